Source: an optimization exercise on an open RTL-to-GDS flow (aim: small area). Production flows keep margins and buffers that such runs may drop.
At most, simulation tests tie the RTL to the original design; equivalence was not proved.
Order is by start time. A run may have started before the one above it ended, and the first run may already hold edits.
Some runs may be left out. An edit can pass the tests and still lose a function that they never use.
For runs 4 to 8, 13, 14, 26, 27, 41, 42 and 45, only the layout was checked, not whether the RTL still works.

--- flow/config.mk ---
export PLATFORM = sky130hd
export DESIGN_NAME = cnn_top
export DESIGN_NICKNAME = cnn_top
export VERILOG_FILES = /design/flow/design.v
export SDC_FILE = /design/flow/constraint.sdc
export NUM_CORES = 4
export LEC_CHECK = 0
export CAP_MARGIN = 20
export CORE_MARGIN = 2
export CORE_UTILIZATION = 40
export SLEW_MARGIN = 20
--- flow/constraint.sdc ---
create_clock -name core_clock -period 10.0 [get_ports {clk}]
set_input_delay 2.0000 -clock core_clock [delete_from_list [all_inputs] [get_ports {clk}]]
set_output_delay 2.0000 -clock core_clock [all_outputs]
set_load 0.01 [all_outputs]
--- flow/design.v ---
`timescale 1ns/1ns
module load_port
(
    input  logic        clk,
    input  logic        reset,
    input  logic        load_req,
    input  logic [15:0] load_cmd,
    input  logic        busy,
    output logic        load_ack,
    output logic        wr_en,
    output logic [15:0] wr_cmd
);
    logic take;
    assign take = load_req && !load_ack && !busy;    
    always_ff @(posedge clk or negedge reset)
    begin
        if (!reset)
        begin
            load_ack <= 1'b0;
            wr_en    <= 1'b0;
        end
        else
        begin
            wr_en <= take;                           
            if (take)
            begin
                load_ack <= 1'b1;
            end
            else if (!load_req)
            begin
                load_ack <= 1'b0;                    
            end
        end
    end
    always_ff @(posedge clk)
    begin
        if (take)
        begin
            wr_cmd <= load_cmd;
        end
    end
endmodule
`timescale 1ns/1ns
module run_control
(
    input  logic clk,
    input  logic reset,
    input  logic run_req,
    input  logic conv_done,
    input  logic dense_done,
    output logic conv_go,
    output logic dense_go,
    output logic busy,
    output logic run_ack
);
    localparam logic [1:0] S_IDLE  = 2'd0;
    localparam logic [1:0] S_CONV  = 2'd1;
    localparam logic [1:0] S_DENSE = 2'd2;
    localparam logic [1:0] S_ACK   = 2'd3;
    logic [1:0] state;
    assign busy = run_req || (state != S_IDLE);
    always_ff @(posedge clk or negedge reset)
    begin
        if (!reset)
        begin
            state    <= S_IDLE;
            conv_go  <= 1'b0;
            dense_go <= 1'b0;
            run_ack  <= 1'b0;
        end
        else
        begin
            conv_go  <= 1'b0;
            dense_go <= 1'b0;
            case (state)
                S_IDLE:
                begin
                    if (run_req)
                    begin
                        state   <= S_CONV;
                        conv_go <= 1'b1;
                    end
                end
                S_CONV:
                begin
                    if (conv_done)
                    begin
                        state    <= S_DENSE;
                        dense_go <= 1'b1;      
                    end
                end
                S_DENSE:
                begin
                    if (dense_done)
                    begin
                        state   <= S_ACK;
                        run_ack <= 1'b1;
                    end
                end
                default:
                begin
                    if (!run_req)
                    begin
                        state   <= S_IDLE;
                        run_ack <= 1'b0;
                    end
                end
            endcase
        end
    end
endmodule
`timescale 1ns/1ns
module image_memory
(
    input  logic        clk,
    input  logic        reset,
    input  logic        wr_en,
    input  logic [15:0] wr_cmd,
    input  logic [2:0]  win_row,
    input  logic [2:0]  win_col,
    output logic [3*3-1:0][7:0] window   
);
    logic [7:0] mem [0:8*8-1];
    logic [3*3-1:0][7:0] win_next;
    always_ff @(posedge clk)
    begin
        if (wr_en && wr_cmd[15:14] == 2'd0)
        begin
            mem[wr_cmd[13:8]] <= wr_cmd[7:0];           
        end
    end
    always_comb
    begin
        for (int r = 0; r < 3; r++)
        begin
            for (int c = 0; c < 3; c++)
            begin
                win_next[r*3+c] = mem[{win_row + 3'(r), win_col + 3'(c)}];
            end
        end
    end
    always_ff @(posedge clk or negedge reset)
    begin
        if (!reset)
        begin
            window <= '0;
        end
        else
        begin
            window <= win_next;                         
        end
    end
endmodule
`timescale 1ns/1ns
module coef_store
(
    input  logic        clk,
    input  logic        reset,
    input  logic        wr_en,
    input  logic [15:0] wr_cmd,
    output logic [3*3-1:0][7:0] kernel,   
    input  logic [5:0]  w_addr,
    output logic [7:0]  weight                                  
);
    logic [7:0] wmem [0:36-1];                
    logic       wr_filter;
    logic       wr_weight;
    assign wr_filter = wr_en && wr_cmd[15:14] == 2'd1
                       && wr_cmd[13:8] < 3*3;
    assign wr_weight = wr_en && wr_cmd[15:14] == 2'd2
                       && wr_cmd[13:8] < 36;
    always_ff @(posedge clk or negedge reset)
    begin
        if (!reset)
        begin
            kernel <= '0;
        end
        else if (wr_filter)
        begin
            for (int i = 0; i < 3*3; i++)
            begin
                if (wr_cmd[13:8] == 6'(i))
                begin
                    kernel[i] <= wr_cmd[7:0];           
                end
            end
        end
    end
    always_ff @(posedge clk)
    begin
        if (wr_weight)
        begin
            wmem[wr_cmd[13:8]] <= wr_cmd[7:0];
        end
    end
    always_ff @(posedge clk or negedge reset)
    begin
        if (!reset)
        begin
            weight <= '0;
        end
        else
        begin
            weight <= wmem[w_addr];                     
        end
    end
endmodule
`timescale 1ns/1ns
module conv_pool_engine
(
    input  logic         clk,
    input  logic         reset,
    input  logic         conv_go,
    input  logic [3*3-1:0][7:0] window,    
    input  logic [3*3-1:0][7:0] kernel,    
    output logic [2:0]   win_row,
    output logic [2:0]   win_col,
    output logic [9-1:0][7:0] features,
    output logic         conv_done
);
    logic        scanning;
    logic [1:0]  grp_row;                        
    logic [1:0]  grp_col;
    logic [1:0]  sub;                            
    logic [3:0]  feat_idx;
    logic        v1;
    logic        v2;
    logic        first1;
    logic        first2;
    logic        last1;
    logic        last2;
    logic [3:0]  idx1;
    logic [3:0]  idx2;
    logic signed [19:0] conv_sum;                
    logic signed [19:0] sum_q;
    logic [7:0]  relu;
    logic [7:0]  pool_max;
    logic [7:0]  pool_next;
    assign win_row  = {grp_row, sub[1]};
    assign win_col  = {grp_col, sub[0]};
    assign feat_idx = grp_row * 4'(3) + 4'(grp_col);
    always_ff @(posedge clk or negedge reset)
    begin
        if (!reset)
        begin
            scanning <= 1'b0;
            grp_row  <= '0;
            grp_col  <= '0;
            sub      <= '0;
        end
        else if (conv_go)
        begin
            scanning <= 1'b1;
            grp_row  <= '0;
            grp_col  <= '0;
            sub      <= '0;
        end
        else if (scanning)
        begin
            sub <= sub + 2'd1;
            if (sub == 2'd3)
            begin
                if (grp_col == 6/2-1)
                begin
                    grp_col <= '0;
                    if (grp_row == 6/2-1)
                    begin
                        scanning <= 1'b0;        
                    end
                    else
                    begin
                        grp_row <= grp_row + 2'd1;
                    end
                end
                else
                begin
                    grp_col <= grp_col + 2'd1;
                end
            end
        end
    end
    always_comb
    begin
        conv_sum = '0;
        for (int i = 0; i < 3*3; i++)
        begin
            conv_sum = conv_sum + $signed({1'b0, window[i]}) * $signed(kernel[i]);
        end
    end
    always_comb
    begin
        if (sum_q < 0)
        begin
            relu = '0;
        end
        else if (sum_q > 255)
        begin
            relu = 8'(255);
        end
        else
        begin
            relu = sum_q[7:0];
        end
        pool_next = (first2 || relu > pool_max) ? relu : pool_max;
    end
    always_ff @(posedge clk or negedge reset)
    begin
        if (!reset)
        begin
            v1        <= 1'b0;
            v2        <= 1'b0;
            conv_done <= 1'b0;
        end
        else
        begin
            v1        <= scanning;
            v2        <= v1;
            conv_done <= v2 && last2 && idx2 == 9-1;
        end
    end
    always_ff @(posedge clk)
    begin
        first1 <= (sub == 2'd0);
        last1  <= (sub == 2'd3);
        idx1   <= feat_idx;
        first2 <= first1;
        last2  <= last1;
        idx2   <= idx1;
        sum_q  <= conv_sum;
        if (v2)
        begin
            pool_max <= pool_next;
        end
        if (v2 && last2)
        begin
            features[idx2] <= pool_next;         
        end
    end
endmodule
`timescale 1ns/1ns
module dense_layer
(
    input  logic         clk,
    input  logic         reset,
    input  logic         dense_go,
    input  logic [9-1:0][7:0] features,
    output logic [5:0]   w_addr,
    input  logic signed [7:0]  weight,
    output logic [2+20*4-1:0] result,      
    output logic         dense_done
);
    logic       active;
    logic [3:0] k0;                              
    logic [1:0] cls0;
    logic       v1;                              
    logic [3:0] k1;
    logic [1:0] cls1;
    logic       last1;
    logic signed [19:0] acc;
    logic signed [19:0] acc_base;
    logic signed [19:0] mac_sum;
    logic signed [19:0] scores [0:4-1];
    logic [1:0] win_class;
    assign result = {win_class, scores[3], scores[2], scores[1], scores[0]};
    assign last1 = v1 && k1 == 9-1;
    always_comb
    begin
        if (k1 == 4'd0)
        begin
            acc_base = '0;                       
        end
        else
        begin
            acc_base = acc;
        end
        mac_sum = acc_base + $signed({1'b0, features[k1]}) * $signed(weight);
    end
    always_ff @(posedge clk or negedge reset)
    begin
        if (!reset)
        begin
            active     <= 1'b0;
            w_addr     <= '0;
            k0         <= '0;
            cls0       <= '0;
            v1         <= 1'b0;
            k1         <= '0;
            cls1       <= '0;
            dense_done <= 1'b0;
        end
        else
        begin
            v1         <= active;
            k1         <= k0;
            cls1       <= cls0;
            dense_done <= last1 && cls1 == 4-1;
            if (dense_go)
            begin
                active <= 1'b1;
                w_addr <= '0;
                k0     <= '0;
                cls0   <= '0;
            end
            else if (active)
            begin
                w_addr <= w_addr + 6'd1;
                if (k0 == 9-1)
                begin
                    k0   <= '0;
                    cls0 <= cls0 + 2'd1;
                end
                else
                begin
                    k0 <= k0 + 4'd1;
                end
                if (w_addr == 36-1)
                begin
                    active <= 1'b0;
                end
            end
        end
    end
    always_ff @(posedge clk)
    begin
        if (v1)
        begin
            acc <= mac_sum;
        end
    end
    always_ff @(posedge clk or negedge reset)
    begin
        if (!reset)
        begin
            for (int q = 0; q < 4; q++)
            begin
                scores[q] <= '0;
            end
            win_class <= '0;
        end
        else if (last1)
        begin
            for (int q = 0; q < 4; q++)
            begin
                if (cls1 == 2'(q))
                begin
                    scores[q] <= mac_sum;
                end
            end
            if (cls1 == 2'd0 || mac_sum > scores[win_class])
            begin
                win_class <= cls1;
            end
        end
    end
endmodule
`timescale 1ns/1ns
module cnn_top
(
    input  logic        clk,
    input  logic        reset,
    input  logic        load_req,
    input  logic [15:0] load_cmd,        
    output logic        load_ack,
    input  logic        run_req,
    output logic        run_ack,
    output logic [81:0] result           
);
    logic         busy;
    logic         wr_en;
    logic [15:0]  wr_cmd;
    logic         conv_go;
    logic         conv_done;
    logic         dense_go;
    logic         dense_done;
    logic [2:0]   win_row;
    logic [2:0]   win_col;
    logic [3*3-1:0][7:0] window;
    logic [3*3-1:0][7:0] kernel;
    logic [9-1:0][7:0] features;
    logic [5:0]   w_addr;
    logic [7:0]   weight;
    load_port u_load_port (.clk(clk), .reset(reset), .load_req(load_req), .load_cmd(load_cmd),
        .busy(busy), .load_ack(load_ack), .wr_en(wr_en), .wr_cmd(wr_cmd));
    run_control u_run_control (.clk(clk), .reset(reset), .run_req(run_req),
        .conv_done(conv_done), .dense_done(dense_done), .conv_go(conv_go),
        .dense_go(dense_go), .busy(busy), .run_ack(run_ack));
    image_memory u_image_memory (.clk(clk), .reset(reset), .wr_en(wr_en), .wr_cmd(wr_cmd),
        .win_row(win_row), .win_col(win_col), .window(window));
    coef_store u_coef_store (.clk(clk), .reset(reset), .wr_en(wr_en), .wr_cmd(wr_cmd),
        .kernel(kernel), .w_addr(w_addr), .weight(weight));
    conv_pool_engine u_conv_pool_engine (.clk(clk), .reset(reset), .conv_go(conv_go),
        .window(window), .kernel(kernel), .win_row(win_row), .win_col(win_col),
        .features(features), .conv_done(conv_done));
    dense_layer u_dense_layer (.clk(clk), .reset(reset), .dense_go(dense_go),
        .features(features), .w_addr(w_addr), .weight(weight), .result(result),
        .dense_done(dense_done));
endmodule
--- flow/run.sh ---
#!/bin/bash
# synth_recipe.tcl (not shown) runs the flow's synth.tcl, then flattens the netlist and writes it again
# the make line also repeats each setting of config.mk as NAME=value (left out here)
make -C /OpenROAD-flow-scripts/flow DESIGN_CONFIG=/design/flow/config.mk WORK_HOME=/design/flow/orfs CLKGATE_MAP_FILE= SYNTH_SCRIPT=/design/flow/synth_recipe.tcl finish
==> notes.md, run 1 <==
status timing/DRC/antenna clean; most common cell after layout, fill and taps aside edfxtp_1; Final Skew 0.07333 ns; Worst R2R Start u_dense_layer.k1[0]; Slew Viols, Final 0; Avg Cell Area, Syn 12.99 um^2; CTS resizes 0; CTS tree built; Core Area approximately 0.2 mm^2; FMAX 107.6 MHz; GRT Util Overall around 22%; share of synthesized registers carrying an async set or reset approximately 22%; die span in x 458.1 um; DRT iter0 DRCs 4325; worst reg2reg setup slack 0.70 ns; Worst EP required 10.70 ns; CP max stage cell dfrtp_2; Area Overhead vs Synth 10.59%; Synth cell types 73; Yosys reg bits ~1200; I/O pin count 104; Final Setup Violations 0; WP data arrival roughly 10 ns; Final period util between 90 and 100%; H-Tree Level Count 4; largest net degree at the start of global routing 142; TritonCTS buffer count ~140; initial antenna violation count 27; Worst-path clk slew 0.06 ns; share of post-route cells with drive strength above 1 14.43%; post-DP HPWL 168900 um; crit-path max FO 9; first-pass GRT wire length roughly 350000 um; DRT met1 WL 94010 um; yosys warns 7; hold endpoint u_conv_pool_engine.idx2[3]; min-delay src u_conv_pool_engine.idx1[3]; RSZ-0062 raised after global routing no; # clock sinks roughly 1200; RD Place Congestion 0.9625; Synthesized Nets about 7400; number of synthesized flops with an enable pin 916; commonest non-fill, non-tap cells in the layout edfxtp_1 (916), inv_1 (749), ha_1 (513); Wirelength per Cell around 25 um; CTS root buf clkbuf_16; CP Capture Type flip-flop; die area 0.2099 mm^2; Period minus WS final 9.297 ns; gr ovfl total 0; Min-Delay Path Class reg -> reg; crit path kind reg -> reg; Slew HR 16.71%; Hold Path Depth 0; worst slew pin tran 1.245 ns; Post-Syn Area a little over 0.08 mm^2; sequential area share after synthesis ~42%; DR DRC count 0; WL met3 14610 um; R2R depth 34; Crit Reg-Reg Endpoint u_dense_layer.win_class[1]; vias in the first global route 52790; Max Cap Viol 0; Initial Util between 40 and 50%; Area contributors post-synth edfxtp_1 (33%), mux4_2 (12%), fa_1 (12%), dfrtp_1 (8.3%), ha_1 (7.8%); routed wl met2 between 100000 and 150000 um; hold_buf cts 0; Die H 458.1 um; Max clock buf depth 3; Skew-Pair Late Insertion Delay 0.82 ns; Mapped Cells 6349; Final Hold Viols 0; setup tns final 0 ns; post-route ant nets 0; Post-CTS Setup Inserts 0; crit start category flip-flop; post-DR vias/cell 5.561; Yosys top cell area share 33.35%; vias 51330; family with the most delay on the worst path adder cells; cell taking the most area after synthesis edfxtp_1; Layout Nets 7448; drt total wl 231000 um; First-pass DRT Iterations 6; Buf/Inv on CP 4; row count approximately 170; top sig layer met5; main flop type after synthesis edfxtp_1; CP max stage delay 0.55 ns; port buffer count between 100 and 150
-- per-stage QoR --
stage	instance area (um^2)	worst slack (ns)	instances	util, %	hold WS, ns
after floorplan	82490	1.558	6349	-	0.3096
after global placement	86450	0.5753	8962	42.21	0.3117
after detailed placement	86460	0.4726	8962	42.22	0.3121
after CTS	91170	0.4643	9220	44.52	0.3288
after global routing	91200	0.007378	9223	44.53	0.3410
final	91220	0.7034	9231	44.54	0.3274
-- flip-flops by register name (all words and copies together), names as in the netlist, 4 cells and up --
name and flops:
u_dense_layer.acc 20, u_image_memory.mem 512, u_coef_store.weight 8, u_load_port.wr_cmd 16
u_conv_pool_engine.idx1 4, u_dense_layer.k1 4, u_conv_pool_engine.idx2 4, u_image_memory.window 72
u_coef_store.wmem 288, u_conv_pool_engine.pool_max 8, u_dense_layer.k0 4, u_coef_store.kernel 72
u_dense_layer.scores 80, u_conv_pool_engine.sum_q 20, u_conv_pool_engine.features 72, u_dense_layer.w_addr 6
-- worst reg2reg max path: cells and delay by family, from the launching register on --
family | cells | cell delay, ns
simple gates | 5 | 1.03
xor+xnor | 3 | 0.90
fa+ha+maj | 7 | 3.07
mux | 3 | 1.02
flops | 1 | 0.55
buf+inv | 4 | 0.20
compound gates | 12 | 2.45
-- routing by layer --
layer / global-route usage [%] / vias up
met5: 0 / -
met4: 10.73 / 18
met3: 3.726 / 456
met2: 35.98 / 1639
met1: 28.94 / 26590
li1: - / 22630
-- cells in the mapped netlist, types with 71 or more instances --
master    instances
a21oi_1         224
and2_1          348
buf_2            72
clkbuf_1        130
dfrtp_1         272
edfxtp_1        916
fa_1            494
ha_1            516
inv_1           751
mux2_2          159
mux2i_1         318
mux4_2          452
nand2_1         498
nand2b_1         78
nor2_1          285
o21ai_0         176
xnor2_1          95
xor2_1           71
-- how the worst max path moves through the flow --
stage	endpoint	depth (start not counted)	startpoint
floorplan	u_dense_layer.win_class[0]	37	u_dense_layer.k1[0]
global route	u_dense_layer.win_class[1]	34	u_dense_layer.k1[0]
global placement	u_dense_layer.win_class[1]	34	u_dense_layer.k1[0]
CTS	u_dense_layer.win_class[1]	34	u_dense_layer.k1[0]
finish	u_dense_layer.win_class[1]	34	u_dense_layer.k1[0]
detailed placement	u_dense_layer.win_class[1]	34	u_dense_layer.k1[0]
-- kinds of logic (layout without fill, tap and decap cells) --
family | after synthesis | after routing | share of synthesized area (%)
compound gates | 589 | 589 | 4.238
other cells | 0 | 10 | 0
fa+ha+maj | 1010 | 1010 | 19.82
mux | 950 | 950 | 18.69
buf+inv | 1000 | 1184 | 4.760
flops | 1220 | 1220 | 42.37
simple gates | 1414 | 1414 | 8.362
xor+xnor | 166 | 166 | 1.763
-- cell type report --
cell class / count / area [um^2]
Antenna cell: 10 / 25.02
Tap cell: 2688 / 3363
Sequential cell: 1220 / 34970
Clock inverter: 79 / 942.2
Fill cell: 18500 / 113600
Multi-Input combinational cell: 4129 / 43720
Inverter: 755 / 2836
Clock buffer: 179 / 3774
Timing Repair Buffer: 171 / 1584
Power of run 1 is not shown: the default activity estimate is doubtful for this run.
==> run 2: changes to the inputs <==
==> flow/design.v (replaced) <==
`timescale 1ns/1ns
module cnn_top
(
    input  logic        clk,
    input  logic        reset,
    input  logic        load_req,
    input  logic [15:0] load_cmd,        
    output logic        load_ack,
    input  logic        run_req,
    output logic        run_ack,
    output logic [81:0] result           
);
    localparam logic [2:0] S_IDLE  = 3'd0;
    localparam logic [2:0] S_WAIT  = 3'd1;
    localparam logic [2:0] S_CONV  = 3'd2;
    localparam logic [2:0] S_DENSE = 3'd3;
    localparam logic [2:0] S_ACK   = 3'd4;
    logic [2:0]  state;
    logic [5:0]  phi;
    logic [3:0]  psi;
    logic [1:0]  cls;
    logic        wflag;                      
    logic [63:0][7:0] img;
    logic [8:0][7:0]  flt;
    logic [35:0][7:0] wts;
    logic [8:0][7:0]  fea;
    logic signed [19:0] acc;
    logic [7:0]  pend;                       
    logic signed [19:0] scores [0:3];
    logic [1:0]  win_class;
    assign result = {win_class, scores[3], scores[2], scores[1], scores[0]};
    logic psi_end;
    logic t_last;                            
    assign psi_end = (psi == 4'd8);
    assign t_last  = psi_end && cls == 2'd3 && phi == 6'd63;
    always_ff @(posedge clk or negedge reset)
    begin
        if (!reset)
        begin
            phi <= '0;
            psi <= '0;
            cls <= '0;
        end
        else
        begin
            phi <= phi + 6'd1;
            psi <= psi_end ? 4'd0 : psi + 4'd1;
            if (psi_end)
            begin
                cls <= cls + 2'd1;
            end
        end
    end
    logic [1:0] tgt;
    logic [5:0] addr;
    logic [7:0] din;
    logic [5:0] d_img;
    logic [5:0] chi;
    logic [6:0] d_wts;
    logic [5:0] e_wts;
    logic       pending;
    logic       wr_ok;
    logic       ack_ok;
    logic       hit_img, hit_flt, hit_wts, ignored, we;
    assign tgt  = load_cmd[15:14];
    assign addr = load_cmd[13:8];
    assign din  = load_cmd[7:0];
    assign d_img = addr - phi;
    assign chi   = {cls, 3'b000} + 6'(cls) + 6'(psi);
    assign d_wts = {1'b0, addr} - {1'b0, chi};
    assign e_wts = d_wts[6] ? 6'(d_wts + 7'd36) : d_wts[5:0];
    assign hit_img = tgt == 2'd0 && d_img[3:0] == 4'd0;
    assign hit_flt = tgt == 2'd1 && addr == 6'(psi);
    assign hit_wts = tgt == 2'd2 && addr < 6'd36
                     && (e_wts == 6'd0 || e_wts == 6'd12 || e_wts == 6'd24);
    assign ignored = tgt == 2'd3 || (tgt == 2'd1 && addr >= 6'd9)
                     || (tgt == 2'd2 && addr >= 6'd36);
    assign pending = load_req && !load_ack;
    assign ack_ok  = state == S_IDLE && !run_req;
    assign wr_ok   = ack_ok || state == S_ACK;      
    assign we      = pending && wr_ok;
    always_ff @(posedge clk or negedge reset)
    begin
        if (!reset)
        begin
            load_ack <= 1'b0;
            wflag    <= 1'b0;
        end
        else
        begin
            wflag <= pending && (wflag || (we && (hit_img || hit_flt || hit_wts)));
            if (pending && ack_ok && (hit_img || hit_flt || hit_wts || ignored || wflag))
            begin
                load_ack <= 1'b1;
            end
            else if (!load_req)
            begin
                load_ack <= 1'b0;
            end
        end
    end
    always_ff @(posedge clk)
    begin
        for (int p = 0; p < 64; p++)
        begin
            img[p] <= img[(p + 1) % 64];
        end
        for (int m = 0; m < 4; m++)
        begin
            if (we && hit_img && d_img[5:4] == 2'(m + 1))
            begin
                img[16*m + 15] <= din;
            end
        end
    end
    always_ff @(posedge clk)
    begin
        for (int p = 0; p < 8; p++)
        begin
            flt[p] <= flt[p + 1];
        end
        flt[8] <= (we && hit_flt) ? din : flt[0];
    end
    always_ff @(posedge clk)
    begin
        for (int p = 0; p < 36; p++)
        begin
            wts[p] <= wts[(p + 1) % 36];
        end
        for (int m = 0; m < 3; m++)
        begin
            if (we && hit_wts && e_wts == 6'(12*((m + 1) % 3)))
            begin
                wts[12*m + 11] <= din;
            end
        end
    end
    logic [7:0]  opa;                        
    logic [7:0]  opb;                        
    logic signed [19:0] sum;
    logic dense;
    assign dense = state == S_DENSE;
    always_comb
    begin
        if (dense)
        begin
            opa = fea[0];
            opb = wts[0];
        end
        else
        begin
            opa = (psi < 4'd3) ? img[0] : (psi < 4'd6) ? img[5] : img[10];
            opb = flt[0];
        end
        sum = ((psi == 4'd0) ? 20'sd0 : acc)
              + 20'($signed({1'b0, opa}) * $signed(opb));
    end
    always_ff @(posedge clk)
    begin
        acc <= sum;
        if (psi_end)
        begin
            pend <= sum < 0 ? 8'd0 : sum > 255 ? 8'd255 : sum[7:0];
        end
    end
    logic [5:0] prev_o;
    logic       prev_valid;
    logic       prev_first;                  
    logic [3:0] prev_g;
    logic       upd;
    assign prev_o     = phi - 6'(psi) - 6'd9;
    assign prev_valid = prev_o[5:3] < 3'd6 && prev_o[2:0] < 3'd6;
    assign prev_g     = 4'(prev_o[5:4]) * 4'd3 + 4'(prev_o[2:1]);
    assign prev_first = prev_o == 6'd0 || prev_o == 6'd3 || prev_o == 6'd5
                        || prev_o == 6'd17 || prev_o == 6'd18 || prev_o == 6'd21
                        || prev_o == 6'd33 || prev_o == 6'd35 || prev_o == 6'd36;
    assign upd = state == S_CONV && prev_valid && prev_g == psi;
    always_ff @(posedge clk)
    begin
        for (int p = 0; p < 8; p++)
        begin
            fea[p] <= fea[p + 1];
        end
        if (upd && (prev_first || pend > fea[0]))
        begin
            fea[8] <= pend;
        end
        else
        begin
            fea[8] <= fea[0];
        end
    end
    always_ff @(posedge clk)
    begin
        if (dense && psi_end)
        begin
            for (int q = 0; q < 4; q++)
            begin
                if (cls == 2'(q))
                begin
                    scores[q] <= sum;
                end
            end
            if (cls == 2'd0 || sum > scores[win_class])
            begin
                win_class <= cls;
            end
        end
    end
    always_ff @(posedge clk or negedge reset)
    begin
        if (!reset)
        begin
            state   <= S_IDLE;
            run_ack <= 1'b0;
        end
        else
        begin
            case (state)
                S_IDLE:
                begin
                    if (run_req)
                    begin
                        state <= S_WAIT;
                    end
                end
                S_WAIT:
                begin
                    if (t_last)
                    begin
                        state <= S_CONV;
                    end
                end
                S_CONV:
                begin
                    if (t_last)
                    begin
                        state <= S_DENSE;
                    end
                end
                S_DENSE:
                begin
                    if (psi_end && cls == 2'd3)
                    begin
                        state   <= S_ACK;
                        run_ack <= 1'b1;
                    end
                end
                default:
                begin
                    if (!run_req)
                    begin
                        state   <= S_IDLE;
                        run_ack <= 1'b0;
                    end
                end
            endcase
        end
    end
endmodule
==> notes.md, run 2 <==
status timing/DRC/antenna clean; Final Hold Viols 0 (unchanged); Area Overhead vs Synth 19.47%; sequential area share after synthesis 75.67% (+33 points); Avg Cell Area, Syn 15.44 um^2 (+19%); vias in the first global route 14680 (-72%); DRT iter0 DRCs 781 (-82%); Synthesized Nets 2123 (-71%); Slew HR 28.42% (+12 points); H-Tree Level Count 3 (-1); die span in x 276.4 um (-40%); post-DR vias/cell 4.416 (-21%); main flop type after synthesis dfxtp_1; Yosys top cell area share 65.04% (+32 points); setup tns final 0 ns (unchanged); DP Cell Count 2976 (-67%); hold_buf cts 0 (unchanged); Ant. Diodes 0 (-10); worst setup path endpoint win_class[1]; DR DRC count 0 (unchanged); Post-CTS Setup Inserts 0 (unchanged); Post-Syn Area 0.02967 mm^2 (-64%); commonest non-fill, non-tap cells in the layout dfxtp_1 (964), ha_1 (123), inv_1 (114); Yosys reg bits 1072 (-12%); max reg flops 512 (unchanged); First-pass DRT Iterations 4 (-2); Skew-Pair Late Insertion Delay 0.65 ns (-0.17 ns); worst slew pin tran 1.067 ns (-0.1774 ns); Crit Reg-Reg Endpoint win_class[1]; CTS root buf clkbuf_16; Final Setup Violations 0 (unchanged); worst reg2reg setup slack 1.50 ns (+0.80 ns); Period minus WS final 8.501 ns (-0.7957 ns); Hold Path Depth 0 (unchanged); first-pass GRT wire length 82090 um (-76%); WP data arrival 8.83 ns (-1.17 ns); routed wl met2 22660 um (-79%); Min-Delay Path Class reg -> reg; most common cell after layout, fill and taps aside dfxtp_1; Hold WS 0.3079 ns (-0.01946 ns); Mapped Cells 1922 (-70%); initial antenna violation count 0 (-100%); port buffer count 103 (unchanged); Die H 276.4 um (-40%); Critical Path Source psi[0]; # clock sinks 1072 (-12%); post-DP HPWL 34050 um (-80%); GRT Util Overall 13.66% (-8.5 points); Wirelength per Cell 16.11 um (-36%); Layout Nets 2319 (-69%); pre-CTS setup slack 1.525 ns (+1.053 ns); Worst-path clk slew 0.06 ns (about the same); Max Cap Viol 0 (unchanged); RD Place Congestion 0.7987 (-17%); FMAX 117.6 MHz (+9.4%); Core Area 0.07321 mm^2 (-64%); CP Capture Type flip-flop; count leader, synth dfxtp_1; CTS tree built; vias 13960 (-73%); Worst R2R Start psi[0]; number of synthesized flops with an enable pin 90 (-90%); Max clock buf depth 3 (unchanged); share of synthesized registers carrying an async set or reset 1.679% (-21 points); RSZ-0062 raised after global routing no; R2R depth 27 (-21%); crit path kind reg -> reg; CTS resizes 0 (unchanged); Worst EP required 10.33 ns (-0.37 ns); Final Skew 0.03940 ns (-0.03393 ns); Area contributors post-synth dfxtp_1 (65%), edfxtp_1 (9.1%), ha_1 (5.2%), fa_1 (3.9%), mux2_2 (3.0%); fillcell total 6115 (-67%); WL met3 2207 um (-85%); DRT met1 WL 24600 um (-74%); TritonCTS buffer count 99 (-30%); Final period util 85.01% (-8.0 points); row count 99 (-40%); crit start category flip-flop; Synth cell types 64 (-12%); Initial Util 40.53% (+0.25 points); drt total wl 50920 um (-78%); cell taking the most area after synthesis dfxtp_1; I/O pin count 104 (unchanged); largest net degree at the start of global routing 23 (-84%); die area 0.07637 mm^2 (-64%); min-delay src img[281]; synth cell count leaders dfxtp_1 (964), ha_1 (123), inv_1 (114), edfxtp_1 (90), mux2_2 (79); yosys warns 2 (-5); Non-Filler Instances 3161 (-66%); top sig layer met4; crit-path max FO 16 (+7); share of post-route cells with drive strength above 1 13.62% (-0.81 points); gr ovfl total 0 (unchanged); post-route ant nets 0 (unchanged); setup slack after layout 1.499 ns (+0.7957 ns); Slew Viols, Final 0 (unchanged)
## run 2: changes by cell type after synthesis, moves of 183 or more
cell      previous run  this run
mux4_2             452        19
inv_1              751       114
fa_1               494        58
dfrtp_1            272        18
dfxtp_1             32       964
nor2_1             285        77
mux2i_1            318        16
and2_1             348        21
a21oi_1            224        41
edfxtp_1           916        90
nand2_1            498        40
ha_1               516       123
## run 2: how the worst min path moves through the flow
stage	slack, ns	endpoint
floorplan	0.31	fea[0]
global placement	0.31	flt[21]
detailed placement	0.31	img[357]
CTS	0.31	wts[35]
global route	0.31	wts[35]
finish	0.31	img[273]
## run 2: cell families (layout without fill, tap and decap cells)
logic type,Yosys count,count (layout),share of synthesized area (%)
mux,114,114,4.980
compound gates,130,130,2.834
simple gates,243,243,4.276
buf+inv,133,413,1.683
xor+xnor,46,46,1.358
fa+ha+maj,184,184,9.201
flops,1072,1072,75.67
## run 2: layout make-up
type                            instances  area, um^2  share of cell area, %
Inverter                              114       427.9                  1.207
Multi-Input combinational cell        717        6725                  18.97
Clock buffer                          142        2950                  8.323
Sequential cell                      1072       22450                  63.33
Tap cell                              959        1200                  3.385
Clock inverter                         43       580.6                  1.638
Timing Repair Buffer                  114        1114                  3.141
## run 2: layer usage
| layer | track usage [%] | vias up |
|---|---|---|
| met3 | 3.177 | 120 |
| met1 | 18.43 | 6759 |
| met5 | 0 | - |
| li1 | - | 6787 |
| met4 | 4.386 | 0 |
| met2 | 21.75 | 293 |
## run 2: stage by stage
step                cell area [um^2]  util, %
floorplan                      29670        -
global placement               31920    43.60
detailed placement             31920    43.60
CTS                            35450    48.42
global route                   35450    48.42
finish                         35450    48.42
## run 2: critical path: stages (launching register included)
cell	delay, ns
dfrtp_1	0.47
ha_1	0.27
or3_1	0.53
nor2_1	0.16
a211oi_1	0.06
a21oi_1	0.51
nand2_1	0.17
fa_1	0.53
fa_1	0.55
inv_1	0.05
fa_1	0.50
fa_1	0.51
fa_1	0.51
ha_1	0.35
o211ai_1	0.12
o21a_1	0.25
nand2_1	0.12
a21oi_1	0.10
o21ai_0	0.18
a21o_1	0.14
a21oi_1	0.08
xnor2_1	0.68
inv_1	0.26
ha_1	0.39
nand3_1	0.09
nor2_1	0.18
o21ai_0	0.14
a31oi_1	0.30
Power of run 2 is not shown: the default activity estimate is doubtful for this run.
==> run 3: changes to the inputs <==
--- a/flow/config.mk
+++ b/flow/config.mk
@@ -8,4 +8,5 @@
 export CAP_MARGIN = 20
 export CORE_MARGIN = 2
 export CORE_UTILIZATION = 40
+export CTS_BUF_LIST = sky130_fd_sc_hd__clkbuf_2 sky130_fd_sc_hd__clkbuf_4
 export SLEW_MARGIN = 20
==> notes.md, run 3 <==
Skew-Pair Late Insertion Delay 1.03 ns (+0.38 ns); first-pass GRT wire length 84000 um (+2.3%); Max clock buf depth 3 (unchanged); largest family of logic cells by synthesized area adder cells; CP Capture Type flip-flop; Layout Nets 2459 (+6.0%); initial antenna violation count 1 (+1); Post-CTS Setup Inserts 0 (unchanged); Area Overhead vs Synth 18.28%; mux contribution to synthesized area 4.980% (unchanged); RSZ-0062 raised after global routing no; status timing/DRC/antenna clean; Period minus WS final 8.536 ns (+0.03454 ns); CTS tree built; crit path kind reg -> reg; Area contributors post-synth dfxtp_1 (65%), edfxtp_1 (9.1%), ha_1 (5.2%), fa_1 (3.9%), mux2_2 (3.0%); Die H 276.4 um (unchanged); vias in the first global route 15840 (+7.9%); pre-CTS setup slack 1.525 ns (unchanged); gr ovfl total 0 (unchanged); row count 99 (unchanged); setup tns final 0 ns (unchanged); Hold WS 0.2764 ns (-0.03154 ns); Final Hold Viols 0 (unchanged); synth cell count leaders dfxtp_1 (964), ha_1 (123), inv_1 (114), edfxtp_1 (90), mux2_2 (79); die area 0.07637 mm^2 (unchanged); WP data arrival 9.24 ns (+0.41 ns); Synth cell types 64 (unchanged); Worst EP required 10.71 ns (+0.38 ns); I/O pin count 104 (unchanged); Max Cap Viol 0 (unchanged); max reg flops 512 (unchanged); First-pass DRT Iterations 5 (+1); XOR/XNOR share of the synthesized area 1.358% (unchanged); Slew Viols, Final 0 (unchanged); FMAX 117.2 MHz (-0.40%); Synthesized Nets 2123 (unchanged); hold_buf cts 0 (unchanged); Worst-path clk slew 0.07 ns (about the same); simple-gate share of the synthesized area 4.276% (unchanged); Initial Util 40.53% (unchanged); fraction of the mapped netlist area in adder cells 9.201% (unchanged); vias 14800 (+6.0%); Yosys reg bits 1072 (unchanged); die span in x 276.4 um (unchanged); port buffer count 103 (unchanged); H-Tree Level Count 4 (+1); RD Place Congestion 0.7987 (unchanged); Final period util 85.36% (+0.35 points); most common cell after layout, fill and taps aside dfxtp_1; count leader, synth dfxtp_1; main flop type after synthesis dfxtp_1; TritonCTS buffer count 239 (+140%); crit start category flip-flop; largest net degree at the start of global routing 23 (unchanged); Post-Syn Area 0.02967 mm^2 (unchanged); # clock sinks 1072 (unchanged); cell taking the most area after synthesis dfxtp_1; DR DRC count 0 (unchanged); drt total wl 51670 um (+1.5%); Min-Delay Path Class reg -> reg; number of synthesized flops with an enable pin 90 (unchanged); Core Util, Final 47.94% (-0.49 points); setup slack after layout 1.465 ns (-0.03454 ns); CTS resizes 0 (unchanged); share of post-route cells with drive strength above 1 20.96% (+7.3 points); Final Setup Violations 0 (unchanged); Yosys top cell area share 65.04% (unchanged); CTS root buf clkbuf_4; post-synthesis compound-gate area fraction 2.834% (unchanged); post-route ant nets 0 (unchanged); commonest non-fill, non-tap cells in the layout dfxtp_1 (964), clkbuf_4 (364), ha_1 (123); Core Area 0.07321 mm^2 (unchanged); DRT iter0 DRCs 773 (-1.0%); post-DR vias/cell 4.343 (-1.7%); yosys warns 2 (unchanged); Avg Cell Area, Syn 15.44 um^2 (unchanged); worst slew pin tran 1.075 ns (+0.008152 ns); crit-path max FO 16 (unchanged); share of synthesized registers carrying an async set or reset 1.679% (unchanged); GRT Util Overall 14.06% (+0.41 points); post-DP HPWL 34050 um (unchanged); Final Skew 0.07526 ns (+0.03586 ns); sequential area share after synthesis 75.67% (unchanged); Slew HR 27.87% (-0.55 points); Mapped Cells 1922 (unchanged); Wirelength per Cell 15.17 um (-5.8%)
-- run 3: worst paths after layout --
check / depth (start not counted) / endpoint / slack [ns] / startpoint
setup / recovery: 27 / win_class[1] / 1.46 / psi[1]
hold / removal: 0 / fea[6] / 0.28 / fea[14]
setup reg to reg: 27 / win_class[1] / 1.46 / psi[1]
hold reg to reg: 0 / fea[6] / 0.28 / fea[14]
max in group asynchronous: 1 / psi[0] / 7.94 / reset
min in group asynchronous: 1 / phi[5] / 1.47 / reset
-- run 3: per-stage QoR --
step / std cells / area, um^2
5_1_grt: 3407 / 35090
2_1_floorplan: 1922 / 29670
3_5_place_dp: 2976 / 31920
3_3_place_gp: 2976 / 31920
6_report: 3407 / 35090
4_1_cts: 3406 / 35090
-- run 3: cells by family (layout without fill, tap and decap cells) --
family | count (synthesis) | in the layout
muxes | 114 | 114
DFF | 1072 | 1072
xor gates and xnor gates | 46 | 46
adders and majority gates | 184 | 184
and+or+nand+nor | 243 | 243
other | 0 | 1
buffers and inverters | 133 | 658
AOI/OAI and AO/OA | 130 | 130
-- run 3: critical path, stage by stage (launching register included) --
cell and delay, ns:
dfrtp_1 0.48, ha_1 0.25, or3_1 0.53, nor2_1 0.16
a211oi_1 0.06, a21oi_1 0.51, nand2_1 0.17, fa_1 0.53
fa_1 0.55, inv_1 0.05, fa_1 0.50, fa_1 0.51
fa_1 0.51, ha_1 0.35, o211ai_1 0.12, o21a_1 0.25
nand2_1 0.12, a21oi_1 0.10, o21ai_0 0.18, a21o_1 0.14
a21oi_1 0.08, xnor2_1 0.71, inv_1 0.27, ha_1 0.39
nand3_1 0.08, nor2_1 0.16, o21ai_0 0.14, a31oi_1 0.31
-- run 3: layout make-up --
cell class | instances | area, um^2
antenna | 1 | 2.502
clock buffer | 364 | 2733
clock inverter | 66 | 440.4
fill | 6311 | 38110
inverter | 114 | 427.9
multi-input combinational | 717 | 6725
sequential | 1072 | 22450
tap | 959 | 1200
timing repair buffer | 114 | 1114
-- run 3: metal layers --
| metal | global-route usage, % | vias to the layer above | share of wire [%] | wire length (um) |
|---|---|---|---|---|
| met3 | 4.394 | 85 | 4.5 | 2344 |
| met2 | 21.75 | 355 | 45 | 23340 |
| met4 | 6.235 | 0 | 2.2 | 1144 |
| met5 | 0 | - | 0 | 0 |
| li1 | - | 7226 | - | - |
| met1 | 18.12 | 7129 | 48 | 24840 |
Power of run 3 is not shown: the default activity estimate is doubtful for this run.
==> run 4: changes to the inputs <==
--- a/flow/design.v
+++ b/flow/design.v
@@ -24,7 +24,6 @@
     logic [8:0][7:0]  flt;
     logic [35:0][7:0] wts;
     logic [8:0][7:0]  fea;
-    logic signed [19:0] acc;
     logic [7:0]  pend;                       
     logic signed [19:0] scores [0:3];
     logic [1:0]  win_class;
@@ -152,12 +151,15 @@
             opa = (psi < 4'd3) ? img[0] : (psi < 4'd6) ? img[5] : img[10];
             opb = flt[0];
         end
-        sum = ((psi == 4'd0) ? 20'sd0 : acc)
+        sum = ((psi == 4'd0) ? 20'sd0 : scores[3])
               + 20'($signed({1'b0, opa}) * $signed(opb));
     end
     always_ff @(posedge clk)
     begin
-        acc <= sum;
+        if (state != S_ACK)
+        begin
+            scores[3] <= sum;
+        end
         if (psi_end)
         begin
             pend <= sum < 0 ? 8'd0 : sum > 255 ? 8'd255 : sum[7:0];
@@ -190,18 +192,21 @@
             fea[8] <= fea[0];
         end
     end
+    logic [1:0] best_idx;
+    logic signed [19:0] best;
+    assign best_idx = win_class - cls + 2'd3;
+    assign best = (best_idx == 2'd0) ? scores[0] : (best_idx == 2'd1) ? scores[1] : scores[2];
     always_ff @(posedge clk)
     begin
         if (dense && psi_end)
         begin
-            for (int q = 0; q < 4; q++)
-            begin
-                if (cls == 2'(q))
-                begin
-                    scores[q] <= sum;
-                end
-            end
-            if (cls == 2'd0 || sum > scores[win_class])
+            if (cls != 2'd3)
+            begin
+                scores[2] <= sum;
+                scores[1] <= scores[2];
+                scores[0] <= scores[1];
+            end
+            if (cls == 2'd0 || sum > best)
             begin
                 win_class <= cls;
             end
==> flow/flow/run.sh (new file) <==
#!/bin/bash
set -euo pipefail
export BUFFER_PORTS_ARGS="-buffer_cell sky130_fd_sc_hd__buf_1"
export CTS_ARGS="-sink_clustering_enable -repair_clock_nets -dont_use_dummy_load -buf_list sky130_fd_sc_hd__clkbuf_8 -sink_clustering_size 16 -sink_clustering_max_diameter 60"
bash standard.sh > standard.log 2>&1
==> flow/standard.sh (new file) <==
#!/bin/bash
# synth_recipe.tcl (not shown) runs the flow's synth.tcl, then flattens the netlist and writes it again
# the make line also repeats each setting of config.mk as NAME=value (left out here)
make -C /OpenROAD-flow-scripts/flow DESIGN_CONFIG=/design/flow/config.mk WORK_HOME=/design/flow/orfs CLKGATE_MAP_FILE= SYNTH_SCRIPT=/design/flow/synth_recipe.tcl "${@:-finish}"
--- a/flow/config.mk
+++ b/flow/config.mk
@@ -8,5 +8,4 @@
 export CAP_MARGIN = 20
 export CORE_MARGIN = 2
 export CORE_UTILIZATION = 40
-export CTS_BUF_LIST = sky130_fd_sc_hd__clkbuf_2 sky130_fd_sc_hd__clkbuf_4
 export SLEW_MARGIN = 20
removed: flow/run.sh
==> notes.md, run 4 <==
vias in the first global route 13630 (-14%); main flop type after synthesis dfxtp_1; GRT Util Overall 12.91% (-1.1 points); share of synthesized registers carrying an async set or reset 1.711% (+0.032 points); Min-Delay Path Class reg -> reg; first-pass GRT wire length 75930 um (-9.6%); I/O pin count 104 (unchanged); port buffer count 103 (unchanged); DP Cell Count 2988 (+0.40%); RSZ-0062 raised after global routing no; vias 13410 (-9.4%); initial antenna violation count 1 (unchanged); max reg flops 512 (unchanged); First-pass DRT Iterations 4 (-1); WP data arrival 9.12 ns (-0.12 ns); fraction of the mapped netlist area in adder cells 9.318% (+0.12 points); Yosys reg bits 1052 (-1.9%); yosys warns 2 (unchanged); die area 0.07522 mm^2 (-1.5%); post-synthesis compound-gate area fraction 3.499% (+0.66 points); DR DRC count 0 (unchanged); Layout Nets 2312 (-6.0%); Synthesized Nets 2142 (+0.89%); Area Overhead vs Synth 9.125%; Post-CTS Setup Inserts 0 (unchanged); setup tns final 0 ns (unchanged); Avg Cell Area, Syn 15.06 um^2 (-2.4%); sequential area share after synthesis 75.47% (-0.20 points); Max clock buf depth 3 (unchanged); Final period util 86.77% (+1.4 points); CP max stage cell or3_1; Core Area 0.07259 mm^2 (-0.85%); hold_buf cts 0 (unchanged); RD Place Congestion 0.8006 (+0.24%); Max Cap Viol 0 (unchanged); row count 99 (unchanged); # clock sinks 1052 (-1.9%); CP Capture Type flip-flop; post-DR vias/cell 4.367 (+0.56%); cell taking the most area after synthesis dfxtp_1; mux contribution to synthesized area 4.282% (-0.70 points); post-DP HPWL 33250 um (-2.4%); CTS resizes 0 (unchanged); Final Setup Violations 0 (unchanged); FMAX 115.2 MHz (-1.6%); H-Tree Level Count 3 (-1); commonest non-fill, non-tap cells in the layout dfxtp_1 (944), ha_1 (124), inv_1 (114); most common cell after layout, fill and taps aside dfxtp_1; worst slew pin tran 1.068 ns (-0.007202 ns); crit-path max FO 16 (unchanged); synth cell count leaders dfxtp_1 (944), ha_1 (124), inv_1 (114), edfxtp_1 (90), nor2_1 (80); CTS root buf clkbuf_8; family with the most delay on the worst path adder cells; drt total wl 47520 um (-8.0%); Die H 274.3 um (-0.75%); Initial Util 40.25% (-0.28 points); Slew Viols, Final 0 (unchanged); post-route ant nets 0 (unchanged); TritonCTS buffer count 79 (-67%); die span in x 274.3 um (-0.75%); Wirelength per Cell 15.47 um (+2.0%); Area contributors post-synth dfxtp_1 (65%), edfxtp_1 (9.2%), ha_1 (5.3%), fa_1 (4.0%), mux2_2 (2.7%); Hold WS 0.2957 ns (+0.01936 ns); Period minus WS final 8.677 ns (+0.1414 ns); Worst EP required 10.45 ns (-0.26 ns); simple-gate share of the synthesized area 3.953% (-0.32 points); CP max stage delay 0.55 ns (-0.16 ns); Skew-Pair Late Insertion Delay 0.67 ns (-0.36 ns); crit start category flip-flop; Core Util, Final 43.93% (-4.0 points); Buf/Inv on CP 2 (unchanged); CTS tree built; number of synthesized flops with an enable pin 90 (unchanged); largest net degree at the start of global routing 61 (+170%); DRT iter0 DRCs 697 (-9.8%); crit path kind reg -> reg; count leader, synth dfxtp_1; Final Hold Viols 0 (unchanged); largest family of logic cells by synthesized area adder cells; status timing/DRC/antenna clean; Synth cell types 66 (+3.1%); Mapped Cells 1940 (+0.94%); Non-Filler Instances 3071 (-9.9%); gr ovfl total 0 (unchanged); Worst-path clk slew 0.10 ns (+0.03 ns); XOR/XNOR share of the synthesized area 1.614% (+0.26 points); share of post-route cells with drive strength above 1 8.444% (-13 points); Final Skew 0.05776 ns (-0.01750 ns); Yosys top cell area share 64.68% (-0.36 points); Post-Syn Area 0.02922 mm^2 (-1.5%); Slew HR 28.52% (+0.65 points)
-- run 4: cell types whose count changed in the layout (fill, tap and decap cells not counted), sizes merged, moves of 8 or more --
cell,previous run,this run
dfxtp,964,944
clkinv,56,0
xor2,14,22
a21oi,41,54
clkdlybuf4s50,103,0
buf,11,112
nand2,40,59
mux2i,16,35
mux4,19,0
nand2b,22,10
clkbuf,364,80
-- run 4: metrics by stage --
stage          setup WS [ns]  instance area [um^2]
2_1_floorplan          2.080                 29220
3_3_place_gp           1.468                 30790
3_5_place_dp           1.236                 30790
4_1_cts                1.210                 31870
5_1_grt               0.7224                 31880
6_report               1.323                 31880
-- run 4: final timing paths --
| kind | start | depth (start not counted) | slack (ns) | to |
|---|---|---|---|---|
| hold reg to reg | fea[61] | 0 | 0.30 | fea[53] |
| min in group asynchronous | reset | 1 | 1.29 | cls[1] |
| max in group asynchronous | reset | 1 | 8.28 | phi[0] |
| setup reg to reg | psi[0] | 27 | 1.32 | win_class[1] |
| hold / removal | fea[61] | 0 | 0.30 | fea[53] |
| setup / recovery | psi[0] | 27 | 1.32 | win_class[1] |
-- run 4: logic make-up after synthesis --
group / count (synthesis)
flip-flops: 1052
AND/OR/NAND/NOR: 241
buffers and inverters: 140
XOR/XNOR: 53
multiplexers: 115
AO/OA/AOI/OAI: 156
adder cells (fa/ha/maj): 183
-- run 4: routing by layer --
layer  part of all wire [%]  GRT usage (%)  vias to the layer above
met2                     44          20.13                      213
met5                      0              0                        -
met1                     49          18.04                     6452
li1                       -              -                     6670
met3                    4.1          2.338                       76
met4                    2.3          4.634                        0
-- run 4: layout make-up --
| type | instances | area [um^2] |
|---|---|---|
| antenna | 4 | 10.01 |
| clock buffer | 79 | 1087 |
| fill | 6509 | 40700 |
| inverter | 116 | 435.4 |
| multi-input combinational | 748 | 6638 |
| sequential | 1052 | 22050 |
| tap | 959 | 1200 |
| timing repair buffer | 113 | 462.9 |
Power of run 4 is not shown: the default activity estimate is doubtful for this run.
==> run 5: changes to the inputs <==
==> flow/flow/run.sh (replaced) <==
#!/bin/bash
# Standard layout with two changes: input/output ports are buffered with the
# smallest buffer, and clock tree synthesis uses no dummy loads.
set -euo pipefail
export BUFFER_PORTS_ARGS="-buffer_cell sky130_fd_sc_hd__buf_1"
export CTS_ARGS="-sink_clustering_enable -repair_clock_nets -dont_use_dummy_load"
bash standard.sh > standard.log 2>&1
==> notes.md, run 5 <==
RD Place Congestion 0.8006 (unchanged); largest net degree at the start of global routing 61 (unchanged); Synthesized Nets 2142 (unchanged); Skew-Pair Late Insertion Delay 0.63 ns (-0.04 ns); CP Capture Type flip-flop; Worst-path clk slew 0.06 ns (-0.04 ns); busiest layer in global routing met2; WP data arrival 9.06 ns (-0.06 ns); main flop type after synthesis dfxtp_1; Yosys reg bits 1052 (unchanged); Avg Cell Area, Syn 15.06 um^2 (unchanged); Wirelength per Cell 15.62 um (+0.94%); share of post-route cells with drive strength above 1 9.134% (+0.69 points); Yosys top cell area share 64.68% (unchanged); DR DRC count 0 (unchanged); vias in the first global route 13840 (+1.5%); met3 Resource Use GR 2.557% (+0.22 points); Area contributors post-synth dfxtp_1 (65%), edfxtp_1 (9.2%), ha_1 (5.3%), fa_1 (4.0%), mux2_2 (2.7%); port buffer count 103 (unchanged); Core Util, Final 45.69% (+1.8 points); setup tns final 0 ns (unchanged); Area Overhead vs Synth 13.51%; TritonCTS buffer count 95 (+20%); Crit Reg-Reg Endpoint win_class[0]; count leader, synth dfxtp_1; Final Skew 0.06072 ns (+0.002961 ns); # clock sinks 1052 (unchanged); DRT iter0 DRCs 670 (-3.9%); Die H 274.3 um (unchanged); Min-Delay Path Class reg -> reg; Mapped Cells 1940 (unchanged); FMAX 115.1 MHz (-0.12%); hold_buf cts 0 (unchanged); CTS resizes 0 (unchanged); commonest non-fill, non-tap cells in the layout dfxtp_1 (944), ha_1 (124), inv_1 (114); yosys warns 2 (unchanged); crit path kind reg -> reg; pre-CTS setup slack 1.236 ns (unchanged); Period minus WS final 8.688 ns (+0.01070 ns); crit start category flip-flop; crit-path max FO 16 (unchanged); post-DR vias/cell 4.410 (+0.98%); GRT Util Overall 13.07% (+0.16 points); cell taking the most area after synthesis dfxtp_1; synth cell count leaders dfxtp_1 (944), ha_1 (124), inv_1 (114), edfxtp_1 (90), nor2_1 (80); max reg flops 512 (unchanged); drt total wl 48150 um (+1.3%); hold endpoint wts[162]; R2R depth 27 (unchanged); share of synthesized registers carrying an async set or reset 1.711% (unchanged); sequential area share after synthesis 75.47% (unchanged); initial antenna violation count 0 (-1); Layout Nets 2328 (+0.69%); post-DP HPWL 33250 um (unchanged); most common cell after layout, fill and taps aside dfxtp_1; die span in x 274.3 um (unchanged); row count 99 (unchanged); Max clock buf depth 3 (unchanged); setup slack after layout 1.312 ns (-0.01070 ns); Worst R2R Start psi[0]; Final period util 86.88% (+0.11 points); Post-Syn Area 0.02922 mm^2 (unchanged); Ant. Diodes 0 (-4); GRT met1 Usage 18.13% (+0.096 points); Max Cap Viol 0 (unchanged); Slew Viols, Final 0 (unchanged); placed inst area 0.03079 mm^2 (unchanged); status timing/DRC/antenna clean; First-pass DRT Iterations 4 (unchanged); gr ovfl total 0 (unchanged); first-pass GRT wire length 77000 um (+1.4%); I/O pin count 104 (unchanged); Synth cell types 66 (unchanged); met2 usage 20.43% (+0.30 points); Slew HR 28.64% (+0.12 points); CTS tree built; Initial Util 40.25% (unchanged); CTS root buf clkbuf_16; Worst EP required 10.37 ns (-0.08 ns); design area 0.03316 mm^2 (+4.0%); post-route ant nets 0 (unchanged); RSZ-0062 raised after global routing no; die area 0.07522 mm^2 (unchanged); worst slew pin tran 1.067 ns (-0.001747 ns); Core Area 0.07259 mm^2 (unchanged); Post-CTS Setup Inserts 0 (unchanged); vias 13600 (+1.4%); Final Hold Viols 0 (unchanged); Hold Path Depth 0 (unchanged); H-Tree Level Count 3 (unchanged); min-delay src wts[170]; number of synthesized flops with an enable pin 90 (unchanged); worst reg2reg setup slack 1.31 ns (about the same); Final Setup Violations 0 (unchanged)
==> run 5: cell counts after synthesis <==
Identical to the previous run, type by type.
==> run 5: layout make-up <==
type / count / area [um^2]
inverters: 116 / 435.4
well taps: 959 / 1200
repair buffers: 113 / 462.9
flip-flops and latches: 1052 / 22050
clock buffers: 95 / 2377
multi-input cells: 748 / 6638
fillers: 6359 / 39420
==> run 5: worst max-delay path: stages (launching register included) <==
cell and delay (ns):
dfrtp_1 0.47, ha_1 0.26, or3_1 0.54, nor2_1 0.17, a211oi_1 0.06, a21oi_1 0.53, nand2_1 0.18, fa_1 0.53
fa_1 0.52, fa_1 0.54, inv_1 0.05, fa_1 0.48, ha_1 0.32, ha_1 0.43, a2111oi_4 0.37, o21ai_1 0.12
a31oi_1 0.37, a21oi_1 0.22, a21o_1 0.21, a21oi_1 0.22, xnor2_2 0.22, inv_1 0.14, ha_1 0.34, nand4_1 0.08
or2_2 0.31, o21ba_2 0.22, o311ai_0 0.28, o21ba_2 0.22
==> run 5: metrics by stage <==
stage,std cells,hold slack [ns]
floorplan,1940,0.3096
global placement,2988,0.3097
detailed placement,2988,0.3121
finish,3083,0.2910
CTS,3083,0.2922
global route,3083,0.2951
==> run 5: worst max path at each step <==
stage,from,endpoint,slack (ns)
after floorplan,psi[3],win_class[0],2.08
after global placement,psi[0],win_class[0],1.47
after detailed placement,psi[0],win_class[1],1.24
after CTS,psi[0],win_class[1],1.21
after global routing,psi[0],win_class[0],0.72
final,psi[0],win_class[0],1.31
==> run 5: per-layer routing <==
layer / vias to the layer above / part of all wire, %
met5: - / 0
met1: 6548 / 49
met2: 250 / 44
li1: 6719 / -
met3: 79 / 4.2
met4: 0 / 2.4
==> run 5: kinds of logic after synthesis <==
| family | count (synthesis) | synth area share [%] |
|---|---|---|
| mux | 115 | 4.282 |
| xor+xnor | 53 | 1.614 |
| buf+inv | 140 | 1.863 |
| flops | 1052 | 75.47 |
| simple gates | 241 | 3.953 |
| fa+ha+maj | 183 | 9.318 |
| compound gates | 156 | 3.499 |
Power of run 5 is not shown: the default activity estimate is doubtful for this run.
==> run 6: changes to the inputs <==
==> flow/flow/run.sh (replaced) <==
#!/bin/bash
set -euo pipefail
export BUFFER_PORTS_ARGS="-buffer_cell sky130_fd_sc_hd__buf_1"
export CTS_ARGS="-sink_clustering_enable -repair_clock_nets -dont_use_dummy_load -buf_list sky130_fd_sc_hd__clkbuf_8 -sink_clustering_size 20 -sink_clustering_max_diameter 80"
bash standard.sh > standard.log 2>&1
==> notes.md, run 6 <==
setup tns final 0 ns (unchanged); Crit Reg-Reg Endpoint win_class[1]; Non-Filler Instances 3058 (-0.81%); hold endpoint img[329]; Hold WS 0.2577 ns (-0.03331 ns); Yosys reg bits 1052 (unchanged); main flop type after synthesis dfxtp_1; port buffer count 103 (unchanged); TritonCTS buffer count 66 (-31%); Post-CTS Setup Inserts 0 (unchanged); I/O pin count 104 (unchanged); crit start category flip-flop; worst slew pin tran 1.075 ns (+0.008023 ns); Worst EP required 10.43 ns (+0.06 ns); CTS tree built; status timing/DRC/antenna clean; crit path kind reg -> reg; H-Tree Level Count 3 (unchanged); count leader, synth dfxtp_1; die span in x 274.3 um (unchanged); die area 0.07522 mm^2 (unchanged); Slew HR 28.10% (-0.54 points); Min-Delay Path Class reg -> reg; largest net degree at the start of global routing 61 (unchanged); Max Cap Viol 0 (unchanged); post-DR vias/cell 4.382 (-0.64%); fillcell total 6521 (+2.5%); Area Overhead vs Synth 8.513%; synth cell count leaders dfxtp_1 (944), ha_1 (124), inv_1 (114), edfxtp_1 (90), nor2_1 (80); CTS root buf clkbuf_8; commonest non-fill, non-tap cells in the layout dfxtp_1 (944), ha_1 (124), inv_1 (114); Period minus WS final 8.692 ns (+0.004830 ns); max reg flops 512 (unchanged); Skew-Pair Late Insertion Delay 0.66 ns (+0.03 ns); Yosys top cell area share 64.68% (unchanged); CP max stage cell or3_1; Final Skew 0.08667 ns (+0.02595 ns); multi-input logic area 0.006638 mm^2 (unchanged); Max clock buf depth 3 (unchanged); worst reg2reg setup slack 1.31 ns (about the same); # clock sinks 1052 (unchanged); Wirelength per Cell 15.51 um (-0.68%); WP data arrival 9.12 ns (+0.06 ns); GRT Util Overall 12.82% (-0.26 points); sequential area share after synthesis 75.47% (unchanged); Layout Nets 2299 (-1.2%); Final Setup Violations 0 (unchanged); CP Capture Type flip-flop; Hold Path Depth 0 (unchanged); DP Cell Count 2988 (unchanged); Slew Viols, Final 0 (unchanged); min-delay src img[337]; first-pass GRT wire length 75420 um (-2.1%); Die H 274.3 um (unchanged); Synth cell types 66 (unchanged); number of synthesized flops with an enable pin 90 (unchanged); Avg Cell Area, Syn 15.06 um^2 (unchanged); DR DRC count 0 (unchanged); Worst R2R Start psi[0]; crit-path max FO 16 (unchanged); Final period util 86.92% (about the same); R2R depth 27 (unchanged); post-DP HPWL 33250 um (unchanged); Buf/Inv on CP 2 (unchanged); vias in the first global route 13420 (-3.0%); CTS resizes 0 (unchanged); most common cell after layout, fill and taps aside dfxtp_1; CP max stage delay 0.54 ns (about the same); Core Util, Final 43.68% (-2.0 points); share of post-route cells with drive strength above 1 7.876% (-1.3 points); vias 13400 (-1.4%); Synthesized Nets 2142 (unchanged); FMAX 115.0 MHz (about the same); Reg area 0.02205 mm^2 (unchanged); initial antenna violation count 1 (+1); RSZ-0062 raised after global routing no; Mapped Cells 1940 (unchanged); drt total wl 47440 um (-1.5%); Final Hold Viols 0 (unchanged); gr ovfl total 0 (unchanged); DRT iter0 DRCs 743 (+11%); Core Area 0.07259 mm^2 (unchanged); share of synthesized registers carrying an async set or reset 1.711% (unchanged); family with the most delay on the worst path adder cells; First-pass DRT Iterations 4 (unchanged); RD Place Congestion 0.8006 (unchanged); cell taking the most area after synthesis dfxtp_1; Post-Syn Area 0.02922 mm^2 (unchanged); Initial Util 40.25% (unchanged); yosys warns 2 (unchanged); row count 99 (unchanged); Worst-path clk slew 0.12 ns (+0.06 ns); Area contributors post-synth dfxtp_1 (65%), edfxtp_1 (9.2%), ha_1 (5.3%), fa_1 (4.0%), mux2_2 (2.7%); post-route ant nets 0 (unchanged); hold_buf cts 0 (unchanged)
[run 6: cell count changes in the layout (fill, tap and decap cells not counted)]
cell / delta
clkbuf_16: -95
diode_2: +4
clkbuf_8: +66
[run 6: cell families (layout without fill, tap and decap cells)]
family	Yosys count	in the layout	share of synthesized area [%]
and+or+nand+nor	241	241	3.953
AOI/OAI and AO/OA	156	156	3.499
DFF	1052	1052	75.47
other	0	4	0
adders and majority gates	183	183	9.318
buffers and inverters	140	295	1.863
muxes	115	115	4.282
xor gates and xnor gates	53	53	1.614
[run 6: worst reg2reg max path: stages, from the launching register on]
cell,delay [ns]
dfrtp_1,0.49
ha_1,0.26
or3_1,0.54
nor2_1,0.18
a211oi_1,0.06
a21oi_1,0.53
nand2_1,0.18
fa_1,0.53
fa_1,0.52
fa_1,0.54
inv_1,0.05
fa_1,0.48
ha_1,0.32
ha_1,0.43
a2111oi_4,0.37
o21ai_1,0.12
a31oi_1,0.36
a21oi_1,0.22
a21o_1,0.21
a21oi_1,0.22
xnor2_2,0.22
inv_1,0.14
ha_1,0.35
nand4_1,0.08
or2_2,0.32
o21ba_2,0.23
o311ai_0,0.28
o21ba_2,0.22
[run 6: worst max-delay path by stage]
stage	startpoint	to	slack, ns	cells past startpoint
6_report	psi[0]	win_class[1]	1.31	27
5_1_grt	psi[0]	win_class[0]	0.71	29
4_1_cts	psi[0]	win_class[1]	1.20	27
3_5_place_dp	psi[0]	win_class[1]	1.24	27
3_3_place_gp	psi[0]	win_class[0]	1.47	27
2_1_floorplan	psi[3]	win_class[0]	2.08	28
[run 6: per-stage QoR]
stage / instance area (um^2) / setup slack (ns)
5_1_grt: 31710 / 0.7144
3_5_place_dp: 30790 / 1.236
2_1_floorplan: 29220 / 2.080
3_3_place_gp: 30790 / 1.468
6_report: 31710 / 1.308
4_1_cts: 31690 / 1.197
[run 6: final cells by class]
class / instances / area share [%]
Inverter: 116 / 1.373
Sequential cell: 1052 / 69.55
Antenna cell: 4 / 0.03157
Timing Repair Buffer: 113 / 1.460
Multi-Input combinational cell: 748 / 20.94
Tap cell: 959 / 3.785
Clock buffer: 66 / 2.865
[run 6: metal layers]
layer  vias up  GRT usage (%)  wire length [um]
li1       6640              -                 -
met1      6463          18.06             23650
met2       213          19.93             20780
met3        84          2.224              1847
met4         0          4.462              1158
met5         -              0                 0
Power of run 6 is not shown: the default activity estimate is doubtful for this run.
==> run 7: changes to the inputs <==
--- a/flow/design.v
+++ b/flow/design.v
@@ -1,3 +1,379 @@
+module cnn_mac (input logic [7:0] a, input logic [7:0] b, input logic [19:0] acc,
+                input logic clr, output logic [19:0] q);
+    logic p1;
+    logic p2;
+    logic p3;
+    logic p4;
+    logic p5;
+    logic p6;
+    logic p7;
+    logic p8;
+    logic p9;
+    logic p10;
+    logic p11;
+    logic p12;
+    logic p13;
+    logic p14;
+    logic p15;
+    logic p16;
+    logic p17;
+    logic p18;
+    logic p19;
+    logic p20;
+    logic p21;
+    logic p22;
+    logic p23;
+    logic p24;
+    logic p25;
+    logic p26;
+    logic p27;
+    logic p28;
+    logic p29;
+    logic p30;
+    logic p31;
+    logic p32;
+    logic p33;
+    logic p34;
+    logic p35;
+    logic p36;
+    logic p37;
+    logic p38;
+    logic p39;
+    logic p40;
+    logic p41;
+    logic p42;
+    logic p43;
+    logic p44;
+    logic p45;
+    logic p46;
+    logic p47;
+    logic p48;
+    logic p49;
+    logic p50;
+    logic p51;
+    logic p52;
+    logic p53;
+    logic p54;
+    logic p55;
+    logic p56;
+    logic p57;
+    logic p58;
+    logic p59;
+    logic p60;
+    logic p61;
+    logic p62;
+    logic p63;
+    logic p64;
+    logic p65;
+    logic p66;
+    logic p67;
+    logic p68;
+    logic p69;
+    logic p70;
+    logic p71;
+    logic p72;
+    logic p73;
+    logic p74;
+    logic p75;
+    logic p76;
+    logic p77;
+    logic p78;
+    logic p79;
+    logic p80;
+    logic p81;
+    logic p82;
+    logic p83;
+    logic p84;
+    logic s85;
+    logic c86;
+    logic s87;
+    logic c88;
+    logic s89;
+    logic c90;
+    logic s91;
+    logic c92;
+    logic s93;
+    logic c94;
+    logic s95;
+    logic c96;
+    logic s97;
+    logic c98;
+    logic s99;
+    logic c100;
+    logic s101;
+    logic c102;
+    logic s103;
+    logic c104;
+    logic s105;
+    logic c106;
+    logic s107;
+    logic c108;
+    logic s109;
+    logic c110;
+    logic s111;
+    logic c112;
+    logic s113;
+    logic c114;
+    logic s115;
+    logic c116;
+    logic s117;
+    logic c118;
+    logic s119;
+    logic c120;
+    logic s121;
+    logic c122;
+    logic s123;
+    logic c124;
+    logic s125;
+    logic c126;
+    logic s127;
+    logic c128;
+    logic s129;
+    logic c130;
+    logic s131;
+    logic c132;
+    logic s133;
+    logic c134;
+    logic s135;
+    logic c136;
+    logic s137;
+    logic c138;
+    logic s139;
+    logic c140;
+    logic s141;
+    logic c142;
+    logic s143;
+    logic c144;
+    logic s145;
+    logic c146;
+    logic s147;
+    logic c148;
+    logic s149;
+    logic c150;
+    logic s151;
+    logic c152;
+    logic s153;
+    logic c154;
+    logic s155;
+    logic c156;
+    logic s157;
+    logic c158;
+    logic s159;
+    logic c160;
+    logic s161;
+    logic c162;
+    logic s163;
+    logic c164;
+    logic s165;
+    logic c166;
+    logic s167;
+    logic c168;
+    logic s169;
+    logic c170;
+    logic s171;
+    logic c172;
+    logic s173;
+    logic c174;
+    logic s175;
+    logic c176;
+    logic s177;
+    logic c178;
+    logic s179;
+    logic c180;
+    logic s181;
+    logic c182;
+    logic s183;
+    logic c184;
+    logic s185;
+    logic c186;
+    logic s187;
+    logic c188;
+    logic s189;
+    logic c190;
+    logic s191;
+    logic c192;
+    logic s193;
+    logic c194;
+    logic s195;
+    logic c196;
+    logic s197;
+    logic c198;
+    logic s199;
+    logic c200;
+    logic s201;
+    logic c202;
+    logic s203;
+    logic c204;
+    logic s205;
+    logic c206;
+    logic s207;
+    logic c208;
+    assign p1 = (a[0] & b[0]);
+    assign p2 = (acc[0] & ~clr);
+    assign p3 = (a[0] & b[1]);
+    assign p4 = (a[1] & b[0]);
+    assign p5 = (acc[1] & ~clr);
+    assign p6 = (a[0] & b[2]);
+    assign p7 = (a[1] & b[1]);
+    assign p8 = (a[2] & b[0]);
+    assign p9 = (acc[2] & ~clr);
+    assign p10 = (a[0] & b[3]);
+    assign p11 = (a[1] & b[2]);
+    assign p12 = (a[2] & b[1]);
+    assign p13 = (a[3] & b[0]);
+    assign p14 = (acc[3] & ~clr);
+    assign p15 = (a[0] & b[4]);
+    assign p16 = (a[1] & b[3]);
+    assign p17 = (a[2] & b[2]);
+    assign p18 = (a[3] & b[1]);
+    assign p19 = (a[4] & b[0]);
+    assign p20 = (acc[4] & ~clr);
+    assign p21 = (a[0] & b[5]);
+    assign p22 = (a[1] & b[4]);
+    assign p23 = (a[2] & b[3]);
+    assign p24 = (a[3] & b[2]);
+    assign p25 = (a[4] & b[1]);
+    assign p26 = (a[5] & b[0]);
+    assign p27 = (acc[5] & ~clr);
+    assign p28 = (a[0] & b[6]);
+    assign p29 = (a[1] & b[5]);
+    assign p30 = (a[2] & b[4]);
+    assign p31 = (a[3] & b[3]);
+    assign p32 = (a[4] & b[2]);
+    assign p33 = (a[5] & b[1]);
+    assign p34 = (a[6] & b[0]);
+    assign p35 = (acc[6] & ~clr);
+    assign p36 = ~(a[0] & b[7]);
+    assign p37 = (a[1] & b[6]);
+    assign p38 = (a[2] & b[5]);
+    assign p39 = (a[3] & b[4]);
+    assign p40 = (a[4] & b[3]);
+    assign p41 = (a[5] & b[2]);
+    assign p42 = (a[6] & b[1]);
+    assign p43 = (a[7] & b[0]);
+    assign p44 = (acc[7] & ~clr);
+    assign p45 = ~(a[1] & b[7]);
+    assign p46 = (a[2] & b[6]);
+    assign p47 = (a[3] & b[5]);
+    assign p48 = (a[4] & b[4]);
+    assign p49 = (a[5] & b[3]);
+    assign p50 = (a[6] & b[2]);
+    assign p51 = (a[7] & b[1]);
+    assign p52 = (acc[8] & ~clr);
+    assign p53 = ~(a[2] & b[7]);
+    assign p54 = (a[3] & b[6]);
+    assign p55 = (a[4] & b[5]);
+    assign p56 = (a[5] & b[4]);
+    assign p57 = (a[6] & b[3]);
+    assign p58 = (a[7] & b[2]);
+    assign p59 = (acc[9] & ~clr);
+    assign p60 = ~(a[3] & b[7]);
+    assign p61 = (a[4] & b[6]);
+    assign p62 = (a[5] & b[5]);
+    assign p63 = (a[6] & b[4]);
+    assign p64 = (a[7] & b[3]);
+    assign p65 = (acc[10] & ~clr);
+    assign p66 = ~(a[4] & b[7]);
+    assign p67 = (a[5] & b[6]);
+    assign p68 = (a[6] & b[5]);
+    assign p69 = (a[7] & b[4]);
+    assign p70 = (acc[11] & ~clr);
+    assign p71 = ~(a[5] & b[7]);
+    assign p72 = (a[6] & b[6]);
+    assign p73 = (a[7] & b[5]);
+    assign p74 = (acc[12] & ~clr);
+    assign p75 = ~(a[6] & b[7]);
+    assign p76 = (a[7] & b[6]);
+    assign p77 = (acc[13] & ~clr);
+    assign p78 = ~(a[7] & b[7]);
+    assign p79 = (acc[14] & ~clr);
+    assign p80 = (acc[15] & ~clr);
+    assign p81 = (acc[16] & ~clr);
+    assign p82 = (acc[17] & ~clr);
+    assign p83 = (acc[18] & ~clr);
+    assign p84 = (acc[19] & ~clr);
+    assign s85 = p36 ^ p37;
+    assign c86 = p36 & p37;
+    assign s87 = p21 ^ p22;
+    assign c88 = p21 & p22;
+    cnn_fa u_s89 (.x(p28), .y(p29), .z(p30), .s(s89), .c(c90));
+    assign s91 = p31 ^ p32;
+    assign c92 = p31 & p32;
+    cnn_fa u_s93 (.x(p38), .y(p39), .z(p40), .s(s93), .c(c94));
+    cnn_fa u_s95 (.x(p41), .y(p42), .z(p43), .s(s95), .c(c96));
+    assign s97 = 1'b1 ^ p44;
+    assign c98 = 1'b1 & p44;
+    cnn_fa u_s99 (.x(p45), .y(p46), .z(p47), .s(s99), .c(c100));
+    cnn_fa u_s101 (.x(p48), .y(p49), .z(p50), .s(s101), .c(c102));
+    cnn_fa u_s103 (.x(p51), .y(p52), .z(c86), .s(s103), .c(c104));
+    cnn_fa u_s105 (.x(p53), .y(p54), .z(p55), .s(s105), .c(c106));
+    cnn_fa u_s107 (.x(p56), .y(p57), .z(p58), .s(s107), .c(c108));
+    cnn_fa u_s109 (.x(p60), .y(p61), .z(p62), .s(s109), .c(c110));
+    assign s111 = p10 ^ p11;
+    assign c112 = p10 & p11;
+    cnn_fa u_s113 (.x(p15), .y(p16), .z(p17), .s(s113), .c(c114));
+    assign s115 = p18 ^ p19;
+    assign c116 = p18 & p19;
+    cnn_fa u_s117 (.x(p23), .y(p24), .z(p25), .s(s117), .c(c118));
+    cnn_fa u_s119 (.x(p26), .y(p27), .z(s87), .s(s119), .c(c120));
+    cnn_fa u_s121 (.x(p33), .y(p34), .z(p35), .s(s121), .c(c122));
+    cnn_fa u_s123 (.x(c88), .y(s89), .z(s91), .s(s123), .c(c124));
+    cnn_fa u_s125 (.x(s85), .y(c90), .z(c92), .s(s125), .c(c126));
+    cnn_fa u_s127 (.x(s93), .y(s95), .z(s97), .s(s127), .c(c128));
+    cnn_fa u_s129 (.x(c94), .y(c96), .z(c98), .s(s129), .c(c130));
+    cnn_fa u_s131 (.x(s99), .y(s101), .z(s103), .s(s131), .c(c132));
+    cnn_fa u_s133 (.x(p59), .y(c100), .z(c102), .s(s133), .c(c134));
+    cnn_fa u_s135 (.x(c104), .y(s105), .z(s107), .s(s135), .c(c136));
+    cnn_fa u_s137 (.x(p63), .y(p64), .z(p65), .s(s137), .c(c138));
+    cnn_fa u_s139 (.x(c106), .y(c108), .z(s109), .s(s139), .c(c140));
+    cnn_fa u_s141 (.x(p66), .y(p67), .z(p68), .s(s141), .c(c142));
+    cnn_fa u_s143 (.x(p69), .y(p70), .z(c110), .s(s143), .c(c144));
+    cnn_fa u_s145 (.x(p71), .y(p72), .z(p73), .s(s145), .c(c146));
+    assign s147 = p6 ^ p7;
+    assign c148 = p6 & p7;
+    cnn_fa u_s149 (.x(p12), .y(p13), .z(p14), .s(s149), .c(c150));
+    cnn_fa u_s151 (.x(p20), .y(c112), .z(s113), .s(s151), .c(c152));
+    cnn_fa u_s153 (.x(c114), .y(c116), .z(s117), .s(s153), .c(c154));
+    cnn_fa u_s155 (.x(c118), .y(c120), .z(s121), .s(s155), .c(c156));
+    cnn_fa u_s157 (.x(c122), .y(c124), .z(s125), .s(s157), .c(c158));
+    cnn_fa u_s159 (.x(c126), .y(c128), .z(s129), .s(s159), .c(c160));
+    cnn_fa u_s161 (.x(c130), .y(c132), .z(s133), .s(s161), .c(c162));
+    cnn_fa u_s163 (.x(c134), .y(c136), .z(s137), .s(s163), .c(c164));
+    cnn_fa u_s165 (.x(c138), .y(c140), .z(s141), .s(s165), .c(c166));
+    cnn_fa u_s167 (.x(p74), .y(c142), .z(c144), .s(s167), .c(c168));
+    cnn_fa u_s169 (.x(p75), .y(p76), .z(p77), .s(s169), .c(c170));
+    assign s171 = p3 ^ p4;
+    assign c172 = p3 & p4;
+    cnn_fa u_s173 (.x(p8), .y(p9), .z(s147), .s(s173), .c(c174));
+    cnn_fa u_s175 (.x(s111), .y(c148), .z(s149), .s(s175), .c(c176));
+    cnn_fa u_s177 (.x(s115), .y(c150), .z(s151), .s(s177), .c(c178));
+    cnn_fa u_s179 (.x(s119), .y(c152), .z(s153), .s(s179), .c(c180));
+    cnn_fa u_s181 (.x(s123), .y(c154), .z(s155), .s(s181), .c(c182));
+    cnn_fa u_s183 (.x(s127), .y(c156), .z(s157), .s(s183), .c(c184));
+    cnn_fa u_s185 (.x(s131), .y(c158), .z(s159), .s(s185), .c(c186));
+    cnn_fa u_s187 (.x(s135), .y(c160), .z(s161), .s(s187), .c(c188));
+    cnn_fa u_s189 (.x(s139), .y(c162), .z(s163), .s(s189), .c(c190));
+    cnn_fa u_s191 (.x(s143), .y(c164), .z(s165), .s(s191), .c(c192));
+    cnn_fa u_s193 (.x(s145), .y(c166), .z(s167), .s(s193), .c(c194));
+    cnn_fa u_s195 (.x(c146), .y(c168), .z(s169), .s(s195), .c(c196));
+    cnn_fa u_s197 (.x(p78), .y(p79), .z(c170), .s(s197), .c(c198));
+    assign s199 = 1'b1 ^ p80;
+    assign c200 = 1'b1 & p80;
+    assign s201 = 1'b1 ^ p81;
+    assign c202 = 1'b1 & p81;
+    assign s203 = 1'b1 ^ p82;
+    assign c204 = 1'b1 & p82;
+    assign s205 = 1'b1 ^ p83;
+    assign c206 = 1'b1 & p83;
+    assign s207 = 1'b1 ^ p84;
+    assign c208 = 1'b1 & p84;
+    assign q = {c206, c204, c202, c200, c198, c196, c194, c192, c190, c188, c186, c184, c182, c180, c178, c176, c174, c172, p5, p1}
+             + {s207, s205, s203, s201, s199, s197, s195, s193, s191, s189, s187, s185, s183, s181, s179, s177, s175, s173, s171, p2};
+endmodule
+module cnn_fa (input logic x, input logic y, input logic z, output logic s, output logic c);
+    assign s = x ^ y ^ z;
+    assign c = (x & y) | (x & z) | (y & z);
+endmodule
 `timescale 1ns/1ns
 module cnn_top
 (
@@ -12,9 +388,10 @@
 );
     localparam logic [2:0] S_IDLE  = 3'd0;
     localparam logic [2:0] S_WAIT  = 3'd1;
-    localparam logic [2:0] S_CONV  = 3'd2;
-    localparam logic [2:0] S_DENSE = 3'd3;
-    localparam logic [2:0] S_ACK   = 3'd4;
+    localparam logic [2:0] S_CONV  = 3'd2;      
+    localparam logic [2:0] S_CONV2 = 3'd3;      
+    localparam logic [2:0] S_DENSE = 3'd4;
+    localparam logic [2:0] S_ACK   = 3'd5;
     logic [2:0]  state;
     logic [5:0]  phi;
     logic [3:0]  psi;
@@ -24,7 +401,6 @@
     logic [8:0][7:0]  flt;
     logic [35:0][7:0] wts;
     logic [8:0][7:0]  fea;
-    logic [7:0]  pend;                       
     logic signed [19:0] scores [0:3];
     logic [1:0]  win_class;
     assign result = {win_class, scores[3], scores[2], scores[1], scores[0]};
@@ -54,9 +430,8 @@
     logic [5:0] addr;
     logic [7:0] din;
     logic [5:0] d_img;
-    logic [5:0] chi;
-    logic [6:0] d_wts;
-    logic [5:0] e_wts;
+    logic [1:0] w_cls;
+    logic [3:0] w_k;
     logic       pending;
     logic       wr_ok;
     logic       ack_ok;
@@ -64,14 +439,13 @@
     assign tgt  = load_cmd[15:14];
     assign addr = load_cmd[13:8];
     assign din  = load_cmd[7:0];
-    assign d_img = addr - phi;
-    assign chi   = {cls, 3'b000} + 6'(cls) + 6'(psi);
-    assign d_wts = {1'b0, addr} - {1'b0, chi};
-    assign e_wts = d_wts[6] ? 6'(d_wts + 7'd36) : d_wts[5:0];
-    assign hit_img = tgt == 2'd0 && d_img[3:0] == 4'd0;
+    assign d_img = {addr[5:4] - phi[5:4], 4'd0};
+    assign w_cls = addr >= 6'd27 ? 2'd3 : addr >= 6'd18 ? 2'd2 : addr >= 6'd9 ? 2'd1 : 2'd0;
+    assign w_k   = 4'(addr - 6'd9 * 6'(w_cls));
+    assign hit_img = tgt == 2'd0 && addr[3:0] == phi[3:0];
     assign hit_flt = tgt == 2'd1 && addr == 6'(psi);
     assign hit_wts = tgt == 2'd2 && addr < 6'd36
-                     && (e_wts == 6'd0 || e_wts == 6'd12 || e_wts == 6'd24);
+                     && w_k == psi;
     assign ignored = tgt == 2'd3 || (tgt == 2'd1 && addr >= 6'd9)
                      || (tgt == 2'd2 && addr >= 6'd36);
     assign pending = load_req && !load_ack;
@@ -126,11 +500,11 @@
         begin
             wts[p] <= wts[(p + 1) % 36];
         end
-        for (int m = 0; m < 3; m++)
+        for (int m = 0; m < 4; m++)
         begin
-            if (we && hit_wts && e_wts == 6'(12*((m + 1) % 3)))
+            if (we && hit_wts && w_cls - cls == 2'(m + 1))
             begin
-                wts[12*m + 11] <= din;
+                wts[9*m + 8] <= din;
             end
         end
     end
@@ -151,41 +525,39 @@
             opa = (psi < 4'd3) ? img[0] : (psi < 4'd6) ? img[5] : img[10];
             opb = flt[0];
         end
-        sum = ((psi == 4'd0) ? 20'sd0 : scores[3])
-              + 20'($signed({1'b0, opa}) * $signed(opb));
     end
+    cnn_mac u_mac (.a(opa), .b(opb), .acc(scores[3]), .clr(psi == 4'd0), .q(sum));
+    logic hold;
+    assign hold = state == S_ACK || (state == S_CONV && cls[0])
+                  || (state == S_CONV2 && !cls[0]);
     always_ff @(posedge clk)
     begin
-        if (state != S_ACK)
+        if (!hold)
         begin
             scores[3] <= sum;
         end
-        if (psi_end)
-        begin
-            pend <= sum < 0 ? 8'd0 : sum > 255 ? 8'd255 : sum[7:0];
-        end
     end
-    logic [5:0] prev_o;
+    logic [5:0] prev_o;                      
     logic       prev_valid;
     logic       prev_first;                  
     logic [3:0] prev_g;
     logic       upd;
+    logic [7:0] relu;
     assign prev_o     = phi - 6'(psi) - 6'd9;
     assign prev_valid = prev_o[5:3] < 3'd6 && prev_o[2:0] < 3'd6;
     assign prev_g     = 4'(prev_o[5:4]) * 4'd3 + 4'(prev_o[2:1]);
-    assign prev_first = prev_o == 6'd0 || prev_o == 6'd3 || prev_o == 6'd5
-                        || prev_o == 6'd17 || prev_o == 6'd18 || prev_o == 6'd21
-                        || prev_o == 6'd33 || prev_o == 6'd35 || prev_o == 6'd36;
-    assign upd = state == S_CONV && prev_valid && prev_g == psi;
+    assign prev_first = !prev_o[3] && !prev_o[0];
+    assign upd  = hold && state != S_ACK && prev_valid && prev_g == psi;
+    assign relu = scores[3] < 0 ? 8'd0 : scores[3] > 255 ? 8'd255 : scores[3][7:0];
     always_ff @(posedge clk)
     begin
         for (int p = 0; p < 8; p++)
         begin
             fea[p] <= fea[p + 1];
         end
-        if (upd && (prev_first || pend > fea[0]))
+        if (upd && (prev_first || relu > fea[0]))
         begin
-            fea[8] <= pend;
+            fea[8] <= relu;
         end
         else
         begin
@@ -240,6 +612,13 @@
                 begin
                     if (t_last)
                     begin
+                        state <= S_CONV2;
+                    end
+                end
+                S_CONV2:
+                begin
+                    if (t_last)
+                    begin
                         state <= S_DENSE;
                     end
                 end
==> flow/flow/run.sh (replaced) <==
#!/bin/bash
set -euo pipefail
export BUFFER_PORTS_ARGS="-buffer_cell sky130_fd_sc_hd__buf_1"
export CTS_ARGS="-sink_clustering_enable -repair_clock_nets -dont_use_dummy_load -buf_list sky130_fd_sc_hd__clkbuf_8 -sink_clustering_size 20 -sink_clustering_max_diameter 50"
bash standard.sh > standard.log 2>&1
==> notes.md, run 7 <==
yosys warns 3 (+1); Max Cap Viol 0 (unchanged); Yosys top cell area share 67.05% (+2.4 points); largest net degree at the start of global routing 61 (unchanged); die span in x 269.4 um (-1.8%); drt total wl 45420 um (-4.3%); WP data arrival 8.38 ns (-0.74 ns); crit-path max FO 16 (unchanged); status timing/DRC/antenna clean; Slew HR 26.46% (-1.6 points); hold_buf cts 0 (unchanged); routed wl met2 19070 um (-8.3%); CTS resizes 0 (unchanged); Layout Nets 2174 (-5.4%); cell taking the most area after synthesis dfxtp_1; Yosys reg bits 1044 (-0.76%); CP max stage delay 0.72 ns (+0.18 ns); Post-CTS Setup Inserts 0 (unchanged); CP Capture Type flip-flop; Non-Filler Instances 2962 (-3.1%); Hold Path Depth 0 (unchanged); DP Cell Count 2885 (-3.4%); max reg flops 512 (unchanged); Final Hold Viols 0 (unchanged); # clock sinks 1044 (-0.76%); Crit Reg-Reg Endpoint win_class[1]; worst slew pin tran 1.102 ns (+0.02743 ns); Worst R2R Start psi[0]; Final Setup Violations 0 (unchanged); Max clock buf depth 3 (unchanged); Core Area 0.06991 mm^2 (-3.7%); post-DP HPWL 31000 um (-6.7%); hold endpoint img[303]; Initial Util 40.32% (+0.063 points); CTS root buf clkbuf_8; FMAX 123.9 MHz (+7.7%); vias in the first global route 13110 (-2.3%); WL met3 1972 um (+6.8%); fillcell total 6307 (-3.3%); first-pass GRT wire length 72770 um (-3.5%); row count 97 (-2.0%); First-pass DRT Iterations 5 (+1); die area 0.07260 mm^2 (-3.5%); Slew Viols, Final 0 (unchanged); worst reg2reg setup slack 1.93 ns (+0.62 ns); Synthesized Nets 2017 (-5.8%); min-delay src img[311]; most common cell after layout, fill and taps aside dfxtp_1; crit path kind reg -> reg; share of post-route cells with drive strength above 1 9.302% (+1.4 points); Die H 269.4 um (-1.8%); Worst EP required 10.31 ns (-0.12 ns); R2R depth 29 (+7.4%); Area Overhead vs Synth 9.026%; H-Tree Level Count 3 (unchanged); CP max stage cell o21ai_0; Skew-Pair Late Insertion Delay 0.68 ns (+0.02 ns); port buffer count 103 (unchanged); RSZ-0062 raised after global routing no; DR DRC count 0 (unchanged); Synth cell types 62 (-6.1%); TritonCTS buffer count 76 (+15%); Wirelength per Cell 15.33 um (-1.2%); CTS tree built; setup tns final 0 ns (unchanged); Final Skew 0.1054 ns (+0.01874 ns); gr ovfl total 0 (unchanged); main flop type after synthesis dfxtp_1; Buf/Inv on CP 3 (+1); DRT iter0 DRCs 681 (-8.3%); post-route ant nets 0 (unchanged); Avg Cell Area, Syn 15.10 um^2 (+0.28%); Period minus WS final 8.071 ns (-0.6218 ns); Worst-path clk slew 0.10 ns (-0.02 ns); Area contributors post-synth dfxtp_1 (67%), edfxtp_1 (8.7%), fa_1 (3.8%), ha_1 (3.4%), mux2_2 (3.1%); Min-Delay Path Class reg -> reg; RD Place Congestion 0.8519 (+6.4%); synth cell count leaders dfxtp_1 (944), inv_1 (117), nor2_1 (99), edfxtp_1 (82); I/O pin count 104 (unchanged); count leader, synth dfxtp_1; sequential area share after synthesis 77.39% (+1.9 points); GRT Util Overall 12.71% (-0.10 points); top sig layer met4; post-DR vias/cell 4.313 (-1.6%); Post-Syn Area 0.02818 mm^2 (-3.5%); Mapped Cells 1866 (-3.8%); crit start category flip-flop; vias 12780 (-4.7%); commonest non-fill, non-tap cells in the layout dfxtp_1 (944), inv_1 (117), buf_1 (102); Final period util 80.71% (-6.2 points); DRT met1 WL 23050 um (-2.6%); number of synthesized flops with an enable pin 82 (-8.9%); share of synthesized registers carrying an async set or reset 1.724% (+0.013 points); initial antenna violation count 2 (+1); family with the most delay on the worst path adder cells
[run 7: cell types whose count changed after synthesis, sizes merged, moves of 7 or more]
cell / before / now
and2: 17 / 10
o21a: 15 / 2
a21o: 15 / 8
nor2: 80 / 99
nand2: 59 / 41
edfxtp: 90 / 82
ha: 124 / 77
or2: 8 / 19
xnor2: 31 / 40
[run 7: kinds of logic after synthesis]
family / share of synthesized area, %
multiplexers: 4.506
buffers and inverters: 1.936
AND/OR/NAND/NOR: 4.338
flip-flops: 77.39
AO/OA/AOI/OAI: 2.837
adder cells (fa/ha/maj): 7.254
XOR/XNOR: 1.740
[run 7: metal layers]
| layer | global-route usage, % | up-vias |
|---|---|---|
| li1 | - | 6331 |
| met5 | 0 | - |
| met3 | 2.511 | 81 |
| met2 | 18.92 | 229 |
| met4 | 5.029 | 0 |
| met1 | 18.23 | 6134 |
[run 7: how the worst max path moves through the flow]
stage | slack, ns | startpoint | cells after the start | to
2_1_floorplan | 2.94 | state[1] | 30 | win_class[0]
3_3_place_gp | 2.02 | psi[3] | 30 | win_class[0]
3_5_place_dp | 1.69 | psi[3] | 30 | win_class[1]
4_1_cts | 1.69 | psi[3] | 30 | win_class[0]
5_1_grt | 1.41 | psi[0] | 30 | win_class[1]
6_report | 1.93 | psi[0] | 29 | win_class[1]
[run 7: through the flow]
stage | utilization (%) | hold WS (ns) | setup slack (ns) | cell area (um^2)
4_1_cts | 43.94 | 0.2751 | 1.694 | 30720
5_1_grt | 43.95 | 0.2743 | 1.409 | 30730
2_1_floorplan | - | 0.3096 | 2.937 | 28180
6_report | 43.95 | 0.2746 | 1.929 | 30730
3_3_place_gp | 42.45 | 0.3095 | 2.022 | 29670
3_5_place_dp | 42.45 | 0.3121 | 1.690 | 29670
[run 7: worst register-to-register path: cells and delay by family (launching register included)]
kind / cells / cell delay, ns
adders and majority gates: 7 / 2.84
AOI/OAI and AO/OA: 10 / 2.53
and+or+nand+nor: 7 / 1.54
DFF: 1 / 0.49
buffers and inverters: 3 / 0.14
xor gates and xnor gates: 1 / 0.14
muxes: 1 / 0.07
[run 7: layout make-up]
class	instances	area [um^2]	share of cell area [%]
multi-input cells	679	5849	19.04
well taps	940	1176	3.828
flip-flops and latches	1044	21810	70.98
diodes	1	2.502	0.008144
inverters	117	439.2	1.429
clock buffers	76	1046	3.404
repair buffers	105	402.9	1.311
Power of run 7 is not shown: the default activity estimate is doubtful for this run.
==> run 8: changes to the inputs <==
==> flow/flow/run.sh (replaced) <==
#!/bin/bash
set -euo pipefail
export BUFFER_PORTS_ARGS="-buffer_cell sky130_fd_sc_hd__buf_1"
export CTS_ARGS="-sink_clustering_enable -repair_clock_nets -dont_use_dummy_load -buf_list sky130_fd_sc_hd__clkbuf_8 -sink_clustering_size 18 -sink_clustering_max_diameter 60"
bash standard.sh > standard.log 2>&1
--- a/flow/config.mk
+++ b/flow/config.mk
@@ -7,5 +7,5 @@
 export LEC_CHECK = 0
 export CAP_MARGIN = 20
 export CORE_MARGIN = 2
-export CORE_UTILIZATION = 40
+export CORE_UTILIZATION = 60
 export SLEW_MARGIN = 20
==> notes.md, run 8 <==
status timing/DRC/antenna clean; crit start category flip-flop; I/O pin count 104 (unchanged); Slew HR 28.93% (+2.5 points); CTS resizes 0 (unchanged); main flop type after synthesis dfxtp_1; Final Setup Violations 0 (unchanged); Layout Nets 2171 (-0.14%); Period minus WS final 8.214 ns (+0.1429 ns); yosys warns 3 (unchanged); Post-Syn Area 0.02818 mm^2 (unchanged); TritonCTS buffer count 71 (-6.6%); Worst-path clk slew 0.11 ns (about the same); row count 79 (-19%); Die H 220.7 um (-18%); First-pass DRT Iterations 6 (+1); Max Cap Viol 0 (unchanged); WP data arrival 8.52 ns (+0.14 ns); GRT Util Overall 18.54% (+5.8 points); DR DRC count 0 (unchanged); largest net degree at the start of global routing 61 (unchanged); port buffer count 103 (unchanged); sequential area share after synthesis 77.39% (unchanged); Area contributors post-synth dfxtp_1 (67%), edfxtp_1 (8.7%), fa_1 (3.8%), ha_1 (3.4%), mux2_2 (3.1%); Final Hold Viols 0 (unchanged); synth cell count leaders dfxtp_1 (944), inv_1 (117), nor2_1 (99), edfxtp_1 (82); post-DR vias/cell 4.833 (+12%); max reg flops 512 (unchanged); gr ovfl total 0 (unchanged); fillcell total 3523 (-44%); Yosys reg bits 1044 (unchanged); Slew Viols, Final 0 (unchanged); die span in x 220.7 um (-18%); Initial Util 60.67% (+20 points); crit-path max FO 9 (-7); number of synthesized flops with an enable pin 82 (unchanged); Synthesized Nets 2017 (unchanged); Area Overhead vs Synth 7.343%; Mapped Cells 1866 (unchanged); most common cell after layout, fill and taps aside dfxtp_1; DP Cell Count 2554 (-11%); post-route ant nets 0 (unchanged); H-Tree Level Count 3 (unchanged); CP max stage cell a21oi_1; share of post-route cells with drive strength above 1 9.118% (-0.18 points); initial antenna violation count 0 (-2); setup tns final 0 ns (unchanged); DRT iter0 DRCs 657 (-3.5%); CTS root buf clkbuf_8; # clock sinks 1044 (unchanged); CP Capture Type flip-flop; Avg Cell Area, Syn 15.10 um^2 (unchanged); Yosys top cell area share 67.05% (unchanged); crit path kind reg -> reg; Non-Filler Instances 2626 (-11%); drt total wl 43870 um (-3.4%); Core Area 0.04646 mm^2 (-34%); worst slew pin tran 1.060 ns (-0.04172 ns); vias in the first global route 12580 (-4.1%); Wirelength per Cell 16.70 um (+8.9%); Final period util 82.14% (+1.4 points); vias 12690 (-0.65%); RSZ-0062 raised after global routing no; Post-CTS Setup Inserts 0 (unchanged); count leader, synth dfxtp_1; Worst EP required 10.31 ns (about the same); share of synthesized registers carrying an async set or reset 1.724% (unchanged); post-DP HPWL 29980 um (-3.3%); Skew-Pair Late Insertion Delay 0.68 ns (about the same); Buf/Inv on CP 3 (unchanged); Min-Delay Path Class reg -> reg; Max clock buf depth 3 (unchanged); cell taking the most area after synthesis dfxtp_1; die area 0.04872 mm^2 (-33%); Final Skew 0.06886 ns (-0.03655 ns); hold_buf cts 0 (unchanged); FMAX 121.8 MHz (-1.7%); most numerous cell on the critical path a21oi_1; family with the most delay on the worst path compound AO/OA/AOI/OAI gates; commonest non-fill, non-tap cells in the layout dfxtp_1 (944), inv_1 (117), buf_1 (102); RD Place Congestion 0.8315 (-2.4%); CP max stage delay 0.86 ns (+0.14 ns); CTS tree built; Synth cell types 62 (unchanged); first-pass GRT wire length 68600 um (-5.7%)
-- run 8: cell counts after synthesis --
No cell type changed its count.
-- run 8: area by class of cell --
type / count / area (um^2) / area share, %
diodes: 1 / 2.502 / 0.008272
clock buffers: 71 / 977.2 / 3.230
inverters: 117 / 439.2 / 1.452
multi-input cells: 679 / 5846 / 19.32
flip-flops and latches: 1044 / 21810 / 72.10
well taps: 607 / 759.5 / 2.510
repair buffers: 107 / 417.9 / 1.381
-- run 8: kinds of logic after synthesis --
kind of cell / synth area share (%)
buffers and inverters: 1.936
and+or+nand+nor: 4.338
AOI/OAI and AO/OA: 2.837
DFF: 77.39
muxes: 4.506
adders and majority gates: 7.254
xor gates and xnor gates: 1.740
-- run 8: per-layer routing --
metal | vias up | track usage (%) | routed length, um | share of wire (%)
met1 | 6084 | 26.35 | 21830 | 50
met3 | 80 | 3.849 | 1783 | 4.1
met5 | - | 0 | 0 | 0
li1 | 6319 | - | - | -
met2 | 209 | 28.61 | 19080 | 43
met4 | 0 | 6.133 | 1170 | 2.7
-- run 8: worst reg2reg max path: cells and delay by family, from the launching register on --
| kind | cells | cell delay, ns |
|---|---|---|
| buf+inv | 3 | 0.14 |
| flops | 1 | 0.51 |
| fa+ha+maj | 6 | 2.55 |
| xor+xnor | 1 | 0.22 |
| mux | 2 | 0.30 |
| compound gates | 11 | 3.39 |
| simple gates | 6 | 0.75 |
-- run 8: path summary, 6_finish.rpt --
check | slack (ns) | from | end | depth (start not counted)
max | 1.79 | psi[3] | win_class[0] | 29
min | 0.29 | img[415] | img[407] | 0
max reg2reg | 1.79 | psi[3] | win_class[0] | 29
min reg2reg | 0.29 | img[415] | img[407] | 0
max in group asynchronous | 8.33 | reset | state[0] | 1
min in group asynchronous | 1.30 | reset | psi[2] | 1
-- run 8: stage by stage --
stage | setup WS [ns] | util (%) | instance area [um^2] | hold WS (ns)
2_1_floorplan | 2.937 | - | 28180 | 0.3096
3_3_place_gp | 2.058 | 63.01 | 29270 | 0.3095
3_5_place_dp | 1.874 | 63.01 | 29270 | 0.3121
4_1_cts | 1.815 | 65.11 | 30250 | 0.2965
5_1_grt | 1.022 | 65.11 | 30250 | 0.2886
6_report | 1.786 | 65.12 | 30250 | 0.2923
Power of run 8 is not shown: the default activity estimate is doubtful for this run.
==> run 9: changes to the inputs <==
--- a/flow/design.v
+++ b/flow/design.v
@@ -208,6 +208,46 @@
     logic c206;
     logic s207;
     logic c208;
+    logic r209;
+    logic rc210;
+    logic r211;
+    logic rc212;
+    logic r213;
+    logic rc214;
+    logic r215;
+    logic rc216;
+    logic r217;
+    logic rc218;
+    logic r219;
+    logic rc220;
+    logic r221;
+    logic rc222;
+    logic r223;
+    logic rc224;
+    logic r225;
+    logic rc226;
+    logic r227;
+    logic rc228;
+    logic r229;
+    logic rc230;
+    logic r231;
+    logic rc232;
+    logic r233;
+    logic rc234;
+    logic r235;
+    logic rc236;
+    logic r237;
+    logic rc238;
+    logic r239;
+    logic rc240;
+    logic r241;
+    logic rc242;
+    logic r243;
+    logic rc244;
+    logic r245;
+    logic rc246;
+    logic r247;
+    logic rc248;
     assign p1 = (a[0] & b[0]);
     assign p2 = (acc[0] & ~clr);
     assign p3 = (a[0] & b[1]);
@@ -367,8 +407,28 @@
     assign c206 = 1'b1 & p83;
     assign s207 = 1'b1 ^ p84;
     assign c208 = 1'b1 & p84;
-    assign q = {c206, c204, c202, c200, c198, c196, c194, c192, c190, c188, c186, c184, c182, c180, c178, c176, c174, c172, p5, p1}
-             + {s207, s205, s203, s201, s199, s197, s195, s193, s191, s189, s187, s185, s183, s181, s179, s177, s175, s173, s171, p2};
+    assign r209 = p1 ^ p2;
+    assign rc210 = p1 & p2;
+    cnn_fa u_r211 (.x(p5), .y(s171), .z(rc210), .s(r211), .c(rc212));
+    cnn_fa u_r213 (.x(c172), .y(s173), .z(rc212), .s(r213), .c(rc214));
+    cnn_fa u_r215 (.x(c174), .y(s175), .z(rc214), .s(r215), .c(rc216));
+    cnn_fa u_r217 (.x(c176), .y(s177), .z(rc216), .s(r217), .c(rc218));
+    cnn_fa u_r219 (.x(c178), .y(s179), .z(rc218), .s(r219), .c(rc220));
+    cnn_fa u_r221 (.x(c180), .y(s181), .z(rc220), .s(r221), .c(rc222));
+    cnn_fa u_r223 (.x(c182), .y(s183), .z(rc222), .s(r223), .c(rc224));
+    cnn_fa u_r225 (.x(c184), .y(s185), .z(rc224), .s(r225), .c(rc226));
+    cnn_fa u_r227 (.x(c186), .y(s187), .z(rc226), .s(r227), .c(rc228));
+    cnn_fa u_r229 (.x(c188), .y(s189), .z(rc228), .s(r229), .c(rc230));
+    cnn_fa u_r231 (.x(c190), .y(s191), .z(rc230), .s(r231), .c(rc232));
+    cnn_fa u_r233 (.x(c192), .y(s193), .z(rc232), .s(r233), .c(rc234));
+    cnn_fa u_r235 (.x(c194), .y(s195), .z(rc234), .s(r235), .c(rc236));
+    cnn_fa u_r237 (.x(c196), .y(s197), .z(rc236), .s(r237), .c(rc238));
+    cnn_fa u_r239 (.x(c198), .y(s199), .z(rc238), .s(r239), .c(rc240));
+    cnn_fa u_r241 (.x(c200), .y(s201), .z(rc240), .s(r241), .c(rc242));
+    cnn_fa u_r243 (.x(c202), .y(s203), .z(rc242), .s(r243), .c(rc244));
+    cnn_fa u_r245 (.x(c204), .y(s205), .z(rc244), .s(r245), .c(rc246));
+    cnn_fa u_r247 (.x(c206), .y(s207), .z(rc246), .s(r247), .c(rc248));
+    assign q = {r247, r245, r243, r241, r239, r237, r235, r233, r231, r229, r227, r225, r223, r221, r219, r217, r215, r213, r211, r209};
 endmodule
 module cnn_fa (input logic x, input logic y, input logic z, output logic s, output logic c);
     assign s = x ^ y ^ z;
@@ -391,7 +451,8 @@
     localparam logic [2:0] S_CONV  = 3'd2;      
     localparam logic [2:0] S_CONV2 = 3'd3;      
     localparam logic [2:0] S_DENSE = 3'd4;
-    localparam logic [2:0] S_ACK   = 3'd5;
+    localparam logic [2:0] S_FIN   = 3'd5;      
+    localparam logic [2:0] S_ACK   = 3'd6;
     logic [2:0]  state;
     logic [5:0]  phi;
     logic [3:0]  psi;
@@ -510,7 +571,7 @@
     end
     logic [7:0]  opa;                        
     logic [7:0]  opb;                        
-    logic signed [19:0] sum;
+    logic signed [19:0] sum;                 
     logic dense;
     assign dense = state == S_DENSE;
     always_comb
@@ -528,7 +589,7 @@
     end
     cnn_mac u_mac (.a(opa), .b(opb), .acc(scores[3]), .clr(psi == 4'd0), .q(sum));
     logic hold;
-    assign hold = state == S_ACK || (state == S_CONV && cls[0])
+    assign hold = state == S_ACK || state == S_FIN || (state == S_CONV && cls[0])
                   || (state == S_CONV2 && !cls[0]);
     always_ff @(posedge clk)
     begin
@@ -547,7 +608,7 @@
     assign prev_valid = prev_o[5:3] < 3'd6 && prev_o[2:0] < 3'd6;
     assign prev_g     = 4'(prev_o[5:4]) * 4'd3 + 4'(prev_o[2:1]);
     assign prev_first = !prev_o[3] && !prev_o[0];
-    assign upd  = hold && state != S_ACK && prev_valid && prev_g == psi;
+    assign upd  = (state == S_CONV || state == S_CONV2) && hold && prev_valid && prev_g == psi;
     assign relu = scores[3] < 0 ? 8'd0 : scores[3] > 255 ? 8'd255 : scores[3][7:0];
     always_ff @(posedge clk)
     begin
@@ -564,23 +625,26 @@
             fea[8] <= fea[0];
         end
     end
-    logic [1:0] best_idx;
+    logic       cmp;
+    logic [1:0] cmp_cls;
     logic signed [19:0] best;
-    assign best_idx = win_class - cls + 2'd3;
-    assign best = (best_idx == 2'd0) ? scores[0] : (best_idx == 2'd1) ? scores[1] : scores[2];
+    assign cmp     = (dense && psi == 4'd0 && cls != 2'd0) || state == S_FIN;
+    assign cmp_cls = cls - 2'd1;
+    assign best    = (win_class == 2'd0) ? scores[0] : (win_class == 2'd1) ? scores[1] : scores[2];
     always_ff @(posedge clk)
     begin
-        if (dense && psi_end)
+        if (cmp)
         begin
-            if (cls != 2'd3)
+            for (int q = 0; q < 3; q++)
             begin
-                scores[2] <= sum;
-                scores[1] <= scores[2];
-                scores[0] <= scores[1];
+                if (cmp_cls == 2'(q))
+                begin
+                    scores[q] <= scores[3];
+                end
             end
-            if (cls == 2'd0 || sum > best)
+            if (cmp_cls == 2'd0 || scores[3] > best)
             begin
-                win_class <= cls;
+                win_class <= cmp_cls;
             end
         end
     end
@@ -626,10 +690,14 @@
                 begin
                     if (psi_end && cls == 2'd3)
                     begin
-                        state   <= S_ACK;
-                        run_ack <= 1'b1;
+                        state <= S_FIN;
                     end
                 end
+                S_FIN:
+                begin
+                    state   <= S_ACK;
+                    run_ack <= 1'b1;
+                end
                 default:
                 begin
                     if (!run_req)
==> notes.md, run 9 <==
post-DP HPWL 28370 um (-5.4%); Max Cap Viol 0 (unchanged); Synth cell types 57 (-8.1%); Mapped Cells 1783 (-4.4%); crit-path max FO 16 (+7); DRT iter0 DRCs 613 (-6.7%); FMAX 106.3 MHz (-13%); max reg flops 512 (unchanged); Yosys reg bits 1044 (unchanged); drt total wl 41590 um (-5.2%); Yosys top cell area share 67.71% (+0.65 points); Worst R2R Start psi[0]; Period minus WS final 9.403 ns (+1.190 ns); Area contributors post-synth dfxtp_1 (68%), edfxtp_1 (8.8%), fa_1 (5.1%), ha_1 (2.7%), inv_1 (1.6%); Final period util 94.03% (+12 points); Ant. Diodes 0 (-1); # clock sinks 1044 (unchanged); worst reg2reg setup slack 0.60 ns (-1.19 ns); Die H 219.7 um (-0.47%); first-pass GRT wire length 66630 um (-2.9%); First-pass DRT Iterations 5 (-1); CP Capture Type flip-flop; Final Setup Violations 0 (unchanged); gr ovfl total 0 (unchanged); commonest non-fill, non-tap cells in the layout dfxtp_1 (944), inv_1 (121), buf_1 (102); Hold Path Depth 0 (unchanged); Critical Path Source psi[0]; row count 79 (unchanged); setup tns final 0 ns (unchanged); Avg Cell Area, Syn 15.65 um^2 (+3.6%); vias in the first global route 12260 (-2.5%); number of synthesized flops with an enable pin 82 (unchanged); port buffer count 103 (unchanged); CTS resizes 0 (unchanged); most numerous cell on the critical path fa_1; Worst EP required 10.49 ns (+0.18 ns); most common cell after layout, fill and taps aside dfxtp_1; DR DRC count 0 (unchanged); Worst-path clk slew 0.10 ns (about the same); main flop type after synthesis dfxtp_1; Wirelength per Cell 16.30 um (-2.4%); Initial Util 60.34% (-0.33 points); worst slew pin tran 1.038 ns (-0.02201 ns); cell taking the most area after synthesis dfxtp_1; Min-Delay Path Class reg -> reg; Final Hold Viols 0 (unchanged); Crit Reg-Reg Endpoint scores[3][18]; die area 0.04826 mm^2 (-0.94%); pre-CTS setup slack 0.5742 ns (-1.300 ns); yosys warns 3 (unchanged); crit path kind reg -> reg; Slew HR 30.78% (+1.9 points); initial antenna violation count 0 (unchanged); DP Cell Count 2480 (-2.9%); synth cell count leaders dfxtp_1 (944), inv_1 (121), nor2_1 (98), edfxtp_1 (82), fa_1 (71); Layout Nets 2099 (-3.3%); RSZ-0062 raised after global routing no; CTS tree built; Skew-Pair Late Insertion Delay 0.66 ns (-0.02 ns); Final Skew 0.1018 ns (+0.03292 ns); CP max stage delay 0.56 ns (-0.30 ns); R2R depth 30 (+3.4%); Synthesized Nets 1935 (-4.1%); Max clock buf depth 3 (unchanged); crit start category flip-flop; Non-Filler Instances 2552 (-2.8%); I/O pin count 104 (unchanged); worst setup path endpoint scores[3][18]; Post-CTS Setup Inserts 0 (unchanged); TritonCTS buffer count 72 (+1.4%); die span in x 219.7 um (-0.47%); share of synthesized registers carrying an async set or reset 1.724% (unchanged); post-DR vias/cell 4.752 (-1.7%); Slew Viols, Final 0 (unchanged); hold_buf cts 0 (unchanged); CTS root buf clkbuf_8; H-Tree Level Count 3 (unchanged); Core Area 0.04626 mm^2 (-0.43%); setup slack after layout 0.5967 ns (-1.190 ns); CP max stage cell a21oi_1; WP data arrival 9.89 ns (+1.37 ns); count leader, synth dfxtp_1; share of post-route cells with drive strength above 1 8.483% (-0.63 points); largest net degree at the start of global routing 42 (-31%); sequential area share after synthesis 78.14% (+0.75 points); status timing/DRC/antenna clean; Area Overhead vs Synth 7.616%; Post-Syn Area 0.02791 mm^2 (-0.96%); vias 12130 (-4.5%); GRT Util Overall 18.12% (-0.42 points); post-route ant nets 0 (unchanged); RD Place Congestion 0.8301 (-0.17%)
==> run 9: metal layers <==
layer | up-vias | track usage [%] | share of wire [%] | routed length [um]
li1 | 6019 | - | - | -
met1 | 5819 | 26.04 | 50 | 20930
met4 | 0 | 5.459 | 2.5 | 1038
met5 | - | 0 | 0 | 0
met2 | 203 | 28.00 | 43 | 18020
met3 | 86 | 3.713 | 3.9 | 1610
==> run 9: final cells by class <==
type	instances	area, um^2
clock buffer	72	991.0
fill	3406	16220
inverter	121	454.2
multi-input combinational	594	5552
sequential	1044	21810
tap	607	759.5
timing repair buffer	114	470.5
==> run 9: through the flow <==
stage / hold slack (ns) / area (um^2) / util [%]
2_1_floorplan: 0.3096 / 27910 / -
3_3_place_gp: 0.3098 / 29050 / 62.79
3_5_place_dp: 0.3121 / 29050 / 62.79
4_1_cts: 0.2886 / 30040 / 64.93
5_1_grt: 0.2862 / 30040 / 64.93
6_report: 0.2938 / 30040 / 64.93
==> run 9: kinds of logic after synthesis <==
| family | synth area share [%] |
|---|---|
| fa+ha+maj | 7.827 |
| compound gates | 2.246 |
| flops | 78.14 |
| buf+inv | 2.004 |
| simple gates | 3.891 |
| xor+xnor | 1.192 |
| mux | 4.698 |
==> run 9: how the worst min path moves through the flow <==
| stage | startpoint | end | slack (ns) |
|---|---|---|---|
| 2_1_floorplan | fea[8] | fea[0] | 0.31 |
| 3_3_place_gp | wts[13] | wts[5] | 0.31 |
| 3_5_place_dp | fea[10] | fea[2] | 0.31 |
| 4_1_cts | img[418] | img[410] | 0.29 |
| 5_1_grt | img[418] | img[410] | 0.29 |
| 6_report | img[343] | img[335] | 0.29 |
==> run 9: worst max-delay path, delay by kind of cell, from the launching register on <==
| kind | cells | cell delay [ns] |
|---|---|---|
| compound gates | 2 | 0.62 |
| fa+ha+maj | 19 | 6.98 |
| buf+inv | 6 | 0.38 |
| simple gates | 3 | 0.85 |
| flops | 1 | 0.48 |
Power of run 9 is not shown: the default activity estimate is doubtful for this run.
==> run 10: changes to the inputs <==
--- a/flow/design.v
+++ b/flow/design.v
@@ -455,6 +455,8 @@
     localparam logic [2:0] S_ACK   = 3'd6;
     logic [2:0]  state;
     logic [5:0]  phi;
+    logic [1:0]  ph;                         
+    logic [1:0]  pl;                         
     logic [3:0]  psi;
     logic [1:0]  cls;
     logic        wflag;                      
@@ -465,22 +467,34 @@
     logic signed [19:0] scores [0:3];
     logic [1:0]  win_class;
     assign result = {win_class, scores[3], scores[2], scores[1], scores[0]};
+    logic psi0;
     logic psi_end;
     logic t_last;                            
-    assign psi_end = (psi == 4'd8);
+    assign psi     = {ph, 1'b0} + 4'(ph) + 4'(pl);
+    assign psi0    = ph == 2'd0 && pl == 2'd0;
+    assign psi_end = ph == 2'd2 && pl == 2'd2;
     assign t_last  = psi_end && cls == 2'd3 && phi == 6'd63;
     always_ff @(posedge clk or negedge reset)
     begin
         if (!reset)
         begin
             phi <= '0;
-            psi <= '0;
+            ph  <= '0;
+            pl  <= '0;
             cls <= '0;
         end
         else
         begin
             phi <= phi + 6'd1;
-            psi <= psi_end ? 4'd0 : psi + 4'd1;
+            if (pl == 2'd2)
+            begin
+                pl <= 2'd0;
+                ph <= (ph == 2'd2) ? 2'd0 : ph + 2'd1;
+            end
+            else
+            begin
+                pl <= pl + 2'd1;
+            end
             if (psi_end)
             begin
                 cls <= cls + 2'd1;
@@ -573,24 +587,35 @@
     logic [7:0]  opb;                        
     logic signed [19:0] sum;                 
     logic dense;
+    logic idle;                              
+    logic hold;
     assign dense = state == S_DENSE;
+    assign idle  = (state == S_CONV && cls[0]) || (state == S_CONV2 && !cls[0]);
+    assign hold  = idle || state == S_FIN || state == S_ACK;
     always_comb
     begin
-        if (dense)
+        if (dense || idle)
         begin
             opa = fea[0];
+        end
+        else
+        begin
+            opa = (ph == 2'd0) ? img[0] : (ph == 2'd1) ? img[5] : img[10];
+        end
+        if (dense)
+        begin
             opb = wts[0];
         end
+        else if (idle)
+        begin
+            opb = 8'hff;                     
+        end
         else
         begin
-            opa = (psi < 4'd3) ? img[0] : (psi < 4'd6) ? img[5] : img[10];
             opb = flt[0];
         end
     end
-    cnn_mac u_mac (.a(opa), .b(opb), .acc(scores[3]), .clr(psi == 4'd0), .q(sum));
-    logic hold;
-    assign hold = state == S_ACK || state == S_FIN || (state == S_CONV && cls[0])
-                  || (state == S_CONV2 && !cls[0]);
+    cnn_mac u_mac (.a(opa), .b(opb), .acc(scores[3]), .clr(psi0 && !idle), .q(sum));
     always_ff @(posedge clk)
     begin
         if (!hold)
@@ -598,25 +623,29 @@
             scores[3] <= sum;
         end
     end
-    logic [5:0] prev_o;                      
-    logic       prev_valid;
-    logic       prev_first;                  
-    logic [3:0] prev_g;
+    logic [5:0] slot_o;
+    logic [3:0] tgt_g;
+    logic       tgt_first;                   
     logic       upd;
     logic [7:0] relu;
-    assign prev_o     = phi - 6'(psi) - 6'd9;
-    assign prev_valid = prev_o[5:3] < 3'd6 && prev_o[2:0] < 3'd6;
-    assign prev_g     = 4'(prev_o[5:4]) * 4'd3 + 4'(prev_o[2:1]);
-    assign prev_first = !prev_o[3] && !prev_o[0];
-    assign upd  = (state == S_CONV || state == S_CONV2) && hold && prev_valid && prev_g == psi;
-    assign relu = scores[3] < 0 ? 8'd0 : scores[3] > 255 ? 8'd255 : scores[3][7:0];
+    assign slot_o = phi - 6'd8;
+    always_ff @(posedge clk)
+    begin
+        if (psi_end)
+        begin
+            tgt_g     <= {slot_o[5:4], slot_o[2:1]};
+            tgt_first <= !slot_o[3] && !slot_o[0];
+        end
+    end
+    assign upd  = idle && tgt_g == {ph, pl};
+    assign relu = scores[3][19] ? 8'd0 : (|scores[3][18:8]) ? 8'd255 : scores[3][7:0];
     always_ff @(posedge clk)
     begin
         for (int p = 0; p < 8; p++)
         begin
             fea[p] <= fea[p + 1];
         end
-        if (upd && (prev_first || relu > fea[0]))
+        if (upd && (tgt_first || !sum[19]))
         begin
             fea[8] <= relu;
         end
@@ -627,10 +656,21 @@
     end
     logic       cmp;
     logic [1:0] cmp_cls;
-    logic signed [19:0] best;
-    assign cmp     = (dense && psi == 4'd0 && cls != 2'd0) || state == S_FIN;
+    logic [19:0] nbest;                      
+    logic [20:0] gtc;                        
+    logic [19:0] ca;
+    logic [19:0] cb;
+    assign cmp     = (dense && psi0 && cls != 2'd0) || state == S_FIN;
     assign cmp_cls = cls - 2'd1;
-    assign best    = (win_class == 2'd0) ? scores[0] : (win_class == 2'd1) ? scores[1] : scores[2];
+    assign nbest   = ~((scores[0] & {20{win_class == 2'd0}}) | (scores[1] & {20{win_class == 2'd1}})
+                       | (scores[2] & {20{win_class[1]}}));
+    assign ca     = {~scores[3][19], scores[3][18:0]};
+    assign cb     = {~nbest[19], nbest[18:0]};
+    assign gtc[0] = 1'b0;
+    for (genvar i = 0; i < 20; i++)
+    begin : g_gt
+        assign gtc[i + 1] = (ca[i] & cb[i]) | (ca[i] & gtc[i]) | (cb[i] & gtc[i]);
+    end
     always_ff @(posedge clk)
     begin
         if (cmp)
@@ -642,7 +682,7 @@
                     scores[q] <= scores[3];
                 end
             end
-            if (cmp_cls == 2'd0 || scores[3] > best)
+            if (cmp_cls == 2'd0 || gtc[20])
             begin
                 win_class <= cmp_cls;
             end
==> notes.md, run 10 <==
main flop type after synthesis dfxtp_1; crit path kind reg -> reg; Hold Path Depth 0 (unchanged); gr ovfl total 0 (unchanged); Worst R2R Start ph[1]; CP max stage delay 0.47 ns (-0.09 ns); Max clock buf depth 3 (unchanged); Final Skew 0.07798 ns (-0.02380 ns); Buf/Inv on CP 8 (+2); Final Hold Viols 0 (unchanged); WP data arrival 10.06 ns (+0.17 ns); crit-path max FO 8 (-8); Min-Delay Path Class reg -> reg; synth cell count leaders dfxtp_1 (944), inv_1 (91), edfxtp_1 (87), nor2_1 (87), fa_1 (70); Post-Syn Area 0.02747 mm^2 (-1.6%); Worst-path clk slew 0.10 ns (about the same); CP Capture Type flip-flop; hold_buf cts 0 (unchanged); die area 0.04751 mm^2 (-1.6%); CP max stage cell fa_1; R2R depth 37 (+23%); Synth cell types 58 (+1.8%); initial antenna violation count 0 (unchanged); Period minus WS final 9.533 ns (+0.1297 ns); TritonCTS buffer count 69 (-4.2%); Layout Nets 2037 (-3.0%); Slew HR 31.28% (+0.49 points); Avg Cell Area, Syn 15.80 um^2 (+0.96%); post-DR vias/cell 4.836 (+1.8%); largest net degree at the start of global routing 29 (-31%); min-delay src img[147]; XOR/XNOR share of the synthesized area 1.052% (-0.14 points); RSZ-0062 raised after global routing no; status timing/DRC/antenna clean; most common cell after layout, fill and taps aside dfxtp_1; post-DP HPWL 29150 um (+2.8%); GRT Util Overall 19.01% (+0.89 points); Hold WS 0.2939 ns (+0.0001570 ns); First-pass DRT Iterations 5 (unchanged); largest family of logic cells by synthesized area adder cells; I/O pin count 104 (unchanged); port buffer count 103 (unchanged); most numerous cell on the critical path fa_1; Core Area 0.04528 mm^2 (-2.1%); Die H 218.0 um (-0.78%); Initial Util 60.66% (+0.32 points); Worst EP required 10.53 ns (+0.04 ns); Final period util 95.33% (+1.3 points); Yosys reg bits 1049 (+0.48%); Yosys top cell area share 68.80% (+1.1 points); yosys warns 3 (unchanged); vias in the first global route 12140 (-0.95%); RD Place Congestion 0.8282 (-0.23%); commonest non-fill, non-tap cells in the layout dfxtp_1 (944), buf_1 (102), inv_1 (90); vias 12180 (+0.41%); Slew Viols, Final 0 (unchanged); Ant. Diodes 0 (unchanged); share of post-route cells with drive strength above 1 9.854% (+1.4 points); Final Setup Violations 0 (unchanged); Skew-Pair Late Insertion Delay 0.68 ns (+0.02 ns); first-pass GRT wire length 68250 um (+2.4%); CTS root buf clkbuf_8; H-Tree Level Count 3 (unchanged); count leader, synth dfxtp_1; Max Cap Viol 0 (unchanged); DR DRC count 0 (unchanged); die span in x 218.0 um (-0.78%); simple-gate share of the synthesized area 3.676% (-0.22 points); post-synthesis compound-gate area fraction 2.546% (+0.30 points); max reg flops 512 (unchanged); Wirelength per Cell 17.29 um (+6.1%); Area Overhead vs Synth 8.349%; mux contribution to synthesized area 4.637% (-0.061 points); CTS tree built; setup tns final 0 ns (unchanged); sequential area share after synthesis 79.95% (+1.8 points); drt total wl 43530 um (+4.7%); hold endpoint img[139]; number of synthesized flops with an enable pin 87 (+6.1%); worst slew pin tran 1.030 ns (-0.008523 ns); share of synthesized registers carrying an async set or reset 1.716% (-0.0082 points); FMAX 104.9 MHz (-1.4%); Mapped Cells 1738 (-2.5%); family with the most delay on the worst path adder cells; fillcell total 3291 (-3.4%); Synthesized Nets 1855 (-4.1%); row count 78 (-1.3%); fraction of the mapped netlist area in adder cells 6.586% (-1.2 points); cell taking the most area after synthesis dfxtp_1; # clock sinks 1049 (+0.48%); post-route ant nets 0 (unchanged); Area contributors post-synth dfxtp_1 (69%), edfxtp_1 (9.5%), fa_1 (5.1%), mux2_2 (2.4%), dfrtp_1 (1.6%); DRT iter0 DRCs 653 (+6.5%); worst reg2reg setup slack 0.47 ns (-0.13 ns); Crit Reg-Reg Endpoint fea[68]; crit start category flip-flop
-- run 10: changes by cell type in the layout (fill, tap and decap cells not counted), moves of 7 or more --
cell,previous run,this run
inv_1,121,90
nand2_1,27,51
mux2i_1,38,26
maj3_1,0,7
buf_4,11,27
o21ai_1,0,8
mux2_2,39,58
nor2_1,98,84
o21ai_0,10,19
a21oi_1,48,40
mux2_4,8,0
ha_1,61,25
-- run 10: per-stage QoR --
step | cells | setup slack, ns | instance area [um^2] | utilization (%)
floorplan | 1738 | 0.2017 | 27470 | -
global placement | 2448 | 0.2855 | 28750 | 63.48
detailed placement | 2448 | 0.06296 | 28760 | 63.50
CTS | 2517 | 0.009753 | 29700 | 65.60
global route | 2518 | 0.02348 | 29760 | 65.72
finish | 2518 | 0.4670 | 29760 | 65.72
-- run 10: area by class of cell --
cell class | instances | area [um^2] | share of cell area, %
multi-input combinational | 577 | 5145 | 17.29
sequential | 1049 | 21960 | 73.79
timing repair buffer | 132 | 613.1 | 2.060
clock buffer | 69 | 949.7 | 3.191
tap | 600 | 750.7 | 2.522
inverter | 91 | 341.6 | 1.148
-- run 10: timing repair --
action / CTS / global route
endpoints found under the hold margin: 0 / 0
setup buffers: 0 / 1
resized for setup: 0 / 11
setup endpoints to repair: 0 / 8
-- run 10: cell families (layout without fill, tap and decap cells) --
| logic type | after synthesis | in the layout |
|---|---|---|
| DFF | 1049 | 1049 |
| muxes | 116 | 116 |
| xor gates and xnor gates | 33 | 33 |
| AOI/OAI and AO/OA | 111 | 111 |
| buffers and inverters | 112 | 292 |
| and+or+nand+nor | 213 | 213 |
| adders and majority gates | 104 | 104 |
-- run 10: how the worst max path moves through the flow --
stage,start,end,slack (ns),cells after the start
floorplan,ph[1],fea[64],0.20,33
finish,ph[1],fea[68],0.47,37
detailed placement,ph[0],fea[68],0.06,36
global placement,ph[0],fea[64],0.29,36
global route,ph[1],fea[66],0.02,37
CTS,ph[0],fea[68],0.01,36
-- run 10: layer usage --
layer / share of wire [%] / GRT usage, % / wire [um] / vias to the layer above
met4: 2.6 / 6.190 / 1116 / 0
met1: 50 / 28.20 / 21720 / 5893
met3: 4.7 / 4.184 / 2064 / 78
li1: - / - / - / 5933
met2: 43 / 27.99 / 18630 / 273
met5: 0 / 0 / 0 / -
Power of run 10 is not shown: the default activity estimate is doubtful for this run.
==> run 11: changes to the inputs <==
--- a/flow/config.mk
+++ b/flow/config.mk
@@ -5,7 +5,7 @@
 export SDC_FILE = /design/flow/constraint.sdc
 export NUM_CORES = 4
 export LEC_CHECK = 0
-export CAP_MARGIN = 20
+export CAP_MARGIN = 0
 export CORE_MARGIN = 2
 export CORE_UTILIZATION = 60
-export SLEW_MARGIN = 20
+export SLEW_MARGIN = 0
==> notes.md, run 11 <==
H-Tree Level Count 3 (unchanged); I/O pin count 104 (unchanged); CTS tree built; gr ovfl total 0 (unchanged); Max clock buf depth 3 (unchanged); Yosys top cell area share 68.80% (unchanged); fillcell total 3273 (-0.55%); Final Skew 0.07751 ns (-0.0004675 ns); main flop type after synthesis dfxtp_1; RD Place Congestion 0.8282 (unchanged); largest family of logic cells by synthesized area adder cells; vias 12100 (-0.62%); CP max stage delay 0.49 ns (+0.02 ns); Buf/Inv on CP 9 (+1); most common cell after layout, fill and taps aside dfxtp_1; RSZ-0062 raised after global routing no; R2R depth 35 (-5.4%); Worst EP required 10.52 ns (about the same); multi-input logic area 0.005134 mm^2 (-0.22%); DRT iter0 DRCs 684 (+4.7%); number of synthesized flops with an enable pin 87 (unchanged); simple-gate share of the synthesized area 3.676% (unchanged); Final period util 95.69% (+0.36 points); First-pass DRT Iterations 5 (unchanged); Worst-path clk slew 0.10 ns (about the same); WP data arrival 10.08 ns (+0.02 ns); post-route ant nets 0 (unchanged); cell taking the most area after synthesis dfxtp_1; Mapped Cells 1738 (unchanged); port buffer count 103 (unchanged); sequential area share after synthesis 79.95% (unchanged); mux contribution to synthesized area 4.637% (unchanged); Yosys reg bits 1049 (unchanged); row count 78 (unchanged); Core Area 0.04528 mm^2 (unchanged); Reg area 0.02196 mm^2 (unchanged); Die H 218.0 um (unchanged); CP Capture Type flip-flop; worst reg2reg setup slack 0.43 ns (-0.04 ns); Slew HR 17.50% (-14 points); Final Hold Viols 0 (unchanged); share of synthesized registers carrying an async set or reset 1.716% (unchanged); count leader, synth dfxtp_1; worst slew pin tran 1.236 ns (+0.2064 ns); yosys warns 3 (unchanged); die span in x 218.0 um (unchanged); XOR/XNOR share of the synthesized area 1.052% (unchanged); Period minus WS final 9.569 ns (+0.03571 ns); Worst R2R Start state[2]; Layout Nets 2039 (+0.098%); Post-Syn Area 0.02747 mm^2 (unchanged); Slew Viols, Final 0 (unchanged); CTS root buf clkbuf_8; TritonCTS buffer count 70 (+1.4%); status timing/DRC/antenna clean; post-DR vias/cell 4.800 (-0.73%); family with the most delay on the worst path adder cells; max reg flops 512 (unchanged); die area 0.04751 mm^2 (unchanged); min-delay src img[73]; share of post-route cells with drive strength above 1 9.948% (+0.094 points); FMAX 104.5 MHz (-0.37%); crit path kind reg -> reg; Hold Path Depth 0 (unchanged); crit-path max FO 16 (+8); commonest non-fill, non-tap cells in the layout dfxtp_1 (944), buf_1 (103), inv_1 (90); fraction of the mapped netlist area in adder cells 6.586% (unchanged); Synthesized Nets 1855 (unchanged); synth cell count leaders dfxtp_1 (944), inv_1 (91), edfxtp_1 (87), nor2_1 (87), fa_1 (70); Initial Util 60.66% (unchanged); drt total wl 43140 um (-0.91%); CP max stage cell dfrtp_1; DR DRC count 0 (unchanged); post-synthesis compound-gate area fraction 2.546% (unchanged); vias in the first global route 12120 (-0.16%); Wirelength per Cell 17.11 um (-1.0%); Crit Reg-Reg Endpoint fea[68]; most numerous cell on the critical path fa_1; initial antenna violation count 0 (unchanged); Synth cell types 58 (unchanged); hold endpoint img[65]; # clock sinks 1049 (unchanged); Final Setup Violations 0 (unchanged); largest net degree at the start of global routing 29 (unchanged); post-DP HPWL 29210 um (+0.19%); first-pass GRT wire length 67880 um (-0.56%); Min-Delay Path Class reg -> reg; Area contributors post-synth dfxtp_1 (69%), edfxtp_1 (9.5%), fa_1 (5.1%), mux2_2 (2.4%), dfrtp_1 (1.6%); Avg Cell Area, Syn 15.80 um^2 (unchanged); setup tns final 0 ns (unchanged); Skew-Pair Late Insertion Delay 0.65 ns (-0.03 ns); crit start category flip-flop; Area Overhead vs Synth 8.377% (about the same); GRT Util Overall 18.94% (-0.073 points); Max Cap Viol 0 (unchanged)
## run 11: layer usage
layer | track usage [%] | up-vias | routed length, um
met3 | 3.515 | 75 | 1823
met1 | 28.43 | 5821 | 21830
met5 | 0 | - | 0
met2 | 27.95 | 273 | 18450
li1 | - | 5933 | -
met4 | 6.281 | 0 | 1029
## run 11: cells by family after synthesis
kind of cell               count (synthesis)
AOI/OAI and AO/OA                        111
adders and majority gates                104
and+or+nand+nor                          213
buffers and inverters                    112
xor gates and xnor gates                  33
DFF                                     1049
muxes                                    116
## run 11: worst max-delay path by stage
stage | from | cells past startpoint | endpoint | slack [ns]
floorplan | ph[1] | 33 | fea[64] | 0.20
global placement | ph[0] | 36 | fea[64] | 0.29
detailed placement | ph[0] | 36 | fea[68] | 0.07
CTS | ph[0] | 36 | fea[68] | 0.10
global route | state[2] | 31 | fea[68] | 0.03
finish | state[2] | 35 | fea[68] | 0.43
## run 11: repair_timing
item / CTS / global route
hold buffers: 0 / 0
resized for setup: 1 / 10
pin swaps: 0 / 1
setup endpoints to repair: 2 / 8
setup buffers: 0 / 2
## run 11: layout make-up
class | count | area share (%)
antenna | 1 | 0.008406
clock buffer | 70 | 3.236
inverter | 91 | 1.147
multi-input combinational | 577 | 17.24
sequential | 1049 | 73.77
tap | 600 | 2.522
timing repair buffer | 133 | 2.068
## run 11: metrics by stage
step / utilization, % / area (um^2) / std cells / hold slack [ns] / worst slack, ns
detailed placement: 63.48 / 28750 / 2448 / 0.3121 / 0.07361
floorplan: - / 27470 / 1738 / 0.3096 / 0.2017
global route: 65.74 / 29770 / 2520 / 0.2585 / 0.03249
global placement: 63.48 / 28750 / 2448 / 0.3096 / 0.2855
CTS: 65.61 / 29710 / 2518 / 0.2649 / 0.1047
finish: 65.74 / 29770 / 2521 / 0.2607 / 0.4313
Power of run 11 is not shown: the default activity estimate is doubtful for this run.
==> run 12: changes to the inputs <==
==> flow/flow/run.sh (replaced) <==
#!/bin/bash
set -euo pipefail
export BUFFER_PORTS_ARGS="-buffer_cell sky130_fd_sc_hd__buf_1"
export CTS_ARGS="-sink_clustering_enable -repair_clock_nets -dont_use_dummy_load -buf_list sky130_fd_sc_hd__clkbuf_8 -sink_clustering_size 20 -sink_clustering_max_diameter 50"
bash standard.sh > standard.log 2>&1
==> flow/config.mk (replaced) <==
export PLATFORM = sky130hd
export DESIGN_NAME = cnn_top
export DESIGN_NICKNAME = cnn_top
export VERILOG_FILES = /design/flow/design.v
export SDC_FILE = /design/flow/constraint.sdc
export NUM_CORES = 4
export LEC_CHECK = 0
export CAP_MARGIN = 5
export CORE_MARGIN = 2
export CORE_UTILIZATION = 70
export SLEW_MARGIN = 5
==> notes.md, run 12 <==
# clock sinks 1049 (unchanged); Die H 202.1 um (-7.3%); RD Place Congestion 0.8938 (+7.9%); vias in the first global route 12940 (+6.7%); Buf/Inv on CP 6 (-3); status timing/DRC/antenna clean; Skew-Pair Late Insertion Delay 0.68 ns (+0.03 ns); Period minus WS final 9.574 ns (+0.005809 ns); post-DP HPWL 30780 um (+5.4%); number of synthesized flops with an enable pin 87 (unchanged); Worst-path clk slew 0.11 ns (about the same); count leader, synth dfxtp_1; Final Setup Violations 0 (unchanged); cell taking the most area after synthesis dfxtp_1; most numerous cell on the critical path fa_1; Area contributors post-synth dfxtp_1 (69%), edfxtp_1 (9.5%), fa_1 (5.1%), mux2_2 (2.4%), dfrtp_1 (1.6%); I/O pin count 104 (unchanged); max reg flops 512 (unchanged); Initial Util 71.08% (+10 points); CTS tree built; largest net degree at the start of global routing 30 (+3.4%); TritonCTS buffer count 67 (-4.3%); gr ovfl total 0 (unchanged); share of synthesized registers carrying an async set or reset 1.716% (unchanged); Min-Delay Path Class reg -> reg; Worst EP required 10.46 ns (-0.06 ns); Max clock buf depth 3 (unchanged); pre-CTS setup slack 0.1201 ns (+0.04646 ns); setup slack after layout 0.4255 ns (-0.005809 ns); die area 0.04084 mm^2 (-14%); FMAX 104.4 MHz (about the same); RSZ-0062 raised after global routing no; Slew HR 13.95% (-3.6 points); Ant. Diodes 0 (-1); worst slew pin tran 1.287 ns (+0.05080 ns); vias 12330 (+1.9%); first-pass GRT wire length 73330 um (+8.0%); synth cell count leaders dfxtp_1 (944), inv_1 (91), edfxtp_1 (87), nor2_1 (87), fa_1 (70); WP data arrival 10.03 ns (-0.05 ns); Synth cell types 58 (unchanged); port buffer count 103 (unchanged); crit-path max FO 14 (-2); sequential area share after synthesis 79.95% (unchanged); fillcell total 2137 (-35%); main flop type after synthesis dfxtp_1; Core Area 0.03865 mm^2 (-15%); Final Skew 0.1180 ns (+0.04052 ns); die span in x 202.1 um (-7.3%); drt total wl 47100 um (+9.2%); H-Tree Level Count 3 (unchanged); CP Capture Type flip-flop; Yosys reg bits 1049 (unchanged); post-route ant nets 0 (unchanged); Area Overhead vs Synth 7.830%; setup tns final 0 ns (unchanged); crit start category flip-flop; DRT iter0 DRCs 721 (+5.4%); share of post-route cells with drive strength above 1 9.812% (-0.14 points); Final period util 95.74% (about the same); hold_buf cts 0 (unchanged); most common cell after layout, fill and taps aside dfxtp_1; Reg area 0.02196 mm^2 (about the same); Yosys top cell area share 68.80% (unchanged); design area 0.02962 mm^2 (-0.50%); crit path kind reg -> reg; Worst R2R Start state[2]; placed inst area 0.02864 mm^2 (-0.36%); Slew Viols, Final 0 (unchanged); Synthesized Nets 1855 (unchanged); multi-input logic area 0.005135 mm^2 (about the same); post-DR vias/cell 5.065 (+5.5%); CP max stage delay 0.49 ns (about the same); row count 72 (-7.7%); Layout Nets 2035 (-0.20%); min-delay src fea[64]; Max Cap Viol 0 (unchanged); Mapped Cells 1738 (unchanged); CP max stage cell dfrtp_1; Final Hold Viols 0 (unchanged); DR DRC count 0 (unchanged); Critical Path Source state[2]; Avg Cell Area, Syn 15.80 um^2 (unchanged); yosys warns 3 (unchanged); GRT Util Overall 23.96% (+5.0 points); First-pass DRT Iterations 5 (unchanged); Post-Syn Area 0.02747 mm^2 (unchanged); Wirelength per Cell 19.35 um (+13%); CTS root buf clkbuf_8; family with the most delay on the worst path adder cells; commonest non-fill, non-tap cells in the layout dfxtp_1 (944), buf_1 (103), inv_1 (90); initial antenna violation count 1 (+1); Core Util, Final 76.64% (+11 points)
## run 12: cell types whose count changed in the layout (fill, tap and decap cells not counted), sizes merged
cell    change
diode       -1
buf         -1
clkbuf      -3
## run 12: worst paths after layout
path,to,slack (ns),cells past startpoint
min in group asynchronous,ph[0],1.51,1
setup reg to reg,fea[65],0.43,32
max in group asynchronous,cls[1],7.75,1
hold reg to reg,fea[56],0.27,0
setup / recovery,fea[65],0.43,32
hold / removal,fea[56],0.27,0
## run 12: metrics by stage
| step | std cells | hold slack (ns) |
|---|---|---|
| after floorplan | 1738 | 0.3096 |
| after global placement | 2366 | 0.3096 |
| after detailed placement | 2366 | 0.3121 |
| after CTS | 2433 | 0.2570 |
| after global routing | 2434 | 0.2648 |
| final | 2434 | 0.2724 |
## run 12: metal layers
layer	routed length (um)	GRT usage, %	share of wire, %
met1	21590	33.24	46
met2	21960	38.72	47
met3	2179	4.402	4.6
met4	1362	8.133	2.9
met5	0	0	0
## run 12: cells by family after synthesis
logic type	synth area share [%]
buf+inv	1.553
compound gates	2.546
flops	79.95
mux	4.637
xor+xnor	1.052
fa+ha+maj	6.586
simple gates	3.676
## run 12: what timing repair did
| action | CTS | global route |
|---|---|---|
| cloned | 0 | 0 |
| resized for setup | 1 | 13 |
| endpoints found under the setup margin | 3 | 8 |
| setup buffers | 0 | 1 |
## run 12: final cells by class
type	count	area share [%]
flip-flops and latches	1049	74.14
multi-input cells	577	17.34
well taps	518	2.188
clock buffers	67	3.113
inverters	91	1.153
repair buffers	132	2.066
## run 12: worst register-to-register path: cells and delay by family (launching register included)
family | cells | cell delay (ns)
buffers and inverters | 6 | 0.90
adders and majority gates | 18 | 6.50
AOI/OAI and AO/OA | 2 | 0.47
DFF | 1 | 0.49
muxes | 1 | 0.34
xor gates and xnor gates | 1 | 0.13
and+or+nand+nor | 4 | 0.63
Power of run 12 is not shown: the default activity estimate is doubtful for this run.
==> run 13: changes to the inputs <==
--- a/flow/design.v
+++ b/flow/design.v
@@ -457,7 +457,6 @@
     logic [5:0]  phi;
     logic [1:0]  ph;                         
     logic [1:0]  pl;                         
-    logic [3:0]  psi;
     logic [1:0]  cls;
     logic        wflag;                      
     logic [63:0][7:0] img;
@@ -470,7 +469,6 @@
     logic psi0;
     logic psi_end;
     logic t_last;                            
-    assign psi     = {ph, 1'b0} + 4'(ph) + 4'(pl);
     assign psi0    = ph == 2'd0 && pl == 2'd0;
     assign psi_end = ph == 2'd2 && pl == 2'd2;
     assign t_last  = psi_end && cls == 2'd3 && phi == 6'd63;
@@ -504,9 +502,10 @@
     logic [1:0] tgt;
     logic [5:0] addr;
     logic [7:0] din;
-    logic [5:0] d_img;
-    logic [1:0] w_cls;
-    logic [3:0] w_k;
+    logic [1:0] img_port;                    
+    logic [1:0] a_q;                         
+    logic [1:0] a_h;
+    logic [1:0] a_l;
     logic       pending;
     logic       wr_ok;
     logic       ack_ok;
@@ -514,13 +513,25 @@
     assign tgt  = load_cmd[15:14];
     assign addr = load_cmd[13:8];
     assign din  = load_cmd[7:0];
-    assign d_img = {addr[5:4] - phi[5:4], 4'd0};
-    assign w_cls = addr >= 6'd27 ? 2'd3 : addr >= 6'd18 ? 2'd2 : addr >= 6'd9 ? 2'd1 : 2'd0;
-    assign w_k   = 4'(addr - 6'd9 * 6'(w_cls));
+    assign img_port = {addr[5] ^ ~phi[5] ^ (addr[4] & ~phi[4]), addr[4] ^ ~phi[4]};
+    always_comb
+    begin
+        a_q = 2'd0;
+        a_h = 2'd0;
+        a_l = 2'd0;
+        for (int i = 0; i < 36; i++)
+        begin
+            if (addr == 6'(i))
+            begin
+                a_q = 2'(i / 9);
+                a_h = 2'((i % 9) / 3);
+                a_l = 2'(i % 3);
+            end
+        end
+    end
     assign hit_img = tgt == 2'd0 && addr[3:0] == phi[3:0];
-    assign hit_flt = tgt == 2'd1 && addr == 6'(psi);
-    assign hit_wts = tgt == 2'd2 && addr < 6'd36
-                     && w_k == psi;
+    assign hit_flt = tgt == 2'd1 && addr < 6'd9 && a_h == ph && a_l == pl;
+    assign hit_wts = tgt == 2'd2 && addr < 6'd36 && a_h == ph && a_l == pl;
     assign ignored = tgt == 2'd3 || (tgt == 2'd1 && addr >= 6'd9)
                      || (tgt == 2'd2 && addr >= 6'd36);
     assign pending = load_req && !load_ack;
@@ -555,7 +566,7 @@
         end
         for (int m = 0; m < 4; m++)
         begin
-            if (we && hit_img && d_img[5:4] == 2'(m + 1))
+            if (we && hit_img && img_port == 2'(m))
             begin
                 img[16*m + 15] <= din;
             end
@@ -577,7 +588,7 @@
         end
         for (int m = 0; m < 4; m++)
         begin
-            if (we && hit_wts && w_cls - cls == 2'(m + 1))
+            if (we && hit_wts && a_q - cls == 2'(m + 1))
             begin
                 wts[9*m + 8] <= din;
             end
==> flow/flow/run.sh (replaced) <==
#!/bin/bash
set -euo pipefail
export BUFFER_PORTS_ARGS="-buffer_cell sky130_fd_sc_hd__buf_1"
export CTS_ARGS="-sink_clustering_enable -repair_clock_nets -dont_use_dummy_load -buf_list sky130_fd_sc_hd__clkbuf_8 -sink_clustering_size 18 -sink_clustering_max_diameter 60"
bash standard.sh > standard.log 2>&1
==> flow/config.mk (replaced) <==
export PLATFORM = sky130hd
export DESIGN_NAME = cnn_top
export DESIGN_NICKNAME = cnn_top
export VERILOG_FILES = /design/flow/design.v
export SDC_FILE = /design/flow/constraint.sdc
export NUM_CORES = 4
export LEC_CHECK = 0
export CAP_MARGIN = 20
export CORE_MARGIN = 2
export CORE_UTILIZATION = 60
export SLEW_MARGIN = 20
==> notes.md, run 13 <==
Worst EP required 10.50 ns (+0.04 ns); first-pass GRT wire length 66410 um (-9.4%); Area Overhead vs Synth 8.364%; Final period util 96.41% (+0.66 points); RSZ-0062 raised after global routing no; status timing/DRC/antenna clean; Max Cap Viol 0 (unchanged); Yosys reg bits 1049 (unchanged); I/O pin count 104 (unchanged); FMAX 103.7 MHz (-0.69%); Yosys top cell area share 68.92% (+0.13 points); hold_buf cts 0 (unchanged); share of post-route cells with drive strength above 1 11.54% (+1.7 points); DR DRC count 0 (unchanged); port buffer count 103 (unchanged); main flop type after synthesis dfxtp_1; number of synthesized flops with an enable pin 87 (unchanged); CP max stage delay 0.47 ns (-0.02 ns); die span in x 217.8 um (+7.8%); Final Skew 0.05867 ns (-0.05936 ns); TritonCTS buffer count 70 (+4.5%); most numerous cell on the critical path fa_1; mux contribution to synthesized area 4.513% (-0.12 points); largest net degree at the start of global routing 31 (+3.3%); Area contributors post-synth dfxtp_1 (69%), edfxtp_1 (9.5%), fa_1 (4.9%), mux2_2 (3.5%), dfrtp_1 (1.6%); Final Hold Viols 0 (unchanged); # clock sinks 1049 (unchanged); Ant. Diodes 0 (unchanged); Synth cell types 60 (+3.4%); vias in the first global route 12180 (-5.8%); Worst-path clk slew 0.10 ns (about the same); row count 78 (+8.3%); Skew-Pair Late Insertion Delay 0.66 ns (-0.02 ns); Mapped Cells 1754 (+0.92%); Die H 217.8 um (+7.8%); most common cell after layout, fill and taps aside dfxtp_1; crit start category flip-flop; Max clock buf depth 3 (unchanged); yosys warns 3 (unchanged); CTS root buf clkbuf_8; drt total wl 42470 um (-9.8%); Synthesized Nets 1859 (+0.22%); Period minus WS final 9.641 ns (+0.06614 ns); Final Setup Violations 0 (unchanged); max reg flops 512 (unchanged); RD Place Congestion 0.8022 (-10%); H-Tree Level Count 3 (unchanged); worst slew pin tran 0.9624 ns (-0.3245 ns); Critical Path Source cls[0]; cell taking the most area after synthesis dfxtp_1; synth cell count leaders dfxtp_1 (944), nor2_1 (91), edfxtp_1 (87), mux2_2 (85), inv_1 (80); commonest non-fill, non-tap cells in the layout dfxtp_1 (944), buf_1 (102), nor2_1 (90); post-DR vias/cell 4.813 (-5.0%); fillcell total 3345 (+57%); post-synthesis compound-gate area fraction 2.948% (+0.40 points); count leader, synth dfxtp_1; CTS tree built; WP data arrival 10.14 ns (+0.11 ns); Wirelength per Cell 16.82 um (-13%); DRT iter0 DRCs 661 (-8.3%); simple-gate share of the synthesized area 4.194% (+0.52 points); Post-Syn Area 0.02742 mm^2 (-0.18%); Layout Nets 2031 (-0.20%); die area 0.04742 mm^2 (+16%); Initial Util 60.55% (-11 points); gr ovfl total 0 (unchanged); fraction of the mapped netlist area in adder cells 5.786% (-0.80 points); post-DP HPWL 28850 um (-6.3%); Slew Viols, Final 0 (unchanged); initial antenna violation count 0 (-1); share of synthesized registers carrying an async set or reset 1.716% (unchanged); min-delay src img[348]; CP Capture Type flip-flop; largest family of logic cells by synthesized area adder cells; crit path kind reg -> reg; Min-Delay Path Class reg -> reg; XOR/XNOR share of the synthesized area 0.8625% (-0.19 points); crit-path max FO 8 (-6); worst reg2reg setup slack 0.36 ns (-0.07 ns); post-route ant nets 0 (unchanged); setup tns final 0 ns (unchanged); First-pass DRT Iterations 7 (+2); GRT Util Overall 18.40% (-5.6 points); sequential area share after synthesis 80.09% (+0.15 points); Core Area 0.04528 mm^2 (+17%); Slew HR 35.84% (+22 points); Avg Cell Area, Syn 15.63 um^2 (-1.1%); vias 12150 (-1.5%); CP max stage cell fa_1; Worst R2R Start cls[0]
## run 13: routing by layer
layer,track usage [%],vias up,part of all wire [%]
li1,-,5984,-
met3,3.612,67,4.5
met2,28.11,253,43
met5,0,-,0
met4,6.236,0,2.0
met1,26.56,5843,50
## run 13: per-stage QoR
step           area [um^2]  hold slack, ns  std cells  worst slack [ns]  util (%)
2_1_floorplan        27500          0.3096       1754          0.009343         -
3_3_place_gp         28700          0.3098       2453            0.2025     63.38
3_5_place_dp         28710          0.3121       2453            0.1529     63.39
4_1_cts              29670          0.2839       2523            0.1149     65.52
5_1_grt              29710          0.2863       2524          0.004278     65.61
6_report             29710          0.2835       2524            0.3594     65.61
## run 13: timing repair
action	CTS	global route
gates resized for setup	0	10
hold endpoints to repair	0	0
setup buffers	0	1
setup endpoints to repair	0	8
## run 13: critical path, delay by kind of cell (launching register included)
kind | cells | cell delay [ns]
XOR/XNOR | 2 | 0.27
AND/OR/NAND/NOR | 3 | 0.52
multiplexers | 1 | 0.30
AO/OA/AOI/OAI | 2 | 0.61
buffers and inverters | 7 | 0.67
adder cells (fa/ha/maj) | 19 | 6.74
flip-flops | 1 | 0.38
## run 13: final timing paths
| path | endpoint | cells past startpoint |
|---|---|---|
| setup / recovery | fea[67] | 34 |
| hold / removal | img[340] | 0 |
| setup reg to reg | fea[67] | 34 |
| hold reg to reg | img[340] | 0 |
| max in group asynchronous | state[2] | 1 |
| min in group asynchronous | phi[3] | 1 |
## run 13: layout make-up
class	instances	area [um^2]	area share, %
sequential	1049	21960	73.92
clock buffer	70	963.4	3.243
multi-input combinational	593	5121	17.24
inverter	81	304.0	1.023
timing repair buffer	131	610.6	2.055
tap	600	750.7	2.527
## run 13: cell families (layout without fill, tap and decap cells)
| group | count (synthesis) | after routing |
|---|---|---|
| fa+ha+maj | 87 | 87 |
| simple gates | 237 | 237 |
| compound gates | 129 | 129 |
| flops | 1049 | 1049 |
| xor+xnor | 27 | 27 |
| buf+inv | 112 | 282 |
| mux | 113 | 113 |
Power of run 13 is not shown: the default activity estimate is doubtful for this run.
==> run 14: changes to the inputs <==
--- a/flow/config.mk
+++ b/flow/config.mk
@@ -8,4 +8,5 @@
 export CAP_MARGIN = 20
 export CORE_MARGIN = 2
 export CORE_UTILIZATION = 60
+export GPL_TIMING_DRIVEN = 0
 export SLEW_MARGIN = 20
==> notes.md, run 14 <==
CP max stage delay 0.51 ns (+0.04 ns); FMAX 103.9 MHz (+0.13%); DP Cell Count 2456 (+0.12%); post-route ant nets 0 (unchanged); first-pass GRT wire length 66180 um (-0.34%); Worst EP required 10.48 ns (-0.02 ns); Final Hold Viols 0 (unchanged); die area 0.04742 mm^2 (unchanged); Slew Viols, Final 0 (unchanged); Post-Syn Area 0.02742 mm^2 (unchanged); setup tns final 0 ns (unchanged); Max clock buf depth 3 (unchanged); status timing/DRC/antenna clean; I/O pin count 104 (unchanged); Layout Nets 2037 (+0.30%); Yosys reg bits 1049 (unchanged); DRT iter0 DRCs 581 (-12%); Die H 217.8 um (unchanged); CP max stage cell fa_1; Area Overhead vs Synth 8.771%; post-DP HPWL 27690 um (-4.0%); Min-Delay Path Class reg -> reg; Worst-path clk slew 0.10 ns (about the same); crit-path max FO 10 (+2); placed inst area 0.02865 mm^2 (-0.19%); family with the most delay on the worst path adder cells; Initial Util 60.55% (unchanged); Slew HR 31.35% (-4.5 points); CTS root buf clkbuf_8; Core Area 0.04528 mm^2 (unchanged); most common cell after layout, fill and taps aside dfxtp_1; sequential area share after synthesis 80.09% (unchanged); vias 12280 (+1.1%); Final period util 96.28% (-0.12 points); Non-Filler Instances 2530 (+0.24%); most numerous cell on the critical path fa_2; RSZ-0062 raised after global routing no; Wirelength per Cell 16.52 um (-1.8%); crit path kind reg -> reg; drt total wl 41780 um (-1.6%); Synthesized Nets 1859 (unchanged); Hold WS 0.2921 ns (+0.008589 ns); gr ovfl total 0 (unchanged); largest net degree at the start of global routing 22 (-29%); commonest non-fill, non-tap cells in the layout dfxtp_1 (944), buf_1 (104), nor2_1 (90); worst slew pin tran 1.029 ns (+0.06625 ns); Ant. Diodes 0 (unchanged); RD Place Congestion 0.8078 (+0.70%); design area 0.02982 mm^2 (+0.37%); Synth cell types 60 (unchanged); fillcell total 3381 (+1.1%); First-pass DRT Iterations 5 (-2); WP data arrival 10.11 ns (-0.03 ns); CP Capture Type flip-flop; CTS tree built; Mapped Cells 1754 (unchanged); Area contributors post-synth dfxtp_1 (69%), edfxtp_1 (9.5%), fa_1 (4.9%), mux2_2 (3.5%), dfrtp_1 (1.6%); Skew-Pair Late Insertion Delay 0.65 ns (about the same); count leader, synth dfxtp_1; main flop type after synthesis dfxtp_1; Period minus WS final 9.628 ns (-0.01238 ns); share of post-route cells with drive strength above 1 12.33% (+0.79 points); number of synthesized flops with an enable pin 87 (unchanged); share of synthesized registers carrying an async set or reset 1.716% (unchanged); max reg flops 512 (unchanged); Yosys top cell area share 68.92% (unchanged); synth cell count leaders dfxtp_1 (944), nor2_1 (91), edfxtp_1 (87), mux2_2 (85), inv_1 (80); port buffer count 101 (-1.9%); H-Tree Level Count 3 (unchanged); DR DRC count 0 (unchanged); vias in the first global route 12160 (-0.15%); Final Skew 0.07254 ns (+0.01387 ns); Max Cap Viol 0 (unchanged); Avg Cell Area, Syn 15.63 um^2 (unchanged); initial antenna violation count 0 (unchanged); yosys warns 3 (unchanged); GRT Util Overall 18.33% (-0.068 points); TritonCTS buffer count 70 (unchanged); cell taking the most area after synthesis dfxtp_1; die span in x 217.8 um (unchanged); Final Setup Violations 0 (unchanged); post-DR vias/cell 4.854 (+0.86%); crit start category flip-flop; row count 78 (unchanged); Buf/Inv on CP 7 (unchanged); # clock sinks 1049 (unchanged); hold_buf cts 0 (unchanged)
## run 14: cell counts after synthesis
No cell type changed its count.
## run 14: area by class of cell
type,instances,area (um^2),area share [%]
Multi-Input combinational cell,593,5205,17.45
Buffer,30,195.2,0.6545
Inverter,81,304.0,1.019
Sequential cell,1049,21960,73.65
Timing Repair Buffer,107,441.7,1.481
Clock buffer,70,963.4,3.230
Tap cell,600,750.7,2.517
## run 14: logic make-up after synthesis
logic type / after synthesis / synth area share (%)
xor+xnor: 27 / 0.8624
fa+ha+maj: 87 / 5.786
buf+inv: 112 / 1.602
mux: 113 / 4.513
compound gates: 129 / 2.948
flops: 1049 / 80.09
simple gates: 237 / 4.194
## run 14: timing repair
action | CTS | global route
endpoints found under the setup margin | 11 | 8
setup buffers | 5 | 0
pin swaps | 10 | 11
gates resized for setup | 43 | 7
## run 14: final timing paths
check / from / end / slack, ns / depth (start not counted)
max reg2reg: state[0] / fea[69] / 0.37 / 33
min in group asynchronous: reset / run_ack / 1.30 / 1
min: fea[29] / fea[21] / 0.29 / 0
min reg2reg: fea[29] / fea[21] / 0.29 / 0
max: state[0] / fea[69] / 0.37 / 33
max in group asynchronous: reset / cls[0] / 8.32 / 1
## run 14: routing by layer
metal  part of all wire [%]  GRT usage [%]
met5                      0              0
met4                    2.1          6.440
met3                    4.0          3.166
met2                     45          28.50
met1                     49          26.22
## run 14: metrics by stage
stage	util, %	setup slack (ns)
6_report	65.86	0.3717
3_3_place_gp	63.21	-1.320
4_1_cts	65.84	0.04967
5_1_grt	65.86	0.03263
2_1_floorplan	-	0.009343
3_5_place_dp	63.27	-1.449
Power of run 14 is not shown: the default activity estimate is doubtful for this run.
==> run 15: changes to the inputs <==
--- a/flow/design.v
+++ b/flow/design.v
@@ -599,7 +599,8 @@
     logic signed [19:0] sum;                 
     logic dense;
     logic idle;                              
-    logic hold;
+    logic hold;                              
+    logic upd;                               
     assign dense = state == S_DENSE;
     assign idle  = (state == S_CONV && cls[0]) || (state == S_CONV2 && !cls[0]);
     assign hold  = idle || state == S_FIN || state == S_ACK;
@@ -617,27 +618,23 @@
         begin
             opb = wts[0];
         end
-        else if (idle)
+        else if (hold)
         begin
-            opb = 8'hff;                     
+            opb = upd ? 8'hff : 8'h00;
         end
         else
         begin
             opb = flt[0];
         end
     end
-    cnn_mac u_mac (.a(opa), .b(opb), .acc(scores[3]), .clr(psi0 && !idle), .q(sum));
+    cnn_mac u_mac (.a(opa), .b(opb), .acc(scores[3]), .clr(psi0 && !hold), .q(sum));
     always_ff @(posedge clk)
     begin
-        if (!hold)
-        begin
-            scores[3] <= sum;
-        end
+        scores[3] <= sum;
     end
     logic [5:0] slot_o;
     logic [3:0] tgt_g;
     logic       tgt_first;                   
-    logic       upd;
     logic [7:0] relu;
     assign slot_o = phi - 6'd8;
     always_ff @(posedge clk)
--- a/flow/config.mk
+++ b/flow/config.mk
@@ -8,5 +8,4 @@
 export CAP_MARGIN = 20
 export CORE_MARGIN = 2
 export CORE_UTILIZATION = 60
-export GPL_TIMING_DRIVEN = 0
 export SLEW_MARGIN = 20
==> notes.md, run 15 <==
status timing/DRC/antenna clean; TritonCTS buffer count 71 (+1.4%); post-DP HPWL 29230 um (+5.6%); Synth cell types 59 (-1.7%); CP max stage cell fa_1; Area contributors post-synth dfxtp_1 (71%), edfxtp_1 (7.4%), fa_1 (4.9%), mux2_2 (3.3%), dfrtp_1 (1.7%); GRT Util Overall 19.14% (+0.81 points); Max clock buf depth 3 (unchanged); Core Area 0.04509 mm^2 (-0.43%); Period minus WS final 9.434 ns (-0.1939 ns); drt total wl 43520 um (+4.1%); Core Util, Final 65.59% (-0.27 points); number of synthesized flops with an enable pin 67 (-23%); RD Place Congestion 0.8470 (+4.9%); Min-Delay Path Class reg -> reg; Layout Nets 2044 (+0.34%); most numerous cell on the critical path fa_1; DR DRC count 0 (unchanged); multi-input logic area 0.005179 mm^2 (-0.50%); gr ovfl total 0 (unchanged); CTS tree built; yosys warns 3 (unchanged); Yosys reg bits 1049 (unchanged); I/O pin count 104 (unchanged); synth cell count leaders dfxtp_1 (964), mux2_2 (80), nor2_1 (79), inv_1 (77); Mapped Cells 1759 (+0.29%); worst reg2reg setup slack 0.57 ns (+0.19 ns); crit-path max FO 8 (-2); Final Hold Viols 0 (unchanged); Slew Viols, Final 0 (unchanged); Post-CTS Setup Inserts 0 (-5); largest net degree at the start of global routing 39 (+77%); commonest non-fill, non-tap cells in the layout dfxtp_1 (964), buf_1 (102), mux2_2 (80); Max Cap Viol 0 (unchanged); initial antenna violation count 4 (+4); Critical Path Source state[0]; setup slack after layout 0.5656 ns (+0.1939 ns); Final Skew 0.06887 ns (-0.003673 ns); Reg area 0.02176 mm^2 (-0.92%); first-pass GRT wire length 68410 um (+3.4%); share of post-route cells with drive strength above 1 11.67% (-0.66 points); setup tns final 0 ns (unchanged); vias 12310 (+0.24%); port buffer count 103 (+2.0%); Area Overhead vs Synth 8.417%; FMAX 106.0 MHz (+2.1%); pre-CTS setup slack -0.07747 ns (+1.372 ns); Final Setup Violations 0 (unchanged); Final period util 94.34% (-1.9 points); vias in the first global route 12240 (+0.58%); main flop type after synthesis dfxtp_1; Yosys top cell area share 70.75% (+1.8 points); post-DR vias/cell 4.850 (about the same); Avg Cell Area, Syn 15.51 um^2 (-0.80%); Slew HR 26.52% (-4.8 points); Synthesized Nets 1864 (+0.27%); worst slew pin tran 1.096 ns (+0.06759 ns); Initial Util 60.50% (about the same); most common cell after layout, fill and taps aside dfxtp_1; row count 78 (unchanged); cell taking the most area after synthesis dfxtp_1; CP max stage delay 0.54 ns (+0.03 ns); CP Capture Type flip-flop; die area 0.04718 mm^2 (-0.50%); Skew-Pair Late Insertion Delay 0.65 ns (about the same); CTS root buf clkbuf_8; count leader, synth dfxtp_1; Wirelength per Cell 17.15 um (+3.8%); crit start category flip-flop; Worst R2R Start state[0]; min-delay src img[50]; Worst EP required 10.56 ns (+0.08 ns); crit path kind reg -> reg; WP data arrival 10.00 ns (-0.11 ns); sequential area share after synthesis 79.78% (-0.32 points); share of synthesized registers carrying an async set or reset 1.716% (unchanged); Die H 217.2 um (-0.25%); fillcell total 3323 (-1.7%); max reg flops 512 (unchanged); Crit Reg-Reg Endpoint fea[71]; Post-Syn Area 0.02728 mm^2 (-0.52%); DRT iter0 DRCs 784 (+35%); R2R depth 36 (+9.1%); # clock sinks 1049 (unchanged); Worst-path clk slew 0.10 ns (about the same); H-Tree Level Count 3 (unchanged); post-route ant nets 0 (unchanged); worst setup path endpoint fea[71]; First-pass DRT Iterations 5 (unchanged); die span in x 217.2 um (-0.25%)
## run 15: cell types whose count changed in the layout (fill, tap and decap cells not counted), moves of 11 or more
cell,change
edfxtp_1,-20
dfxtp_1,+20
nand2b_1,+13
fa_2,-11
a21oi_1,+14
buf_4,+21
nor2_1,-11
fa_1,+11
## run 15: worst max-delay path: cells and delay by family, from the launching register on
family                   cells  cell delay, ns
flip-flops                   1            0.48
XOR/XNOR                     2            0.25
AO/OA/AOI/OAI                3            0.40
buffers and inverters        7            0.64
AND/OR/NAND/NOR              6            1.17
adder cells (fa/ha/maj)     18            6.40
## run 15: area by class of cell
cell class                 instances  area share (%)
antenna                            1        0.008462
clock buffer                      71           3.304
inverter                          77          0.9773
multi-input combinational        607           17.51
sequential                      1049           73.59
tap                              600           2.538
timing repair buffer             133           2.073
## run 15: per-stage QoR
| stage | area (um^2) | hold WS (ns) | std cells |
|---|---|---|---|
| after floorplan | 27280 | 0.3096 | 1759 |
| after global placement | 28540 | 0.3097 | 2465 |
| after detailed placement | 28540 | 0.3121 | 2465 |
| after CTS | 29520 | 0.2960 | 2536 |
| after global routing | 29570 | 0.2947 | 2537 |
| final | 29570 | 0.2977 | 2538 |
## run 15: what timing repair did
action                     CTS  global route
hold buffers                 0             0
pin swaps                    0             3
resized for setup            2            12
setup endpoints to repair    8             8
cloned                       0             1
## run 15: how the worst min path moves through the flow
| stage | to | slack (ns) | depth (start not counted) |
|---|---|---|---|
| after floorplan | fea[0] | 0.31 | 0 |
| after global placement | wts[40] | 0.31 | 0 |
| after detailed placement | img[343] | 0.31 | 0 |
| after CTS | img[19] | 0.30 | 0 |
| after global routing | img[19] | 0.29 | 0 |
| final | img[42] | 0.30 | 0 |
## run 15: kinds of logic after synthesis
| logic type | share of synthesized area [%] |
|---|---|
| buffers and inverters | 1.477 |
| DFF | 79.78 |
| and+or+nand+nor | 4.362 |
| adders and majority gates | 5.926 |
| AOI/OAI and AO/OA | 3.371 |
| xor gates and xnor gates | 0.8669 |
| muxes | 4.220 |
## run 15: metal layers
metal	up-vias	track usage [%]	part of all wire [%]
li1	6032	-	-
met1	5960	28.14	50
met2	244	28.41	43
met3	72	3.788	4.7
met4	2	6.918	2.5
met5	-	0	0.023
Power of run 15 is not shown: the default activity estimate is doubtful for this run.
==> run 16: changes to the inputs <==
==> flow/flow/run.sh (replaced) <==
#!/bin/bash
set -euo pipefail
export BUFFER_PORTS_ARGS="-buffer_cell sky130_fd_sc_hd__buf_1"
export CTS_ARGS="-sink_clustering_enable -repair_clock_nets -dont_use_dummy_load -buf_list sky130_fd_sc_hd__clkbuf_8 -sink_clustering_size 20 -sink_clustering_max_diameter 40"
bash standard.sh > standard.log 2>&1
--- a/flow/config.mk
+++ b/flow/config.mk
@@ -7,5 +7,5 @@
 export LEC_CHECK = 0
 export CAP_MARGIN = 20
 export CORE_MARGIN = 2
-export CORE_UTILIZATION = 60
+export CORE_UTILIZATION = 75
 export SLEW_MARGIN = 20
==> notes.md, run 16 <==
status timing/DRC/antenna clean; CTS root buf clkbuf_8; number of synthesized flops with an enable pin 67 (unchanged); Initial Util 76.50% (+16 points); commonest non-fill, non-tap cells in the layout dfxtp_1 (964), buf_1 (102), mux2_2 (80), clkbuf_8 (80), nor2_1 (78); met2 usage 47.27% (+19 points); Final period util 95.69% (+1.3 points); Layout Nets 2053 (+0.44%); CP max stage delay 0.49 ns (-0.05 ns); max reg flops 512 (unchanged); WP data arrival 10.10 ns (+0.10 ns); GRT met1 Usage 37.26% (+9.1 points); port buffer count 103 (unchanged); Synth cell types 59 (unchanged); vias 12980 (+5.4%); post-route ant nets 0 (unchanged); die area 0.03791 mm^2 (-20%); Wirelength per Cell 21.12 um (+23%); first-pass GRT wire length 79310 um (+16%); Yosys reg bits 1049 (unchanged); RSZ-0062 raised after global routing no; main flop type after synthesis dfxtp_1; RD Place Congestion 0.8942 (+5.6%); post-DR vias/cell 5.388 (+11%); DR DRC count 0 (unchanged); setup tns final 0 ns (unchanged); Core Area 0.03566 mm^2 (-21%); family with the most delay on the worst path adder cells; DRT iter0 DRCs 773 (-1.4%); Die H 194.7 um (-10%); gr ovfl total 0 (unchanged); Post-Syn Area 0.02728 mm^2 (unchanged); sequential area share after synthesis 79.78% (unchanged); row count 69 (-12%); Buf/Inv on CP 7 (unchanged); GRT Util Overall 27.94% (+8.8 points); Final Setup Violations 0 (unchanged); Area contributors post-synth dfxtp_1 (71%), edfxtp_1 (7.4%), fa_1 (4.9%), mux2_2 (3.3%), dfrtp_1 (1.7%); Skew-Pair Late Insertion Delay 0.70 ns (+0.05 ns); Final Hold Viols 0 (unchanged); share of synthesized registers carrying an async set or reset 1.716% (unchanged); Synthesized Nets 1864 (unchanged); initial antenna violation count 1 (-3); die span in x 194.7 um (-10%); Yosys top cell area share 70.75% (unchanged); crit start category flip-flop; worst slew pin tran 1.148 ns (+0.05198 ns); drt total wl 50860 um (+17%); Max clock buf depth 3 (unchanged); count leader, synth dfxtp_1; Mapped Cells 1759 (unchanged); Final Skew 0.1228 ns (+0.05389 ns); Area Overhead vs Synth 8.348% (about the same); post-DP HPWL 32830 um (+12%); Min-Delay Path Class reg -> reg; Slew Viols, Final 0 (unchanged); crit path kind reg -> reg; met3 Resource Use GR 4.789% (+1.0 points); share of post-route cells with drive strength above 1 11.97% (+0.31 points); # clock sinks 1049 (unchanged); CP Capture Type flip-flop; Slew HR 23.45% (-3.1 points); Post-CTS Setup Inserts 0 (unchanged); Avg Cell Area, Syn 15.51 um^2 (unchanged); yosys warns 3 (unchanged); Worst-path clk slew 0.10 ns (about the same); synth cell count leaders dfxtp_1 (964), mux2_2 (80), nor2_1 (79), inv_1 (77); cell taking the most area after synthesis dfxtp_1; busiest layer in global routing met2; CP max stage cell fa_1; CTS tree built; fillcell total 1622 (-51%); most numerous cell on the critical path fa_1; I/O pin count 104 (unchanged); Max Cap Viol 0 (unchanged); Worst EP required 10.53 ns (-0.03 ns); TritonCTS buffer count 80 (+13%); FMAX 104.5 MHz (-1.4%); Period minus WS final 9.569 ns (+0.1347 ns); largest net degree at the start of global routing 39 (unchanged); most common cell after layout, fill and taps aside dfxtp_1; vias in the first global route 13910 (+14%); First-pass DRT Iterations 5 (unchanged); crit-path max FO 16 (+8); H-Tree Level Count 3 (unchanged)
[run 16: changes by cell type in the layout (fill, tap and decap cells not counted), moves of 2 or more]
cell,before,now
fa_1,63,66
fa_2,4,1
nand2_4,2,0
clkbuf_8,71,80
[run 16: final timing paths]
| check | from | endpoint | slack [ns] | depth (start not counted) |
|---|---|---|---|---|
| max in group asynchronous | reset | state[2] | 8.28 | 1 |
| setup reg to reg | state[0] | fea[65] | 0.43 | 36 |
| hold reg to reg | img[474] | img[466] | 0.27 | 0 |
| hold / removal | img[474] | img[466] | 0.27 | 0 |
| setup / recovery | state[0] | fea[65] | 0.43 | 36 |
| min in group asynchronous | reset | wflag | 1.32 | 1 |
[run 16: layer usage]
layer  up-vias  wire length (um)
met5         -                 0
met4         0              1410
met3       118              2465
met2       458             25000
met1      6337             21980
li1       6062                 -
[run 16: cell type report]
type / instances / area, um^2 / area share, %
timing repair buffer: 134 / 624.3 / 2.113
tap: 461 / 576.8 / 1.952
antenna: 1 / 2.502 / 0.008467
multi-input combinational: 606 / 5197 / 17.59
sequential: 1049 / 21760 / 73.64
inverter: 77 / 289.0 / 0.9779
clock buffer: 80 / 1101 / 3.726
[run 16: per-stage QoR]
stage	hold slack [ns]	setup WS, ns	cell area (um^2)	util (%)	cells
final	0.2689	0.4310	29550	82.89	2408
after detailed placement	0.3121	0.07763	28370	79.57	2327
after global placement	0.3098	0.1983	28370	79.57	2327
after floorplan	0.3096	0.09262	27280	-	1759
after CTS	0.2789	0.07237	29470	82.66	2407
after global routing	0.2740	0.04877	29550	82.88	2407
[run 16: what timing repair did]
item,CTS,global route
resized for setup,0,16
hold buffers,0,0
setup endpoints to repair,0,8
[run 16: worst register-to-register path: cells and delay by family, from the launching register on]
kind                     cells  cell delay, ns
adder cells (fa/ha/maj)     18            6.87
buffers and inverters        7            0.80
AND/OR/NAND/NOR              6            0.77
flip-flops                   1            0.38
XOR/XNOR                     2            0.37
AO/OA/AOI/OAI                3            0.33
[run 16: logic make-up after synthesis]
| kind of cell | synth area share, % |
|---|---|
| AO/OA/AOI/OAI | 3.371 |
| XOR/XNOR | 0.8669 |
| adder cells (fa/ha/maj) | 5.926 |
| buffers and inverters | 1.477 |
| flip-flops | 79.78 |
| multiplexers | 4.220 |
| AND/OR/NAND/NOR | 4.362 |
Power of run 16 is not shown: the default activity estimate is doubtful for this run.
==> run 17: changes to the inputs <==
--- a/flow/design.v
+++ b/flow/design.v
@@ -637,14 +637,8 @@
     logic       tgt_first;                   
     logic [7:0] relu;
     assign slot_o = phi - 6'd8;
-    always_ff @(posedge clk)
-    begin
-        if (psi_end)
-        begin
-            tgt_g     <= {slot_o[5:4], slot_o[2:1]};
-            tgt_first <= !slot_o[3] && !slot_o[0];
-        end
-    end
+    assign tgt_g     = scores[2][3:0];
+    assign tgt_first = scores[2][4];
     assign upd  = idle && tgt_g == {ph, pl};
     assign relu = scores[3][19] ? 8'd0 : (|scores[3][18:8]) ? 8'd255 : scores[3][7:0];
     always_ff @(posedge clk)
@@ -681,6 +675,11 @@
     end
     always_ff @(posedge clk)
     begin
+        if ((state == S_CONV || state == S_CONV2) && psi_end)
+        begin
+            scores[2][3:0] <= {slot_o[5:4], slot_o[2:1]};
+            scores[2][4]   <= !slot_o[3] && !slot_o[0];
+        end
         if (cmp)
         begin
             for (int q = 0; q < 3; q++)
==> flow/flow/run.sh (replaced) <==
#!/bin/bash
set -euo pipefail
export BUFFER_PORTS_ARGS="-buffer_cell sky130_fd_sc_hd__buf_1"
export CTS_ARGS="-sink_clustering_enable -repair_clock_nets -dont_use_dummy_load -buf_list sky130_fd_sc_hd__clkbuf_8 -sink_clustering_size 18 -sink_clustering_max_diameter 60"
bash standard.sh > standard.log 2>&1
--- a/flow/config.mk
+++ b/flow/config.mk
@@ -7,5 +7,5 @@
 export LEC_CHECK = 0
 export CAP_MARGIN = 20
 export CORE_MARGIN = 2
-export CORE_UTILIZATION = 75
+export CORE_UTILIZATION = 60
 export SLEW_MARGIN = 20
==> notes.md, run 17 <==
post-DP HPWL 30920 um (-5.8%); CP max stage cell fa_1; die span in x 217.5 um (+12%); GRT Util Overall 19.96% (-8.0 points); row count 78 (+13%); # clock sinks 1044 (-0.48%); RD Place Congestion 0.8821 (-1.4%); DR DRC count 0 (unchanged); Wirelength per Cell 17.71 um (-16%); crit start category flip-flop; Yosys reg bits 1044 (-0.48%); busiest layer in global routing met2; Hold Path Depth 0 (unchanged); sequential area share after synthesis 78.87% (-0.90 points); main flop type after synthesis dfxtp_1; hold_buf cts 0 (unchanged); Yosys top cell area share 70.96% (+0.21 points); Max clock buf depth 3 (unchanged); Final Setup Violations 0 (unchanged); CP max stage delay 0.49 ns (about the same); most common cell after layout, fill and taps aside dfxtp_1; vias in the first global route 12490 (-10%); met3 Resource Use GR 3.682% (-1.1 points); FMAX 103.1 MHz (-1.4%); WP data arrival 10.21 ns (+0.11 ns); worst slew pin tran 0.9963 ns (-0.1520 ns); CP Capture Type flip-flop; Slew HR 33.37% (+9.9 points); yosys warns 3 (unchanged); share of post-route cells with drive strength above 1 13.48% (+1.5 points); TritonCTS buffer count 69 (-14%); count leader, synth dfxtp_1; gr ovfl total 0 (unchanged); Core Util, Final 65.91% (-17 points); crit path kind reg -> reg; Max Cap Viol 0 (unchanged); largest family of logic cells by synthesized area adder cells; setup tns final 0 ns (unchanged); initial antenna violation count 1 (unchanged); number of synthesized flops with an enable pin 57 (-15%); Die H 217.5 um (+12%); post-route ant nets 0 (unchanged); Final Hold Viols 0 (unchanged); Post-Syn Area 0.02734 mm^2 (+0.22%); Synthesized Nets 1887 (+1.2%); share of synthesized registers carrying an async set or reset 1.724% (+0.0082 points); Worst EP required 10.50 ns (-0.03 ns); first-pass GRT wire length 71140 um (-10%); GRT met1 Usage 29.00% (-8.3 points); Mapped Cells 1782 (+1.3%); worst reg2reg setup slack 0.30 ns (-0.13 ns); max reg flops 512 (unchanged); First-pass DRT Iterations 5 (unchanged); fraction of the mapped netlist area in adder cells 5.840% (-0.086 points); synth cell count leaders dfxtp_1 (969), mux2_2 (91), inv_1 (81), nor2_1 (73); largest net degree at the start of global routing 34 (-13%); Layout Nets 2081 (+1.4%); CTS root buf clkbuf_8; post-synthesis compound-gate area fraction 3.579% (+0.21 points); die area 0.04728 mm^2 (+25%); I/O pin count 104 (unchanged); status timing/DRC/antenna clean; Period minus WS final 9.703 ns (+0.1344 ns); drt total wl 45600 um (-10%); RSZ-0062 raised after global routing no; port buffer count 103 (unchanged); vias 12510 (-3.6%); met2 usage 30.67% (-17 points); cell taking the most area after synthesis dfxtp_1; Avg Cell Area, Syn 15.34 um^2 (-1.1%); most numerous cell on the critical path fa_1; post-DR vias/cell 4.858 (-9.8%); Core Area 0.04519 mm^2 (+27%); Skew-Pair Late Insertion Delay 0.66 ns (-0.04 ns); Slew Viols, Final 0 (unchanged); crit-path max FO 9 (-7); Area Overhead vs Synth 8.944%; R2R depth 32 (-11%); XOR/XNOR share of the synthesized area 0.8651% (-0.0019 points); CTS tree built; DRT iter0 DRCs 677 (-12%); mux contribution to synthesized area 4.774% (+0.55 points); simple-gate share of the synthesized area 4.444% (+0.082 points); Synth cell types 65 (+10%); Initial Util 60.50% (-16 points); Final Skew 0.06678 ns (-0.05597 ns); H-Tree Level Count 3 (unchanged); Worst-path clk slew 0.11 ns (about the same); Min-Delay Path Class reg -> reg; commonest non-fill, non-tap cells in the layout dfxtp_1 (969), buf_1 (102), mux2_2 (91); Final period util 97.03% (+1.3 points); Area contributors post-synth dfxtp_1 (71%), edfxtp_1 (6.3%), fa_1 (4.9%), mux2_2 (3.7%), dfrtp_1 (1.6%)
[run 17: cell types whose count changed after synthesis, moves of 4 or more]
cell,change
edfxtp_1,-10
nand2b_1,-8
mux2_2,+11
o21ai_0,+5
nor2_1,-6
inv_1,+4
nor2b_1,+4
o31ai_1,-6
dfxtp_1,+5
a21oi_1,+6
or2_2,+5
[run 17: cell families after synthesis]
group	after synthesis
adders and majority gates	88
AOI/OAI and AO/OA	154
and+or+nand+nor	236
muxes	119
DFF	1044
buffers and inverters	114
xor gates and xnor gates	27
[run 17: worst max-delay path: cells and delay by family (launching register included)]
family | cells | cell delay, ns
AOI/OAI and AO/OA | 4 | 0.82
muxes | 1 | 0.29
DFF | 1 | 0.42
buffers and inverters | 5 | 0.44
adders and majority gates | 18 | 6.88
xor gates and xnor gates | 1 | 0.09
and+or+nand+nor | 3 | 0.63
[run 17: layout make-up]
class	count	area (um^2)
flip-flops and latches	1044	21560
fillers	3318	15400
multi-input cells	625	5435
clock buffers	69	949.7
repair buffers	155	778.2
well taps	600	750.7
inverters	81	304.0
diodes	1	2.502
[run 17: final timing paths]
kind / from / endpoint
setup reg to reg: cls[0] / fea[69]
min in group asynchronous: reset / wflag
max in group asynchronous: reset / phi[3]
hold / removal: fea[52] / fea[44]
hold reg to reg: fea[52] / fea[44]
setup / recovery: cls[0] / fea[69]
[run 17: timing repair]
action	CTS	global route
setup buffers	0	5
resized for setup	2	16
endpoints found under the setup margin	8	8
cloned	0	1
pin swaps	0	3
[run 17: metal layers]
layer / part of all wire [%] / wire [um]
met1: 49 / 22400
met4: 2.4 / 1113
met2: 45 / 20330
met5: 0 / 0
met3: 3.8 / 1754
[run 17: through the flow]
| step | setup WS, ns | instance area, um^2 | hold slack, ns | cells |
|---|---|---|---|---|
| floorplan | 0.09328 | 27360 | 0.3096 | 1782 |
| global placement | -0.01297 | 28720 | 0.3096 | 2499 |
| detailed placement | -0.1064 | 28720 | 0.3121 | 2499 |
| CTS | 0.02758 | 29670 | 0.2868 | 2568 |
| global route | 0.004215 | 29780 | 0.2987 | 2575 |
| finish | 0.2965 | 29780 | 0.2823 | 2575 |
Power of run 17 is not shown: the default activity estimate is doubtful for this run.
==> run 18: changes to the inputs <==
--- a/flow/design.v
+++ b/flow/design.v
@@ -637,8 +637,14 @@
     logic       tgt_first;                   
     logic [7:0] relu;
     assign slot_o = phi - 6'd8;
-    assign tgt_g     = scores[2][3:0];
-    assign tgt_first = scores[2][4];
+    always_ff @(posedge clk)
+    begin
+        if (psi_end)
+        begin
+            tgt_g     <= {slot_o[5:4], slot_o[2:1]};
+            tgt_first <= !slot_o[3] && !slot_o[0];
+        end
+    end
     assign upd  = idle && tgt_g == {ph, pl};
     assign relu = scores[3][19] ? 8'd0 : (|scores[3][18:8]) ? 8'd255 : scores[3][7:0];
     always_ff @(posedge clk)
@@ -675,11 +681,6 @@
     end
     always_ff @(posedge clk)
     begin
-        if ((state == S_CONV || state == S_CONV2) && psi_end)
-        begin
-            scores[2][3:0] <= {slot_o[5:4], slot_o[2:1]};
-            scores[2][4]   <= !slot_o[3] && !slot_o[0];
-        end
         if (cmp)
         begin
             for (int q = 0; q < 3; q++)
--- a/flow/config.mk
+++ b/flow/config.mk
@@ -8,4 +8,5 @@
 export CAP_MARGIN = 20
 export CORE_MARGIN = 2
 export CORE_UTILIZATION = 60
+export GPL_TIMING_DRIVEN = 0
 export SLEW_MARGIN = 20
==> notes.md, run 18 <==
Final Hold Viols 0 (unchanged); Buf/Inv on CP 7 (+2); Area contributors post-synth dfxtp_1 (71%), edfxtp_1 (7.4%), fa_1 (4.9%), mux2_2 (3.3%), dfrtp_1 (1.7%); hold endpoint flt[21]; synth cell count leaders dfxtp_1 (964), mux2_2 (80), nor2_1 (79), inv_1 (77); fillcell total 3274 (-1.3%); gr ovfl total 0 (unchanged); Worst-path clk slew 0.10 ns (about the same); Layout Nets 2054 (-1.3%); design area 0.02977 mm^2 (about the same); WP data arrival 10.11 ns (-0.10 ns); drt total wl 43410 um (-4.8%); RD Place Congestion 0.8703 (-1.3%); CTS root buf clkbuf_8; Slew HR 28.34% (-5.0 points); Hold Path Depth 0 (unchanged); pre-CTS setup slack -1.597 ns (-1.491 ns); CTS tree built; max reg flops 512 (unchanged); Min-Delay Path Class reg -> reg; worst reg2reg setup slack 0.42 ns (+0.12 ns); CP max stage cell fa_1; most numerous cell on the critical path fa_2; setup tns final 0 ns (unchanged); count leader, synth dfxtp_1; post-DP HPWL 29050 um (-6.0%); FMAX 104.3 MHz (+1.2%); vias 12470 (-0.34%); CP max stage delay 0.49 ns (about the same); RSZ-0062 raised after global routing no; family with the most delay on the worst path adder cells; CP Capture Type flip-flop; setup slack after layout 0.4162 ns (+0.1197 ns); Critical Path Source state[0]; row count 78 (unchanged); Period minus WS final 9.584 ns (-0.1197 ns); Wirelength per Cell 17.03 um (-3.9%); port buffer count 102 (-0.97%); yosys warns 3 (unchanged); Max clock buf depth 3 (unchanged); number of synthesized flops with an enable pin 67 (+18%); crit start category flip-flop; die span in x 217.2 um (-0.11%); status timing/DRC/antenna clean; Mapped Cells 1759 (-1.3%); most common cell after layout, fill and taps aside dfxtp_1; DRT iter0 DRCs 853 (+26%); DR DRC count 0 (unchanged); Core Area 0.04509 mm^2 (-0.22%); Crit Reg-Reg Endpoint fea[68]; TritonCTS buffer count 70 (+1.4%); largest net degree at the start of global routing 21 (-38%); min-delay src flt[29]; sequential area share after synthesis 79.78% (+0.90 points); crit-path max FO 10 (+1); First-pass DRT Iterations 5 (unchanged); Slew Viols, Final 0 (unchanged); Avg Cell Area, Syn 15.51 um^2 (+1.1%); Max Cap Viol 0 (unchanged); Yosys reg bits 1049 (+0.48%); Hold WS 0.3044 ns (+0.02207 ns); share of synthesized registers carrying an async set or reset 1.716% (-0.0082 points); placed inst area 0.02847 mm^2 (-0.84%); Final period util 95.84% (-1.2 points); vias in the first global route 12380 (-0.90%); Post-Syn Area 0.02728 mm^2 (-0.22%); I/O pin count 104 (unchanged); # clock sinks 1049 (+0.48%); Synth cell types 59 (-9.2%); H-Tree Level Count 3 (unchanged); first-pass GRT wire length 68770 um (-3.3%); die area 0.04718 mm^2 (-0.21%); post-DR vias/cell 4.889 (+0.63%); R2R depth 36 (+13%); post-route ant nets 0 (unchanged); initial antenna violation count 4 (+3); worst slew pin tran 1.075 ns (+0.07863 ns); Area Overhead vs Synth 9.151%; GRT Util Overall 19.15% (-0.82 points); Reg area 0.02176 mm^2 (+0.95%); share of post-route cells with drive strength above 1 12.69% (-0.79 points); Initial Util 60.50% (about the same); Final Setup Violations 0 (unchanged); Skew-Pair Late Insertion Delay 0.68 ns (+0.02 ns); Worst R2R Start state[0]; multi-input logic area 0.005289 mm^2 (-2.7%); commonest non-fill, non-tap cells in the layout dfxtp_1 (964), buf_1 (103), mux2_2 (80); cell taking the most area after synthesis dfxtp_1; Yosys top cell area share 70.75% (-0.21 points); Synthesized Nets 1864 (-1.2%); Worst EP required 10.53 ns (+0.03 ns); main flop type after synthesis dfxtp_1; Die H 217.2 um (-0.11%); Final Skew 0.07944 ns (+0.01266 ns); crit path kind reg -> reg
==> run 18: changes by cell type in the layout (fill, tap and decap cells not counted), moves of 8 or more <==
cell      delta
nand2b_1     +8
edfxtp_1    +10
mux2_2      -11
a21oi_1      -9
buf_4       -36
clkbuf_1     +8
==> run 18: cell type report <==
| type | count | share of cell area, % |
|---|---|---|
| Sequential cell | 1049 | 73.10 |
| Multi-Input combinational cell | 606 | 17.76 |
| Clock buffer | 70 | 3.236 |
| Tap cell | 600 | 2.521 |
| Timing Repair Buffer | 120 | 1.828 |
| Inverter | 77 | 0.9834 |
| Buffer | 25 | 0.5421 |
| Antenna cell | 3 | 0.02521 |
==> run 18: cells by family (layout without fill, tap and decap cells) <==
logic type | after synthesis | count (layout) | share of synthesized area (%)
compound gates | 143 | 143 | 3.371
xor+xnor | 27 | 27 | 0.8669
fa+ha+maj | 90 | 90 | 5.926
buf+inv | 104 | 292 | 1.477
flops | 1049 | 1049 | 79.78
mux | 105 | 105 | 4.220
other cells | 0 | 3 | 0
simple gates | 241 | 241 | 4.362
==> run 18: per-layer routing <==
metal	up-vias	GRT usage, %	part of all wire [%]
li1	6062	-	-
met1	6017	27.40	49
met2	290	28.90	43
met3	94	4.403	5.0
met4	4	6.689	2.7
met5	-	0	0.048
==> run 18: how the worst max path moves through the flow <==
stage | endpoint | slack [ns] | cells after the start
2_1_floorplan | fea[69] | 0.09 | 36
3_3_place_gp | fea[68] | -1.55 | 37
3_5_place_dp | fea[68] | -1.60 | 37
4_1_cts | fea[68] | 0.05 | 37
5_1_grt | fea[68] | 0.02 | 36
6_report | fea[68] | 0.42 | 36
==> run 18: through the flow <==
stage	instances	utilization (%)
floorplan	1759	-
global placement	2461	63.02
detailed placement	2464	63.15
CTS	2544	65.87
global route	2547	66.02
finish	2550	66.03
==> run 18: what timing repair did <==
action | CTS | global route
gates cloned | 0 | 0
resized for setup | 46 | 20
hold buffers | 0 | 0
setup buffers | 12 | 3
pin swaps | 7 | 3
endpoints found under the setup margin | 12 | 8
Power of run 18 is not shown: the default activity estimate is doubtful for this run.
==> run 19: changes to the inputs <==
--- a/flow/config.mk
+++ b/flow/config.mk
@@ -7,6 +7,5 @@
 export LEC_CHECK = 0
 export CAP_MARGIN = 20
 export CORE_MARGIN = 2
-export CORE_UTILIZATION = 60
-export GPL_TIMING_DRIVEN = 0
+export CORE_UTILIZATION = 50
 export SLEW_MARGIN = 20
==> notes.md, run 19 <==
status timing/DRC/antenna clean; Min-Delay Path Class reg -> reg; most numerous cell on the critical path fa_1; Slew HR 29.03% (+0.69 points); placed inst area 0.02867 mm^2 (+0.67%); design area 0.02973 mm^2 (-0.16%); worst reg2reg setup slack 0.44 ns (+0.02 ns); TritonCTS buffer count 70 (unchanged); vias 12330 (-1.1%); routed wl met2 18360 um (-2.2%); Post-Syn Area 0.02728 mm^2 (unchanged); CP max stage cell fa_1; DRT met1 WL 21700 um (+2.1%); Crit Reg-Reg Endpoint fea[66]; pre-CTS setup slack 0.009428 ns (+1.607 ns); GRT Util Overall 15.90% (-3.2 points); Mapped Cells 1759 (unchanged); Synth cell types 59 (unchanged); H-Tree Level Count 3 (unchanged); crit-path max FO 16 (+6); top sig layer met5; post-DR vias/cell 4.681 (-4.3%); Buf/Inv on CP 6 (-1); count leader, synth dfxtp_1; vias in the first global route 12300 (-0.68%); min-delay src img[108]; Area contributors post-synth dfxtp_1 (71%), edfxtp_1 (7.4%), fa_1 (4.9%), mux2_2 (3.3%), dfrtp_1 (1.7%); Die H 237.6 um (+9.4%); setup slack after layout 0.4355 ns (+0.01933 ns); largest net degree at the start of global routing 39 (+86%); Worst-path clk slew 0.11 ns (about the same); Initial Util 50.59% (-9.9 points); Period minus WS final 9.564 ns (-0.01933 ns); die area 0.05644 mm^2 (+20%); most common cell after layout, fill and taps aside dfxtp_1; crit start category flip-flop; port buffer count 103 (+0.98%); Worst R2R Start cls[0]; first-pass GRT wire length 68940 um (+0.24%); yosys warns 3 (unchanged); Skew-Pair Late Insertion Delay 0.67 ns (about the same); Critical Path Source cls[0]; Area Overhead vs Synth 8.981%; Synthesized Nets 1864 (unchanged); sequential area share after synthesis 79.78% (unchanged); drt total wl 43580 um (+0.37%); DR DRC count 0 (unchanged); worst slew pin tran 1.065 ns (-0.01033 ns); main flop type after synthesis dfxtp_1; R2R depth 35 (-2.8%); synth cell count leaders dfxtp_1 (964), mux2_2 (80), nor2_1 (79), inv_1 (77); crit path kind reg -> reg; share of synthesized registers carrying an async set or reset 1.716% (unchanged); # clock sinks 1049 (unchanged); Yosys top cell area share 70.75% (unchanged); Final period util 95.64% (-0.19 points); RD Place Congestion 0.8326 (-4.3%); Final Setup Violations 0 (unchanged); Max Cap Viol 0 (unchanged); commonest non-fill, non-tap cells in the layout dfxtp_1 (964), buf_1 (102), mux2_2 (80); Ant. Diodes 0 (-3); post-DP HPWL 28970 um (-0.29%); Layout Nets 2045 (-0.44%); row count 85 (+9.0%); number of synthesized flops with an enable pin 67 (unchanged); hold_buf cts 0 (unchanged); CTS tree built; share of post-route cells with drive strength above 1 11.76% (-0.92 points); family with the most delay on the worst path adder cells; Avg Cell Area, Syn 15.51 um^2 (unchanged); First-pass DRT Iterations 5 (unchanged); post-route ant nets 0 (unchanged); initial antenna violation count 5 (+1); CTS root buf clkbuf_8; Slew Viols, Final 0 (unchanged); WL met3 2279 um (+5.2%); max reg flops 512 (unchanged); gr ovfl total 0 (unchanged); die span in x 237.6 um (+9.4%); Worst EP required 10.50 ns (-0.03 ns); FMAX 104.6 MHz (+0.20%); cell taking the most area after synthesis dfxtp_1; I/O pin count 104 (unchanged); DRT iter0 DRCs 562 (-34%); Final Skew 0.06022 ns (-0.01922 ns); CP max stage delay 0.49 ns (about the same); hold endpoint img[100]; Final Hold Viols 0 (unchanged); CP Depth 35 (-2.8%); Core Area 0.05392 mm^2 (+20%); Max clock buf depth 3 (unchanged); Yosys reg bits 1049 (unchanged); WP data arrival 10.06 ns (-0.05 ns); Wirelength per Cell 16.54 um (-2.8%); Hold Path Depth 0 (unchanged); CP Capture Type flip-flop
-- run 19: how the worst max path moves through the flow --
stage | to | slack [ns]
2_1_floorplan | fea[69] | 0.09
3_3_place_gp | fea[69] | 0.12
3_5_place_dp | fea[66] | 0.009
4_1_cts | fea[66] | 0.05
5_1_grt | fea[65] | -0.04
6_report | fea[66] | 0.44
-- run 19: area by class of cell --
cell class | count | area [um^2]
Tap cell | 696 | 870.8
Fill cell | 4360 | 24190
Clock buffer | 70 | 963.4
Multi-Input combinational cell | 606 | 5195
Sequential cell | 1049 | 21760
Inverter | 77 | 289.0
Timing Repair Buffer | 136 | 646.9
-- run 19: repair_timing --
action | CTS | global route
setup buffers | 0 | 1
gates cloned | 0 | 0
endpoints found under the setup margin | 8 | 8
resized for setup | 1 | 18
pin swaps | 0 | 3
-- run 19: per-layer routing --
| metal | global-route usage, % | vias to the layer above |
|---|---|---|
| met5 | 0 | - |
| met4 | 5.870 | 8 |
| met3 | 3.797 | 103 |
| met2 | 23.40 | 271 |
| met1 | 22.95 | 5915 |
| li1 | - | 6032 |
-- run 19: cells by family (layout without fill, tap and decap cells) --
family	after synthesis	count (layout)	share of synthesized area (%)
DFF	1049	1049	79.78
buffers and inverters	104	283	1.477
xor gates and xnor gates	27	27	0.8669
adders and majority gates	90	90	5.926
and+or+nand+nor	241	241	4.362
muxes	105	105	4.220
AOI/OAI and AO/OA	143	143	3.371
-- run 19: worst reg2reg max path: cells and delay by family, from the launching register on --
| kind | cells | cell delay [ns] |
|---|---|---|
| compound gates | 3 | 0.24 |
| xor+xnor | 2 | 0.35 |
| fa+ha+maj | 18 | 6.84 |
| buf+inv | 6 | 0.61 |
| flops | 1 | 0.39 |
| simple gates | 6 | 1.00 |
-- run 19: per-stage QoR --
step	hold WS, ns	TNS, ns	cells	utilization [%]
6_report	0.2658	0	2634	55.13
5_1_grt	0.2699	-0.1866	2634	55.13
4_1_cts	0.2628	0	2632	54.96
3_5_place_dp	0.3121	0	2562	53.16
3_3_place_gp	0.3097	0	2562	53.16
2_1_floorplan	0.3096	0	1759	-
Power of run 19 is not shown: the default activity estimate is doubtful for this run.
==> run 20: changes to the inputs <==
--- a/flow/design.v
+++ b/flow/design.v
@@ -503,9 +503,10 @@
     logic [5:0] addr;
     logic [7:0] din;
     logic [1:0] img_port;                    
-    logic [1:0] a_q;                         
-    logic [1:0] a_h;
-    logic [1:0] a_l;
+    logic [3:0] psi;
+    logic [5:0] a_d;                         
+    logic       a_hit;                       
+    logic [1:0] a_q;
     logic       pending;
     logic       wr_ok;
     logic       ack_ok;
@@ -514,24 +515,13 @@
     assign addr = load_cmd[13:8];
     assign din  = load_cmd[7:0];
     assign img_port = {addr[5] ^ ~phi[5] ^ (addr[4] & ~phi[4]), addr[4] ^ ~phi[4]};
-    always_comb
-    begin
-        a_q = 2'd0;
-        a_h = 2'd0;
-        a_l = 2'd0;
-        for (int i = 0; i < 36; i++)
-        begin
-            if (addr == 6'(i))
-            begin
-                a_q = 2'(i / 9);
-                a_h = 2'((i % 9) / 3);
-                a_l = 2'(i % 3);
-            end
-        end
-    end
+    assign psi   = {ph, 1'b0} + 4'(ph) + 4'(pl);
+    assign a_d   = addr - 6'(psi);
+    assign a_hit = a_d == 6'd0 || a_d == 6'd9 || a_d == 6'd18 || a_d == 6'd27;
+    assign a_q   = a_d[4:3];
     assign hit_img = tgt == 2'd0 && addr[3:0] == phi[3:0];
-    assign hit_flt = tgt == 2'd1 && addr < 6'd9 && a_h == ph && a_l == pl;
-    assign hit_wts = tgt == 2'd2 && addr < 6'd36 && a_h == ph && a_l == pl;
+    assign hit_flt = tgt == 2'd1 && a_d == 6'd0;
+    assign hit_wts = tgt == 2'd2 && addr < 6'd36 && a_hit;
     assign ignored = tgt == 2'd3 || (tgt == 2'd1 && addr >= 6'd9)
                      || (tgt == 2'd2 && addr >= 6'd36);
     assign pending = load_req && !load_ack;
@@ -637,14 +627,8 @@
     logic       tgt_first;                   
     logic [7:0] relu;
     assign slot_o = phi - 6'd8;
-    always_ff @(posedge clk)
-    begin
-        if (psi_end)
-        begin
-            tgt_g     <= {slot_o[5:4], slot_o[2:1]};
-            tgt_first <= !slot_o[3] && !slot_o[0];
-        end
-    end
+    assign tgt_g     = scores[2][3:0];
+    assign tgt_first = scores[2][4];
     assign upd  = idle && tgt_g == {ph, pl};
     assign relu = scores[3][19] ? 8'd0 : (|scores[3][18:8]) ? 8'd255 : scores[3][7:0];
     always_ff @(posedge clk)
@@ -681,6 +665,11 @@
     end
     always_ff @(posedge clk)
     begin
+        if ((state == S_CONV || state == S_CONV2) && psi_end)
+        begin
+            scores[2][3:0] <= {slot_o[5:4], slot_o[2:1]};
+            scores[2][4]   <= !slot_o[3] && !slot_o[0];
+        end
         if (cmp)
         begin
             for (int q = 0; q < 3; q++)
--- a/flow/config.mk
+++ b/flow/config.mk
@@ -7,5 +7,5 @@
 export LEC_CHECK = 0
 export CAP_MARGIN = 20
 export CORE_MARGIN = 2
-export CORE_UTILIZATION = 50
+export CORE_UTILIZATION = 60
 export SLEW_MARGIN = 20
==> notes.md, run 20 <==
Yosys reg bits 1044 (-0.48%); Slew Viols, Final 0 (unchanged); count leader, synth dfxtp_1; setup tns final 0 ns (unchanged); DRT iter0 DRCs 714 (+27%); Max Cap Viol 0 (unchanged); Post-Syn Area 0.02726 mm^2 (about the same); FMAX 104.6 MHz (about the same); number of synthesized flops with an enable pin 57 (-15%); Period minus WS final 9.557 ns (-0.007505 ns); crit-path max FO 10 (-6); yosys warns 3 (unchanged); Layout Nets 2038 (-0.34%); post-route ant nets 0 (unchanged); RSZ-0062 raised after global routing no; Reg area 0.02157 mm^2 (-0.90%); post-DR vias/cell 4.780 (+2.1%); share of synthesized registers carrying an async set or reset 1.724% (+0.0082 points); TritonCTS buffer count 70 (unchanged); Synth cell types 69 (+17%); most numerous cell on the critical path fa_1; Final Setup Violations 0 (unchanged); crit start category flip-flop; vias in the first global route 12180 (-0.98%); die span in x 217.2 um (-8.6%); Yosys top cell area share 71.16% (+0.41 points); cell taking the most area after synthesis dfxtp_1; CTS tree built; DR DRC count 0 (unchanged); Worst EP required 10.51 ns (about the same); post-DP HPWL 30280 um (+4.5%); worst slew pin tran 1.079 ns (+0.01428 ns); vias 12060 (-2.2%); row count 78 (-8.2%); drt total wl 43500 um (-0.17%); Min-Delay Path Class reg -> reg; gr ovfl total 0 (unchanged); Initial Util 60.46% (+9.9 points); Ant. Diodes 0 (unchanged); Final Hold Viols 0 (unchanged); initial antenna violation count 1 (-4); Wirelength per Cell 17.25 um (+4.3%); Mapped Cells 1748 (-0.63%); crit path kind reg -> reg; RD Place Congestion 0.8443 (+1.4%); synth cell count leaders dfxtp_1 (969), inv_1 (81), mux2_2 (81), a21oi_1 (70), fa_1 (69); Core Area 0.04509 mm^2 (-16%); I/O pin count 104 (unchanged); Worst-path clk slew 0.11 ns (about the same); CP max stage cell fa_1; Slew HR 28.08% (-0.95 points); CTS root buf clkbuf_8; commonest non-fill, non-tap cells in the layout dfxtp_1 (969), buf_1 (103), inv_1 (81), mux2_2 (81), clkbuf_8 (70); most common cell after layout, fill and taps aside dfxtp_1; port buffer count 103 (unchanged); # clock sinks 1044 (-0.48%); WP data arrival 10.07 ns (about the same); Max clock buf depth 3 (unchanged); max reg flops 512 (unchanged); Die H 217.2 um (-8.6%); status timing/DRC/antenna clean; sequential area share after synthesis 79.09% (-0.68 points); GRT Util Overall 19.14% (+3.2 points); Synthesized Nets 1862 (-0.11%); share of post-route cells with drive strength above 1 11.97% (+0.20 points); DP Cell Count 2452 (-4.3%); Area contributors post-synth dfxtp_1 (71%), edfxtp_1 (6.3%), fa_1 (5.1%), mux2_2 (3.3%), dfrtp_1 (1.7%); Skew-Pair Late Insertion Delay 0.67 ns (about the same); die area 0.04715 mm^2 (-16%); First-pass DRT Iterations 5 (unchanged); multi-input logic area 0.005293 mm^2 (+1.9%); fillcell total 3347 (-23%); main flop type after synthesis dfxtp_1; H-Tree Level Count 3 (unchanged); first-pass GRT wire length 68660 um (-0.40%); CP Capture Type flip-flop; Final Skew 0.1136 ns (+0.05342 ns); Area Overhead vs Synth 8.175%; Final period util 95.57% (about the same); largest net degree at the start of global routing 39 (unchanged); CP max stage delay 0.49 ns (about the same); Avg Cell Area, Syn 15.59 um^2 (+0.56%); Non-Filler Instances 2522 (-4.3%)
==> run 20: worst max-delay path: cells and delay by family, from the launching register on <==
kind | cells | cell delay (ns)
xor+xnor | 1 | 0.09
flops | 1 | 0.47
compound gates | 3 | 0.43
simple gates | 4 | 0.86
buf+inv | 6 | 0.66
mux | 1 | 0.34
fa+ha+maj | 18 | 6.52
==> run 20: stage by stage <==
step	util, %	setup WS (ns)	cell area, um^2	hold WS (ns)
floorplan	-	0.6548	27260	0.3096
global route	65.40	0.009287	29490	0.2925
global placement	63.20	0.4622	28500	0.3095
finish	65.40	0.4430	29490	0.2947
CTS	65.37	0.2627	29470	0.2863
detailed placement	63.23	0.3064	28510	0.3121
==> run 20: kinds of logic (layout without fill, tap and decap cells) <==
kind of cell / Yosys count / after routing / share of synthesized area [%]
xor gates and xnor gates: 30 / 30 / 1.115
and+or+nand+nor: 211 / 211 / 4.057
adders and majority gates: 101 / 101 / 6.472
DFF: 1044 / 1044 / 79.09
muxes: 114 / 114 / 4.604
AOI/OAI and AO/OA: 139 / 139 / 3.117
buffers and inverters: 109 / 283 / 1.542
==> run 20: worst paths after layout <==
path                           from       to  slack, ns  cells past startpoint
max                        state[1]  fea[67]       0.44                     33
min                         img[64]  img[56]       0.29                      0
max reg2reg                state[1]  fea[67]       0.44                     33
min reg2reg                 img[64]  img[56]       0.29                      0
max in group asynchronous     reset    ph[0]       8.27                      2
min in group asynchronous     reset   phi[5]       1.23                      1
==> run 20: cell type report <==
cell class              instances  share of cell area [%]
repair buffers                132                   2.075
clock buffers                  70                   3.267
flip-flops and latches       1044                   73.13
well taps                     600                   2.546
multi-input cells             595                   17.95
inverters                      81                   1.031
==> run 20: per-layer routing <==
| metal | part of all wire, % | track usage, % | up-vias |
|---|---|---|---|
| met3 | 3.9 | 3.816 | 74 |
| met5 | 0 | 0 | - |
| met1 | 50 | 28.05 | 5801 |
| li1 | - | - | 5959 |
| met2 | 44 | 29.29 | 222 |
| met4 | 2.3 | 5.365 | 0 |
==> run 20: timing repair <==
action,in CTS,in global routing
hold buffers,0,0
setup endpoints to repair,0,8
resized for setup,0,7
setup buffers,0,0
hold endpoints to repair,0,0
Power of run 20 is not shown: the default activity estimate is doubtful for this run.
==> run 21: changes to the inputs <==
--- a/flow/design.v
+++ b/flow/design.v
@@ -446,8 +446,7 @@
     output logic        run_ack,
     output logic [81:0] result           
 );
-    localparam logic [2:0] S_IDLE  = 3'd0;
-    localparam logic [2:0] S_WAIT  = 3'd1;
+    localparam logic [2:0] S_IDLE  = 3'd0;      
     localparam logic [2:0] S_CONV  = 3'd2;      
     localparam logic [2:0] S_CONV2 = 3'd3;      
     localparam logic [2:0] S_DENSE = 3'd4;
@@ -685,26 +684,19 @@
             end
         end
     end
+    assign run_ack = state == S_ACK;
     always_ff @(posedge clk or negedge reset)
     begin
         if (!reset)
         begin
             state   <= S_IDLE;
-            run_ack <= 1'b0;
         end
         else
         begin
             case (state)
                 S_IDLE:
                 begin
-                    if (run_req)
-                    begin
-                        state <= S_WAIT;
-                    end
-                end
-                S_WAIT:
-                begin
-                    if (t_last)
+                    if (run_req && t_last)
                     begin
                         state <= S_CONV;
                     end
@@ -732,15 +724,13 @@
                 end
                 S_FIN:
                 begin
-                    state   <= S_ACK;
-                    run_ack <= 1'b1;
+                    state <= S_ACK;
                 end
                 default:
                 begin
                     if (!run_req)
                     begin
-                        state   <= S_IDLE;
-                        run_ack <= 1'b0;
+                        state <= S_IDLE;
                     end
                 end
             endcase
==> notes.md, run 21 <==
Avg Cell Area, Syn 15.60 um^2 (about the same); Die H 216.7 um (-0.23%); placed inst area 0.02837 mm^2 (-0.47%); DRT iter0 DRCs 624 (-13%); # clock sinks 1043 (-0.096%); mux contribution to synthesized area 4.957% (+0.35 points); Synthesized Nets 1853 (-0.48%); DR DRC count 0 (unchanged); Core Util, Final 66.42% (+1.0 points); post-route ant nets 0 (unchanged); FMAX 104.7 MHz (about the same); Slew HR 35.60% (+7.5 points); I/O pin count 104 (unchanged); count leader, synth dfxtp_1; max reg flops 512 (unchanged); RD Place Congestion 0.8426 (-0.20%); main flop type after synthesis dfxtp_1; most numerous cell on the critical path fa_1; CP Capture Type flip-flop; Yosys top cell area share 71.49% (+0.33 points); Layout Nets 2040 (+0.098%); CTS root buf clkbuf_8; CTS tree built; status timing/DRC/antenna clean; commonest non-fill, non-tap cells in the layout dfxtp_1 (969), buf_1 (103), inv_1 (76); Mapped Cells 1739 (-0.51%); post-DR vias/cell 4.794 (+0.29%); Area contributors post-synth dfxtp_1 (71%), edfxtp_1 (6.3%), fa_1 (5.1%), mux2_2 (2.1%), dfrtp_1 (1.6%); Max Cap Viol 0 (unchanged); post-DP HPWL 30120 um (-0.52%); Period minus WS final 9.551 ns (-0.005857 ns); crit-path max FO 8 (-2); Synth cell types 60 (-13%); WP data arrival 9.99 ns (-0.08 ns); fraction of the mapped netlist area in adder cells 6.465% (-0.0067 points); Final Setup Violations 0 (unchanged); vias 12070 (+0.091%); sequential area share after synthesis 79.37% (+0.28 points); drt total wl 43280 um (-0.50%); Final period util 95.51% (about the same); yosys warns 3 (unchanged); H-Tree Level Count 3 (unchanged); number of synthesized flops with an enable pin 57 (unchanged); GRT Util Overall 19.00% (-0.14 points); most common cell after layout, fill and taps aside dfxtp_1; Worst-path clk slew 0.10 ns (about the same); die span in x 216.7 um (-0.23%); XOR/XNOR share of the synthesized area 0.9499% (-0.17 points); port buffer count 103 (unchanged); setup slack after layout 0.4489 ns (+0.005857 ns); Final Skew 0.1162 ns (+0.002572 ns); pre-CTS setup slack 0.05429 ns (-0.2521 ns); gr ovfl total 0 (unchanged); share of post-route cells with drive strength above 1 11.64% (-0.32 points); Final Hold Viols 0 (unchanged); share of synthesized registers carrying an async set or reset 1.630% (-0.094 points); Max clock buf depth 3 (unchanged); CP max stage delay 0.54 ns (+0.05 ns); cell taking the most area after synthesis dfxtp_1; hold_buf cts 0 (unchanged); largest family of logic cells by synthesized area adder cells; Initial Util 61.09% (+0.63 points); worst slew pin tran 0.9660 ns (-0.1129 ns); die area 0.04694 mm^2 (-0.46%); Worst EP required 10.44 ns (-0.07 ns); CP max stage cell fa_1; Skew-Pair Late Insertion Delay 0.67 ns (about the same); crit path kind reg -> reg; vias in the first global route 12040 (-1.1%); Buf/Inv on CP 5 (-1); worst reg2reg setup slack 0.45 ns (about the same); row count 77 (-1.3%); largest net degree at the start of global routing 25 (-36%); initial antenna violation count 3 (+2); First-pass DRT Iterations 5 (unchanged); Yosys reg bits 1043 (-0.096%); crit start category flip-flop; Wirelength per Cell 17.20 um (-0.31%); post-synthesis compound-gate area fraction 2.914% (-0.20 points); Area Overhead vs Synth 8.725%; Min-Delay Path Class reg -> reg; fillcell total 3232 (-3.4%); family with the most delay on the worst path adder cells; first-pass GRT wire length 67820 um (-1.2%); Slew Viols, Final 0 (unchanged); design area 0.02950 mm^2 (about the same); Post-Syn Area 0.02713 mm^2 (-0.46%); TritonCTS buffer count 72 (+2.9%); synth cell count leaders dfxtp_1 (969), inv_1 (77), nor2_1 (73), fa_1 (69), a21oi_1 (68); simple-gate share of the synthesized area 3.800% (-0.26 points); Core Area 0.04441 mm^2 (-1.5%)
[run 21: final timing paths]
path	start	to	cells after the start
worst max-delay path	pl[1]	fea[71]	32
worst min-delay path	fea[71]	fea[63]	0
worst max register to register	pl[1]	fea[71]	32
worst min register to register	fea[71]	fea[63]	0
max in group asynchronous	reset	state[2]	2
min in group asynchronous	reset	phi[1]	1
[run 21: repair_timing]
| action | CTS | global route |
|---|---|---|
| endpoints found under the setup margin | 1 | 8 |
| pin swaps | 0 | 3 |
| setup buffers | 0 | 3 |
| gates resized for setup | 1 | 24 |
[run 21: area by class of cell]
class                      instances  area [um^2]  area share, %
antenna                            1        2.502       0.008482
clock buffer                      72        991.0          3.359
inverter                          78        292.8         0.9925
multi-input combinational        591         5265          17.85
sequential                      1043        21540          73.02
tap                              592        740.7          2.511
timing repair buffer             140        668.1          2.265
[run 21: layer usage]
metal / vias up / track usage [%] / wire length, um
li1: 5938 / - / -
met1: 5820 / 26.64 / 20950
met2: 228 / 29.25 / 19120
met3: 79 / 3.930 / 1937
met4: 2 / 7.534 / 1266
met5: - / 0 / 13
[run 21: logic make-up (layout without fill, tap and decap cells)]
family,count (synthesis),in the layout
adders and majority gates,100,100
muxes,117,117
DFF,1043,1043
and+or+nand+nor,213,213
xor gates and xnor gates,27,27
other,0,1
buffers and inverters,105,290
AOI/OAI and AO/OA,134,134
[run 21: through the flow]
step / hold WS, ns / TNS [ns] / instances
finish: 0.2388 / 0 / 2517
global route: 0.2225 / -0.03579 / 2516
CTS: 0.2353 / 0 / 2511
detailed placement: 0.3121 / 0 / 2439
global placement: 0.3096 / 0 / 2439
floorplan: 0.3096 / 0 / 1739
Power of run 21 is not shown: the default activity estimate is doubtful for this run.
==> run 22: changes to the inputs <==
==> flow/flow/run.sh (replaced) <==
#!/bin/bash
set -euo pipefail
export BUFFER_PORTS_ARGS="-buffer_cell sky130_fd_sc_hd__buf_1"
export CTS_ARGS="-sink_clustering_enable -repair_clock_nets -dont_use_dummy_load -buf_list sky130_fd_sc_hd__clkbuf_8 -sink_clustering_size 20 -sink_clustering_max_diameter 45"
bash standard.sh > standard.log 2>&1
==> notes.md, run 22 <==
Non-Filler Instances 2519 (+0.079%); number of synthesized flops with an enable pin 57 (unchanged); Avg Cell Area, Syn 15.60 um^2 (unchanged); worst slew pin tran 0.9638 ns (-0.002176 ns); placed inst area 0.02837 mm^2 (unchanged); Max clock buf depth 3 (unchanged); Final period util 95.65% (+0.14 points); Layout Nets 2041 (+0.049%); vias 12130 (+0.56%); commonest non-fill, non-tap cells in the layout dfxtp_1 (969), buf_1 (103), inv_1 (76); CTS tree built; hold endpoint flt[27]; post-DR vias/cell 4.817 (+0.48%); design area 0.02950 mm^2 (about the same); WP data arrival 10.05 ns (+0.06 ns); CP max stage delay 0.54 ns (about the same); min-delay src flt[35]; hold_buf cts 0 (unchanged); First-pass DRT Iterations 5 (unchanged); WL met3 1924 um (-0.67%); top sig layer met5; Worst R2R Start cls[0]; most numerous cell on the critical path fa_1; Core Area 0.04441 mm^2 (unchanged); Area Overhead vs Synth 8.715% (about the same); share of post-route cells with drive strength above 1 11.48% (-0.16 points); Crit Reg-Reg Endpoint fea[71]; crit path kind reg -> reg; status timing/DRC/antenna clean; R2R depth 33 (+3.1%); Max Cap Viol 0 (unchanged); Worst EP required 10.48 ns (+0.04 ns); cell taking the most area after synthesis dfxtp_1; H-Tree Level Count 3 (unchanged); CTS root buf clkbuf_8; gr ovfl total 0 (unchanged); Min-Delay Path Class reg -> reg; drt total wl 43580 um (+0.69%); Area contributors post-synth dfxtp_1 (71%), edfxtp_1 (6.3%), fa_1 (5.1%), mux2_2 (2.1%), dfrtp_1 (1.6%); max reg flops 512 (unchanged); Post-Syn Area 0.02713 mm^2 (unchanged); vias in the first global route 12070 (+0.31%); DR DRC count 0 (unchanged); Skew-Pair Late Insertion Delay 0.68 ns (about the same); routed wl met2 19200 um (+0.42%); post-route ant nets 0 (unchanged); crit-path max FO 8 (unchanged); Period minus WS final 9.565 ns (+0.01403 ns); Mapped Cells 1739 (unchanged); Synthesized Nets 1853 (unchanged); die area 0.04694 mm^2 (unchanged); TritonCTS buffer count 75 (+4.2%); Final Setup Violations 0 (unchanged); first-pass GRT wire length 68480 um (+0.98%); CP max stage cell fa_1; I/O pin count 104 (unchanged); Yosys top cell area share 71.49% (unchanged); RD Place Congestion 0.8426 (unchanged); post-DP HPWL 30120 um (unchanged); DP Cell Count 2439 (unchanged); Wirelength per Cell 17.30 um (+0.61%); Final Hold Viols 0 (unchanged); main flop type after synthesis dfxtp_1; initial antenna violation count 2 (-1); die span in x 216.7 um (unchanged); Final Skew 0.09275 ns (-0.02346 ns); Slew HR 35.74% (+0.15 points); DRT iter0 DRCs 699 (+12%); Yosys reg bits 1043 (unchanged); count leader, synth dfxtp_1; Worst-path clk slew 0.10 ns (about the same); # clock sinks 1043 (unchanged); Slew Viols, Final 0 (unchanged); Die H 216.7 um (unchanged); Initial Util 61.09% (unchanged); crit start category flip-flop; row count 77 (unchanged); FMAX 104.5 MHz (-0.15%); most common cell after layout, fill and taps aside dfxtp_1; DRT met1 WL 21070 um (+0.58%); Synth cell types 60 (unchanged); synth cell count leaders dfxtp_1 (969), inv_1 (77), nor2_1 (73), fa_1 (69), a21oi_1 (68); port buffer count 103 (unchanged); CP Capture Type flip-flop; yosys warns 3 (unchanged); worst reg2reg setup slack 0.43 ns (about the same); Hold WS 0.2699 ns (+0.03110 ns); GRT Util Overall 19.23% (+0.23 points); sequential area share after synthesis 79.37% (unchanged); share of synthesized registers carrying an async set or reset 1.630% (unchanged); Hold Path Depth 0 (unchanged); largest net degree at the start of global routing 25 (unchanged)
## run 22: cell counts after synthesis
Identical to the previous run, type by type.
## run 22: timing repair
item	CTS	global route
resized for setup	0	19
setup buffers	0	1
endpoints found under the hold margin	0	0
setup endpoints to repair	0	8
## run 22: stage by stage
stage	worst slack, ns	setup TNS (ns)	util, %
3_5_place_dp	0.05429	0	63.89
2_1_floorplan	0.3802	0	-
3_3_place_gp	0.2432	0	63.89
4_1_cts	0.02047	0	66.21
5_1_grt	-0.02414	-0.02414	66.41
6_report	0.4349	0	66.42
## run 22: cell families (layout without fill, tap and decap cells)
family	count (synthesis)	in the layout	share of synthesized area, %
xor gates and xnor gates	27	27	0.9499
adders and majority gates	100	100	6.465
buffers and inverters	105	291	1.545
AOI/OAI and AO/OA	134	134	2.914
and+or+nand+nor	213	213	3.800
muxes	117	117	4.957
other	0	2	0
DFF	1043	1043	79.37
## run 22: worst max path at each step
stage / from / end / slack, ns / cells past startpoint
after floorplan: cls[0] / fea[64] / 0.38 / 34
after global placement: state[1] / fea[67] / 0.24 / 31
after detailed placement: state[1] / fea[67] / 0.05 / 31
after CTS: state[1] / fea[71] / 0.02 / 31
after global routing: cls[0] / fea[71] / -0.02 / 33
final: cls[0] / fea[71] / 0.43 / 33
## run 22: critical path, delay by kind of cell (launching register included)
kind,cells,cell delay (ns)
AND/OR/NAND/NOR,2,0.37
flip-flops,1,0.46
AO/OA/AOI/OAI,5,1.18
multiplexers,1,0.28
adder cells (fa/ha/maj),18,6.55
XOR/XNOR,1,0.07
buffers and inverters,6,0.52
## run 22: layout make-up
| class | count | area, um^2 |
|---|---|---|
| fill | 3249 | 14920 |
| tap | 592 | 740.7 |
| multi-input combinational | 591 | 5235 |
| inverter | 78 | 292.8 |
| antenna | 2 | 5.005 |
| sequential | 1043 | 21540 |
| timing repair buffer | 138 | 653.1 |
| clock buffer | 75 | 1032 |
## run 22: routing by layer
layer,track usage [%],vias up
li1,-,5951
met1,27.12,5848
met2,29.42,244
met3,4.351,89
met4,7.032,2
met5,0,-
Power of run 22 is not shown: the default activity estimate is doubtful for this run.
==> run 23: changes to the inputs <==
==> flow/flow/run.sh (replaced) <==
#!/bin/bash
set -euo pipefail
export BUFFER_PORTS_ARGS="-buffer_cell sky130_fd_sc_hd__buf_1"
export CTS_ARGS="-sink_clustering_enable -repair_clock_nets -dont_use_dummy_load -buf_list sky130_fd_sc_hd__clkbuf_16 -sink_clustering_size 32 -sink_clustering_max_diameter 45"
bash standard.sh > standard.log 2>&1
==> notes.md, run 23 <==
First-pass DRT Iterations 5 (unchanged); row count 77 (unchanged); Area Overhead vs Synth 11.19%; GRT Util Overall 19.33% (+0.092 points); Worst-path clk slew 0.08 ns (-0.02 ns); Core Area 0.04441 mm^2 (unchanged); crit-path max FO 8 (unchanged); Mapped Cells 1739 (unchanged); Avg Cell Area, Syn 15.60 um^2 (unchanged); DRT iter0 DRCs 696 (-0.43%); cell taking the most area after synthesis dfxtp_1; I/O pin count 104 (unchanged); Final period util 96.19% (+0.54 points); Yosys top cell area share 71.49% (unchanged); status timing/DRC/antenna clean; pre-CTS setup slack 0.05429 ns (unchanged); Initial Util 61.09% (unchanged); vias 12110 (-0.21%); CP max stage delay 0.54 ns (about the same); Worst EP required 10.46 ns (-0.02 ns); post-route ant nets 0 (unchanged); die area 0.04694 mm^2 (unchanged); TritonCTS buffer count 69 (-8.0%); CP max stage cell fa_1; DR DRC count 0 (unchanged); Skew-Pair Late Insertion Delay 0.62 ns (-0.06 ns); Die H 216.7 um (unchanged); H-Tree Level Count 3 (unchanged); Area contributors post-synth dfxtp_1 (71%), edfxtp_1 (6.3%), fa_1 (5.1%), mux2_2 (2.1%), dfrtp_1 (1.6%); port buffer count 103 (unchanged); gr ovfl total 0 (unchanged); Layout Nets 2034 (-0.34%); Synth cell types 60 (unchanged); Slew HR 35.57% (-0.17 points); CTS root buf clkbuf_16; worst slew pin tran 0.9665 ns (+0.002621 ns); WP data arrival 10.08 ns (+0.03 ns); most common cell after layout, fill and taps aside dfxtp_1; Critical Path Source state[0]; initial antenna violation count 3 (+1); Post-Syn Area 0.02713 mm^2 (unchanged); post-DP HPWL 30120 um (unchanged); Reg area 0.02154 mm^2 (unchanged); crit start category flip-flop; main flop type after synthesis dfxtp_1; Synthesized Nets 1853 (unchanged); largest net degree at the start of global routing 32 (+28%); multi-input logic area 0.005220 mm^2 (-0.29%); post-DR vias/cell 4.820 (about the same); RD Place Congestion 0.8426 (unchanged); FMAX 104.0 MHz (-0.56%); Period minus WS final 9.619 ns (+0.05396 ns); Final Skew 0.07704 ns (-0.01571 ns); count leader, synth dfxtp_1; most numerous cell on the critical path fa_1; sequential area share after synthesis 79.37% (unchanged); Final Setup Violations 0 (unchanged); Worst R2R Start state[0]; largest family of logic cells by synthesized area adder cells; Max Cap Viol 0 (unchanged); setup slack after layout 0.3809 ns (-0.05396 ns); number of synthesized flops with an enable pin 57 (unchanged); Slew Viols, Final 0 (unchanged); min-delay src img[32]; first-pass GRT wire length 68880 um (+0.58%); Max clock buf depth 3 (unchanged); vias in the first global route 12130 (+0.50%); fraction of the mapped netlist area in adder cells 6.465% (unchanged); CTS tree built; mux contribution to synthesized area 4.957% (unchanged); # clock sinks 1043 (unchanged); Yosys reg bits 1043 (unchanged); share of synthesized registers carrying an async set or reset 1.630% (unchanged); CP Capture Type flip-flop; hold_buf cts 0 (unchanged); simple-gate share of the synthesized area 3.800% (unchanged); fillcell total 3126 (-3.8%); post-synthesis compound-gate area fraction 2.914% (unchanged); synth cell count leaders dfxtp_1 (969), inv_1 (77), nor2_1 (73), fa_1 (69), a21oi_1 (68); Core Util, Final 67.93% (+1.5 points); die span in x 216.7 um (unchanged); commonest non-fill, non-tap cells in the layout dfxtp_1 (969), buf_1 (103), inv_1 (77); crit path kind reg -> reg; share of post-route cells with drive strength above 1 11.11% (-0.38 points); worst reg2reg setup slack 0.38 ns (-0.05 ns); XOR/XNOR share of the synthesized area 0.9499% (unchanged); yosys warns 3 (unchanged); max reg flops 512 (unchanged); Wirelength per Cell 17.49 um (+1.1%); Min-Delay Path Class reg -> reg; Final Hold Viols 0 (unchanged); drt total wl 43940 um (+0.82%)
## run 23: critical path: cells and delay by family (launching register included)
family | cells | cell delay, ns
AOI/OAI and AO/OA | 5 | 1.20
xor gates and xnor gates | 1 | 0.07
adders and majority gates | 18 | 6.56
buffers and inverters | 6 | 0.58
DFF | 1 | 0.40
muxes | 1 | 0.30
and+or+nand+nor | 2 | 0.39
## run 23: final timing paths
kind	endpoint	depth (start not counted)
max in group asynchronous	cls[0]	2
setup reg to reg	fea[67]	33
hold / removal	img[24]	0
min in group asynchronous	phi[2]	1
hold reg to reg	img[24]	0
setup / recovery	fea[67]	33
## run 23: metrics by stage
| step | cells | hold WS [ns] | TNS [ns] | cell area [um^2] |
|---|---|---|---|---|
| 2_1_floorplan | 1739 | 0.3096 | 0 | 27130 |
| 3_3_place_gp | 2439 | 0.3096 | 0 | 28370 |
| 3_5_place_dp | 2439 | 0.3121 | 0 | 28370 |
| 4_1_cts | 2508 | 0.2748 | 0 | 30100 |
| 5_1_grt | 2510 | 0.2788 | -0.3415 | 30170 |
| 6_report | 2512 | 0.2769 | 0 | 30170 |
## run 23: timing repair
item                                    in CTS  in global routing
hold endpoints to repair                     0                  0
resized for setup                            0                 16
endpoints found under the setup margin       0                  8
setup buffers                                0                  0
## run 23: routing by layer
| metal | routed length [um] | up-vias | GRT usage [%] |
|---|---|---|---|
| li1 | - | 5946 | - |
| met1 | 21040 | 5824 | 27.00 |
| met2 | 19670 | 247 | 29.96 |
| met3 | 1951 | 88 | 4.407 |
| met4 | 1258 | 4 | 6.758 |
| met5 | 23 | - | 0 |
## run 23: cell type report
cell class | instances | share of cell area [%]
Inverter | 78 | 0.9704
Clock buffer | 69 | 5.723
Timing Repair Buffer | 137 | 2.140
Tap cell | 592 | 2.455
Multi-Input combinational cell | 591 | 17.30
Sequential cell | 1043 | 71.39
Antenna cell | 2 | 0.01659
## run 23: kinds of logic (layout without fill, tap and decap cells)
| kind of cell | count (synthesis) | in the layout |
|---|---|---|
| xor gates and xnor gates | 27 | 27 |
| other | 0 | 2 |
| DFF | 1043 | 1043 |
| muxes | 117 | 117 |
| and+or+nand+nor | 213 | 213 |
| adders and majority gates | 100 | 100 |
| AOI/OAI and AO/OA | 134 | 134 |
| buffers and inverters | 105 | 284 |
Power of run 23 is not shown: the default activity estimate is doubtful for this run.
==> run 24: changes to the inputs <==
==> flow/flow/run.sh (replaced) <==
#!/bin/bash
set -euo pipefail
export BUFFER_PORTS_ARGS="-buffer_cell sky130_fd_sc_hd__buf_1"
export CTS_ARGS="-sink_clustering_enable -repair_clock_nets -dont_use_dummy_load -buf_list sky130_fd_sc_hd__clkbuf_8 -sink_clustering_size 18 -sink_clustering_max_diameter 80"
bash standard.sh > standard.log 2>&1
==> notes.md, run 24 <==
status timing/DRC/antenna clean; CTS tree built; crit-path max FO 13 (+5); TritonCTS buffer count 70 (+1.4%); Worst EP required 10.44 ns (-0.02 ns); FMAX 104.9 MHz (+0.94%); Final Skew 0.1115 ns (+0.03443 ns); Wirelength per Cell 17.22 um (-1.5%); yosys warns 3 (unchanged); crit path kind reg -> reg; Area contributors post-synth dfxtp_1 (71%), edfxtp_1 (6.3%), fa_1 (5.1%), mux2_2 (2.1%), dfrtp_1 (1.6%); # clock sinks 1043 (unchanged); share of post-route cells with drive strength above 1 11.45% (+0.34 points); most numerous cell on the critical path fa_1; CTS root buf clkbuf_8; synth cell count leaders dfxtp_1 (969), inv_1 (77), nor2_1 (73), fa_1 (69), a21oi_1 (68); die span in x 216.7 um (unchanged); design area 0.02946 mm^2 (-2.4%); most common cell after layout, fill and taps aside dfxtp_1; pre-CTS setup slack 0.05429 ns (unchanged); WP data arrival 9.97 ns (-0.11 ns); Layout Nets 2038 (+0.20%); CP Capture Type flip-flop; CP max stage cell fa_1; commonest non-fill, non-tap cells in the layout dfxtp_1 (969), buf_1 (103), inv_1 (76); row count 77 (unchanged); Worst-path clk slew 0.10 ns (+0.02 ns); share of synthesized registers carrying an async set or reset 1.630% (unchanged); Yosys reg bits 1043 (unchanged); DP Cell Count 2439 (unchanged); Period minus WS final 9.530 ns (-0.08947 ns); vias 12040 (-0.55%); Max Cap Viol 0 (unchanged); Non-Filler Instances 2515 (+0.12%); Post-Syn Area 0.02713 mm^2 (unchanged); Yosys top cell area share 71.49% (unchanged); Synthesized Nets 1853 (unchanged); post-DP HPWL 30120 um (unchanged); Max clock buf depth 3 (unchanged); Die H 216.7 um (unchanged); port buffer count 103 (unchanged); vias in the first global route 12080 (-0.45%); H-Tree Level Count 3 (unchanged); DR DRC count 0 (unchanged); Area Overhead vs Synth 8.572%; Initial Util 61.09% (unchanged); post-route ant nets 0 (unchanged); gr ovfl total 0 (unchanged); Mapped Cells 1739 (unchanged); Skew-Pair Late Insertion Delay 0.66 ns (+0.04 ns); count leader, synth dfxtp_1; crit start category flip-flop; Core Util, Final 66.33% (-1.6 points); Core Area 0.04441 mm^2 (unchanged); I/O pin count 104 (unchanged); GRT Util Overall 19.07% (-0.26 points); post-DR vias/cell 4.788 (-0.67%); CP max stage delay 0.54 ns (about the same); initial antenna violation count 3 (unchanged); die area 0.04694 mm^2 (unchanged); worst slew pin tran 0.9563 ns (-0.01013 ns); Slew Viols, Final 0 (unchanged); first-pass GRT wire length 68010 um (-1.3%); First-pass DRT Iterations 5 (unchanged); cell taking the most area after synthesis dfxtp_1; DRT iter0 DRCs 696 (unchanged); Min-Delay Path Class reg -> reg; Slew HR 36.25% (+0.68 points); RD Place Congestion 0.8426 (unchanged); Avg Cell Area, Syn 15.60 um^2 (unchanged); max reg flops 512 (unchanged); hold_buf cts 0 (unchanged); main flop type after synthesis dfxtp_1; setup slack after layout 0.4704 ns (+0.08947 ns); largest net degree at the start of global routing 25 (-22%); Final Setup Violations 0 (unchanged); placed inst area 0.02837 mm^2 (unchanged); Final Hold Viols 0 (unchanged); Synth cell types 60 (unchanged); number of synthesized flops with an enable pin 57 (unchanged); Final period util 95.30% (-0.89 points); drt total wl 43320 um (-1.4%); sequential area share after synthesis 79.37% (unchanged)
## run 24: cell counts after synthesis
No cell type changed its count.
## run 24: worst paths after layout
| path | startpoint | end | slack [ns] | depth (start not counted) |
|---|---|---|---|---|
| max | state[1] | fea[71] | 0.47 | 32 |
| min | fea[71] | fea[63] | 0.25 | 0 |
| max reg2reg | state[1] | fea[71] | 0.47 | 32 |
| min reg2reg | fea[71] | fea[63] | 0.25 | 0 |
| max in group asynchronous | reset | state[2] | 8.28 | 2 |
| min in group asynchronous | reset | phi[4] | 1.24 | 1 |
## run 24: critical path, delay by kind of cell, from the launching register on
family | cells | cell delay, ns
buf+inv | 5 | 0.42
fa+ha+maj | 18 | 6.52
flops | 1 | 0.50
compound gates | 4 | 0.79
mux | 1 | 0.28
xor+xnor | 1 | 0.07
simple gates | 3 | 0.74
## run 24: area by class of cell
cell class	instances	area, um^2
antenna	1	2.502
clock buffer	70	963.4
fill	3249	14950
inverter	78	292.8
multi-input combinational	591	5253
sequential	1043	21540
tap	592	740.7
timing repair buffer	140	668.1
## run 24: layer usage
| layer | track usage [%] | part of all wire (%) | vias to the layer above |
|---|---|---|---|
| li1 | - | - | 5931 |
| met4 | 7.831 | 3.0 | 2 |
| met5 | 0 | 0.030 | - |
| met1 | 26.86 | 49 | 5808 |
| met2 | 29.15 | 44 | 224 |
| met3 | 3.846 | 4.3 | 77 |
## run 24: logic make-up after synthesis
logic type	Yosys count	synth area share (%)
flip-flops	1043	79.37
AND/OR/NAND/NOR	213	3.800
AO/OA/AOI/OAI	134	2.914
multiplexers	117	4.957
buffers and inverters	105	1.545
adder cells (fa/ha/maj)	100	6.465
XOR/XNOR	27	0.9499
## run 24: timing repair
item / in CTS / in global routing
setup endpoints to repair: 1 / 8
pin swaps: 0 / 2
hold endpoints to repair: 0 / 0
setup buffers: 0 / 3
gates resized for setup: 2 / 20
## run 24: metrics by stage
step	hold WS [ns]	TNS, ns
global placement	0.3096	0
floorplan	0.3096	0
finish	0.2550	0
detailed placement	0.3121	0
CTS	0.2560	0
global route	0.2392	-0.02946
Power of run 24 is not shown: the default activity estimate is doubtful for this run.
==> run 25: changes to the inputs <==
==> flow/flow/run.sh (replaced) <==
#!/bin/bash
set -euo pipefail
export BUFFER_PORTS_ARGS="-buffer_cell sky130_fd_sc_hd__buf_1"
export CTS_ARGS="-sink_clustering_enable -repair_clock_nets -dont_use_dummy_load -buf_list sky130_fd_sc_hd__clkbuf_8 -sink_clustering_size 18 -sink_clustering_max_diameter 60"
export GPL_KEEP_OVERFLOW=0
bash standard.sh > standard.log 2>&1
==> notes.md, run 25 <==
Final period util 96.74% (+1.4 points); RD Place Congestion 0.8502 (+0.90%); row count 77 (unchanged); first-pass GRT wire length 67740 um (-0.39%); Slew Viols, Final 0 (unchanged); yosys warns 3 (unchanged); post-DR vias/cell 4.790 (about the same); crit path kind reg -> reg; most common cell after layout, fill and taps aside dfxtp_1; drt total wl 43880 um (+1.3%); share of synthesized registers carrying an async set or reset 1.630% (unchanged); DRT iter0 DRCs 719 (+3.3%); initial antenna violation count 2 (-1); port buffer count 103 (unchanged); WL met3 2279 um (+23%); CP max stage delay 0.54 ns (about the same); most numerous cell on the critical path fa_1; die area 0.04694 mm^2 (unchanged); largest net degree at the start of global routing 26 (+4.0%); Area contributors post-synth dfxtp_1 (71%), edfxtp_1 (6.3%), fa_1 (5.1%), mux2_2 (2.1%), dfrtp_1 (1.6%); crit-path max FO 8 (-5); DR DRC count 0 (unchanged); Area Overhead vs Synth 8.443%; Min-Delay Path Class reg -> reg; Synth cell types 60 (unchanged); design area 0.02942 mm^2 (-0.12%); family with the most delay on the worst path adder cells; Max clock buf depth 3 (unchanged); Yosys top cell area share 71.49% (unchanged); die span in x 216.7 um (unchanged); TritonCTS buffer count 70 (unchanged); # clock sinks 1043 (unchanged); synth cell count leaders dfxtp_1 (969), inv_1 (77), nor2_1 (73), fa_1 (69), a21oi_1 (68); top sig layer met4; Layout Nets 2025 (-0.64%); Final Skew 0.1183 ns (+0.006820 ns); vias 11990 (-0.40%); placed inst area 0.02815 mm^2 (-0.78%); I/O pin count 104 (unchanged); Avg Cell Area, Syn 15.60 um^2 (unchanged); Core Util, Final 66.25% (-0.079 points); GRT Util Overall 19.09% (+0.025 points); sequential area share after synthesis 79.37% (unchanged); post-DP HPWL 29770 um (-1.2%); count leader, synth dfxtp_1; Wirelength per Cell 17.52 um (+1.7%); CTS root buf clkbuf_8; CP Capture Type flip-flop; cell taking the most area after synthesis dfxtp_1; Buf/Inv on CP 4 (-1); Period minus WS final 9.674 ns (+0.1445 ns); crit start category flip-flop; WP data arrival 10.19 ns (+0.22 ns); worst slew pin tran 1.094 ns (+0.1377 ns); share of post-route cells with drive strength above 1 11.42% (-0.027 points); commonest non-fill, non-tap cells in the layout dfxtp_1 (969), buf_1 (102), inv_1 (75); gr ovfl total 0 (unchanged); Die H 216.7 um (unchanged); Final Hold Viols 0 (unchanged); H-Tree Level Count 3 (unchanged); FMAX 103.4 MHz (-1.5%); RSZ-0062 raised after global routing no; main flop type after synthesis dfxtp_1; post-route ant nets 0 (unchanged); Max Cap Viol 0 (unchanged); Final Setup Violations 0 (unchanged); max reg flops 512 (unchanged); Initial Util 61.09% (unchanged); Slew HR 27.06% (-9.2 points); vias in the first global route 11990 (-0.75%); routed wl met2 18860 um (-1.2%); CTS tree built; DRT met1 WL 21520 um (+2.2%); Yosys reg bits 1043 (unchanged); Worst-path clk slew 0.10 ns (about the same); CP max stage cell dfrtp_4; status timing/DRC/antenna clean; Post-Syn Area 0.02713 mm^2 (unchanged); Core Area 0.04441 mm^2 (unchanged); number of synthesized flops with an enable pin 57 (unchanged); Worst EP required 10.52 ns (+0.08 ns); Skew-Pair Late Insertion Delay 0.67 ns (about the same); Mapped Cells 1739 (unchanged); Synthesized Nets 1853 (unchanged); First-pass DRT Iterations 7 (+2)
## run 25: cell counts after synthesis
Identical to the previous run, type by type.
## run 25: cell type report
type	count	area, um^2
multi-input cells	591	5301
diodes	3	7.507
repair buffers	127	568.0
flip-flops and latches	1043	21550
fillers	3256	14990
clock buffers	70	963.4
inverters	78	292.8
well taps	592	740.7
## run 25: through the flow
| stage | setup WS [ns] | hold slack [ns] | setup TNS [ns] | cells |
|---|---|---|---|---|
| 5_1_grt | 0.01327 | 0.2816 | 0 | 2502 |
| 3_3_place_gp | -0.6927 | 0.3097 | -5.533 | 2407 |
| 4_1_cts | 0.04516 | 0.2661 | 0 | 2480 |
| 2_1_floorplan | 0.3802 | 0.3096 | 0 | 1739 |
| 3_5_place_dp | -0.5153 | 0.3121 | -4.048 | 2408 |
| 6_report | 0.3259 | 0.2711 | 0 | 2504 |
## run 25: cell families after synthesis
| family | Yosys count | share of synthesized area [%] |
|---|---|---|
| muxes | 117 | 4.957 |
| AOI/OAI and AO/OA | 134 | 2.914 |
| xor gates and xnor gates | 27 | 0.9499 |
| buffers and inverters | 105 | 1.545 |
| adders and majority gates | 100 | 6.465 |
| and+or+nand+nor | 213 | 3.800 |
| DFF | 1043 | 79.37 |
## run 25: worst paths after layout
kind / from / endpoint / slack [ns] / cells past startpoint
worst max-delay path: ph[0] / fea[70] / 0.33 / 31
worst min-delay path: flt[17] / flt[9] / 0.27 / 0
worst max register to register: ph[0] / fea[70] / 0.33 / 31
worst min register to register: flt[17] / flt[9] / 0.27 / 0
max in group asynchronous: reset / ph[1] / 8.28 / 1
min in group asynchronous: reset / ph[0] / 1.30 / 1
## run 25: routing by layer
layer / track usage (%) / vias to the layer above
li1: - / 5913
met1: 27.23 / 5740
met2: 28.82 / 255
met3: 3.958 / 86
met4: 7.626 / 0
met5: 0 / -
## run 25: timing repair
| action | 4_1_cts | 5_1_grt |
|---|---|---|
| pin swaps | 0 | 7 |
| cloned | 0 | 0 |
| gates resized for setup | 14 | 22 |
| setup buffers | 2 | 21 |
| hold buffers | 0 | 0 |
| endpoints found under the setup margin | 8 | 8 |
Power of run 25 is not shown: the default activity estimate is doubtful for this run.
==> run 26: changes to the inputs <==
==> flow/design.v (replaced) <==
module cnn_mac (input logic [7:0] a, input logic [7:0] b, input logic [19:0] acc,
                input logic clr, output logic [19:0] q);
    assign q = (clr ? 20'd0 : acc) + 20'($signed({1'b0, a}) * $signed(b));
endmodule
`timescale 1ns/1ns
module cnn_top
(
    input  logic        clk,
    input  logic        reset,
    input  logic        load_req,
    input  logic [15:0] load_cmd,        
    output logic        load_ack,
    input  logic        run_req,
    output logic        run_ack,
    output logic [81:0] result           
);
    localparam logic [2:0] S_IDLE  = 3'd0;      
    localparam logic [2:0] S_CONV  = 3'd2;      
    localparam logic [2:0] S_CONV2 = 3'd3;      
    localparam logic [2:0] S_DENSE = 3'd4;
    localparam logic [2:0] S_FIN   = 3'd5;      
    localparam logic [2:0] S_ACK   = 3'd6;
    logic [2:0]  state;
    logic [5:0]  phi;
    logic [1:0]  ph;                         
    logic [1:0]  pl;                         
    logic [1:0]  cls;
    logic        wflag;                      
    logic [63:0][7:0] img;
    logic [8:0][7:0]  flt;
    logic [35:0][7:0] wts;
    logic [8:0][7:0]  fea;
    logic signed [19:0] scores [0:3];
    logic [1:0]  win_class;
    assign result = {win_class, scores[3], scores[2], scores[1], scores[0]};
    logic psi0;
    logic psi_end;
    logic t_last;                            
    assign psi0    = ph == 2'd0 && pl == 2'd0;
    assign psi_end = ph == 2'd2 && pl == 2'd2;
    assign t_last  = psi_end && cls == 2'd3 && phi == 6'd63;
    always_ff @(posedge clk or negedge reset)
    begin
        if (!reset)
        begin
            phi <= '0;
            ph  <= '0;
            pl  <= '0;
            cls <= '0;
        end
        else
        begin
            phi <= phi + 6'd1;
            if (pl == 2'd2)
            begin
                pl <= 2'd0;
                ph <= (ph == 2'd2) ? 2'd0 : ph + 2'd1;
            end
            else
            begin
                pl <= pl + 2'd1;
            end
            if (psi_end)
            begin
                cls <= cls + 2'd1;
            end
        end
    end
    logic [1:0] tgt;
    logic [5:0] addr;
    logic [7:0] din;
    logic [1:0] img_port;                    
    logic [3:0] psi;
    logic [5:0] a_d;                         
    logic       a_hit;                       
    logic [1:0] a_q;
    logic       pending;
    logic       wr_ok;
    logic       ack_ok;
    logic       hit_img, hit_flt, hit_wts, ignored, we;
    assign tgt  = load_cmd[15:14];
    assign addr = load_cmd[13:8];
    assign din  = load_cmd[7:0];
    assign img_port = {addr[5] ^ ~phi[5] ^ (addr[4] & ~phi[4]), addr[4] ^ ~phi[4]};
    assign psi   = {ph, 1'b0} + 4'(ph) + 4'(pl);
    assign a_d   = addr - 6'(psi);
    assign a_hit = a_d == 6'd0 || a_d == 6'd9 || a_d == 6'd18 || a_d == 6'd27;
    assign a_q   = a_d[4:3];
    assign hit_img = tgt == 2'd0 && addr[3:0] == phi[3:0];
    assign hit_flt = tgt == 2'd1 && a_d == 6'd0;
    assign hit_wts = tgt == 2'd2 && addr < 6'd36 && a_hit;
    assign ignored = tgt == 2'd3 || (tgt == 2'd1 && addr >= 6'd9)
                     || (tgt == 2'd2 && addr >= 6'd36);
    assign pending = load_req && !load_ack;
    assign ack_ok  = state == S_IDLE && !run_req;
    assign wr_ok   = ack_ok || state == S_ACK;      
    assign we      = pending && wr_ok;
    always_ff @(posedge clk or negedge reset)
    begin
        if (!reset)
        begin
            load_ack <= 1'b0;
            wflag    <= 1'b0;
        end
        else
        begin
            wflag <= pending && (wflag || (we && (hit_img || hit_flt || hit_wts)));
            if (pending && ack_ok && (hit_img || hit_flt || hit_wts || ignored || wflag))
            begin
                load_ack <= 1'b1;
            end
            else if (!load_req)
            begin
                load_ack <= 1'b0;
            end
        end
    end
    always_ff @(posedge clk)
    begin
        for (int p = 0; p < 64; p++)
        begin
            img[p] <= img[(p + 1) % 64];
        end
        for (int m = 0; m < 4; m++)
        begin
            if (we && hit_img && img_port == 2'(m))
            begin
                img[16*m + 15] <= din;
            end
        end
    end
    always_ff @(posedge clk)
    begin
        for (int p = 0; p < 8; p++)
        begin
            flt[p] <= flt[p + 1];
        end
        flt[8] <= (we && hit_flt) ? din : flt[0];
    end
    always_ff @(posedge clk)
    begin
        for (int p = 0; p < 36; p++)
        begin
            wts[p] <= wts[(p + 1) % 36];
        end
        for (int m = 0; m < 4; m++)
        begin
            if (we && hit_wts && a_q - cls == 2'(m + 1))
            begin
                wts[9*m + 8] <= din;
            end
        end
    end
    logic [7:0]  opa;                        
    logic [7:0]  opb;                        
    logic signed [19:0] sum;                 
    logic dense;
    logic idle;                              
    logic hold;                              
    logic upd;                               
    assign dense = state == S_DENSE;
    assign idle  = (state == S_CONV && cls[0]) || (state == S_CONV2 && !cls[0]);
    assign hold  = idle || state == S_FIN || state == S_ACK;
    always_comb
    begin
        if (dense || idle)
        begin
            opa = fea[0];
        end
        else
        begin
            opa = (ph == 2'd0) ? img[0] : (ph == 2'd1) ? img[5] : img[10];
        end
        if (dense)
        begin
            opb = wts[0];
        end
        else if (hold)
        begin
            opb = upd ? 8'hff : 8'h00;
        end
        else
        begin
            opb = flt[0];
        end
    end
    cnn_mac u_mac (.a(opa), .b(opb), .acc(scores[3]), .clr(psi0 && !hold), .q(sum));
    always_ff @(posedge clk)
    begin
        scores[3] <= sum;
    end
    logic [5:0] slot_o;
    logic [3:0] tgt_g;
    logic       tgt_first;                   
    logic [7:0] relu;
    assign slot_o = phi - 6'd8;
    assign tgt_g     = scores[2][3:0];
    assign tgt_first = scores[2][4];
    assign upd  = idle && tgt_g == {ph, pl};
    assign relu = scores[3][19] ? 8'd0 : (|scores[3][18:8]) ? 8'd255 : scores[3][7:0];
    always_ff @(posedge clk)
    begin
        for (int p = 0; p < 8; p++)
        begin
            fea[p] <= fea[p + 1];
        end
        if (upd && (tgt_first || !sum[19]))
        begin
            fea[8] <= relu;
        end
        else
        begin
            fea[8] <= fea[0];
        end
    end
    logic       cmp;
    logic [1:0] cmp_cls;
    logic [19:0] nbest;                      
    logic [20:0] gtc;                        
    logic [19:0] ca;
    logic [19:0] cb;
    assign cmp     = (dense && psi0 && cls != 2'd0) || state == S_FIN;
    assign cmp_cls = cls - 2'd1;
    assign nbest   = ~((scores[0] & {20{win_class == 2'd0}}) | (scores[1] & {20{win_class == 2'd1}})
                       | (scores[2] & {20{win_class[1]}}));
    assign ca     = {~scores[3][19], scores[3][18:0]};
    assign cb     = {~nbest[19], nbest[18:0]};
    assign gtc[0] = 1'b0;
    for (genvar i = 0; i < 20; i++)
    begin : g_gt
        assign gtc[i + 1] = (ca[i] & cb[i]) | (ca[i] & gtc[i]) | (cb[i] & gtc[i]);
    end
    always_ff @(posedge clk)
    begin
        if ((state == S_CONV || state == S_CONV2) && psi_end)
        begin
            scores[2][3:0] <= {slot_o[5:4], slot_o[2:1]};
            scores[2][4]   <= !slot_o[3] && !slot_o[0];
        end
        if (cmp)
        begin
            for (int q = 0; q < 3; q++)
            begin
                if (cmp_cls == 2'(q))
                begin
                    scores[q] <= scores[3];
                end
            end
            if (cmp_cls == 2'd0 || gtc[20])
            begin
                win_class <= cmp_cls;
            end
        end
    end
    assign run_ack = state == S_ACK;
    always_ff @(posedge clk or negedge reset)
    begin
        if (!reset)
        begin
            state   <= S_IDLE;
        end
        else
        begin
            case (state)
                S_IDLE:
                begin
                    if (run_req && t_last)
                    begin
                        state <= S_CONV;
                    end
                end
                S_CONV:
                begin
                    if (t_last)
                    begin
                        state <= S_CONV2;
                    end
                end
                S_CONV2:
                begin
                    if (t_last)
                    begin
                        state <= S_DENSE;
                    end
                end
                S_DENSE:
                begin
                    if (psi_end && cls == 2'd3)
                    begin
                        state <= S_FIN;
                    end
                end
                S_FIN:
                begin
                    state <= S_ACK;
                end
                default:
                begin
                    if (!run_req)
                    begin
                        state <= S_IDLE;
                    end
                end
            endcase
        end
    end
endmodule
==> flow/flow/run.sh (replaced) <==
#!/bin/bash
# The standard layout (standard.sh, ORFS) with these changes:
# - input and output ports are buffered with the smallest buffer;
# - clock tree synthesis uses clkbuf_8 sink clusters and no dummy loads;
# - after floorplan, OpenROAD's restructure re-maps the combinational logic for
#   area (flow/restructure.tcl); registers are kept as synthesized.
# The make output goes to standard.log; each ORFS step keeps its own log.
set -euo pipefail
here=$(pwd)
export BUFFER_PORTS_ARGS="-buffer_cell sky130_fd_sc_hd__buf_1"
export CTS_ARGS="-sink_clustering_enable -repair_clock_nets -dont_use_dummy_load -buf_list sky130_fd_sc_hd__clkbuf_8 -sink_clustering_size 18 -sink_clustering_max_diameter 60"
export POST_FLOORPLAN_TCL="$here/flow/restructure.tcl"
bash standard.sh > standard.log 2>&1
==> flow/flow/restructure.tcl (new file) <==
# Area recovery after floorplan: re-map the combinational logic with ABC for
# area (OpenROAD restructure). Registers are not touched.
set lib_in [lindex $::env(LIB_FILES) 0]
set work $::env(RESULTS_DIR)/restructure
file mkdir $work
set lib_out $work/lib_dont_use.lib

# a copy of the library with the platform's don't-use cells marked dont_use,
# so that ABC leaves them out
set fh [open $lib_in r]
set text [read $fh]
close $fh
set out ""
set pos 0
foreach {whole name} [regexp -all -inline -indices {cell\s*\(\s*"?([A-Za-z0-9_]+)"?\s*\)\s*\{} $text] {
  set end [lindex $whole 1]
  set cell [string range $text [lindex $name 0] [lindex $name 1]]
  append out [string range $text $pos $end]
  foreach pattern $::env(DONT_USE_CELLS) {
    if { [string match $pattern $cell] } {
      append out "\n    dont_use : true;"
      break
    }
  }
  set pos [expr {$end + 1}]
}
append out [string range $text $pos end]
set fh [open $lib_out w]
puts -nonewline $fh $out
close $fh

set tielo "[lindex $::env(TIELO_CELL_AND_PORT) 0]/[lindex $::env(TIELO_CELL_AND_PORT) 1]"
set tiehi "[lindex $::env(TIEHI_CELL_AND_PORT) 0]/[lindex $::env(TIEHI_CELL_AND_PORT) 1]"
report_design_area
restructure -target area -liberty_file $lib_out -tielo_port $tielo -tiehi_port $tiehi \
  -work_dir $work
report_design_area
==> notes.md, run 26 <==
Wirelength per Cell 17.98 um (+2.6%); worst reg2reg setup slack 0.94 ns (+0.61 ns); WP data arrival 9.58 ns (-0.61 ns); post-DR vias/cell 5.189 (+8.3%); yosys warns 3 (unchanged); Period minus WS final 9.060 ns (-0.6145 ns); Worst R2R Start ph[0]; Core Area 0.04636 mm^2 (+4.4%); gr ovfl total 0 (unchanged); Final Hold Viols 0 (unchanged); Final Skew 0.08982 ns (-0.02847 ns); Post-Syn Area 0.02808 mm^2 (+3.5%); XOR/XNOR share of the synthesized area 1.702% (+0.75 points); min-delay src wts[12]; share of synthesized registers carrying an async set or reset 1.630% (unchanged); die span in x 220.3 um (+1.7%); # clock sinks 1043 (unchanged); max reg flops 512 (unchanged); Area Overhead vs Synth 3.235%; port buffer count 103 (unchanged); CTS root buf clkbuf_8; Initial Util 60.57% (-0.52 points); Post-CTS Setup Inserts 0 (-2); synth cell count leaders dfxtp_1 (969), inv_1 (94), nor2_1 (94), a21oi_1 (88), mux2_2 (85); number of synthesized flops with an enable pin 57 (unchanged); sequential area share after synthesis 76.70% (-2.7 points); Max Cap Viol 0 (unchanged); FMAX 110.4 MHz (+6.8%); Hold WS 0.2767 ns (+0.005608 ns); hold endpoint wts[4]; TritonCTS buffer count 70 (unchanged); First-pass DRT Iterations 5 (-2); vias in the first global route 13210 (+10%); RSZ-0062 raised after global routing no; Yosys reg bits 1043 (unchanged); DR DRC count 0 (unchanged); post-DP HPWL 33930 um (+14%); Min-Delay Path Class reg -> reg; count leader, synth dfxtp_1; crit-path max FO 19 (+11); Max clock buf depth 3 (unchanged); die area 0.04855 mm^2 (+3.4%); CP max stage cell o22ai_1; CTS tree built; Yosys top cell area share 69.08% (-2.4 points); Worst-path clk slew 0.10 ns (about the same); worst slew pin tran 1.093 ns (-0.0005701 ns); Die H 220.3 um (+1.7%); initial antenna violation count 3 (+1); Area contributors post-synth dfxtp_1 (69%), edfxtp_1 (6.1%), ha_1 (3.5%), mux2_2 (3.4%), fa_1 (2.9%); crit path kind reg -> reg; Layout Nets 2148 (+6.1%); GRT Util Overall 20.47% (+1.4 points); crit start category flip-flop; largest family of logic cells by synthesized area adder cells; Slew Viols, Final 0 (unchanged); post-synthesis compound-gate area fraction 4.505% (+1.6 points); Slew HR 26.82% (-0.24 points); share of post-route cells with drive strength above 1 4.327% (-7.1 points); Skew-Pair Late Insertion Delay 0.66 ns (about the same); Avg Cell Area, Syn 14.66 um^2 (-6.0%); first-pass GRT wire length 74750 um (+10%); Final Setup Violations 0 (unchanged); Synthesized Nets 2054 (+11%); setup tns final 0 ns (unchanged); most numerous cell on the critical path o21ai_0; mux contribution to synthesized area 4.376% (-0.58 points); simple-gate share of the synthesized area 4.300% (+0.50 points); fraction of the mapped netlist area in adder cells 6.693% (+0.23 points); Final period util 90.60% (-6.1 points); cell taking the most area after synthesis dfxtp_1; main flop type after synthesis dfxtp_1; Crit Reg-Reg Endpoint fea[67]; status timing/DRC/antenna clean; I/O pin count 104 (unchanged); R2R depth 33 (+6.5%); Mapped Cells 1915 (+10%); H-Tree Level Count 3 (unchanged); most common cell after layout, fill and taps aside dfxtp_1; Hold Path Depth 0 (unchanged); CP Capture Type flip-flop; post-route ant nets 0 (unchanged); DRT iter0 DRCs 926 (+29%); RD Place Congestion 0.8999 (+5.8%); Worst EP required 10.52 ns (about the same); family with the most delay on the worst path compound AO/OA/AOI/OAI gates; drt total wl 49170 um (+12%); largest net degree at the start of global routing 25 (-3.8%); vias 14190 (+18%); row count 79 (+2.6%); Buf/Inv on CP 3 (-1); Synth cell types 64 (+6.7%); CP max stage delay 0.83 ns (+0.29 ns); commonest non-fill, non-tap cells in the layout dfxtp_1 (969), nor2_1 (135), buf_1 (102)
-- run 26: layout make-up --
cell class / count / area (um^2)
clock buffer: 70 / 963.4
fill: 3600 / 17370
sequential: 1043 / 21540
timing repair buffer: 119 / 508.0
inverter: 101 / 379.1
tap: 607 / 759.5
antenna: 1 / 2.502
multi-input combinational: 793 / 4840
-- run 26: cells by family after synthesis --
logic type / Yosys count
muxes: 112
buffers and inverters: 124
adders and majority gates: 128
xor gates and xnor gates: 52
AOI/OAI and AO/OA: 197
DFF: 1043
and+or+nand+nor: 259
-- run 26: worst max path at each step --
stage,depth (start not counted),endpoint,start
floorplan,27,fea[64],state[1]
detailed placement,37,fea[66],ph[0]
CTS,37,fea[64],ph[0]
global route,33,fea[64],ph[0]
global placement,37,fea[66],ph[0]
finish,33,fea[67],ph[0]
-- run 26: timing repair --
action	in CTS	in global routing
resized for setup	0	2
hold buffers	0	0
endpoints found under the setup margin	0	8
-- run 26: worst register-to-register path: cells and delay by family, from the launching register on --
kind | cells | cell delay, ns
compound gates | 23 | 5.93
xor+xnor | 1 | 0.26
buf+inv | 3 | 0.89
flops | 1 | 0.69
simple gates | 6 | 1.19
-- run 26: through the flow --
step                      instances  utilization (%)  area [um^2]  setup slack [ns]
after detailed placement       2663            60.42        28010            0.9884
after floorplan                1915                -        28080             2.120
after CTS                      2733            62.49        28970            0.9359
final                          2734            62.53        28990            0.9404
after global routing           2734            62.53        28990            0.1653
after global placement         2663            60.42        28010             1.333
-- run 26: metal layers --
layer | track usage, % | share of wire, % | up-vias
li1 | - | - | 7091
met4 | 7.002 | 2.9 | 4
met2 | 31.42 | 43 | 376
met3 | 4.096 | 5.3 | 89
met1 | 29.18 | 49 | 6627
met5 | 0 | 0.047 | -
Power of run 26 is not shown: the default activity estimate is doubtful for this run.
==> run 27: changes to the inputs <==
--- a/flow/design.v
+++ b/flow/design.v
@@ -1,6 +1,378 @@
 module cnn_mac (input logic [7:0] a, input logic [7:0] b, input logic [19:0] acc,
                 input logic clr, output logic [19:0] q);
-    assign q = (clr ? 20'd0 : acc) + 20'($signed({1'b0, a}) * $signed(b));
+    logic p1;
+    logic p2;
+    logic p3;
+    logic p4;
+    logic p5;
+    logic p6;
+    logic p7;
+    logic p8;
+    logic p9;
+    logic p10;
+    logic p11;
+    logic p12;
+    logic p13;
+    logic p14;
+    logic p15;
+    logic p16;
+    logic p17;
+    logic p18;
+    logic p19;
+    logic p20;
+    logic p21;
+    logic p22;
+    logic p23;
+    logic p24;
+    logic p25;
+    logic p26;
+    logic p27;
+    logic p28;
+    logic p29;
+    logic p30;
+    logic p31;
+    logic p32;
+    logic p33;
+    logic p34;
+    logic p35;
+    logic p36;
+    logic p37;
+    logic p38;
+    logic p39;
+    logic p40;
+    logic p41;
+    logic p42;
+    logic p43;
+    logic p44;
+    logic p45;
+    logic p46;
+    logic p47;
+    logic p48;
+    logic p49;
+    logic p50;
+    logic p51;
+    logic p52;
+    logic p53;
+    logic p54;
+    logic p55;
+    logic p56;
+    logic p57;
+    logic p58;
+    logic p59;
+    logic p60;
+    logic p61;
+    logic p62;
+    logic p63;
+    logic p64;
+    logic p65;
+    logic p66;
+    logic p67;
+    logic p68;
+    logic p69;
+    logic p70;
+    logic p71;
+    logic p72;
+    logic p73;
+    logic p74;
+    logic p75;
+    logic p76;
+    logic p77;
+    logic p78;
+    logic p79;
+    logic p80;
+    logic p81;
+    logic p82;
+    logic p83;
+    logic p84;
+    logic s85;
+    logic c86;
+    logic s87;
+    logic c88;
+    logic s89;
+    logic c90;
+    logic s91;
+    logic c92;
+    logic s93;
+    logic c94;
+    logic s95;
+    logic c96;
+    logic s97;
+    logic c98;
+    logic s99;
+    logic c100;
+    logic s101;
+    logic c102;
+    logic s103;
+    logic c104;
+    logic s105;
+    logic c106;
+    logic s107;
+    logic c108;
+    logic s109;
+    logic c110;
+    logic s111;
+    logic c112;
+    logic s113;
+    logic c114;
+    logic s115;
+    logic c116;
+    logic s117;
+    logic c118;
+    logic s119;
+    logic c120;
+    logic s121;
+    logic c122;
+    logic s123;
+    logic c124;
+    logic s125;
+    logic c126;
+    logic s127;
+    logic c128;
+    logic s129;
+    logic c130;
+    logic s131;
+    logic c132;
+    logic s133;
+    logic c134;
+    logic s135;
+    logic c136;
+    logic s137;
+    logic c138;
+    logic s139;
+    logic c140;
+    logic s141;
+    logic c142;
+    logic s143;
+    logic c144;
+    logic s145;
+    logic c146;
+    logic s147;
+    logic c148;
+    logic s149;
+    logic c150;
+    logic s151;
+    logic c152;
+    logic s153;
+    logic c154;
+    logic s155;
+    logic c156;
+    logic s157;
+    logic c158;
+    logic s159;
+    logic c160;
+    logic s161;
+    logic c162;
+    logic s163;
+    logic c164;
+    logic s165;
+    logic c166;
+    logic s167;
+    logic c168;
+    logic s169;
+    logic c170;
+    logic s171;
+    logic c172;
+    logic s173;
+    logic c174;
+    logic s175;
+    logic c176;
+    logic s177;
+    logic c178;
+    logic s179;
+    logic c180;
+    logic s181;
+    logic c182;
+    logic s183;
+    logic c184;
+    logic s185;
+    logic c186;
+    logic s187;
+    logic c188;
+    logic s189;
+    logic c190;
+    logic s191;
+    logic c192;
+    logic s193;
+    logic c194;
+    logic s195;
+    logic c196;
+    logic s197;
+    logic c198;
+    logic s199;
+    logic c200;
+    logic s201;
+    logic c202;
+    logic s203;
+    logic c204;
+    logic s205;
+    logic c206;
+    logic s207;
+    logic c208;
+    assign p1 = (a[0] & b[0]);
+    assign p2 = (acc[0] & ~clr);
+    assign p3 = (a[0] & b[1]);
+    assign p4 = (a[1] & b[0]);
+    assign p5 = (acc[1] & ~clr);
+    assign p6 = (a[0] & b[2]);
+    assign p7 = (a[1] & b[1]);
+    assign p8 = (a[2] & b[0]);
+    assign p9 = (acc[2] & ~clr);
+    assign p10 = (a[0] & b[3]);
+    assign p11 = (a[1] & b[2]);
+    assign p12 = (a[2] & b[1]);
+    assign p13 = (a[3] & b[0]);
+    assign p14 = (acc[3] & ~clr);
+    assign p15 = (a[0] & b[4]);
+    assign p16 = (a[1] & b[3]);
+    assign p17 = (a[2] & b[2]);
+    assign p18 = (a[3] & b[1]);
+    assign p19 = (a[4] & b[0]);
+    assign p20 = (acc[4] & ~clr);
+    assign p21 = (a[0] & b[5]);
+    assign p22 = (a[1] & b[4]);
+    assign p23 = (a[2] & b[3]);
+    assign p24 = (a[3] & b[2]);
+    assign p25 = (a[4] & b[1]);
+    assign p26 = (a[5] & b[0]);
+    assign p27 = (acc[5] & ~clr);
+    assign p28 = (a[0] & b[6]);
+    assign p29 = (a[1] & b[5]);
+    assign p30 = (a[2] & b[4]);
+    assign p31 = (a[3] & b[3]);
+    assign p32 = (a[4] & b[2]);
+    assign p33 = (a[5] & b[1]);
+    assign p34 = (a[6] & b[0]);
+    assign p35 = (acc[6] & ~clr);
+    assign p36 = ~(a[0] & b[7]);
+    assign p37 = (a[1] & b[6]);
+    assign p38 = (a[2] & b[5]);
+    assign p39 = (a[3] & b[4]);
+    assign p40 = (a[4] & b[3]);
+    assign p41 = (a[5] & b[2]);
+    assign p42 = (a[6] & b[1]);
+    assign p43 = (a[7] & b[0]);
+    assign p44 = (acc[7] & ~clr);
+    assign p45 = ~(a[1] & b[7]);
+    assign p46 = (a[2] & b[6]);
+    assign p47 = (a[3] & b[5]);
+    assign p48 = (a[4] & b[4]);
+    assign p49 = (a[5] & b[3]);
+    assign p50 = (a[6] & b[2]);
+    assign p51 = (a[7] & b[1]);
+    assign p52 = (acc[8] & ~clr);
+    assign p53 = ~(a[2] & b[7]);
+    assign p54 = (a[3] & b[6]);
+    assign p55 = (a[4] & b[5]);
+    assign p56 = (a[5] & b[4]);
+    assign p57 = (a[6] & b[3]);
+    assign p58 = (a[7] & b[2]);
+    assign p59 = (acc[9] & ~clr);
+    assign p60 = ~(a[3] & b[7]);
+    assign p61 = (a[4] & b[6]);
+    assign p62 = (a[5] & b[5]);
+    assign p63 = (a[6] & b[4]);
+    assign p64 = (a[7] & b[3]);
+    assign p65 = (acc[10] & ~clr);
+    assign p66 = ~(a[4] & b[7]);
+    assign p67 = (a[5] & b[6]);
+    assign p68 = (a[6] & b[5]);
+    assign p69 = (a[7] & b[4]);
+    assign p70 = (acc[11] & ~clr);
+    assign p71 = ~(a[5] & b[7]);
+    assign p72 = (a[6] & b[6]);
+    assign p73 = (a[7] & b[5]);
+    assign p74 = (acc[12] & ~clr);
+    assign p75 = ~(a[6] & b[7]);
+    assign p76 = (a[7] & b[6]);
+    assign p77 = (acc[13] & ~clr);
+    assign p78 = ~(a[7] & b[7]);
+    assign p79 = (acc[14] & ~clr);
+    assign p80 = (acc[15] & ~clr);
+    assign p81 = (acc[16] & ~clr);
+    assign p82 = (acc[17] & ~clr);
+    assign p83 = (acc[18] & ~clr);
+    assign p84 = (acc[19] & ~clr);
+    assign s85 = p36 ^ p37;
+    assign c86 = p36 & p37;
+    assign s87 = p21 ^ p22;
+    assign c88 = p21 & p22;
+    cnn_fa u_s89 (.x(p28), .y(p29), .z(p30), .s(s89), .c(c90));
+    assign s91 = p31 ^ p32;
+    assign c92 = p31 & p32;
+    cnn_fa u_s93 (.x(p38), .y(p39), .z(p40), .s(s93), .c(c94));
+    cnn_fa u_s95 (.x(p41), .y(p42), .z(p43), .s(s95), .c(c96));
+    assign s97 = 1'b1 ^ p44;
+    assign c98 = 1'b1 & p44;
+    cnn_fa u_s99 (.x(p45), .y(p46), .z(p47), .s(s99), .c(c100));
+    cnn_fa u_s101 (.x(p48), .y(p49), .z(p50), .s(s101), .c(c102));
+    cnn_fa u_s103 (.x(p51), .y(p52), .z(c86), .s(s103), .c(c104));
+    cnn_fa u_s105 (.x(p53), .y(p54), .z(p55), .s(s105), .c(c106));
+    cnn_fa u_s107 (.x(p56), .y(p57), .z(p58), .s(s107), .c(c108));
+    cnn_fa u_s109 (.x(p60), .y(p61), .z(p62), .s(s109), .c(c110));
+    assign s111 = p10 ^ p11;
+    assign c112 = p10 & p11;
+    cnn_fa u_s113 (.x(p15), .y(p16), .z(p17), .s(s113), .c(c114));
+    assign s115 = p18 ^ p19;
+    assign c116 = p18 & p19;
+    cnn_fa u_s117 (.x(p23), .y(p24), .z(p25), .s(s117), .c(c118));
+    cnn_fa u_s119 (.x(p26), .y(p27), .z(s87), .s(s119), .c(c120));
+    cnn_fa u_s121 (.x(p33), .y(p34), .z(p35), .s(s121), .c(c122));
+    cnn_fa u_s123 (.x(c88), .y(s89), .z(s91), .s(s123), .c(c124));
+    cnn_fa u_s125 (.x(s85), .y(c90), .z(c92), .s(s125), .c(c126));
+    cnn_fa u_s127 (.x(s93), .y(s95), .z(s97), .s(s127), .c(c128));
+    cnn_fa u_s129 (.x(c94), .y(c96), .z(c98), .s(s129), .c(c130));
+    cnn_fa u_s131 (.x(s99), .y(s101), .z(s103), .s(s131), .c(c132));
+    cnn_fa u_s133 (.x(p59), .y(c100), .z(c102), .s(s133), .c(c134));
+    cnn_fa u_s135 (.x(c104), .y(s105), .z(s107), .s(s135), .c(c136));
+    cnn_fa u_s137 (.x(p63), .y(p64), .z(p65), .s(s137), .c(c138));
+    cnn_fa u_s139 (.x(c106), .y(c108), .z(s109), .s(s139), .c(c140));
+    cnn_fa u_s141 (.x(p66), .y(p67), .z(p68), .s(s141), .c(c142));
+    cnn_fa u_s143 (.x(p69), .y(p70), .z(c110), .s(s143), .c(c144));
+    cnn_fa u_s145 (.x(p71), .y(p72), .z(p73), .s(s145), .c(c146));
+    assign s147 = p6 ^ p7;
+    assign c148 = p6 & p7;
+    cnn_fa u_s149 (.x(p12), .y(p13), .z(p14), .s(s149), .c(c150));
+    cnn_fa u_s151 (.x(p20), .y(c112), .z(s113), .s(s151), .c(c152));
+    cnn_fa u_s153 (.x(c114), .y(c116), .z(s117), .s(s153), .c(c154));
+    cnn_fa u_s155 (.x(c118), .y(c120), .z(s121), .s(s155), .c(c156));
+    cnn_fa u_s157 (.x(c122), .y(c124), .z(s125), .s(s157), .c(c158));
+    cnn_fa u_s159 (.x(c126), .y(c128), .z(s129), .s(s159), .c(c160));
+    cnn_fa u_s161 (.x(c130), .y(c132), .z(s133), .s(s161), .c(c162));
+    cnn_fa u_s163 (.x(c134), .y(c136), .z(s137), .s(s163), .c(c164));
+    cnn_fa u_s165 (.x(c138), .y(c140), .z(s141), .s(s165), .c(c166));
+    cnn_fa u_s167 (.x(p74), .y(c142), .z(c144), .s(s167), .c(c168));
+    cnn_fa u_s169 (.x(p75), .y(p76), .z(p77), .s(s169), .c(c170));
+    assign s171 = p3 ^ p4;
+    assign c172 = p3 & p4;
+    cnn_fa u_s173 (.x(p8), .y(p9), .z(s147), .s(s173), .c(c174));
+    cnn_fa u_s175 (.x(s111), .y(c148), .z(s149), .s(s175), .c(c176));
+    cnn_fa u_s177 (.x(s115), .y(c150), .z(s151), .s(s177), .c(c178));
+    cnn_fa u_s179 (.x(s119), .y(c152), .z(s153), .s(s179), .c(c180));
+    cnn_fa u_s181 (.x(s123), .y(c154), .z(s155), .s(s181), .c(c182));
+    cnn_fa u_s183 (.x(s127), .y(c156), .z(s157), .s(s183), .c(c184));
+    cnn_fa u_s185 (.x(s131), .y(c158), .z(s159), .s(s185), .c(c186));
+    cnn_fa u_s187 (.x(s135), .y(c160), .z(s161), .s(s187), .c(c188));
+    cnn_fa u_s189 (.x(s139), .y(c162), .z(s163), .s(s189), .c(c190));
+    cnn_fa u_s191 (.x(s143), .y(c164), .z(s165), .s(s191), .c(c192));
+    cnn_fa u_s193 (.x(s145), .y(c166), .z(s167), .s(s193), .c(c194));
+    cnn_fa u_s195 (.x(c146), .y(c168), .z(s169), .s(s195), .c(c196));
+    cnn_fa u_s197 (.x(p78), .y(p79), .z(c170), .s(s197), .c(c198));
+    assign s199 = 1'b1 ^ p80;
+    assign c200 = 1'b1 & p80;
+    assign s201 = 1'b1 ^ p81;
+    assign c202 = 1'b1 & p81;
+    assign s203 = 1'b1 ^ p82;
+    assign c204 = 1'b1 & p82;
+    assign s205 = 1'b1 ^ p83;
+    assign c206 = 1'b1 & p83;
+    assign s207 = 1'b1 ^ p84;
+    assign c208 = 1'b1 & p84;
+    assign q = {c206, c204, c202, c200, c198, c196, c194, c192, c190, c188, c186, c184, c182, c180, c178, c176, c174, c172, p5, p1}
+             + {s207, s205, s203, s201, s199, s197, s195, s193, s191, s189, s187, s185, s183, s181, s179, s177, s175, s173, s171, p2};
+endmodule
+module cnn_fa (input logic x, input logic y, input logic z, output logic s, output logic c);
+    assign s = x ^ y ^ z;
+    assign c = (x & y) | (x & z) | (y & z);
 endmodule
 `timescale 1ns/1ns
 module cnn_top
==> notes.md, run 27 <==
status timing/DRC/antenna clean; setup tns final 0 ns (unchanged); Avg Cell Area, Syn 14.95 um^2 (+2.0%); DRT iter0 DRCs 971 (+4.9%); share of synthesized registers carrying an async set or reset 1.630% (unchanged); Final period util 76.08% (-15 points); sequential area share after synthesis 78.07% (+1.4 points); most common cell after layout, fill and taps aside dfxtp_1; row count 78 (-1.3%); largest family of logic cells by synthesized area adder cells; Final Setup Violations 0 (unchanged); post-DP HPWL 31620 um (-6.8%); Wirelength per Cell 16.87 um (-6.2%); most numerous cell on the critical path o21ai_0; Worst EP required 10.56 ns (+0.04 ns); Yosys reg bits 1043 (unchanged); Max Cap Viol 0 (unchanged); post-DR vias/cell 5.191 (about the same); post-route ant nets 0 (unchanged); H-Tree Level Count 3 (unchanged); Initial Util 60.79% (+0.22 points); CTS resizes 0 (unchanged); max reg flops 512 (unchanged); die span in x 218.4 um (-0.86%); XOR/XNOR share of the synthesized area 1.415% (-0.29 points); Synthesized Nets 1960 (-4.6%); commonest non-fill, non-tap cells in the layout dfxtp_1 (969), nor2_1 (190), o21ai_0 (119); yosys warns 3 (unchanged); design area 0.02901 mm^2 (about the same); RD Place Congestion 0.8456 (-6.0%); Layout Nets 2184 (+1.7%); I/O pin count 104 (unchanged); Final Hold Viols 0 (unchanged); WP data arrival 8.17 ns (-1.41 ns); Period minus WS final 7.608 ns (-1.452 ns); crit path kind reg -> reg; post-synthesis compound-gate area fraction 3.442% (-1.1 points); Core Area 0.04538 mm^2 (-2.1%); Area Overhead vs Synth 5.152%; Post-CTS Setup Inserts 0 (unchanged); DR DRC count 0 (unchanged); crit start category flip-flop; Slew HR 29.46% (+2.6 points); simple-gate share of the synthesized area 4.481% (+0.18 points); RSZ-0062 raised after global routing no; first-pass GRT wire length 73260 um (-2.0%); Final Skew 0.1083 ns (+0.01845 ns); Hold WS 0.2559 ns (-0.02083 ns); hold_buf cts 0 (unchanged); CTS root buf clkbuf_8; Area contributors post-synth dfxtp_1 (70%), edfxtp_1 (6.2%), fa_1 (3.8%), mux2_2 (3.6%), ha_1 (2.0%); crit-path max FO 16 (-3); Mapped Cells 1845 (-3.7%); Synth cell types 61 (-4.7%); CTS tree built; vias 14340 (+1.1%); initial antenna violation count 1 (-2); fillcell total 3413 (-5.2%); Skew-Pair Late Insertion Delay 0.66 ns (about the same); synth cell count leaders dfxtp_1 (969), inv_1 (94), nor2_1 (90), mux2_2 (88), a21oi_1 (66); Worst-path clk slew 0.10 ns (about the same); GRT Util Overall 20.04% (-0.43 points); worst slew pin tran 1.054 ns (-0.03945 ns); die area 0.04771 mm^2 (-1.7%); # clock sinks 1043 (unchanged); number of synthesized flops with an enable pin 57 (unchanged); port buffer count 103 (unchanged); Yosys top cell area share 70.32% (+1.2 points); CP Capture Type flip-flop; TritonCTS buffer count 71 (+1.4%); vias in the first global route 13570 (+2.7%); share of post-route cells with drive strength above 1 4.302% (-0.026 points); Min-Delay Path Class reg -> reg; Post-Syn Area 0.02759 mm^2 (-1.8%); placed inst area 0.02803 mm^2 (about the same); CP max stage delay 0.74 ns (-0.09 ns); gr ovfl total 0 (unchanged); drt total wl 46610 um (-5.2%); First-pass DRT Iterations 7 (+2); CP max stage cell nor4_1; Max clock buf depth 3 (unchanged); Core Util, Final 63.92% (+1.4 points); largest net degree at the start of global routing 32 (+28%); count leader, synth dfxtp_1; cell taking the most area after synthesis dfxtp_1; fraction of the mapped netlist area in adder cells 6.014% (-0.68 points); FMAX 131.4 MHz (+19%); main flop type after synthesis dfxtp_1; mux contribution to synthesized area 4.935% (+0.56 points); Die H 218.4 um (-0.86%); Slew Viols, Final 0 (unchanged)
==> run 27: path summary, 6_finish.rpt <==
check                             start        to  slack (ns)  cells past startpoint
worst max-delay path              ph[0]   fea[66]        2.39                     29
min in group asynchronous         reset  load_ack        1.29                      1
worst min register to register  flt[15]    flt[7]        0.26                      0
worst min-delay path            flt[15]    flt[7]        0.26                      0
worst max register to register    ph[0]   fea[66]        2.39                     29
max in group asynchronous         reset  state[1]        8.32                      1
==> run 27: cell families after synthesis <==
| logic type | after synthesis |
|---|---|
| AO/OA/AOI/OAI | 158 |
| flip-flops | 1043 |
| AND/OR/NAND/NOR | 255 |
| buffers and inverters | 118 |
| adder cells (fa/ha/maj) | 103 |
| XOR/XNOR | 43 |
| multiplexers | 125 |
==> run 27: stage by stage <==
stage          setup WS, ns  std cells
2_1_floorplan         3.729       1845
4_1_cts               2.472       2762
5_1_grt               1.420       2762
6_report              2.392       2763
3_5_place_dp          2.543       2691
3_3_place_gp          2.812       2691
==> run 27: layer usage <==
metal  vias up  part of all wire [%]  global-route usage (%)  wire (um)
li1       7214                     -                       -          -
met1      6685                    49                   28.83      22960
met2       376                    43                   30.60      20140
met3        67                   5.4                   3.925       2538
met4         0                   2.1                   6.576        969
met5         -                     0                       0          0
==> run 27: layout make-up <==
class | instances | area [um^2] | area share [%]
diodes | 1 | 2.502 | 0.008627
clock buffers | 71 | 977.2 | 3.369
inverters | 100 | 375.4 | 1.294
multi-input cells | 828 | 4851 | 16.72
flip-flops and latches | 1043 | 21540 | 74.24
well taps | 600 | 750.7 | 2.588
repair buffers | 120 | 515.5 | 1.777
==> run 27: worst max-delay path: cells and delay by family, from the launching register on <==
family | cells | cell delay, ns
AO/OA/AOI/OAI | 13 | 3.06
XOR/XNOR | 1 | 0.17
AND/OR/NAND/NOR | 12 | 2.77
flip-flops | 1 | 0.60
buffers and inverters | 3 | 0.93
Power of run 27 is not shown: the default activity estimate is doubtful for this run.
==> run 28: changes to the inputs <==
==> flow/design.v: back to that of run 21 <==
==> notes.md, run 28 <==
Final Hold Viols 0 (unchanged); yosys warns 3 (unchanged); Final Setup Violations 0 (unchanged); CTS root buf clkbuf_8; CP Capture Type flip-flop; Area contributors post-synth dfxtp_1 (71%), edfxtp_1 (6.3%), fa_1 (5.1%), mux2_2 (2.1%), dfrtp_1 (1.6%); share of post-route cells with drive strength above 1 4.269% (-0.032 points); cell taking the most area after synthesis dfxtp_1; First-pass DRT Iterations 5 (-2); Wirelength per Cell 16.84 um (-0.17%); number of synthesized flops with an enable pin 57 (unchanged); crit start category flip-flop; row count 77 (-1.3%); Final period util 90.08% (+14 points); count leader, synth dfxtp_1; Post-Syn Area 0.02713 mm^2 (-1.6%); post-DR vias/cell 5.171 (-0.38%); Mapped Cells 1739 (-5.7%); vias in the first global route 13450 (-0.91%); fillcell total 3341 (-2.1%); die span in x 216.7 um (-0.81%); CTS tree built; status timing/DRC/antenna clean; gr ovfl total 0 (unchanged); die area 0.04694 mm^2 (-1.6%); drt total wl 46310 um (-0.64%); Yosys top cell area share 71.49% (+1.2 points); Synth cell types 60 (-1.6%); Yosys reg bits 1043 (unchanged); CP max stage delay 0.46 ns (-0.28 ns); Layout Nets 2177 (-0.32%); Min-Delay Path Class reg -> reg; Max Cap Viol 0 (unchanged); crit-path max FO 12 (-4); # clock sinks 1043 (unchanged); first-pass GRT wire length 72690 um (-0.77%); main flop type after synthesis dfxtp_1; Hold WS 0.2971 ns (+0.04120 ns); Worst EP required 10.58 ns (+0.02 ns); Skew-Pair Late Insertion Delay 0.69 ns (+0.03 ns); TritonCTS buffer count 70 (-1.4%); GRT Util Overall 20.12% (+0.085 points); H-Tree Level Count 3 (unchanged); Core Area 0.04441 mm^2 (-2.1%); CP max stage cell dfrtp_1; Slew Viols, Final 0 (unchanged); Final Skew 0.08773 ns (-0.02054 ns); worst slew pin tran 1.039 ns (-0.01546 ns); post-DP HPWL 31380 um (-0.76%); post-route ant nets 0 (unchanged); crit path kind reg -> reg; Slew HR 30.76% (+1.3 points); DRT iter0 DRCs 1025 (+5.6%); I/O pin count 104 (unchanged); RD Place Congestion 0.8823 (+4.3%); FMAX 111.0 MHz (-16%); Die H 216.7 um (-0.81%); most common cell after layout, fill and taps aside dfxtp_1; Worst-path clk slew 0.10 ns (about the same); synth cell count leaders dfxtp_1 (969), inv_1 (77), nor2_1 (73), fa_1 (69), a21oi_1 (68); Area Overhead vs Synth 6.396%; vias 14220 (-0.85%); max reg flops 512 (unchanged); Period minus WS final 9.008 ns (+1.400 ns); commonest non-fill, non-tap cells in the layout dfxtp_1 (969), nor2_1 (176), o21ai_0 (107); multi-input logic area 0.004791 mm^2 (-1.2%); initial antenna violation count 4 (+3); Max clock buf depth 3 (unchanged); Avg Cell Area, Syn 15.60 um^2 (+4.4%); Reg area 0.02154 mm^2 (unchanged); Synthesized Nets 1853 (-5.5%); sequential area share after synthesis 79.37% (+1.3 points); port buffer count 103 (unchanged); R2R depth 48 (+66%); most numerous cell on the critical path nor2_1; DR DRC count 0 (unchanged); WP data arrival 9.59 ns (+1.42 ns); largest net degree at the start of global routing 29 (-9.4%); worst reg2reg setup slack 0.99 ns (-1.40 ns); Hold Path Depth 0 (unchanged); Initial Util 61.09% (+0.30 points); share of synthesized registers carrying an async set or reset 1.630% (unchanged)
==> run 28: changes by cell type after synthesis, sizes merged, moves of 6 or more <==
cell,before,now
ha,43,25
a21o,11,5
o21ai,36,25
xnor2,31,18
inv,95,77
and2,5,11
o21a,8,2
mux2i,37,29
nand3,8,2
nand2b,10,16
nand2,64,48
fa,52,69
nor2,90,73
==> run 28: worst paths after layout <==
path / startpoint / end
max: state[2] / fea[68]
min: flt[23] / flt[15]
max reg2reg: state[2] / fea[68]
min reg2reg: flt[23] / flt[15]
max in group asynchronous: reset / state[0]
min in group asynchronous: reset / wflag
==> run 28: logic make-up after synthesis <==
group                      synth area share, %
muxes                                    4.957
and+or+nand+nor                          3.800
buffers and inverters                    1.545
DFF                                      79.37
xor gates and xnor gates                0.9499
adders and majority gates                6.465
AOI/OAI and AO/OA                        2.914
==> run 28: worst max-delay path: cells and delay by family (launching register included) <==
family                    cells  cell delay, ns
buffers and inverters         3            0.73
DFF                           1            0.46
and+or+nand+nor              26            3.95
AOI/OAI and AO/OA            18            3.65
xor gates and xnor gates      1            0.15
==> run 28: layout make-up <==
type | count | area share, %
Antenna cell | 3 | 0.02600
Clock buffer | 70 | 3.337
Inverter | 99 | 1.300
Multi-Input combinational cell | 831 | 16.60
Sequential cell | 1043 | 74.60
Tap cell | 592 | 2.566
Timing Repair Buffer | 112 | 1.578
==> run 28: per-layer routing <==
metal | GRT usage [%] | wire length (um) | vias up
met5 | 0 | 10 | -
met4 | 6.963 | 1162 | 2
met3 | 3.986 | 2491 | 87
met2 | 29.97 | 19580 | 344
met1 | 29.54 | 23070 | 6626
li1 | - | - | 7161
==> run 28: metrics by stage <==
| stage | cell area, um^2 | std cells | util (%) | setup WS [ns] | TNS [ns] |
|---|---|---|---|---|---|
| after floorplan | 27130 | 1739 | - | 0.3802 | 0 |
| after global placement | 27820 | 2674 | 62.64 | 0.5050 | 0 |
| after detailed placement | 27820 | 2674 | 62.64 | -0.06475 | -0.3261 |
| after CTS | 28780 | 2744 | 64.81 | 0.1968 | 0 |
| after global routing | 28860 | 2748 | 64.99 | -0.03569 | -0.1215 |
| final | 28870 | 2750 | 65.00 | 0.9920 | 0 |
==> run 28: what timing repair did <==
item / in CTS / in global routing
pin swaps: 0 / 1
hold buffers: 0 / 0
gates cloned: 0 / 0
endpoints found under the setup margin: 8 / 9
setup buffers: 0 / 3
gates resized for setup: 1 / 10
Power of run 28 is not shown: the default activity estimate is doubtful for this run.
==> run 29: changes to the inputs <==
--- a/flow/flow/run.sh
+++ b/flow/flow/run.sh
@@ -10,4 +10,5 @@
 export BUFFER_PORTS_ARGS="-buffer_cell sky130_fd_sc_hd__buf_1"
 export CTS_ARGS="-sink_clustering_enable -repair_clock_nets -dont_use_dummy_load -buf_list sky130_fd_sc_hd__clkbuf_8 -sink_clustering_size 18 -sink_clustering_max_diameter 60"
 export POST_FLOORPLAN_TCL="$here/flow/restructure.tcl"
+export GPL_KEEP_OVERFLOW=0
 bash standard.sh > standard.log 2>&1
==> notes.md, run 29 <==
status timing/DRC/antenna clean; share of synthesized registers carrying an async set or reset 1.630% (unchanged); initial antenna violation count 5 (+1); Crit Reg-Reg Endpoint fea[66]; crit-path max FO 14 (+2); crit start category flip-flop; worst slew pin tran 1.021 ns (-0.01766 ns); Min-Delay Path Class reg -> reg; Max Cap Viol 0 (unchanged); Initial Util 61.09% (unchanged); vias 14160 (-0.41%); most numerous cell on the critical path nor2_1; Layout Nets 2176 (-0.046%); Final Skew 0.09275 ns (+0.005022 ns); count leader, synth dfxtp_1; Slew HR 31.94% (+1.2 points); Area contributors post-synth dfxtp_1 (71%), edfxtp_1 (6.3%), fa_1 (5.1%), mux2_2 (2.1%), dfrtp_1 (1.6%); post-route ant nets 0 (unchanged); post-DP HPWL 31270 um (-0.35%); Core Util, Final 65.03% (about the same); CP Capture Type flip-flop; GRT Util Overall 20.03% (-0.093 points); Core Area 0.04441 mm^2 (unchanged); Worst EP required 10.56 ns (-0.02 ns); Post-Syn Area 0.02713 mm^2 (unchanged); die span in x 216.7 um (unchanged); Slew Viols, Final 0 (unchanged); Yosys reg bits 1043 (unchanged); drt total wl 46060 um (-0.54%); Area Overhead vs Synth 6.447% (about the same); largest net degree at the start of global routing 29 (unchanged); yosys warns 3 (unchanged); Max clock buf depth 3 (unchanged); post-DR vias/cell 5.151 (-0.38%); TritonCTS buffer count 70 (unchanged); first-pass GRT wire length 72260 um (-0.59%); # clock sinks 1043 (unchanged); sequential area share after synthesis 79.37% (unchanged); Worst R2R Start ph[0]; Die H 216.7 um (unchanged); R2R depth 46 (-4.2%); Wirelength per Cell 16.76 um (-0.50%); CTS tree built; Final Hold Viols 0 (unchanged); CP max stage delay 0.57 ns (+0.11 ns); Synth cell types 60 (unchanged); Final Setup Violations 0 (unchanged); WP data arrival 9.47 ns (-0.12 ns); Avg Cell Area, Syn 15.60 um^2 (unchanged); CTS root buf clkbuf_8; H-Tree Level Count 3 (unchanged); synth cell count leaders dfxtp_1 (969), inv_1 (77), nor2_1 (73), fa_1 (69), a21oi_1 (68); Critical Path Source ph[0]; FMAX 112.2 MHz (+1.1%); vias in the first global route 13290 (-1.2%); cell taking the most area after synthesis dfxtp_1; Final period util 89.12% (-0.96 points); I/O pin count 104 (unchanged); port buffer count 103 (unchanged); number of synthesized flops with an enable pin 57 (unchanged); worst reg2reg setup slack 1.09 ns (+0.10 ns); gr ovfl total 0 (unchanged); die area 0.04694 mm^2 (unchanged); max reg flops 512 (unchanged); share of post-route cells with drive strength above 1 4.271% (about the same); Mapped Cells 1739 (unchanged); CP max stage cell dfrtp_1; row count 77 (unchanged); DR DRC count 0 (unchanged); main flop type after synthesis dfxtp_1; worst setup path endpoint fea[66]; Synthesized Nets 1853 (unchanged); Worst-path clk slew 0.11 ns (about the same); hold_buf cts 0 (unchanged); DRT iter0 DRCs 1004 (-2.0%); Yosys top cell area share 71.49% (unchanged); commonest non-fill, non-tap cells in the layout dfxtp_1 (969), nor2_1 (176), o21ai_0 (108); most common cell after layout, fill and taps aside dfxtp_1; First-pass DRT Iterations 6 (+1); crit path kind reg -> reg; Period minus WS final 8.912 ns (-0.09621 ns); Skew-Pair Late Insertion Delay 0.67 ns (-0.02 ns); RD Place Congestion 0.8806 (-0.19%)
## run 29: cell counts after synthesis
No cell type changed its count.
## run 29: cells by family after synthesis
| group | count (synthesis) | synth area share (%) |
|---|---|---|
| buf+inv | 105 | 1.545 |
| xor+xnor | 27 | 0.9499 |
| simple gates | 213 | 3.800 |
| mux | 117 | 4.957 |
| fa+ha+maj | 100 | 6.465 |
| compound gates | 134 | 2.914 |
| flops | 1043 | 79.37 |
## run 29: worst max-delay path: cells and delay by family (launching register included)
kind / cells / cell delay [ns]
flops: 1 / 0.57
compound gates: 20 / 3.89
buf+inv: 3 / 0.80
simple gates: 22 / 3.37
xor+xnor: 1 / 0.15
## run 29: layer usage
layer / up-vias / GRT usage (%) / wire length [um]
met5: - / 0 / 13
met4: 2 / 7.283 / 1336
met3: 96 / 4.618 / 2777
met2: 367 / 29.19 / 19020
met1: 6551 / 29.38 / 22910
li1: 7145 / - / -
## run 29: worst min-delay path by stage
stage	cells past startpoint	endpoint	start	slack (ns)
global placement	0	img[55]	img[63]	0.31
floorplan	0	fea[0]	fea[8]	0.31
CTS	0	flt[7]	flt[15]	0.27
global route	0	flt[7]	flt[15]	0.27
finish	0	flt[7]	flt[15]	0.27
detailed placement	0	img[452]	img[460]	0.31
## run 29: stage by stage
stage	hold WS (ns)	TNS (ns)	instance area, um^2	cells	worst slack, ns
final	0.2750	0	28880	2749	1.088
after global routing	0.2703	-0.1010	28880	2748	-0.02871
after CTS	0.2690	0	28800	2744	0.1423
after detailed placement	0.3121	0	27840	2674	0.2135
after global placement	0.3096	0	27760	2668	0.2373
after floorplan	0.3096	0	27130	1739	0.3802
## run 29: repair_timing
action,CTS,global route
resized for setup,0,12
endpoints found under the hold margin,0,0
setup buffers,0,1
setup endpoints to repair,0,9
## run 29: area by class of cell
cell class	instances	area, um^2
flip-flops and latches	1043	21540
fillers	3317	15530
multi-input cells	831	4793
clock buffers	70	963.4
well taps	592	740.7
repair buffers	111	466.7
inverters	99	375.4
diodes	3	7.507
Power of run 29 is not shown: the default activity estimate is doubtful for this run.
==> run 30: changes to the inputs <==
--- a/flow/flow/run.sh
+++ b/flow/flow/run.sh
@@ -10,5 +10,4 @@
 export BUFFER_PORTS_ARGS="-buffer_cell sky130_fd_sc_hd__buf_1"
 export CTS_ARGS="-sink_clustering_enable -repair_clock_nets -dont_use_dummy_load -buf_list sky130_fd_sc_hd__clkbuf_8 -sink_clustering_size 18 -sink_clustering_max_diameter 60"
 export POST_FLOORPLAN_TCL="$here/flow/restructure.tcl"
-export GPL_KEEP_OVERFLOW=0
 bash standard.sh > standard.log 2>&1
--- a/flow/config.mk
+++ b/flow/config.mk
@@ -8,4 +8,5 @@
 export CAP_MARGIN = 20
 export CORE_MARGIN = 2
 export CORE_UTILIZATION = 60
+export GPL_TIMING_DRIVEN = 0
 export SLEW_MARGIN = 20
==> notes.md, run 30 <==
status timing/DRC/antenna clean; Slew Viols, Final 0 (unchanged); drt total wl 44560 um (-3.3%); Min-Delay Path Class reg -> reg; max reg flops 512 (unchanged); Slew HR 30.62% (-1.3 points); R2R depth 46 (unchanged); Final Setup Violations 0 (unchanged); post-DR vias/cell 5.121 (-0.58%); fraction of the mapped netlist area in adder cells 6.465% (unchanged); CP Capture Type flip-flop; Synthesized Nets 1853 (unchanged); Avg Cell Area, Syn 15.60 um^2 (unchanged); post-synthesis compound-gate area fraction 2.914% (unchanged); XOR/XNOR share of the synthesized area 0.9499% (unchanged); Worst R2R Start ph[0]; post-route ant nets 0 (unchanged); Final Skew 0.06671 ns (-0.02604 ns); synth cell count leaders dfxtp_1 (969), inv_1 (77), nor2_1 (73), fa_1 (69), a21oi_1 (68); Final period util 89.43% (+0.31 points); # clock sinks 1043 (unchanged); Synth cell types 60 (unchanged); largest net degree at the start of global routing 29 (unchanged); Die H 216.7 um (unchanged); Skew-Pair Late Insertion Delay 0.67 ns (about the same); DR DRC count 0 (unchanged); Mapped Cells 1739 (unchanged); vias in the first global route 13240 (-0.35%); Worst-path clk slew 0.10 ns (about the same); first-pass GRT wire length 70710 um (-2.1%); main flop type after synthesis dfxtp_1; share of synthesized registers carrying an async set or reset 1.630% (unchanged); share of post-route cells with drive strength above 1 4.672% (+0.40 points); Period minus WS final 8.943 ns (+0.03144 ns); worst slew pin tran 1.041 ns (+0.01982 ns); post-DP HPWL 30200 um (-3.4%); I/O pin count 104 (unchanged); RD Place Congestion 0.8524 (-3.2%); initial antenna violation count 5 (unchanged); TritonCTS buffer count 69 (-1.4%); number of synthesized flops with an enable pin 57 (unchanged); min-delay src img[463]; row count 77 (unchanged); most numerous cell on the critical path nor2_1; sequential area share after synthesis 79.37% (unchanged); crit path kind reg -> reg; hold_buf cts 0 (unchanged); Area Overhead vs Synth 6.654%; crit-path max FO 14 (unchanged); die area 0.04694 mm^2 (unchanged); Hold Path Depth 0 (unchanged); H-Tree Level Count 3 (unchanged); port buffer count 103 (unchanged); vias 14130 (-0.25%); CP max stage cell dfrtp_1; FMAX 111.8 MHz (-0.35%); count leader, synth dfxtp_1; Worst EP required 10.55 ns (about the same); cell taking the most area after synthesis dfxtp_1; Yosys reg bits 1043 (unchanged); Initial Util 61.09% (unchanged); Yosys top cell area share 71.49% (unchanged); DRT iter0 DRCs 966 (-3.8%); setup tns final 0 ns (unchanged); Layout Nets 2184 (+0.37%); CTS tree built; Area contributors post-synth dfxtp_1 (71%), edfxtp_1 (6.3%), fa_1 (5.1%), mux2_2 (2.1%), dfrtp_1 (1.6%); largest family of logic cells by synthesized area adder cells; yosys warns 3 (unchanged); worst reg2reg setup slack 1.06 ns (-0.03 ns); CP max stage delay 0.72 ns (+0.15 ns); Post-Syn Area 0.02713 mm^2 (unchanged); First-pass DRT Iterations 5 (-1); Wirelength per Cell 16.15 um (-3.6%); Max Cap Viol 0 (unchanged); Final Hold Viols 0 (unchanged); most common cell after layout, fill and taps aside dfxtp_1; Crit Reg-Reg Endpoint fea[64]; gr ovfl total 0 (unchanged); Max clock buf depth 3 (unchanged); commonest non-fill, non-tap cells in the layout dfxtp_1 (969), nor2_1 (176), buf_1 (106), o21ai_0 (106), clkinv_1 (96); CTS root buf clkbuf_8; crit start category flip-flop; die span in x 216.7 um (unchanged); WP data arrival 9.50 ns (+0.03 ns); Core Area 0.04441 mm^2 (unchanged); hold endpoint img[455]; simple-gate share of the synthesized area 3.800% (unchanged); GRT Util Overall 19.44% (-0.59 points); mux contribution to synthesized area 4.957% (unchanged)
-- run 30: cell counts after synthesis --
No cell type changed its count.
-- run 30: kinds of logic (layout without fill, tap and decap cells) --
family	after synthesis	count (layout)
AO/OA/AOI/OAI	134	456
XOR/XNOR	27	9
adder cells (fa/ha/maj)	100	0
AND/OR/NAND/NOR	213	366
buffers and inverters	105	288
other	0	4
multiplexers	117	0
flip-flops	1043	1043
-- run 30: layout make-up --
type	count	area (um^2)
diodes	4	10.01
plain buffers	4	15.01
clock buffers	69	949.7
fillers	3422	15470
inverters	99	379.1
multi-input cells	831	4808
flip-flops and latches	1043	21540
well taps	592	740.7
repair buffers	116	500.5
-- run 30: routing by layer --
metal  GRT usage (%)  vias to the layer above  routed length, um
li1                -                     7162                  -
met1           28.48                     6580              22470
met2           28.66                      303              18700
met3           4.323                       78               2233
met4           6.689                        2               1136
met5               0                        -                 16
-- run 30: how the worst max path moves through the flow --
stage / start / end / slack, ns / depth (start not counted)
finish: ph[0] / fea[64] / 1.06 / 46
global route: ph[0] / fea[64] / -0.06 / 43
CTS: ph[0] / fea[64] / 0.19 / 47
detailed placement: cls[0] / fea[64] / -0.40 / 47
global placement: cls[0] / fea[64] / -0.30 / 46
floorplan: cls[0] / fea[64] / 0.38 / 34
-- run 30: repair_timing --
| action | CTS | global route |
|---|---|---|
| gates cloned | 0 | 0 |
| pin swaps | 0 | 1 |
| endpoints found under the setup margin | 8 | 9 |
| setup buffers | 0 | 6 |
| resized for setup | 2 | 17 |
-- run 30: through the flow --
stage | utilization [%] | hold WS [ns] | std cells | worst slack (ns) | cell area (um^2)
6_report | 65.16 | 0.2857 | 2758 | 1.057 | 28940
5_1_grt | 65.14 | 0.2704 | 2755 | -0.05711 | 28930
4_1_cts | 64.89 | 0.2719 | 2748 | 0.1890 | 28820
3_5_place_dp | 62.73 | 0.3121 | 2679 | -0.3953 | 27860
3_3_place_gp | 62.54 | 0.3095 | 2672 | -0.2954 | 27780
2_1_floorplan | - | 0.3096 | 1739 | 0.3802 | 27130
-- run 30: worst max-delay path: cells and delay by family, from the launching register on --
kind                      cells  cell delay (ns)
xor gates and xnor gates      1             0.15
AOI/OAI and AO/OA            21             4.59
DFF                           1             0.72
buffers and inverters         3             0.73
and+or+nand+nor              21             2.67
Power of run 30 is not shown: the default activity estimate is doubtful for this run.
==> run 31: changes to the inputs <==
--- a/flow/flow/run.sh
+++ b/flow/flow/run.sh
@@ -10,4 +10,5 @@
 export BUFFER_PORTS_ARGS="-buffer_cell sky130_fd_sc_hd__buf_1"
 export CTS_ARGS="-sink_clustering_enable -repair_clock_nets -dont_use_dummy_load -buf_list sky130_fd_sc_hd__clkbuf_8 -sink_clustering_size 18 -sink_clustering_max_diameter 60"
 export POST_FLOORPLAN_TCL="$here/flow/restructure.tcl"
+export RECOVER_POWER=100
 bash standard.sh > standard.log 2>&1
--- a/flow/config.mk
+++ b/flow/config.mk
@@ -8,5 +8,4 @@
 export CAP_MARGIN = 20
 export CORE_MARGIN = 2
 export CORE_UTILIZATION = 60
-export GPL_TIMING_DRIVEN = 0
 export SLEW_MARGIN = 20
==> notes.md, run 31 <==
CTS root buf clkbuf_8; Final Hold Viols 0 (unchanged); sequential area share after synthesis 79.37% (unchanged); Skew-Pair Late Insertion Delay 0.69 ns (+0.02 ns); initial antenna violation count 4 (-1); die area 0.04694 mm^2 (unchanged); multi-input logic area 0.004778 mm^2 (-0.62%); Area Overhead vs Synth 6.267%; share of synthesized registers carrying an async set or reset 1.630% (unchanged); Crit Reg-Reg Endpoint fea[64]; first-pass GRT wire length 72690 um (+2.8%); fillcell total 3347 (-2.2%); gr ovfl total 0 (unchanged); worst reg2reg setup slack 0.99 ns (-0.06 ns); Slew HR -21.58% (-52 points); largest net degree at the start of global routing 29 (unchanged); Mapped Cells 1739 (unchanged); Max clock buf depth 3 (unchanged); Min-Delay Path Class reg -> reg; CP max stage cell dfrtp_1; Reg area 0.02154 mm^2 (unchanged); port buffer count 103 (unchanged); TritonCTS buffer count 70 (+1.4%); Slew Viols, Final 38 (+38); post-DP HPWL 31380 um (+3.9%); First-pass DRT Iterations 7 (+2); Initial Util 61.09% (unchanged); Period minus WS final 9.008 ns (+0.06449 ns); Worst EP required 10.58 ns (+0.03 ns); vias in the first global route 13450 (+1.6%); post-route ant nets 0 (unchanged); GRT met1 Usage 29.54% (+1.1 points); DR DRC count 0 (unchanged); Yosys reg bits 1043 (unchanged); crit path kind reg -> reg; met3 Resource Use GR 3.986% (-0.34 points); busiest layer in global routing met2; drt total wl 46350 um (+4.0%); count leader, synth dfxtp_1; H-Tree Level Count 3 (unchanged); # clock sinks 1043 (unchanged); Worst-path clk slew 0.10 ns (about the same); R2R depth 49 (+6.5%); Final Setup Violations 0 (unchanged); I/O pin count 104 (unchanged); hold endpoint flt[15]; Synth cell types 60 (unchanged); share of post-route cells with drive strength above 1 3.898% (-0.77 points); Area contributors post-synth dfxtp_1 (71%), edfxtp_1 (6.3%), fa_1 (5.1%), mux2_2 (2.1%), dfrtp_1 (1.6%); min-delay src flt[23]; Avg Cell Area, Syn 15.60 um^2 (unchanged); number of synthesized flops with an enable pin 57 (unchanged); post-DR vias/cell 5.171 (+0.96%); RD Place Congestion 0.8823 (+3.5%); FMAX 111.0 MHz (-0.72%); die span in x 216.7 um (unchanged); Final period util 90.08% (+0.64 points); Hold WS 0.2973 ns (+0.01165 ns); setup tns final 0 ns (unchanged); worst slew pin tran 1.817 ns (+0.7763 ns); commonest non-fill, non-tap cells in the layout dfxtp_1 (969), nor2_1 (177), o21ai_0 (107); crit-path max FO 11 (-3); cell taking the most area after synthesis dfxtp_1; Failing Checks capacitance limit, slew limit; crit start category flip-flop; GRT Util Overall 20.12% (+0.68 points); placed inst area 0.02782 mm^2 (-0.15%); Layout Nets 2177 (-0.32%); Core Area 0.04441 mm^2 (unchanged); DP Cell Count 2674 (-0.19%); main flop type after synthesis dfxtp_1; row count 77 (unchanged); design area 0.02883 mm^2 (-0.36%); Die H 216.7 um (unchanged); Wirelength per Cell 16.86 um (+4.4%); status complete, but fails checks; DRT iter0 DRCs 1090 (+13%); Post-Syn Area 0.02713 mm^2 (unchanged); vias 14210 (+0.63%); WP data arrival 9.59 ns (+0.09 ns); most common cell after layout, fill and taps aside dfxtp_1; most numerous cell on the critical path nor2_1; max reg flops 512 (unchanged); Non-Filler Instances 2749 (-0.33%); yosys warns 3 (unchanged); Hold Path Depth 0 (unchanged); Worst R2R Start state[1]; met2 usage 29.97% (+1.3 points); CP max stage delay 0.48 ns (-0.24 ns); Yosys top cell area share 71.49% (unchanged); synth cell count leaders dfxtp_1 (969), inv_1 (77), nor2_1 (73), fa_1 (69), a21oi_1 (68); Max Cap Viol 2 (+2); Final Skew 0.08697 ns (+0.02026 ns); CP Capture Type flip-flop; CTS tree built; Synthesized Nets 1853 (unchanged)
==> run 31: cell counts after synthesis <==
Identical to the previous run, type by type.
==> run 31: worst max-delay path by stage <==
stage              from       to  slack (ns)  depth (start not counted)
6_report       state[1]  fea[64]        0.99                         49
5_1_grt        state[1]  fea[66]       -0.04                         50
4_1_cts           ph[0]  fea[68]        0.20                         46
3_5_place_dp   state[1]  fea[68]       -0.06                         47
3_3_place_gp     cls[0]  fea[69]        0.51                         47
2_1_floorplan    cls[0]  fea[64]        0.38                         34
==> run 31: kinds of logic after synthesis <==
| kind of cell | share of synthesized area (%) |
|---|---|
| buffers and inverters | 1.545 |
| AO/OA/AOI/OAI | 2.914 |
| XOR/XNOR | 0.9499 |
| adder cells (fa/ha/maj) | 6.465 |
| AND/OR/NAND/NOR | 3.800 |
| multiplexers | 4.957 |
| flip-flops | 79.37 |
==> run 31: metrics by stage <==
step	util (%)	setup WS, ns
4_1_cts	64.81	0.1968
3_3_place_gp	62.64	0.5050
3_5_place_dp	62.64	-0.06475
5_1_grt	64.92	-0.03568
2_1_floorplan	-	0.3802
6_report	64.92	0.9923
==> run 31: layer usage <==
layer / vias up / wire (um) / share of wire (%)
met3: 89 / 2355 / 5.1
met2: 349 / 19590 / 42
met4: 2 / 1166 / 2.5
met1: 6619 / 23220 / 50
met5: - / 10 / 0.022
li1: 7155 / - / -
==> run 31: repair_timing <==
item / 4_1_cts / 5_1_grt
setup buffers: 0 / 3
endpoints found under the hold margin: 0 / 0
resized for setup: 1 / 10
setup endpoints to repair: 8 / 9
pin swaps: 0 / 1
hold buffers: 0 / 0
==> run 31: worst max-delay path: cells and delay by family (launching register included) <==
kind	cells	cell delay, ns
XOR/XNOR	1	0.15
AND/OR/NAND/NOR	26	3.92
AO/OA/AOI/OAI	19	3.61
buffers and inverters	3	0.76
flip-flops	1	0.48
==> run 31: final cells by class <==
cell class | instances | share of cell area, %
flip-flops and latches | 1043 | 74.69
clock buffers | 70 | 3.341
multi-input cells | 831 | 16.57
diodes | 2 | 0.01736
inverters | 99 | 1.302
well taps | 592 | 2.569
repair buffers | 112 | 1.510
Power of run 31 is not shown: the default activity estimate is doubtful for this run.
==> run 32: changes to the inputs <==
--- a/flow/flow/run.sh
+++ b/flow/flow/run.sh
@@ -10,5 +10,5 @@
 export BUFFER_PORTS_ARGS="-buffer_cell sky130_fd_sc_hd__buf_1"
 export CTS_ARGS="-sink_clustering_enable -repair_clock_nets -dont_use_dummy_load -buf_list sky130_fd_sc_hd__clkbuf_8 -sink_clustering_size 18 -sink_clustering_max_diameter 60"
 export POST_FLOORPLAN_TCL="$here/flow/restructure.tcl"
-export RECOVER_POWER=100
+export RECOVER_POWER=50
 bash standard.sh > standard.log 2>&1
==> notes.md, run 32 <==
Hold WS 0.2971 ns (-0.0002290 ns); Core Area 0.04441 mm^2 (unchanged); GRT Util Overall 20.12% (unchanged); Avg Cell Area, Syn 15.60 um^2 (unchanged); Final Setup Violations 0 (unchanged); multi-input logic area 0.004791 mm^2 (+0.26%); Slew Viols, Final 0 (-100%); status timing/DRC/antenna clean; Min-Delay Path Class reg -> reg; CP Capture Type flip-flop; Mapped Cells 1739 (unchanged); post-DR vias/cell 5.171 (about the same); die span in x 216.7 um (unchanged); WP data arrival 9.59 ns (about the same); pre-CTS setup slack -0.06475 ns (unchanged); Reg area 0.02154 mm^2 (unchanged); most numerous cell on the critical path nor2_1; Slew HR 30.76% (+52 points); post-route ant nets 0 (unchanged); CTS tree built; Area contributors post-synth dfxtp_1 (71%), edfxtp_1 (6.3%), fa_1 (5.1%), mux2_2 (2.1%), dfrtp_1 (1.6%); Final Skew 0.08773 ns (+0.0007576 ns); most common cell after layout, fill and taps aside dfxtp_1; max reg flops 512 (unchanged); Max clock buf depth 3 (unchanged); FMAX 111.0 MHz (about the same); share of synthesized registers carrying an async set or reset 1.630% (unchanged); Period minus WS final 9.008 ns (+0.0002840 ns); vias 14220 (+0.042%); I/O pin count 104 (unchanged); Skew-Pair Late Insertion Delay 0.69 ns (about the same); setup tns final 0 ns (unchanged); port buffer count 103 (unchanged); Yosys reg bits 1043 (unchanged); setup slack after layout 0.9920 ns (-0.0002840 ns); GRT met1 Usage 29.54% (unchanged); share of post-route cells with drive strength above 1 4.269% (+0.37 points); placed inst area 0.02782 mm^2 (unchanged); H-Tree Level Count 3 (unchanged); Max Cap Viol 0 (-2); Synth cell types 60 (unchanged); crit-path max FO 12 (+1); crit start category flip-flop; die area 0.04694 mm^2 (unchanged); Worst-path clk slew 0.10 ns (about the same); Initial Util 61.09% (unchanged); yosys warns 3 (unchanged); drt total wl 46310 um (about the same); Synthesized Nets 1853 (unchanged); first-pass GRT wire length 72690 um (unchanged); vias in the first global route 13450 (unchanged); Area Overhead vs Synth 6.396%; met3 Resource Use GR 3.986% (unchanged); initial antenna violation count 4 (unchanged); Layout Nets 2177 (unchanged); sequential area share after synthesis 79.37% (unchanged); TritonCTS buffer count 70 (unchanged); RD Place Congestion 0.8823 (unchanged); fillcell total 3341 (-0.18%); CTS root buf clkbuf_8; met2 usage 29.97% (unchanged); Final Hold Viols 0 (unchanged); hold_buf cts 0 (unchanged); main flop type after synthesis dfxtp_1; Worst EP required 10.58 ns (about the same); cell taking the most area after synthesis dfxtp_1; design area 0.02887 mm^2 (+0.12%); post-DP HPWL 31380 um (unchanged); worst slew pin tran 1.039 ns (-0.7785 ns); Die H 216.7 um (unchanged); number of synthesized flops with an enable pin 57 (unchanged); Wirelength per Cell 16.84 um (-0.12%); commonest non-fill, non-tap cells in the layout dfxtp_1 (969), nor2_1 (176), o21ai_0 (107); CP max stage cell dfrtp_1; First-pass DRT Iterations 5 (-2); count leader, synth dfxtp_1; busiest layer in global routing met2; largest net degree at the start of global routing 29 (unchanged); CP max stage delay 0.46 ns (-0.02 ns); # clock sinks 1043 (unchanged); DRT iter0 DRCs 1025 (-6.0%); synth cell count leaders dfxtp_1 (969), inv_1 (77), nor2_1 (73), fa_1 (69), a21oi_1 (68); gr ovfl total 0 (unchanged); DR DRC count 0 (unchanged); Yosys top cell area share 71.49% (unchanged); Post-Syn Area 0.02713 mm^2 (unchanged); Final period util 90.08% (about the same); crit path kind reg -> reg; row count 77 (unchanged)
==> run 32: routing by layer <==
layer | up-vias | wire length (um)
li1 | 7161 | -
met1 | 6626 | 23070
met2 | 344 | 19580
met3 | 87 | 2491
met4 | 2 | 1162
met5 | - | 10
==> run 32: through the flow <==
| stage | util, % | std cells |
|---|---|---|
| after CTS | 64.81 | 2744 |
| after floorplan | - | 1739 |
| after global routing | 64.99 | 2748 |
| final | 65.00 | 2750 |
| after global placement | 62.64 | 2674 |
| after detailed placement | 62.64 | 2674 |
==> run 32: what timing repair did <==
item / CTS / global route
setup buffers: 0 / 3
endpoints found under the setup margin: 8 / 9
pin swaps: 0 / 1
resized for setup: 1 / 10
==> run 32: worst max-delay path: cells and delay by family, from the launching register on <==
| family | cells | cell delay (ns) |
|---|---|---|
| XOR/XNOR | 1 | 0.15 |
| flip-flops | 1 | 0.46 |
| AND/OR/NAND/NOR | 26 | 3.95 |
| AO/OA/AOI/OAI | 18 | 3.65 |
| buffers and inverters | 3 | 0.73 |
==> run 32: final cells by class <==
class / instances / area share, %
Multi-Input combinational cell: 831 / 16.60
Clock buffer: 70 / 3.337
Inverter: 99 / 1.300
Antenna cell: 3 / 0.02600
Tap cell: 592 / 2.566
Timing Repair Buffer: 112 / 1.578
Sequential cell: 1043 / 74.60
==> run 32: path summary, 6_finish.rpt <==
| check | from | endpoint | slack (ns) | depth (start not counted) |
|---|---|---|---|---|
| worst max-delay path | state[2] | fea[68] | 0.99 | 48 |
| worst min-delay path | flt[23] | flt[15] | 0.30 | 0 |
| worst max register to register | state[2] | fea[68] | 0.99 | 48 |
| worst min register to register | flt[23] | flt[15] | 0.30 | 0 |
| max in group asynchronous | reset | state[0] | 8.32 | 1 |
| min in group asynchronous | reset | wflag | 1.26 | 1 |
==> run 32: cell families (layout without fill, tap and decap cells) <==
| group | count (synthesis) | count (layout) | share of synthesized area (%) |
|---|---|---|---|
| buffers and inverters | 105 | 281 | 1.545 |
| flip-flops | 1043 | 1043 | 79.37 |
| adder cells (fa/ha/maj) | 100 | 0 | 6.465 |
| multiplexers | 117 | 0 | 4.957 |
| AND/OR/NAND/NOR | 213 | 366 | 3.800 |
| AO/OA/AOI/OAI | 134 | 456 | 2.914 |
| XOR/XNOR | 27 | 9 | 0.9499 |
| other | 0 | 3 | 0 |
Power of run 32 is not shown: the default activity estimate is doubtful for this run.
==> run 33: changes to the inputs <==
--- a/flow/flow/run.sh
+++ b/flow/flow/run.sh
@@ -10,5 +10,4 @@
 export BUFFER_PORTS_ARGS="-buffer_cell sky130_fd_sc_hd__buf_1"
 export CTS_ARGS="-sink_clustering_enable -repair_clock_nets -dont_use_dummy_load -buf_list sky130_fd_sc_hd__clkbuf_8 -sink_clustering_size 18 -sink_clustering_max_diameter 60"
 export POST_FLOORPLAN_TCL="$here/flow/restructure.tcl"
-export RECOVER_POWER=50
 bash standard.sh > standard.log 2>&1
--- a/flow/config.mk
+++ b/flow/config.mk
@@ -7,5 +7,5 @@
 export LEC_CHECK = 0
 export CAP_MARGIN = 20
 export CORE_MARGIN = 2
-export CORE_UTILIZATION = 60
+export CORE_UTILIZATION = 65
 export SLEW_MARGIN = 20
==> notes.md, run 33 <==
Yosys top cell area share 71.49% (unchanged); main flop type after synthesis dfxtp_1; RD Place Congestion 0.8851 (+0.32%); drt total wl 45770 um (-1.2%); XOR/XNOR share of the synthesized area 0.9499% (unchanged); placed inst area 0.02775 mm^2 (-0.27%); crit-path max FO 12 (unchanged); simple-gate share of the synthesized area 3.800% (unchanged); crit path kind reg -> reg; Die H 208.3 um (-3.8%); Yosys reg bits 1043 (unchanged); Area Overhead vs Synth 5.971%; share of post-route cells with drive strength above 1 4.089% (-0.18 points); First-pass DRT Iterations 6 (+1); Final period util 88.57% (-1.5 points); commonest non-fill, non-tap cells in the layout dfxtp_1 (969), nor2_1 (176), o21ai_0 (107); Max clock buf depth 3 (unchanged); share of synthesized registers carrying an async set or reset 1.630% (unchanged); post-DP HPWL 31190 um (-0.58%); row count 74 (-3.9%); largest net degree at the start of global routing 29 (unchanged); mux contribution to synthesized area 4.957% (unchanged); max reg flops 512 (unchanged); Mapped Cells 1739 (unchanged); initial antenna violation count 3 (-1); hold_buf cts 0 (unchanged); GRT Util Overall 21.47% (+1.4 points); DR DRC count 0 (unchanged); Max Cap Viol 0 (unchanged); status timing/DRC/antenna clean; Initial Util 66.15% (+5.1 points); Skew-Pair Late Insertion Delay 0.66 ns (-0.03 ns); Layout Nets 2174 (-0.14%); fraction of the mapped netlist area in adder cells 6.465% (unchanged); most common cell after layout, fill and taps aside dfxtp_1; # clock sinks 1043 (unchanged); cell taking the most area after synthesis dfxtp_1; I/O pin count 104 (unchanged); Non-Filler Instances 2687 (-2.3%); sequential area share after synthesis 79.37% (unchanged); largest family of logic cells by synthesized area adder cells; Synth cell types 60 (unchanged); Period minus WS final 8.857 ns (-0.1511 ns); Worst-path clk slew 0.11 ns (about the same); die span in x 208.3 um (-3.8%); post-DR vias/cell 5.290 (+2.3%); port buffer count 103 (unchanged); first-pass GRT wire length 72580 um (-0.15%); post-synthesis compound-gate area fraction 2.914% (unchanged); most numerous cell on the critical path nor2_1; Slew Viols, Final 0 (unchanged); CP max stage delay 0.45 ns (about the same); Wirelength per Cell 17.03 um (+1.1%); Final Hold Viols 0 (unchanged); yosys warns 3 (unchanged); vias 14210 (-0.042%); Final Setup Violations 0 (unchanged); Slew HR 28.11% (-2.6 points); gr ovfl total 0 (unchanged); Synthesized Nets 1853 (unchanged); crit start category flip-flop; post-route ant nets 0 (unchanged); WP data arrival 9.38 ns (-0.21 ns); RSZ-0062 raised after global routing no; DRT iter0 DRCs 954 (-6.9%); worst slew pin tran 1.078 ns (+0.03973 ns); TritonCTS buffer count 69 (-1.4%); H-Tree Level Count 3 (unchanged); CP max stage cell dfrtp_1; CTS tree built; CP Capture Type flip-flop; FMAX 112.9 MHz (+1.7%); number of synthesized flops with an enable pin 57 (unchanged); count leader, synth dfxtp_1; synth cell count leaders dfxtp_1 (969), inv_1 (77), nor2_1 (73), fa_1 (69), a21oi_1 (68); Avg Cell Area, Syn 15.60 um^2 (unchanged); Post-Syn Area 0.02713 mm^2 (unchanged); design area 0.02875 mm^2 (-0.40%); fillcell total 2852 (-15%); vias in the first global route 13400 (-0.35%); Min-Delay Path Class reg -> reg; setup tns final 0 ns (unchanged); DP Cell Count 2614 (-2.2%); CTS root buf clkbuf_8; Core Util, Final 70.10% (+5.1 points); Area contributors post-synth dfxtp_1 (71%), edfxtp_1 (6.3%), fa_1 (5.1%), mux2_2 (2.1%), dfrtp_1 (1.6%); Core Area 0.04102 mm^2 (-7.6%); Worst EP required 10.52 ns (-0.06 ns); Final Skew 0.07729 ns (-0.01044 ns); die area 0.04340 mm^2 (-7.6%)
-- run 33: kinds of logic after synthesis --
logic type | Yosys count
flops | 1043
simple gates | 213
compound gates | 134
mux | 117
buf+inv | 105
fa+ha+maj | 100
xor+xnor | 27
-- run 33: worst paths after layout --
| path | to | slack (ns) | cells after the start | startpoint |
|---|---|---|---|---|
| hold reg to reg | flt[22] | 0.26 | 0 | flt[30] |
| hold / removal | flt[22] | 0.26 | 0 | flt[30] |
| min in group asynchronous | ph[1] | 1.30 | 1 | reset |
| setup / recovery | fea[66] | 1.14 | 45 | state[2] |
| setup reg to reg | fea[66] | 1.14 | 45 | state[2] |
| max in group asynchronous | state[1] | 8.32 | 1 | reset |
-- run 33: layout make-up --
| type | instances | area, um^2 | share of cell area [%] |
|---|---|---|---|
| sequential | 1043 | 21540 | 74.90 |
| multi-input combinational | 831 | 4780 | 16.62 |
| clock buffer | 69 | 949.7 | 3.303 |
| tap | 532 | 665.6 | 2.315 |
| timing repair buffer | 110 | 440.4 | 1.532 |
| inverter | 99 | 375.4 | 1.305 |
| antenna | 3 | 7.507 | 0.02611 |
-- run 33: repair_timing --
item,in CTS,in global routing
pin swaps,0,1
resized for setup,1,10
setup endpoints to repair,2,9
setup buffers,0,1
-- run 33: stage by stage --
| stage | hold WS [ns] | setup slack, ns |
|---|---|---|
| global placement | 0.3096 | 0.5831 |
| detailed placement | 0.3121 | 0.02086 |
| finish | 0.2591 | 1.143 |
| CTS | 0.2492 | 0.2831 |
| floorplan | 0.3096 | 0.3802 |
| global route | 0.2509 | 0.05847 |
-- run 33: per-layer routing --
metal / wire, um / global-route usage [%] / up-vias / share of wire [%]
met3: 2588 / 3.894 / 93 / 5.7
met4: 1274 / 7.244 / 0 / 2.8
met2: 19490 / 32.55 / 396 / 43
met1: 22420 / 31.45 / 6587 / 49
met5: 0 / 0 / - / 0
li1: - / - / 7138 / -
-- run 33: worst max-delay path: cells and delay by family, from the launching register on --
kind | cells | cell delay (ns)
compound gates | 19 | 3.96
xor+xnor | 1 | 0.15
flops | 1 | 0.45
simple gates | 22 | 3.58
buf+inv | 3 | 0.62
Power of run 33 is not shown: the default activity estimate is doubtful for this run.
==> run 34: changes to the inputs <==
--- a/flow/flow/run.sh
+++ b/flow/flow/run.sh
@@ -8,6 +8,6 @@
 set -euo pipefail
 here=$(pwd)
 export BUFFER_PORTS_ARGS="-buffer_cell sky130_fd_sc_hd__buf_1"
-export CTS_ARGS="-sink_clustering_enable -repair_clock_nets -dont_use_dummy_load -buf_list sky130_fd_sc_hd__clkbuf_8 -sink_clustering_size 18 -sink_clustering_max_diameter 60"
+export CTS_ARGS="-sink_clustering_enable -repair_clock_nets -dont_use_dummy_load -buf_list sky130_fd_sc_hd__clkbuf_8 -sink_clustering_size 20 -sink_clustering_max_diameter 60"
 export POST_FLOORPLAN_TCL="$here/flow/restructure.tcl"
 bash standard.sh > standard.log 2>&1
--- a/flow/config.mk
+++ b/flow/config.mk
@@ -7,5 +7,5 @@
 export LEC_CHECK = 0
 export CAP_MARGIN = 20
 export CORE_MARGIN = 2
-export CORE_UTILIZATION = 65
+export CORE_UTILIZATION = 60
 export SLEW_MARGIN = 20
==> notes.md, run 34 <==
Synthesized Nets 1853 (unchanged); post-DR vias/cell 5.124 (-3.1%); Avg Cell Area, Syn 15.60 um^2 (unchanged); H-Tree Level Count 2 (-1); max reg flops 512 (unchanged); row count 77 (+4.1%); Slew HR 33.19% (+5.1 points); vias 14040 (-1.2%); Min-Delay Path Class reg -> reg; Core Area 0.04441 mm^2 (+8.3%); count leader, synth dfxtp_1; Final period util 89.71% (+1.1 points); share of post-route cells with drive strength above 1 3.868% (-0.22 points); most numerous cell on the critical path nor2_1; # clock sinks 1043 (unchanged); synth cell count leaders dfxtp_1 (969), inv_1 (77), nor2_1 (73), fa_1 (69), a21oi_1 (68); Worst-path clk slew 0.11 ns (about the same); largest net degree at the start of global routing 29 (unchanged); Period minus WS final 8.971 ns (+0.1142 ns); pre-CTS setup slack -0.06475 ns (-0.08561 ns); CTS tree built; Final Setup Violations 0 (unchanged); FMAX 111.5 MHz (-1.3%); die area 0.04694 mm^2 (+8.2%); die span in x 216.7 um (+4.0%); largest family of logic cells by synthesized area adder cells; DRT iter0 DRCs 1004 (+5.2%); CP max stage delay 0.45 ns (about the same); R2R depth 48 (+6.7%); mux contribution to synthesized area 4.957% (unchanged); WP data arrival 9.54 ns (+0.16 ns); Max Cap Viol 0 (unchanged); Max clock buf depth 3 (unchanged); cell taking the most area after synthesis dfxtp_1; most common cell after layout, fill and taps aside dfxtp_1; Area contributors post-synth dfxtp_1 (71%), edfxtp_1 (6.3%), fa_1 (5.1%), mux2_2 (2.1%), dfrtp_1 (1.6%); CP max stage cell nor4_1; setup tns final 0 ns (unchanged); initial antenna violation count 3 (unchanged); Layout Nets 2168 (-0.28%); Skew-Pair Late Insertion Delay 0.72 ns (+0.06 ns); worst slew pin tran 1.002 ns (-0.07618 ns); First-pass DRT Iterations 5 (-1); DR DRC count 0 (unchanged); post-route ant nets 0 (unchanged); Final Hold Viols 0 (unchanged); simple-gate share of the synthesized area 3.800% (unchanged); Final Skew 0.1262 ns (+0.04888 ns); sequential area share after synthesis 79.37% (unchanged); multi-input logic area 0.004791 mm^2 (+0.24%); crit-path max FO 12 (unchanged); status timing/DRC/antenna clean; yosys warns 3 (unchanged); share of synthesized registers carrying an async set or reset 1.630% (unchanged); number of synthesized flops with an enable pin 57 (unchanged); fraction of the mapped netlist area in adder cells 6.465% (unchanged); CP Capture Type flip-flop; Synth cell types 60 (unchanged); Worst EP required 10.57 ns (+0.05 ns); post-synthesis compound-gate area fraction 2.914% (unchanged); XOR/XNOR share of the synthesized area 0.9499% (unchanged); Hold Path Depth 0 (unchanged); Yosys reg bits 1043 (unchanged); TritonCTS buffer count 61 (-12%); first-pass GRT wire length 72390 um (-0.27%); crit path kind reg -> reg; setup slack after layout 1.029 ns (-0.1142 ns); crit start category flip-flop; fillcell total 3346 (+17%); Mapped Cells 1739 (unchanged); CTS root buf clkbuf_8; Yosys top cell area share 71.49% (unchanged); Area Overhead vs Synth 5.925% (about the same); Slew Viols, Final 0 (unchanged); GRT Util Overall 19.84% (-1.6 points); I/O pin count 104 (unchanged); post-DP HPWL 31380 um (+0.59%); vias in the first global route 13370 (-0.27%); Die H 216.7 um (+4.0%); drt total wl 46300 um (+1.2%); Reg area 0.02154 mm^2 (unchanged); Wirelength per Cell 16.89 um (-0.83%); Core Util, Final 64.71% (-5.4 points); commonest non-fill, non-tap cells in the layout dfxtp_1 (969), nor2_1 (176), o21ai_0 (107); Initial Util 61.09% (-5.1 points); port buffer count 103 (unchanged); gr ovfl total 0 (unchanged); Post-Syn Area 0.02713 mm^2 (unchanged); RD Place Congestion 0.8823 (-0.32%); main flop type after synthesis dfxtp_1
## run 34: cell counts after synthesis
Identical to the previous run, type by type.
## run 34: final cells by class
type,instances,share of cell area [%]
inverter,99,1.293
multi-input combinational,831,16.67
clock buffer,61,2.921
antenna,3,0.02612
timing repair buffer,112,1.585
tap,592,2.577
sequential,1043,74.93
## run 34: critical path: cells and delay by family, from the launching register on
family | cells | cell delay (ns)
simple gates | 26 | 3.96
compound gates | 18 | 3.62
buf+inv | 3 | 0.74
flops | 1 | 0.44
xor+xnor | 1 | 0.15
## run 34: cell families after synthesis
kind of cell	Yosys count
AOI/OAI and AO/OA	134
xor gates and xnor gates	27
adders and majority gates	100
buffers and inverters	105
DFF	1043
muxes	117
and+or+nand+nor	213
## run 34: stage by stage
stage	instance area, um^2	std cells	hold slack [ns]
floorplan	27130	1739	0.3096
global placement	27820	2674	0.3096
detailed placement	27820	2674	0.3121
CTS	28660	2735	0.1792
global route	28740	2739	0.1824
finish	28740	2741	0.2147
## run 34: final timing paths
kind	from	endpoint	slack [ns]
worst min-delay path	flt[23]	flt[15]	0.21
worst min register to register	flt[23]	flt[15]	0.21
worst max register to register	state[2]	fea[68]	1.03
min in group asynchronous	reset	wflag	1.22
max in group asynchronous	reset	state[0]	8.31
worst max-delay path	state[2]	fea[68]	1.03
## run 34: what timing repair did
item                                    4_1_cts  5_1_grt
gates resized for setup                       1       10
endpoints found under the setup margin        8        9
hold buffers                                  0        0
setup buffers                                 0        3
hold endpoints to repair                      0        0
pin swaps                                     0        1
## run 34: per-layer routing
| layer | share of wire (%) | wire length (um) | GRT usage [%] | up-vias |
|---|---|---|---|---|
| met5 | 0.030 | 14 | 0 | - |
| met4 | 2.3 | 1066 | 6.187 | 2 |
| met3 | 5.1 | 2350 | 3.200 | 75 |
| met2 | 42 | 19460 | 30.06 | 326 |
| met1 | 51 | 23410 | 29.45 | 6499 |
| li1 | - | - | - | 7142 |
Power of run 34 is not shown: the default activity estimate is doubtful for this run.
==> run 35: changes to the inputs <==
--- a/flow/flow/run.sh
+++ b/flow/flow/run.sh
@@ -8,6 +8,6 @@
 set -euo pipefail
 here=$(pwd)
 export BUFFER_PORTS_ARGS="-buffer_cell sky130_fd_sc_hd__buf_1"
-export CTS_ARGS="-sink_clustering_enable -repair_clock_nets -dont_use_dummy_load -buf_list sky130_fd_sc_hd__clkbuf_8 -sink_clustering_size 20 -sink_clustering_max_diameter 60"
+export CTS_ARGS="-sink_clustering_enable -repair_clock_nets -dont_use_dummy_load -buf_list sky130_fd_sc_hd__clkbuf_8 -sink_clustering_size 19 -sink_clustering_max_diameter 60"
 export POST_FLOORPLAN_TCL="$here/flow/restructure.tcl"
 bash standard.sh > standard.log 2>&1
--- a/flow/config.mk
+++ b/flow/config.mk
@@ -7,5 +7,5 @@
 export LEC_CHECK = 0
 export CAP_MARGIN = 20
 export CORE_MARGIN = 2
-export CORE_UTILIZATION = 60
+export CORE_UTILIZATION = 65
 export SLEW_MARGIN = 20
==> notes.md, run 35 <==
Synthesized Nets 1853 (unchanged); Final period util 88.60% (-1.1 points); port buffer count 103 (unchanged); setup tns final 0 ns (unchanged); share of post-route cells with drive strength above 1 3.955% (+0.088 points); vias in the first global route 13450 (+0.66%); FMAX 112.9 MHz (+1.3%); Final Setup Violations 0 (unchanged); hold_buf cts 0 (unchanged); min-delay src flt[15]; H-Tree Level Count 3 (+1); most numerous cell on the critical path nor2_1; Slew HR 29.16% (-4.0 points); Max clock buf depth 3 (unchanged); Worst EP required 10.54 ns (-0.03 ns); post-route ant nets 0 (unchanged); RD Place Congestion 0.8851 (+0.32%); Non-Filler Instances 2684 (-2.1%); Worst-path clk slew 0.11 ns (about the same); fillcell total 2833 (-15%); gr ovfl total 0 (unchanged); Area contributors post-synth dfxtp_1 (71%), edfxtp_1 (6.3%), fa_1 (5.1%), mux2_2 (2.1%), dfrtp_1 (1.6%); max reg flops 512 (unchanged); share of synthesized registers carrying an async set or reset 1.630% (unchanged); Crit Reg-Reg Endpoint fea[66]; cell taking the most area after synthesis dfxtp_1; most common cell after layout, fill and taps aside dfxtp_1; Worst R2R Start state[2]; DP Cell Count 2614 (-2.2%); First-pass DRT Iterations 6 (+1); Die H 208.3 um (-3.8%); Final Hold Viols 0 (unchanged); post-DR vias/cell 5.266 (+2.8%); status timing/DRC/antenna clean; GRT Util Overall 21.82% (+2.0 points); worst setup path endpoint fea[66]; Yosys reg bits 1043 (unchanged); Wirelength per Cell 17.31 um (+2.5%); Avg Cell Area, Syn 15.60 um^2 (unchanged); drt total wl 46450 um (+0.33%); DRT iter0 DRCs 1016 (+1.2%); R2R depth 45 (-6.3%); row count 74 (-3.9%); family with the most delay on the worst path compound AO/OA/AOI/OAI gates; worst slew pin tran 1.063 ns (+0.06042 ns); post-DP HPWL 31190 um (-0.58%); CP Depth 45 (-6.3%); Critical Path Source state[2]; WP data arrival 9.40 ns (-0.14 ns); Min-Delay Path Class reg -> reg; Synth cell types 60 (unchanged); Mapped Cells 1739 (unchanged); die span in x 208.3 um (-3.8%); sequential area share after synthesis 79.37% (unchanged); commonest non-fill, non-tap cells in the layout dfxtp_1 (969), nor2_1 (176), o21ai_0 (108); pre-CTS setup slack 0.02086 ns (+0.08561 ns); I/O pin count 104 (unchanged); CP Capture Type flip-flop; Buf/Inv on CP 3 (unchanged); main flop type after synthesis dfxtp_1; Initial Util 66.15% (+5.1 points); Layout Nets 2171 (+0.14%); Period minus WS final 8.860 ns (-0.1110 ns); Core Area 0.04102 mm^2 (-7.6%); # clock sinks 1043 (unchanged); largest net degree at the start of global routing 29 (unchanged); Slew Viols, Final 0 (unchanged); DR DRC count 0 (unchanged); setup slack after layout 1.140 ns (+0.1110 ns); CTS root buf clkbuf_8; Core Util, Final 70.00% (+5.3 points); initial antenna violation count 4 (+1); Yosys top cell area share 71.49% (unchanged); Skew-Pair Late Insertion Delay 0.66 ns (-0.06 ns); vias 14130 (+0.64%); CTS tree built; Max Cap Viol 0 (unchanged); CP max stage delay 0.45 ns (about the same); Final Skew 0.08388 ns (-0.04229 ns); crit start category flip-flop; Post-Syn Area 0.02713 mm^2 (unchanged); crit path kind reg -> reg; yosys warns 3 (unchanged); crit-path max FO 12 (unchanged); first-pass GRT wire length 73410 um (+1.4%); RSZ-0062 raised after global routing no; count leader, synth dfxtp_1; number of synthesized flops with an enable pin 57 (unchanged); worst reg2reg setup slack 1.14 ns (+0.11 ns); die area 0.04340 mm^2 (-7.6%); CP max stage cell dfrtp_1; Area Overhead vs Synth 5.819%; synth cell count leaders dfxtp_1 (969), inv_1 (77), nor2_1 (73), fa_1 (69), a21oi_1 (68); TritonCTS buffer count 66 (+8.2%)
==> run 35: cell type report <==
type                            instances  area (um^2)  area share [%]
Antenna cell                            3        7.507         0.02615
Clock buffer                           66        908.4           3.164
Inverter                               99        375.4           1.307
Multi-Input combinational cell        831         4780           16.65
Sequential cell                      1043        21540           75.00
Tap cell                              532        665.6           2.318
Timing Repair Buffer                  110        440.4           1.534
==> run 35: cell families (layout without fill, tap and decap cells) <==
kind of cell,after synthesis,in the layout,share of synthesized area (%)
flip-flops,1043,1043,79.37
multiplexers,117,0,4.957
other,0,3,0
AO/OA/AOI/OAI,134,456,2.914
buffers and inverters,105,275,1.545
AND/OR/NAND/NOR,213,366,3.800
XOR/XNOR,27,9,0.9499
adder cells (fa/ha/maj),100,0,6.465
==> run 35: timing repair <==
item                       4_1_cts  5_1_grt
setup endpoints to repair        1        9
pin swaps                        0        1
setup buffers                    0        1
resized for setup                1        9
==> run 35: metal layers <==
layer	vias up	global-route usage (%)	share of wire (%)
met3	84	4.453	5.3
li1	7134	-	-
met4	0	7.145	2.7
met1	6528	31.65	49
met5	-	0	0
met2	388	33.16	43
==> run 35: per-stage QoR <==
step           hold slack (ns)  cell area, um^2
6_report                0.2491            28710
4_1_cts                 0.2556            28650
2_1_floorplan           0.3096            27130
5_1_grt                 0.2475            28710
3_3_place_gp            0.3096            27750
3_5_place_dp            0.3121            27750
==> run 35: worst register-to-register path: cells and delay by family, from the launching register on <==
family,cells,cell delay (ns)
AOI/OAI and AO/OA,19,4.01
buffers and inverters,3,0.63
DFF,1,0.45
xor gates and xnor gates,1,0.15
and+or+nand+nor,22,3.54
==> run 35: worst min path at each step <==
| stage | end | slack, ns | cells after the start |
|---|---|---|---|
| 2_1_floorplan | fea[0] | 0.31 | 0 |
| 3_3_place_gp | img[419] | 0.31 | 0 |
| 3_5_place_dp | img[340] | 0.31 | 0 |
| 4_1_cts | flt[7] | 0.26 | 0 |
| 5_1_grt | flt[7] | 0.25 | 0 |
| 6_report | flt[7] | 0.25 | 0 |
Power of run 35 is not shown: the default activity estimate is doubtful for this run.
==> run 36: changes to the inputs <==
--- a/flow/flow/run.sh
+++ b/flow/flow/run.sh
@@ -8,6 +8,6 @@
 set -euo pipefail
 here=$(pwd)
 export BUFFER_PORTS_ARGS="-buffer_cell sky130_fd_sc_hd__buf_1"
-export CTS_ARGS="-sink_clustering_enable -repair_clock_nets -dont_use_dummy_load -buf_list sky130_fd_sc_hd__clkbuf_8 -sink_clustering_size 19 -sink_clustering_max_diameter 60"
+export CTS_ARGS="-sink_clustering_enable -repair_clock_nets -dont_use_dummy_load -buf_list sky130_fd_sc_hd__clkbuf_8 -sink_clustering_size 20 -sink_clustering_max_diameter 60"
 export POST_FLOORPLAN_TCL="$here/flow/restructure.tcl"
 bash standard.sh > standard.log 2>&1
==> notes.md, run 36 <==
status timing/DRC/antenna clean; Final Hold Viols 0 (unchanged); synth cell count leaders dfxtp_1 (969), inv_1 (77), nor2_1 (73), fa_1 (69), a21oi_1 (68); I/O pin count 104 (unchanged); Period minus WS final 8.839 ns (-0.02106 ns); Final Setup Violations 0 (unchanged); FMAX 113.1 MHz (+0.24%); hold_buf cts 0 (unchanged); Yosys top cell area share 71.49% (unchanged); WP data arrival 9.39 ns (about the same); Worst R2R Start state[2]; # clock sinks 1043 (unchanged); CTS tree built; die area 0.04340 mm^2 (unchanged); Core Area 0.04102 mm^2 (unchanged); Final Skew 0.1171 ns (+0.03323 ns); TritonCTS buffer count 60 (-9.1%); Mapped Cells 1739 (unchanged); Slew Viols, Final 0 (unchanged); Slew HR 30.65% (+1.5 points); max reg flops 512 (unchanged); crit path kind reg -> reg; GRT Util Overall 21.54% (-0.28 points); Initial Util 66.15% (unchanged); Layout Nets 2165 (-0.28%); Worst-path clk slew 0.11 ns (about the same); Avg Cell Area, Syn 15.60 um^2 (unchanged); Final period util 88.39% (-0.21 points); DR DRC count 0 (unchanged); Max Cap Viol 0 (unchanged); crit-path max FO 12 (unchanged); Crit Reg-Reg Endpoint fea[66]; Synthesized Nets 1853 (unchanged); first-pass GRT wire length 72820 um (-0.80%); share of post-route cells with drive strength above 1 3.686% (-0.27 points); most numerous cell on the critical path nor2_1; crit start category flip-flop; H-Tree Level Count 2 (-1); RD Place Congestion 0.8851 (unchanged); post-DR vias/cell 5.283 (+0.32%); post-route ant nets 0 (unchanged); Max clock buf depth 3 (unchanged); Area Overhead vs Synth 5.515%; R2R depth 45 (unchanged); most common cell after layout, fill and taps aside dfxtp_1; CP max stage cell dfrtp_1; Post-Syn Area 0.02713 mm^2 (unchanged); Skew-Pair Late Insertion Delay 0.71 ns (+0.05 ns); share of synthesized registers carrying an async set or reset 1.630% (unchanged); sequential area share after synthesis 79.37% (unchanged); commonest non-fill, non-tap cells in the layout dfxtp_1 (969), nor2_1 (176), o21ai_0 (108); number of synthesized flops with an enable pin 57 (unchanged); largest net degree at the start of global routing 29 (unchanged); Yosys reg bits 1043 (unchanged); vias 14150 (+0.099%); Area contributors post-synth dfxtp_1 (71%), edfxtp_1 (6.3%), fa_1 (5.1%), mux2_2 (2.1%), dfrtp_1 (1.6%); Min-Delay Path Class reg -> reg; vias in the first global route 13320 (-1.0%); yosys warns 3 (unchanged); setup tns final 0 ns (unchanged); gr ovfl total 0 (unchanged); First-pass DRT Iterations 5 (-1); DRT iter0 DRCs 1034 (+1.8%); Wirelength per Cell 17.18 um (-0.73%); die span in x 208.3 um (unchanged); post-DP HPWL 31190 um (unchanged); count leader, synth dfxtp_1; worst reg2reg setup slack 1.16 ns (+0.02 ns); worst setup path endpoint fea[66]; Critical Path Source state[2]; CP Capture Type flip-flop; initial antenna violation count 5 (+1); CTS root buf clkbuf_8; Die H 208.3 um (unchanged); main flop type after synthesis dfxtp_1; port buffer count 103 (unchanged); cell taking the most area after synthesis dfxtp_1; Worst EP required 10.55 ns (about the same); CP max stage delay 0.43 ns (-0.02 ns); drt total wl 46010 um (-0.95%); Synth cell types 60 (unchanged); row count 74 (unchanged); worst slew pin tran 1.040 ns (-0.02229 ns)
run 36: area by class of cell:
class                   count  area, um^2
diodes                      3       7.507
clock buffers              60       825.8
fillers                  2852       12390
inverters                  99       375.4
multi-input cells         831        4780
flip-flops and latches   1043       21540
well taps                 532       665.6
repair buffers            110       440.4
run 36: kinds of logic (layout without fill, tap and decap cells):
family                   Yosys count  after routing  share of synthesized area, %
other                              0              3                             0
adder cells (fa/ha/maj)          100              0                         6.465
flip-flops                      1043           1043                         79.37
AO/OA/AOI/OAI                    134            456                         2.914
XOR/XNOR                          27              9                        0.9499
multiplexers                     117              0                         4.957
buffers and inverters            105            269                         1.545
AND/OR/NAND/NOR                  213            366                         3.800
run 36: through the flow:
| step | setup WS, ns | instances | utilization [%] | hold slack [ns] | cell area (um^2) |
|---|---|---|---|---|---|
| after global placement | 0.5831 | 2614 | 67.64 | 0.3096 | 27750 |
| after floorplan | 0.3802 | 1739 | - | 0.3096 | 27130 |
| after CTS | 0.2919 | 2674 | 69.66 | 0.2017 | 28570 |
| after detailed placement | 0.02086 | 2614 | 67.64 | 0.3121 | 27750 |
| final | 1.161 | 2678 | 69.80 | 0.2169 | 28630 |
| after global routing | -0.008093 | 2676 | 69.79 | 0.1946 | 28630 |
run 36: routing by layer:
layer  global-route usage, %  routed length, um
met1                   31.29              22550
met2                   32.85              19670
met3                   3.940               2435
met4                   7.442               1337
met5                       0                 14
run 36: worst max-delay path, delay by kind of cell (launching register included):
kind	cells	cell delay [ns]
XOR/XNOR	1	0.15
flip-flops	1	0.43
buffers and inverters	3	0.64
AND/OR/NAND/NOR	22	3.54
AO/OA/AOI/OAI	19	3.97
run 36: worst min-delay path by stage:
stage / from / to / slack [ns] / depth (start not counted)
after CTS: flt[30] / flt[22] / 0.20 / 0
after global placement: img[427] / img[419] / 0.31 / 0
after floorplan: fea[8] / fea[0] / 0.31 / 0
final: flt[30] / flt[22] / 0.22 / 0
after detailed placement: img[348] / img[340] / 0.31 / 0
after global routing: flt[30] / flt[22] / 0.19 / 0
run 36: what timing repair did:
item	in CTS	in global routing
pin swaps	0	1
setup endpoints to repair	1	9
setup buffers	0	1
gates cloned	0	0
resized for setup	1	9
Power of run 36 is not shown: the default activity estimate is doubtful for this run.
==> run 37: changes to the inputs <==
--- a/flow/flow/run.sh
+++ b/flow/flow/run.sh
@@ -1,7 +1,7 @@
 #!/bin/bash
 # The standard layout (standard.sh, ORFS) with these changes:
 # - input and output ports are buffered with the smallest buffer;
-# - clock tree synthesis uses clkbuf_8 sink clusters and no dummy loads;
+# - clock tree synthesis uses clkbuf_8 sink clusters of up to 20 flip-flops and no dummy loads;
 # - after floorplan, OpenROAD's restructure re-maps the combinational logic for
 #   area (flow/restructure.tcl); registers are kept as synthesized.
 # The make output goes to standard.log; each ORFS step keeps its own log.
==> notes.md, run 37 <==
status timing/DRC/antenna clean; Final period util 88.39% (unchanged); Post-Syn Area 0.02713 mm^2 (unchanged); vias in the first global route 13320 (unchanged); simple-gate share of the synthesized area 3.800% (unchanged); Period minus WS final 8.839 ns (unchanged); Avg Cell Area, Syn 15.60 um^2 (unchanged); WP data arrival 9.39 ns (about the same); DRT met1 WL 22550 um (unchanged); die span in x 208.3 um (unchanged); largest net degree at the start of global routing 29 (unchanged); TritonCTS buffer count 60 (unchanged); CP Capture Type flip-flop; DRT iter0 DRCs 1034 (unchanged); Synthesized Nets 1853 (unchanged); cell taking the most area after synthesis dfxtp_1; Max clock buf depth 3 (unchanged); commonest non-fill, non-tap cells in the layout dfxtp_1 (969), nor2_1 (176), o21ai_0 (108); yosys warns 3 (unchanged); mux contribution to synthesized area 4.957% (unchanged); most numerous cell on the critical path nor2_1; initial antenna violation count 5 (unchanged); Reg area 0.02154 mm^2 (unchanged); RD Place Congestion 0.8851 (unchanged); Synth cell types 60 (unchanged); crit-path max FO 12 (unchanged); Core Area 0.04102 mm^2 (unchanged); Slew HR 30.65% (unchanged); post-DR vias/cell 5.283 (unchanged); DR DRC count 0 (unchanged); Layout Nets 2165 (unchanged); Max Cap Viol 0 (unchanged); Area Overhead vs Synth 5.515% (unchanged); vias 14150 (unchanged); top sig layer met5; largest family of logic cells by synthesized area adder cells; die area 0.04340 mm^2 (unchanged); First-pass DRT Iterations 5 (unchanged); pre-CTS setup slack 0.02086 ns (unchanged); setup slack after layout 1.161 ns (unchanged); sequential area share after synthesis 79.37% (unchanged); count leader, synth dfxtp_1; row count 74 (unchanged); # clock sinks 1043 (unchanged); most common cell after layout, fill and taps aside dfxtp_1; CP max stage delay 0.43 ns (about the same); Yosys reg bits 1043 (unchanged); Final Hold Viols 0 (unchanged); Mapped Cells 1739 (unchanged); crit start category flip-flop; gr ovfl total 0 (unchanged); FMAX 113.1 MHz (unchanged); crit path kind reg -> reg; share of synthesized registers carrying an async set or reset 1.630% (unchanged); routed wl met2 19670 um (unchanged); fraction of the mapped netlist area in adder cells 6.465% (unchanged); synth cell count leaders dfxtp_1 (969), inv_1 (77), nor2_1 (73), fa_1 (69), a21oi_1 (68); CP max stage cell dfrtp_1; main flop type after synthesis dfxtp_1; GRT Util Overall 21.54% (unchanged); share of post-route cells with drive strength above 1 3.686% (unchanged); port buffer count 103 (unchanged); worst slew pin tran 1.040 ns (unchanged); Final Skew 0.1171 ns (unchanged); Area contributors post-synth dfxtp_1 (71%), edfxtp_1 (6.3%), fa_1 (5.1%), mux2_2 (2.1%), dfrtp_1 (1.6%); CTS root buf clkbuf_8; Yosys top cell area share 71.49% (unchanged); first-pass GRT wire length 72820 um (unchanged); post-route ant nets 0 (unchanged); Worst-path clk slew 0.11 ns (about the same); Slew Viols, Final 0 (unchanged); fillcell total 2852 (unchanged); Initial Util 66.15% (unchanged); Die H 208.3 um (unchanged); H-Tree Level Count 2 (unchanged); Min-Delay Path Class reg -> reg; Final Setup Violations 0 (unchanged); I/O pin count 104 (unchanged); max reg flops 512 (unchanged); WL met3 2435 um (unchanged); multi-input logic area 0.004780 mm^2 (unchanged); Worst EP required 10.55 ns (about the same); Skew-Pair Late Insertion Delay 0.71 ns (about the same); post-DP HPWL 31190 um (unchanged); Wirelength per Cell 17.18 um (unchanged); CTS tree built; XOR/XNOR share of the synthesized area 0.9499% (unchanged); number of synthesized flops with an enable pin 57 (unchanged); drt total wl 46010 um (unchanged); post-synthesis compound-gate area fraction 2.914% (unchanged)
## run 37: critical path: cells and delay by family (launching register included)
family          cells  cell delay [ns]
simple gates       22             3.54
flops               1             0.43
compound gates     19             3.97
buf+inv             3             0.64
xor+xnor            1             0.15
## run 37: cells by family (layout without fill, tap and decap cells)
kind of cell    after synthesis  in the layout
fa+ha+maj                   100              0
other cells                   0              3
xor+xnor                     27              9
simple gates                213            366
buf+inv                     105            269
compound gates              134            456
flops                      1043           1043
mux                         117              0
## run 37: area by class of cell
type / count / share of cell area, %
well taps: 532 / 2.325
flip-flops and latches: 1043 / 75.22
repair buffers: 110 / 1.538
multi-input cells: 831 / 16.69
inverters: 99 / 1.311
diodes: 3 / 0.02622
clock buffers: 60 / 2.884
## run 37: path summary, 6_finish.rpt
path,start,end,slack [ns],cells past startpoint
setup / recovery,state[2],fea[66],1.16,45
hold / removal,flt[30],flt[22],0.22,0
setup reg to reg,state[2],fea[66],1.16,45
hold reg to reg,flt[30],flt[22],0.22,0
max in group asynchronous,reset,state[1],8.32,1
min in group asynchronous,reset,load_ack,1.23,1
## run 37: routing by layer
metal  up-vias  global-route usage, %
met1      6568                  31.29
met2       377                  32.85
li1       7113                      -
met5         -                      0
met3        88                  3.940
met4         2                  7.442
## run 37: through the flow
stage	setup TNS [ns]	utilization, %	std cells	cell area (um^2)	hold WS [ns]
2_1_floorplan	0	-	1739	27130	0.3096
3_3_place_gp	0	67.64	2614	27750	0.3096
3_5_place_dp	0	67.64	2614	27750	0.3121
4_1_cts	0	69.66	2674	28570	0.2017
5_1_grt	-0.008093	69.79	2676	28630	0.1946
6_report	0	69.80	2678	28630	0.2169
## run 37: repair_timing
action / CTS / global route
setup buffers: 0 / 1
hold buffers: 0 / 0
pin swaps: 0 / 1
endpoints found under the setup margin: 1 / 9
gates resized for setup: 1 / 9
Power of run 37 is not shown: the default activity estimate is doubtful for this run.
==> run 38: changes to the inputs <==
--- a/flow/config.mk
+++ b/flow/config.mk
@@ -5,6 +5,7 @@
 export SDC_FILE = /design/flow/constraint.sdc
 export NUM_CORES = 4
 export LEC_CHECK = 0
+export ABC_AREA = 1
 export CAP_MARGIN = 20
 export CORE_MARGIN = 2
 export CORE_UTILIZATION = 65
==> notes.md, run 38 <==
status timing/DRC/antenna clean; CP Capture Type flip-flop; synth cell count leaders dfxtp_1 (969), nand2_1 (245), inv_1 (168), fa_1 (69), nor2_1 (66); vias 13890 (-1.8%); Final period util 89.48% (+1.1 points); initial antenna violation count 0 (-5); port buffer count 103 (unchanged); CTS tree built; Worst-path clk slew 0.11 ns (about the same); max reg flops 512 (unchanged); I/O pin count 104 (unchanged); RD Place Congestion 0.8771 (-0.90%); Synthesized Nets 2022 (+9.1%); share of post-route cells with drive strength above 1 4.988% (+1.3 points); Yosys reg bits 1043 (unchanged); Final Setup Violations 0 (unchanged); DP Cell Count 2590 (-0.92%); vias in the first global route 13180 (-1.1%); Max Cap Viol 0 (unchanged); Period minus WS final 8.948 ns (+0.1089 ns); commonest non-fill, non-tap cells in the layout dfxtp_1 (969), nor2_1 (183), buf_1 (102); Final Hold Viols 0 (unchanged); FMAX 111.8 MHz (-1.2%); GRT Util Overall 20.88% (-0.66 points); WL met3 2123 um (-13%); first-pass GRT wire length 70560 um (-3.1%); setup slack after layout 1.052 ns (-0.1089 ns); fillcell total 2810 (-1.5%); pre-CTS setup slack 0.2936 ns (+0.2728 ns); Slew Viols, Final 0 (unchanged); yosys warns 3 (unchanged); Mapped Cells 1908 (+9.7%); Final Skew 0.09577 ns (-0.02134 ns); Yosys top cell area share 72.14% (+0.65 points); CTS root buf clkbuf_8; sequential area share after synthesis 80.09% (+0.72 points); main flop type after synthesis dfxtp_1; Initial Util 65.85% (-0.30 points); Layout Nets 2147 (-0.83%); post-DP HPWL 29740 um (-4.7%); largest net degree at the start of global routing 24 (-17%); post-DR vias/cell 5.227 (-1.1%); die span in x 207.4 um (-0.44%); routed wl met2 18870 um (-4.1%); number of synthesized flops with an enable pin 57 (unchanged); Wirelength per Cell 16.86 um (-1.9%); Ant. Diodes 0 (-3); Slew HR 32.05% (+1.4 points); share of synthesized registers carrying an async set or reset 1.630% (unchanged); gr ovfl total 0 (unchanged); TritonCTS buffer count 66 (+10%); post-route ant nets 0 (unchanged); most common cell after layout, fill and taps aside dfxtp_1; DRT met1 WL 22580 um (+0.16%); top sig layer met4; Post-Syn Area 0.02689 mm^2 (-0.90%); H-Tree Level Count 3 (+1); crit path kind reg -> reg; crit start category flip-flop; worst slew pin tran 1.019 ns (-0.02096 ns); Die H 207.4 um (-0.44%); count leader, synth dfxtp_1; Non-Filler Instances 2657 (-0.78%); crit-path max FO 13 (+1); Core Area 0.04083 mm^2 (-0.45%); drt total wl 44790 um (-2.6%); Avg Cell Area, Syn 14.09 um^2 (-9.7%); DR DRC count 0 (unchanged); row count 74 (unchanged); CP max stage cell dfrtp_2; most numerous cell on the critical path nor2_1; Synth cell types 51 (-15%); First-pass DRT Iterations 5 (unchanged); Min-Delay Path Class reg -> reg; WP data arrival 9.50 ns (+0.11 ns); CP max stage delay 0.47 ns (+0.04 ns); Worst EP required 10.56 ns (about the same); Area Overhead vs Synth 6.361%; Max clock buf depth 3 (unchanged); cell taking the most area after synthesis dfxtp_1; DRT iter0 DRCs 898 (-13%); die area 0.04301 mm^2 (-0.89%); # clock sinks 1043 (unchanged); Skew-Pair Late Insertion Delay 0.65 ns (-0.06 ns); Area contributors post-synth dfxtp_1 (72%), edfxtp_1 (6.4%), fa_1 (5.1%), nand2_1 (3.4%), inv_1 (2.3%)
## run 38: cell types whose count changed in the layout (fill, tap and decap cells not counted), sizes merged, moves of 6 or more
cell,before,now
o21bai,23,15
o22ai,93,59
a22o,17,0
nor3,24,32
clkinv,97,87
clkbuf,61,67
buf,109,121
nor2,178,185
a222oi,2,21
o21ai,110,104
## run 38: stage by stage
step / hold slack [ns] / util, % / TNS [ns] / cell area, um^2
2_1_floorplan: 0.3096 / - / 0 / 26890
3_5_place_dp: 0.3121 / 67.67 / 0 / 27630
3_3_place_gp: 0.3095 / 67.67 / 0 / 27630
6_report: 0.2624 / 70.04 / 0 / 28600
4_1_cts: 0.2627 / 69.89 / 0 / 28540
5_1_grt: 0.2551 / 70.04 / -0.01851 / 28600
## run 38: logic make-up (layout without fill, tap and decap cells)
logic type / count (synthesis) / in the layout / share of synthesized area, %
XOR/XNOR: 20 / 10 / 0.6794
multiplexers: 1 / 0 / 0.04188
adder cells (fa/ha/maj): 94 / 0 / 6.300
buffers and inverters: 193 / 277 / 2.876
flip-flops: 1043 / 1043 / 80.09
AND/OR/NAND/NOR: 363 / 380 / 5.830
AO/OA/AOI/OAI: 194 / 415 / 4.183
## run 38: cell type report
type | instances | area, um^2 | area share, %
sequential | 1043 | 21540 | 75.31
multi-input combinational | 805 | 4619 | 16.15
clock buffer | 66 | 908.4 | 3.176
tap | 532 | 665.6 | 2.327
timing repair buffer | 122 | 530.5 | 1.855
inverter | 89 | 337.8 | 1.181
## run 38: final timing paths
check                      cells past startpoint      end      from  slack (ns)
setup / recovery                              52  fea[70]  state[1]        1.05
hold / removal                                 0  fea[40]   fea[48]        0.26
setup reg to reg                              52  fea[70]  state[1]        1.05
hold reg to reg                                0  fea[40]   fea[48]        0.26
max in group asynchronous                      1   phi[4]     reset        8.30
min in group asynchronous                      1   cls[1]     reset        1.31
## run 38: metal layers
layer / global-route usage [%] / vias up
li1: - / 7035
met4: 7.906 / 0
met5: 0 / -
met3: 3.782 / 71
met1: 30.82 / 6455
met2: 31.02 / 326
## run 38: critical path: cells and delay by family, from the launching register on
kind                   cells  cell delay, ns
AO/OA/AOI/OAI             23            3.89
flip-flops                 1            0.47
AND/OR/NAND/NOR           23            3.49
XOR/XNOR                   1            0.21
buffers and inverters      5            0.83
## run 38: timing repair
item                       4_1_cts  5_1_grt
resized for setup                0       25
setup endpoints to repair        0        9
setup buffers                    0        1
hold buffers                     0        0
Power of run 38 is not shown: the default activity estimate is doubtful for this run.
==> run 39: changes to the inputs <==
--- a/flow/config.mk
+++ b/flow/config.mk
@@ -5,8 +5,7 @@
 export SDC_FILE = /design/flow/constraint.sdc
 export NUM_CORES = 4
 export LEC_CHECK = 0
-export ABC_AREA = 1
 export CAP_MARGIN = 20
 export CORE_MARGIN = 2
-export CORE_UTILIZATION = 65
+export CORE_UTILIZATION = 70
 export SLEW_MARGIN = 20
==> notes.md, run 39 <==
Final Setup Violations 0 (unchanged); die area 0.04035 mm^2 (-6.2%); I/O pin count 104 (unchanged); Yosys top cell area share 71.49% (-0.65 points); Post-Syn Area 0.02713 mm^2 (+0.91%); share of synthesized registers carrying an async set or reset 1.630% (unchanged); worst reg2reg setup slack 1.09 ns (+0.04 ns); number of synthesized flops with an enable pin 57 (unchanged); status timing/DRC/antenna clean; Die H 200.9 um (-3.1%); CP Capture Type flip-flop; drt total wl 46620 um (+4.1%); Post-CTS Setup Inserts 0 (unchanged); vias in the first global route 13500 (+2.4%); Buf/Inv on CP 3 (-2); most common cell after layout, fill and taps aside dfxtp_1; CP max stage delay 0.45 ns (-0.02 ns); Area contributors post-synth dfxtp_1 (71%), edfxtp_1 (6.3%), fa_1 (5.1%), mux2_2 (2.1%), dfrtp_1 (1.6%); first-pass GRT wire length 73730 um (+4.5%); yosys warns 3 (unchanged); Ant. Diodes 0 (unchanged); vias 14120 (+1.7%); commonest non-fill, non-tap cells in the layout dfxtp_1 (969), nor2_1 (176), o21ai_0 (107); fillcell total 2417 (-14%); crit start category flip-flop; Final Skew 0.1046 ns (+0.008877 ns); Mapped Cells 1739 (-8.9%); TritonCTS buffer count 60 (-9.1%); Max Cap Viol 0 (unchanged); Max clock buf depth 3 (unchanged); pre-CTS setup slack 0.1975 ns (-0.09613 ns); post-route ant nets 0 (unchanged); Synthesized Nets 1853 (-8.4%); Worst EP required 10.53 ns (-0.03 ns); Final period util 89.09% (-0.39 points); Layout Nets 2166 (+0.88%); sequential area share after synthesis 79.37% (-0.72 points); Area Overhead vs Synth 5.414%; cell taking the most area after synthesis dfxtp_1; share of post-route cells with drive strength above 1 3.825% (-1.2 points); most numerous cell on the critical path nor2_1; Wirelength per Cell 17.51 um (+3.9%); worst slew pin tran 1.043 ns (+0.02321 ns); Final Hold Viols 0 (unchanged); count leader, synth dfxtp_1; main flop type after synthesis dfxtp_1; Slew HR 30.31% (-1.7 points); Min-Delay Path Class reg -> reg; Avg Cell Area, Syn 15.60 um^2 (+11%); Initial Util 70.54% (+4.7 points); CTS tree built; setup tns final 0 ns (unchanged); Slew Viols, Final 0 (unchanged); First-pass DRT Iterations 5 (unchanged); H-Tree Level Count 2 (-1); post-DR vias/cell 5.306 (+1.5%); Synth cell types 60 (+18%); Yosys reg bits 1043 (unchanged); FMAX 112.3 MHz (+0.44%); RD Place Congestion 0.8549 (-2.5%); Skew-Pair Late Insertion Delay 0.70 ns (+0.05 ns); crit-path max FO 10 (-3); Core Area 0.03847 mm^2 (-5.8%); CTS root buf clkbuf_8; die span in x 200.9 um (-3.1%); port buffer count 103 (unchanged); CP max stage cell dfrtp_1; largest net degree at the start of global routing 29 (+21%); family with the most delay on the worst path compound AO/OA/AOI/OAI gates; GRT Util Overall 23.54% (+2.7 points); row count 72 (-2.7%); Worst-path clk slew 0.11 ns (about the same); setup slack after layout 1.091 ns (+0.03928 ns); DRT iter0 DRCs 1007 (+12%); gr ovfl total 0 (unchanged); initial antenna violation count 0 (unchanged); post-DP HPWL 32480 um (+9.2%); Period minus WS final 8.909 ns (-0.03928 ns); crit path kind reg -> reg; synth cell count leaders dfxtp_1 (969), inv_1 (77), nor2_1 (73), fa_1 (69), a21oi_1 (68); DR DRC count 0 (unchanged); WP data arrival 9.44 ns (-0.06 ns); max reg flops 512 (unchanged); RSZ-0062 raised after global routing no; Hold WS 0.2811 ns (+0.01869 ns); # clock sinks 1043 (unchanged)
==> run 39: cell count changes in the layout (fill, tap and decap cells not counted), sizes merged, moves of 7 or more <==
cell    change
a222oi     -19
a22o       +17
buf        -11
clkinv     +10
nor2        -7
nor3        -8
o21bai      +8
o22ai      +34
==> run 39: what timing repair did <==
item | 4_1_cts | 5_1_grt
setup endpoints to repair | 0 | 9
gates resized for setup | 0 | 12
hold buffers | 0 | 0
==> run 39: worst paths after layout <==
| kind | endpoint | cells after the start | from |
|---|---|---|---|
| worst max-delay path | fea[65] | 45 | state[2] |
| worst min register to register | flt[40] | 0 | flt[48] |
| worst max register to register | fea[65] | 45 | state[2] |
| worst min-delay path | flt[40] | 0 | flt[48] |
| max in group asynchronous | cls[1] | 1 | reset |
| min in group asynchronous | load_ack | 1 | reset |
==> run 39: stage by stage <==
step	utilization [%]	instances	area (um^2)
final	74.36	2662	28600
after global routing	74.36	2662	28600
after CTS	74.27	2662	28570
after detailed placement	72.12	2602	27740
after global placement	72.10	2601	27740
after floorplan	-	1739	27130
==> run 39: kinds of logic (layout without fill, tap and decap cells) <==
logic type               after synthesis  after routing  share of synthesized area, %
multiplexers                         117              0                         4.957
AO/OA/AOI/OAI                        134            456                         2.914
flip-flops                          1043           1043                         79.37
XOR/XNOR                              27              9                        0.9499
adder cells (fa/ha/maj)              100              0                         6.465
buffers and inverters                105            270                         1.545
AND/OR/NAND/NOR                      213            366                         3.800
==> run 39: routing by layer <==
| metal | wire length [um] | GRT usage (%) | up-vias |
|---|---|---|---|
| li1 | - | - | 7120 |
| met1 | 22480 | 34.12 | 6551 |
| met2 | 20670 | 37.02 | 378 |
| met3 | 2436 | 4.058 | 75 |
| met4 | 1033 | 6.534 | 0 |
| met5 | 0 | 0 | - |
==> run 39: cell type report <==
type | instances | area [um^2] | share of cell area (%)
Sequential cell | 1043 | 21540 | 75.29
Multi-Input combinational cell | 831 | 4773 | 16.69
Clock buffer | 60 | 825.8 | 2.887
Tap cell | 518 | 648.1 | 2.266
Timing Repair Buffer | 111 | 447.9 | 1.566
Inverter | 99 | 371.6 | 1.299
==> run 39: worst register-to-register path: cells and delay by family, from the launching register on <==
family / cells / cell delay (ns)
xor+xnor: 1 / 0.15
buf+inv: 3 / 0.64
flops: 1 / 0.45
simple gates: 22 / 3.60
compound gates: 19 / 3.97
Power of run 39 is not shown: the default activity estimate is doubtful for this run.
==> run 40: changes to the inputs <==
--- a/flow/config.mk
+++ b/flow/config.mk
@@ -5,6 +5,7 @@
 export SDC_FILE = /design/flow/constraint.sdc
 export NUM_CORES = 4
 export LEC_CHECK = 0
+export ABC_AREA = 1
 export CAP_MARGIN = 20
 export CORE_MARGIN = 2
 export CORE_UTILIZATION = 70
==> notes.md, run 40 <==
main flop type after synthesis dfxtp_1; Yosys reg bits 1043 (unchanged); hold_buf cts 0 (unchanged); Skew-Pair Late Insertion Delay 0.69 ns (about the same); Die H 200.0 um (-0.44%); status timing/DRC/antenna clean; Area contributors post-synth dfxtp_1 (72%), edfxtp_1 (6.4%), fa_1 (5.1%), nand2_1 (3.4%), inv_1 (2.3%); Mapped Cells 1908 (+9.7%); share of synthesized registers carrying an async set or reset 1.630% (unchanged); Period minus WS final 9.015 ns (+0.1062 ns); Wirelength per Cell 17.43 um (-0.48%); multi-input logic area 0.004639 mm^2 (-2.8%); CP Capture Type flip-flop; post-DR vias/cell 5.278 (-0.53%); First-pass DRT Iterations 8 (+3); I/O pin count 104 (unchanged); Slew HR 31.24% (+0.94 points); Min-Delay Path Class reg -> reg; fillcell total 2318 (-4.1%); post-route ant nets 0 (unchanged); worst slew pin tran 1.031 ns (-0.01115 ns); Final period util 90.15% (+1.1 points); Core Area 0.03776 mm^2 (-1.9%); initial antenna violation count 0 (unchanged); Slew Viols, Final 0 (unchanged); row count 71 (-1.4%); die span in x 200.0 um (-0.44%); cell taking the most area after synthesis dfxtp_1; H-Tree Level Count 2 (unchanged); WP data arrival 9.59 ns (+0.15 ns); Final Setup Violations 0 (unchanged); largest net degree at the start of global routing 24 (-17%); commonest non-fill, non-tap cells in the layout dfxtp_1 (969), nor2_1 (184), buf_1 (103); GRT Util Overall 23.52% (about the same); vias in the first global route 13310 (-1.4%); TritonCTS buffer count 61 (+1.7%); post-DP HPWL 30600 um (-5.8%); Initial Util 71.22% (+0.68 points); synth cell count leaders dfxtp_1 (969), nand2_1 (245), inv_1 (168), fa_1 (69), nor2_1 (66); most common cell after layout, fill and taps aside dfxtp_1; sequential area share after synthesis 80.09% (+0.72 points); Layout Nets 2143 (-1.1%); RD Place Congestion 0.8362 (-2.2%); number of synthesized flops with an enable pin 57 (unchanged); vias 13890 (-1.6%); count leader, synth dfxtp_1; crit path kind reg -> reg; Hold WS 0.2243 ns (-0.05681 ns); Yosys top cell area share 72.14% (+0.65 points); drt total wl 45880 um (-1.6%); most numerous cell on the critical path nor2_1; family with the most delay on the worst path compound AO/OA/AOI/OAI gates; Max clock buf depth 3 (unchanged); Synthesized Nets 2022 (+9.1%); Buf/Inv on CP 4 (+1); Worst EP required 10.57 ns (+0.04 ns); max reg flops 512 (unchanged); CTS root buf clkbuf_8; # clock sinks 1043 (unchanged); crit-path max FO 13 (+3); Synth cell types 51 (-15%); Area Overhead vs Synth 6.123%; Ant. Diodes 0 (unchanged); Worst-path clk slew 0.12 ns (about the same); share of post-route cells with drive strength above 1 4.668% (+0.84 points); DR DRC count 0 (unchanged); first-pass GRT wire length 71330 um (-3.3%); Avg Cell Area, Syn 14.09 um^2 (-9.7%); port buffer count 103 (unchanged); Final Skew 0.1158 ns (+0.01113 ns); Max Cap Viol 0 (unchanged); CP max stage cell dfrtp_1; die area 0.04000 mm^2 (-0.88%); gr ovfl total 0 (unchanged); DRT iter0 DRCs 922 (-8.4%); Final Hold Viols 0 (unchanged); CP max stage delay 0.45 ns (about the same); Reg area 0.02154 mm^2 (unchanged); Post-Syn Area 0.02689 mm^2 (-0.90%); CTS tree built; yosys warns 3 (unchanged); crit start category flip-flop; FMAX 110.9 MHz (-1.2%)
==> run 40: changes by cell type after synthesis, sizes merged, moves of 29 or more <==
cell / before / now
nand2: 48 / 247
o21ai: 25 / 132
inv: 77 / 172
mux2: 88 / 1
a21oi: 69 / 17
mux2i: 29 / 0
==> run 40: layout make-up <==
class	instances	share of cell area (%)
tap	511	2.241
timing repair buffer	123	1.894
sequential	1043	75.47
clock buffer	61	2.942
inverter	89	1.197
multi-input combinational	805	16.26
==> run 40: per-layer routing <==
| layer | share of wire [%] | GRT usage [%] | vias to the layer above |
|---|---|---|---|
| li1 | - | - | 7008 |
| met1 | 48 | 33.80 | 6495 |
| met2 | 45 | 37.55 | 309 |
| met3 | 4.6 | 3.478 | 79 |
| met4 | 2.2 | 7.133 | 0 |
| met5 | 0 | 0 | - |
==> run 40: through the flow <==
step                instance area, um^2  setup slack [ns]  setup TNS (ns)  util, %  instances
floorplan                         26890             1.139               0        -       1908
global route                      28540         -0.005040       -0.005040    75.58       2632
finish                            28540            0.9852               0    75.58       2632
global placement                  27590            0.6379               0    73.07       2567
detailed placement                27590           0.09332               0    73.07       2567
CTS                               28430           0.01426               0    75.30       2628
==> run 40: worst register-to-register path: cells and delay by family, from the launching register on <==
kind	cells	cell delay [ns]
AO/OA/AOI/OAI	23	3.89
XOR/XNOR	1	0.16
buffers and inverters	4	0.72
flip-flops	1	0.45
AND/OR/NAND/NOR	24	3.71
==> run 40: path summary, 6_finish.rpt <==
check | to | start | depth (start not counted) | slack, ns
min in group asynchronous | load_ack | reset | 1 | 1.19
worst min-delay path | img[4] | img[12] | 0 | 0.22
max in group asynchronous | phi[4] | reset | 2 | 8.38
worst min register to register | img[4] | img[12] | 0 | 0.22
worst max register to register | fea[66] | state[1] | 52 | 0.99
worst max-delay path | fea[66] | state[1] | 52 | 0.99
==> run 40: repair_timing <==
action	CTS	global route
setup buffers	0	3
resized for setup	0	24
hold endpoints to repair	0	0
setup endpoints to repair	0	10
==> run 40: kinds of logic after synthesis <==
family / count (synthesis) / synth area share [%]
DFF: 1043 / 80.09
xor gates and xnor gates: 20 / 0.6794
and+or+nand+nor: 363 / 5.830
adders and majority gates: 94 / 6.300
muxes: 1 / 0.04188
AOI/OAI and AO/OA: 194 / 4.183
buffers and inverters: 193 / 2.876
Power of run 40 is not shown: the default activity estimate is doubtful for this run.
==> run 41: changes to the inputs <==
--- a/flow/design.v
+++ b/flow/design.v
@@ -601,7 +601,7 @@
         end
         else
         begin
-            opa = (ph == 2'd0) ? img[0] : (ph == 2'd1) ? img[5] : img[10];
+            opa = img[0];
         end
         if (dense)
         begin
==> notes.md, run 41 <==
status timing/DRC/antenna clean; Area contributors post-synth dfxtp_1 (73%), edfxtp_1 (6.4%), fa_1 (5.2%), nand2_1 (3.8%), inv_1 (2.3%); max reg flops 512 (unchanged); most common cell after layout, fill and taps aside dfxtp_1; Slew Viols, Final 0 (unchanged); Die H 199.5 um (-0.27%); Skew-Pair Late Insertion Delay 0.69 ns (about the same); WP data arrival 9.42 ns (-0.17 ns); First-pass DRT Iterations 6 (-2); share of post-route cells with drive strength above 1 5.301% (+0.63 points); Yosys top cell area share 72.54% (+0.40 points); drt total wl 46670 um (+1.7%); worst slew pin tran 1.101 ns (+0.06944 ns); synth cell count leaders dfxtp_1 (969), nand2_1 (271), inv_1 (162), o21ai_0 (105), fa_1 (69); Worst-path clk slew 0.11 ns (about the same); Synthesized Nets 2026 (+0.20%); Initial Util 70.99% (-0.23 points); row count 71 (unchanged); crit start category flip-flop; main flop type after synthesis dfxtp_1; hold_buf cts 0 (unchanged); count leader, synth dfxtp_1; Worst EP required 10.57 ns (about the same); DRT iter0 DRCs 907 (-1.6%); share of synthesized registers carrying an async set or reset 1.630% (unchanged); most numerous cell on the critical path o21ai_0; initial antenna violation count 3 (+3); DR DRC count 0 (unchanged); die area 0.03978 mm^2 (-0.54%); simple-gate share of the synthesized area 5.872% (+0.042 points); Max Cap Viol 0 (unchanged); mux contribution to synthesized area 0% (-0.042 points); Wirelength per Cell 17.91 um (+2.8%); CTS root buf clkbuf_8; post-route ant nets 0 (unchanged); Mapped Cells 1911 (+0.16%); Period minus WS final 8.853 ns (-0.1621 ns); yosys warns 3 (unchanged); largest family of logic cells by synthesized area adder cells; sequential area share after synthesis 80.54% (+0.45 points); post-synthesis compound-gate area fraction 3.753% (-0.43 points); crit-path max FO 16 (+3); RD Place Congestion 0.8512 (+1.8%); Min-Delay Path Class reg -> reg; GRT Util Overall 23.99% (+0.47 points); commonest non-fill, non-tap cells in the layout dfxtp_1 (969), nor2_1 (174), o21ai_0 (109); Final Skew 0.1069 ns (-0.008906 ns); crit path kind reg -> reg; number of synthesized flops with an enable pin 57 (unchanged); Final period util 88.53% (-1.6 points); first-pass GRT wire length 72400 um (+1.5%); Core Area 0.03767 mm^2 (-0.24%); die span in x 199.5 um (-0.27%); CP max stage cell dfrtp_1; cell taking the most area after synthesis dfxtp_1; vias 13880 (-0.079%); Final Setup Violations 0 (unchanged); largest net degree at the start of global routing 24 (unchanged); XOR/XNOR share of the synthesized area 0.7206% (+0.041 points); post-DP HPWL 31380 um (+2.5%); I/O pin count 104 (unchanged); Yosys reg bits 1043 (unchanged); Synth cell types 44 (-14%); setup tns final 0 ns (unchanged); Max clock buf depth 3 (unchanged); Final Hold Viols 0 (unchanged); CP max stage delay 0.52 ns (+0.07 ns); Slew HR 26.61% (-4.6 points); CTS tree built; Area Overhead vs Synth 6.649%; fillcell total 2284 (-1.5%); # clock sinks 1043 (unchanged); FMAX 113.0 MHz (+1.8%); vias in the first global route 13190 (-0.93%); port buffer count 103 (unchanged); CP Capture Type flip-flop; post-DR vias/cell 5.326 (+0.92%); gr ovfl total 0 (unchanged); Layout Nets 2116 (-1.3%); Post-Syn Area 0.02674 mm^2 (-0.55%); TritonCTS buffer count 60 (-1.6%); H-Tree Level Count 2 (unchanged); Avg Cell Area, Syn 13.99 um^2 (-0.71%); fraction of the mapped netlist area in adder cells 6.382% (+0.082 points)
## run 41: changes by cell type after synthesis, sizes merged, moves of 8 or more
| cell | previous run | this run |
|---|---|---|
| or2 | 5 | 14 |
| o22ai | 14 | 3 |
| nor2 | 68 | 60 |
| nand2 | 247 | 277 |
| a22o | 9 | 0 |
| nand3 | 24 | 16 |
## run 41: path summary, 6_finish.rpt
kind,slack [ns],depth (start not counted),from,endpoint
hold / removal,0.28,0,flt[11],flt[3]
setup / recovery,1.15,47,state[2],fea[71]
min in group asynchronous,1.25,1,reset,phi[4]
setup reg to reg,1.15,47,state[2],fea[71]
max in group asynchronous,8.40,1,reset,cls[0]
hold reg to reg,0.28,0,flt[11],flt[3]
## run 41: cell families after synthesis
group                      count (synthesis)
and+or+nand+nor                          385
DFF                                     1043
buffers and inverters                    186
AOI/OAI and AO/OA                        180
xor gates and xnor gates                  22
adders and majority gates                 95
## run 41: timing repair
action	in CTS	in global routing
setup endpoints to repair	0	10
setup buffers	0	9
endpoints found under the hold margin	0	0
resized for setup	0	34
## run 41: worst max-delay path, delay by kind of cell, from the launching register on
kind | cells | cell delay [ns]
AOI/OAI and AO/OA | 22 | 3.79
buffers and inverters | 5 | 1.06
DFF | 1 | 0.52
and+or+nand+nor | 20 | 3.34
## run 41: per-layer routing
layer | GRT usage [%] | part of all wire, % | vias up
met2 | 36.69 | 43 | 440
met1 | 34.73 | 48 | 6429
met4 | 7.901 | 2.6 | 4
met5 | 0 | 0.056 | -
met3 | 4.827 | 6.2 | 79
li1 | - | - | 6928
## run 41: cell type report
type	count	area [um^2]	share of cell area (%)
well taps	511	639.4	2.242
multi-input cells	782	4641	16.27
inverters	86	334.1	1.171
repair buffers	123	538.0	1.887
diodes	1	2.502	0.008775
clock buffers	60	825.8	2.896
flip-flops and latches	1043	21540	75.52
## run 41: metrics by stage
| stage | cells | worst slack (ns) | area (um^2) | hold slack [ns] | util (%) |
|---|---|---|---|---|---|
| after floorplan | 1911 | 0.9720 | 26740 | 0.3096 | - |
| after global routing | 2605 | -0.05582 | 28520 | 0.2686 | 75.71 |
| after global placement | 2536 | 0.6468 | 27500 | 0.3095 | 73.00 |
| final | 2606 | 1.147 | 28520 | 0.2751 | 75.71 |
| after CTS | 2596 | 0.1669 | 28330 | 0.2784 | 75.21 |
| after detailed placement | 2536 | 0.3070 | 27500 | 0.3121 | 73.02 |
Power of run 41 is not shown: the default activity estimate is doubtful for this run.
==> run 42: changes to the inputs <==
--- a/flow/design.v
+++ b/flow/design.v
@@ -601,7 +601,7 @@
         end
         else
         begin
-            opa = img[0];
+            opa = (ph == 2'd0) ? img[0] : (ph == 2'd1) ? img[5] : img[10];
         end
         if (dense)
         begin
@@ -678,7 +678,7 @@
                     scores[q] <= scores[3];
                 end
             end
-            if (cmp_cls == 2'd0 || gtc[20])
+            if (cmp_cls == 2'd0)
             begin
                 win_class <= cmp_cls;
             end
==> notes.md, run 42 <==
status timing/DRC/antenna clean; post-DR vias/cell 5.103 (-4.2%); most common cell after layout, fill and taps aside dfxtp_1; DR DRC count 0 (unchanged); hold_buf cts 0 (unchanged); port buffer count 103 (unchanged); worst reg2reg setup slack 0.96 ns (-0.19 ns); sequential area share after synthesis 81.64% (+1.1 points); main flop type after synthesis dfxtp_1; Yosys top cell area share 73.54% (+1.0 points); WP data arrival 9.59 ns (+0.17 ns); worst slew pin tran 0.9397 ns (-0.1611 ns); Synthesized Nets 1944 (-4.0%); first-pass GRT wire length 66870 um (-7.6%); Final Hold Viols 0 (unchanged); CTS tree built; Initial Util 70.53% (-0.46 points); Skew-Pair Late Insertion Delay 0.72 ns (+0.03 ns); Worst EP required 10.55 ns (-0.02 ns); post-DP HPWL 29770 um (-5.1%); CP Capture Type flip-flop; Worst-path clk slew 0.11 ns (about the same); Final Setup Violations 0 (unchanged); vias in the first global route 12370 (-6.2%); Avg Cell Area, Syn 14.41 um^2 (+3.0%); fillcell total 2238 (-2.0%); yosys warns 3 (unchanged); Slew Viols, Final 0 (unchanged); FMAX 110.6 MHz (-2.1%); Max Cap Viol 0 (unchanged); RD Place Congestion 0.8700 (+2.2%); Area contributors post-synth dfxtp_1 (74%), edfxtp_1 (6.5%), fa_1 (5.2%), nand2_1 (3.7%), inv_1 (2.1%); Hold Path Depth 0 (unchanged); synth cell count leaders dfxtp_1 (969), nand2_1 (263), inv_1 (149), nor2_1 (74), o21ai_0 (70); Slew HR 37.35% (+11 points); Die H 198.1 um (-0.67%); crit-path max FO 12 (-4); most numerous cell on the critical path nor2_1; I/O pin count 104 (unchanged); post-route ant nets 0 (unchanged); Synth cell types 48 (+9.1%); hold endpoint img[415]; row count 71 (unchanged); Period minus WS final 9.040 ns (+0.1870 ns); share of post-route cells with drive strength above 1 4.110% (-1.2 points); R2R depth 49 (+4.3%); CP max stage delay 0.50 ns (-0.02 ns); H-Tree Level Count 2 (unchanged); Min-Delay Path Class reg -> reg; die area 0.03925 mm^2 (-1.3%); Worst R2R Start state[1]; cell taking the most area after synthesis dfxtp_1; Buf/Inv on CP 5 (unchanged); CP max stage cell o22ai_2; family with the most delay on the worst path compound AO/OA/AOI/OAI gates; Non-Filler Instances 2558 (-1.8%); Crit Reg-Reg Endpoint fea[69]; Final Skew 0.1474 ns (+0.04051 ns); # clock sinks 1043 (unchanged); Final period util 90.40% (+1.9 points); CTS root buf clkbuf_8; gr ovfl total 0 (unchanged); GRT Util Overall 22.61% (-1.4 points); Core Area 0.03740 mm^2 (-0.71%); TritonCTS buffer count 59 (-1.7%); max reg flops 512 (unchanged); min-delay src img[423]; DP Cell Count 2495 (-1.6%); Mapped Cells 1830 (-4.2%); drt total wl 43480 um (-6.8%); count leader, synth dfxtp_1; share of synthesized registers carrying an async set or reset 1.630% (unchanged); crit path kind reg -> reg; number of synthesized flops with an enable pin 57 (unchanged); Yosys reg bits 1043 (unchanged); Post-Syn Area 0.02638 mm^2 (-1.4%); die span in x 198.1 um (-0.67%); Area Overhead vs Synth 6.176%; crit start category flip-flop; DRT iter0 DRCs 665 (-27%); largest net degree at the start of global routing 23 (-4.2%); initial antenna violation count 5 (+2); commonest non-fill, non-tap cells in the layout dfxtp_1 (969), nor2_1 (167), buf_1 (102); Layout Nets 2066 (-2.4%); Wirelength per Cell 17.00 um (-5.1%); First-pass DRT Iterations 5 (-1); vias 13050 (-6.0%); Max clock buf depth 3 (unchanged)
[run 42: cell types whose count changed in the layout (fill, tap and decap cells not counted), sizes merged, moves of 9 or more]
cell | previous run | this run
a21oi | 44 | 64
a222oi | 20 | 1
a22oi | 13 | 2
buf | 122 | 108
clkinv | 79 | 88
nor4 | 18 | 9
o21ai | 113 | 101
o22ai | 36 | 57
o2bb2ai | 77 | 68
[run 42: worst reg2reg max path: cells and delay by family (launching register included)]
family / cells / cell delay (ns)
AOI/OAI and AO/OA: 22 / 4.65
buffers and inverters: 5 / 0.99
DFF: 1 / 0.45
and+or+nand+nor: 22 / 2.83
[run 42: area by class of cell]
cell class,count,area [um^2],area share [%]
Antenna cell,3,7.507,0.02680
Clock buffer,59,812.0,2.899
Inverter,91,345.3,1.233
Multi-Input combinational cell,742,4233,15.11
Sequential cell,1043,21540,76.90
Tap cell,511,639.4,2.283
Timing Repair Buffer,109,432.9,1.546
[run 42: logic make-up after synthesis]
group           count (synthesis)  share of synthesized area (%)
compound gates                122                          2.647
buf+inv                       166                          2.457
simple gates                  389                          6.271
xor+xnor                       16                         0.5598
flops                        1043                          81.64
fa+ha+maj                      94                          6.423
[run 42: worst max-delay path by stage]
stage,to,cells past startpoint,startpoint,slack [ns]
6_report,fea[69],49,state[1],0.96
5_1_grt,fea[66],49,state[1],-0.01
4_1_cts,fea[69],45,state[1],0.05
3_5_place_dp,fea[69],45,state[1],-0.37
3_3_place_gp,fea[66],45,state[1],0.15
2_1_floorplan,fea[64],35,ph[1],1.41
[run 42: through the flow]
step / setup WS, ns / hold WS [ns] / utilization [%] / setup TNS (ns) / instance area [um^2]
final: 0.9604 / 0.2469 / 74.89 / 0 / 28010
after global routing: -0.01179 / 0.2350 / 74.89 / -0.02331 / 28010
after CTS: 0.05305 / 0.2363 / 74.66 / 0 / 27920
after detailed placement: -0.3699 / 0.3121 / 72.48 / -1.751 / 27110
after global placement: 0.1459 / 0.3095 / 72.48 / 0 / 27110
after floorplan: 1.407 / 0.3096 / - / 0 / 26380
[run 42: repair_timing]
action	4_1_cts	5_1_grt
endpoints found under the setup margin	8	12
setup buffers	0	1
pin swaps	0	1
gates resized for setup	2	20
[run 42: per-layer routing]
metal | GRT usage [%] | vias up | part of all wire (%)
met5 | 0 | - | 0.048
met4 | 7.853 | 4 | 3.1
met3 | 5.604 | 89 | 5.9
met2 | 35.17 | 293 | 44
met1 | 31.24 | 5994 | 47
li1 | - | 6673 | -
Power of run 42 is not shown: the default activity estimate is doubtful for this run.
==> run 43: changes to the inputs <==
--- a/flow/design.v
+++ b/flow/design.v
@@ -678,7 +678,7 @@
                     scores[q] <= scores[3];
                 end
             end
-            if (cmp_cls == 2'd0)
+            if (cmp_cls == 2'd0 || gtc[20])
             begin
                 win_class <= cmp_cls;
             end
--- a/flow/config.mk
+++ b/flow/config.mk
@@ -8,5 +8,5 @@
 export ABC_AREA = 1
 export CAP_MARGIN = 20
 export CORE_MARGIN = 2
-export CORE_UTILIZATION = 70
+export CORE_UTILIZATION = 75
 export SLEW_MARGIN = 20
==> notes.md, run 43 <==
post-DR vias/cell 5.504 (+7.9%); Layout Nets 2138 (+3.5%); synth cell count leaders dfxtp_1 (969), nand2_1 (245), inv_1 (168), fa_1 (69), nor2_1 (66); CP max stage delay 0.49 ns (about the same); H-Tree Level Count 2 (unchanged); DR DRC count 0 (unchanged); Final Hold Viols 0 (unchanged); row count 69 (-2.8%); Core Area 0.03540 mm^2 (-5.4%); post-DP HPWL 33190 um (+11%); number of synthesized flops with an enable pin 57 (unchanged); crit-path max FO 13 (+1); port buffer count 103 (unchanged); Area contributors post-synth dfxtp_1 (72%), edfxtp_1 (6.4%), fa_1 (5.1%), nand2_1 (3.4%), inv_1 (2.3%); Final Setup Violations 0 (unchanged); I/O pin count 104 (unchanged); worst slew pin tran 1.032 ns (+0.09235 ns); Core Util, Final 80.32% (+5.4 points); DP Cell Count 2515 (+0.80%); Yosys reg bits 1043 (unchanged); Mapped Cells 1908 (+4.3%); CP Capture Type flip-flop; Synthesized Nets 2022 (+4.0%); TritonCTS buffer count 61 (+3.4%); Non-Filler Instances 2577 (+0.74%); gr ovfl total 0 (unchanged); First-pass DRT Iterations 6 (+1); Ant. Diodes 0 (-3); sequential area share after synthesis 80.09% (-1.6 points); largest net degree at the start of global routing 24 (+4.3%); Worst EP required 10.60 ns (+0.05 ns); Min-Delay Path Class reg -> reg; CP max stage cell dfrtp_1; Worst-path clk slew 0.11 ns (about the same); vias 14180 (+8.7%); most numerous cell on the critical path nor2_1; first-pass GRT wire length 77500 um (+16%); Slew Viols, Final 0 (unchanged); crit path kind reg -> reg; Max Cap Viol 0 (unchanged); GRT Util Overall 26.49% (+3.9 points); drt total wl 48790 um (+12%); cell taking the most area after synthesis dfxtp_1; Synth cell types 51 (+6.3%); Final period util 90.98% (+0.58 points); share of synthesized registers carrying an async set or reset 1.630% (unchanged); crit start category flip-flop; hold_buf cts 0 (unchanged); die area 0.03738 mm^2 (-4.8%); share of post-route cells with drive strength above 1 4.537% (+0.43 points); Die H 193.4 um (-2.4%); CTS tree built; setup tns final 0 ns (unchanged); yosys warns 3 (unchanged); Initial Util 75.97% (+5.4 points); count leader, synth dfxtp_1; Post-Syn Area 0.02689 mm^2 (+1.9%); vias in the first global route 14440 (+17%); RSZ-0062 raised after global routing no; post-route ant nets 0 (unchanged); DRT iter0 DRCs 1052 (+58%); Yosys top cell area share 72.14% (-1.4 points); status timing/DRC/antenna clean; WP data arrival 9.70 ns (+0.11 ns); CTS root buf clkbuf_8; Skew-Pair Late Insertion Delay 0.70 ns (-0.02 ns); commonest non-fill, non-tap cells in the layout dfxtp_1 (969), nor2_1 (183), buf_1 (103); most common cell after layout, fill and taps aside dfxtp_1; family with the most delay on the worst path compound AO/OA/AOI/OAI gates; die span in x 193.4 um (-2.4%); main flop type after synthesis dfxtp_1; Wirelength per Cell 18.93 um (+11%); Final Skew 0.06804 ns (-0.07935 ns); initial antenna violation count 0 (-5); RD Place Congestion 0.8683 (-0.20%); Avg Cell Area, Syn 14.09 um^2 (-2.2%); Max clock buf depth 3 (unchanged); max reg flops 512 (unchanged); Period minus WS final 9.098 ns (+0.05831 ns); FMAX 109.9 MHz (-0.64%); Buf/Inv on CP 5 (unchanged); Area Overhead vs Synth 5.733%; Slew HR 31.20% (-6.2 points); # clock sinks 1043 (unchanged)
-- run 43: final timing paths --
check | from | depth (start not counted) | slack [ns] | end
max | cls[0] | 51 | 0.90 | fea[66]
min | img[353] | 0 | 0.26 | img[345]
max reg2reg | cls[0] | 51 | 0.90 | fea[66]
min reg2reg | img[353] | 0 | 0.26 | img[345]
max in group asynchronous | reset | 1 | 7.95 | phi[4]
min in group asynchronous | reset | 1 | 1.43 | ph[1]
-- run 43: stage by stage --
step                setup slack [ns]  hold slack, ns  cell area [um^2]
floorplan                      1.139          0.3096             26890
global placement              0.7813          0.3095             27510
detailed placement            0.2920          0.3121             27510
CTS                           0.2417          0.2559             28350
global route                 0.02454          0.2564             28430
finish                        0.9021          0.2571             28430
-- run 43: area by class of cell --
class	instances	area (um^2)
multi-input cells	805	4638
clock buffers	61	839.6
inverters	89	341.6
repair buffers	118	499.2
flip-flops and latches	1043	21540
fillers	1910	6965
well taps	461	576.8
-- run 43: repair_timing --
item                       4_1_cts  5_1_grt
resized for setup                0       23
setup buffers                    0        1
setup endpoints to repair        0        9
-- run 43: logic make-up (layout without fill, tap and decap cells) --
family / Yosys count / count (layout) / synth area share (%)
flops: 1043 / 1043 / 80.09
simple gates: 363 / 380 / 5.830
compound gates: 194 / 415 / 4.183
buf+inv: 193 / 268 / 2.876
fa+ha+maj: 94 / 0 / 6.300
xor+xnor: 20 / 10 / 0.6794
mux: 1 / 0 / 0.04188
-- run 43: metal layers --
metal | part of all wire, % | GRT usage (%) | up-vias
li1 | - | - | 7007
met1 | 46 | 36.30 | 6623
met2 | 47 | 43.74 | 440
met3 | 4.6 | 3.609 | 113
met4 | 3.2 | 9.811 | 0
met5 | 0 | 0 | -
Power of run 43 is not shown: the default activity estimate is doubtful for this run.
==> run 44: changes to the inputs <==
--- a/flow/flow/run.sh
+++ b/flow/flow/run.sh
@@ -8,6 +8,6 @@
 set -euo pipefail
 here=$(pwd)
 export BUFFER_PORTS_ARGS="-buffer_cell sky130_fd_sc_hd__buf_1"
-export CTS_ARGS="-sink_clustering_enable -repair_clock_nets -dont_use_dummy_load -buf_list sky130_fd_sc_hd__clkbuf_8 -sink_clustering_size 20 -sink_clustering_max_diameter 60"
+export CTS_ARGS="-sink_clustering_enable -repair_clock_nets -dont_use_dummy_load -buf_list sky130_fd_sc_hd__clkbuf_8 -sink_clustering_size 20 -sink_clustering_max_diameter 70"
 export POST_FLOORPLAN_TCL="$here/flow/restructure.tcl"
 bash standard.sh > standard.log 2>&1
--- a/flow/config.mk
+++ b/flow/config.mk
@@ -8,5 +8,5 @@
 export ABC_AREA = 1
 export CAP_MARGIN = 20
 export CORE_MARGIN = 2
-export CORE_UTILIZATION = 75
+export CORE_UTILIZATION = 70
 export SLEW_MARGIN = 20
==> notes.md, run 44 <==
share of post-route cells with drive strength above 1 4.535% (about the same); largest family of logic cells by synthesized area adder cells; setup slack after layout 1.036 ns (+0.1334 ns); port buffer count 103 (unchanged); GRT Util Overall 23.51% (-3.0 points); CTS root buf clkbuf_8; most common cell after layout, fill and taps aside dfxtp_1; initial antenna violation count 0 (unchanged); routed wl met2 20650 um (-9.2%); setup tns final 0 ns (unchanged); DR DRC count 0 (unchanged); crit start category flip-flop; Slew HR 31.25% (+0.054 points); post-synthesis compound-gate area fraction 4.183% (unchanged); Final period util 89.64% (-1.3 points); Yosys top cell area share 72.14% (unchanged); Worst-path clk slew 0.12 ns (about the same); post-DR vias/cell 5.277 (-4.1%); Synth cell types 51 (unchanged); Period minus WS final 8.964 ns (-0.1334 ns); Reg area 0.02154 mm^2 (about the same); synth cell count leaders dfxtp_1 (969), nand2_1 (245), inv_1 (168), fa_1 (69), nor2_1 (66); Avg Cell Area, Syn 14.09 um^2 (unchanged); Slew Viols, Final 0 (unchanged); First-pass DRT Iterations 9 (+3); RSZ-0062 raised after global routing no; Layout Nets 2139 (+0.047%); Post-Syn Area 0.02689 mm^2 (unchanged); Ant. Diodes 0 (unchanged); CP max stage delay 0.45 ns (-0.04 ns); WP data arrival 9.52 ns (-0.18 ns); pre-CTS setup slack 0.09332 ns (-0.1987 ns); most numerous cell on the critical path nor2_1; row count 71 (+2.9%); commonest non-fill, non-tap cells in the layout dfxtp_1 (969), nor2_1 (184), buf_1 (103); gr ovfl total 0 (unchanged); post-route ant nets 0 (unchanged); worst slew pin tran 1.031 ns (-0.0008167 ns); DRT met1 WL 22280 um (about the same); drt total wl 45830 um (-6.1%); RD Place Congestion 0.8362 (-3.7%); Area contributors post-synth dfxtp_1 (72%), edfxtp_1 (6.4%), fa_1 (5.1%), nand2_1 (3.4%), inv_1 (2.3%); placed inst area 0.02759 mm^2 (+0.28%); I/O pin count 104 (unchanged); Mapped Cells 1908 (unchanged); WL met3 2058 um (-7.6%); Wirelength per Cell 17.44 um (-7.9%); cell taking the most area after synthesis dfxtp_1; crit path kind reg -> reg; count leader, synth dfxtp_1; TritonCTS buffer count 60 (-1.6%); Max Cap Viol 0 (unchanged); multi-input logic area 0.004639 mm^2 (about the same); CP Capture Type flip-flop; die area 0.04000 mm^2 (+7.0%); crit-path max FO 13 (unchanged); die span in x 200.0 um (+3.4%); fillcell total 2339 (+22%); Core Area 0.03776 mm^2 (+6.7%); main flop type after synthesis dfxtp_1; Initial Util 71.22% (-4.7 points); CTS tree built; yosys warns 3 (unchanged); max reg flops 512 (unchanged); # clock sinks 1043 (unchanged); mux contribution to synthesized area 0.04188% (unchanged); Area Overhead vs Synth 5.993%; design area 0.02850 mm^2 (+0.25%); Die H 200.0 um (+3.4%); Final Hold Viols 0 (unchanged); XOR/XNOR share of the synthesized area 0.6794% (unchanged); largest net degree at the start of global routing 24 (unchanged); share of synthesized registers carrying an async set or reset 1.630% (unchanged); Skew-Pair Late Insertion Delay 0.70 ns (about the same); simple-gate share of the synthesized area 5.830% (unchanged); Yosys reg bits 1043 (unchanged); FMAX 111.6 MHz (+1.5%); Worst EP required 10.55 ns (-0.05 ns); Final Skew 0.1573 ns (+0.08931 ns); Min-Delay Path Class reg -> reg; Synthesized Nets 2022 (unchanged); CP max stage cell dfrtp_1; number of synthesized flops with an enable pin 57 (unchanged); DRT iter0 DRCs 793 (-25%); vias in the first global route 13240 (-8.4%); Max clock buf depth 3 (unchanged); first-pass GRT wire length 71190 um (-8.1%); H-Tree Level Count 2 (unchanged); Final Setup Violations 0 (unchanged); hold_buf cts 0 (unchanged); top sig layer met4; status timing/DRC/antenna clean; vias 13870 (-2.2%); fraction of the mapped netlist area in adder cells 6.300% (unchanged); sequential area share after synthesis 80.09% (unchanged); post-DP HPWL 30600 um (-7.8%)
run 44: cell count changes in the layout (fill, tap and decap cells not counted), sizes merged:
cell	before	now
buf	118	120
clkbuf	61	60
clkinv	85	86
inv	2	1
run 44: kinds of logic (layout without fill, tap and decap cells):
kind of cell / Yosys count / after routing
buffers and inverters: 193 / 269
xor gates and xnor gates: 20 / 10
adders and majority gates: 94 / 0
muxes: 1 / 0
AOI/OAI and AO/OA: 194 / 415
DFF: 1043 / 1043
and+or+nand+nor: 363 / 380
run 44: stage by stage:
stage | util, % | cells | hold WS [ns]
3_3_place_gp | 73.07 | 2567 | 0.3097
3_5_place_dp | 73.07 | 2567 | 0.3121
2_1_floorplan | - | 1908 | 0.3096
4_1_cts | 75.26 | 2627 | 0.2428
6_report | 75.49 | 2628 | 0.2372
5_1_grt | 75.49 | 2628 | 0.2402
run 44: final cells by class:
class	instances	share of cell area (%)
flip-flops and latches	1043	75.57
multi-input cells	805	16.28
repair buffers	120	1.817
inverters	89	1.198
clock buffers	60	2.897
well taps	511	2.243
run 44: critical path, delay by kind of cell (launching register included):
| kind | cells | cell delay [ns] |
|---|---|---|
| buffers and inverters | 4 | 0.69 |
| DFF | 1 | 0.45 |
| xor gates and xnor gates | 1 | 0.17 |
| AOI/OAI and AO/OA | 23 | 3.82 |
| and+or+nand+nor | 24 | 3.72 |
run 44: repair_timing:
| action | in CTS | in global routing |
|---|---|---|
| gates resized for setup | 0 | 25 |
| setup buffers | 0 | 0 |
| endpoints found under the setup margin | 0 | 10 |
run 44: final timing paths:
check | to | startpoint | cells after the start | slack (ns)
max in group asynchronous | cls[0] | reset | 2 | 8.36
min in group asynchronous | load_ack | reset | 1 | 1.17
min reg2reg | fea[51] | fea[59] | 0 | 0.24
max reg2reg | fea[66] | state[1] | 52 | 1.04
min | fea[51] | fea[59] | 0 | 0.24
max | fea[66] | state[1] | 52 | 1.04
run 44: metal layers:
metal	global-route usage (%)	vias up
met5	0	-
met4	5.789	0
met3	4.015	63
met2	37.60	311
met1	33.91	6501
li1	-	6992
Power of run 44 is not shown: the default activity estimate is doubtful for this run.
==> run 45: changes to the inputs <==
--- a/flow/design.v
+++ b/flow/design.v
@@ -450,7 +450,7 @@
     localparam logic [2:0] S_CONV  = 3'd2;      
     localparam logic [2:0] S_CONV2 = 3'd3;      
     localparam logic [2:0] S_DENSE = 3'd4;
-    localparam logic [2:0] S_FIN   = 3'd5;      
+    localparam logic [2:0] S_ARG   = 3'd5;      
     localparam logic [2:0] S_ACK   = 3'd6;
     logic [2:0]  state;
     logic [5:0]  phi;
@@ -590,12 +590,24 @@
     logic idle;                              
     logic hold;                              
     logic upd;                               
-    assign dense = state == S_DENSE;
-    assign idle  = (state == S_CONV && cls[0]) || (state == S_CONV2 && !cls[0]);
-    assign hold  = idle || state == S_FIN || state == S_ACK;
+    logic [1:0] ast;                         
+    logic armed;                             
+    logic arg_first;                         
+    logic arg_second;                        
+    logic arg_final;                         
+    logic fw;                                
+    logic inv;
+    assign dense      = state == S_DENSE;
+    assign idle       = (state == S_CONV && cls[0]) || (state == S_CONV2 && !cls[0]);
+    assign arg_first  = state == S_ARG && ast != 2'd3 && !armed && cls == win_class;
+    assign arg_second = state == S_ARG && ast != 2'd3 && armed && cls == ast + 2'd1;
+    assign arg_final  = state == S_ARG && ast == 2'd3 && cls == 2'd3;
+    assign fw         = dense || arg_first || arg_second || arg_final;
+    assign hold       = idle || state == S_ACK || (state == S_ARG && !fw);
+    assign inv        = psi0 && arg_second;
     always_comb
     begin
-        if (dense || idle)
+        if (fw || idle)
         begin
             opa = fea[0];
         end
@@ -603,7 +615,7 @@
         begin
             opa = (ph == 2'd0) ? img[0] : (ph == 2'd1) ? img[5] : img[10];
         end
-        if (dense)
+        if (fw)
         begin
             opb = wts[0];
         end
@@ -616,7 +628,8 @@
             opb = flt[0];
         end
     end
-    cnn_mac u_mac (.a(opa), .b(opb), .acc(scores[3]), .clr(psi0 && !hold), .q(sum));
+    cnn_mac u_mac (.a(opa), .b(opb), .acc(scores[3] ^ {20{inv}}), .clr(psi0 && !hold && !arg_second),
+                   .q(sum));
     always_ff @(posedge clk)
     begin
         scores[3] <= sum;
@@ -647,21 +660,8 @@
     end
     logic       cmp;
     logic [1:0] cmp_cls;
-    logic [19:0] nbest;                      
-    logic [20:0] gtc;                        
-    logic [19:0] ca;
-    logic [19:0] cb;
-    assign cmp     = (dense && psi0 && cls != 2'd0) || state == S_FIN;
+    assign cmp     = dense && psi0 && cls != 2'd0;
     assign cmp_cls = cls - 2'd1;
-    assign nbest   = ~((scores[0] & {20{win_class == 2'd0}}) | (scores[1] & {20{win_class == 2'd1}})
-                       | (scores[2] & {20{win_class[1]}}));
-    assign ca     = {~scores[3][19], scores[3][18:0]};
-    assign cb     = {~nbest[19], nbest[18:0]};
-    assign gtc[0] = 1'b0;
-    for (genvar i = 0; i < 20; i++)
-    begin : g_gt
-        assign gtc[i + 1] = (ca[i] & cb[i]) | (ca[i] & gtc[i]) | (cb[i] & gtc[i]);
-    end
     always_ff @(posedge clk)
     begin
         if ((state == S_CONV || state == S_CONV2) && psi_end)
@@ -678,10 +678,28 @@
                     scores[q] <= scores[3];
                 end
             end
-            if (cmp_cls == 2'd0 || gtc[20])
+        end
+    end
+    always_ff @(posedge clk)
+    begin
+        if (dense && psi_end && cls == 2'd3)
+        begin
+            win_class <= 2'd0;
+            ast       <= 2'd0;
+            armed     <= 1'b0;
+        end
+        else if (psi_end && arg_first)
+        begin
+            armed <= 1'b1;
+        end
+        else if (psi_end && arg_second)
+        begin
+            if (!sum[19])
             begin
-                win_class <= cmp_cls;
+                win_class <= ast + 2'd1;
             end
+            ast   <= ast + 2'd1;
+            armed <= 1'b0;
         end
     end
     assign run_ack = state == S_ACK;
@@ -719,12 +737,15 @@
                 begin
                     if (psi_end && cls == 2'd3)
                     begin
-                        state <= S_FIN;
+                        state <= S_ARG;
                     end
                 end
-                S_FIN:
+                S_ARG:
                 begin
-                    state <= S_ACK;
+                    if (psi_end && arg_final)
+                    begin
+                        state <= S_ACK;
+                    end
                 end
                 default:
                 begin
--- a/flow/flow/run.sh
+++ b/flow/flow/run.sh
@@ -8,6 +8,6 @@
 set -euo pipefail
 here=$(pwd)
 export BUFFER_PORTS_ARGS="-buffer_cell sky130_fd_sc_hd__buf_1"
-export CTS_ARGS="-sink_clustering_enable -repair_clock_nets -dont_use_dummy_load -buf_list sky130_fd_sc_hd__clkbuf_8 -sink_clustering_size 20 -sink_clustering_max_diameter 70"
+export CTS_ARGS="-sink_clustering_enable -repair_clock_nets -dont_use_dummy_load -buf_list sky130_fd_sc_hd__clkbuf_8 -sink_clustering_size 20 -sink_clustering_max_diameter 60"
 export POST_FLOORPLAN_TCL="$here/flow/restructure.tcl"
 bash standard.sh > standard.log 2>&1
==> notes.md, run 45 <==
status timing/DRC/antenna clean; Worst R2R Start state[2]; TritonCTS buffer count 60 (unchanged); synth cell count leaders dfxtp_1 (974), nand2_1 (222), inv_1 (167), o21ai_0 (89), fa_1 (69); max reg flops 512 (unchanged); crit path kind reg -> reg; R2R depth 57 (+9.6%); count leader, synth dfxtp_1; die span in x 199.6 um (-0.18%); drt total wl 46930 um (+2.4%); DR DRC count 0 (unchanged); GRT Util Overall 24.21% (+0.69 points); Wirelength per Cell 17.88 um (+2.5%); Non-Filler Instances 2625 (-0.11%); share of post-route cells with drive strength above 1 5.440% (+0.91 points); Core Area 0.03767 mm^2 (-0.24%); DP Cell Count 2564 (-0.12%); cell taking the most area after synthesis dfxtp_1; vias 13780 (-0.63%); RSZ-0062 raised after global routing no; Reg area 0.02158 mm^2 (+0.18%); post-route ant nets 0 (unchanged); Ant. Diodes 0 (unchanged); I/O pin count 104 (unchanged); sequential area share after synthesis 80.52% (+0.43 points); Yosys top cell area share 72.77% (+0.63 points); worst slew pin tran 1.053 ns (+0.02186 ns); Final Setup Violations 0 (unchanged); CP max stage delay 0.39 ns (-0.06 ns); fillcell total 2248 (-3.9%); Mapped Cells 1889 (-1.0%); Worst EP required 10.53 ns (-0.02 ns); Worst-path clk slew 0.12 ns (about the same); Avg Cell Area, Syn 14.18 um^2 (+0.65%); # clock sinks 1046 (+0.29%); Area Overhead vs Synth 6.612%; crit start category flip-flop; Synthesized Nets 2003 (-0.94%); worst reg2reg setup slack 0.94 ns (-0.09 ns); RD Place Congestion 0.8541 (+2.1%); Period minus WS final 9.058 ns (+0.09356 ns); Slew Viols, Final 0 (unchanged); CP Capture Type flip-flop; Max clock buf depth 3 (unchanged); Final Skew 0.1033 ns (-0.05408 ns); Die H 199.6 um (-0.18%); worst setup path endpoint fea[68]; FMAX 110.4 MHz (-1.0%); vias in the first global route 13410 (+1.3%); number of synthesized flops with an enable pin 55 (-3.5%); Max Cap Viol 0 (unchanged); CTS root buf clkbuf_8; commonest non-fill, non-tap cells in the layout dfxtp_1 (974), nor2_1 (181), buf_1 (102); Synth cell types 42 (-18%); main flop type after synthesis dfxtp_1; Yosys reg bits 1046 (+0.29%); yosys warns 2 (-1); CTS tree built; Final Hold Viols 0 (unchanged); setup slack after layout 0.9419 ns (-0.09356 ns); row count 71 (unchanged); post-DR vias/cell 5.250 (-0.51%); post-DP HPWL 31220 um (+2.0%); most common cell after layout, fill and taps aside dfxtp_1; First-pass DRT Iterations 5 (-4); multi-input logic area 0.004546 mm^2 (-2.0%); Final period util 90.58% (+0.94 points); port buffer count 103 (unchanged); Layout Nets 2136 (-0.14%); Slew HR 29.79% (-1.5 points); hold_buf cts 0 (unchanged); share of synthesized registers carrying an async set or reset 1.625% (-0.0047 points); Crit Reg-Reg Endpoint fea[68]; die area 0.03986 mm^2 (-0.35%); first-pass GRT wire length 72650 um (+2.0%); H-Tree Level Count 2 (unchanged); Initial Util 71.14% (-0.084 points); Critical Path Source state[2]; Post-Syn Area 0.02679 mm^2 (-0.35%); Skew-Pair Late Insertion Delay 0.71 ns (about the same); initial antenna violation count 0 (unchanged); crit-path max FO 10 (-3); CP max stage cell dfrtp_1; DRT iter0 DRCs 795 (+0.25%); gr ovfl total 0 (unchanged); most numerous cell on the critical path nor2_1; pre-CTS setup slack -0.2078 ns (-0.3011 ns); Min-Delay Path Class reg -> reg; largest net degree at the start of global routing 34 (+42%); Area contributors post-synth dfxtp_1 (73%), edfxtp_1 (6.2%), fa_1 (5.2%), nand2_1 (3.1%), inv_1 (2.3%); WP data arrival 9.58 ns (+0.06 ns)
[run 45: cell count changes after synthesis, moves of 6 or more]
cell / before / now
a211oi_1: 0 / 6
a21oi_1: 16 / 55
a22o_1: 9 / 0
nand2_1: 245 / 222
nand3_1: 19 / 40
nand3b_1: 0 / 12
nor2_1: 66 / 45
o21ai_0: 65 / 89
o21ai_1: 59 / 3
o221ai_1: 0 / 7
o22ai_1: 14 / 2
xor2_1: 9 / 23
[run 45: layout make-up]
class                      instances  area share [%]
multi-input combinational        776           15.91
timing repair buffer             128           2.015
sequential                      1046           75.53
tap                              511           2.238
clock buffer                      60           2.891
inverter                         104           1.415
[run 45: metal layers]
layer	track usage, %	vias to the layer above	share of wire [%]
li1	-	6949	-
met1	33.45	6432	47
met4	8.395	0	3.0
met2	39.51	307	46
met5	0	-	0
met3	3.544	92	4.1
[run 45: worst min-delay path by stage]
stage / startpoint / endpoint / slack (ns) / cells past startpoint
3_5_place_dp: img[383] / img[375] / 0.31 / 0
2_1_floorplan: fea[8] / fea[0] / 0.31 / 0
5_1_grt: flt[22] / flt[14] / 0.25 / 0
3_3_place_gp: fea[42] / fea[34] / 0.31 / 0
4_1_cts: flt[22] / flt[14] / 0.24 / 0
6_report: flt[22] / flt[14] / 0.25 / 0
[run 45: kinds of logic (layout without fill, tap and decap cells)]
group / Yosys count / count (layout) / share of synthesized area [%]
buffers and inverters: 188 / 292 / 2.713
DFF: 1046 / 1046 / 80.52
and+or+nand+nor: 347 / 352 / 5.510
AOI/OAI and AO/OA: 184 / 409 / 3.951
adders and majority gates: 94 / 0 / 6.323
xor gates and xnor gates: 30 / 15 / 0.9806
[run 45: repair_timing]
| action | 4_1_cts | 5_1_grt |
|---|---|---|
| setup buffers | 0 | 1 |
| resized for setup | 6 | 35 |
| pin swaps | 0 | 2 |
| cloned | 0 | 0 |
| setup endpoints to repair | 8 | 13 |
[run 45: worst max-delay path, delay by kind of cell, from the launching register on]
| family | cells | cell delay (ns) |
|---|---|---|
| buffers and inverters | 8 | 1.02 |
| AO/OA/AOI/OAI | 25 | 4.43 |
| flip-flops | 1 | 0.39 |
| AND/OR/NAND/NOR | 24 | 3.08 |
[run 45: metrics by stage]
stage / util [%] / hold slack, ns / area [um^2] / TNS (ns)
final: 75.84 / 0.2521 / 28570 / 0
after global routing: 75.84 / 0.2532 / 28570 / 0
after floorplan: - / 0.3096 / 26790 / 0
after CTS: 75.53 / 0.2377 / 28450 / 0
after global placement: 73.32 / 0.3095 / 27620 / 0
after detailed placement: 73.32 / 0.3121 / 27620 / -1.519
Power of run 45 is not shown: the default activity estimate is doubtful for this run.

## afterwards: timing with drivers on the ports
How much do the figures lean on ideal ports? The routed layouts below were timed once more, with nothing changed but the port constraints.
Step 1, drivers: a clkbuf_16 drives clk and a buf_2 each remaining input, both assumed.
Step 2 also shifts input and output timing later by t, the mid clock arrival at the registers, as if the neighbouring blocks saw the same clock.
a / b / c = ideal ports / drivers / drivers and shift; a / b = the first two.
| run | t, ns | setup WS [ns] | hold WS [ns] | worst data-port slew with drivers (ns) | cell pins on the clock port's net |
|---|---|---|---|---|---|
| run 1 | 0.868 | 0.703 / 0.703 / 0.703 | 0.327 / 0.327 / 0.327 | 0.05 | 1 |
| run 2 | 0.695 | 1.499 / 1.499 / 1.499 | 0.308 / 0.308 / 0.308 | 0.04 | 1 |
| run 3 | 1.046 | 1.465 / 1.465 / 1.465 | 0.276 / 0.276 / 0.276 | 0.04 | 1 |
| run 4 | 0.701 | 1.323 / 1.323 / 1.323 | 0.296 / 0.296 / 0.296 | 0.04 | 1 |
| run 5 | 0.655 | 1.312 / 1.312 / 1.312 | 0.291 / 0.291 / 0.291 | 0.04 | 1 |
| run 6 | 0.671 | 1.308 / 1.308 / 1.308 | 0.258 / 0.258 / 0.258 | 0.04 | 1 |
| run 7 | 0.683 | 1.929 / 1.929 / 1.929 | 0.275 / 0.275 / 0.275 | 0.19 | 1 |
| run 8 | 0.686 | 1.786 / 1.786 / 1.786 | 0.292 / 0.292 / 0.292 | 0.08 | 1 |
| run 9 | 0.662 | 0.597 / 0.597 / 0.597 | 0.294 / 0.294 / 0.294 | 0.06 | 1 |
| run 10 | 0.688 | 0.467 / 0.467 / 0.467 | 0.294 / 0.294 / 0.294 | 0.07 | 1 |
| run 11 | 0.665 | 0.431 / 0.431 / 0.431 | 0.261 / 0.261 / 0.261 | 0.06 | 1 |
| run 12 | 0.668 | 0.426 / 0.426 / 0.426 | 0.272 / 0.272 / 0.272 | 0.05 | 1 |
| run 13 | 0.683 | 0.359 / 0.359 / 0.359 | 0.283 / 0.283 / 0.283 | 0.06 | 1 |
| run 14 | 0.670 | 0.372 / 0.372 / 0.372 | 0.292 / 0.292 / 0.292 | 0.04 | 1 |
| run 15 | 0.667 | 0.566 / 0.566 / 0.566 | 0.298 / 0.298 / 0.298 | 0.12 | 1 |
| run 16 | 0.680 | 0.431 / 0.431 / 0.431 | 0.269 / 0.269 / 0.269 | 0.10 | 1 |
| run 17 | 0.680 | 0.297 / 0.297 / 0.297 | 0.282 / 0.282 / 0.282 | 0.05 | 1 |
| run 18 | 0.692 | 0.416 / 0.416 / 0.416 | 0.304 / 0.304 / 0.304 | 0.11 | 1 |
| run 19 | 0.689 | 0.436 / 0.436 / 0.436 | 0.266 / 0.266 / 0.266 | 0.11 | 1 |
| run 20 | 0.660 | 0.443 / 0.443 / 0.443 | 0.295 / 0.295 / 0.295 | 0.05 | 1 |
| run 21 | 0.665 | 0.449 / 0.449 / 0.449 | 0.239 / 0.239 / 0.239 | 0.12 | 1 |
| run 22 | 0.690 | 0.435 / 0.435 / 0.435 | 0.270 / 0.270 / 0.270 | 0.11 | 1 |
| run 23 | 0.637 | 0.381 / 0.381 / 0.381 | 0.277 / 0.277 / 0.277 | 0.11 | 1 |
| run 24 | 0.664 | 0.470 / 0.470 / 0.470 | 0.255 / 0.255 / 0.255 | 0.12 | 1 |
| run 25 | 0.664 | 0.326 / 0.326 / 0.326 | 0.271 / 0.271 / 0.271 | 0.12 | 1 |
| run 26 | 0.668 | 0.940 / 0.940 / 0.940 | 0.277 / 0.277 / 0.277 | 0.10 | 1 |
| run 27 | 0.658 | 2.392 / 2.392 / 2.392 | 0.256 / 0.256 / 0.256 | 0.10 | 1 |
| run 28 | 0.700 | 0.992 / 0.992 / 0.992 | 0.297 / 0.297 / 0.297 | 0.13 | 1 |
| run 29 | 0.678 | 1.088 / 1.088 / 1.088 | 0.275 / 0.275 / 0.275 | 0.11 | 1 |
| run 30 | 0.683 | 1.057 / 1.057 / 1.057 | 0.286 / 0.286 / 0.286 | 0.12 | 1 |
| run 31 | 0.701 | 0.992 / 0.992 / 0.992 | 0.297 / 0.297 / 0.297 | 0.12 | 1 |
| run 32 | 0.700 | 0.992 / 0.992 / 0.992 | 0.297 / 0.297 / 0.297 | 0.13 | 1 |
| run 33 | 0.675 | 1.143 / 1.143 / 1.143 | 0.259 / 0.259 / 0.259 | 0.11 | 1 |
| run 34 | 0.712 | 1.029 / 1.029 / 1.029 | 0.215 / 0.215 / 0.215 | 0.14 | 1 |
| run 35 | 0.671 | 1.140 / 1.140 / 1.140 | 0.249 / 0.249 / 0.249 | 0.11 | 1 |
| run 36 | 0.703 | 1.161 / 1.161 / 1.161 | 0.217 / 0.217 / 0.217 | 0.11 | 1 |
| run 37 | 0.703 | 1.161 / 1.161 / 1.161 | 0.217 / 0.217 / 0.217 | 0.11 | 1 |
| run 38 | 0.651 | 1.052 / 1.052 / 1.052 | 0.262 / 0.262 / 0.262 | 0.05 | 1 |
| run 39 | 0.698 | 1.091 / 1.091 / 1.091 | 0.281 / 0.281 / 0.281 | 0.11 | 1 |
| run 40 | 0.686 | 0.985 / 0.985 / 0.985 | 0.224 / 0.224 / 0.224 | 0.06 | 1 |
| run 41 | 0.682 | 1.147 / 1.147 / 1.147 | 0.275 / 0.275 / 0.275 | 0.08 | 1 |
| run 42 | 0.695 | 0.960 / 0.960 / 0.960 | 0.247 / 0.247 / 0.247 | 0.10 | 1 |
| run 43 | 0.709 | 0.902 / 0.902 / 0.902 | 0.257 / 0.257 / 0.257 | 0.06 | 1 |
| run 44 | 0.673 | 1.036 / 1.036 / 1.036 | 0.237 / 0.237 / 0.237 | 0.06 | 1 |
| run 45 | 0.707 | 0.942 / 0.942 / 0.942 | 0.252 / 0.252 / 0.252 | 0.12 | 1 |
